What follows belongs to an exercise in optimizing a design on an open flow for small area and a short achievable clock period; a production flow would make more cautious choices. In this exercise RTL edits were held to simulation tests only and were not proved equivalent to the original. The runs stand in the order in which they began. Some may have run side by side, so a run need not build on the results above it, and the first need not be the original design. Not every run is shown, and edits may drop behaviour that the tests do not exercise. No activity file was given, so power comes from the tool's default toggle rates.

<file path="flow/run.sh">
#!/bin/bash
# synth_recipe.tcl (not shown) runs the flow's synth.tcl, then flattens the netlist and writes it again
# the make line also repeats each setting of config.mk as NAME=value (left out here)
make -C /OpenROAD-flow-scripts/flow DESIGN_CONFIG=/design/flow/config.mk WORK_HOME=/design/flow/orfs CLKGATE_MAP_FILE= SYNTH_SCRIPT=/design/flow/synth_recipe.tcl finish
</file>
<file path="flow/config.mk">
export PLATFORM = sky130hd
export DESIGN_NAME = fp32_fma
export DESIGN_NICKNAME = fp32_fma
export VERILOG_FILES = /design/flow/design.v
export SDC_FILE = /design/flow/constraint.sdc
export NUM_CORES = 4
export LEC_CHECK = 0
export CAP_MARGIN = 20
export CORE_MARGIN = 2
export CORE_UTILIZATION = 40
export PLACE_DENSITY = 0.6
export SLEW_MARGIN = 20
</file>
<file path="flow/constraint.sdc">
create_clock -name core_clock -period 10.5 [get_ports {clk}]
set_input_delay 2.1000 -clock core_clock [delete_from_list [all_inputs] [get_ports {clk}]]
set_output_delay 2.1000 -clock core_clock [all_outputs]
set_load 0.01 [all_outputs]
</file>
<file path="flow/design.v">
package fma_pkg;
    localparam int ACC_W = 77;               
    typedef logic [31:0]               fp32_t;
    typedef logic signed [9:0]         expo_t;    
    typedef logic [23:0]               mant_t;    
    typedef logic signed [ACC_W-1:0]   acc_t;
    typedef logic [ACC_W-2:0]          mag_t;
    typedef logic [6:0]                shamt_t;
    typedef logic [2:0]                rmode_t;
    typedef logic [4:0]                fflags_t;  
    localparam int    EXP_BIAS  = 127;
    localparam int    EXP_INF   = 255;
    localparam fp32_t CANON_NAN = 32'h7fc0_0000;
    localparam rmode_t RM_RNE = 3'd0;
    localparam rmode_t RM_RTZ = 3'd1;
    localparam rmode_t RM_RDN = 3'd2;
    localparam rmode_t RM_RUP = 3'd3;
    localparam rmode_t RM_RMM = 3'd4;
    localparam int PRODUCT_OFFSET = 26;
    localparam int FMA_LATENCY = 4;
    typedef struct packed {
        logic   valid;
        rmode_t rm;
        logic   is_nan;            
        logic   is_inf;            
        logic   inf_sign;
        logic   res_is_addend;     
        logic   product_is_tiny;   
        logic   res_is_tiny;       
        logic   invalid;
        logic   is_subtract;       
        logic   prod_sign;
        fp32_t  addend;
        expo_t  prod_expo;         
    } spec_t;
    typedef struct packed {
        spec_t spec;
        mag_t  mag;
        logic  is_zero;
        logic  sign;
    } acc_stage_t;
    typedef struct packed {
        acc_stage_t acc;
        shamt_t     shift;
        expo_t      vexp;
        logic       subnormal;
    } norm_stage_t;
endpackage
`timescale 1ns/1ps
module fma_unpack (
    input  logic  clk,
    input  logic  rst_n,
    input  logic  in_valid,
    input  fma_pkg::fp32_t a,
    input  fma_pkg::fp32_t b,
    input  fma_pkg::fp32_t c,
    input  fma_pkg::rmode_t rm,
    output fma_pkg::spec_t spec,
    output fma_pkg::acc_t  op_a,
    output fma_pkg::acc_t  op_b,
    output fma_pkg::acc_t  op_c
);
    fma_pkg::fp32_t       opnd [3];       
    logic [2:0]  is_zero;
    logic [2:0]  is_inf;
    logic [2:0]  is_nan;
    logic [2:0]  is_snan;
    fma_pkg::expo_t       vexp [3];
    fma_pkg::mant_t       vmant [3];
    logic        prod_zero;
    logic        prod_inf;
    logic        prod_sign;
    logic        is_subtract;
    logic        invalid;
    fma_pkg::expo_t       prod_expo;
    fma_pkg::expo_t       addend_shift;
    logic [74:0] addend_aligned;
    logic        addend_sticky;
    fma_pkg::spec_t       spec_d;
    always_comb begin
        opnd[0] = a;
        opnd[1] = b;
        opnd[2] = c;
        for (int i = 0; i < 3; i++) begin
            is_zero[i] = opnd[i][30:0] == 31'h0;
            is_inf[i]  = opnd[i][30:23] == 8'hff && opnd[i][22:0] == 23'h0;
            is_nan[i]  = opnd[i][30:23] == 8'hff && opnd[i][22:0] != 23'h0;
            is_snan[i] = is_nan[i] && !opnd[i][22];   
            vexp[i]    = (opnd[i][30:23] == 8'h00) ? 10'sd1 : fma_pkg::expo_t'({2'b00, opnd[i][30:23]});
            vmant[i]   = {opnd[i][30:23] != 8'h00, opnd[i][22:0]};
        end
    end
    assign prod_sign   = a[31] ^ b[31];
    assign is_subtract = prod_sign ^ c[31];
    assign prod_zero   = is_zero[0] | is_zero[1];
    assign prod_inf    = (is_inf[0] & !is_nan[1]) | (is_inf[1] & !is_nan[0]);
    assign invalid = (|is_snan)
                   | (is_zero[0] & is_inf[1]) | (is_inf[0] & is_zero[1])
                   | (is_subtract & prod_inf & is_inf[2]);    
    assign prod_expo    = fma_pkg::expo_t'(vexp[0] + vexp[1] - fma_pkg::EXP_BIAS + fma_pkg::PRODUCT_OFFSET);
    assign addend_shift = prod_expo - vexp[2];
    always_comb begin
        addend_aligned = {vmant[2], 51'b0} >> addend_shift;
        if (addend_shift > 10'sd75) begin
            addend_sticky = |vmant[2];
        end else begin
            addend_sticky = |fma_pkg::mant_t'(vmant[2] << (75 - addend_shift));   
        end
    end
    always_comb begin
        spec_d                 = '0;
        spec_d.valid           = in_valid;
        spec_d.rm              = rm;
        spec_d.is_nan          = (|is_nan) | invalid;
        spec_d.is_inf          = |is_inf;
        spec_d.inf_sign        = is_inf[2] ? c[31] : prod_sign;
        spec_d.res_is_addend   = prod_zero & !is_zero[2];
        spec_d.product_is_tiny = addend_shift < 0 && !prod_zero && !is_zero[2];
        spec_d.res_is_tiny     = addend_shift < 0 && !prod_zero && is_zero[2];
        spec_d.invalid         = invalid;
        spec_d.is_subtract     = is_subtract;
        spec_d.prod_sign       = prod_sign;
        spec_d.addend          = c;
        spec_d.prod_expo       = prod_expo;
    end
    logic           valid_q;
    fma_pkg::spec_t spec_q;
    always_ff @(posedge clk or negedge rst_n) begin
        if (!rst_n) begin
            valid_q <= 1'b0;
        end else begin
            valid_q <= spec_d.valid;
        end
    end
    always_ff @(posedge clk) begin
        spec_q <= spec_d;
    end
    always_comb begin
        spec       = spec_q;
        spec.valid = valid_q;
    end
    always_ff @(posedge clk) begin
        op_a <= {51'b0, vmant[0], 2'b0};
        op_b <= {52'b0, vmant[1], 1'b0};
        op_c <= {1'b0, addend_aligned, addend_sticky};
    end
endmodule
`timescale 1ns/1ps
module fma_mac (
    input  logic       clk,
    input  logic       rst_n,
    input  fma_pkg::spec_t      spec_in,
    input  fma_pkg::acc_t       op_a,
    input  fma_pkg::acc_t       op_b,
    input  fma_pkg::acc_t       op_c,
    output fma_pkg::acc_stage_t acc_out
);
    fma_pkg::spec_t spec_q;
    fma_pkg::acc_t  sum_q;
    logic  sum_neg;
    logic           valid_q;
    fma_pkg::spec_t spec_r;
    always_ff @(posedge clk or negedge rst_n) begin
        if (!rst_n) begin
            valid_q <= 1'b0;
        end else begin
            valid_q <= spec_in.valid;
        end
    end
    always_ff @(posedge clk) begin
        spec_r <= spec_in;
    end
    always_comb begin
        spec_q       = spec_r;
        spec_q.valid = valid_q;
    end
    always_ff @(posedge clk) begin
        if (spec_in.is_subtract) begin
            sum_q <= op_a * op_b - op_c;
        end else begin
            sum_q <= op_a * op_b + op_c;
        end
    end
    assign sum_neg = sum_q[fma_pkg::ACC_W-1];
    always_comb begin
        acc_out         = '0;
        acc_out.spec    = spec_q;
        acc_out.mag     = sum_neg ? -sum_q[fma_pkg::ACC_W-2:0] : sum_q[fma_pkg::ACC_W-2:0];
        acc_out.is_zero = sum_q == '0;
        acc_out.sign    = spec_q.prod_sign ^ sum_neg;   
    end
endmodule
`timescale 1ns/1ps
module fma_normalize (
    input  logic        clk,
    input  logic        rst_n,
    input  fma_pkg::acc_stage_t  acc_in,
    output fma_pkg::norm_stage_t norm_out
);
    function automatic fma_pkg::shamt_t count_lz(fma_pkg::mag_t x);
        fma_pkg::shamt_t n;
        n = fma_pkg::shamt_t'(fma_pkg::ACC_W - 1);        
        for (int i = 0; i < fma_pkg::ACC_W - 1; i++) begin
            if (x[i]) n = fma_pkg::shamt_t'(fma_pkg::ACC_W - 2 - i);   
        end
        count_lz = n;
    endfunction
    fma_pkg::shamt_t      lz;
    fma_pkg::norm_stage_t norm_d;
    assign lz = count_lz(acc_in.mag);
    always_comb begin
        norm_d           = '0;
        norm_d.acc       = acc_in;
        norm_d.vexp      = acc_in.spec.prod_expo - fma_pkg::expo_t'({3'b000, lz});
        norm_d.subnormal = norm_d.vexp <= 0;
        norm_d.shift     = norm_d.subnormal ? acc_in.spec.prod_expo[6:0] : lz + 7'd1;
    end
    logic                 valid_q;
    fma_pkg::norm_stage_t norm_q;
    always_ff @(posedge clk or negedge rst_n) begin
        if (!rst_n) begin
            valid_q <= 1'b0;
        end else begin
            valid_q <= norm_d.acc.spec.valid;
        end
    end
    always_ff @(posedge clk) begin
        norm_q <= norm_d;
    end
    always_comb begin
        norm_out                = norm_q;
        norm_out.acc.spec.valid = valid_q;
    end
endmodule
`timescale 1ns/1ps
module fma_round (
    input  logic        clk,
    input  logic        rst_n,
    input  fma_pkg::norm_stage_t norm_in,
    output logic        out_valid,
    output fma_pkg::fp32_t       result,
    output fma_pkg::fflags_t     flags
);
    function automatic logic round_up(fma_pkg::rmode_t mode, logic sign, logic lsb,
                                      logic guard, logic sticky);
        case (mode)
            fma_pkg::RM_RNE: round_up = guard & (lsb | sticky);    
            fma_pkg::RM_RMM: round_up = guard;                     
            fma_pkg::RM_RDN: round_up = sign & (guard | sticky);
            fma_pkg::RM_RUP: round_up = !sign & (guard | sticky);
            default:         round_up = 1'b0;                      
        endcase
    endfunction
    fma_pkg::spec_t       spec;
    fma_pkg::mag_t        mag;
    logic        sign;
    logic        addend_sign;
    logic [24:0] frac;          
    logic        sticky;
    logic        round_away;
    logic        carry;
    logic        u_round_away;
    logic        u_carry;
    logic [22:0] res_mant;
    logic [7:0]  res_expo;
    logic        res_is_huge;
    logic        dir_is_away;
    logic        huge_is_inf;
    logic        nudge_down;
    logic        nudge_up;
    fma_pkg::fp32_t       addend_nudged;
    fma_pkg::fp32_t       huge_val;
    fma_pkg::fp32_t       tiny_val;
    fma_pkg::fp32_t       zero_val;
    fma_pkg::fp32_t       result_d;
    logic        overflow;
    logic        underflow;
    logic        inexact;
    assign spec        = norm_in.acc.spec;
    assign mag         = norm_in.acc.mag;
    assign sign        = norm_in.acc.sign;
    assign addend_sign = spec.addend[31];
    assign frac   = 25'({mag, 24'b0} >> (7'd75 - norm_in.shift));
    assign sticky = fma_pkg::mag_t'(mag << (25 + int'(norm_in.shift))) != '0;
    assign round_away = round_up(spec.rm, sign, frac[2], frac[1], frac[0] | sticky);
    assign carry      = frac >= 25'h1ff_fffc && round_away;
    assign u_round_away = round_up(spec.rm, sign, frac[1], frac[0], sticky);
    assign u_carry      = frac >= 25'h1ff_fffe && u_round_away;
    assign res_mant = frac[24:2] + {22'h0, round_away};   
    assign res_expo = (norm_in.subnormal ? 8'h00 : norm_in.vexp[7:0]) + {7'b0, carry};
    assign res_is_huge = norm_in.vexp >= fma_pkg::EXP_INF;
    assign dir_is_away = (spec.rm == fma_pkg::RM_RDN && sign) || (spec.rm == fma_pkg::RM_RUP && !sign);
    assign huge_is_inf = spec.rm == fma_pkg::RM_RNE || spec.rm == fma_pkg::RM_RMM || dir_is_away;
    assign nudge_down = spec.is_subtract && (spec.rm == fma_pkg::RM_RTZ
                        || (spec.rm == fma_pkg::RM_RDN && !addend_sign)
                        || (spec.rm == fma_pkg::RM_RUP && addend_sign));
    assign nudge_up   = !spec.is_subtract && ((spec.rm == fma_pkg::RM_RDN && addend_sign)
                        || (spec.rm == fma_pkg::RM_RUP && !addend_sign));
    always_comb begin
        if (nudge_down) begin
            addend_nudged = spec.addend - 32'd1;
        end else if (nudge_up) begin
            addend_nudged = spec.addend + 32'd1;
        end else begin
            addend_nudged = spec.addend;
        end
    end
    assign huge_val = huge_is_inf ? {sign, 8'(fma_pkg::EXP_INF), 23'h0}
                                  : {sign, 8'(fma_pkg::EXP_INF - 1), {23{1'b1}}};
    assign tiny_val = {sign, 8'h00, 22'h0, dir_is_away};
    assign zero_val = {spec.is_subtract ? spec.rm == fma_pkg::RM_RDN : addend_sign, 31'h0};
    always_comb begin
        if (spec.is_nan) begin
            result_d = fma_pkg::CANON_NAN;
        end else if (spec.is_inf) begin
            result_d = {spec.inf_sign, 8'(fma_pkg::EXP_INF), 23'h0};
        end else if (res_is_huge) begin
            result_d = huge_val;
        end else if (spec.res_is_tiny) begin
            result_d = tiny_val;
        end else if (spec.product_is_tiny) begin
            result_d = addend_nudged;
        end else if (spec.res_is_addend) begin
            result_d = spec.addend;
        end else if (norm_in.acc.is_zero) begin
            result_d = zero_val;
        end else begin
            result_d = {sign, res_expo, res_mant};
        end
    end
    assign overflow = !spec.is_nan && !spec.is_inf
                      && (spec.product_is_tiny ? addend_nudged[30:23] == 8'hff
                          : res_is_huge || (norm_in.vexp == fma_pkg::EXP_INF - 1 && carry));
    assign inexact  = !spec.is_nan && !spec.is_inf
                      && (overflow || spec.res_is_tiny || spec.product_is_tiny
                          || frac[1] || frac[0] || sticky);
    assign underflow = inexact
                       && (spec.product_is_tiny
                           ? (spec.addend[30:23] == 8'h00 || addend_nudged[30:23] == 8'h00)
                           : (spec.res_is_tiny || (norm_in.subnormal && !u_carry)));
    always_ff @(posedge clk or negedge rst_n) begin
        if (!rst_n) begin
            out_valid <= 1'b0;
        end else begin
            out_valid <= spec.valid;
        end
    end
    always_ff @(posedge clk) begin
        result <= result_d;
        flags  <= {spec.invalid, 1'b0, overflow, underflow, inexact};   
    end
endmodule
`timescale 1ns/1ps
module fp32_fma (
    input  logic    clk,
    input  logic    rst_n,
    input  logic    in_valid,
    input  fma_pkg::fp32_t   a,
    input  fma_pkg::fp32_t   b,
    input  fma_pkg::fp32_t   c,
    input  fma_pkg::rmode_t  rm,
    output logic    out_valid,
    output fma_pkg::fp32_t   result,
    output fma_pkg::fflags_t flags
);
    fma_pkg::spec_t       spec;
    fma_pkg::acc_t        op_a;
    fma_pkg::acc_t        op_b;
    fma_pkg::acc_t        op_c;
    fma_pkg::acc_stage_t  acc_stage;
    fma_pkg::norm_stage_t norm_stage;
    fma_unpack u_unpack (
        .clk      (clk),
        .rst_n    (rst_n),
        .in_valid (in_valid),
        .a        (a),
        .b        (b),
        .c        (c),
        .rm       (rm),
        .spec     (spec),
        .op_a     (op_a),
        .op_b     (op_b),
        .op_c     (op_c)
    );
    fma_mac u_mac (
        .clk     (clk),
        .rst_n   (rst_n),
        .spec_in (spec),
        .op_a    (op_a),
        .op_b    (op_b),
        .op_c    (op_c),
        .acc_out (acc_stage)
    );
    fma_normalize u_normalize (
        .clk      (clk),
        .rst_n    (rst_n),
        .acc_in   (acc_stage),
        .norm_out (norm_stage)
    );
    fma_round u_round (
        .clk       (clk),
        .rst_n     (rst_n),
        .norm_in   (norm_stage),
        .out_valid (out_valid),
        .result    (result),
        .flags     (flags)
    );
endmodule
</file>
==> results of run 1 <==
## state kept, by name (all words and copies together) (netlist names)
name	count
u_mac.spec_r	54
u_mac.sum_q	77
u_mac.valid_q	1
u_normalize.norm_q	139
u_normalize.valid_q	1
u_round.flags	4
u_round.out_valid	1
u_round.result	32
u_unpack.op_a	24
u_unpack.op_b	24
u_unpack.op_c	76
u_unpack.spec_q	54
u_unpack.valid_q	1
## placed cells by master (no fill, tap or decap), drive strengths merged, types with 74 or more instances in the layout
master,n
a21oi,322
and2,212
buf,132
clkdlybuf4s50,138
dfxtp,484
fa,486
ha,314
inv,735
mux2,75
mux2i,166
mux4,117
nand2,774
nand3,113
nor2,431
nor3,151
nor4,75
o21ai,240
xnor2,182
xor2,74
## layout make-up
type	count	area, µm²	share of cell area (%)
Clock buffer	73	1560	2.62
Timing Repair Buffer	270	2380	4.02
Inverter	729	2740	4.62
Sequential cell	488	9820	16.6
Multi-Input combinational cell	4855	40200	67.8
Tap cell	1781	2230	3.76
Clock inverter	27	362	0.610
Antenna cell	2	5.00	0.00844
## critical path, delay by kind of cell (launching register included)
kind	cells	cell delay, ns
AO/OA/AOI/OAI	17	3.61
AND/OR/NAND/NOR	5	0.63
flip-flops	1	0.40
buffers and inverters	8	1.07
adder cells (fa/ha/maj)	9	4.20
## cells in the mapped netlist, types with 23 or more instances
library cell / number / area share, %
nand2_1: 773 / 5.3
inv_1: 726 / 5.0
fa_1: 486 / 18
dfxtp_1: 484 / 18
nor2_1: 431 / 3.0
a21oi_1: 322 / 3.0
ha_1: 314 / 7.2
clkbuf_1: 305 / 2.1
o21ai_0: 238 / 2.2
and2_1: 212 / 2.4
xnor2_1: 182 / 2.9
mux2i_1: 166 / 3.1
nor3_1: 150 / 1.4
mux4_2: 117 / 4.8
nand3_1: 113 / 1.0
mux2_2: 75 / 1.6
xor2_1: 74 / 1.2
nor4_1: 66 / 0.76
a211oi_1: 65 / 0.90
a21o_1: 63 / 0.87
a31oi_1: 62 / 0.71
nand2b_1: 62 / 0.71
o31ai_1: 59 / 0.81
nand4_1: 58 / 0.67
nor2b_1: 57 / 0.66
o22ai_1: 50 / 0.57
or3_1: 46 / 0.53
and3_1: 45 / 0.52
buf_2: 44 / 0.40
buf_1: 38 / 0.26
or4_1: 38 / 0.52
o211ai_1: 36 / 0.50
o21bai_1: 36 / 0.50
o41ai_1: 36 / 0.58
o21a_1: 28 / 0.39
or2_2: 27 / 0.31
a22oi_1: 23 / 0.32
## through the flow
stage	utilization (%)	setup WS [ns]	hold WS, ns
after global placement	42.3	0.305	0.310
after global routing	43.8	-0.0493	0.323
after floorplan	-	0.938	0.310
final	43.8	0.591	0.318
after detailed placement	42.3	0.214	0.312
after CTS	43.8	0.177	0.322
## cell families (layout without fill, tap and decap cells)
logic type               count (synthesis)  after routing  synth area share (%)
multiplexers                           358            358                  9.45
other                                    1              3               0.00689
XOR/XNOR                               256            256                  4.12
buffers and inverters                 1150           1099                  8.37
adder cells (fa/ha/maj)                800            800                  25.1
AND/OR/NAND/NOR                       2153           2153                  19.1
flip-flops                             488            488                  18.0
AO/OA/AOI/OAI                         1287           1287                  15.8
## metal layers
layer | vias up | share of wire, % | global-route usage, %
li1 | 22105 | - | -
met1 | 23600 | 42 | 33.9
met2 | 1836 | 47 | 42.1
met3 | 322 | 5.8 | 2.45
met4 | 2 | 5.3 | 12.1
met5 | - | 0.0071 | 0
## what timing repair did
action,4_1_cts,5_1_grt
gates resized for setup,0,21
setup buffers,0,3
endpoints found under the hold margin,0,0
setup endpoints to repair,0,34
## final timing paths
kind                       depth (start not counted)                      from  slack (ns)                         endpoint
setup / recovery                                  39  u_unpack.op_b[8]$_DFF_P_        0.59          u_mac.sum_q[62]$_DFF_P_
min in group asynchronous                          1                     rst_n        1.60    u_normalize.valid_q$_DFF_PN0_
setup reg to reg                                  39  u_unpack.op_b[8]$_DFF_P_        0.59          u_mac.sum_q[62]$_DFF_P_
hold reg to reg                                    0  u_mac.spec_r[19]$_DFF_P_        0.32  u_normalize.norm_q[115]$_DFF_P_
hold / removal                                     0  u_mac.spec_r[19]$_DFF_P_        0.32  u_normalize.norm_q[115]$_DFF_P_
max in group asynchronous                          1                     rst_n        8.74          u_mac.valid_q$_DFF_PN0_
==> impl_metrics.csv, run 1 <==
group,metric,value,unit
routing,vias,47865,
critical_path,path_class,"reg -> reg",
sta,setup_tns,0,ns
placed_design,port_buffers,138,
cts,hold_buffers,0,
cts,clk_latency,0.70,ns
sta,period_share,94.4,%
min_path,hold_path_class,"reg -> reg",
synthesis,async_flop_share,0.820,%
sta,max_slew.worst_pin.slew,1.22,ns
critical_path,critPathMaxStageDelay,0.56,ns
grt,gr-total-overflow,0,
sta,skew,0.0946,ns
routing,vias_per_cell,5.82,
synthesis,synth-edff-count,0,
cts,cts_tree,"built",
routing,ant_nets,0,
cells_and_area,fin_cells,8225,
synthesis,ys_dominant_reg_cell,"dfxtp_1",
sta,maxSlewHeadroom,17.7,%
synthesis,yosysWarnings,7,
floorplan,die_w,373,µm
flow_run,drv_cap,0,
critical_path,cp.required,11.09,ns
outcome,outcome,"no timing/DRC/antenna violations",
floorplan,fp.dieArea,139000,µm²
cells_and_area,areaGrowthSynthToFinish,8.97,%
cells_and_area,fin_nets,7302,
cts,cts_max_path_buffers,3,
cts,clk_pin_slew,0.07,ns
grt,grt_max_degree,86,
floorplan,core.rowCount,135,
cells_and_area,nFillCells,13461,
floorplan,core,135000,µm²
critical_path,worstPathArrival,10.50,ns
sta,hold_viol_final,0,
grt,grt_pass1_vias,46155,
floorplan,die_h,373,µm
placed_design,dpl.hpwl,146,mm
synthesis,synth_area,54400,µm²
synthesis,ys_seq_area_share,18.0,%
critical_path,cp_slowest_cell,"fa_1",
cts,cts_sinks,488,
sta,finalSetupViolations,0,
synthesis,synthCells,6493,
routing,firstDrtPassIters,8,
routing,drt_iter0_drc,4551,
floorplan,io_pins,140,
routing,wl_per_cell,22.3,µm
routing,drcViolationCount,0,
synthesis,syn_avg_cell_area,8.38,µm²
synthesis,ys_seq_elements,488,
placed_design,gp_congestion,0.969,
cells_and_area,layout-drive-gt1-share,8.13,%
cts,cts_buffers,56,
synthesis,syn-num-nets,7395,
placed_design,place_area,57300,µm²
critical_path,cp_common_cell,"fa_1",
grt,antenna_found_initial,5,
critical_path,critPathCaptureType,"flip-flop",
grt,grt_pass1_wl,280,mm
critical_path,start_kind,"flip-flop",
cts,htree_num_levels,2,
floorplan,start_util,40.2,%
grt,track_usage,25.6,%
sta,final_max_slew_viol_count,0,
sta,fin_crit,9.91,ns
critical_path,crit_fanout,10,
placed_design,place_inst,8119,
cts,cts-root-buf,"clkbuf_16",
synthesis,synthDistinctLibCells,104,
cells_and_area,final_area,59300,µm²
routing,wl,183,mm
sta,fmax,101,MHz
Power of run 1 is not shown: default switching activity piles up to over one toggle a cycle in this logic, so the estimate is an artifact.
==> run 2, diff against run 1 <==
==> flow/design.v (replaced) <==
package fma_pkg;
    typedef logic [31:0] fp32_t;
    typedef logic [2:0]  rmode_t;
    typedef logic [4:0]  fflags_t;    
    localparam fp32_t CANON_NAN = 32'h7fc0_0000;
    localparam rmode_t RM_RNE = 3'd0;
    localparam rmode_t RM_RTZ = 3'd1;
    localparam rmode_t RM_RDN = 3'd2;
    localparam rmode_t RM_RUP = 3'd3;
    localparam rmode_t RM_RMM = 3'd4;
    localparam int SIDE_W = 18;
endpackage
`timescale 1ns/1ps
module fma_unpack (
    input  logic            clk,
    input  logic            rst_n,
    input  logic            in_valid,
    input  fma_pkg::fp32_t  a,
    input  fma_pkg::fp32_t  b,
    input  fma_pkg::fp32_t  c,
    input  fma_pkg::rmode_t rm,
    output logic            out_valid,
    output logic [23:0]     ma_q,
    output logic [12:0]     b_one_q,
    output logic [11:0]     b_two_q,
    output logic [11:0]     b_neg_q,
    output logic [23:0]     mc_q,
    output logic [6:0]      ashift_q,
    output logic            psticky_q,
    output logic            is_sub_q,
    output logic [fma_pkg::SIDE_W-1:0] side_q
);
    logic [2:0] ezero, eones, fzero;
    logic [2:0] is_zero, is_inf, is_nan, is_snan;
    logic [23:0] ma, mb, mc;
    logic [8:0]  ea, eb, ec;
    always_comb begin
        ezero = {c[30:23] == 8'h00, b[30:23] == 8'h00, a[30:23] == 8'h00};
        eones = {c[30:23] == 8'hff, b[30:23] == 8'hff, a[30:23] == 8'hff};
        fzero = {c[22:0] == 23'h0, b[22:0] == 23'h0, a[22:0] == 23'h0};
        is_zero = ezero & fzero;
        is_inf  = eones & fzero;
        is_nan  = eones & ~fzero;
        is_snan = is_nan & ~{c[22], b[22], a[22]};
        ma = {!ezero[0], a[22:0]};
        mb = {!ezero[1], b[22:0]};
        mc = {!ezero[2], c[22:0]};
        ea = {1'b0, a[30:24], a[23] | ezero[0]};
        eb = {1'b0, b[30:24], b[23] | ezero[1]};
        ec = {1'b0, c[30:24], c[23] | ezero[2]};
    end
    logic prod_sign, is_sub, prod_zero, prod_inf, invalid;
    assign prod_sign = a[31] ^ b[31];
    assign is_sub    = prod_sign ^ c[31];
    assign prod_zero = is_zero[0] | is_zero[1];
    assign prod_inf  = (is_inf[0] & !is_nan[1]) | (is_inf[1] & !is_nan[0]);
    assign invalid   = (|is_snan)
                     | (is_zero[0] & is_inf[1]) | (is_inf[0] & is_zero[1])
                     | (is_sub & prod_inf & is_inf[2]);
    logic signed [10:0] prod_expo;
    logic signed [10:0] shift_full;
    logic               anchor_c;
    logic [9:0]         e_anchor;
    logic [6:0]         ashift;
    always_comb begin
        prod_expo  = 11'(ea) + 11'(eb) - 11'sd101;
        shift_full = 11'(ea) + 11'(eb) - 11'(ec) - 11'sd101;
        anchor_c   = prod_zero | shift_full[10];
        e_anchor   = anchor_c ? {1'b0, ec} : prod_expo[9:0];
        if (anchor_c)                 ashift = 7'd0;
        else if (shift_full > 11'sd127) ashift = 7'd127;
        else                          ashift = shift_full[6:0];
    end
    logic [25:0] mbx;
    logic [12:0] b_one;
    logic [11:0] b_two, b_neg;
    always_comb begin
        mbx = {1'b0, mb, 1'b0};
        for (int j = 0; j < 12; j++) begin
            b_one[j] = (mbx[2*j+1] ^ mbx[2*j]) & !anchor_c;
            b_two[j] = ((mbx[2*j+2] & !mbx[2*j+1] & !mbx[2*j])
                      | (!mbx[2*j+2] & mbx[2*j+1] & mbx[2*j])) & !anchor_c;
            b_neg[j] = mbx[2*j+2] & !anchor_c;
        end
        b_one[12] = mbx[24] & !anchor_c;
    end
    logic valid_q;
    always_ff @(posedge clk or negedge rst_n) begin
        if (!rst_n) valid_q <= 1'b0;
        else        valid_q <= in_valid;
    end
    assign out_valid = valid_q;
    always_ff @(posedge clk) begin
        ma_q      <= ma;
        b_one_q   <= b_one;
        b_two_q   <= b_two;
        b_neg_q   <= b_neg;
        mc_q      <= mc;
        ashift_q  <= ashift;
        psticky_q <= anchor_c & !prod_zero;
        is_sub_q  <= is_sub;
        side_q    <= {e_anchor, rm, prod_sign, (|is_nan) | invalid, |is_inf,
                      is_inf[2] ? c[31] : prod_sign, invalid};
    end
endmodule
`timescale 1ns/1ps
module fma_mac (
    input  logic        clk,
    input  logic        rst_n,
    input  logic        in_valid,
    input  logic [23:0] ma,
    input  logic [12:0] b_one,
    input  logic [11:0] b_two,
    input  logic [11:0] b_neg,
    input  logic [23:0] mc,
    input  logic [6:0]  ashift,
    input  logic        psticky,
    input  logic        is_sub,
    input  logic [17:0] side_in,
    output logic        out_valid,
    output logic [50:0] row_a,
    output logic [50:0] row_b,
    output logic [1:0] spill,
    output logic [75:51] x_hi,
    output logic        is_sub_q,
    output logic [17:0] side_q
);
    logic [25:0] ma_ext;
    logic [24:0] pp [12];
    logic [23:0] pp12;
    logic [11:0] neg;
    logic [74:0] aligned;
    logic        asticky;
    logic [75:0] x;
    logic [50:0] x_lo;
    assign ma_ext = {1'b0, ma, 1'b0};
    always_comb begin
        for (int j = 0; j < 12; j++) begin
            for (int i = 0; i < 25; i++) begin
                pp[j][i] = ((b_one[j] & ma_ext[i + 1]) | (b_two[j] & ma_ext[i])) ^ b_neg[j];
            end
        end
        pp12 = b_one[12] ? ma : 24'h0;
        neg  = b_neg;
    end
    always_comb begin
        aligned = {mc, 51'b0} >> ashift;
        asticky = 1'b0;
        for (int i = 0; i < 24; i++) begin
            if (int'(ashift) > 51 + i) asticky = asticky | mc[i];
        end
        x    = {aligned, asticky} ^ {76{is_sub}};
        x_lo = x[50:0];
    end
    logic s1;
    logic k2;
    logic s3;
    logic k4;
    logic s5;
    logic k6;
    logic s7;
    logic k8;
    logic s9;
    logic k10;
    logic s11;
    logic k12;
    logic s13;
    logic k14;
    logic s15;
    logic k16;
    logic s17;
    logic k18;
    logic s19;
    logic k20;
    logic s21;
    logic k22;
    logic s23;
    logic k24;
    logic s25;
    logic k26;
    logic s27;
    logic k28;
    logic s29;
    logic k30;
    logic s31;
    logic k32;
    logic s33;
    logic k34;
    logic s35;
    logic k36;
    logic s37;
    logic k38;
    logic s39;
    logic k40;
    logic s41;
    logic k42;
    logic s43;
    logic k44;
    logic s45;
    logic k46;
    logic s47;
    logic k48;
    logic s49;
    logic k50;
    logic s51;
    logic k52;
    logic s53;
    logic k54;
    logic s55;
    logic k56;
    logic s57;
    logic k58;
    logic s59;
    logic k60;
    logic s61;
    logic k62;
    logic s63;
    logic k64;
    logic s65;
    logic k66;
    logic s67;
    logic k68;
    logic s69;
    logic k70;
    logic s71;
    logic k72;
    logic s73;
    logic k74;
    logic s75;
    logic k76;
    logic s77;
    logic k78;
    logic s79;
    logic k80;
    logic s81;
    logic k82;
    logic s83;
    logic k84;
    logic s85;
    logic k86;
    logic s87;
    logic k88;
    logic s89;
    logic k90;
    logic s91;
    logic k92;
    logic s93;
    logic k94;
    logic s95;
    logic k96;
    logic s97;
    logic k98;
    logic s99;
    logic k100;
    logic s101;
    logic k102;
    logic s103;
    logic k104;
    logic s105;
    logic k106;
    logic s107;
    logic k108;
    logic s109;
    logic k110;
    logic s111;
    logic k112;
    logic s113;
    logic k114;
    logic s115;
    logic k116;
    logic s117;
    logic k118;
    logic s119;
    logic k120;
    logic s121;
    logic k122;
    logic s123;
    logic k124;
    logic s125;
    logic k126;
    logic s127;
    logic k128;
    logic s129;
    logic k130;
    logic s131;
    logic k132;
    logic s133;
    logic k134;
    logic s135;
    logic k136;
    logic s137;
    logic k138;
    logic s139;
    logic k140;
    logic s141;
    logic k142;
    logic s143;
    logic k144;
    logic s145;
    logic k146;
    logic s147;
    logic k148;
    logic s149;
    logic k150;
    logic s151;
    logic k152;
    logic s153;
    logic k154;
    logic s155;
    logic k156;
    logic s157;
    logic k158;
    logic s159;
    logic k160;
    logic s161;
    logic k162;
    logic s163;
    logic k164;
    logic s165;
    logic k166;
    logic s167;
    logic k168;
    logic s169;
    logic k170;
    logic s171;
    logic k172;
    logic s173;
    logic k174;
    logic s175;
    logic k176;
    logic s177;
    logic k178;
    logic s179;
    logic k180;
    logic s181;
    logic k182;
    logic s183;
    logic k184;
    logic s185;
    logic k186;
    logic s187;
    logic k188;
    logic s189;
    logic k190;
    logic s191;
    logic k192;
    logic s193;
    logic k194;
    logic s195;
    logic k196;
    logic s197;
    logic k198;
    logic s199;
    logic k200;
    logic s201;
    logic k202;
    logic s203;
    logic k204;
    logic s205;
    logic k206;
    logic s207;
    logic k208;
    logic s209;
    logic k210;
    logic s211;
    logic k212;
    logic s213;
    logic k214;
    logic s215;
    logic k216;
    logic s217;
    logic k218;
    logic s219;
    logic k220;
    logic s221;
    logic k222;
    logic s223;
    logic k224;
    logic s225;
    logic k226;
    logic s227;
    logic k228;
    logic s229;
    logic k230;
    logic s231;
    logic k232;
    logic s233;
    logic k234;
    logic s235;
    logic k236;
    logic s237;
    logic k238;
    logic s239;
    logic k240;
    logic s241;
    logic k242;
    logic s243;
    logic k244;
    logic s245;
    logic k246;
    logic s247;
    logic k248;
    logic s249;
    logic k250;
    logic s251;
    logic k252;
    logic s253;
    logic k254;
    logic s255;
    logic k256;
    logic s257;
    logic k258;
    logic s259;
    logic k260;
    logic s261;
    logic k262;
    logic s263;
    logic k264;
    logic s265;
    logic k266;
    logic s267;
    logic k268;
    logic s269;
    logic k270;
    logic s271;
    logic k272;
    logic s273;
    logic k274;
    logic s275;
    logic k276;
    logic s277;
    logic k278;
    logic s279;
    logic k280;
    logic s281;
    logic k282;
    logic s283;
    logic k284;
    logic s285;
    logic k286;
    logic s287;
    logic k288;
    logic s289;
    logic k290;
    logic s291;
    logic k292;
    logic s293;
    logic k294;
    logic s295;
    logic k296;
    logic s297;
    logic k298;
    logic s299;
    logic k300;
    logic s301;
    logic k302;
    logic s303;
    logic k304;
    logic s305;
    logic k306;
    logic s307;
    logic k308;
    logic s309;
    logic k310;
    logic s311;
    logic k312;
    logic s313;
    logic k314;
    logic s315;
    logic k316;
    logic s317;
    logic k318;
    logic s319;
    logic k320;
    logic s321;
    logic k322;
    logic s323;
    logic k324;
    logic s325;
    logic k326;
    logic s327;
    logic k328;
    logic s329;
    logic k330;
    logic s331;
    logic k332;
    logic s333;
    logic k334;
    logic s335;
    logic k336;
    logic s337;
    logic k338;
    logic s339;
    logic k340;
    logic s341;
    logic k342;
    logic s343;
    logic k344;
    logic s345;
    logic k346;
    logic s347;
    logic k348;
    logic s349;
    logic k350;
    logic s351;
    logic k352;
    logic s353;
    logic k354;
    logic s355;
    logic k356;
    logic s357;
    logic k358;
    logic s359;
    logic k360;
    logic s361;
    logic k362;
    logic s363;
    logic k364;
    logic s365;
    logic k366;
    logic s367;
    logic k368;
    logic s369;
    logic k370;
    logic s371;
    logic k372;
    logic s373;
    logic k374;
    logic s375;
    logic k376;
    logic s377;
    logic k378;
    logic s379;
    logic k380;
    logic s381;
    logic k382;
    logic s383;
    logic k384;
    logic s385;
    logic k386;
    logic s387;
    logic k388;
    logic s389;
    logic k390;
    logic s391;
    logic k392;
    logic s393;
    logic k394;
    logic s395;
    logic k396;
    logic s397;
    logic k398;
    logic s399;
    logic k400;
    logic s401;
    logic k402;
    logic s403;
    logic k404;
    logic s405;
    logic k406;
    logic s407;
    logic k408;
    logic s409;
    logic k410;
    logic s411;
    logic k412;
    logic s413;
    logic k414;
    logic s415;
    logic k416;
    logic s417;
    logic k418;
    logic s419;
    logic k420;
    logic s421;
    logic k422;
    logic s423;
    logic k424;
    logic s425;
    logic k426;
    logic s427;
    logic k428;
    logic s429;
    logic k430;
    logic s431;
    logic k432;
    logic s433;
    logic k434;
    logic s435;
    logic k436;
    logic s437;
    logic k438;
    logic s439;
    logic k440;
    logic s441;
    logic k442;
    logic s443;
    logic k444;
    logic s445;
    logic k446;
    logic s447;
    logic k448;
    logic s449;
    logic k450;
    logic s451;
    logic k452;
    logic s453;
    logic k454;
    logic s455;
    logic k456;
    logic s457;
    logic k458;
    logic s459;
    logic k460;
    logic s461;
    logic k462;
    logic s463;
    logic k464;
    logic s465;
    logic k466;
    logic s467;
    logic k468;
    logic s469;
    logic k470;
    logic s471;
    logic k472;
    logic s473;
    logic k474;
    logic s475;
    logic k476;
    logic s477;
    logic k478;
    logic s479;
    logic k480;
    logic s481;
    logic k482;
    logic s483;
    logic k484;
    logic s485;
    logic k486;
    logic s487;
    logic k488;
    logic s489;
    logic k490;
    logic s491;
    logic k492;
    logic s493;
    logic k494;
    logic s495;
    logic k496;
    logic s497;
    logic k498;
    logic s499;
    logic k500;
    logic s501;
    logic k502;
    logic s503;
    logic k504;
    logic s505;
    logic k506;
    logic s507;
    logic k508;
    logic s509;
    logic k510;
    logic s511;
    logic k512;
    logic s513;
    logic k514;
    logic s515;
    logic k516;
    logic s517;
    logic k518;
    logic s519;
    logic k520;
    logic s521;
    logic k522;
    logic s523;
    logic k524;
    logic s525;
    logic k526;
    logic s527;
    logic k528;
    logic s529;
    logic k530;
    logic s531;
    logic k532;
    logic s533;
    logic k534;
    logic s535;
    logic k536;
    logic s537;
    logic k538;
    logic s539;
    logic k540;
    logic s541;
    logic k542;
    logic s543;
    logic k544;
    logic s545;
    logic k546;
    logic s547;
    logic k548;
    logic s549;
    logic k550;
    logic s551;
    logic k552;
    logic s553;
    logic k554;
    logic s555;
    logic k556;
    logic s557;
    logic k558;
    logic s559;
    logic k560;
    logic s561;
    logic k562;
    logic s563;
    logic k564;
    logic s565;
    logic k566;
    logic s567;
    logic k568;
    logic s569;
    logic k570;
    logic s571;
    logic k572;
    logic s573;
    logic k574;
    logic s575;
    logic k576;
    logic s577;
    logic k578;
    logic s579;
    logic k580;
    logic s581;
    logic k582;
    logic s583;
    logic k584;
    logic s585;
    logic k586;
    logic s587;
    logic k588;
    logic s589;
    logic k590;
    logic s591;
    logic k592;
    logic s593;
    logic k594;
    logic s595;
    logic k596;
    logic s597;
    logic k598;
    logic s599;
    logic k600;
    logic s601;
    logic k602;
    logic s603;
    logic k604;
    logic s605;
    logic k606;
    logic s607;
    logic k608;
    logic s609;
    logic k610;
    logic s611;
    logic k612;
    logic s613;
    logic k614;
    logic s615;
    logic k616;
    logic s617;
    logic k618;
    logic s619;
    logic k620;
    logic s621;
    logic k622;
    logic s623;
    logic k624;
    logic s625;
    logic k626;
    logic s627;
    logic k628;
    logic s629;
    logic k630;
    logic s631;
    logic k632;
    logic s633;
    logic k634;
    logic s635;
    logic k636;
    logic s637;
    logic k638;
    logic s639;
    logic k640;
    logic s641;
    logic k642;
    logic s643;
    logic k644;
    logic s645;
    logic k646;
    logic s647;
    logic k648;
    logic s649;
    logic k650;
    logic s651;
    logic k652;
    logic s653;
    logic k654;
    logic s655;
    logic k656;
    logic s657;
    logic k658;
    logic s659;
    logic k660;
    logic s661;
    logic k662;
    logic s663;
    logic k664;
    logic s665;
    logic k666;
    logic s667;
    logic k668;
    logic s669;
    logic k670;
    logic s671;
    logic k672;
    logic s673;
    logic k674;
    logic s675;
    logic k676;
    logic s677;
    logic k678;
    logic s679;
    logic k680;
    logic s681;
    logic k682;
    logic s683;
    logic k684;
    logic s685;
    logic k686;
    logic s687;
    logic k688;
    logic s689;
    logic k690;
    logic s691;
    logic k692;
    assign s1 = neg[0] ^ pp[0][0];
    assign k2 = neg[0] & pp[0][0];
    assign s3 = pp[0][1] ^ k2;
    assign k4 = pp[0][1] & k2;
    assign s5 = neg[1] ^ pp[0][2] ^ pp[1][0];
    assign k6 = (neg[1] & pp[0][2]) | (pp[1][0] & (neg[1] ^ pp[0][2]));
    assign s7 = k4 ^ s5;
    assign k8 = k4 & s5;
    assign s9 = pp[0][3] ^ pp[1][1] ^ k6;
    assign k10 = (pp[0][3] & pp[1][1]) | (k6 & (pp[0][3] ^ pp[1][1]));
    assign s11 = k8 ^ s9;
    assign k12 = k8 & s9;
    assign s13 = neg[2] ^ pp[0][4] ^ pp[1][2];
    assign k14 = (neg[2] & pp[0][4]) | (pp[1][2] & (neg[2] ^ pp[0][4]));
    assign s15 = pp[2][0] ^ s13 ^ k10;
    assign k16 = (pp[2][0] & s13) | (k10 & (pp[2][0] ^ s13));
    assign s17 = k12 ^ x_lo[7];
    assign k18 = k12 & x_lo[7];
    assign s19 = pp[0][5] ^ pp[1][3] ^ pp[2][1];
    assign k20 = (pp[0][5] & pp[1][3]) | (pp[2][1] & (pp[0][5] ^ pp[1][3]));
    assign s21 = k14 ^ s19 ^ x_lo[8];
    assign k22 = (k14 & s19) | (x_lo[8] & (k14 ^ s19));
    assign s23 = k16 ^ k18;
    assign k24 = k16 & k18;
    assign s25 = neg[3] ^ pp[0][6] ^ pp[1][4];
    assign k26 = (neg[3] & pp[0][6]) | (pp[1][4] & (neg[3] ^ pp[0][6]));
    assign s27 = pp[2][2] ^ pp[3][0] ^ k20;
    assign k28 = (pp[2][2] & pp[3][0]) | (k20 & (pp[2][2] ^ pp[3][0]));
    assign s29 = s25 ^ s27 ^ x_lo[9];
    assign k30 = (s25 & s27) | (x_lo[9] & (s25 ^ s27));
    assign s31 = k22 ^ s29;
    assign k32 = k22 & s29;
    assign s33 = pp[0][7] ^ pp[1][5] ^ pp[2][3];
    assign k34 = (pp[0][7] & pp[1][5]) | (pp[2][3] & (pp[0][7] ^ pp[1][5]));
    assign s35 = pp[3][1] ^ k26 ^ s33;
    assign k36 = (pp[3][1] & k26) | (s33 & (pp[3][1] ^ k26));
    assign s37 = k28 ^ s35 ^ x_lo[10];
    assign k38 = (k28 & s35) | (x_lo[10] & (k28 ^ s35));
    assign s39 = k30 ^ s37;
    assign k40 = k30 & s37;
    assign s41 = neg[4] ^ pp[0][8] ^ pp[1][6];
    assign k42 = (neg[4] & pp[0][8]) | (pp[1][6] & (neg[4] ^ pp[0][8]));
    assign s43 = pp[2][4] ^ pp[3][2] ^ pp[4][0];
    assign k44 = (pp[2][4] & pp[3][2]) | (pp[4][0] & (pp[2][4] ^ pp[3][2]));
    assign s45 = k34 ^ s41 ^ s43;
    assign k46 = (k34 & s41) | (s43 & (k34 ^ s41));
    assign s47 = k36 ^ s45 ^ x_lo[11];
    assign k48 = (k36 & s45) | (x_lo[11] & (k36 ^ s45));
    assign s49 = k38 ^ s47;
    assign k50 = k38 & s47;
    assign s51 = pp[0][9] ^ pp[1][7] ^ pp[2][5];
    assign k52 = (pp[0][9] & pp[1][7]) | (pp[2][5] & (pp[0][9] ^ pp[1][7]));
    assign s53 = pp[3][3] ^ pp[4][1] ^ k42;
    assign k54 = (pp[3][3] & pp[4][1]) | (k42 & (pp[3][3] ^ pp[4][1]));
    assign s55 = k44 ^ s51 ^ k46;
    assign k56 = (k44 & s51) | (k46 & (k44 ^ s51));
    assign s57 = s53 ^ x_lo[12] ^ s55;
    assign k58 = (s53 & x_lo[12]) | (s55 & (s53 ^ x_lo[12]));
    assign s59 = k48 ^ s57;
    assign k60 = k48 & s57;
    assign s61 = neg[5] ^ pp[0][10] ^ pp[1][8];
    assign k62 = (neg[5] & pp[0][10]) | (pp[1][8] & (neg[5] ^ pp[0][10]));
    assign s63 = pp[2][6] ^ pp[3][4] ^ pp[4][2];
    assign k64 = (pp[2][6] & pp[3][4]) | (pp[4][2] & (pp[2][6] ^ pp[3][4]));
    assign s65 = pp[5][0] ^ k52 ^ s61;
    assign k66 = (pp[5][0] & k52) | (s61 & (pp[5][0] ^ k52));
    assign s67 = s63 ^ k54 ^ s65;
    assign k68 = (s63 & k54) | (s65 & (s63 ^ k54));
    assign s69 = x_lo[13] ^ k56 ^ s67;
    assign k70 = (x_lo[13] & k56) | (s67 & (x_lo[13] ^ k56));
    assign s71 = k58 ^ s69;
    assign k72 = k58 & s69;
    assign s73 = pp[0][11] ^ pp[1][9] ^ pp[2][7];
    assign k74 = (pp[0][11] & pp[1][9]) | (pp[2][7] & (pp[0][11] ^ pp[1][9]));
    assign s75 = pp[3][5] ^ pp[4][3] ^ pp[5][1];
    assign k76 = (pp[3][5] & pp[4][3]) | (pp[5][1] & (pp[3][5] ^ pp[4][3]));
    assign s77 = k62 ^ k64 ^ s73;
    assign k78 = (k62 & k64) | (s73 & (k62 ^ k64));
    assign s79 = s75 ^ k66 ^ s77;
    assign k80 = (s75 & k66) | (s77 & (s75 ^ k66));
    assign s81 = x_lo[14] ^ k68 ^ s79;
    assign k82 = (x_lo[14] & k68) | (s79 & (x_lo[14] ^ k68));
    assign s83 = k70 ^ s81;
    assign k84 = k70 & s81;
    assign s85 = neg[6] ^ pp[0][12] ^ pp[1][10];
    assign k86 = (neg[6] & pp[0][12]) | (pp[1][10] & (neg[6] ^ pp[0][12]));
    assign s87 = pp[2][8] ^ pp[3][6] ^ pp[4][4];
    assign k88 = (pp[2][8] & pp[3][6]) | (pp[4][4] & (pp[2][8] ^ pp[3][6]));
    assign s89 = pp[5][2] ^ pp[6][0] ^ k74;
    assign k90 = (pp[5][2] & pp[6][0]) | (k74 & (pp[5][2] ^ pp[6][0]));
    assign s91 = k76 ^ s85 ^ s87;
    assign k92 = (k76 & s85) | (s87 & (k76 ^ s85));
    assign s93 = k78 ^ s89 ^ s91;
    assign k94 = (k78 & s89) | (s91 & (k78 ^ s89));
    assign s95 = x_lo[15] ^ k80 ^ s93;
    assign k96 = (x_lo[15] & k80) | (s93 & (x_lo[15] ^ k80));
    assign s97 = k82 ^ s95;
    assign k98 = k82 & s95;
    assign s99 = pp[0][13] ^ pp[1][11] ^ pp[2][9];
    assign k100 = (pp[0][13] & pp[1][11]) | (pp[2][9] & (pp[0][13] ^ pp[1][11]));
    assign s101 = pp[3][7] ^ pp[4][5] ^ pp[5][3];
    assign k102 = (pp[3][7] & pp[4][5]) | (pp[5][3] & (pp[3][7] ^ pp[4][5]));
    assign s103 = pp[6][1] ^ k86 ^ k88;
    assign k104 = (pp[6][1] & k86) | (k88 & (pp[6][1] ^ k86));
    assign s105 = s99 ^ s101 ^ k90;
    assign k106 = (s99 & s101) | (k90 & (s99 ^ s101));
    assign s107 = k92 ^ s103 ^ x_lo[16];
    assign k108 = (k92 & s103) | (x_lo[16] & (k92 ^ s103));
    assign s109 = s105 ^ k94 ^ s107;
    assign k110 = (s105 & k94) | (s107 & (s105 ^ k94));
    assign s111 = k96 ^ s109;
    assign k112 = k96 & s109;
    assign s113 = neg[7] ^ pp[0][14] ^ pp[1][12];
    assign k114 = (neg[7] & pp[0][14]) | (pp[1][12] & (neg[7] ^ pp[0][14]));
    assign s115 = pp[2][10] ^ pp[3][8] ^ pp[4][6];
    assign k116 = (pp[2][10] & pp[3][8]) | (pp[4][6] & (pp[2][10] ^ pp[3][8]));
    assign s117 = pp[5][4] ^ pp[6][2] ^ pp[7][0];
    assign k118 = (pp[5][4] & pp[6][2]) | (pp[7][0] & (pp[5][4] ^ pp[6][2]));
    assign s119 = k100 ^ k102 ^ s113;
    assign k120 = (k100 & k102) | (s113 & (k100 ^ k102));
    assign s121 = s115 ^ s117 ^ k104;
    assign k122 = (s115 & s117) | (k104 & (s115 ^ s117));
    assign s123 = s119 ^ x_lo[17] ^ k106;
    assign k124 = (s119 & x_lo[17]) | (k106 & (s119 ^ x_lo[17]));
    assign s125 = s121 ^ k108 ^ s123;
    assign k126 = (s121 & k108) | (s123 & (s121 ^ k108));
    assign s127 = k110 ^ s125;
    assign k128 = k110 & s125;
    assign s129 = pp[0][15] ^ pp[1][13] ^ pp[2][11];
    assign k130 = (pp[0][15] & pp[1][13]) | (pp[2][11] & (pp[0][15] ^ pp[1][13]));
    assign s131 = pp[3][9] ^ pp[4][7] ^ pp[5][5];
    assign k132 = (pp[3][9] & pp[4][7]) | (pp[5][5] & (pp[3][9] ^ pp[4][7]));
    assign s133 = pp[6][3] ^ pp[7][1] ^ k114;
    assign k134 = (pp[6][3] & pp[7][1]) | (k114 & (pp[6][3] ^ pp[7][1]));
    assign s135 = k116 ^ k118 ^ s129;
    assign k136 = (k116 & k118) | (s129 & (k116 ^ k118));
    assign s137 = s131 ^ k120 ^ s133;
    assign k138 = (s131 & k120) | (s133 & (s131 ^ k120));
    assign s139 = s135 ^ x_lo[18] ^ k122;
    assign k140 = (s135 & x_lo[18]) | (k122 & (s135 ^ x_lo[18]));
    assign s141 = s137 ^ k124 ^ s139;
    assign k142 = (s137 & k124) | (s139 & (s137 ^ k124));
    assign s143 = k126 ^ s141;
    assign k144 = k126 & s141;
    assign s145 = neg[8] ^ pp[0][16] ^ pp[1][14];
    assign k146 = (neg[8] & pp[0][16]) | (pp[1][14] & (neg[8] ^ pp[0][16]));
    assign s147 = pp[2][12] ^ pp[3][10] ^ pp[4][8];
    assign k148 = (pp[2][12] & pp[3][10]) | (pp[4][8] & (pp[2][12] ^ pp[3][10]));
    assign s149 = pp[5][6] ^ pp[6][4] ^ pp[7][2];
    assign k150 = (pp[5][6] & pp[6][4]) | (pp[7][2] & (pp[5][6] ^ pp[6][4]));
    assign s151 = pp[8][0] ^ k130 ^ k132;
    assign k152 = (pp[8][0] & k130) | (k132 & (pp[8][0] ^ k130));
    assign s153 = s145 ^ s147 ^ s149;
    assign k154 = (s145 & s147) | (s149 & (s145 ^ s147));
    assign s155 = k134 ^ k136 ^ s151;
    assign k156 = (k134 & k136) | (s151 & (k134 ^ k136));
    assign s157 = s153 ^ x_lo[19] ^ k138;
    assign k158 = (s153 & x_lo[19]) | (k138 & (s153 ^ x_lo[19]));
    assign s159 = s155 ^ k140 ^ s157;
    assign k160 = (s155 & k140) | (s157 & (s155 ^ k140));
    assign s161 = k142 ^ s159;
    assign k162 = k142 & s159;
    assign s163 = pp[0][17] ^ pp[1][15] ^ pp[2][13];
    assign k164 = (pp[0][17] & pp[1][15]) | (pp[2][13] & (pp[0][17] ^ pp[1][15]));
    assign s165 = pp[3][11] ^ pp[4][9] ^ pp[5][7];
    assign k166 = (pp[3][11] & pp[4][9]) | (pp[5][7] & (pp[3][11] ^ pp[4][9]));
    assign s167 = pp[6][5] ^ pp[7][3] ^ pp[8][1];
    assign k168 = (pp[6][5] & pp[7][3]) | (pp[8][1] & (pp[6][5] ^ pp[7][3]));
    assign s169 = k146 ^ k148 ^ k150;
    assign k170 = (k146 & k148) | (k150 & (k146 ^ k148));
    assign s171 = s163 ^ s165 ^ s167;
    assign k172 = (s163 & s165) | (s167 & (s163 ^ s165));
    assign s173 = k152 ^ k154 ^ s169;
    assign k174 = (k152 & k154) | (s169 & (k152 ^ k154));
    assign s175 = s171 ^ x_lo[20] ^ k156;
    assign k176 = (s171 & x_lo[20]) | (k156 & (s171 ^ x_lo[20]));
    assign s177 = s173 ^ k158 ^ s175;
    assign k178 = (s173 & k158) | (s175 & (s173 ^ k158));
    assign s179 = k160 ^ s177;
    assign k180 = k160 & s177;
    assign s181 = neg[9] ^ pp[0][18] ^ pp[1][16];
    assign k182 = (neg[9] & pp[0][18]) | (pp[1][16] & (neg[9] ^ pp[0][18]));
    assign s183 = pp[2][14] ^ pp[3][12] ^ pp[4][10];
    assign k184 = (pp[2][14] & pp[3][12]) | (pp[4][10] & (pp[2][14] ^ pp[3][12]));
    assign s185 = pp[5][8] ^ pp[6][6] ^ pp[7][4];
    assign k186 = (pp[5][8] & pp[6][6]) | (pp[7][4] & (pp[5][8] ^ pp[6][6]));
    assign s187 = pp[8][2] ^ pp[9][0] ^ k164;
    assign k188 = (pp[8][2] & pp[9][0]) | (k164 & (pp[8][2] ^ pp[9][0]));
    assign s189 = k166 ^ k168 ^ s181;
    assign k190 = (k166 & k168) | (s181 & (k166 ^ k168));
    assign s191 = s183 ^ s185 ^ k170;
    assign k192 = (s183 & s185) | (k170 & (s183 ^ s185));
    assign s193 = k172 ^ s187 ^ s189;
    assign k194 = (k172 & s187) | (s189 & (k172 ^ s187));
    assign s195 = x_lo[21] ^ k174 ^ s191;
    assign k196 = (x_lo[21] & k174) | (s191 & (x_lo[21] ^ k174));
    assign s197 = s193 ^ k176 ^ s195;
    assign k198 = (s193 & k176) | (s195 & (s193 ^ k176));
    assign s199 = k178 ^ s197;
    assign k200 = k178 & s197;
    assign s201 = pp[0][19] ^ pp[1][17] ^ pp[2][15];
    assign k202 = (pp[0][19] & pp[1][17]) | (pp[2][15] & (pp[0][19] ^ pp[1][17]));
    assign s203 = pp[3][13] ^ pp[4][11] ^ pp[5][9];
    assign k204 = (pp[3][13] & pp[4][11]) | (pp[5][9] & (pp[3][13] ^ pp[4][11]));
    assign s205 = pp[6][7] ^ pp[7][5] ^ pp[8][3];
    assign k206 = (pp[6][7] & pp[7][5]) | (pp[8][3] & (pp[6][7] ^ pp[7][5]));
    assign s207 = pp[9][1] ^ k182 ^ k184;
    assign k208 = (pp[9][1] & k182) | (k184 & (pp[9][1] ^ k182));
    assign s209 = k186 ^ s201 ^ s203;
    assign k210 = (k186 & s201) | (s203 & (k186 ^ s201));
    assign s211 = s205 ^ k188 ^ k190;
    assign k212 = (s205 & k188) | (k190 & (s205 ^ k188));
    assign s213 = s207 ^ s209 ^ x_lo[22];
    assign k214 = (s207 & s209) | (x_lo[22] & (s207 ^ s209));
    assign s215 = k192 ^ k194 ^ s211;
    assign k216 = (k192 & k194) | (s211 & (k192 ^ k194));
    assign s217 = s213 ^ k196 ^ s215;
    assign k218 = (s213 & k196) | (s215 & (s213 ^ k196));
    assign s219 = k198 ^ s217;
    assign k220 = k198 & s217;
    assign s221 = neg[10] ^ pp[0][20] ^ pp[1][18];
    assign k222 = (neg[10] & pp[0][20]) | (pp[1][18] & (neg[10] ^ pp[0][20]));
    assign s223 = pp[2][16] ^ pp[3][14] ^ pp[4][12];
    assign k224 = (pp[2][16] & pp[3][14]) | (pp[4][12] & (pp[2][16] ^ pp[3][14]));
    assign s225 = pp[5][10] ^ pp[6][8] ^ pp[7][6];
    assign k226 = (pp[5][10] & pp[6][8]) | (pp[7][6] & (pp[5][10] ^ pp[6][8]));
    assign s227 = pp[8][4] ^ pp[9][2] ^ pp[10][0];
    assign k228 = (pp[8][4] & pp[9][2]) | (pp[10][0] & (pp[8][4] ^ pp[9][2]));
    assign s229 = k202 ^ k204 ^ k206;
    assign k230 = (k202 & k204) | (k206 & (k202 ^ k204));
    assign s231 = s221 ^ s223 ^ s225;
    assign k232 = (s221 & s223) | (s225 & (s221 ^ s223));
    assign s233 = s227 ^ k208 ^ k210;
    assign k234 = (s227 & k208) | (k210 & (s227 ^ k208));
    assign s235 = s229 ^ s231 ^ x_lo[23];
    assign k236 = (s229 & s231) | (x_lo[23] & (s229 ^ s231));
    assign s237 = k212 ^ s233 ^ k214;
    assign k238 = (k212 & s233) | (k214 & (k212 ^ s233));
    assign s239 = s235 ^ k216 ^ s237;
    assign k240 = (s235 & k216) | (s237 & (s235 ^ k216));
    assign s241 = k218 ^ s239;
    assign k242 = k218 & s239;
    assign s243 = pp[0][21] ^ pp[1][19] ^ pp[2][17];
    assign k244 = (pp[0][21] & pp[1][19]) | (pp[2][17] & (pp[0][21] ^ pp[1][19]));
    assign s245 = pp[3][15] ^ pp[4][13] ^ pp[5][11];
    assign k246 = (pp[3][15] & pp[4][13]) | (pp[5][11] & (pp[3][15] ^ pp[4][13]));
    assign s247 = pp[6][9] ^ pp[7][7] ^ pp[8][5];
    assign k248 = (pp[6][9] & pp[7][7]) | (pp[8][5] & (pp[6][9] ^ pp[7][7]));
    assign s249 = pp[9][3] ^ pp[10][1] ^ k222;
    assign k250 = (pp[9][3] & pp[10][1]) | (k222 & (pp[9][3] ^ pp[10][1]));
    assign s251 = k224 ^ k226 ^ k228;
    assign k252 = (k224 & k226) | (k228 & (k224 ^ k226));
    assign s253 = s243 ^ s245 ^ s247;
    assign k254 = (s243 & s245) | (s247 & (s243 ^ s245));
    assign s255 = k230 ^ k232 ^ s249;
    assign k256 = (k230 & k232) | (s249 & (k230 ^ k232));
    assign s257 = s251 ^ s253 ^ x_lo[24];
    assign k258 = (s251 & s253) | (x_lo[24] & (s251 ^ s253));
    assign s259 = k234 ^ s255 ^ k236;
    assign k260 = (k234 & s255) | (k236 & (k234 ^ s255));
    assign s261 = s257 ^ k238 ^ s259;
    assign k262 = (s257 & k238) | (s259 & (s257 ^ k238));
    assign s263 = k240 ^ s261;
    assign k264 = k240 & s261;
    assign s265 = neg[11] ^ pp[0][22] ^ pp[1][20];
    assign k266 = (neg[11] & pp[0][22]) | (pp[1][20] & (neg[11] ^ pp[0][22]));
    assign s267 = pp[2][18] ^ pp[3][16] ^ pp[4][14];
    assign k268 = (pp[2][18] & pp[3][16]) | (pp[4][14] & (pp[2][18] ^ pp[3][16]));
    assign s269 = pp[5][12] ^ pp[6][10] ^ pp[7][8];
    assign k270 = (pp[5][12] & pp[6][10]) | (pp[7][8] & (pp[5][12] ^ pp[6][10]));
    assign s271 = pp[8][6] ^ pp[9][4] ^ pp[10][2];
    assign k272 = (pp[8][6] & pp[9][4]) | (pp[10][2] & (pp[8][6] ^ pp[9][4]));
    assign s273 = pp[11][0] ^ k244 ^ k246;
    assign k274 = (pp[11][0] & k244) | (k246 & (pp[11][0] ^ k244));
    assign s275 = k248 ^ s265 ^ s267;
    assign k276 = (k248 & s265) | (s267 & (k248 ^ s265));
    assign s277 = s269 ^ s271 ^ k250;
    assign k278 = (s269 & s271) | (k250 & (s269 ^ s271));
    assign s279 = k252 ^ k254 ^ s273;
    assign k280 = (k252 & k254) | (s273 & (k252 ^ k254));
    assign s281 = s275 ^ x_lo[25] ^ k256;
    assign k282 = (s275 & x_lo[25]) | (k256 & (s275 ^ x_lo[25]));
    assign s283 = s277 ^ s279 ^ k258;
    assign k284 = (s277 & s279) | (k258 & (s277 ^ s279));
    assign s285 = s281 ^ k260 ^ s283;
    assign k286 = (s281 & k260) | (s283 & (s281 ^ k260));
    assign s287 = k262 ^ s285;
    assign k288 = k262 & s285;
    assign s289 = pp[0][23] ^ pp[1][21] ^ pp[2][19];
    assign k290 = (pp[0][23] & pp[1][21]) | (pp[2][19] & (pp[0][23] ^ pp[1][21]));
    assign s291 = pp[3][17] ^ pp[4][15] ^ pp[5][13];
    assign k292 = (pp[3][17] & pp[4][15]) | (pp[5][13] & (pp[3][17] ^ pp[4][15]));
    assign s293 = pp[6][11] ^ pp[7][9] ^ pp[8][7];
    assign k294 = (pp[6][11] & pp[7][9]) | (pp[8][7] & (pp[6][11] ^ pp[7][9]));
    assign s295 = pp[9][5] ^ pp[10][3] ^ pp[11][1];
    assign k296 = (pp[9][5] & pp[10][3]) | (pp[11][1] & (pp[9][5] ^ pp[10][3]));
    assign s297 = k266 ^ k268 ^ k270;
    assign k298 = (k266 & k268) | (k270 & (k266 ^ k268));
    assign s299 = k272 ^ s289 ^ s291;
    assign k300 = (k272 & s289) | (s291 & (k272 ^ s289));
    assign s301 = s293 ^ s295 ^ k274;
    assign k302 = (s293 & s295) | (k274 & (s293 ^ s295));
    assign s303 = k276 ^ s297 ^ s299;
    assign k304 = (k276 & s297) | (s299 & (k276 ^ s297));
    assign s305 = x_lo[26] ^ k278 ^ k280;
    assign k306 = (x_lo[26] & k278) | (k280 & (x_lo[26] ^ k278));
    assign s307 = s301 ^ s303 ^ k282;
    assign k308 = (s301 & s303) | (k282 & (s301 ^ s303));
    assign s309 = s305 ^ k284 ^ s307;
    assign k310 = (s305 & k284) | (s307 & (s305 ^ k284));
    assign s311 = k286 ^ s309;
    assign k312 = k286 & s309;
    assign s313 = pp[0][24] ^ pp[1][22] ^ pp[2][20];
    assign k314 = (pp[0][24] & pp[1][22]) | (pp[2][20] & (pp[0][24] ^ pp[1][22]));
    assign s315 = pp[3][18] ^ pp[4][16] ^ pp[5][14];
    assign k316 = (pp[3][18] & pp[4][16]) | (pp[5][14] & (pp[3][18] ^ pp[4][16]));
    assign s317 = pp[6][12] ^ pp[7][10] ^ pp[8][8];
    assign k318 = (pp[6][12] & pp[7][10]) | (pp[8][8] & (pp[6][12] ^ pp[7][10]));
    assign s319 = pp[9][6] ^ pp[10][4] ^ pp[11][2];
    assign k320 = (pp[9][6] & pp[10][4]) | (pp[11][2] & (pp[9][6] ^ pp[10][4]));
    assign s321 = pp12[0] ^ k290 ^ k292;
    assign k322 = (pp12[0] & k290) | (k292 & (pp12[0] ^ k290));
    assign s323 = k294 ^ k296 ^ s313;
    assign k324 = (k294 & k296) | (s313 & (k294 ^ k296));
    assign s325 = s315 ^ s317 ^ s319;
    assign k326 = (s315 & s317) | (s319 & (s315 ^ s317));
    assign s327 = k298 ^ k300 ^ s321;
    assign k328 = (k298 & k300) | (s321 & (k298 ^ k300));
    assign s329 = s323 ^ s325 ^ x_lo[27];
    assign k330 = (s323 & s325) | (x_lo[27] & (s323 ^ s325));
    assign s331 = k302 ^ k304 ^ s327;
    assign k332 = (k302 & k304) | (s327 & (k302 ^ k304));
    assign s333 = s329 ^ k306 ^ s331;
    assign k334 = (s329 & k306) | (s331 & (s329 ^ k306));
    assign s335 = k308 ^ s333 ^ k310;
    assign k336 = (k308 & s333) | (k310 & (k308 ^ s333));
    assign s337 = ~(~neg[0] ^ pp[1][23]);
    assign k338 = ~neg[0] | pp[1][23];
    assign s339 = pp[2][21] ^ pp[3][19] ^ pp[4][17];
    assign k340 = (pp[2][21] & pp[3][19]) | (pp[4][17] & (pp[2][21] ^ pp[3][19]));
    assign s341 = pp[5][15] ^ pp[6][13] ^ pp[7][11];
    assign k342 = (pp[5][15] & pp[6][13]) | (pp[7][11] & (pp[5][15] ^ pp[6][13]));
    assign s343 = pp[8][9] ^ pp[9][7] ^ pp[10][5];
    assign k344 = (pp[8][9] & pp[9][7]) | (pp[10][5] & (pp[8][9] ^ pp[9][7]));
    assign s345 = pp[11][3] ^ pp12[1] ^ k314;
    assign k346 = (pp[11][3] & pp12[1]) | (k314 & (pp[11][3] ^ pp12[1]));
    assign s347 = k316 ^ k318 ^ k320;
    assign k348 = (k316 & k318) | (k320 & (k316 ^ k318));
    assign s349 = s337 ^ s339 ^ s341;
    assign k350 = (s337 & s339) | (s341 & (s337 ^ s339));
    assign s351 = s343 ^ k322 ^ k324;
    assign k352 = (s343 & k322) | (k324 & (s343 ^ k322));
    assign s353 = k326 ^ s345 ^ s347;
    assign k354 = (k326 & s345) | (s347 & (k326 ^ s345));
    assign s355 = s349 ^ x_lo[28] ^ k328;
    assign k356 = (s349 & x_lo[28]) | (k328 & (s349 ^ x_lo[28]));
    assign s357 = s351 ^ s353 ^ k330;
    assign k358 = (s351 & s353) | (k330 & (s351 ^ s353));
    assign s359 = k332 ^ s355 ^ s357;
    assign k360 = (k332 & s355) | (s357 & (k332 ^ s355));
    assign s361 = k334 ^ s359;
    assign k362 = k334 & s359;
    assign s363 = ~(pp[1][24] ^ pp[2][22]);
    assign k364 = pp[1][24] | pp[2][22];
    assign s365 = pp[3][20] ^ pp[4][18] ^ pp[5][16];
    assign k366 = (pp[3][20] & pp[4][18]) | (pp[5][16] & (pp[3][20] ^ pp[4][18]));
    assign s367 = pp[6][14] ^ pp[7][12] ^ pp[8][10];
    assign k368 = (pp[6][14] & pp[7][12]) | (pp[8][10] & (pp[6][14] ^ pp[7][12]));
    assign s369 = pp[9][8] ^ pp[10][6] ^ pp[11][4];
    assign k370 = (pp[9][8] & pp[10][6]) | (pp[11][4] & (pp[9][8] ^ pp[10][6]));
    assign s371 = pp12[2] ^ k338 ^ k340;
    assign k372 = (pp12[2] & k338) | (k340 & (pp12[2] ^ k338));
    assign s373 = k342 ^ k344 ^ s363;
    assign k374 = (k342 & k344) | (s363 & (k342 ^ k344));
    assign s375 = s365 ^ s367 ^ s369;
    assign k376 = (s365 & s367) | (s369 & (s365 ^ s367));
    assign s377 = k346 ^ k348 ^ k350;
    assign k378 = (k346 & k348) | (k350 & (k346 ^ k348));
    assign s379 = s371 ^ s373 ^ s375;
    assign k380 = (s371 & s373) | (s375 & (s371 ^ s373));
    assign s381 = x_lo[29] ^ k352 ^ k354;
    assign k382 = (x_lo[29] & k352) | (k354 & (x_lo[29] ^ k352));
    assign s383 = s377 ^ s379 ^ k356;
    assign k384 = (s377 & s379) | (k356 & (s377 ^ s379));
    assign s385 = s381 ^ k358 ^ s383;
    assign k386 = (s381 & k358) | (s383 & (s381 ^ k358));
    assign s387 = k360 ^ s385;
    assign k388 = k360 & s385;
    assign s389 = ~neg[1] ^ pp[2][23] ^ pp[3][21];
    assign k390 = (~neg[1] & pp[2][23]) | (pp[3][21] & (~neg[1] ^ pp[2][23]));
    assign s391 = pp[4][19] ^ pp[5][17] ^ pp[6][15];
    assign k392 = (pp[4][19] & pp[5][17]) | (pp[6][15] & (pp[4][19] ^ pp[5][17]));
    assign s393 = pp[7][13] ^ pp[8][11] ^ pp[9][9];
    assign k394 = (pp[7][13] & pp[8][11]) | (pp[9][9] & (pp[7][13] ^ pp[8][11]));
    assign s395 = pp[10][7] ^ pp[11][5] ^ pp12[3];
    assign k396 = (pp[10][7] & pp[11][5]) | (pp12[3] & (pp[10][7] ^ pp[11][5]));
    assign s397 = k364 ^ k366 ^ k368;
    assign k398 = (k364 & k366) | (k368 & (k364 ^ k366));
    assign s399 = k370 ^ s389 ^ s391;
    assign k400 = (k370 & s389) | (s391 & (k370 ^ s389));
    assign s401 = s393 ^ s395 ^ k372;
    assign k402 = (s393 & s395) | (k372 & (s393 ^ s395));
    assign s403 = k374 ^ k376 ^ s397;
    assign k404 = (k374 & k376) | (s397 & (k374 ^ k376));
    assign s405 = s399 ^ x_lo[30] ^ k378;
    assign k406 = (s399 & x_lo[30]) | (k378 & (s399 ^ x_lo[30]));
    assign s407 = s401 ^ k380 ^ s403;
    assign k408 = (s401 & k380) | (s403 & (s401 ^ k380));
    assign s409 = k382 ^ s405 ^ s407;
    assign k410 = (k382 & s405) | (s407 & (k382 ^ s405));
    assign s411 = k384 ^ s409 ^ k386;
    assign k412 = (k384 & s409) | (k386 & (k384 ^ s409));
    assign s413 = ~(pp[2][24] ^ pp[3][22]);
    assign k414 = pp[2][24] | pp[3][22];
    assign s415 = pp[4][20] ^ pp[5][18] ^ pp[6][16];
    assign k416 = (pp[4][20] & pp[5][18]) | (pp[6][16] & (pp[4][20] ^ pp[5][18]));
    assign s417 = pp[7][14] ^ pp[8][12] ^ pp[9][10];
    assign k418 = (pp[7][14] & pp[8][12]) | (pp[9][10] & (pp[7][14] ^ pp[8][12]));
    assign s419 = pp[10][8] ^ pp[11][6] ^ pp12[4];
    assign k420 = (pp[10][8] & pp[11][6]) | (pp12[4] & (pp[10][8] ^ pp[11][6]));
    assign s421 = k390 ^ k392 ^ k394;
    assign k422 = (k390 & k392) | (k394 & (k390 ^ k392));
    assign s423 = k396 ^ s413 ^ s415;
    assign k424 = (k396 & s413) | (s415 & (k396 ^ s413));
    assign s425 = s417 ^ s419 ^ k398;
    assign k426 = (s417 & s419) | (k398 & (s417 ^ s419));
    assign s427 = k400 ^ s421 ^ s423;
    assign k428 = (k400 & s421) | (s423 & (k400 ^ s421));
    assign s429 = x_lo[31] ^ k402 ^ k404;
    assign k430 = (x_lo[31] & k402) | (k404 & (x_lo[31] ^ k402));
    assign s431 = s425 ^ s427 ^ k406;
    assign k432 = (s425 & s427) | (k406 & (s425 ^ s427));
    assign s433 = k408 ^ s429 ^ s431;
    assign k434 = (k408 & s429) | (s431 & (k408 ^ s429));
    assign s435 = k410 ^ s433;
    assign k436 = k410 & s433;
    assign s437 = ~neg[2] ^ pp[3][23] ^ pp[4][21];
    assign k438 = (~neg[2] & pp[3][23]) | (pp[4][21] & (~neg[2] ^ pp[3][23]));
    assign s439 = pp[5][19] ^ pp[6][17] ^ pp[7][15];
    assign k440 = (pp[5][19] & pp[6][17]) | (pp[7][15] & (pp[5][19] ^ pp[6][17]));
    assign s441 = pp[8][13] ^ pp[9][11] ^ pp[10][9];
    assign k442 = (pp[8][13] & pp[9][11]) | (pp[10][9] & (pp[8][13] ^ pp[9][11]));
    assign s443 = pp[11][7] ^ pp12[5] ^ k414;
    assign k444 = (pp[11][7] & pp12[5]) | (k414 & (pp[11][7] ^ pp12[5]));
    assign s445 = k416 ^ k418 ^ k420;
    assign k446 = (k416 & k418) | (k420 & (k416 ^ k418));
    assign s447 = s437 ^ s439 ^ s441;
    assign k448 = (s437 & s439) | (s441 & (s437 ^ s439));
    assign s449 = k422 ^ k424 ^ s443;
    assign k450 = (k422 & k424) | (s443 & (k422 ^ k424));
    assign s451 = s445 ^ s447 ^ x_lo[32];
    assign k452 = (s445 & s447) | (x_lo[32] & (s445 ^ s447));
    assign s453 = k426 ^ k428 ^ s449;
    assign k454 = (k426 & k428) | (s449 & (k426 ^ k428));
    assign s455 = s451 ^ k430 ^ s453;
    assign k456 = (s451 & k430) | (s453 & (s451 ^ k430));
    assign s457 = k432 ^ s455 ^ k434;
    assign k458 = (k432 & s455) | (k434 & (k432 ^ s455));
    assign s459 = ~(pp[3][24] ^ pp[4][22]);
    assign k460 = pp[3][24] | pp[4][22];
    assign s461 = pp[5][20] ^ pp[6][18] ^ pp[7][16];
    assign k462 = (pp[5][20] & pp[6][18]) | (pp[7][16] & (pp[5][20] ^ pp[6][18]));
    assign s463 = pp[8][14] ^ pp[9][12] ^ pp[10][10];
    assign k464 = (pp[8][14] & pp[9][12]) | (pp[10][10] & (pp[8][14] ^ pp[9][12]));
    assign s465 = pp[11][8] ^ pp12[6] ^ k438;
    assign k466 = (pp[11][8] & pp12[6]) | (k438 & (pp[11][8] ^ pp12[6]));
    assign s467 = k440 ^ k442 ^ s459;
    assign k468 = (k440 & k442) | (s459 & (k440 ^ k442));
    assign s469 = s461 ^ s463 ^ k444;
    assign k470 = (s461 & s463) | (k444 & (s461 ^ s463));
    assign s471 = k446 ^ k448 ^ s465;
    assign k472 = (k446 & k448) | (s465 & (k446 ^ k448));
    assign s473 = s467 ^ x_lo[33] ^ k450;
    assign k474 = (s467 & x_lo[33]) | (k450 & (s467 ^ x_lo[33]));
    assign s475 = s469 ^ s471 ^ k452;
    assign k476 = (s469 & s471) | (k452 & (s469 ^ s471));
    assign s477 = k454 ^ s473 ^ s475;
    assign k478 = (k454 & s473) | (s475 & (k454 ^ s473));
    assign s479 = k456 ^ s477;
    assign k480 = k456 & s477;
    assign s481 = ~neg[3] ^ pp[4][23] ^ pp[5][21];
    assign k482 = (~neg[3] & pp[4][23]) | (pp[5][21] & (~neg[3] ^ pp[4][23]));
    assign s483 = pp[6][19] ^ pp[7][17] ^ pp[8][15];
    assign k484 = (pp[6][19] & pp[7][17]) | (pp[8][15] & (pp[6][19] ^ pp[7][17]));
    assign s485 = pp[9][13] ^ pp[10][11] ^ pp[11][9];
    assign k486 = (pp[9][13] & pp[10][11]) | (pp[11][9] & (pp[9][13] ^ pp[10][11]));
    assign s487 = pp12[7] ^ k460 ^ k462;
    assign k488 = (pp12[7] & k460) | (k462 & (pp12[7] ^ k460));
    assign s489 = k464 ^ s481 ^ s483;
    assign k490 = (k464 & s481) | (s483 & (k464 ^ s481));
    assign s491 = s485 ^ k466 ^ k468;
    assign k492 = (s485 & k466) | (k468 & (s485 ^ k466));
    assign s493 = s487 ^ s489 ^ x_lo[34];
    assign k494 = (s487 & s489) | (x_lo[34] & (s487 ^ s489));
    assign s495 = k470 ^ k472 ^ s491;
    assign k496 = (k470 & k472) | (s491 & (k470 ^ k472));
    assign s497 = s493 ^ k474 ^ s495;
    assign k498 = (s493 & k474) | (s495 & (s493 ^ k474));
    assign s499 = k476 ^ s497 ^ k478;
    assign k500 = (k476 & s497) | (k478 & (k476 ^ s497));
    assign s501 = ~(pp[4][24] ^ pp[5][22]);
    assign k502 = pp[4][24] | pp[5][22];
    assign s503 = pp[6][20] ^ pp[7][18] ^ pp[8][16];
    assign k504 = (pp[6][20] & pp[7][18]) | (pp[8][16] & (pp[6][20] ^ pp[7][18]));
    assign s505 = pp[9][14] ^ pp[10][12] ^ pp[11][10];
    assign k506 = (pp[9][14] & pp[10][12]) | (pp[11][10] & (pp[9][14] ^ pp[10][12]));
    assign s507 = pp12[8] ^ k482 ^ k484;
    assign k508 = (pp12[8] & k482) | (k484 & (pp12[8] ^ k482));
    assign s509 = k486 ^ s501 ^ s503;
    assign k510 = (k486 & s501) | (s503 & (k486 ^ s501));
    assign s511 = s505 ^ k488 ^ k490;
    assign k512 = (s505 & k488) | (k490 & (s505 ^ k488));
    assign s513 = s507 ^ s509 ^ x_lo[35];
    assign k514 = (s507 & s509) | (x_lo[35] & (s507 ^ s509));
    assign s515 = k492 ^ s511 ^ k494;
    assign k516 = (k492 & s511) | (k494 & (k492 ^ s511));
    assign s517 = s513 ^ k496 ^ s515;
    assign k518 = (s513 & k496) | (s515 & (s513 ^ k496));
    assign s519 = k498 ^ s517;
    assign k520 = k498 & s517;
    assign s521 = ~neg[4] ^ pp[5][23] ^ pp[6][21];
    assign k522 = (~neg[4] & pp[5][23]) | (pp[6][21] & (~neg[4] ^ pp[5][23]));
    assign s523 = pp[7][19] ^ pp[8][17] ^ pp[9][15];
    assign k524 = (pp[7][19] & pp[8][17]) | (pp[9][15] & (pp[7][19] ^ pp[8][17]));
    assign s525 = pp[10][13] ^ pp[11][11] ^ pp12[9];
    assign k526 = (pp[10][13] & pp[11][11]) | (pp12[9] & (pp[10][13] ^ pp[11][11]));
    assign s527 = k502 ^ k504 ^ k506;
    assign k528 = (k502 & k504) | (k506 & (k502 ^ k504));
    assign s529 = s521 ^ s523 ^ s525;
    assign k530 = (s521 & s523) | (s525 & (s521 ^ s523));
    assign s531 = k508 ^ k510 ^ s527;
    assign k532 = (k508 & k510) | (s527 & (k508 ^ k510));
    assign s533 = s529 ^ x_lo[36] ^ k512;
    assign k534 = (s529 & x_lo[36]) | (k512 & (s529 ^ x_lo[36]));
    assign s535 = s531 ^ k514 ^ s533;
    assign k536 = (s531 & k514) | (s533 & (s531 ^ k514));
    assign s537 = k516 ^ s535 ^ k518;
    assign k538 = (k516 & s535) | (k518 & (k516 ^ s535));
    assign s539 = ~(pp[5][24] ^ pp[6][22]);
    assign k540 = pp[5][24] | pp[6][22];
    assign s541 = pp[7][20] ^ pp[8][18] ^ pp[9][16];
    assign k542 = (pp[7][20] & pp[8][18]) | (pp[9][16] & (pp[7][20] ^ pp[8][18]));
    assign s543 = pp[10][14] ^ pp[11][12] ^ pp12[10];
    assign k544 = (pp[10][14] & pp[11][12]) | (pp12[10] & (pp[10][14] ^ pp[11][12]));
    assign s545 = k522 ^ k524 ^ k526;
    assign k546 = (k522 & k524) | (k526 & (k522 ^ k524));
    assign s547 = s539 ^ s541 ^ s543;
    assign k548 = (s539 & s541) | (s543 & (s539 ^ s541));
    assign s549 = k528 ^ k530 ^ s545;
    assign k550 = (k528 & k530) | (s545 & (k528 ^ k530));
    assign s551 = s547 ^ x_lo[37] ^ k532;
    assign k552 = (s547 & x_lo[37]) | (k532 & (s547 ^ x_lo[37]));
    assign s553 = s549 ^ k534 ^ s551;
    assign k554 = (s549 & k534) | (s551 & (s549 ^ k534));
    assign s555 = k536 ^ s553;
    assign k556 = k536 & s553;
    assign s557 = ~neg[5] ^ pp[6][23] ^ pp[7][21];
    assign k558 = (~neg[5] & pp[6][23]) | (pp[7][21] & (~neg[5] ^ pp[6][23]));
    assign s559 = pp[8][19] ^ pp[9][17] ^ pp[10][15];
    assign k560 = (pp[8][19] & pp[9][17]) | (pp[10][15] & (pp[8][19] ^ pp[9][17]));
    assign s561 = pp[11][13] ^ pp12[11] ^ k540;
    assign k562 = (pp[11][13] & pp12[11]) | (k540 & (pp[11][13] ^ pp12[11]));
    assign s563 = k542 ^ k544 ^ s557;
    assign k564 = (k542 & k544) | (s557 & (k542 ^ k544));
    assign s565 = s559 ^ k546 ^ k548;
    assign k566 = (s559 & k546) | (k548 & (s559 ^ k546));
    assign s567 = s561 ^ s563 ^ x_lo[38];
    assign k568 = (s561 & s563) | (x_lo[38] & (s561 ^ s563));
    assign s569 = k550 ^ s565 ^ s567;
    assign k570 = (k550 & s565) | (s567 & (k550 ^ s565));
    assign s571 = k552 ^ s569 ^ k554;
    assign k572 = (k552 & s569) | (k554 & (k552 ^ s569));
    assign s573 = ~(pp[6][24] ^ pp[7][22]);
    assign k574 = pp[6][24] | pp[7][22];
    assign s575 = pp[8][20] ^ pp[9][18] ^ pp[10][16];
    assign k576 = (pp[8][20] & pp[9][18]) | (pp[10][16] & (pp[8][20] ^ pp[9][18]));
    assign s577 = pp[11][14] ^ pp12[12] ^ k558;
    assign k578 = (pp[11][14] & pp12[12]) | (k558 & (pp[11][14] ^ pp12[12]));
    assign s579 = k560 ^ s573 ^ s575;
    assign k580 = (k560 & s573) | (s575 & (k560 ^ s573));
    assign s581 = k562 ^ k564 ^ s577;
    assign k582 = (k562 & k564) | (s577 & (k562 ^ k564));
    assign s583 = s579 ^ x_lo[39] ^ k566;
    assign k584 = (s579 & x_lo[39]) | (k566 & (s579 ^ x_lo[39]));
    assign s585 = s581 ^ k568 ^ s583;
    assign k586 = (s581 & k568) | (s583 & (s581 ^ k568));
    assign s587 = k570 ^ s585;
    assign k588 = k570 & s585;
    assign s589 = ~neg[6] ^ pp[7][23] ^ pp[8][21];
    assign k590 = (~neg[6] & pp[7][23]) | (pp[8][21] & (~neg[6] ^ pp[7][23]));
    assign s591 = pp[9][19] ^ pp[10][17] ^ pp[11][15];
    assign k592 = (pp[9][19] & pp[10][17]) | (pp[11][15] & (pp[9][19] ^ pp[10][17]));
    assign s593 = pp12[13] ^ k574 ^ k576;
    assign k594 = (pp12[13] & k574) | (k576 & (pp12[13] ^ k574));
    assign s595 = s589 ^ s591 ^ k578;
    assign k596 = (s589 & s591) | (k578 & (s589 ^ s591));
    assign s597 = k580 ^ s593 ^ x_lo[40];
    assign k598 = (k580 & s593) | (x_lo[40] & (k580 ^ s593));
    assign s599 = k582 ^ s595 ^ s597;
    assign k600 = (k582 & s595) | (s597 & (k582 ^ s595));
    assign s601 = k584 ^ s599 ^ k586;
    assign k602 = (k584 & s599) | (k586 & (k584 ^ s599));
    assign s603 = ~(pp[7][24] ^ pp[8][22]);
    assign k604 = pp[7][24] | pp[8][22];
    assign s605 = pp[9][20] ^ pp[10][18] ^ pp[11][16];
    assign k606 = (pp[9][20] & pp[10][18]) | (pp[11][16] & (pp[9][20] ^ pp[10][18]));
    assign s607 = pp12[14] ^ k590 ^ k592;
    assign k608 = (pp12[14] & k590) | (k592 & (pp12[14] ^ k590));
    assign s609 = s603 ^ s605 ^ k594;
    assign k610 = (s603 & s605) | (k594 & (s603 ^ s605));
    assign s611 = s607 ^ x_lo[41] ^ k596;
    assign k612 = (s607 & x_lo[41]) | (k596 & (s607 ^ x_lo[41]));
    assign s613 = s609 ^ k598 ^ s611;
    assign k614 = (s609 & k598) | (s611 & (s609 ^ k598));
    assign s615 = k600 ^ s613;
    assign k616 = k600 & s613;
    assign s617 = ~neg[7] ^ pp[8][23] ^ pp[9][21];
    assign k618 = (~neg[7] & pp[8][23]) | (pp[9][21] & (~neg[7] ^ pp[8][23]));
    assign s619 = pp[10][19] ^ pp[11][17] ^ pp12[15];
    assign k620 = (pp[10][19] & pp[11][17]) | (pp12[15] & (pp[10][19] ^ pp[11][17]));
    assign s621 = k604 ^ k606 ^ s617;
    assign k622 = (k604 & k606) | (s617 & (k604 ^ k606));
    assign s623 = s619 ^ k608 ^ s621;
    assign k624 = (s619 & k608) | (s621 & (s619 ^ k608));
    assign s625 = x_lo[42] ^ k610 ^ s623;
    assign k626 = (x_lo[42] & k610) | (s623 & (x_lo[42] ^ k610));
    assign s627 = k612 ^ s625 ^ k614;
    assign k628 = (k612 & s625) | (k614 & (k612 ^ s625));
    assign s629 = ~(pp[8][24] ^ pp[9][22]);
    assign k630 = pp[8][24] | pp[9][22];
    assign s631 = pp[10][20] ^ pp[11][18] ^ pp12[16];
    assign k632 = (pp[10][20] & pp[11][18]) | (pp12[16] & (pp[10][20] ^ pp[11][18]));
    assign s633 = k618 ^ k620 ^ s629;
    assign k634 = (k618 & k620) | (s629 & (k618 ^ k620));
    assign s635 = s631 ^ k622 ^ s633;
    assign k636 = (s631 & k622) | (s633 & (s631 ^ k622));
    assign s637 = x_lo[43] ^ k624 ^ s635;
    assign k638 = (x_lo[43] & k624) | (s635 & (x_lo[43] ^ k624));
    assign s639 = k626 ^ s637;
    assign k640 = k626 & s637;
    assign s641 = ~neg[8] ^ pp[9][23] ^ pp[10][21];
    assign k642 = (~neg[8] & pp[9][23]) | (pp[10][21] & (~neg[8] ^ pp[9][23]));
    assign s643 = pp[11][19] ^ pp12[17] ^ k630;
    assign k644 = (pp[11][19] & pp12[17]) | (k630 & (pp[11][19] ^ pp12[17]));
    assign s645 = k632 ^ s641 ^ k634;
    assign k646 = (k632 & s641) | (k634 & (k632 ^ s641));
    assign s647 = s643 ^ x_lo[44] ^ k636;
    assign k648 = (s643 & x_lo[44]) | (k636 & (s643 ^ x_lo[44]));
    assign s649 = s645 ^ k638 ^ s647;
    assign k650 = (s645 & k638) | (s647 & (s645 ^ k638));
    assign s651 = ~(pp[9][24] ^ pp[10][22]);
    assign k652 = pp[9][24] | pp[10][22];
    assign s653 = pp[11][20] ^ pp12[18] ^ k642;
    assign k654 = (pp[11][20] & pp12[18]) | (k642 & (pp[11][20] ^ pp12[18]));
    assign s655 = s651 ^ k644 ^ s653;
    assign k656 = (s651 & k644) | (s653 & (s651 ^ k644));
    assign s657 = x_lo[45] ^ k646 ^ s655;
    assign k658 = (x_lo[45] & k646) | (s655 & (x_lo[45] ^ k646));
    assign s659 = k648 ^ s657;
    assign k660 = k648 & s657;
    assign s661 = ~neg[9] ^ pp[10][23] ^ pp[11][21];
    assign k662 = (~neg[9] & pp[10][23]) | (pp[11][21] & (~neg[9] ^ pp[10][23]));
    assign s663 = pp12[19] ^ k652 ^ s661;
    assign k664 = (pp12[19] & k652) | (s661 & (pp12[19] ^ k652));
    assign s665 = k654 ^ s663 ^ x_lo[46];
    assign k666 = (k654 & s663) | (x_lo[46] & (k654 ^ s663));
    assign s667 = k656 ^ s665 ^ k658;
    assign k668 = (k656 & s665) | (k658 & (k656 ^ s665));
    assign s669 = ~(pp[10][24] ^ pp[11][22]);
    assign k670 = pp[10][24] | pp[11][22];
    assign s671 = pp12[20] ^ k662 ^ s669;
    assign k672 = (pp12[20] & k662) | (s669 & (pp12[20] ^ k662));
    assign s673 = k664 ^ s671 ^ x_lo[47];
    assign k674 = (k664 & s671) | (x_lo[47] & (k664 ^ s671));
    assign s675 = k666 ^ s673;
    assign k676 = k666 & s673;
    assign s677 = ~neg[10] ^ pp[11][23] ^ pp12[21];
    assign k678 = (~neg[10] & pp[11][23]) | (pp12[21] & (~neg[10] ^ pp[11][23]));
    assign s679 = k670 ^ s677 ^ k672;
    assign k680 = (k670 & s677) | (k672 & (k670 ^ s677));
    assign s681 = x_lo[48] ^ s679 ^ k674;
    assign k682 = (x_lo[48] & s679) | (k674 & (x_lo[48] ^ s679));
    assign s683 = ~(pp[11][24] ^ pp12[22]);
    assign k684 = pp[11][24] | pp12[22];
    assign s685 = k678 ^ s683 ^ x_lo[49];
    assign k686 = (k678 & s683) | (x_lo[49] & (k678 ^ s683));
    assign s687 = k680 ^ s685;
    assign k688 = k680 & s685;
    assign s689 = ~neg[11] ^ pp12[23] ^ k684;
    assign k690 = (~neg[11] & pp12[23]) | (k684 & (~neg[11] ^ pp12[23]));
    assign s691 = s689 ^ x_lo[50] ^ k686;
    assign k692 = (s689 & x_lo[50]) | (k686 & (s689 ^ x_lo[50]));
    logic        valid_q;
    always_ff @(posedge clk or negedge rst_n) begin
        if (!rst_n) valid_q <= 1'b0;
        else        valid_q <= in_valid;
    end
    assign out_valid = valid_q;
    always_ff @(posedge clk) begin
        row_a    <= {k688, k682, k676, k668, k660, k650, k640, k628, k616, k602, k588, k572, k556, k538, k520, k500, k480, k458, k436, k412, k388, k362, k336, k312, k288, k264, k242, k220, k200, k180, k162, k144, k128, k112, k98, k84, k72, k60, k50, k40, k32, k24, s21, s15, x_lo[6], x_lo[5], x_lo[4], x_lo[3], x_lo[2], x_lo[1], x_lo[0]};
        row_b    <= {s691, s687, s681, s675, s667, s659, s649, s639, s627, s615, s601, s587, s571, s555, s537, s519, s499, s479, s457, s435, s411, s387, s361, s335, s311, s287, s263, s241, s219, s199, s179, s161, s143, s127, s111, s97, s83, s71, s59, s49, s39, s31, s23, s17, s11, s7, s3, s1, 1'b0, 1'b0, psticky};
        spill    <= {k690, k692};
        x_hi     <= x[75:51];
        is_sub_q <= is_sub;
        side_q   <= side_in;
    end
endmodule
`timescale 1ns/1ps
module fma_normalize (
    input  logic        clk,
    input  logic        rst_n,
    input  logic        in_valid,
    input  logic [50:0] row_a,
    input  logic [50:0] row_b,
    input  logic [1:0]  spill,
    input  logic [75:51] x_hi,
    input  logic        is_sub,
    input  logic [fma_pkg::SIDE_W-1:0] side_in,
    output logic        out_valid,
    output logic [75:0] mag_q,
    output logic [6:0]  lz_q,
    output logic        zero_q,
    output logic        sign_q,
    output logic        is_sub_q,
    output logic [fma_pkg::SIDE_W-1:0] side_q
);
    localparam int W = 77;
    logic [W-1:0] opa, opb;
    logic         b51, bup;
    assign b51 = !(spill[0] ^ spill[1]);
    assign bup = !(spill[0] | spill[1]);
    assign opa = {is_sub, x_hi, row_a};
    assign opb = {{25{bup}}, b51, row_b};
    logic [W-1:0] t, s;
    logic [W-1:0] gg [8];
    logic [W-1:0] pp [8];
    logic [W-1:0] hp;
    always_comb begin
        hp    = opa ^ opb;
        gg[0] = opa & opb;
        pp[0] = hp;
        for (int l = 0; l < 7; l++) begin
            for (int i = 0; i < W; i++) begin
                if ((i >> l) & 1) begin
                    gg[l+1][i] = gg[l][i] | (pp[l][i] & gg[l][((i >> l) << l) - 1]);
                    pp[l+1][i] = pp[l][i] & pp[l][((i >> l) << l) - 1];
                end else begin
                    gg[l+1][i] = gg[l][i];
                    pp[l+1][i] = pp[l][i];
                end
            end
        end
        t[0] = hp[0];
        s[0] = !hp[0];
        for (int i = 1; i < W; i++) begin
            t[i] = hp[i] ^ gg[7][i-1];
            s[i] = hp[i] ^ (gg[7][i-1] | pp[7][i-1]);
        end
    end
    logic        neg;
    logic [75:0] mag;
    logic [9:0]  e_anchor;
    assign neg      = is_sub & s[76];
    assign mag      = !is_sub ? t[75:0] : (s[76] ? ~t[75:0] : s[75:0]);
    assign e_anchor = side_in[17:8];
    logic [75:0]  lim;
    logic [127:0] lzin;
    logic [6:0]   lz;
    always_comb begin
        for (int i = 0; i < 76; i++) lim[i] = (e_anchor == 10'(76 - i));
        lzin = {mag | lim, 1'b1, 51'b0};
    end
    logic [127:0] v0;
    logic [63:0]  v1;  logic [0:0] c1 [64];
    logic [31:0]  v2;  logic [1:0] c2 [32];
    logic [15:0]  v3;  logic [2:0] c3 [16];
    logic [7:0]   v4;  logic [3:0] c4 [8];
    logic [3:0]   v5;  logic [4:0] c5 [4];
    logic [1:0]   v6;  logic [5:0] c6 [2];
    always_comb begin
        v0 = lzin;
        for (int i = 0; i < 64; i++) begin
            v1[i] = v0[2*i+1] | v0[2*i];
            c1[i] = !v0[2*i+1];
        end
        for (int i = 0; i < 32; i++) begin
            v2[i] = v1[2*i+1] | v1[2*i];
            c2[i] = v1[2*i+1] ? {1'b0, c1[2*i+1]} : {1'b1, c1[2*i]};
        end
        for (int i = 0; i < 16; i++) begin
            v3[i] = v2[2*i+1] | v2[2*i];
            c3[i] = v2[2*i+1] ? {1'b0, c2[2*i+1]} : {1'b1, c2[2*i]};
        end
        for (int i = 0; i < 8; i++) begin
            v4[i] = v3[2*i+1] | v3[2*i];
            c4[i] = v3[2*i+1] ? {1'b0, c3[2*i+1]} : {1'b1, c3[2*i]};
        end
        for (int i = 0; i < 4; i++) begin
            v5[i] = v4[2*i+1] | v4[2*i];
            c5[i] = v4[2*i+1] ? {1'b0, c4[2*i+1]} : {1'b1, c4[2*i]};
        end
        for (int i = 0; i < 2; i++) begin
            v6[i] = v5[2*i+1] | v5[2*i];
            c6[i] = v5[2*i+1] ? {1'b0, c5[2*i+1]} : {1'b1, c5[2*i]};
        end
        lz = v6[1] ? {1'b0, c6[1]} : {1'b1, c6[0]};
    end
    logic valid_q;
    always_ff @(posedge clk or negedge rst_n) begin
        if (!rst_n) valid_q <= 1'b0;
        else        valid_q <= in_valid;
    end
    assign out_valid = valid_q;
    always_ff @(posedge clk) begin
        mag_q    <= mag;
        lz_q     <= lz;
        zero_q   <= mag == 76'h0;
        sign_q   <= side_in[4] ^ neg;
        is_sub_q <= is_sub;
        side_q   <= side_in;
    end
endmodule
`timescale 1ns/1ps
module fma_round (
    input  logic        clk,
    input  logic        rst_n,
    input  logic        in_valid,
    input  logic [75:0] mag,
    input  logic [6:0]  lz,
    input  logic        zero,
    input  logic        sign,
    input  logic        is_sub,
    input  logic [fma_pkg::SIDE_W-1:0] side_in,
    output logic        out_valid,
    output fma_pkg::fp32_t   result,
    output fma_pkg::fflags_t flags
);
    function automatic logic round_up(fma_pkg::rmode_t mode, logic sgn, logic lsb,
                                      logic guard, logic stk);
        case (mode)
            fma_pkg::RM_RNE: round_up = guard & (lsb | stk);    
            fma_pkg::RM_RMM: round_up = guard;                  
            fma_pkg::RM_RDN: round_up = sgn & (guard | stk);
            fma_pkg::RM_RUP: round_up = !sgn & (guard | stk);
            default:         round_up = 1'b0;                   
        endcase
    endfunction
    logic [9:0]      e_anchor;
    fma_pkg::rmode_t rm;
    logic            prod_sign, sp_nan, sp_inf, inf_sign, invalid;
    assign {e_anchor, rm, prod_sign, sp_nan, sp_inf, inf_sign, invalid} = side_in;
    logic [75:0] nrm;
    logic        sticky;
    logic [24:0] frac;        
    logic        subnormal;
    assign nrm       = mag << lz;
    assign frac      = nrm[74:50];
    assign subnormal = !nrm[75];
    always_comb begin
        sticky = 1'b0;
        for (int i = 0; i < 50; i++) begin
            if (int'(lz) < 50 - i) sticky = sticky | mag[i];
        end
    end
    logic signed [10:0] vexp;
    logic        round_away, carry, u_round_away, u_carry;
    logic [22:0] res_mant;
    logic [7:0]  res_expo;
    logic        res_is_huge, dir_is_away, huge_is_inf;
    logic        overflow, underflow, inexact;
    fma_pkg::fp32_t huge_val, result_d;
    assign vexp = 11'(e_anchor) - 11'(lz);
    assign round_away = round_up(rm, sign, frac[2], frac[1], frac[0] | sticky);
    assign carry      = (&frac[24:2]) & round_away;
    assign u_round_away = round_up(rm, sign, frac[1], frac[0], sticky);
    assign u_carry      = (&frac[24:1]) & u_round_away;
    assign res_mant = frac[24:2] + {22'h0, round_away};    
    assign res_expo = (subnormal ? 8'h00 : vexp[7:0]) + {7'b0, carry};
    assign res_is_huge = vexp >= 11'sd255;
    assign dir_is_away = (rm == fma_pkg::RM_RDN && sign) || (rm == fma_pkg::RM_RUP && !sign);
    assign huge_is_inf = rm == fma_pkg::RM_RNE || rm == fma_pkg::RM_RMM || dir_is_away;
    assign huge_val    = huge_is_inf ? {sign, 8'hff, 23'h0} : {sign, 8'hfe, {23{1'b1}}};
    always_comb begin
        if (sp_nan) begin
            result_d = fma_pkg::CANON_NAN;
        end else if (sp_inf) begin
            result_d = {inf_sign, 8'hff, 23'h0};
        end else if (res_is_huge) begin
            result_d = huge_val;
        end else if (zero) begin
            result_d = {is_sub ? rm == fma_pkg::RM_RDN : prod_sign, 31'h0};
        end else begin
            result_d = {sign, res_expo, res_mant};
        end
    end
    assign overflow  = !sp_nan && !sp_inf && (res_is_huge || (vexp == 11'sd254 && carry));
    assign inexact   = !sp_nan && !sp_inf && (overflow || frac[1] || frac[0] || sticky);
    assign underflow = inexact && subnormal && !u_carry;
    logic valid_q;
    always_ff @(posedge clk or negedge rst_n) begin
        if (!rst_n) valid_q <= 1'b0;
        else        valid_q <= in_valid;
    end
    assign out_valid = valid_q;
    always_ff @(posedge clk) begin
        result <= result_d;
        flags  <= {invalid, 1'b0, overflow, underflow, inexact};   
    end
endmodule
`timescale 1ns/1ps
module fp32_fma (
    input  logic    clk,
    input  logic    rst_n,
    input  logic    in_valid,
    input  fma_pkg::fp32_t   a,
    input  fma_pkg::fp32_t   b,
    input  fma_pkg::fp32_t   c,
    input  fma_pkg::rmode_t  rm,
    output logic    out_valid,
    output fma_pkg::fp32_t   result,
    output fma_pkg::fflags_t flags
);
    localparam int SW = fma_pkg::SIDE_W;
    logic        v1;
    logic [23:0] ma1, mc1;
    logic [12:0] b_one1;
    logic [11:0] b_two1, b_neg1;
    logic [6:0]  ashift1;
    logic        psticky1, is_sub1;
    logic [SW-1:0] side1;
    logic        v2;
    logic [50:0] row_a2, row_b2;
    logic [1:0]  spill2;
    logic [75:51] x_hi2;
    logic        is_sub2;
    logic [SW-1:0] side2;
    logic        v3;
    logic [75:0] mag3;
    logic [6:0]  lz3;
    logic        zero3, sign3, is_sub3;
    logic [SW-1:0] side3;
    fma_unpack u_unpack (
        .clk(clk), .rst_n(rst_n), .in_valid(in_valid), .a(a), .b(b), .c(c), .rm(rm),
        .out_valid(v1), .ma_q(ma1), .b_one_q(b_one1), .b_two_q(b_two1), .b_neg_q(b_neg1),
        .mc_q(mc1), .ashift_q(ashift1), .psticky_q(psticky1), .is_sub_q(is_sub1),
        .side_q(side1)
    );
    fma_mac u_mac (
        .clk(clk), .rst_n(rst_n), .in_valid(v1), .ma(ma1), .b_one(b_one1), .b_two(b_two1),
        .b_neg(b_neg1), .mc(mc1), .ashift(ashift1), .psticky(psticky1), .is_sub(is_sub1),
        .side_in(side1), .out_valid(v2), .row_a(row_a2), .row_b(row_b2), .spill(spill2),
        .x_hi(x_hi2), .is_sub_q(is_sub2), .side_q(side2)
    );
    fma_normalize u_normalize (
        .clk(clk), .rst_n(rst_n), .in_valid(v2), .row_a(row_a2), .row_b(row_b2),
        .spill(spill2), .x_hi(x_hi2), .is_sub(is_sub2), .side_in(side2),
        .out_valid(v3), .mag_q(mag3), .lz_q(lz3), .zero_q(zero3), .sign_q(sign3),
        .is_sub_q(is_sub3), .side_q(side3)
    );
    fma_round u_round (
        .clk(clk), .rst_n(rst_n), .in_valid(v3), .mag(mag3), .lz(lz3), .zero(zero3),
        .sign(sign3), .is_sub(is_sub3), .side_in(side3),
        .out_valid(out_valid), .result(result), .flags(flags)
    );
endmodule
==> impl_metrics.csv, run 2 <==
group,metric,value,unit
sta,hold_viol_final,0,
sta,max_slew.worst_pin.slew,1.18,ns
routing,wl_met2,68.3,mm
synthesis,syn_avg_cell_area,8.50,µm²
sta,maxSlewHeadroom,21.3,%
cts,cts_sinks,401,
cts,cts_tree,"built",
synthesis,ys_dominant_reg_cell,"dfxtp_1",
cts,cts_max_path_buffers,3,
critical_path,critPathCaptureType,"flip-flop",
placed_design,dpl.hpwl,117,mm
cts,clk_pin_slew,0.06,ns
synthesis,synth_common_cells,"404 x nand2_1, 397 x dfxtp_1, 376 x nor2_1",
grt,grt_pass1_wl,236,mm
cells_and_area,fin_cells,6243,
critical_path,cp_slowest_cell,"nor4_4",
critical_path,start_kind,"flip-flop",
floorplan,die_h,327,µm
sta,period_share,66.0,%
sta,fmax,144,MHz
critical_path,cp.required,10.99,ns
cells_and_area,final_cell_mix,"404 x nand2_1, 388 x dfxtp_1, 374 x nor2_1, 360 x inv_1, 304 x fa_1",
critical_path,worstPathBufferInverterCount,2,
synthesis,synthDistinctLibCells,116,
routing,wl_met1,64.9,mm
placed_design,port_buffers,138,
floorplan,io_pins,140,
synthesis,synth_area,41600,µm²
outcome,outcome,"no timing/DRC/antenna violations",
synthesis,ys_seq_elements,401,
cts,hold_buffers,0,
cells_and_area,fin_util,44.3,%
synthesis,ys_seq_area_share,19.3,%
cells_and_area,largest_register_ffs,76,
routing,vias_per_cell,6.09,
floorplan,die_w,327,µm
sta,final_max_slew_viol_count,0,
cells_and_area,regMostFlops,"u_normalize.mag_q",
cells_and_area,layout-drive-gt1-share,8.19,%
synthesis,synth.most_common_cell,"nand2_1",
synthesis,syn-num-nets,5469,
floorplan,fp.dieArea,107000,µm²
critical_path,crit_fanout,37,
cells_and_area,fin_nets,5392,
synthesis,synth-edff-count,0,
floorplan,start_util,40.3,%
grt,gr-total-overflow,0,
placed_design,gp_congestion,0.989,
synthesis,yosysWarnings,13,
critical_path,worstPathArrival,7.42,ns
floorplan,core,103000,µm²
routing,top_layer,"met4",
critical_path,cp_cell_sequence,"ha_1 -> nand4_1 -> nor4_4 -> and3_1 -> o21ai_2 -> a21oi_2 -> buf_4 -> nor2_2 -> buf_4 -> nand3b_1 -> a31oi_1 -> a2111oi_1 -> or4b_1 -> or3_4 -> or4_4 -> nor2b_4 -> o21ai_1 -> o211a_1",
cts,cts_buffers,47,
flow_run,drv_cap,0,
sta,rsz0062_at_grt,"no",
routing,wl,157,mm
critical_path,critPathMaxStageDelay,0.66,ns
routing,firstDrtPassIters,6,
synthesis,async_flop_share,0.998,%
grt,antenna_found_initial,1,
cts,htree_num_levels,2,
synthesis,synth_top_area_share,19.1,%
sta,setup_tns,0,ns
synthesis,synth_area_leaders,"dfxtp_1 19%, fa_1 15%, xor2_1 5.4%, mux4_2 5.2%, a22oi_1 5.2%",
cells_and_area,largestRegisters,"u_normalize.mag_q (76), u_mac.row_a (51), u_mac.row_b (49)",
critical_path,cp_common_cell,"buf_4",
routing,vias,38026,
sta,skew,0.0390,ns
floorplan,core.rowCount,118,
placed_design,place_inst,6154,
routing,drcViolationCount,0,
cells_and_area,areaGrowthSynthToFinish,10.1,%
sta,finalSetupViolations,0,
routing,ant_nets,0,
sta,fin_crit,6.93,ns
critical_path,critPathTopFamily,"simple AND/OR/NAND/NOR gates",
min_path,hold_path_class,"reg -> reg",
grt,grt_pass1_vias,36731,
routing,wl_per_cell,25.1,µm
routing,wl_met3,12.8,mm
cells_and_area,layout_commonest_cell,"nand2_1",
critical_path,path_class,"reg -> reg",
cts,clk_latency,0.63,ns
grt,track_usage,28.7,%
grt,grt_max_degree,87,
cts,cts-root-buf,"clkbuf_16",
synthesis,synth_top_area_cell,"dfxtp_1",
cts,cts_resized,0,
synthesis,synthCells,4901,
cts,post_cts_buffers,0,
routing,drt_iter0_drc,4223,
==> run 2: cell count changes in the layout (fill, tap and decap cells not counted), sizes merged, moves of 54 or more <==
cell   before  now
and2      212   48
xor2       74  255
nor3      151   83
a22oi      23  287
a21oi     322  264
xnor2     182  236
ha        314  162
mux2       75   21
fa        486  304
mux2i     166   97
dfxtp     484  397
inv       735  373
nand2     774  406
==> run 2: path summary, 6_finish.rpt <==
check	start	end	slack, ns	cells after the start
worst max-delay path	u_mac.row_a[33]$_DFF_P_	u_normalize.lz_q[2]$_DFF_P_	3.57	18
worst min-delay path	u_unpack.side_q[5]$_DFF_P_	u_mac.side_q[5]$_DFF_P_	0.32	0
worst max register to register	u_mac.row_a[33]$_DFF_P_	u_normalize.lz_q[2]$_DFF_P_	3.57	18
worst min register to register	u_unpack.side_q[5]$_DFF_P_	u_mac.side_q[5]$_DFF_P_	0.32	0
max in group asynchronous	rst_n	u_unpack.valid_q$_DFF_PN0_	8.65	1
min in group asynchronous	rst_n	u_round.valid_q$_DFF_PN0_	1.68	1
==> run 2: cell type report <==
cell class | count | area (µm²)
inverter | 367 | 1380
multi-input combinational | 3766 | 30800
clock buffer | 65 | 1410
clock inverter | 21 | 265
antenna | 2 | 5.00
fill | 10307 | 57500
tap | 1380 | 1730
timing repair buffer | 241 | 2170
sequential | 401 | 8070
==> run 2: kinds of logic after synthesis <==
| family | count (synthesis) | synth area share (%) |
|---|---|---|
| AND/OR/NAND/NOR | 1372 | 16.1 |
| AO/OA/AOI/OAI | 1221 | 19.9 |
| buffers and inverters | 734 | 6.75 |
| XOR/XNOR | 491 | 10.3 |
| adder cells (fa/ha/maj) | 467 | 19.5 |
| flip-flops | 401 | 19.3 |
| multiplexers | 214 | 8.09 |
| other | 1 | 0.00901 |
==> run 2: stage by stage <==
stage               hold slack, ns  instance area, µm²  worst slack [ns]
floorplan                    0.310               41600              4.48
global placement             0.310               44100              3.32
detailed placement           0.312               44100              3.22
CTS                          0.326               45800              3.71
global route                 0.329               45800              3.27
finish                       0.324               45800              3.57
==> run 2: per-layer routing <==
layer  vias to the layer above  GRT usage [%]
met3                       482           4.54
met4                         0           17.4
li1                      17143              -
met5                         -              0
met2                      2057           44.0
met1                     18344           38.0
Power of run 2 is left out for the same reason.
==> run 3, diff against run 2 <==
==> flow/design.v (replaced) <==
package fma_pkg;
    typedef logic [31:0] fp32_t;
    typedef logic [2:0]  rmode_t;
    typedef logic [4:0]  fflags_t;    
    localparam fp32_t CANON_NAN = 32'h7fc0_0000;
    localparam rmode_t RM_RNE = 3'd0;
    localparam rmode_t RM_RTZ = 3'd1;
    localparam rmode_t RM_RDN = 3'd2;
    localparam rmode_t RM_RUP = 3'd3;
    localparam rmode_t RM_RMM = 3'd4;
    localparam int SIDE_W = 18;
endpackage
`timescale 1ns/1ps
module fma_unpack (
    input  logic            clk,
    input  logic            rst_n,
    input  logic            in_valid,
    input  fma_pkg::fp32_t  a,
    input  fma_pkg::fp32_t  b,
    input  fma_pkg::fp32_t  c,
    input  fma_pkg::rmode_t rm,
    output logic            out_valid,
    output logic [23:0]     ma_q,
    output logic [12:0]     b_one_q,
    output logic [11:0]     b_two_q,
    output logic [11:0]     b_neg_q,
    output logic [23:0]     mc_q,
    output logic [7:0]      a_exp_q,
    output logic [7:0]      b_exp_q,
    output logic [7:0]      c_exp_q,
    output logic            prod_zero_q,
    output logic            is_sub_q,
    output logic [7:0]      side_q
);
    logic [2:0] ezero, eones, fzero;
    logic [2:0] is_zero, is_inf, is_nan, is_snan;
    logic [23:0] ma, mb, mc;
    always_comb begin
        ezero = {c[30:23] == 8'h00, b[30:23] == 8'h00, a[30:23] == 8'h00};
        eones = {c[30:23] == 8'hff, b[30:23] == 8'hff, a[30:23] == 8'hff};
        fzero = {c[22:0] == 23'h0, b[22:0] == 23'h0, a[22:0] == 23'h0};
        is_zero = ezero & fzero;
        is_inf  = eones & fzero;
        is_nan  = eones & ~fzero;
        is_snan = is_nan & ~{c[22], b[22], a[22]};
        ma = {!ezero[0], a[22:0]};
        mb = {!ezero[1], b[22:0]};
        mc = {!ezero[2], c[22:0]};
    end
    logic prod_sign, is_sub, prod_inf, invalid;
    assign prod_sign = a[31] ^ b[31];
    assign is_sub    = prod_sign ^ c[31];
    assign prod_inf  = (is_inf[0] & !is_nan[1]) | (is_inf[1] & !is_nan[0]);
    assign invalid   = (|is_snan)
                     | (is_zero[0] & is_inf[1]) | (is_inf[0] & is_zero[1])
                     | (is_sub & prod_inf & is_inf[2]);
    logic [25:0] mbx;
    logic [12:0] b_one;
    logic [11:0] b_two, b_neg;
    always_comb begin
        mbx = {1'b0, mb, 1'b0};
        for (int j = 0; j < 12; j++) begin
            b_one[j] = mbx[2*j+1] ^ mbx[2*j];
            b_two[j] = (mbx[2*j+2] & !mbx[2*j+1] & !mbx[2*j])
                     | (!mbx[2*j+2] & mbx[2*j+1] & mbx[2*j]);
            b_neg[j] = mbx[2*j+2];
        end
        b_one[12] = mbx[24];
    end
    logic valid_q;
    always_ff @(posedge clk or negedge rst_n) begin
        if (!rst_n) valid_q <= 1'b0;
        else        valid_q <= in_valid;
    end
    assign out_valid = valid_q;
    always_ff @(posedge clk) begin
        ma_q        <= ma;
        b_one_q     <= b_one;
        b_two_q     <= b_two;
        b_neg_q     <= b_neg;
        mc_q        <= mc;
        a_exp_q     <= a[30:23];
        b_exp_q     <= b[30:23];
        c_exp_q     <= c[30:23];
        prod_zero_q <= is_zero[0] | is_zero[1];
        is_sub_q    <= is_sub;
        side_q      <= {rm, prod_sign, (|is_nan) | invalid, |is_inf,
                        is_inf[2] ? c[31] : prod_sign, invalid};
    end
endmodule
`timescale 1ns/1ps
module fma_mac (
    input  logic        clk,
    input  logic        rst_n,
    input  logic        in_valid,
    input  logic [23:0] ma,
    input  logic [12:0] b_one,
    input  logic [11:0] b_two,
    input  logic [11:0] b_neg,
    input  logic [23:0] mc,
    input  logic [7:0]  a_exp,
    input  logic [7:0]  b_exp,
    input  logic [7:0]  c_exp,
    input  logic        prod_zero,
    input  logic        is_sub,
    input  logic [7:0]  side_in,
    output logic        out_valid,
    output logic [50:0] row_a,
    output logic [50:0] row_b,
    output logic        s3_q,
    output logic        sp_q,
    output logic        kill_q,
    output logic [75:51] x_hi,
    output logic        is_sub_q,
    output logic [fma_pkg::SIDE_W-1:0] side_q
);
    logic [8:0]         ea, eb, ec;
    logic signed [10:0] prod_expo, shift_full;
    logic               kill, psticky;
    logic [9:0]         e_anchor;
    logic [6:0]         ashift;
    always_comb begin
        ea = {1'b0, a_exp[7:1], a_exp[0] | !ma[23]};
        eb = {1'b0, b_exp[7:1], b_exp[0] | !b_one[12]};
        ec = {1'b0, c_exp[7:1], c_exp[0] | !mc[23]};
        prod_expo  = 11'(ea) + 11'(eb) - 11'sd101;
        shift_full = 11'(ea) + 11'(eb) - 11'(ec) - 11'sd101;
        kill       = prod_zero | shift_full[10];
        psticky    = kill & !prod_zero;
        e_anchor   = kill ? {1'b0, ec} : prod_expo[9:0];
        if (kill)                         ashift = 7'd0;
        else if (shift_full > 11'sd127)   ashift = 7'd127;
        else                              ashift = shift_full[6:0];
    end
    logic [25:0] ma_ext;
    logic [24:0] pp [12];
    logic [23:0] pp12;
    logic [11:0] neg;
    logic [74:0] aligned;
    logic        asticky;
    logic [75:0] x;
    assign ma_ext = {1'b0, ma, 1'b0};
    always_comb begin
        for (int j = 0; j < 12; j++) begin
            for (int i = 0; i < 25; i++) begin
                pp[j][i] = ((b_one[j] & ma_ext[i + 1]) | (b_two[j] & ma_ext[i])) ^ b_neg[j];
            end
        end
        pp12 = b_one[12] ? ma : 24'h0;
        neg  = b_neg;
    end
    always_comb begin
        aligned = {mc, 51'b0} >> ashift;
        asticky = 1'b0;
        for (int i = 0; i < 24; i++) begin
            if (int'(ashift) > 51 + i) asticky = asticky | mc[i];
        end
        x = {aligned, asticky} ^ {76{is_sub}};
    end
    logic s1;
    logic k2;
    logic s3;
    logic k4;
    logic s5;
    logic k6;
    logic s7;
    logic k8;
    logic s9;
    logic k10;
    logic s11;
    logic k12;
    logic s13;
    logic k14;
    logic s15;
    logic k16;
    logic s17;
    logic k18;
    logic s19;
    logic k20;
    logic s21;
    logic k22;
    logic s23;
    logic k24;
    logic s25;
    logic k26;
    logic s27;
    logic k28;
    logic s29;
    logic k30;
    logic s31;
    logic k32;
    logic s33;
    logic k34;
    logic s35;
    logic k36;
    logic s37;
    logic k38;
    logic s39;
    logic k40;
    logic s41;
    logic k42;
    logic s43;
    logic k44;
    logic s45;
    logic k46;
    logic s47;
    logic k48;
    logic s49;
    logic k50;
    logic s51;
    logic k52;
    logic s53;
    logic k54;
    logic s55;
    logic k56;
    logic s57;
    logic k58;
    logic s59;
    logic k60;
    logic s61;
    logic k62;
    logic s63;
    logic k64;
    logic s65;
    logic k66;
    logic s67;
    logic k68;
    logic s69;
    logic k70;
    logic s71;
    logic k72;
    logic s73;
    logic k74;
    logic s75;
    logic k76;
    logic s77;
    logic k78;
    logic s79;
    logic k80;
    logic s81;
    logic k82;
    logic s83;
    logic k84;
    logic s85;
    logic k86;
    logic s87;
    logic k88;
    logic s89;
    logic k90;
    logic s91;
    logic k92;
    logic s93;
    logic k94;
    logic s95;
    logic k96;
    logic s97;
    logic k98;
    logic s99;
    logic k100;
    logic s101;
    logic k102;
    logic s103;
    logic k104;
    logic s105;
    logic k106;
    logic s107;
    logic k108;
    logic s109;
    logic k110;
    logic s111;
    logic k112;
    logic s113;
    logic k114;
    logic s115;
    logic k116;
    logic s117;
    logic k118;
    logic s119;
    logic k120;
    logic s121;
    logic k122;
    logic s123;
    logic k124;
    logic s125;
    logic k126;
    logic s127;
    logic k128;
    logic s129;
    logic k130;
    logic s131;
    logic k132;
    logic s133;
    logic k134;
    logic s135;
    logic k136;
    logic s137;
    logic k138;
    logic s139;
    logic k140;
    logic s141;
    logic k142;
    logic s143;
    logic k144;
    logic s145;
    logic k146;
    logic s147;
    logic k148;
    logic s149;
    logic k150;
    logic s151;
    logic k152;
    logic s153;
    logic k154;
    logic s155;
    logic k156;
    logic s157;
    logic k158;
    logic s159;
    logic k160;
    logic s161;
    logic k162;
    logic s163;
    logic k164;
    logic s165;
    logic k166;
    logic s167;
    logic k168;
    logic s169;
    logic k170;
    logic s171;
    logic k172;
    logic s173;
    logic k174;
    logic s175;
    logic k176;
    logic s177;
    logic k178;
    logic s179;
    logic k180;
    logic s181;
    logic k182;
    logic s183;
    logic k184;
    logic s185;
    logic k186;
    logic s187;
    logic k188;
    logic s189;
    logic k190;
    logic s191;
    logic k192;
    logic s193;
    logic k194;
    logic s195;
    logic k196;
    logic s197;
    logic k198;
    logic s199;
    logic k200;
    logic s201;
    logic k202;
    logic s203;
    logic k204;
    logic s205;
    logic k206;
    logic s207;
    logic k208;
    logic s209;
    logic k210;
    logic s211;
    logic k212;
    logic s213;
    logic k214;
    logic s215;
    logic k216;
    logic s217;
    logic k218;
    logic s219;
    logic k220;
    logic s221;
    logic k222;
    logic s223;
    logic k224;
    logic s225;
    logic k226;
    logic s227;
    logic k228;
    logic s229;
    logic k230;
    logic s231;
    logic k232;
    logic s233;
    logic k234;
    logic s235;
    logic k236;
    logic s237;
    logic k238;
    logic s239;
    logic k240;
    logic s241;
    logic k242;
    logic s243;
    logic k244;
    logic s245;
    logic k246;
    logic s247;
    logic k248;
    logic s249;
    logic k250;
    logic s251;
    logic k252;
    logic s253;
    logic k254;
    logic s255;
    logic k256;
    logic s257;
    logic k258;
    logic s259;
    logic k260;
    logic s261;
    logic k262;
    logic s263;
    logic k264;
    logic s265;
    logic k266;
    logic s267;
    logic k268;
    logic s269;
    logic k270;
    logic s271;
    logic k272;
    logic s273;
    logic k274;
    logic s275;
    logic k276;
    logic s277;
    logic k278;
    logic s279;
    logic k280;
    logic s281;
    logic k282;
    logic s283;
    logic k284;
    logic s285;
    logic k286;
    logic s287;
    logic k288;
    logic s289;
    logic k290;
    logic s291;
    logic k292;
    logic s293;
    logic k294;
    logic s295;
    logic k296;
    logic s297;
    logic k298;
    logic s299;
    logic k300;
    logic s301;
    logic k302;
    logic s303;
    logic k304;
    logic s305;
    logic k306;
    logic s307;
    logic k308;
    logic s309;
    logic k310;
    logic s311;
    logic k312;
    logic s313;
    logic k314;
    logic s315;
    logic k316;
    logic s317;
    logic k318;
    logic s319;
    logic k320;
    logic s321;
    logic k322;
    logic s323;
    logic k324;
    logic s325;
    logic k326;
    logic s327;
    logic k328;
    logic s329;
    logic k330;
    logic s331;
    logic k332;
    logic s333;
    logic k334;
    logic s335;
    logic k336;
    logic s337;
    logic k338;
    logic s339;
    logic k340;
    logic s341;
    logic k342;
    logic s343;
    logic k344;
    logic s345;
    logic k346;
    logic s347;
    logic k348;
    logic s349;
    logic k350;
    logic s351;
    logic k352;
    logic s353;
    logic k354;
    logic s355;
    logic k356;
    logic s357;
    logic k358;
    logic s359;
    logic k360;
    logic s361;
    logic k362;
    logic s363;
    logic k364;
    logic s365;
    logic k366;
    logic s367;
    logic k368;
    logic s369;
    logic k370;
    logic s371;
    logic k372;
    logic s373;
    logic k374;
    logic s375;
    logic k376;
    logic s377;
    logic k378;
    logic s379;
    logic k380;
    logic s381;
    logic k382;
    logic s383;
    logic k384;
    logic s385;
    logic k386;
    logic s387;
    logic k388;
    logic s389;
    logic k390;
    logic s391;
    logic k392;
    logic s393;
    logic k394;
    logic s395;
    logic k396;
    logic s397;
    logic k398;
    logic s399;
    logic k400;
    logic s401;
    logic k402;
    logic s403;
    logic k404;
    logic s405;
    logic k406;
    logic s407;
    logic k408;
    logic s409;
    logic k410;
    logic s411;
    logic k412;
    logic s413;
    logic k414;
    logic s415;
    logic k416;
    logic s417;
    logic k418;
    logic s419;
    logic k420;
    logic s421;
    logic k422;
    logic s423;
    logic k424;
    logic s425;
    logic k426;
    logic s427;
    logic k428;
    logic s429;
    logic k430;
    logic s431;
    logic k432;
    logic s433;
    logic k434;
    logic s435;
    logic k436;
    logic s437;
    logic k438;
    logic s439;
    logic k440;
    logic s441;
    logic k442;
    logic s443;
    logic k444;
    logic s445;
    logic k446;
    logic s447;
    logic k448;
    logic s449;
    logic k450;
    logic s451;
    logic k452;
    logic s453;
    logic k454;
    logic s455;
    logic k456;
    logic s457;
    logic k458;
    logic s459;
    logic k460;
    logic s461;
    logic k462;
    logic s463;
    logic k464;
    logic s465;
    logic k466;
    logic s467;
    logic k468;
    logic s469;
    logic k470;
    logic s471;
    logic k472;
    logic s473;
    logic k474;
    logic s475;
    logic k476;
    logic s477;
    logic k478;
    logic s479;
    logic k480;
    logic s481;
    logic k482;
    logic s483;
    logic k484;
    logic s485;
    logic k486;
    logic s487;
    logic k488;
    logic s489;
    logic k490;
    logic s491;
    logic k492;
    logic s493;
    logic k494;
    logic s495;
    logic k496;
    logic s497;
    logic k498;
    logic s499;
    logic k500;
    logic s501;
    logic k502;
    logic s503;
    logic k504;
    logic s505;
    logic k506;
    logic s507;
    logic k508;
    logic s509;
    logic k510;
    logic s511;
    logic k512;
    logic s513;
    logic k514;
    logic s515;
    logic k516;
    logic s517;
    logic k518;
    logic s519;
    logic k520;
    logic s521;
    logic k522;
    logic s523;
    logic k524;
    logic s525;
    logic k526;
    logic s527;
    logic k528;
    logic s529;
    logic k530;
    logic s531;
    logic k532;
    logic s533;
    logic k534;
    logic s535;
    logic k536;
    logic s537;
    logic k538;
    logic s539;
    logic k540;
    logic s541;
    logic k542;
    logic s543;
    logic k544;
    logic s545;
    logic k546;
    logic s547;
    logic k548;
    logic s549;
    logic k550;
    logic s551;
    logic k552;
    logic s553;
    logic k554;
    logic s555;
    logic k556;
    logic s557;
    logic k558;
    logic s559;
    logic k560;
    logic s561;
    logic k562;
    logic s563;
    logic k564;
    logic s565;
    logic k566;
    logic s567;
    logic k568;
    logic s569;
    logic k570;
    logic s571;
    logic k572;
    logic s573;
    logic k574;
    logic s575;
    logic k576;
    logic s577;
    logic k578;
    logic s579;
    logic k580;
    logic s581;
    logic k582;
    logic s583;
    logic k584;
    logic s585;
    logic k586;
    logic s587;
    logic k588;
    logic s589;
    logic k590;
    logic s591;
    logic k592;
    logic s593;
    logic k594;
    logic s595;
    logic k596;
    assign s1 = neg[1] ^ pp[0][2];
    assign k2 = neg[1] & pp[0][2];
    assign s3 = pp[0][3] ^ pp[1][1];
    assign k4 = pp[0][3] & pp[1][1];
    assign s5 = neg[2] ^ pp[0][4] ^ pp[1][2];
    assign k6 = (neg[2] & pp[0][4]) | (pp[1][2] & (neg[2] ^ pp[0][4]));
    assign s7 = pp[2][0] ^ k4;
    assign k8 = pp[2][0] & k4;
    assign s9 = pp[0][5] ^ pp[1][3] ^ pp[2][1];
    assign k10 = (pp[0][5] & pp[1][3]) | (pp[2][1] & (pp[0][5] ^ pp[1][3]));
    assign s11 = k6 ^ k8;
    assign k12 = k6 & k8;
    assign s13 = neg[3] ^ pp[0][6] ^ pp[1][4];
    assign k14 = (neg[3] & pp[0][6]) | (pp[1][4] & (neg[3] ^ pp[0][6]));
    assign s15 = pp[2][2] ^ pp[3][0] ^ k10;
    assign k16 = (pp[2][2] & pp[3][0]) | (k10 & (pp[2][2] ^ pp[3][0]));
    assign s17 = s13 ^ k12;
    assign k18 = s13 & k12;
    assign s19 = pp[0][7] ^ pp[1][5] ^ pp[2][3];
    assign k20 = (pp[0][7] & pp[1][5]) | (pp[2][3] & (pp[0][7] ^ pp[1][5]));
    assign s21 = pp[3][1] ^ k14 ^ s19;
    assign k22 = (pp[3][1] & k14) | (s19 & (pp[3][1] ^ k14));
    assign s23 = k16 ^ k18;
    assign k24 = k16 & k18;
    assign s25 = neg[4] ^ pp[0][8] ^ pp[1][6];
    assign k26 = (neg[4] & pp[0][8]) | (pp[1][6] & (neg[4] ^ pp[0][8]));
    assign s27 = pp[2][4] ^ pp[3][2] ^ pp[4][0];
    assign k28 = (pp[2][4] & pp[3][2]) | (pp[4][0] & (pp[2][4] ^ pp[3][2]));
    assign s29 = k20 ^ s25 ^ s27;
    assign k30 = (k20 & s25) | (s27 & (k20 ^ s25));
    assign s31 = k22 ^ s29;
    assign k32 = k22 & s29;
    assign s33 = pp[0][9] ^ pp[1][7] ^ pp[2][5];
    assign k34 = (pp[0][9] & pp[1][7]) | (pp[2][5] & (pp[0][9] ^ pp[1][7]));
    assign s35 = pp[3][3] ^ pp[4][1] ^ k26;
    assign k36 = (pp[3][3] & pp[4][1]) | (k26 & (pp[3][3] ^ pp[4][1]));
    assign s37 = k28 ^ s33 ^ k30;
    assign k38 = (k28 & s33) | (k30 & (k28 ^ s33));
    assign s39 = s35 ^ k32;
    assign k40 = s35 & k32;
    assign s41 = neg[5] ^ pp[0][10] ^ pp[1][8];
    assign k42 = (neg[5] & pp[0][10]) | (pp[1][8] & (neg[5] ^ pp[0][10]));
    assign s43 = pp[2][6] ^ pp[3][4] ^ pp[4][2];
    assign k44 = (pp[2][6] & pp[3][4]) | (pp[4][2] & (pp[2][6] ^ pp[3][4]));
    assign s45 = pp[5][0] ^ k34 ^ s41;
    assign k46 = (pp[5][0] & k34) | (s41 & (pp[5][0] ^ k34));
    assign s47 = s43 ^ k36 ^ s45;
    assign k48 = (s43 & k36) | (s45 & (s43 ^ k36));
    assign s49 = k38 ^ k40;
    assign k50 = k38 & k40;
    assign s51 = pp[0][11] ^ pp[1][9] ^ pp[2][7];
    assign k52 = (pp[0][11] & pp[1][9]) | (pp[2][7] & (pp[0][11] ^ pp[1][9]));
    assign s53 = pp[3][5] ^ pp[4][3] ^ pp[5][1];
    assign k54 = (pp[3][5] & pp[4][3]) | (pp[5][1] & (pp[3][5] ^ pp[4][3]));
    assign s55 = k42 ^ k44 ^ s51;
    assign k56 = (k42 & k44) | (s51 & (k42 ^ k44));
    assign s57 = s53 ^ k46 ^ s55;
    assign k58 = (s53 & k46) | (s55 & (s53 ^ k46));
    assign s59 = k48 ^ s57;
    assign k60 = k48 & s57;
    assign s61 = neg[6] ^ pp[0][12] ^ pp[1][10];
    assign k62 = (neg[6] & pp[0][12]) | (pp[1][10] & (neg[6] ^ pp[0][12]));
    assign s63 = pp[2][8] ^ pp[3][6] ^ pp[4][4];
    assign k64 = (pp[2][8] & pp[3][6]) | (pp[4][4] & (pp[2][8] ^ pp[3][6]));
    assign s65 = pp[5][2] ^ pp[6][0] ^ k52;
    assign k66 = (pp[5][2] & pp[6][0]) | (k52 & (pp[5][2] ^ pp[6][0]));
    assign s67 = k54 ^ s61 ^ s63;
    assign k68 = (k54 & s61) | (s63 & (k54 ^ s61));
    assign s69 = k56 ^ s65 ^ s67;
    assign k70 = (k56 & s65) | (s67 & (k56 ^ s65));
    assign s71 = k58 ^ s69;
    assign k72 = k58 & s69;
    assign s73 = pp[0][13] ^ pp[1][11] ^ pp[2][9];
    assign k74 = (pp[0][13] & pp[1][11]) | (pp[2][9] & (pp[0][13] ^ pp[1][11]));
    assign s75 = pp[3][7] ^ pp[4][5] ^ pp[5][3];
    assign k76 = (pp[3][7] & pp[4][5]) | (pp[5][3] & (pp[3][7] ^ pp[4][5]));
    assign s77 = pp[6][1] ^ k62 ^ k64;
    assign k78 = (pp[6][1] & k62) | (k64 & (pp[6][1] ^ k62));
    assign s79 = s73 ^ s75 ^ k66;
    assign k80 = (s73 & s75) | (k66 & (s73 ^ s75));
    assign s81 = k68 ^ s77 ^ s79;
    assign k82 = (k68 & s77) | (s79 & (k68 ^ s77));
    assign s83 = k70 ^ k72;
    assign k84 = k70 & k72;
    assign s85 = neg[7] ^ pp[0][14] ^ pp[1][12];
    assign k86 = (neg[7] & pp[0][14]) | (pp[1][12] & (neg[7] ^ pp[0][14]));
    assign s87 = pp[2][10] ^ pp[3][8] ^ pp[4][6];
    assign k88 = (pp[2][10] & pp[3][8]) | (pp[4][6] & (pp[2][10] ^ pp[3][8]));
    assign s89 = pp[5][4] ^ pp[6][2] ^ pp[7][0];
    assign k90 = (pp[5][4] & pp[6][2]) | (pp[7][0] & (pp[5][4] ^ pp[6][2]));
    assign s91 = k74 ^ k76 ^ s85;
    assign k92 = (k74 & k76) | (s85 & (k74 ^ k76));
    assign s93 = s87 ^ s89 ^ k78;
    assign k94 = (s87 & s89) | (k78 & (s87 ^ s89));
    assign s95 = s91 ^ k80 ^ s93;
    assign k96 = (s91 & k80) | (s93 & (s91 ^ k80));
    assign s97 = k82 ^ s95;
    assign k98 = k82 & s95;
    assign s99 = pp[0][15] ^ pp[1][13] ^ pp[2][11];
    assign k100 = (pp[0][15] & pp[1][13]) | (pp[2][11] & (pp[0][15] ^ pp[1][13]));
    assign s101 = pp[3][9] ^ pp[4][7] ^ pp[5][5];
    assign k102 = (pp[3][9] & pp[4][7]) | (pp[5][5] & (pp[3][9] ^ pp[4][7]));
    assign s103 = pp[6][3] ^ pp[7][1] ^ k86;
    assign k104 = (pp[6][3] & pp[7][1]) | (k86 & (pp[6][3] ^ pp[7][1]));
    assign s105 = k88 ^ k90 ^ s99;
    assign k106 = (k88 & k90) | (s99 & (k88 ^ k90));
    assign s107 = s101 ^ k92 ^ s103;
    assign k108 = (s101 & k92) | (s103 & (s101 ^ k92));
    assign s109 = s105 ^ k94 ^ s107;
    assign k110 = (s105 & k94) | (s107 & (s105 ^ k94));
    assign s111 = k96 ^ s109;
    assign k112 = k96 & s109;
    assign s113 = neg[8] ^ pp[0][16] ^ pp[1][14];
    assign k114 = (neg[8] & pp[0][16]) | (pp[1][14] & (neg[8] ^ pp[0][16]));
    assign s115 = pp[2][12] ^ pp[3][10] ^ pp[4][8];
    assign k116 = (pp[2][12] & pp[3][10]) | (pp[4][8] & (pp[2][12] ^ pp[3][10]));
    assign s117 = pp[5][6] ^ pp[6][4] ^ pp[7][2];
    assign k118 = (pp[5][6] & pp[6][4]) | (pp[7][2] & (pp[5][6] ^ pp[6][4]));
    assign s119 = pp[8][0] ^ k100 ^ k102;
    assign k120 = (pp[8][0] & k100) | (k102 & (pp[8][0] ^ k100));
    assign s121 = s113 ^ s115 ^ s117;
    assign k122 = (s113 & s115) | (s117 & (s113 ^ s115));
    assign s123 = k104 ^ k106 ^ s119;
    assign k124 = (k104 & k106) | (s119 & (k104 ^ k106));
    assign s125 = s121 ^ k108 ^ s123;
    assign k126 = (s121 & k108) | (s123 & (s121 ^ k108));
    assign s127 = k110 ^ s125;
    assign k128 = k110 & s125;
    assign s129 = pp[0][17] ^ pp[1][15] ^ pp[2][13];
    assign k130 = (pp[0][17] & pp[1][15]) | (pp[2][13] & (pp[0][17] ^ pp[1][15]));
    assign s131 = pp[3][11] ^ pp[4][9] ^ pp[5][7];
    assign k132 = (pp[3][11] & pp[4][9]) | (pp[5][7] & (pp[3][11] ^ pp[4][9]));
    assign s133 = pp[6][5] ^ pp[7][3] ^ pp[8][1];
    assign k134 = (pp[6][5] & pp[7][3]) | (pp[8][1] & (pp[6][5] ^ pp[7][3]));
    assign s135 = k114 ^ k116 ^ k118;
    assign k136 = (k114 & k116) | (k118 & (k114 ^ k116));
    assign s137 = s129 ^ s131 ^ s133;
    assign k138 = (s129 & s131) | (s133 & (s129 ^ s131));
    assign s139 = k120 ^ k122 ^ s135;
    assign k140 = (k120 & k122) | (s135 & (k120 ^ k122));
    assign s141 = s137 ^ k124 ^ s139;
    assign k142 = (s137 & k124) | (s139 & (s137 ^ k124));
    assign s143 = k126 ^ s141;
    assign k144 = k126 & s141;
    assign s145 = neg[9] ^ pp[0][18] ^ pp[1][16];
    assign k146 = (neg[9] & pp[0][18]) | (pp[1][16] & (neg[9] ^ pp[0][18]));
    assign s147 = pp[2][14] ^ pp[3][12] ^ pp[4][10];
    assign k148 = (pp[2][14] & pp[3][12]) | (pp[4][10] & (pp[2][14] ^ pp[3][12]));
    assign s149 = pp[5][8] ^ pp[6][6] ^ pp[7][4];
    assign k150 = (pp[5][8] & pp[6][6]) | (pp[7][4] & (pp[5][8] ^ pp[6][6]));
    assign s151 = pp[8][2] ^ pp[9][0] ^ k130;
    assign k152 = (pp[8][2] & pp[9][0]) | (k130 & (pp[8][2] ^ pp[9][0]));
    assign s153 = k132 ^ k134 ^ s145;
    assign k154 = (k132 & k134) | (s145 & (k132 ^ k134));
    assign s155 = s147 ^ s149 ^ k136;
    assign k156 = (s147 & s149) | (k136 & (s147 ^ s149));
    assign s157 = k138 ^ s151 ^ s153;
    assign k158 = (k138 & s151) | (s153 & (k138 ^ s151));
    assign s159 = k140 ^ s155 ^ s157;
    assign k160 = (k140 & s155) | (s157 & (k140 ^ s155));
    assign s161 = k142 ^ s159;
    assign k162 = k142 & s159;
    assign s163 = pp[0][19] ^ pp[1][17] ^ pp[2][15];
    assign k164 = (pp[0][19] & pp[1][17]) | (pp[2][15] & (pp[0][19] ^ pp[1][17]));
    assign s165 = pp[3][13] ^ pp[4][11] ^ pp[5][9];
    assign k166 = (pp[3][13] & pp[4][11]) | (pp[5][9] & (pp[3][13] ^ pp[4][11]));
    assign s167 = pp[6][7] ^ pp[7][5] ^ pp[8][3];
    assign k168 = (pp[6][7] & pp[7][5]) | (pp[8][3] & (pp[6][7] ^ pp[7][5]));
    assign s169 = pp[9][1] ^ k146 ^ k148;
    assign k170 = (pp[9][1] & k146) | (k148 & (pp[9][1] ^ k146));
    assign s171 = k150 ^ s163 ^ s165;
    assign k172 = (k150 & s163) | (s165 & (k150 ^ s163));
    assign s173 = s167 ^ k152 ^ k154;
    assign k174 = (s167 & k152) | (k154 & (s167 ^ k152));
    assign s175 = s169 ^ s171 ^ k156;
    assign k176 = (s169 & s171) | (k156 & (s169 ^ s171));
    assign s177 = k158 ^ s173 ^ s175;
    assign k178 = (k158 & s173) | (s175 & (k158 ^ s173));
    assign s179 = k160 ^ k162;
    assign k180 = k160 & k162;
    assign s181 = neg[10] ^ pp[0][20] ^ pp[1][18];
    assign k182 = (neg[10] & pp[0][20]) | (pp[1][18] & (neg[10] ^ pp[0][20]));
    assign s183 = pp[2][16] ^ pp[3][14] ^ pp[4][12];
    assign k184 = (pp[2][16] & pp[3][14]) | (pp[4][12] & (pp[2][16] ^ pp[3][14]));
    assign s185 = pp[5][10] ^ pp[6][8] ^ pp[7][6];
    assign k186 = (pp[5][10] & pp[6][8]) | (pp[7][6] & (pp[5][10] ^ pp[6][8]));
    assign s187 = pp[8][4] ^ pp[9][2] ^ pp[10][0];
    assign k188 = (pp[8][4] & pp[9][2]) | (pp[10][0] & (pp[8][4] ^ pp[9][2]));
    assign s189 = k164 ^ k166 ^ k168;
    assign k190 = (k164 & k166) | (k168 & (k164 ^ k166));
    assign s191 = s181 ^ s183 ^ s185;
    assign k192 = (s181 & s183) | (s185 & (s181 ^ s183));
    assign s193 = s187 ^ k170 ^ k172;
    assign k194 = (s187 & k170) | (k172 & (s187 ^ k170));
    assign s195 = s189 ^ s191 ^ k174;
    assign k196 = (s189 & s191) | (k174 & (s189 ^ s191));
    assign s197 = s193 ^ k176 ^ s195;
    assign k198 = (s193 & k176) | (s195 & (s193 ^ k176));
    assign s199 = k178 ^ s197;
    assign k200 = k178 & s197;
    assign s201 = pp[0][21] ^ pp[1][19] ^ pp[2][17];
    assign k202 = (pp[0][21] & pp[1][19]) | (pp[2][17] & (pp[0][21] ^ pp[1][19]));
    assign s203 = pp[3][15] ^ pp[4][13] ^ pp[5][11];
    assign k204 = (pp[3][15] & pp[4][13]) | (pp[5][11] & (pp[3][15] ^ pp[4][13]));
    assign s205 = pp[6][9] ^ pp[7][7] ^ pp[8][5];
    assign k206 = (pp[6][9] & pp[7][7]) | (pp[8][5] & (pp[6][9] ^ pp[7][7]));
    assign s207 = pp[9][3] ^ pp[10][1] ^ k182;
    assign k208 = (pp[9][3] & pp[10][1]) | (k182 & (pp[9][3] ^ pp[10][1]));
    assign s209 = k184 ^ k186 ^ k188;
    assign k210 = (k184 & k186) | (k188 & (k184 ^ k186));
    assign s211 = s201 ^ s203 ^ s205;
    assign k212 = (s201 & s203) | (s205 & (s201 ^ s203));
    assign s213 = k190 ^ k192 ^ s207;
    assign k214 = (k190 & k192) | (s207 & (k190 ^ k192));
    assign s215 = s209 ^ s211 ^ k194;
    assign k216 = (s209 & s211) | (k194 & (s209 ^ s211));
    assign s217 = s213 ^ k196 ^ s215;
    assign k218 = (s213 & k196) | (s215 & (s213 ^ k196));
    assign s219 = k198 ^ s217;
    assign k220 = k198 & s217;
    assign s221 = neg[11] ^ pp[0][22] ^ pp[1][20];
    assign k222 = (neg[11] & pp[0][22]) | (pp[1][20] & (neg[11] ^ pp[0][22]));
    assign s223 = pp[2][18] ^ pp[3][16] ^ pp[4][14];
    assign k224 = (pp[2][18] & pp[3][16]) | (pp[4][14] & (pp[2][18] ^ pp[3][16]));
    assign s225 = pp[5][12] ^ pp[6][10] ^ pp[7][8];
    assign k226 = (pp[5][12] & pp[6][10]) | (pp[7][8] & (pp[5][12] ^ pp[6][10]));
    assign s227 = pp[8][6] ^ pp[9][4] ^ pp[10][2];
    assign k228 = (pp[8][6] & pp[9][4]) | (pp[10][2] & (pp[8][6] ^ pp[9][4]));
    assign s229 = pp[11][0] ^ k202 ^ k204;
    assign k230 = (pp[11][0] & k202) | (k204 & (pp[11][0] ^ k202));
    assign s231 = k206 ^ s221 ^ s223;
    assign k232 = (k206 & s221) | (s223 & (k206 ^ s221));
    assign s233 = s225 ^ s227 ^ k208;
    assign k234 = (s225 & s227) | (k208 & (s225 ^ s227));
    assign s235 = k210 ^ k212 ^ s229;
    assign k236 = (k210 & k212) | (s229 & (k210 ^ k212));
    assign s237 = s231 ^ k214 ^ s233;
    assign k238 = (s231 & k214) | (s233 & (s231 ^ k214));
    assign s239 = s235 ^ k216 ^ s237;
    assign k240 = (s235 & k216) | (s237 & (s235 ^ k216));
    assign s241 = k218 ^ s239;
    assign k242 = k218 & s239;
    assign s243 = pp[0][23] ^ pp[1][21] ^ pp[2][19];
    assign k244 = (pp[0][23] & pp[1][21]) | (pp[2][19] & (pp[0][23] ^ pp[1][21]));
    assign s245 = pp[3][17] ^ pp[4][15] ^ pp[5][13];
    assign k246 = (pp[3][17] & pp[4][15]) | (pp[5][13] & (pp[3][17] ^ pp[4][15]));
    assign s247 = pp[6][11] ^ pp[7][9] ^ pp[8][7];
    assign k248 = (pp[6][11] & pp[7][9]) | (pp[8][7] & (pp[6][11] ^ pp[7][9]));
    assign s249 = pp[9][5] ^ pp[10][3] ^ pp[11][1];
    assign k250 = (pp[9][5] & pp[10][3]) | (pp[11][1] & (pp[9][5] ^ pp[10][3]));
    assign s251 = k222 ^ k224 ^ k226;
    assign k252 = (k222 & k224) | (k226 & (k222 ^ k224));
    assign s253 = k228 ^ s243 ^ s245;
    assign k254 = (k228 & s243) | (s245 & (k228 ^ s243));
    assign s255 = s247 ^ s249 ^ k230;
    assign k256 = (s247 & s249) | (k230 & (s247 ^ s249));
    assign s257 = k232 ^ s251 ^ s253;
    assign k258 = (k232 & s251) | (s253 & (k232 ^ s251));
    assign s259 = k234 ^ k236 ^ s255;
    assign k260 = (k234 & k236) | (s255 & (k234 ^ k236));
    assign s261 = s257 ^ k238 ^ s259;
    assign k262 = (s257 & k238) | (s259 & (s257 ^ k238));
    assign s263 = k240 ^ s261;
    assign k264 = k240 & s261;
    assign s265 = pp[0][24] ^ pp[1][22] ^ pp[2][20];
    assign k266 = (pp[0][24] & pp[1][22]) | (pp[2][20] & (pp[0][24] ^ pp[1][22]));
    assign s267 = pp[3][18] ^ pp[4][16] ^ pp[5][14];
    assign k268 = (pp[3][18] & pp[4][16]) | (pp[5][14] & (pp[3][18] ^ pp[4][16]));
    assign s269 = pp[6][12] ^ pp[7][10] ^ pp[8][8];
    assign k270 = (pp[6][12] & pp[7][10]) | (pp[8][8] & (pp[6][12] ^ pp[7][10]));
    assign s271 = pp[9][6] ^ pp[10][4] ^ pp[11][2];
    assign k272 = (pp[9][6] & pp[10][4]) | (pp[11][2] & (pp[9][6] ^ pp[10][4]));
    assign s273 = pp12[0] ^ k244 ^ k246;
    assign k274 = (pp12[0] & k244) | (k246 & (pp12[0] ^ k244));
    assign s275 = k248 ^ k250 ^ s265;
    assign k276 = (k248 & k250) | (s265 & (k248 ^ k250));
    assign s277 = s267 ^ s269 ^ s271;
    assign k278 = (s267 & s269) | (s271 & (s267 ^ s269));
    assign s279 = k252 ^ k254 ^ s273;
    assign k280 = (k252 & k254) | (s273 & (k252 ^ k254));
    assign s281 = s275 ^ s277 ^ k256;
    assign k282 = (s275 & s277) | (k256 & (s275 ^ s277));
    assign s283 = k258 ^ s279 ^ k260;
    assign k284 = (k258 & s279) | (k260 & (k258 ^ s279));
    assign s285 = s281 ^ k262 ^ s283;
    assign k286 = (s281 & k262) | (s283 & (s281 ^ k262));
    assign s287 = ~(~neg[0] ^ pp[1][23]);
    assign k288 = ~neg[0] | pp[1][23];
    assign s289 = pp[2][21] ^ pp[3][19] ^ pp[4][17];
    assign k290 = (pp[2][21] & pp[3][19]) | (pp[4][17] & (pp[2][21] ^ pp[3][19]));
    assign s291 = pp[5][15] ^ pp[6][13] ^ pp[7][11];
    assign k292 = (pp[5][15] & pp[6][13]) | (pp[7][11] & (pp[5][15] ^ pp[6][13]));
    assign s293 = pp[8][9] ^ pp[9][7] ^ pp[10][5];
    assign k294 = (pp[8][9] & pp[9][7]) | (pp[10][5] & (pp[8][9] ^ pp[9][7]));
    assign s295 = pp[11][3] ^ pp12[1] ^ k266;
    assign k296 = (pp[11][3] & pp12[1]) | (k266 & (pp[11][3] ^ pp12[1]));
    assign s297 = k268 ^ k270 ^ k272;
    assign k298 = (k268 & k270) | (k272 & (k268 ^ k270));
    assign s299 = s287 ^ s289 ^ s291;
    assign k300 = (s287 & s289) | (s291 & (s287 ^ s289));
    assign s301 = s293 ^ k274 ^ k276;
    assign k302 = (s293 & k274) | (k276 & (s293 ^ k274));
    assign s303 = k278 ^ s295 ^ s297;
    assign k304 = (k278 & s295) | (s297 & (k278 ^ s295));
    assign s305 = s299 ^ k280 ^ s301;
    assign k306 = (s299 & k280) | (s301 & (s299 ^ k280));
    assign s307 = s303 ^ k282 ^ s305;
    assign k308 = (s303 & k282) | (s305 & (s303 ^ k282));
    assign s309 = k284 ^ s307;
    assign k310 = k284 & s307;
    assign s311 = ~(pp[1][24] ^ pp[2][22]);
    assign k312 = pp[1][24] | pp[2][22];
    assign s313 = pp[3][20] ^ pp[4][18] ^ pp[5][16];
    assign k314 = (pp[3][20] & pp[4][18]) | (pp[5][16] & (pp[3][20] ^ pp[4][18]));
    assign s315 = pp[6][14] ^ pp[7][12] ^ pp[8][10];
    assign k316 = (pp[6][14] & pp[7][12]) | (pp[8][10] & (pp[6][14] ^ pp[7][12]));
    assign s317 = pp[9][8] ^ pp[10][6] ^ pp[11][4];
    assign k318 = (pp[9][8] & pp[10][6]) | (pp[11][4] & (pp[9][8] ^ pp[10][6]));
    assign s319 = pp12[2] ^ k288 ^ k290;
    assign k320 = (pp12[2] & k288) | (k290 & (pp12[2] ^ k288));
    assign s321 = k292 ^ k294 ^ s311;
    assign k322 = (k292 & k294) | (s311 & (k292 ^ k294));
    assign s323 = s313 ^ s315 ^ s317;
    assign k324 = (s313 & s315) | (s317 & (s313 ^ s315));
    assign s325 = k296 ^ k298 ^ k300;
    assign k326 = (k296 & k298) | (k300 & (k296 ^ k298));
    assign s327 = s319 ^ s321 ^ s323;
    assign k328 = (s319 & s321) | (s323 & (s319 ^ s321));
    assign s329 = k302 ^ k304 ^ s325;
    assign k330 = (k302 & k304) | (s325 & (k302 ^ k304));
    assign s331 = s327 ^ k306 ^ s329;
    assign k332 = (s327 & k306) | (s329 & (s327 ^ k306));
    assign s333 = k308 ^ s331;
    assign k334 = k308 & s331;
    assign s335 = ~neg[1] ^ pp[2][23] ^ pp[3][21];
    assign k336 = (~neg[1] & pp[2][23]) | (pp[3][21] & (~neg[1] ^ pp[2][23]));
    assign s337 = pp[4][19] ^ pp[5][17] ^ pp[6][15];
    assign k338 = (pp[4][19] & pp[5][17]) | (pp[6][15] & (pp[4][19] ^ pp[5][17]));
    assign s339 = pp[7][13] ^ pp[8][11] ^ pp[9][9];
    assign k340 = (pp[7][13] & pp[8][11]) | (pp[9][9] & (pp[7][13] ^ pp[8][11]));
    assign s341 = pp[10][7] ^ pp[11][5] ^ pp12[3];
    assign k342 = (pp[10][7] & pp[11][5]) | (pp12[3] & (pp[10][7] ^ pp[11][5]));
    assign s343 = k312 ^ k314 ^ k316;
    assign k344 = (k312 & k314) | (k316 & (k312 ^ k314));
    assign s345 = k318 ^ s335 ^ s337;
    assign k346 = (k318 & s335) | (s337 & (k318 ^ s335));
    assign s347 = s339 ^ s341 ^ k320;
    assign k348 = (s339 & s341) | (k320 & (s339 ^ s341));
    assign s349 = k322 ^ k324 ^ s343;
    assign k350 = (k322 & k324) | (s343 & (k322 ^ k324));
    assign s351 = s345 ^ k326 ^ s347;
    assign k352 = (s345 & k326) | (s347 & (s345 ^ k326));
    assign s353 = k328 ^ s349 ^ k330;
    assign k354 = (k328 & s349) | (k330 & (k328 ^ s349));
    assign s355 = s351 ^ k332 ^ s353;
    assign k356 = (s351 & k332) | (s353 & (s351 ^ k332));
    assign s357 = ~(pp[2][24] ^ pp[3][22]);
    assign k358 = pp[2][24] | pp[3][22];
    assign s359 = pp[4][20] ^ pp[5][18] ^ pp[6][16];
    assign k360 = (pp[4][20] & pp[5][18]) | (pp[6][16] & (pp[4][20] ^ pp[5][18]));
    assign s361 = pp[7][14] ^ pp[8][12] ^ pp[9][10];
    assign k362 = (pp[7][14] & pp[8][12]) | (pp[9][10] & (pp[7][14] ^ pp[8][12]));
    assign s363 = pp[10][8] ^ pp[11][6] ^ pp12[4];
    assign k364 = (pp[10][8] & pp[11][6]) | (pp12[4] & (pp[10][8] ^ pp[11][6]));
    assign s365 = k336 ^ k338 ^ k340;
    assign k366 = (k336 & k338) | (k340 & (k336 ^ k338));
    assign s367 = k342 ^ s357 ^ s359;
    assign k368 = (k342 & s357) | (s359 & (k342 ^ s357));
    assign s369 = s361 ^ s363 ^ k344;
    assign k370 = (s361 & s363) | (k344 & (s361 ^ s363));
    assign s371 = k346 ^ s365 ^ s367;
    assign k372 = (k346 & s365) | (s367 & (k346 ^ s365));
    assign s373 = k348 ^ k350 ^ s369;
    assign k374 = (k348 & k350) | (s369 & (k348 ^ k350));
    assign s375 = s371 ^ k352 ^ s373;
    assign k376 = (s371 & k352) | (s373 & (s371 ^ k352));
    assign s377 = k354 ^ s375;
    assign k378 = k354 & s375;
    assign s379 = ~neg[2] ^ pp[3][23] ^ pp[4][21];
    assign k380 = (~neg[2] & pp[3][23]) | (pp[4][21] & (~neg[2] ^ pp[3][23]));
    assign s381 = pp[5][19] ^ pp[6][17] ^ pp[7][15];
    assign k382 = (pp[5][19] & pp[6][17]) | (pp[7][15] & (pp[5][19] ^ pp[6][17]));
    assign s383 = pp[8][13] ^ pp[9][11] ^ pp[10][9];
    assign k384 = (pp[8][13] & pp[9][11]) | (pp[10][9] & (pp[8][13] ^ pp[9][11]));
    assign s385 = pp[11][7] ^ pp12[5] ^ k358;
    assign k386 = (pp[11][7] & pp12[5]) | (k358 & (pp[11][7] ^ pp12[5]));
    assign s387 = k360 ^ k362 ^ k364;
    assign k388 = (k360 & k362) | (k364 & (k360 ^ k362));
    assign s389 = s379 ^ s381 ^ s383;
    assign k390 = (s379 & s381) | (s383 & (s379 ^ s381));
    assign s391 = k366 ^ k368 ^ s385;
    assign k392 = (k366 & k368) | (s385 & (k366 ^ k368));
    assign s393 = s387 ^ s389 ^ k370;
    assign k394 = (s387 & s389) | (k370 & (s387 ^ s389));
    assign s395 = k372 ^ s391 ^ k374;
    assign k396 = (k372 & s391) | (k374 & (k372 ^ s391));
    assign s397 = s393 ^ k376 ^ s395;
    assign k398 = (s393 & k376) | (s395 & (s393 ^ k376));
    assign s399 = ~(pp[3][24] ^ pp[4][22]);
    assign k400 = pp[3][24] | pp[4][22];
    assign s401 = pp[5][20] ^ pp[6][18] ^ pp[7][16];
    assign k402 = (pp[5][20] & pp[6][18]) | (pp[7][16] & (pp[5][20] ^ pp[6][18]));
    assign s403 = pp[8][14] ^ pp[9][12] ^ pp[10][10];
    assign k404 = (pp[8][14] & pp[9][12]) | (pp[10][10] & (pp[8][14] ^ pp[9][12]));
    assign s405 = pp[11][8] ^ pp12[6] ^ k380;
    assign k406 = (pp[11][8] & pp12[6]) | (k380 & (pp[11][8] ^ pp12[6]));
    assign s407 = k382 ^ k384 ^ s399;
    assign k408 = (k382 & k384) | (s399 & (k382 ^ k384));
    assign s409 = s401 ^ s403 ^ k386;
    assign k410 = (s401 & s403) | (k386 & (s401 ^ s403));
    assign s411 = k388 ^ k390 ^ s405;
    assign k412 = (k388 & k390) | (s405 & (k388 ^ k390));
    assign s413 = s407 ^ k392 ^ s409;
    assign k414 = (s407 & k392) | (s409 & (s407 ^ k392));
    assign s415 = s411 ^ k394 ^ s413;
    assign k416 = (s411 & k394) | (s413 & (s411 ^ k394));
    assign s417 = k396 ^ s415;
    assign k418 = k396 & s415;
    assign s419 = ~neg[3] ^ pp[4][23] ^ pp[5][21];
    assign k420 = (~neg[3] & pp[4][23]) | (pp[5][21] & (~neg[3] ^ pp[4][23]));
    assign s421 = pp[6][19] ^ pp[7][17] ^ pp[8][15];
    assign k422 = (pp[6][19] & pp[7][17]) | (pp[8][15] & (pp[6][19] ^ pp[7][17]));
    assign s423 = pp[9][13] ^ pp[10][11] ^ pp[11][9];
    assign k424 = (pp[9][13] & pp[10][11]) | (pp[11][9] & (pp[9][13] ^ pp[10][11]));
    assign s425 = pp12[7] ^ k400 ^ k402;
    assign k426 = (pp12[7] & k400) | (k402 & (pp12[7] ^ k400));
    assign s427 = k404 ^ s419 ^ s421;
    assign k428 = (k404 & s419) | (s421 & (k404 ^ s419));
    assign s429 = s423 ^ k406 ^ k408;
    assign k430 = (s423 & k406) | (k408 & (s423 ^ k406));
    assign s431 = s425 ^ s427 ^ k410;
    assign k432 = (s425 & s427) | (k410 & (s425 ^ s427));
    assign s433 = k412 ^ s429 ^ k414;
    assign k434 = (k412 & s429) | (k414 & (k412 ^ s429));
    assign s435 = s431 ^ k416 ^ s433;
    assign k436 = (s431 & k416) | (s433 & (s431 ^ k416));
    assign s437 = ~(pp[4][24] ^ pp[5][22]);
    assign k438 = pp[4][24] | pp[5][22];
    assign s439 = pp[6][20] ^ pp[7][18] ^ pp[8][16];
    assign k440 = (pp[6][20] & pp[7][18]) | (pp[8][16] & (pp[6][20] ^ pp[7][18]));
    assign s441 = pp[9][14] ^ pp[10][12] ^ pp[11][10];
    assign k442 = (pp[9][14] & pp[10][12]) | (pp[11][10] & (pp[9][14] ^ pp[10][12]));
    assign s443 = pp12[8] ^ k420 ^ k422;
    assign k444 = (pp12[8] & k420) | (k422 & (pp12[8] ^ k420));
    assign s445 = k424 ^ s437 ^ s439;
    assign k446 = (k424 & s437) | (s439 & (k424 ^ s437));
    assign s447 = s441 ^ k426 ^ k428;
    assign k448 = (s441 & k426) | (k428 & (s441 ^ k426));
    assign s449 = s443 ^ s445 ^ k430;
    assign k450 = (s443 & s445) | (k430 & (s443 ^ s445));
    assign s451 = s447 ^ k432 ^ s449;
    assign k452 = (s447 & k432) | (s449 & (s447 ^ k432));
    assign s453 = k434 ^ s451;
    assign k454 = k434 & s451;
    assign s455 = ~neg[4] ^ pp[5][23] ^ pp[6][21];
    assign k456 = (~neg[4] & pp[5][23]) | (pp[6][21] & (~neg[4] ^ pp[5][23]));
    assign s457 = pp[7][19] ^ pp[8][17] ^ pp[9][15];
    assign k458 = (pp[7][19] & pp[8][17]) | (pp[9][15] & (pp[7][19] ^ pp[8][17]));
    assign s459 = pp[10][13] ^ pp[11][11] ^ pp12[9];
    assign k460 = (pp[10][13] & pp[11][11]) | (pp12[9] & (pp[10][13] ^ pp[11][11]));
    assign s461 = k438 ^ k440 ^ k442;
    assign k462 = (k438 & k440) | (k442 & (k438 ^ k440));
    assign s463 = s455 ^ s457 ^ s459;
    assign k464 = (s455 & s457) | (s459 & (s455 ^ s457));
    assign s465 = k444 ^ k446 ^ s461;
    assign k466 = (k444 & k446) | (s461 & (k444 ^ k446));
    assign s467 = s463 ^ k448 ^ s465;
    assign k468 = (s463 & k448) | (s465 & (s463 ^ k448));
    assign s469 = k450 ^ s467 ^ k452;
    assign k470 = (k450 & s467) | (k452 & (k450 ^ s467));
    assign s471 = ~(pp[5][24] ^ pp[6][22]);
    assign k472 = pp[5][24] | pp[6][22];
    assign s473 = pp[7][20] ^ pp[8][18] ^ pp[9][16];
    assign k474 = (pp[7][20] & pp[8][18]) | (pp[9][16] & (pp[7][20] ^ pp[8][18]));
    assign s475 = pp[10][14] ^ pp[11][12] ^ pp12[10];
    assign k476 = (pp[10][14] & pp[11][12]) | (pp12[10] & (pp[10][14] ^ pp[11][12]));
    assign s477 = k456 ^ k458 ^ k460;
    assign k478 = (k456 & k458) | (k460 & (k456 ^ k458));
    assign s479 = s471 ^ s473 ^ s475;
    assign k480 = (s471 & s473) | (s475 & (s471 ^ s473));
    assign s481 = k462 ^ k464 ^ s477;
    assign k482 = (k462 & k464) | (s477 & (k462 ^ k464));
    assign s483 = s479 ^ k466 ^ s481;
    assign k484 = (s479 & k466) | (s481 & (s479 ^ k466));
    assign s485 = k468 ^ s483;
    assign k486 = k468 & s483;
    assign s487 = ~neg[5] ^ pp[6][23] ^ pp[7][21];
    assign k488 = (~neg[5] & pp[6][23]) | (pp[7][21] & (~neg[5] ^ pp[6][23]));
    assign s489 = pp[8][19] ^ pp[9][17] ^ pp[10][15];
    assign k490 = (pp[8][19] & pp[9][17]) | (pp[10][15] & (pp[8][19] ^ pp[9][17]));
    assign s491 = pp[11][13] ^ pp12[11] ^ k472;
    assign k492 = (pp[11][13] & pp12[11]) | (k472 & (pp[11][13] ^ pp12[11]));
    assign s493 = k474 ^ k476 ^ s487;
    assign k494 = (k474 & k476) | (s487 & (k474 ^ k476));
    assign s495 = s489 ^ k478 ^ k480;
    assign k496 = (s489 & k478) | (k480 & (s489 ^ k478));
    assign s497 = s491 ^ s493 ^ k482;
    assign k498 = (s491 & s493) | (k482 & (s491 ^ s493));
    assign s499 = s495 ^ k484 ^ s497;
    assign k500 = (s495 & k484) | (s497 & (s495 ^ k484));
    assign s501 = ~(pp[6][24] ^ pp[7][22]);
    assign k502 = pp[6][24] | pp[7][22];
    assign s503 = pp[8][20] ^ pp[9][18] ^ pp[10][16];
    assign k504 = (pp[8][20] & pp[9][18]) | (pp[10][16] & (pp[8][20] ^ pp[9][18]));
    assign s505 = pp[11][14] ^ pp12[12] ^ k488;
    assign k506 = (pp[11][14] & pp12[12]) | (k488 & (pp[11][14] ^ pp12[12]));
    assign s507 = k490 ^ s501 ^ s503;
    assign k508 = (k490 & s501) | (s503 & (k490 ^ s501));
    assign s509 = k492 ^ k494 ^ s505;
    assign k510 = (k492 & k494) | (s505 & (k492 ^ k494));
    assign s511 = s507 ^ k496 ^ s509;
    assign k512 = (s507 & k496) | (s509 & (s507 ^ k496));
    assign s513 = k498 ^ s511;
    assign k514 = k498 & s511;
    assign s515 = ~neg[6] ^ pp[7][23] ^ pp[8][21];
    assign k516 = (~neg[6] & pp[7][23]) | (pp[8][21] & (~neg[6] ^ pp[7][23]));
    assign s517 = pp[9][19] ^ pp[10][17] ^ pp[11][15];
    assign k518 = (pp[9][19] & pp[10][17]) | (pp[11][15] & (pp[9][19] ^ pp[10][17]));
    assign s519 = pp12[13] ^ k502 ^ k504;
    assign k520 = (pp12[13] & k502) | (k504 & (pp12[13] ^ k502));
    assign s521 = s515 ^ s517 ^ k506;
    assign k522 = (s515 & s517) | (k506 & (s515 ^ s517));
    assign s523 = k508 ^ s519 ^ k510;
    assign k524 = (k508 & s519) | (k510 & (k508 ^ s519));
    assign s525 = s521 ^ k512 ^ s523;
    assign k526 = (s521 & k512) | (s523 & (s521 ^ k512));
    assign s527 = ~(pp[7][24] ^ pp[8][22]);
    assign k528 = pp[7][24] | pp[8][22];
    assign s529 = pp[9][20] ^ pp[10][18] ^ pp[11][16];
    assign k530 = (pp[9][20] & pp[10][18]) | (pp[11][16] & (pp[9][20] ^ pp[10][18]));
    assign s531 = pp12[14] ^ k516 ^ k518;
    assign k532 = (pp12[14] & k516) | (k518 & (pp12[14] ^ k516));
    assign s533 = s527 ^ s529 ^ k520;
    assign k534 = (s527 & s529) | (k520 & (s527 ^ s529));
    assign s535 = s531 ^ k522 ^ s533;
    assign k536 = (s531 & k522) | (s533 & (s531 ^ k522));
    assign s537 = k524 ^ s535;
    assign k538 = k524 & s535;
    assign s539 = ~neg[7] ^ pp[8][23] ^ pp[9][21];
    assign k540 = (~neg[7] & pp[8][23]) | (pp[9][21] & (~neg[7] ^ pp[8][23]));
    assign s541 = pp[10][19] ^ pp[11][17] ^ pp12[15];
    assign k542 = (pp[10][19] & pp[11][17]) | (pp12[15] & (pp[10][19] ^ pp[11][17]));
    assign s543 = k528 ^ k530 ^ s539;
    assign k544 = (k528 & k530) | (s539 & (k528 ^ k530));
    assign s545 = s541 ^ k532 ^ s543;
    assign k546 = (s541 & k532) | (s543 & (s541 ^ k532));
    assign s547 = k534 ^ s545 ^ k536;
    assign k548 = (k534 & s545) | (k536 & (k534 ^ s545));
    assign s549 = ~(pp[8][24] ^ pp[9][22]);
    assign k550 = pp[8][24] | pp[9][22];
    assign s551 = pp[10][20] ^ pp[11][18] ^ pp12[16];
    assign k552 = (pp[10][20] & pp[11][18]) | (pp12[16] & (pp[10][20] ^ pp[11][18]));
    assign s553 = k540 ^ k542 ^ s549;
    assign k554 = (k540 & k542) | (s549 & (k540 ^ k542));
    assign s555 = s551 ^ k544 ^ s553;
    assign k556 = (s551 & k544) | (s553 & (s551 ^ k544));
    assign s557 = k546 ^ s555;
    assign k558 = k546 & s555;
    assign s559 = ~neg[8] ^ pp[9][23] ^ pp[10][21];
    assign k560 = (~neg[8] & pp[9][23]) | (pp[10][21] & (~neg[8] ^ pp[9][23]));
    assign s561 = pp[11][19] ^ pp12[17] ^ k550;
    assign k562 = (pp[11][19] & pp12[17]) | (k550 & (pp[11][19] ^ pp12[17]));
    assign s563 = k552 ^ s559 ^ k554;
    assign k564 = (k552 & s559) | (k554 & (k552 ^ s559));
    assign s565 = s561 ^ k556 ^ s563;
    assign k566 = (s561 & k556) | (s563 & (s561 ^ k556));
    assign s567 = ~(pp[9][24] ^ pp[10][22]);
    assign k568 = pp[9][24] | pp[10][22];
    assign s569 = pp[11][20] ^ pp12[18] ^ k560;
    assign k570 = (pp[11][20] & pp12[18]) | (k560 & (pp[11][20] ^ pp12[18]));
    assign s571 = s567 ^ k562 ^ s569;
    assign k572 = (s567 & k562) | (s569 & (s567 ^ k562));
    assign s573 = k564 ^ s571;
    assign k574 = k564 & s571;
    assign s575 = ~neg[9] ^ pp[10][23] ^ pp[11][21];
    assign k576 = (~neg[9] & pp[10][23]) | (pp[11][21] & (~neg[9] ^ pp[10][23]));
    assign s577 = pp12[19] ^ k568 ^ s575;
    assign k578 = (pp12[19] & k568) | (s575 & (pp12[19] ^ k568));
    assign s579 = k570 ^ s577 ^ k572;
    assign k580 = (k570 & s577) | (k572 & (k570 ^ s577));
    assign s581 = ~(pp[10][24] ^ pp[11][22]);
    assign k582 = pp[10][24] | pp[11][22];
    assign s583 = pp12[20] ^ k576 ^ s581;
    assign k584 = (pp12[20] & k576) | (s581 & (pp12[20] ^ k576));
    assign s585 = k578 ^ s583;
    assign k586 = k578 & s583;
    assign s587 = ~neg[10] ^ pp[11][23] ^ pp12[21];
    assign k588 = (~neg[10] & pp[11][23]) | (pp12[21] & (~neg[10] ^ pp[11][23]));
    assign s589 = k582 ^ s587 ^ k584;
    assign k590 = (k582 & s587) | (k584 & (k582 ^ s587));
    assign s591 = ~(pp[11][24] ^ pp12[22]);
    assign k592 = pp[11][24] | pp12[22];
    assign s593 = k588 ^ s591;
    assign k594 = k588 & s591;
    assign s595 = ~neg[11] ^ pp12[23] ^ k592;
    assign k596 = (~neg[11] & pp12[23]) | (k592 & (~neg[11] ^ pp12[23]));
    logic [50:0] pa, pb, fs;
    logic [51:0] fc;
    logic        sp;
    assign pa = {k594, k590, k586, k580, k574, k566, k558, k548, k538, k526, k514, k500, k486, k470, k454, k436, k418, k398, k378, k356, k334, k310, k286, k264, k242, k220, k200, k180, s177, k144, k128, k112, k98, k84, s81, k60, k50, s47, s37, k24, s21, s15, s9, s5, k2, pp[1][0], pp[0][1], pp[0][0], 1'b0, 1'b0, 1'b0} & {51{!kill}};
    assign pb = {s595, s593, s589, s585, s579, s573, s565, s557, s547, s537, s525, s513, s499, s485, s469, s453, s435, s417, s397, s377, s355, s333, s309, s285, s263, s241, s219, s199, s179, s161, s143, s127, s111, s97, s83, s71, s59, s49, s39, s31, s23, s17, s11, s7, s3, s1, 1'b0, neg[0], 1'b0, 1'b0, 1'b0} & {51{!kill}};
    assign sp = k596;
    always_comb begin
        fc[0] = psticky;
        for (int i = 0; i < 51; i++) begin
            fs[i]   = pa[i] ^ pb[i] ^ x[i];
            fc[i+1] = (pa[i] & pb[i]) | (x[i] & (pa[i] ^ pb[i]));
        end
    end
    logic        valid_q;
    always_ff @(posedge clk or negedge rst_n) begin
        if (!rst_n) valid_q <= 1'b0;
        else        valid_q <= in_valid;
    end
    assign out_valid = valid_q;
    always_ff @(posedge clk) begin
        row_a    <= fs;
        row_b    <= fc[50:0];
        s3_q     <= fc[51];
        sp_q     <= sp;
        kill_q   <= kill;
        x_hi     <= x[75:51];
        is_sub_q <= is_sub;
        side_q   <= {e_anchor, side_in};
    end
endmodule
`timescale 1ns/1ps
module fma_normalize (
    input  logic        clk,
    input  logic        rst_n,
    input  logic        in_valid,
    input  logic [50:0] row_a,
    input  logic [50:0] row_b,
    input  logic        s3,
    input  logic        sp,
    input  logic        kill,
    input  logic [75:51] x_hi,
    input  logic        is_sub,
    input  logic [fma_pkg::SIDE_W-1:0] side_in,
    output logic        out_valid,
    output logic [75:0] mag_q,
    output logic [6:0]  lz_q,
    output logic        zero_q,
    output logic        sign_q,
    output logic        is_sub_q,
    output logic [fma_pkg::SIDE_W-1:0] side_q
);
    localparam int W = 77;
    logic [W-1:0] opa, opb;
    logic         b51, bup;
    assign b51 = kill ? s3 : !(s3 ^ sp);
    assign bup = !kill & !s3 & !sp;
    assign opa = {is_sub, x_hi, row_a};
    assign opb = {{25{bup}}, b51, row_b};
    logic [W-1:0] t, s;
    logic [W-1:0] gg [8];
    logic [W-1:0] pp [8];
    logic [W-1:0] hp;
    always_comb begin
        hp    = opa ^ opb;
        gg[0] = opa & opb;
        pp[0] = hp;
        for (int l = 0; l < 7; l++) begin
            for (int i = 0; i < W; i++) begin
                if ((i >> l) & 1) begin
                    gg[l+1][i] = gg[l][i] | (pp[l][i] & gg[l][((i >> l) << l) - 1]);
                    pp[l+1][i] = pp[l][i] & pp[l][((i >> l) << l) - 1];
                end else begin
                    gg[l+1][i] = gg[l][i];
                    pp[l+1][i] = pp[l][i];
                end
            end
        end
        t[0] = hp[0];
        s[0] = !hp[0];
        for (int i = 1; i < W; i++) begin
            t[i] = hp[i] ^ gg[7][i-1];
            s[i] = hp[i] ^ (gg[7][i-1] | pp[7][i-1]);
        end
    end
    logic        neg;
    logic [75:0] mag;
    logic [9:0]  e_anchor;
    assign neg      = is_sub & s[76];
    assign mag      = !is_sub ? t[75:0] : (s[76] ? ~t[75:0] : s[75:0]);
    assign e_anchor = side_in[17:8];
    logic [75:0]  lim;
    logic [127:0] lzin;
    logic [6:0]   lz;
    always_comb begin
        for (int i = 0; i < 76; i++) lim[i] = (e_anchor == 10'(76 - i));
        lzin = {mag | lim, 1'b1, 51'b0};
    end
    logic [127:0] v0;
    logic [63:0]  v1;  logic [0:0] c1 [64];
    logic [31:0]  v2;  logic [1:0] c2 [32];
    logic [15:0]  v3;  logic [2:0] c3 [16];
    logic [7:0]   v4;  logic [3:0] c4 [8];
    logic [3:0]   v5;  logic [4:0] c5 [4];
    logic [1:0]   v6;  logic [5:0] c6 [2];
    always_comb begin
        v0 = lzin;
        for (int i = 0; i < 64; i++) begin
            v1[i] = v0[2*i+1] | v0[2*i];
            c1[i] = !v0[2*i+1];
        end
        for (int i = 0; i < 32; i++) begin
            v2[i] = v1[2*i+1] | v1[2*i];
            c2[i] = v1[2*i+1] ? {1'b0, c1[2*i+1]} : {1'b1, c1[2*i]};
        end
        for (int i = 0; i < 16; i++) begin
            v3[i] = v2[2*i+1] | v2[2*i];
            c3[i] = v2[2*i+1] ? {1'b0, c2[2*i+1]} : {1'b1, c2[2*i]};
        end
        for (int i = 0; i < 8; i++) begin
            v4[i] = v3[2*i+1] | v3[2*i];
            c4[i] = v3[2*i+1] ? {1'b0, c3[2*i+1]} : {1'b1, c3[2*i]};
        end
        for (int i = 0; i < 4; i++) begin
            v5[i] = v4[2*i+1] | v4[2*i];
            c5[i] = v4[2*i+1] ? {1'b0, c4[2*i+1]} : {1'b1, c4[2*i]};
        end
        for (int i = 0; i < 2; i++) begin
            v6[i] = v5[2*i+1] | v5[2*i];
            c6[i] = v5[2*i+1] ? {1'b0, c5[2*i+1]} : {1'b1, c5[2*i]};
        end
        lz = v6[1] ? {1'b0, c6[1]} : {1'b1, c6[0]};
    end
    logic valid_q;
    always_ff @(posedge clk or negedge rst_n) begin
        if (!rst_n) valid_q <= 1'b0;
        else        valid_q <= in_valid;
    end
    assign out_valid = valid_q;
    always_ff @(posedge clk) begin
        mag_q    <= mag;
        lz_q     <= lz;
        zero_q   <= mag == 76'h0;
        sign_q   <= side_in[4] ^ neg;
        is_sub_q <= is_sub;
        side_q   <= side_in;
    end
endmodule
`timescale 1ns/1ps
module fma_round (
    input  logic        clk,
    input  logic        rst_n,
    input  logic        in_valid,
    input  logic [75:0] mag,
    input  logic [6:0]  lz,
    input  logic        zero,
    input  logic        sign,
    input  logic        is_sub,
    input  logic [fma_pkg::SIDE_W-1:0] side_in,
    output logic        out_valid,
    output fma_pkg::fp32_t   result,
    output fma_pkg::fflags_t flags
);
    function automatic logic round_up(fma_pkg::rmode_t mode, logic sgn, logic lsb,
                                      logic guard, logic stk);
        case (mode)
            fma_pkg::RM_RNE: round_up = guard & (lsb | stk);    
            fma_pkg::RM_RMM: round_up = guard;                  
            fma_pkg::RM_RDN: round_up = sgn & (guard | stk);
            fma_pkg::RM_RUP: round_up = !sgn & (guard | stk);
            default:         round_up = 1'b0;                   
        endcase
    endfunction
    logic [9:0]      e_anchor;
    fma_pkg::rmode_t rm;
    logic            prod_sign, sp_nan, sp_inf, inf_sign, invalid;
    assign {e_anchor, rm, prod_sign, sp_nan, sp_inf, inf_sign, invalid} = side_in;
    logic [75:0] nrm;
    logic        sticky;
    logic [24:0] frac;        
    logic        subnormal;
    assign nrm       = mag << lz;
    assign frac      = nrm[74:50];
    assign subnormal = !nrm[75];
    always_comb begin
        sticky = 1'b0;
        for (int i = 0; i < 50; i++) begin
            if (int'(lz) < 50 - i) sticky = sticky | mag[i];
        end
    end
    logic signed [10:0] vexp;
    logic        round_away, carry, u_round_away, u_carry;
    logic [22:0] res_mant;
    logic [7:0]  res_expo;
    logic        res_is_huge, dir_is_away, huge_is_inf;
    logic        overflow, underflow, inexact;
    fma_pkg::fp32_t huge_val, result_d;
    assign vexp = 11'(e_anchor) - 11'(lz);
    assign round_away = round_up(rm, sign, frac[2], frac[1], frac[0] | sticky);
    assign carry      = (&frac[24:2]) & round_away;
    assign u_round_away = round_up(rm, sign, frac[1], frac[0], sticky);
    assign u_carry      = (&frac[24:1]) & u_round_away;
    assign res_mant = frac[24:2] + {22'h0, round_away};    
    assign res_expo = (subnormal ? 8'h00 : vexp[7:0]) + {7'b0, carry};
    assign res_is_huge = vexp >= 11'sd255;
    assign dir_is_away = (rm == fma_pkg::RM_RDN && sign) || (rm == fma_pkg::RM_RUP && !sign);
    assign huge_is_inf = rm == fma_pkg::RM_RNE || rm == fma_pkg::RM_RMM || dir_is_away;
    assign huge_val    = huge_is_inf ? {sign, 8'hff, 23'h0} : {sign, 8'hfe, {23{1'b1}}};
    always_comb begin
        if (sp_nan) begin
            result_d = fma_pkg::CANON_NAN;
        end else if (sp_inf) begin
            result_d = {inf_sign, 8'hff, 23'h0};
        end else if (res_is_huge) begin
            result_d = huge_val;
        end else if (zero) begin
            result_d = {is_sub ? rm == fma_pkg::RM_RDN : prod_sign, 31'h0};
        end else begin
            result_d = {sign, res_expo, res_mant};
        end
    end
    assign overflow  = !sp_nan && !sp_inf && (res_is_huge || (vexp == 11'sd254 && carry));
    assign inexact   = !sp_nan && !sp_inf && (overflow || frac[1] || frac[0] || sticky);
    assign underflow = inexact && subnormal && !u_carry;
    logic valid_q;
    always_ff @(posedge clk or negedge rst_n) begin
        if (!rst_n) valid_q <= 1'b0;
        else        valid_q <= in_valid;
    end
    assign out_valid = valid_q;
    always_ff @(posedge clk) begin
        result <= result_d;
        flags  <= {invalid, 1'b0, overflow, underflow, inexact};   
    end
endmodule
`timescale 1ns/1ps
module fp32_fma (
    input  logic    clk,
    input  logic    rst_n,
    input  logic    in_valid,
    input  fma_pkg::fp32_t   a,
    input  fma_pkg::fp32_t   b,
    input  fma_pkg::fp32_t   c,
    input  fma_pkg::rmode_t  rm,
    output logic    out_valid,
    output fma_pkg::fp32_t   result,
    output fma_pkg::fflags_t flags
);
    localparam int SW = fma_pkg::SIDE_W;
    logic        v1;
    logic [23:0] ma1, mc1;
    logic [12:0] b_one1;
    logic [11:0] b_two1, b_neg1;
    logic [7:0]  a_exp1, b_exp1, c_exp1;
    logic        prod_zero1, is_sub1;
    logic [7:0]  side1;
    logic        v2;
    logic [50:0] row_a2, row_b2;
    logic        s3_2, sp2, kill2;
    logic [75:51] x_hi2;
    logic        is_sub2;
    logic [SW-1:0] side2;
    logic        v3;
    logic [75:0] mag3;
    logic [6:0]  lz3;
    logic        zero3, sign3, is_sub3;
    logic [SW-1:0] side3;
    fma_unpack u_unpack (
        .clk(clk), .rst_n(rst_n), .in_valid(in_valid), .a(a), .b(b), .c(c), .rm(rm),
        .out_valid(v1), .ma_q(ma1), .b_one_q(b_one1), .b_two_q(b_two1), .b_neg_q(b_neg1),
        .mc_q(mc1), .a_exp_q(a_exp1), .b_exp_q(b_exp1), .c_exp_q(c_exp1),
        .prod_zero_q(prod_zero1), .is_sub_q(is_sub1), .side_q(side1)
    );
    fma_mac u_mac (
        .clk(clk), .rst_n(rst_n), .in_valid(v1), .ma(ma1), .b_one(b_one1), .b_two(b_two1),
        .b_neg(b_neg1), .mc(mc1), .a_exp(a_exp1), .b_exp(b_exp1), .c_exp(c_exp1),
        .prod_zero(prod_zero1), .is_sub(is_sub1),
        .side_in(side1), .out_valid(v2), .row_a(row_a2), .row_b(row_b2),
        .s3_q(s3_2), .sp_q(sp2), .kill_q(kill2),
        .x_hi(x_hi2), .is_sub_q(is_sub2), .side_q(side2)
    );
    fma_normalize u_normalize (
        .clk(clk), .rst_n(rst_n), .in_valid(v2), .row_a(row_a2), .row_b(row_b2),
        .s3(s3_2), .sp(sp2), .kill(kill2), .x_hi(x_hi2), .is_sub(is_sub2), .side_in(side2),
        .out_valid(v3), .mag_q(mag3), .lz_q(lz3), .zero_q(zero3), .sign_q(sign3),
        .is_sub_q(is_sub3), .side_q(side3)
    );
    fma_round u_round (
        .clk(clk), .rst_n(rst_n), .in_valid(v3), .mag(mag3), .lz(lz3), .zero(zero3),
        .sign(sign3), .is_sub(is_sub3), .side_in(side3),
        .out_valid(out_valid), .result(result), .flags(flags)
    );
endmodule
--- a/flow/config.mk
+++ b/flow/config.mk
@@ -9,4 +9,5 @@
 export CORE_MARGIN = 2
 export CORE_UTILIZATION = 40
 export PLACE_DENSITY = 0.6
+export SETUP_SLACK_MARGIN = 4
 export SLEW_MARGIN = 20
==> impl_metrics.csv, run 3 <==
group,metric,value,unit
sta,final_max_slew_viol_count,0,
cells_and_area,largest_register_ffs,76,
critical_path,cp.required,11.02,ns
critical_path,critPathCaptureType,"flip-flop",
grt,track_usage,30.3,%
critical_path,crit_path_end,"u_normalize.lz_q[0]$_DFF_P_",
routing,vias_per_cell,6.17,
placed_design,port_buffers,138,
synthesis,synth_area,41600,µm²
sta,finalSetupViolations,0,
synthesis,ys_dominant_reg_cell,"dfxtp_1",
cells_and_area,layout-drive-gt1-share,11.7,%
synthesis,syn-num-nets,5392,
cts,cts_max_path_buffers,3,
routing,ant_nets,0,
cells_and_area,fin_nets,5389,
cells_and_area,final_area,47100,µm²
synthesis,synthCells,4824,
synthesis,synth_area_leaders,"dfxtp_1 19%, fa_1 15%, xor2_1 6.8%, mux4_2 5.5%, a22oi_1 5.3%",
cts,hold_buffers,0,
cts,cts_sinks,408,
critical_path,timing.rr.start,"u_mac.row_a[21]$_DFF_P_",
sta,fin_crit,6.33,ns
cells_and_area,regMostFlops,"u_normalize.mag_q",
routing,firstDrtPassIters,6,
critical_path,cp_slowest_cell,"o31ai_1",
grt,grt_pass1_vias,37494,
placed_design,place_area,44200,µm²
sta,hold_slack,0.325,ns
floorplan,io_pins,140,
cts,cts_tree,"built",
synthesis,synth_common_cells,"466 x nand2_1, 404 x dfxtp_1, 325 x inv_1, 325 x xor2_1, 306 x fa_1",
min_path,min_from,"u_normalize.side_q[0]$_DFF_P_",
floorplan,start_util,40.2,%
outcome,outcome,"no timing/DRC/antenna violations",
critical_path,crit_fanout,8,
min_path,hold_path_class,"reg -> reg",
critical_path,start_kind,"flip-flop",
sta,rsz0062_at_grt,"yes",
sta,period_share,60.3,%
synthesis,ys_seq_area_share,19.7,%
cells_and_area,areaGrowthSynthToFinish,13.3,%
routing,drt_iter0_drc,4341,
routing,drcViolationCount,0,
cts,clk_latency,0.66,ns
synthesis,syn_avg_cell_area,8.62,µm²
floorplan,core.rowCount,118,
critical_path,critPathMaxStageDelay,0.69,ns
critical_path,r2r_setup_slack,4.17,ns
critical_path,worstPathArrival,6.85,ns
flow_run,drv_cap,0,
synthesis,async_flop_share,0.980,%
floorplan,fp.dieArea,107000,µm²
critical_path,cp_cell_sequence,"ha_1 -> a21oi_1 -> o21ai_0 -> a22oi_1 -> a21oi_1 -> buf_4 -> o31ai_1 -> nand2_1 -> inv_1 -> fa_1 -> nand2_1 -> nor2_1 -> o21ai_0 -> a41oi_1 -> a2111o_1 -> nor4_4 -> buf_4 -> and4b_1 -> a21boi_2 -> a221oi_2",
synthesis,synth.most_common_cell,"nand2_1",
cells_and_area,layout_commonest_cell,"nand2_1",
cells_and_area,final_cell_mix,"461 x nand2_1, 397 x dfxtp_1, 322 x inv_1, 322 x xor2_1, 305 x fa_1",
sta,fmax,158,MHz
cells_and_area,largestRegisters,"u_normalize.mag_q (76), u_mac.row_a (51), u_mac.row_b (48)",
cts,cts_buffers,48,
synthesis,synthDistinctLibCells,107,
critical_path,reg2reg_depth,20,
routing,wl,166,mm
placed_design,dpl.hpwl,123,mm
sta,maxSlewHeadroom,27.1,%
cts,htree_num_levels,2,
placed_design,gp_congestion,1.05,
sta,max_slew.worst_pin.slew,1.08,ns
synthesis,synth_top_area_share,19.4,%
synthesis,synth_top_area_cell,"dfxtp_1",
synthesis,yosysWarnings,13,
cells_and_area,antenna_cells,0,
floorplan,die_w,326,µm
sta,setup_tns,0,ns
synthesis,synth-edff-count,0,
critical_path,startpoint,"u_mac.row_a[21]$_DFF_P_",
sta,skew,0.0357,ns
cts,clk_pin_slew,0.06,ns
critical_path,path_class,"reg -> reg",
grt,grt_max_degree,66,
synthesis,ys_seq_elements,408,
grt,grt_pass1_wl,248,mm
routing,vias,38533,
floorplan,core,103000,µm²
routing,wl_per_cell,26.6,µm
grt,antenna_found_initial,1,
grt,gr-total-overflow,0,
floorplan,die_h,326,µm
cts,cts-root-buf,"clkbuf_16",
critical_path,r2r-end,"u_normalize.lz_q[0]$_DFF_P_",
sta,hold_viol_final,0,
[run 3: cell types whose count changed in the layout (fill, tap and decap cells not counted), sizes merged, moves of 17 or more]
cell    delta
nor2      -96
xor2      +70
nand2     +60
buf       +58
xnor2     -53
a21oi     -47
inv       -39
o21ai     +21
o221ai    +17
[run 3: per-layer routing]
layer	up-vias	GRT usage, %	share of wire, %
met2	2144	49.9	46
met1	18818	39.3	40
met4	0	13.8	5.7
li1	17104	-	-
met3	467	4.64	8.2
met5	-	0	0
[run 3: kinds of logic after synthesis]
group | Yosys count | share of synthesized area (%)
simple gates | 1291 | 14.8
flops | 408 | 19.7
buf+inv | 688 | 6.42
xor+xnor | 508 | 10.7
fa+ha+maj | 468 | 19.6
other cells | 1 | 0.00902
mux | 237 | 8.85
compound gates | 1223 | 19.9
[run 3: critical path, delay by kind of cell, from the launching register on]
family	cells	cell delay, ns
AOI/OAI and AO/OA	10	3.23
adders and majority gates	2	0.90
and+or+nand+nor	5	1.07
buffers and inverters	3	0.65
DFF	1	0.34
[run 3: area by class of cell]
type,count,area [µm²]
Clock buffer,59,1310
Clock inverter,31,352
Fill cell,10172,56200
Inverter,329,1240
Multi-Input combinational cell,3730,31500
Sequential cell,408,8210
Tap cell,1380,1730
Timing Repair Buffer,302,2770
Timing Repair inverter,2,12.5
[run 3: timing repair]
action / 4_1_cts / 5_1_grt
gates cloned: 4 / 4
endpoints found under the setup margin: 130 / 103
pin swaps: 10 / 21
endpoints found under the hold margin: 0 / 0
setup buffers: 17 / 25
resized for setup: 79 / 102
[run 3: per-stage QoR]
stage                     instances  setup WS [ns]  utilization (%)
after global routing           6241           3.95             45.6
after detailed placement       6101           2.48             42.8
final                          6241           4.17             45.6
after global placement         6101           2.58             42.8
after floorplan                4824           3.97                -
after CTS                      6212           3.96             44.9
[run 3: worst min path at each step]
stage	endpoint	slack, ns	depth (start not counted)
final	u_round.flags[4]$_DFF_P_	0.32	0
after global routing	u_normalize.side_q[2]$_DFF_P_	0.33	0
after CTS	u_normalize.side_q[5]$_DFF_P_	0.33	0
after detailed placement	u_mac.side_q[1]$_DFF_P_	0.31	0
after global placement	u_mac.side_q[1]$_DFF_P_	0.31	0
after floorplan	u_mac.side_q[0]$_DFF_P_	0.31	0
Power of run 3 is not shown: the default activity estimate is doubtful for this run.
==> run 4, diff against run 3 <==
--- a/flow/design.v
+++ b/flow/design.v
@@ -25,12 +25,11 @@
     output logic [11:0]     b_two_q,
     output logic [11:0]     b_neg_q,
     output logic [23:0]     mc_q,
-    output logic [7:0]      a_exp_q,
-    output logic [7:0]      b_exp_q,
-    output logic [7:0]      c_exp_q,
-    output logic            prod_zero_q,
+    output logic [6:0]      ashift_q,
+    output logic            kill_q,
+    output logic            psticky_q,
     output logic            is_sub_q,
-    output logic [7:0]      side_q
+    output logic [fma_pkg::SIDE_W-1:0] side_q
 );
     logic [2:0] ezero, eones, fzero;
     logic [2:0] is_zero, is_inf, is_nan, is_snan;
@@ -47,13 +46,31 @@
         mb = {!ezero[1], b[22:0]};
         mc = {!ezero[2], c[22:0]};
     end
-    logic prod_sign, is_sub, prod_inf, invalid;
+    logic prod_sign, is_sub, prod_inf, invalid, prod_zero;
     assign prod_sign = a[31] ^ b[31];
     assign is_sub    = prod_sign ^ c[31];
     assign prod_inf  = (is_inf[0] & !is_nan[1]) | (is_inf[1] & !is_nan[0]);
     assign invalid   = (|is_snan)
                      | (is_zero[0] & is_inf[1]) | (is_inf[0] & is_zero[1])
                      | (is_sub & prod_inf & is_inf[2]);
+    assign prod_zero = is_zero[0] | is_zero[1];
+    logic [8:0]         ea, eb, ec;
+    logic signed [10:0] prod_expo, shift_full;
+    logic               kill;
+    logic [9:0]         e_anchor;
+    logic [6:0]         ashift;
+    always_comb begin
+        ea = {1'b0, a[30:24], a[23] | ezero[0]};
+        eb = {1'b0, b[30:24], b[23] | ezero[1]};
+        ec = {1'b0, c[30:24], c[23] | ezero[2]};
+        prod_expo  = 11'(ea) + 11'(eb) - 11'sd101;
+        shift_full = 11'(ea) + 11'(eb) - 11'(ec) - 11'sd101;
+        kill       = prod_zero | shift_full[10];
+        e_anchor   = kill ? {1'b0, ec} : prod_expo[9:0];
+        if (kill)                         ashift = 7'd0;
+        else if (shift_full > 11'sd127)   ashift = 7'd127;
+        else                              ashift = shift_full[6:0];
+    end
     logic [25:0] mbx;
     logic [12:0] b_one;
     logic [11:0] b_two, b_neg;
@@ -79,12 +96,11 @@
         b_two_q     <= b_two;
         b_neg_q     <= b_neg;
         mc_q        <= mc;
-        a_exp_q     <= a[30:23];
-        b_exp_q     <= b[30:23];
-        c_exp_q     <= c[30:23];
-        prod_zero_q <= is_zero[0] | is_zero[1];
+        ashift_q    <= ashift;
+        kill_q      <= kill;
+        psticky_q   <= kill & !prod_zero;
         is_sub_q    <= is_sub;
-        side_q      <= {rm, prod_sign, (|is_nan) | invalid, |is_inf,
+        side_q      <= {e_anchor, rm, prod_sign, (|is_nan) | invalid, |is_inf,
                         is_inf[2] ? c[31] : prod_sign, invalid};
     end
 endmodule
@@ -98,12 +114,11 @@
     input  logic [11:0] b_two,
     input  logic [11:0] b_neg,
     input  logic [23:0] mc,
-    input  logic [7:0]  a_exp,
-    input  logic [7:0]  b_exp,
-    input  logic [7:0]  c_exp,
-    input  logic        prod_zero,
+    input  logic [6:0]  ashift,
+    input  logic        kill,
+    input  logic        psticky,
     input  logic        is_sub,
-    input  logic [7:0]  side_in,
+    input  logic [fma_pkg::SIDE_W-1:0] side_in,
     output logic        out_valid,
     output logic [50:0] row_a,
     output logic [50:0] row_b,
@@ -114,24 +129,6 @@
     output logic        is_sub_q,
     output logic [fma_pkg::SIDE_W-1:0] side_q
 );
-    logic [8:0]         ea, eb, ec;
-    logic signed [10:0] prod_expo, shift_full;
-    logic               kill, psticky;
-    logic [9:0]         e_anchor;
-    logic [6:0]         ashift;
-    always_comb begin
-        ea = {1'b0, a_exp[7:1], a_exp[0] | !ma[23]};
-        eb = {1'b0, b_exp[7:1], b_exp[0] | !b_one[12]};
-        ec = {1'b0, c_exp[7:1], c_exp[0] | !mc[23]};
-        prod_expo  = 11'(ea) + 11'(eb) - 11'sd101;
-        shift_full = 11'(ea) + 11'(eb) - 11'(ec) - 11'sd101;
-        kill       = prod_zero | shift_full[10];
-        psticky    = kill & !prod_zero;
-        e_anchor   = kill ? {1'b0, ec} : prod_expo[9:0];
-        if (kill)                         ashift = 7'd0;
-        else if (shift_full > 11'sd127)   ashift = 7'd127;
-        else                              ashift = shift_full[6:0];
-    end
     logic [25:0] ma_ext;
     logic [24:0] pp [12];
     logic [23:0] pp12;
@@ -1376,7 +1373,7 @@
         kill_q   <= kill;
         x_hi     <= x[75:51];
         is_sub_q <= is_sub;
-        side_q   <= {e_anchor, side_in};
+        side_q   <= side_in;
     end
 endmodule
 `timescale 1ns/1ps
@@ -1601,9 +1598,9 @@
     logic [23:0] ma1, mc1;
     logic [12:0] b_one1;
     logic [11:0] b_two1, b_neg1;
-    logic [7:0]  a_exp1, b_exp1, c_exp1;
-    logic        prod_zero1, is_sub1;
-    logic [7:0]  side1;
+    logic [6:0]  ashift1;
+    logic        kill1, psticky1, is_sub1;
+    logic [SW-1:0] side1;
     logic        v2;
     logic [50:0] row_a2, row_b2;
     logic        s3_2, sp2, kill2;
@@ -1618,13 +1615,13 @@
     fma_unpack u_unpack (
         .clk(clk), .rst_n(rst_n), .in_valid(in_valid), .a(a), .b(b), .c(c), .rm(rm),
         .out_valid(v1), .ma_q(ma1), .b_one_q(b_one1), .b_two_q(b_two1), .b_neg_q(b_neg1),
-        .mc_q(mc1), .a_exp_q(a_exp1), .b_exp_q(b_exp1), .c_exp_q(c_exp1),
-        .prod_zero_q(prod_zero1), .is_sub_q(is_sub1), .side_q(side1)
+        .mc_q(mc1), .ashift_q(ashift1), .kill_q(kill1), .psticky_q(psticky1),
+        .is_sub_q(is_sub1), .side_q(side1)
     );
     fma_mac u_mac (
         .clk(clk), .rst_n(rst_n), .in_valid(v1), .ma(ma1), .b_one(b_one1), .b_two(b_two1),
-        .b_neg(b_neg1), .mc(mc1), .a_exp(a_exp1), .b_exp(b_exp1), .c_exp(c_exp1),
-        .prod_zero(prod_zero1), .is_sub(is_sub1),
+        .b_neg(b_neg1), .mc(mc1), .ashift(ashift1), .kill(kill1), .psticky(psticky1),
+        .is_sub(is_sub1),
         .side_in(side1), .out_valid(v2), .row_a(row_a2), .row_b(row_b2),
         .s3_q(s3_2), .sp_q(sp2), .kill_q(kill2),
         .x_hi(x_hi2), .is_sub_q(is_sub2), .side_q(side2)
==> impl_metrics.csv, run 4 <==
group,metric,value,unit
routing,vias_per_cell,6.06,
critical_path,cp.required,11.07,ns
grt,gr-total-overflow,0,
min_path,min_from,"u_unpack.side_q[1]$_DFF_P_",
sta,skew,0.0278,ns
sta,setup_tns,0,ns
grt,track_usage,27.5,%
synthesis,synthDistinctLibCells,112,
grt,antenna_found_initial,0,
routing,wl,152,mm
outcome,outcome,"no timing/DRC/antenna violations",
cts,cts-root-buf,"clkbuf_16",
synthesis,synthCells,4903,
cells_and_area,seq_area,8090,µm²
cells_and_area,layout_commonest_cell,"dfxtp_1",
cells_and_area,layout-drive-gt1-share,9.56,%
cells_and_area,areaGrowthSynthToFinish,10.1,%
cts,cts_sinks,402,
floorplan,die_h,329,µm
synthesis,synth_area_leaders,"dfxtp_1 19%, fa_1 14%, xor2_1 6.5%, mux4_2 6.1%, a22oi_1 5.2%",
synthesis,async_flop_share,0.995,%
critical_path,critPathTopFamily,"compound AO/OA/AOI/OAI gates",
critical_path,worstPathBufferInverterCount,2,
cts,cts_max_path_buffers,3,
cells_and_area,final_cell_mix,"389 x dfxtp_1, 383 x nand2_1, 324 x inv_1, 319 x nor2_1, 315 x xor2_1",
synthesis,ys_dominant_reg_cell,"dfxtp_1",
flow_run,drv_cap,0,
critical_path,start_kind,"flip-flop",
critical_path,path_class,"reg -> reg",
placed_design,place_inst,6165,
grt,grt_max_degree,97,
critical_path,crit_fanout,42,
sta,final_max_slew_viol_count,0,
cts,htree_num_levels,2,
routing,wl_per_cell,24.3,µm
synthesis,synth_common_cells,"398 x dfxtp_1, 383 x nand2_1, 324 x inv_1",
floorplan,core.rowCount,119,
critical_path,critPathCaptureType,"flip-flop",
synthesis,syn-num-nets,5471,
critical_path,critPathMaxStageDelay,0.58,ns
synthesis,synth_top_area_share,18.8,%
critical_path,timing.rr.start,"u_mac.sp_q$_DFF_P_",
cells_and_area,fin_cells,6254,
floorplan,fp.dieArea,109000,µm²
grt,grt_pass1_vias,36595,
cells_and_area,nFillCells,10435,
placed_design,port_buffers,138,
synthesis,synth_top_area_cell,"dfxtp_1",
sta,maxSlewHeadroom,17.7,%
floorplan,core,105000,µm²
critical_path,cp_slowest_cell,"or4_4",
sta,fin_crit,6.22,ns
cts,cts_buffers,47,
sta,finalSetupViolations,0,
synthesis,yosysWarnings,13,
cells_and_area,fin_nets,5397,
synthesis,synth-edff-count,0,
sta,fmax,161,MHz
cells_and_area,antenna_cells,0,
floorplan,start_util,40.3,%
routing,firstDrtPassIters,6,
synthesis,ys_seq_area_share,19.0,%
cts,cts_tree,"built",
synthesis,syn_avg_cell_area,8.64,µm²
synthesis,synth.most_common_cell,"dfxtp_1",
critical_path,worstPathArrival,6.79,ns
cells_and_area,largestRegisters,"u_normalize.mag_q (76), u_mac.row_a (51), u_mac.row_b (48)",
grt,grt_pass1_wl,230,mm
routing,vias,37922,
sta,hold_viol_final,0,
cells_and_area,regMostFlops,"u_normalize.mag_q",
critical_path,startpoint,"u_mac.sp_q$_DFF_P_",
routing,ant_nets,0,
routing,drt_iter0_drc,4539,
synthesis,synth_area,42400,µm²
sta,max_slew.worst_pin.slew,1.22,ns
sta,period_share,59.2,%
routing,drcViolationCount,0,
floorplan,die_w,329,µm
cts,clk_pin_slew,0.07,ns
cts,clk_latency,0.64,ns
critical_path,cp_cell_sequence,"or3_1 -> bufinv_16 -> ha_1 -> a21oi_2 -> o21ai_1 -> a221o_1 -> or2_1 -> o21a_2 -> o31ai_4 -> buf_8 -> a31oi_1 -> o22a_1 -> xnor2_2 -> nand3b_1 -> or4_4 -> or3_1 -> a311oi_1 -> mux2_1",
critical_path,cp_common_cell,"or3_1",
min_path,hold_path_class,"reg -> reg",
cells_and_area,largest_register_ffs,76,
placed_design,gp_congestion,1.00,
sta,rsz0062_at_grt,"no",
placed_design,dpl.hpwl,113,mm
cells_and_area,multi_input_area,31700,µm²
floorplan,io_pins,140,
synthesis,ys_seq_elements,402,
run 4: cell count changes after synthesis, moves of 15 or more:
| cell | before | now |
|---|---|---|
| nand2b_1 | 42 | 129 |
| nand2_1 | 466 | 383 |
| nor2_1 | 278 | 320 |
| or2_2 | 20 | 48 |
| or3_1 | 49 | 26 |
| a211oi_1 | 50 | 29 |
| o21ai_0 | 220 | 204 |
| a21o_1 | 54 | 39 |
run 4: worst register-to-register path: cells and delay by family (launching register included):
family	cells	cell delay, ns
AND/OR/NAND/NOR	5	2.05
adder cells (fa/ha/maj)	1	0.38
flip-flops	1	0.30
XOR/XNOR	1	0.28
multiplexers	1	0.15
AO/OA/AOI/OAI	8	2.35
buffers and inverters	2	0.64
run 4: path summary, 6_finish.rpt:
check	cells past startpoint	end	slack, ns
min in group asynchronous	1	u_mac.valid_q$_DFF_PN0_	1.68
min reg2reg	0	u_mac.side_q[1]$_DFF_P_	0.33
max	18	u_normalize.lz_q[1]$_DFF_P_	4.28
min	0	u_mac.side_q[1]$_DFF_P_	0.33
max in group asynchronous	1	u_round.valid_q$_DFF_PN0_	8.66
max reg2reg	18	u_normalize.lz_q[1]$_DFF_P_	4.28
run 4: final cells by class:
class	instances	area share [%]
Inverter	334	2.75
Tap cell	1391	3.73
Timing Repair Buffer	245	4.75
Clock buffer	60	2.89
Multi-Input combinational cell	3799	68.0
Sequential cell	402	17.3
Clock inverter	23	0.534
run 4: cell families (layout without fill, tap and decap cells):
kind of cell	count (synthesis)	after routing	share of synthesized area, %
muxes	239	239	9.12
DFF	402	402	19.0
AOI/OAI and AO/OA	1197	1197	19.3
other	1	1	0.00885
xor gates and xnor gates	490	490	10.1
buffers and inverters	702	662	6.47
adders and majority gates	466	466	19.2
and+or+nand+nor	1406	1406	16.7
run 4: per-layer routing:
layer,wire [µm],global-route usage [%]
met1,63700,36.7
met4,8370,14.2
met5,0,0
met3,11100,3.49
met2,68900,43.7
run 4: repair_timing:
item | CTS | global route
endpoints found under the setup margin | 7 | 24
gates cloned | 0 | 0
setup buffers | 3 | 3
pin swaps | 2 | 6
hold buffers | 0 | 0
resized for setup | 9 | 39
run 4: through the flow:
stage | util [%] | setup slack [ns] | cell area (µm²) | hold WS, ns
after floorplan | - | 4.49 | 42400 | 0.310
after global placement | 42.6 | 3.49 | 44800 | 0.314
after detailed placement | 42.6 | 3.34 | 44800 | 0.312
after CTS | 44.2 | 4.01 | 46500 | 0.326
after global routing | 44.4 | 4.02 | 46600 | 0.329
final | 44.4 | 4.28 | 46600 | 0.325
Power of run 4 is not shown: the default activity estimate is doubtful for this run.
==> run 5, diff against run 4 <==
--- a/flow/design.v
+++ b/flow/design.v
@@ -25,11 +25,11 @@
     output logic [11:0]     b_two_q,
     output logic [11:0]     b_neg_q,
     output logic [23:0]     mc_q,
-    output logic [6:0]      ashift_q,
-    output logic            kill_q,
-    output logic            psticky_q,
+    output logic signed [10:0] prod_expo_q,
+    output logic [7:0]      ec_q,
+    output logic            prod_zero_q,
     output logic            is_sub_q,
-    output logic [fma_pkg::SIDE_W-1:0] side_q
+    output logic [7:0]      side_q
 );
     logic [2:0] ezero, eones, fzero;
     logic [2:0] is_zero, is_inf, is_nan, is_snan;
@@ -55,21 +55,12 @@
                      | (is_sub & prod_inf & is_inf[2]);
     assign prod_zero = is_zero[0] | is_zero[1];
     logic [8:0]         ea, eb, ec;
-    logic signed [10:0] prod_expo, shift_full;
-    logic               kill;
-    logic [9:0]         e_anchor;
-    logic [6:0]         ashift;
+    logic signed [10:0] prod_expo;
     always_comb begin
         ea = {1'b0, a[30:24], a[23] | ezero[0]};
         eb = {1'b0, b[30:24], b[23] | ezero[1]};
         ec = {1'b0, c[30:24], c[23] | ezero[2]};
-        prod_expo  = 11'(ea) + 11'(eb) - 11'sd101;
-        shift_full = 11'(ea) + 11'(eb) - 11'(ec) - 11'sd101;
-        kill       = prod_zero | shift_full[10];
-        e_anchor   = kill ? {1'b0, ec} : prod_expo[9:0];
-        if (kill)                         ashift = 7'd0;
-        else if (shift_full > 11'sd127)   ashift = 7'd127;
-        else                              ashift = shift_full[6:0];
+        prod_expo = 11'(ea) + 11'(eb) - 11'sd101;
     end
     logic [25:0] mbx;
     logic [12:0] b_one;
@@ -96,11 +87,11 @@
         b_two_q     <= b_two;
         b_neg_q     <= b_neg;
         mc_q        <= mc;
-        ashift_q    <= ashift;
-        kill_q      <= kill;
-        psticky_q   <= kill & !prod_zero;
+        prod_expo_q <= prod_expo;
+        ec_q        <= ec[7:0];
+        prod_zero_q <= prod_zero;
         is_sub_q    <= is_sub;
-        side_q      <= {e_anchor, rm, prod_sign, (|is_nan) | invalid, |is_inf,
+        side_q      <= {rm, prod_sign, (|is_nan) | invalid, |is_inf,
                         is_inf[2] ? c[31] : prod_sign, invalid};
     end
 endmodule
@@ -114,11 +105,11 @@
     input  logic [11:0] b_two,
     input  logic [11:0] b_neg,
     input  logic [23:0] mc,
-    input  logic [6:0]  ashift,
-    input  logic        kill,
-    input  logic        psticky,
+    input  logic signed [10:0] prod_expo,
+    input  logic [7:0]  ec,
+    input  logic        prod_zero,
     input  logic        is_sub,
-    input  logic [fma_pkg::SIDE_W-1:0] side_in,
+    input  logic [7:0]  side_in,
     output logic        out_valid,
     output logic [50:0] row_a,
     output logic [50:0] row_b,
@@ -129,6 +120,16 @@
     output logic        is_sub_q,
     output logic [fma_pkg::SIDE_W-1:0] side_q
 );
+    logic signed [10:0] shift_full;
+    logic               kill, psticky, big;
+    logic [9:0]         e_anchor;
+    always_comb begin
+        shift_full = prod_expo - 11'(ec);
+        kill       = prod_zero | shift_full[10];
+        psticky    = kill & !prod_zero;
+        big        = !shift_full[10] & (shift_full[9:7] != 3'b000);
+        e_anchor   = kill ? {2'b00, ec} : prod_expo[9:0];
+    end
     logic [25:0] ma_ext;
     logic [24:0] pp [12];
     logic [23:0] pp12;
@@ -146,11 +147,26 @@
         pp12 = b_one[12] ? ma : 24'h0;
         neg  = b_neg;
     end
+    logic [74:0] sh [8];
+    logic        stk_raw;
     always_comb begin
-        aligned = {mc, 51'b0} >> ashift;
-        asticky = 1'b0;
+        sh[0] = {mc, 51'b0};
+        for (int k = 0; k < 7; k++) begin
+            sh[k+1] = shift_full[k] ? (sh[k] >> (1 << k)) : sh[k];
+        end
+        stk_raw = 1'b0;
         for (int i = 0; i < 24; i++) begin
-            if (int'(ashift) > 51 + i) asticky = asticky | mc[i];
+            if (int'(shift_full[6:0]) > 51 + i) stk_raw = stk_raw | mc[i];
+        end
+        if (kill) begin
+            aligned = {mc, 51'b0};
+            asticky = 1'b0;
+        end else if (big) begin
+            aligned = '0;
+            asticky = |mc;
+        end else begin
+            aligned = sh[7];
+            asticky = stk_raw;
         end
         x = {aligned, asticky} ^ {76{is_sub}};
     end
@@ -1373,11 +1389,11 @@
         kill_q   <= kill;
         x_hi     <= x[75:51];
         is_sub_q <= is_sub;
-        side_q   <= side_in;
+        side_q   <= {e_anchor, side_in};
     end
 endmodule
 `timescale 1ns/1ps
-module fma_normalize (
+module fma_add (
     input  logic        clk,
     input  logic        rst_n,
     input  logic        in_valid,
@@ -1391,8 +1407,8 @@
     input  logic [fma_pkg::SIDE_W-1:0] side_in,
     output logic        out_valid,
     output logic [75:0] mag_q,
-    output logic [6:0]  lz_q,
-    output logic        zero_q,
+    output logic [9:0]  lim_hi_q,
+    output logic [7:0]  lim_lo_q,
     output logic        sign_q,
     output logic        is_sub_q,
     output logic [fma_pkg::SIDE_W-1:0] side_q
@@ -1433,17 +1449,57 @@
     logic        neg;
     logic [75:0] mag;
     logic [9:0]  e_anchor;
+    logic [6:0]  q;
+    logic        qv;
     assign neg      = is_sub & s[76];
     assign mag      = !is_sub ? t[75:0] : (s[76] ? ~t[75:0] : s[75:0]);
     assign e_anchor = side_in[17:8];
-    logic [75:0]  lim;
+    assign qv = e_anchor >= 10'd1 && e_anchor <= 10'd76;
+    assign q  = 7'(10'd76 - e_anchor);
+    logic valid_q;
+    always_ff @(posedge clk or negedge rst_n) begin
+        if (!rst_n) valid_q <= 1'b0;
+        else        valid_q <= in_valid;
+    end
+    assign out_valid = valid_q;
+    always_ff @(posedge clk) begin
+        mag_q    <= mag;
+        for (int k = 0; k < 10; k++) lim_hi_q[k] <= qv && q[6:3] == 4'(k);
+        for (int k = 0; k < 8; k++)  lim_lo_q[k] <= q[2:0] == 3'(k);
+        sign_q   <= side_in[4] ^ neg;
+        is_sub_q <= is_sub;
+        side_q   <= side_in;
+    end
+endmodule
+module fma_normalize (
+    input  logic        clk,
+    input  logic        rst_n,
+    input  logic        in_valid,
+    input  logic [75:0] mag,
+    input  logic [9:0]  lim_hi,
+    input  logic [7:0]  lim_lo,
+    input  logic        sign,
+    input  logic        is_sub,
+    input  logic [fma_pkg::SIDE_W-1:0] side_in,
+    output logic        out_valid,
+    output logic [24:0] frac_q,
+    output logic        subnormal_q,
+    output logic        sticky_q,
+    output logic        zero_q,
+    output logic [7:0]  vexp_q,
+    output logic        huge_q,
+    output logic        e254_q,
+    output logic        sign_q,
+    output logic        is_sub_q,
+    output logic [7:0]  side_q
+);
     logic [127:0] lzin;
     logic [6:0]   lz;
     always_comb begin
-        for (int i = 0; i < 76; i++) lim[i] = (e_anchor == 10'(76 - i));
-        lzin = {mag | lim, 1'b1, 51'b0};
+        lzin = '0;
+        for (int i = 0; i < 76; i++) lzin[i + 52] = mag[i] | (lim_hi[i >> 3] & lim_lo[i & 7]);
+        lzin[51] = 1'b1;
     end
-    logic [127:0] v0;
     logic [63:0]  v1;  logic [0:0] c1 [64];
     logic [31:0]  v2;  logic [1:0] c2 [32];
     logic [15:0]  v3;  logic [2:0] c3 [16];
@@ -1451,10 +1507,9 @@
     logic [3:0]   v5;  logic [4:0] c5 [4];
     logic [1:0]   v6;  logic [5:0] c6 [2];
     always_comb begin
-        v0 = lzin;
         for (int i = 0; i < 64; i++) begin
-            v1[i] = v0[2*i+1] | v0[2*i];
-            c1[i] = !v0[2*i+1];
+            v1[i] = lzin[2*i+1] | lzin[2*i];
+            c1[i] = !lzin[2*i+1];
         end
         for (int i = 0; i < 32; i++) begin
             v2[i] = v1[2*i+1] | v1[2*i];
@@ -1478,6 +1533,50 @@
         end
         lz = v6[1] ? {1'b0, c6[1]} : {1'b1, c6[0]};
     end
+    logic [127:0] tzin;
+    logic [6:0]   tz;
+    logic [63:0]  w1;  logic [0:0] d1 [64];
+    logic [31:0]  w2;  logic [1:0] d2 [32];
+    logic [15:0]  w3;  logic [2:0] d3 [16];
+    logic [7:0]   w4;  logic [3:0] d4 [8];
+    logic [3:0]   w5;  logic [4:0] d5 [4];
+    logic [1:0]   w6;  logic [5:0] d6 [2];
+    always_comb begin
+        tzin = '0;
+        tzin[75:0] = mag;
+        tzin[76]   = 1'b1;
+        for (int i = 0; i < 64; i++) begin
+            w1[i] = tzin[2*i+1] | tzin[2*i];
+            d1[i] = !tzin[2*i];
+        end
+        for (int i = 0; i < 32; i++) begin
+            w2[i] = w1[2*i+1] | w1[2*i];
+            d2[i] = w1[2*i] ? {1'b0, d1[2*i]} : {1'b1, d1[2*i+1]};
+        end
+        for (int i = 0; i < 16; i++) begin
+            w3[i] = w2[2*i+1] | w2[2*i];
+            d3[i] = w2[2*i] ? {1'b0, d2[2*i]} : {1'b1, d2[2*i+1]};
+        end
+        for (int i = 0; i < 8; i++) begin
+            w4[i] = w3[2*i+1] | w3[2*i];
+            d4[i] = w3[2*i] ? {1'b0, d3[2*i]} : {1'b1, d3[2*i+1]};
+        end
+        for (int i = 0; i < 4; i++) begin
+            w5[i] = w4[2*i+1] | w4[2*i];
+            d5[i] = w4[2*i] ? {1'b0, d4[2*i]} : {1'b1, d4[2*i+1]};
+        end
+        for (int i = 0; i < 2; i++) begin
+            w6[i] = w5[2*i+1] | w5[2*i];
+            d6[i] = w5[2*i] ? {1'b0, d5[2*i]} : {1'b1, d5[2*i+1]};
+        end
+        tz = w6[0] ? {1'b0, d6[0]} : {1'b1, d6[1]};
+    end
+    logic [75:0]        nrm;
+    logic [9:0]         e_anchor;
+    logic signed [10:0] vexp;
+    assign nrm      = mag << lz;
+    assign e_anchor = side_in[17:8];
+    assign vexp     = 11'(e_anchor) - 11'(lz);
     logic valid_q;
     always_ff @(posedge clk or negedge rst_n) begin
         if (!rst_n) valid_q <= 1'b0;
@@ -1485,26 +1584,30 @@
     end
     assign out_valid = valid_q;
     always_ff @(posedge clk) begin
-        mag_q    <= mag;
-        lz_q     <= lz;
-        zero_q   <= mag == 76'h0;
-        sign_q   <= side_in[4] ^ neg;
-        is_sub_q <= is_sub;
-        side_q   <= side_in;
+        frac_q      <= nrm[74:50];
+        subnormal_q <= !nrm[75];
+        sticky_q    <= (8'(tz) + 8'(lz)) < 8'd50;
+        zero_q      <= tz == 7'd76;
+        vexp_q      <= vexp[7:0];
+        huge_q      <= vexp >= 11'sd255;
+        e254_q      <= vexp == 11'sd254;
+        sign_q      <= sign;
+        is_sub_q    <= is_sub;
+        side_q      <= side_in[7:0];
     end
 endmodule
 `timescale 1ns/1ps
 module fma_round (
-    input  logic        clk,
-    input  logic        rst_n,
-    input  logic        in_valid,
-    input  logic [75:0] mag,
-    input  logic [6:0]  lz,
+    input  logic        [24:0] frac,        
+    input  logic        subnormal,
+    input  logic        sticky,
     input  logic        zero,
+    input  logic [7:0]  vexp,
+    input  logic        huge,
+    input  logic        e254,
     input  logic        sign,
     input  logic        is_sub,
-    input  logic [fma_pkg::SIDE_W-1:0] side_in,
-    output logic        out_valid,
+    input  logic [7:0]  side_in,
     output fma_pkg::fp32_t   result,
     output fma_pkg::fflags_t flags
 );
@@ -1518,67 +1621,41 @@
             default:         round_up = 1'b0;                   
         endcase
     endfunction
-    logic [9:0]      e_anchor;
     fma_pkg::rmode_t rm;
     logic            prod_sign, sp_nan, sp_inf, inf_sign, invalid;
-    assign {e_anchor, rm, prod_sign, sp_nan, sp_inf, inf_sign, invalid} = side_in;
-    logic [75:0] nrm;
-    logic        sticky;
-    logic [24:0] frac;        
-    logic        subnormal;
-    assign nrm       = mag << lz;
-    assign frac      = nrm[74:50];
-    assign subnormal = !nrm[75];
-    always_comb begin
-        sticky = 1'b0;
-        for (int i = 0; i < 50; i++) begin
-            if (int'(lz) < 50 - i) sticky = sticky | mag[i];
-        end
-    end
-    logic signed [10:0] vexp;
+    assign {rm, prod_sign, sp_nan, sp_inf, inf_sign, invalid} = side_in;
     logic        round_away, carry, u_round_away, u_carry;
     logic [22:0] res_mant;
     logic [7:0]  res_expo;
-    logic        res_is_huge, dir_is_away, huge_is_inf;
+    logic        dir_is_away, huge_is_inf;
     logic        overflow, underflow, inexact;
-    fma_pkg::fp32_t huge_val, result_d;
-    assign vexp = 11'(e_anchor) - 11'(lz);
+    fma_pkg::fp32_t huge_val;
     assign round_away = round_up(rm, sign, frac[2], frac[1], frac[0] | sticky);
     assign carry      = (&frac[24:2]) & round_away;
     assign u_round_away = round_up(rm, sign, frac[1], frac[0], sticky);
     assign u_carry      = (&frac[24:1]) & u_round_away;
     assign res_mant = frac[24:2] + {22'h0, round_away};    
-    assign res_expo = (subnormal ? 8'h00 : vexp[7:0]) + {7'b0, carry};
-    assign res_is_huge = vexp >= 11'sd255;
+    assign res_expo = (subnormal ? 8'h00 : vexp) + {7'b0, carry};
     assign dir_is_away = (rm == fma_pkg::RM_RDN && sign) || (rm == fma_pkg::RM_RUP && !sign);
     assign huge_is_inf = rm == fma_pkg::RM_RNE || rm == fma_pkg::RM_RMM || dir_is_away;
     assign huge_val    = huge_is_inf ? {sign, 8'hff, 23'h0} : {sign, 8'hfe, {23{1'b1}}};
     always_comb begin
         if (sp_nan) begin
-            result_d = fma_pkg::CANON_NAN;
+            result = fma_pkg::CANON_NAN;
         end else if (sp_inf) begin
-            result_d = {inf_sign, 8'hff, 23'h0};
-        end else if (res_is_huge) begin
-            result_d = huge_val;
+            result = {inf_sign, 8'hff, 23'h0};
+        end else if (huge) begin
+            result = huge_val;
         end else if (zero) begin
-            result_d = {is_sub ? rm == fma_pkg::RM_RDN : prod_sign, 31'h0};
+            result = {is_sub ? rm == fma_pkg::RM_RDN : prod_sign, 31'h0};
         end else begin
-            result_d = {sign, res_expo, res_mant};
+            result = {sign, res_expo, res_mant};
         end
     end
-    assign overflow  = !sp_nan && !sp_inf && (res_is_huge || (vexp == 11'sd254 && carry));
+    assign overflow  = !sp_nan && !sp_inf && (huge || (e254 && carry));
     assign inexact   = !sp_nan && !sp_inf && (overflow || frac[1] || frac[0] || sticky);
     assign underflow = inexact && subnormal && !u_carry;
-    logic valid_q;
-    always_ff @(posedge clk or negedge rst_n) begin
-        if (!rst_n) valid_q <= 1'b0;
-        else        valid_q <= in_valid;
-    end
-    assign out_valid = valid_q;
-    always_ff @(posedge clk) begin
-        result <= result_d;
-        flags  <= {invalid, 1'b0, overflow, underflow, inexact};   
-    end
+    assign flags     = {invalid, 1'b0, overflow, underflow, inexact};   
 endmodule
 `timescale 1ns/1ps
 module fp32_fma (
@@ -1598,9 +1675,10 @@
     logic [23:0] ma1, mc1;
     logic [12:0] b_one1;
     logic [11:0] b_two1, b_neg1;
-    logic [6:0]  ashift1;
-    logic        kill1, psticky1, is_sub1;
-    logic [SW-1:0] side1;
+    logic signed [10:0] prod_expo1;
+    logic [7:0]  ec1;
+    logic        prod_zero1, is_sub1;
+    logic [7:0]  side1;
     logic        v2;
     logic [50:0] row_a2, row_b2;
     logic        s3_2, sp2, kill2;
@@ -1609,32 +1687,43 @@
     logic [SW-1:0] side2;
     logic        v3;
     logic [75:0] mag3;
-    logic [6:0]  lz3;
-    logic        zero3, sign3, is_sub3;
+    logic [9:0]  lim_hi3;
+    logic [7:0]  lim_lo3;
+    logic        sign3, is_sub3;
     logic [SW-1:0] side3;
+    logic [24:0] frac4;
+    logic        subnormal4, sticky4, zero4, huge4, e254_4, sign4, is_sub4;
+    logic [7:0]  vexp4, side4;
     fma_unpack u_unpack (
         .clk(clk), .rst_n(rst_n), .in_valid(in_valid), .a(a), .b(b), .c(c), .rm(rm),
         .out_valid(v1), .ma_q(ma1), .b_one_q(b_one1), .b_two_q(b_two1), .b_neg_q(b_neg1),
-        .mc_q(mc1), .ashift_q(ashift1), .kill_q(kill1), .psticky_q(psticky1),
+        .mc_q(mc1), .prod_expo_q(prod_expo1), .ec_q(ec1), .prod_zero_q(prod_zero1),
         .is_sub_q(is_sub1), .side_q(side1)
     );
     fma_mac u_mac (
         .clk(clk), .rst_n(rst_n), .in_valid(v1), .ma(ma1), .b_one(b_one1), .b_two(b_two1),
-        .b_neg(b_neg1), .mc(mc1), .ashift(ashift1), .kill(kill1), .psticky(psticky1),
+        .b_neg(b_neg1), .mc(mc1), .prod_expo(prod_expo1), .ec(ec1), .prod_zero(prod_zero1),
         .is_sub(is_sub1),
         .side_in(side1), .out_valid(v2), .row_a(row_a2), .row_b(row_b2),
         .s3_q(s3_2), .sp_q(sp2), .kill_q(kill2),
         .x_hi(x_hi2), .is_sub_q(is_sub2), .side_q(side2)
     );
-    fma_normalize u_normalize (
+    fma_add u_add (
         .clk(clk), .rst_n(rst_n), .in_valid(v2), .row_a(row_a2), .row_b(row_b2),
         .s3(s3_2), .sp(sp2), .kill(kill2), .x_hi(x_hi2), .is_sub(is_sub2), .side_in(side2),
-        .out_valid(v3), .mag_q(mag3), .lz_q(lz3), .zero_q(zero3), .sign_q(sign3),
-        .is_sub_q(is_sub3), .side_q(side3)
+        .out_valid(v3), .mag_q(mag3), .lim_hi_q(lim_hi3), .lim_lo_q(lim_lo3),
+        .sign_q(sign3), .is_sub_q(is_sub3), .side_q(side3)
+    );
+    fma_normalize u_normalize (
+        .clk(clk), .rst_n(rst_n), .in_valid(v3), .mag(mag3), .lim_hi(lim_hi3),
+        .lim_lo(lim_lo3), .sign(sign3), .is_sub(is_sub3), .side_in(side3),
+        .out_valid(out_valid), .frac_q(frac4), .subnormal_q(subnormal4), .sticky_q(sticky4),
+        .zero_q(zero4), .vexp_q(vexp4), .huge_q(huge4), .e254_q(e254_4), .sign_q(sign4),
+        .is_sub_q(is_sub4), .side_q(side4)
     );
     fma_round u_round (
-        .clk(clk), .rst_n(rst_n), .in_valid(v3), .mag(mag3), .lz(lz3), .zero(zero3),
-        .sign(sign3), .is_sub(is_sub3), .side_in(side3),
-        .out_valid(out_valid), .result(result), .flags(flags)
+        .frac(frac4), .subnormal(subnormal4), .sticky(sticky4), .zero(zero4),
+        .vexp(vexp4), .huge(huge4), .e254(e254_4), .sign(sign4), .is_sub(is_sub4),
+        .side_in(side4), .result(result), .flags(flags)
     );
 endmodule
--- a/flow/config.mk
+++ b/flow/config.mk
@@ -9,5 +9,5 @@
 export CORE_MARGIN = 2
 export CORE_UTILIZATION = 40
 export PLACE_DENSITY = 0.6
-export SETUP_SLACK_MARGIN = 4
+export SETUP_SLACK_MARGIN = 5
 export SLEW_MARGIN = 20
==> impl_metrics.csv, run 5 <==
group,metric,value,unit
synthesis,yosysWarnings,21,
critical_path,worstPathBufferInverterCount,1,
critical_path,critPathTopFamily,"simple AND/OR/NAND/NOR gates",
critical_path,critPathMaxStageDelay,0.54,ns
min_path,min_path_cells,0,
synthesis,synth_area_leaders,"dfxtp_1 20%, fa_1 15%, xor2_1 7.5%, mux2i_1 6.1%, a22oi_1 5.6%",
critical_path,worstPathArrival,3.26,ns
cts,cts-root-buf,"clkbuf_16",
sta,max_slew.worst_pin.slew,1.18,ns
cts,cts_tree,"built",
synthesis,ys_seq_elements,425,
sta,fin_crit,5.36,ns
flow_run,drv_cap,0,
sta,period_share,51.0,%
routing,drcViolationCount,0,
cells_and_area,final_cell_mix,"488 x nand2_1, 412 x dfxtp_1, 357 x xor2_1, 323 x nor2_1, 314 x inv_1",
synthesis,synthXorXnorAreaFrac,11.0,%
routing,firstDrtPassIters,9,
cells_and_area,nFillCells,10233,
synthesis,synth_compound_area_share,19.7,%
sta,rsz0062_at_grt,"yes",
cells_and_area,layout-drive-gt1-share,6.79,%
sta,final_max_slew_viol_count,0,
grt,gr-total-overflow,0,
synthesis,synth_area,41600,µm²
cts,clk_pin_slew,0.06,ns
cells_and_area,layout_commonest_cell,"nand2_1",
grt,track_usage,26.8,%
cells_and_area,fin_util,44.1,%
routing,vias,37044,
cells_and_area,regMostFlops,"u_add.mag_q",
floorplan,io_pins,140,
grt,grt_pass1_wl,225,mm
critical_path,reg2reg_depth,19,
sta,setup_tns,0,ns
synthesis,synth_common_cells,"490 x nand2_1, 421 x dfxtp_1, 358 x xor2_1",
critical_path,path_class,"reg -> out",
critical_path,crit_fanout,4,
sta,skew,0.0457,ns
placed_design,port_buffers,138,
floorplan,die_w,326,µm
cells_and_area,largest_register_ffs,76,
critical_path,cp_common_cell,"nor2_1",
cts,htree_num_levels,2,
sta,fmax,187,MHz
synthesis,ys_dominant_reg_cell,"dfxtp_1",
placed_design,dpl.hpwl,107,mm
synthesis,synth_top_area_cell,"dfxtp_1",
critical_path,cp_slowest_cell,"clkdlybuf4s50_1",
placed_design,place_inst,6184,
outcome,outcome,"no timing/DRC/antenna violations",
sta,hold_viol_final,0,
cells_and_area,areaGrowthSynthToFinish,9.65,%
cts,hold_buffers,0,
floorplan,start_util,40.3,%
cts,cts_sinks,425,
cts,cts_buffers,47,
sta,finalSetupViolations,0,
critical_path,r2r-end,"u_normalize.huge_q$_DFF_P_",
cells_and_area,fin_nets,5436,
synthesis,syn-num-nets,5521,
critical_path,cp_cell_sequence,"xor2_1 -> nand3b_1 -> nor2_1 -> nor2_1 -> a21oi_2 -> ha_2 -> nand3_4 -> nor2_4 -> nand2_1 -> nor2_1 -> xor2_1 -> nor2_1 -> nor2_1 -> clkdlybuf4s50_1",
synthesis,synth.most_common_cell,"nand2_1",
synthesis,muxShareOfSynthArea,7.42,%
critical_path,startpoint,"u_normalize.sign_q$_DFF_P_",
synthesis,ys_seq_area_share,20.5,%
sta,hold_slack,0.323,ns
routing,vias_per_cell,5.90,
synthesis,synthDistinctLibCells,111,
routing,wl,147,mm
synthesis,synthAdderAreaFrac,19.6,%
synthesis,async_flop_share,0.941,%
cells_and_area,antenna_cells,0,
critical_path,start_kind,"flip-flop",
min_path,hold_path_class,"reg -> reg",
synthesis,synth_comb_area_leader,"compound AO/OA/AOI/OAI gates",
placed_design,gp_congestion,1.02,
floorplan,core.rowCount,118,
synthesis,synthSimpleGateAreaFrac,14.7,%
grt,grt_pass1_vias,36569,
synthesis,synth-edff-count,0,
critical_path,r2r_setup_slack,5.21,ns
cts,clk_latency,0.65,ns
floorplan,die_h,326,µm
grt,antenna_found_initial,5,
critical_path,crit_cells,14,
critical_path,crit_path_end,"result[21]",
cells_and_area,largestRegisters,"u_add.mag_q (76), u_mac.row_a (51), u_mac.row_b (48)",
synthesis,synth_top_area_share,20.3,%
synthesis,synthCells,4952,
critical_path,critPathCaptureType,"output port",
synthesis,syn_avg_cell_area,8.40,µm²
grt,grt_max_degree,89,
sta,maxSlewHeadroom,21.5,%
routing,ant_nets,0,
critical_path,timing.rr.start,"u_add.lim_lo_q[1]$_DFF_P_",
routing,drt_iter0_drc,3841,
routing,wl_per_cell,23.4,µm
critical_path,cp.required,8.40,ns
cts,cts_max_path_buffers,3,
cells_and_area,fin_cells,6281,
floorplan,fp.dieArea,107000,µm²
floorplan,core,103000,µm²
[run 5: changes by cell type after synthesis, moves of 41 or more]
| cell | previous run | this run |
|---|---|---|
| a21oi_1 | 229 | 270 |
| mux2i_1 | 88 | 253 |
| mux4_2 | 114 | 10 |
| nand2_1 | 383 | 490 |
| nand2b_1 | 129 | 51 |
| xor2_1 | 315 | 358 |
[run 5: final cells by class]
cell class / instances / area [µm²] / area share (%)
flip-flops and latches: 425 / 8550 / 18.7
repair inverters: 1 / 5.00 / 0.0110
multi-input cells: 3822 / 30300 / 66.4
clock inverters: 24 / 285 / 0.625
well taps: 1380 / 1730 / 3.79
repair buffers: 250 / 2260 / 4.95
clock buffers: 59 / 1290 / 2.83
inverters: 320 / 1220 / 2.67
[run 5: what timing repair did]
action | in CTS | in global routing
setup endpoints to repair | 58 | 89
pin swaps | 6 | 4
resized for setup | 26 | 36
setup buffers | 7 | 5
cloned | 1 | 1
[run 5: worst min-delay path by stage]
stage	startpoint	endpoint	slack, ns
global route	u_unpack.side_q[1]$_DFF_P_	u_mac.side_q[1]$_DFF_P_	0.33
finish	u_mac.side_q[3]$_DFF_P_	u_add.side_q[3]$_DFF_P_	0.32
detailed placement	u_mac.side_q[3]$_DFF_P_	u_add.side_q[3]$_DFF_P_	0.31
CTS	u_mac.side_q[3]$_DFF_P_	u_add.side_q[3]$_DFF_P_	0.32
floorplan	u_mac.side_q[0]$_DFF_P_	u_add.side_q[0]$_DFF_P_	0.31
global placement	u_add.side_q[7]$_DFF_P_	u_normalize.side_q[7]$_DFF_P_	0.31
[run 5: routing by layer]
layer | vias up | part of all wire [%] | global-route usage [%]
met5 | - | 0.0089 | 0
met4 | 2 | 5.2 | 12.8
met3 | 426 | 8.2 | 4.24
met2 | 1992 | 45 | 42.8
met1 | 17624 | 41 | 35.4
li1 | 17000 | - | -
[run 5: worst reg2reg max path, delay by kind of cell, from the launching register on]
kind,cells,cell delay (ns)
xor+xnor,1,0.18
buf+inv,2,0.67
flops,1,0.30
compound gates,10,2.32
simple gates,4,1.21
fa+ha+maj,2,0.53
[run 5: kinds of logic after synthesis]
logic type / count (synthesis)
AO/OA/AOI/OAI: 1237
XOR/XNOR: 522
adder cells (fa/ha/maj): 467
buffers and inverters: 706
flip-flops: 425
multiplexers: 292
other: 1
AND/OR/NAND/NOR: 1302
[run 5: through the flow]
step	setup slack [ns]	area, µm²
after CTS	5.00	45500
after floorplan	5.65	41600
final	5.14	45600
after detailed placement	4.86	43800
after global routing	4.83	45600
after global placement	4.96	43800
Power of run 5 is not shown: the default activity estimate is doubtful for this run.
==> run 6, diff against run 5 <==
--- a/flow/config.mk
+++ b/flow/config.mk
@@ -7,7 +7,7 @@
 export LEC_CHECK = 0
 export CAP_MARGIN = 20
 export CORE_MARGIN = 2
-export CORE_UTILIZATION = 40
-export PLACE_DENSITY = 0.6
+export CORE_UTILIZATION = 60
+export PLACE_DENSITY = 0.72
 export SETUP_SLACK_MARGIN = 5
 export SLEW_MARGIN = 20
==> impl_metrics.csv, run 6 <==
group,metric,value,unit
outcome,outcome,"no timing/DRC/antenna violations",
floorplan,fp.dieArea,71500,µm²
sta,period_share,50.8,%
grt,grt_pass1_vias,36746,
floorplan,core.rowCount,96,
critical_path,critPathMaxStageDelay,0.38,ns
synthesis,synth_top_area_share,20.3,%
synthesis,synth-edff-count,0,
cts,clk_pin_slew,0.06,ns
placed_design,port_buffers,138,
min_path,min_path_cells,0,
synthesis,synth_top_area_cell,"dfxtp_1",
synthesis,synth_area,41600,µm²
synthesis,syn-num-nets,5521,
sta,setup_tns,0,ns
grt,gr-total-overflow,0,
cells_and_area,fin_nets,5433,
cts,cts-root-buf,"clkbuf_16",
synthesis,synth.most_common_cell,"nand2_1",
sta,max_slew.worst_pin.slew,1.13,ns
cts,cts_buffers,48,
critical_path,worstPathBufferInverterCount,1,
synthesis,ys_seq_elements,425,
cells_and_area,regMostFlops,"u_add.mag_q",
cts,htree_num_levels,2,
sta,fmax,187,MHz
grt,grt_pass1_wl,219,mm
routing,vias_per_cell,6.49,
cells_and_area,largest_register_ffs,76,
cts,cts_tree,"built",
critical_path,cp_cell_sequence,"and3_1 -> and3_1 -> nand3_1 -> nor4_2 -> and2_1 -> ha_2 -> ha_2 -> nand3_1 -> nor2_1 -> xnor2_1 -> o21ai_0 -> dlygate4sd2_1",
critical_path,critPathCaptureType,"output port",
synthesis,synth_common_cells,"490 x nand2_1, 421 x dfxtp_1, 358 x xor2_1",
critical_path,timing.rr.start,"u_unpack.b_neg_q[2]$_DFF_P_",
grt,track_usage,39.6,%
min_path,hold_path_class,"reg -> reg",
critical_path,start_kind,"flip-flop",
cells_and_area,layout-drive-gt1-share,6.96,%
floorplan,die_w,267,µm
grt,grt_max_degree,92,
synthesis,ys_dominant_reg_cell,"dfxtp_1",
cells_and_area,final_cell_mix,"487 x nand2_1, 408 x dfxtp_1, 357 x xor2_1, 323 x nor2_1, 314 x inv_1",
routing,wl_per_cell,24.4,µm
cts,cts_sinks,425,
routing,firstDrtPassIters,8,
sta,finalSetupViolations,0,
floorplan,core,68600,µm²
critical_path,path_class,"reg -> out",
sta,maxSlewHeadroom,23.3,%
synthesis,async_flop_share,0.941,%
floorplan,io_pins,140,
synthesis,synthDistinctLibCells,111,
sta,fin_crit,5.34,ns
floorplan,die_h,267,µm
sta,rsz0062_at_grt,"no",
critical_path,cp_slowest_cell,"dfxtp_1",
cells_and_area,largestRegisters,"u_add.mag_q (76), u_mac.row_a (51), u_mac.row_b (48)",
critical_path,critPathTopFamily,"simple AND/OR/NAND/NOR gates",
flow_run,drv_cap,0,
grt,antenna_found_initial,6,
cells_and_area,fin_util,65.8,%
critical_path,reg2reg_depth,11,
min_path,hold_end,"u_normalize.side_q[4]$_DFF_P_",
synthesis,syn_avg_cell_area,8.40,µm²
min_path,min_from,"u_add.side_q[4]$_DFF_P_",
cts,cts_max_path_buffers,3,
placed_design,dpl.hpwl,103,mm
placed_design,gp_congestion,1.05,
routing,drcViolationCount,0,
routing,vias,37839,
synthesis,synth_area_leaders,"dfxtp_1 20%, fa_1 15%, xor2_1 7.5%, mux2i_1 6.1%, a22oi_1 5.6%",
critical_path,r2r_setup_slack,5.21,ns
floorplan,start_util,60.7,%
cts,clk_latency,0.65,ns
routing,drt_iter0_drc,4459,
placed_design,place_inst,5732,
synthesis,synthCells,4952,
critical_path,r2r-end,"u_mac.row_a[28]$_DFF_P_",
critical_path,worstPathArrival,3.24,ns
critical_path,cp.required,8.40,ns
synthesis,yosysWarnings,21,
sta,skew,0.0702,ns
synthesis,ys_seq_area_share,20.5,%
cells_and_area,fin_cells,5831,
cells_and_area,areaGrowthSynthToFinish,8.40,%
sta,hold_viol_final,0,
critical_path,crit_fanout,4,
routing,ant_nets,0,
sta,final_max_slew_viol_count,0,
routing,wl,143,mm
cts,hold_buffers,0,
cells_and_area,layout_commonest_cell,"nand2_1",
==> run 6: cell counts after synthesis <==
Identical to the previous run, type by type.
==> run 6: worst max-delay path by stage <==
stage                     cells after the start  slack, ns                 endpoint                             from
final                                        12       5.16               result[29]   u_normalize.frac_q[17]$_DFF_P_
after global placement                       20       4.28  u_mac.row_a[47]$_DFF_P_  u_unpack.prod_expo_q[0]$_DFF_P_
after global routing                         12       4.96               result[30]   u_normalize.frac_q[17]$_DFF_P_
after floorplan                              12       5.65  u_mac.row_a[30]$_DFF_P_      u_unpack.b_neg_q[4]$_DFF_P_
after CTS                                    14       4.93               result[21]    u_normalize.side_q[5]$_DFF_P_
after detailed placement                     20       4.13  u_mac.row_a[46]$_DFF_P_  u_unpack.prod_expo_q[0]$_DFF_P_
==> run 6: layout make-up <==
type	instances	area (µm²)
fillers	5876	23500
multi-input cells	3823	30300
well taps	931	1160
diodes	3	7.51
clock inverters	24	299
flip-flops and latches	425	8550
clock buffers	59	1290
inverters	320	1220
repair buffers	246	2230
==> run 6: cell families after synthesis <==
family | Yosys count | synth area share [%]
compound gates | 1237 | 19.7
xor+xnor | 522 | 11.0
fa+ha+maj | 467 | 19.6
buf+inv | 706 | 7.14
flops | 425 | 20.5
mux | 292 | 7.42
other cells | 1 | 0.00901
simple gates | 1302 | 14.7
==> run 6: per-layer routing <==
metal	track usage, %	vias up	share of wire, %
met3	8.20	598	9.4
met4	26.0	4	7.7
li1	-	16988	-
met2	63.6	2399	45
met1	48.2	17850	38
met5	0	-	0.019
==> run 6: repair_timing <==
item	4_1_cts	5_1_grt
gates resized for setup	28	38
setup buffers	6	5
pin swaps	6	9
endpoints found under the setup margin	114	68
gates cloned	2	0
==> run 6: per-stage QoR <==
| stage | hold slack (ns) | worst slack, ns | instance area (µm²) |
|---|---|---|---|
| after floorplan | 0.310 | 5.65 | 41600 |
| after global placement | 0.310 | 4.28 | 43200 |
| after detailed placement | 0.312 | 4.13 | 43200 |
| after CTS | 0.323 | 4.93 | 44900 |
| after global routing | 0.326 | 4.96 | 45100 |
| final | 0.325 | 5.16 | 45100 |
Power of run 6 is not shown: the default activity estimate is doubtful for this run.
==> run 7, diff against run 6 <==
--- a/flow/config.mk
+++ b/flow/config.mk
@@ -11,3 +11,4 @@
 export PLACE_DENSITY = 0.72
 export SETUP_SLACK_MARGIN = 5
 export SLEW_MARGIN = 20
+export TNS_END_PERCENT = 5
==> impl_metrics.csv, run 7 <==
group,metric,value,unit
outcome,outcome,"no timing/DRC/antenna violations",
grt,grt_pass1_wl,218,mm
critical_path,crit_fanout,5,
cells_and_area,areaGrowthSynthToFinish,8.26,%
synthesis,async_flop_share,0.941,%
sta,finalSetupViolations,0,
grt,track_usage,39.6,%
sta,maxSlewHeadroom,22.1,%
routing,wl,142,mm
floorplan,start_util,60.7,%
synthesis,ys_seq_elements,425,
floorplan,core,68600,µm²
synthesis,synth-edff-count,0,
cts,cts_sinks,425,
grt,gr-total-overflow,0,
sta,final_max_slew_viol_count,0,
floorplan,io_pins,140,
synthesis,synth_area,41600,µm²
critical_path,r2r_setup_slack,5.05,ns
placed_design,place_area,43200,µm²
routing,ant_nets,0,
critical_path,r2r-end,"u_mac.row_a[30]$_DFF_P_",
synthesis,syn-num-nets,5521,
synthesis,yosysWarnings,21,
floorplan,core.rowCount,96,
cells_and_area,nFillCells,5893,
critical_path,start_kind,"flip-flop",
cells_and_area,final_area,45000,µm²
grt,antenna_found_initial,5,
cts,cts-root-buf,"clkbuf_16",
routing,drt_iter0_drc,4650,
sta,hold_slack,0.323,ns
placed_design,port_buffers,138,
min_path,min_from,"u_mac.side_q[6]$_DFF_P_",
synthesis,synth_top_area_share,20.3,%
routing,wl_per_cell,24.4,µm
floorplan,die_h,267,µm
grt,grt_max_degree,92,
grt,grt_pass1_vias,36789,
floorplan,fp.dieArea,71500,µm²
min_path,hold_end,"u_add.side_q[6]$_DFF_P_",
min_path,hold_path_class,"reg -> reg",
synthesis,synth_area_leaders,"dfxtp_1 20%, fa_1 15%, xor2_1 7.5%, mux2i_1 6.1%, a22oi_1 5.6%",
critical_path,cp.required,8.40,ns
routing,firstDrtPassIters,7,
critical_path,cp_cell_sequence,"and4_2 -> nand4_1 -> nor4_4 -> and2_1 -> ha_1 -> nand2_1 -> nor3_4 -> nand3_1 -> xor2_1 -> o21ai_0 -> clkdlybuf4s50_1",
cells_and_area,largest_register_ffs,76,
critical_path,path_class,"reg -> out",
synthesis,synth_top_area_cell,"dfxtp_1",
min_path,min_path_cells,0,
synthesis,synthDistinctLibCells,111,
synthesis,ys_dominant_reg_cell,"dfxtp_1",
cts,cts_buffers,48,
floorplan,die_w,267,µm
sta,hold_viol_final,0,
routing,drcViolationCount,0,
cts,htree_num_levels,2,
placed_design,pre_cts_ws,4.13,ns
critical_path,critPathCaptureType,"output port",
flow_run,drv_cap,0,
synthesis,syn_avg_cell_area,8.40,µm²
cells_and_area,layout-drive-gt1-share,6.60,%
sta,rsz0062_at_grt,"yes",
placed_design,gp_congestion,1.05,
synthesis,ys_seq_area_share,20.5,%
synthesis,synthCells,4952,
sta,fmax,176,MHz
cells_and_area,fin_nets,5429,
critical_path,critPathMaxStageDelay,0.58,ns
critical_path,reg2reg_depth,12,
critical_path,worstPathArrival,3.58,ns
cts,cts_max_path_buffers,3,
sta,max_slew.worst_pin.slew,1.17,ns
sta,setup_tns,0,ns
sta,setup_ws,4.82,ns
sta,period_share,54.1,%
synthesis,synth_common_cells,"490 x nand2_1, 421 x dfxtp_1, 358 x xor2_1",
cts,hold_buffers,0,
cells_and_area,largestRegisters,"u_add.mag_q (76), u_mac.row_a (51), u_mac.row_b (48)",
routing,vias,37826,
sta,skew,0.0683,ns
cts,clk_latency,0.65,ns
critical_path,cp_slowest_cell,"clkdlybuf4s50_1",
cells_and_area,regMostFlops,"u_add.mag_q",
synthesis,synth.most_common_cell,"nand2_1",
cts,clk_pin_slew,0.06,ns
sta,fin_crit,5.68,ns
placed_design,dpl.hpwl,103,mm
cells_and_area,layout_commonest_cell,"nand2_1",
cts,cts_tree,"built",
critical_path,timing.rr.start,"u_unpack.b_neg_q[10]$_DFF_P_",
routing,vias_per_cell,6.49,
cells_and_area,final_cell_mix,"489 x nand2_1, 410 x dfxtp_1, 357 x xor2_1, 323 x nor2_1, 315 x inv_1",
## run 7: cell counts after synthesis
No cell type changed its count.
## run 7: repair_timing
| item | 4_1_cts | 5_1_grt |
|---|---|---|
| resized for setup | 16 | 25 |
| setup buffers | 3 | 4 |
| setup endpoints to repair | 114 | 114 |
| pin swaps | 5 | 3 |
| gates cloned | 2 | 0 |
## run 7: critical path, delay by kind of cell (launching register included)
family | cells | cell delay (ns)
AND/OR/NAND/NOR | 7 | 1.40
flip-flops | 1 | 0.40
buffers and inverters | 1 | 0.58
XOR/XNOR | 1 | 0.15
adder cells (fa/ha/maj) | 1 | 0.21
AO/OA/AOI/OAI | 1 | 0.20
## run 7: stage by stage
stage | util [%] | std cells
floorplan | - | 4952
global placement | 63.0 | 5732
detailed placement | 63.0 | 5732
CTS | 65.4 | 5820
global route | 65.7 | 5824
finish | 65.7 | 5826
## run 7: final cells by class
type                    instances  area, µm²  area share [%]
diodes                          2       5.00          0.0111
clock buffers                  59       1290            2.87
clock inverters                24        299           0.664
inverters                     320       1220            2.70
multi-input cells            3823      30300            67.3
flip-flops and latches        425       8540            19.0
well taps                     931       1160            2.59
repair buffers                242       2190            4.87
## run 7: kinds of logic after synthesis
| logic type | after synthesis | share of synthesized area, % |
|---|---|---|
| other | 1 | 0.00901 |
| buffers and inverters | 706 | 7.14 |
| DFF | 425 | 20.5 |
| muxes | 292 | 7.42 |
| xor gates and xnor gates | 522 | 11.0 |
| and+or+nand+nor | 1302 | 14.7 |
| AOI/OAI and AO/OA | 1237 | 19.7 |
| adders and majority gates | 467 | 19.6 |
## run 7: routing by layer
| layer | part of all wire, % | track usage [%] | wire (µm) | up-vias |
|---|---|---|---|---|
| li1 | - | - | - | 16979 |
| met1 | 37 | 48.1 | 52900 | 17875 |
| met2 | 46 | 63.7 | 64700 | 2356 |
| met3 | 9.5 | 8.05 | 13500 | 614 |
| met4 | 7.7 | 26.0 | 11000 | 2 |
| met5 | 0.0091 | 0 | 13 | - |
## run 7: how the worst max path moves through the flow
stage	start	endpoint	slack, ns	cells after the start
5_1_grt	u_normalize.frac_q[10]$_SDFF_PP0_	result[30]	4.67	11
3_3_place_gp	u_unpack.prod_expo_q[0]$_DFF_P_	u_mac.row_a[47]$_DFF_P_	4.28	20
6_report	u_normalize.frac_q[10]$_SDFF_PP0_	result[30]	4.82	11
4_1_cts	u_normalize.side_q[5]$_DFF_P_	result[21]	4.79	14
2_1_floorplan	u_unpack.b_neg_q[4]$_DFF_P_	u_mac.row_a[30]$_DFF_P_	5.65	12
3_5_place_dp	u_unpack.prod_expo_q[0]$_DFF_P_	u_mac.row_a[46]$_DFF_P_	4.13	20
Power of run 7 is not shown: the default activity estimate is doubtful for this run.
==> run 8, diff against run 7 <==
--- a/flow/design.v
+++ b/flow/design.v
@@ -1574,7 +1574,14 @@
     logic [75:0]        nrm;
     logic [9:0]         e_anchor;
     logic signed [10:0] vexp;
-    assign nrm      = mag << lz;
+    logic [75:0] ns [8];
+    always_comb begin
+        ns[0] = mag;
+        for (int k = 0; k < 7; k++) begin
+            ns[k+1] = lz[6-k] ? (ns[k] << (64 >> k)) : ns[k];
+        end
+        nrm = ns[7];
+    end
     assign e_anchor = side_in[17:8];
     assign vexp     = 11'(e_anchor) - 11'(lz);
     logic valid_q;
--- a/flow/config.mk
+++ b/flow/config.mk
@@ -11,4 +11,3 @@
 export PLACE_DENSITY = 0.72
 export SETUP_SLACK_MARGIN = 5
 export SLEW_MARGIN = 20
-export TNS_END_PERCENT = 5
==> impl_metrics.csv, run 8 <==
group,metric,value,unit
synthesis,synth_top_area_share,21.7,%
cells_and_area,fin_nets,5048,
cells_and_area,fin_util,66.9,%
floorplan,core,64200,µm²
sta,setup_tns,0,ns
critical_path,worstPathArrival,3.48,ns
flow_run,drv_cap,0,
cells_and_area,areaGrowthSynthToFinish,10.7,%
grt,grt_pass1_vias,34679,
cells_and_area,largest_register_ffs,76,
cells_and_area,layout_commonest_cell,"dfxtp_1",
min_path,hold_path_class,"reg -> reg",
critical_path,reg2reg_depth,20,
cts,cts_buffers,48,
sta,fin_crit,5.58,ns
placed_design,dpl.hpwl,101,mm
floorplan,die_w,258,µm
synthesis,syn_avg_cell_area,8.63,µm²
cts,clk_pin_slew,0.06,ns
cts,cts_tree,"built",
cts,clk_latency,0.64,ns
critical_path,cp_slowest_cell,"dfxtp_2",
placed_design,gp_congestion,1.07,
critical_path,cp_cell_sequence,"xor2_2 -> nand2_2 -> o31ai_2 -> nand2_1 -> o21ai_2 -> ha_2 -> ha_4 -> nand3_4 -> nor2_4 -> and2_4 -> nand2_4 -> nor4_4 -> buf_4 -> nand3_2 -> xor2_1 -> o21ai_1 -> and2_1 -> buf_2",
routing,drcViolationCount,0,
sta,rsz0062_at_grt,"yes",
synthesis,yosysWarnings,22,
floorplan,io_pins,140,
critical_path,critPathMaxStageDelay,0.35,ns
grt,grt_max_degree,82,
critical_path,timing.rr.start,"u_add.lim_lo_q[1]$_DFF_P_",
routing,firstDrtPassIters,7,
floorplan,core.rowCount,93,
routing,wl,140,mm
critical_path,cp.required,8.40,ns
critical_path,r2r-end,"u_normalize.huge_q$_DFF_P_",
cts,cts-root-buf,"clkbuf_16",
synthesis,synthCells,4498,
critical_path,startpoint,"u_normalize.side_q[5]$_DFF_P_",
critical_path,crit_path_end,"result[20]",
routing,ant_nets,0,
sta,finalSetupViolations,0,
synthesis,synth-edff-count,0,
grt,track_usage,41.1,%
synthesis,synthDistinctLibCells,101,
critical_path,crit_fanout,3,
placed_design,port_buffers,138,
cells_and_area,largestRegisters,"u_add.mag_q (76), u_mac.row_a (51), u_mac.row_b (48)",
synthesis,synth_top_area_cell,"dfxtp_1",
sta,max_slew.worst_pin.slew,1.27,ns
sta,skew,0.0540,ns
sta,period_share,53.1,%
cts,htree_num_levels,2,
grt,gr-total-overflow,0,
sta,maxSlewHeadroom,14.8,%
synthesis,ys_dominant_reg_cell,"dfxtp_1",
sta,hold_viol_final,0,
sta,fmax,179,MHz
synthesis,ys_seq_area_share,22.0,%
cells_and_area,final_cell_mix,"401 x dfxtp_1, 356 x xor2_1, 343 x nand2_1, 315 x inv_1, 315 x a22oi_1",
synthesis,synth.most_common_cell,"dfxtp_1",
sta,final_max_slew_viol_count,0,
cts,cts_sinks,425,
routing,vias,35666,
routing,wl_per_cell,26.1,µm
synthesis,synth_common_cells,"421 x dfxtp_1, 358 x xor2_1, 347 x nand2_1",
grt,grt_pass1_wl,210,mm
outcome,outcome,"no timing/DRC/antenna violations",
routing,drt_iter0_drc,4834,
synthesis,async_flop_share,0.941,%
floorplan,fp.dieArea,66700,µm²
cells_and_area,layout-drive-gt1-share,7.79,%
grt,antenna_found_initial,6,
floorplan,die_h,258,µm
critical_path,start_kind,"flip-flop",
critical_path,path_class,"reg -> out",
synthesis,ys_seq_elements,425,
critical_path,critPathCaptureType,"output port",
critical_path,r2r_setup_slack,5.12,ns
synthesis,synth_area_leaders,"dfxtp_1 22%, fa_1 16%, xor2_1 8.1%, a22oi_1 6.1%, ha_1 5.2%",
floorplan,start_util,60.4,%
synthesis,synth_area,38800,µm²
synthesis,syn-num-nets,5067,
cells_and_area,regMostFlops,"u_add.mag_q",
routing,vias_per_cell,6.64,
cts,cts_max_path_buffers,3,
-- run 8: cell count changes in the layout (fill, tap and decap cells not counted), moves of 15 or more --
cell,delta
nand2b_1,-15
a21oi_1,-39
a31oi_1,-17
nor2_1,-73
o22ai_1,-16
nand2_1,-146
mux2i_1,-160
o21ai_1,-46
or3_1,+29
-- run 8: kinds of logic after synthesis --
logic type                 Yosys count  synth area share (%)
muxes                              134                  4.01
AOI/OAI and AO/OA                 1209                  21.1
DFF                                425                  22.0
buffers and inverters              640                  6.32
and+or+nand+nor                   1101                  13.8
xor gates and xnor gates           521                  11.8
other                                1               0.00966
adders and majority gates          467                  21.0
-- run 8: critical path, delay by kind of cell (launching register included) --
family                     cells  cell delay (ns)
and+or+nand+nor                9             1.24
adders and majority gates      2             0.39
DFF                            1             0.35
xor gates and xnor gates       2             0.35
buffers and inverters          2             0.30
AOI/OAI and AO/OA              3             0.23
-- run 8: worst min-delay path by stage --
stage,cells after the start,startpoint,endpoint
6_report,0,u_mac.side_q[6]$_DFF_P_,u_add.side_q[6]$_DFF_P_
5_1_grt,0,u_unpack.side_q[1]$_DFF_P_,u_mac.side_q[1]$_DFF_P_
4_1_cts,0,u_mac.side_q[6]$_DFF_P_,u_add.side_q[6]$_DFF_P_
3_5_place_dp,0,u_add.side_q[1]$_DFF_P_,u_normalize.side_q[1]$_DFF_P_
3_3_place_gp,0,u_mac.side_q[1]$_DFF_P_,u_add.side_q[1]$_DFF_P_
2_1_floorplan,0,u_mac.side_q[0]$_DFF_P_,u_add.side_q[0]$_DFF_P_
-- run 8: layer usage --
| metal | GRT usage [%] | part of all wire, % | vias up |
|---|---|---|---|
| met3 | 9.46 | 11 | 630 |
| met5 | 0.997 | 0.078 | - |
| met2 | 65.0 | 44 | 2451 |
| met1 | 50.6 | 37 | 16841 |
| met4 | 26.0 | 7.9 | 6 |
| li1 | - | - | 15738 |
-- run 8: layout make-up --
cell class                 instances  area, µm²
multi-input combinational       3434      28100
fill                            5309      21300
sequential                       425       8560
timing repair buffer             249       2270
clock buffer                      59       1290
inverter                         321       1210
tap                              855       1070
clock inverter                    30        402
antenna                            2       5.00
-- run 8: stage by stage --
stage               hold slack, ns  instances  cell area, µm²  setup slack (ns)
floorplan                    0.310       4498           38800              5.36
global placement             0.310       5261           40700              4.19
detailed placement           0.312       5261           40700              4.12
CTS                          0.322       5362           42600              4.90
global route                 0.331       5373           42900              4.71
finish                       0.323       5375           42900              4.92
-- run 8: what timing repair did --
item / 4_1_cts / 5_1_grt
pin swaps: 11 / 17
hold buffers: 0 / 0
setup buffers: 11 / 9
cloned: 1 / 1
gates resized for setup: 48 / 56
endpoints found under the setup margin: 49 / 119
Power of run 8 is not shown: the default activity estimate is doubtful for this run.
==> run 9, diff against run 8 <==
--- a/flow/design.v
+++ b/flow/design.v
@@ -1584,6 +1584,12 @@
     end
     assign e_anchor = side_in[17:8];
     assign vexp     = 11'(e_anchor) - 11'(lz);
+    logic signed [10:0] lz_huge, lz_254;
+    logic               huge, e254;
+    assign lz_huge = 11'(e_anchor) - 11'sd255;    
+    assign lz_254  = 11'(e_anchor) - 11'sd254;    
+    assign huge    = !lz_huge[10] && (lz_huge[9:7] != 3'b000 || lz_huge[6:0] >= lz);
+    assign e254    = !lz_254[10] && lz_254[9:7] == 3'b000 && lz_254[6:0] == lz;
     logic valid_q;
     always_ff @(posedge clk or negedge rst_n) begin
         if (!rst_n) valid_q <= 1'b0;
@@ -1596,8 +1602,8 @@
         sticky_q    <= (8'(tz) + 8'(lz)) < 8'd50;
         zero_q      <= tz == 7'd76;
         vexp_q      <= vexp[7:0];
-        huge_q      <= vexp >= 11'sd255;
-        e254_q      <= vexp == 11'sd254;
+        huge_q      <= huge;
+        e254_q      <= e254;
         sign_q      <= sign;
         is_sub_q    <= is_sub;
         side_q      <= side_in[7:0];
==> impl_metrics.csv, run 9 <==
group,metric,value,unit
cts,clk_pin_slew,0.06,ns
cells_and_area,layout_commonest_cell,"dfxtp_1",
synthesis,syn_avg_cell_area,8.65,µm²
routing,ant_nets,0,
sta,fin_crit,5.45,ns
grt,met1_usage,48.8,%
routing,wl_per_cell,24.4,µm
grt,track_usage,38.4,%
sta,period_share,51.9,%
routing,vias_per_cell,6.50,
synthesis,synthDistinctLibCells,105,
synthesis,synth_top_area_share,21.6,%
synthesis,synth_common_cells,"421 x dfxtp_1, 378 x nand2_1, 378 x xor2_1",
floorplan,io_pins,140,
synthesis,ys_seq_elements,425,
floorplan,start_util,60.6,%
grt,grt_max_degree,92,
cells_and_area,largest_register_ffs,76,
placed_design,place_inst,5257,
cells_and_area,final_cell_mix,"406 x dfxtp_1, 378 x xor2_1, 376 x nand2_1, 307 x fa_1, 305 x a22oi_1",
cells_and_area,final_area,42400,µm²
cells_and_area,areaGrowthSynthToFinish,8.83,%
sta,skew,0.0318,ns
cells_and_area,antenna_cells,0,
placed_design,gp_congestion,1.06,
placed_design,dpl.hpwl,96.3,mm
grt,grt_use_met2,62.1,%
cts,cts_max_path_buffers,3,
synthesis,async_flop_share,0.941,%
sta,setup_tns,0,ns
synthesis,ys_dominant_reg_cell,"dfxtp_1",
cts,cts-root-buf,"clkbuf_16",
floorplan,die_h,259,µm
grt,gr-total-overflow,0,
cells_and_area,fin_cells,5344,
grt,top_usage_layer,"met2",
placed_design,port_buffers,138,
synthesis,syn-num-nets,5088,
grt,grt_util_met3,6.88,%
routing,vias,34725,
cts,clk_latency,0.62,ns
flow_run,drv_cap,0,
sta,max_slew.worst_pin.slew,1.22,ns
cts,cts_buffers,47,
grt,grt_pass1_wl,200,mm
synthesis,synth-edff-count,0,
critical_path,cp.required,8.40,ns
synthesis,synth_area_leaders,"dfxtp_1 22%, fa_1 16%, xor2_1 8.5%, a22oi_1 5.9%, ha_1 5.4%",
placed_design,place_area,40800,µm²
routing,wl,130,mm
floorplan,die_w,259,µm
sta,final_max_slew_viol_count,0,
synthesis,synth.most_common_cell,"dfxtp_1",
cts,cts_tree,"built",
floorplan,core,64300,µm²
cts,cts_sinks,425,
cts,htree_num_levels,2,
synthesis,synth_area,39000,µm²
synthesis,synth_top_area_cell,"dfxtp_1",
sta,rsz0062_at_grt,"yes",
cells_and_area,regMostFlops,"u_add.mag_q",
critical_path,critPathCaptureType,"output port",
sta,setup_ws,5.05,ns
cells_and_area,largestRegisters,"u_add.mag_q (76), u_mac.row_a (51), u_mac.row_b (48)",
synthesis,synthCells,4510,
synthesis,ys_seq_area_share,21.9,%
floorplan,fp.dieArea,67000,µm²
sta,hold_viol_final,0,
routing,drt_iter0_drc,4321,
critical_path,start_kind,"flip-flop",
floorplan,core.rowCount,93,
critical_path,crit_fanout,6,
synthesis,yosysWarnings,22,
routing,drcViolationCount,0,
outcome,outcome,"no timing/DRC/antenna violations",
cells_and_area,layout-drive-gt1-share,6.57,%
cells_and_area,fin_nets,5034,
grt,antenna_found_initial,1,
critical_path,worstPathArrival,3.35,ns
critical_path,path_class,"reg -> out",
grt,grt_pass1_vias,33713,
routing,firstDrtPassIters,7,
sta,finalSetupViolations,0,
sta,fmax,184,MHz
sta,maxSlewHeadroom,18.7,%
placed_design,pre_cts_ws,4.69,ns
min_path,hold_path_class,"reg -> reg",
-- run 9: cell count changes after synthesis, moves of 17 or more --
cell	before	now
mux2i_1	92	132
nand2_1	347	378
or3_1	42	12
a21oi_1	231	259
o21ai_0	230	202
buf_2	10	36
nor2_1	256	233
o22ai_1	22	44
a31oi_1	24	45
clkbuf_1	270	249
and3_1	53	33
xor2_1	358	378
inv_1	315	298
-- run 9: area by class of cell --
cell class	instances	area, µm²
repair inverters	1	5.00
flip-flops and latches	425	8550
inverters	306	1160
well taps	855	1070
fillers	5554	21900
multi-input cells	3453	28100
repair buffers	222	2000
clock buffers	57	1290
clock inverters	25	285
-- run 9: repair_timing --
action                     4_1_cts  5_1_grt
setup endpoints to repair       74      119
setup buffers                    0        3
gates cloned                     1        1
resized for setup               29       14
hold buffers                     0        0
pin swaps                        0        2
-- run 9: logic make-up (layout without fill, tap and decap cells) --
logic type | after synthesis | in the layout | synth area share (%)
other cells | 1 | 1 | 0.00962
simple gates | 1098 | 1099 | 13.9
buf+inv | 633 | 611 | 6.45
xor+xnor | 535 | 535 | 12.0
flops | 425 | 425 | 21.9
mux | 154 | 154 | 4.37
fa+ha+maj | 477 | 477 | 21.2
compound gates | 1187 | 1187 | 20.2
-- run 9: through the flow --
stage / hold slack (ns) / utilization, %
2_1_floorplan: 0.310 / -
3_3_place_gp: 0.310 / 63.3
3_5_place_dp: 0.313 / 63.3
4_1_cts: 0.324 / 65.9
5_1_grt: 0.328 / 66.0
6_report: 0.321 / 66.0
-- run 9: final timing paths --
kind | start | end | slack, ns | cells past startpoint
min in group asynchronous | rst_n | u_unpack.valid_q$_DFF_PN0_ | 1.70 | 1
max | u_normalize.side_q[5]$_DFF_P_ | result[21] | 5.05 | 13
min | u_unpack.side_q[1]$_DFF_P_ | u_mac.side_q[1]$_DFF_P_ | 0.32 | 0
min reg2reg | u_unpack.side_q[1]$_DFF_P_ | u_mac.side_q[1]$_DFF_P_ | 0.32 | 0
max reg2reg | u_add.lim_lo_q[6]$_DFF_P_ | u_normalize.vexp_q[6]$_DFF_P_ | 5.10 | 17
max in group asynchronous | rst_n | u_normalize.valid_q$_DFF_PN0_ | 8.64 | 1
-- run 9: critical path: stages, from the launching register on --
cell and delay [ns]:
dfxtp_2 0.38, xor2_1 0.15, and2_4 0.17, o21a_1 0.11
o22ai_1 0.09, inv_1 0.07, ha_1 0.16, nand3_1 0.16
nor2_2 0.25, and3_1 0.24, nand3_1 0.10, xor2_1 0.16
a21oi_1 0.15, clkdlybuf4s50_1 0.55
-- run 9: layer usage --
metal	vias up	part of all wire (%)	wire, µm
li1	15633	-	-
met1	16455	38	49300
met2	2150	46	60000
met3	487	9.7	12600
met4	0	6.4	8400
met5	-	0	0
Power of run 9 is not shown: the default activity estimate is doubtful for this run.
==> run 10, diff against run 9 <==
--- a/flow/config.mk
+++ b/flow/config.mk
@@ -8,6 +8,7 @@
 export CAP_MARGIN = 20
 export CORE_MARGIN = 2
 export CORE_UTILIZATION = 60
+export CTS_BUF_LIST = sky130_fd_sc_hd__clkbuf_4 sky130_fd_sc_hd__clkbuf_8
 export PLACE_DENSITY = 0.72
 export SETUP_SLACK_MARGIN = 5
 export SLEW_MARGIN = 20
==> impl_metrics.csv, run 10 <==
group,metric,value,unit
outcome,outcome,"no timing/DRC/antenna violations",
placed_design,dpl.hpwl,96.3,mm
routing,drcViolationCount,0,
critical_path,worstPathBufferInverterCount,2,
synthesis,synth_area,39000,µm²
critical_path,critPathMaxStageDelay,0.36,ns
cells_and_area,layout-drive-gt1-share,7.74,%
sta,fin_crit,5.41,ns
synthesis,yosysWarnings,22,
grt,track_usage,38.7,%
synthesis,syn_avg_cell_area,8.65,µm²
cts,cts_sinks,425,
sta,final_max_slew_viol_count,0,
cells_and_area,fin_nets,5059,
critical_path,critPathTopFamily,"simple AND/OR/NAND/NOR gates",
routing,vias_per_cell,6.49,
critical_path,cp_cell_sequence,"nor2b_4 -> and2_4 -> o21a_1 -> o22ai_1 -> inv_1 -> ha_1 -> ha_2 -> nand2_1 -> nor2_2 -> and2_4 -> nand3_2 -> nor2_1 -> xor2_1 -> a21oi_1 -> o21bai_1 -> clkbuf_2",
synthesis,async_flop_share,0.941,%
cells_and_area,layout_commonest_cell,"dfxtp_1",
grt,gr-total-overflow,0,
routing,drt_iter0_drc,4248,
synthesis,synth.most_common_cell,"dfxtp_1",
routing,firstDrtPassIters,8,
cells_and_area,regMostFlops,"u_add.mag_q",
routing,ant_nets,0,
cells_and_area,final_cell_mix,"406 x dfxtp_1, 378 x xor2_1, 376 x nand2_1, 307 x fa_1, 305 x a22oi_1",
min_path,hold_path_class,"reg -> reg",
critical_path,cp_slowest_cell,"dfxtp_2",
sta,fmax,185,MHz
placed_design,pre_cts_ws,4.69,ns
flow_run,drv_cap,0,
placed_design,gp_congestion,1.06,
cts,cts_tree,"built",
sta,finalSetupViolations,0,
sta,setup_ws,5.09,ns
synthesis,synth_top_area_share,21.6,%
floorplan,core,64300,µm²
synthesis,synth_common_cells,"421 x dfxtp_1, 378 x nand2_1, 378 x xor2_1",
critical_path,path_class,"reg -> out",
synthesis,synth_area_leaders,"dfxtp_1 22%, fa_1 16%, xor2_1 8.5%, a22oi_1 5.9%, ha_1 5.4%",
floorplan,start_util,60.6,%
floorplan,die_h,259,µm
placed_design,port_buffers,138,
critical_path,start_kind,"flip-flop",
critical_path,worstPathArrival,3.31,ns
cts,htree_num_levels,3,
sta,rsz0062_at_grt,"yes",
cells_and_area,seq_area,8550,µm²
cells_and_area,areaGrowthSynthToFinish,9.06,%
cells_and_area,nFillCells,5564,
critical_path,crit_fanout,5,
cts,hold_buffers,0,
cells_and_area,largestRegisters,"u_add.mag_q (76), u_mac.row_a (51), u_mac.row_b (48)",
sta,hold_viol_final,0,
cts,cts_max_path_buffers,3,
synthesis,synthDistinctLibCells,105,
sta,skew,0.0549,ns
sta,hold_slack,0.312,ns
synthesis,ys_seq_elements,425,
critical_path,cp_common_cell,"and2_4",
sta,maxSlewHeadroom,23.6,%
sta,period_share,51.5,%
grt,grt_max_degree,92,
grt,antenna_found_initial,2,
critical_path,critPathCaptureType,"output port",
synthesis,ys_dominant_reg_cell,"dfxtp_1",
sta,setup_tns,0,ns
cts,clk_latency,0.71,ns
routing,vias,34982,
placed_design,place_area,40800,µm²
floorplan,fp.dieArea,67000,µm²
floorplan,die_w,259,µm
synthesis,ys_seq_area_share,21.9,%
routing,wl,131,mm
routing,wl_per_cell,24.3,µm
synthesis,synth_top_area_cell,"dfxtp_1",
floorplan,io_pins,140,
cts,cts_buffers,71,
synthesis,synth-edff-count,0,
synthesis,synthCells,4510,
cells_and_area,final_area,42500,µm²
cts,cts-root-buf,"clkbuf_8",
grt,grt_pass1_vias,33977,
cells_and_area,largest_register_ffs,76,
floorplan,core.rowCount,93,
critical_path,cp.required,8.40,ns
grt,grt_pass1_wl,201,mm
sta,max_slew.worst_pin.slew,1.14,ns
cts,clk_pin_slew,0.07,ns
cells_and_area,multi_input_area,28100,µm²
synthesis,syn-num-nets,5088,
## run 10: per-layer routing
metal,up-vias,part of all wire (%),global-route usage (%)
met5,-,0,0
met1,16620,38,48.7
li1,15714,-,-
met3,507,9.6,7.29
met2,2141,46,62.6
met4,0,6.3,21.4
## run 10: logic make-up (layout without fill, tap and decap cells)
logic type | after synthesis | after routing | synth area share, %
xor gates and xnor gates | 535 | 535 | 12.0
AOI/OAI and AO/OA | 1187 | 1187 | 20.2
adders and majority gates | 477 | 477 | 21.2
DFF | 425 | 425 | 21.9
muxes | 154 | 154 | 4.37
buffers and inverters | 633 | 659 | 6.45
other | 1 | 2 | 0.00962
and+or+nand+nor | 1098 | 1099 | 13.9
## run 10: timing repair
| item | 4_1_cts | 5_1_grt |
|---|---|---|
| pin swaps | 0 | 3 |
| endpoints found under the setup margin | 75 | 117 |
| setup buffers | 0 | 3 |
| resized for setup | 31 | 32 |
| gates cloned | 1 | 1 |
| hold endpoints to repair | 0 | 0 |
## run 10: final timing paths
check,depth (start not counted),slack (ns),endpoint,start
max,16,5.09,result[22],u_normalize.side_q[6]$_DFF_P_
min,0,0.31,u_add.side_q[7]$_DFF_P_,u_mac.side_q[7]$_DFF_P_
max reg2reg,11,5.21,u_mac.row_a[27]$_DFF_P_,u_unpack.b_two_q[2]$_DFF_P_
min reg2reg,0,0.31,u_add.side_q[7]$_DFF_P_,u_mac.side_q[7]$_DFF_P_
max in group asynchronous,1,8.70,u_unpack.valid_q$_DFF_PN0_,rst_n
min in group asynchronous,1,1.64,u_normalize.valid_q$_DFF_PN0_,rst_n
## run 10: layout make-up
cell class	count	share of cell area (%)
Sequential cell	425	20.1
Antenna cell	1	0.00588
Inverter	306	2.73
Clock inverter	24	0.674
Multi-Input combinational cell	3453	66.1
Timing Repair inverter	1	0.0118
Tap cell	855	2.52
Timing Repair Buffer	223	4.75
Clock buffer	105	3.13
## run 10: stage by stage
stage | std cells | utilization, %
after floorplan | 4510 | -
after global placement | 5257 | 63.3
after detailed placement | 5257 | 63.3
after CTS | 5387 | 65.9
after global routing | 5393 | 66.1
final | 5393 | 66.1
Power of run 10 is not shown: the default activity estimate is doubtful for this run.
==> run 11, diff against run 10 <==
==> flow/config.mk (replaced) <==
export PLATFORM = sky130hd
export DESIGN_NAME = fp32_fma
export DESIGN_NICKNAME = fp32_fma
export VERILOG_FILES = /design/flow/design.v
export SDC_FILE = /design/flow/constraint.sdc
export NUM_CORES = 4
export LEC_CHECK = 0
export CAP_MARGIN = 50
export CORE_MARGIN = 2
export CORE_UTILIZATION = 60
export PLACE_DENSITY = 0.72
export SETUP_SLACK_MARGIN = 5
export SLEW_MARGIN = 60
==> impl_metrics.csv, run 11 <==
group,metric,value,unit
synthesis,synthCells,4510,
synthesis,synth.most_common_cell,"dfxtp_1",
outcome,outcome,"no timing/DRC/antenna violations",
critical_path,r2r-end,"u_normalize.vexp_q[6]$_DFF_P_",
critical_path,reg2reg_depth,17,
critical_path,timing.rr.start,"u_add.lim_lo_q[5]$_DFF_P_",
cells_and_area,largestRegisters,"u_add.mag_q (76), u_mac.row_a (51), u_mac.row_b (48)",
floorplan,fp.dieArea,67000,µm²
synthesis,async_flop_share,0.941,%
synthesis,synth_area,39000,µm²
cells_and_area,layout-drive-gt1-share,7.57,%
critical_path,critPathCaptureType,"output port",
flow_run,drv_cap,0,
floorplan,die_h,259,µm
grt,grt_max_degree,92,
routing,firstDrtPassIters,10,
cts,htree_num_levels,2,
synthesis,muxShareOfSynthArea,4.37,%
synthesis,ys_dominant_reg_cell,"dfxtp_1",
routing,ant_nets,0,
min_path,min_path_cells,0,
sta,hold_viol_final,0,
cts,hold_buffers,0,
synthesis,yosysWarnings,22,
sta,setup_tns,0,ns
synthesis,syn-num-nets,5088,
cells_and_area,layout_commonest_cell,"dfxtp_1",
cts,cts-root-buf,"clkbuf_16",
cells_and_area,regMostFlops,"u_add.mag_q",
routing,drcViolationCount,0,
critical_path,worstPathArrival,3.36,ns
floorplan,die_w,259,µm
cts,cts_max_path_buffers,3,
cells_and_area,antenna_cells,0,
synthesis,synth_top_area_share,21.6,%
routing,vias_per_cell,6.49,
sta,maxSlewHeadroom,54.5,%
placed_design,port_buffers,138,
synthesis,synthXorXnorAreaFrac,12.0,%
cts,clk_latency,0.62,ns
sta,max_slew.worst_pin.slew,0.680,ns
min_path,min_from,"u_mac.side_q[7]$_DFF_P_",
sta,fin_crit,5.46,ns
synthesis,synth-edff-count,0,
grt,gr-total-overflow,0,
critical_path,r2r_setup_slack,5.30,ns
cells_and_area,fin_cells,5346,
synthesis,synth_top_area_cell,"dfxtp_1",
placed_design,place_inst,5258,
sta,setup_ws,5.04,ns
routing,wl_per_cell,24.4,µm
placed_design,pre_cts_ws,4.91,ns
sta,final_max_slew_viol_count,0,
critical_path,path_class,"reg -> out",
routing,wl,130,mm
synthesis,synth_area_leaders,"dfxtp_1 22%, fa_1 16%, xor2_1 8.5%, a22oi_1 5.9%, ha_1 5.4%",
sta,hold_slack,0.316,ns
sta,period_share,52.0,%
floorplan,io_pins,140,
routing,vias,34670,
synthesis,synth_compound_area_share,20.2,%
synthesis,synthAdderAreaFrac,21.2,%
placed_design,dpl.hpwl,96.4,mm
synthesis,ys_seq_elements,425,
sta,skew,0.0378,ns
cells_and_area,fin_nets,5035,
routing,drt_iter0_drc,4181,
synthesis,synth_common_cells,"421 x dfxtp_1, 378 x nand2_1, 378 x xor2_1",
grt,antenna_found_initial,2,
min_path,hold_end,"u_add.side_q[7]$_DFF_P_",
floorplan,core,64300,µm²
sta,finalSetupViolations,0,
critical_path,crit_fanout,4,
critical_path,cp.required,8.40,ns
grt,track_usage,38.5,%
floorplan,start_util,60.6,%
cells_and_area,areaGrowthSynthToFinish,9.57,%
synthesis,synth_comb_area_leader,"adder cells",
floorplan,core.rowCount,93,
placed_design,gp_congestion,1.06,
critical_path,start_kind,"flip-flop",
grt,grt_pass1_vias,34036,
cts,cts_buffers,46,
grt,grt_pass1_wl,200,mm
synthesis,synthSimpleGateAreaFrac,13.9,%
cts,cts_sinks,425,
cells_and_area,final_cell_mix,"398 x dfxtp_1, 378 x xor2_1, 377 x nand2_1, 307 x fa_1, 304 x a22oi_1",
synthesis,synthDistinctLibCells,105,
synthesis,syn_avg_cell_area,8.65,µm²
sta,fmax,183,MHz
synthesis,ys_seq_area_share,21.9,%
cells_and_area,largest_register_ffs,76,
min_path,hold_path_class,"reg -> reg",
cts,clk_pin_slew,0.07,ns
cts,cts_tree,"built",
sta,rsz0062_at_grt,"yes",
run 11: cell counts after synthesis:
No cell type changed its count.
run 11: worst max-delay path by stage:
stage	end	slack, ns	start	depth (start not counted)
floorplan	u_mac.row_a[30]$_DFF_P_	5.65	u_unpack.b_neg_q[4]$_DFF_P_	12
global placement	u_mac.row_a[45]$_DFF_P_	4.87	u_unpack.prod_expo_q[0]$_DFF_P_	20
detailed placement	u_mac.row_a[19]$_DFF_P_	4.91	u_unpack.prod_expo_q[0]$_DFF_P_	20
CTS	result[22]	4.94	u_normalize.side_q[6]$_DFF_P_	16
global route	result[22]	4.83	u_normalize.side_q[6]$_DFF_P_	16
finish	result[19]	5.04	u_normalize.side_q[6]$_DFF_P_	13
run 11: area by class of cell:
cell class,instances,area (µm²)
Multi-Input combinational cell,3453,28300
Fill cell,5539,21600
Sequential cell,425,8570
Timing Repair Buffer,225,2070
Clock buffer,52,1210
Inverter,306,1150
Tap cell,855,1070
Clock inverter,30,375
run 11: worst max-delay path, cell delays in order, from the launching register on:
cell and delay (ns):
dfxtp_2 0.36, nor2b_4 0.17, and2_1 0.18, o21a_1 0.13, o22ai_1 0.09, inv_1 0.07, ha_1 0.16, nand3_1 0.20
nor2_4 0.18, and3_1 0.22, nand4_1 0.12, xor2_1 0.16, a21oi_1 0.14, clkdlybuf4s50_1 0.55
run 11: metrics by stage:
step           util (%)  area [µm²]
2_1_floorplan         -       39000
3_3_place_gp       63.3       40800
3_5_place_dp       63.7       41000
4_1_cts            66.2       42600
5_1_grt            66.4       42700
6_report           66.4       42700
run 11: cell families (layout without fill, tap and decap cells):
logic type      count (synthesis)  after routing
compound gates               1187           1187
xor+xnor                      535            535
fa+ha+maj                     477            477
buf+inv                       633            613
flops                         425            425
mux                           154            154
other cells                     1              1
simple gates                 1098           1099
run 11: timing repair:
action	4_1_cts	5_1_grt
endpoints found under the setup margin	35	47
resized for setup	22	9
pin swaps	0	2
gates cloned	1	0
setup buffers	1	3
run 11: per-layer routing:
metal / vias up / routed length (µm) / global-route usage, %
met5: - / 13 / 0
met4: 2 / 8920 / 22.5
met3: 526 / 12200 / 7.22
met2: 2079 / 59900 / 62.7
met1: 16404 / 49300 / 47.8
li1: 15659 / - / -
Power of run 11 is not shown: the default activity estimate is doubtful for this run.
==> run 12, diff against run 11 <==
==> flow/flow/run.sh (new file) <==
#!/bin/bash
set -euo pipefail
bash standard.sh SETUP_SLACK_MARGIN=6 finish > flow_make.log 2>&1
==> flow/standard.sh (new file) <==
#!/bin/bash
# synth_recipe.tcl (not shown) runs the flow's synth.tcl, then flattens the netlist and writes it again
# the make line also repeats each setting of config.mk as NAME=value (left out here)
make -C /OpenROAD-flow-scripts/flow DESIGN_CONFIG=/design/flow/config.mk WORK_HOME=/design/flow/orfs CLKGATE_MAP_FILE= SYNTH_SCRIPT=/design/flow/synth_recipe.tcl "${@:-finish}"
--- a/flow/config.mk
+++ b/flow/config.mk
@@ -5,9 +5,10 @@
 export SDC_FILE = /design/flow/constraint.sdc
 export NUM_CORES = 4
 export LEC_CHECK = 0
-export CAP_MARGIN = 50
+export CAP_MARGIN = 20
 export CORE_MARGIN = 2
 export CORE_UTILIZATION = 60
+export CTS_BUF_LIST = sky130_fd_sc_hd__clkbuf_4 sky130_fd_sc_hd__clkbuf_8
 export PLACE_DENSITY = 0.72
 export SETUP_SLACK_MARGIN = 5
-export SLEW_MARGIN = 60
+export SLEW_MARGIN = 20
removed: flow/run.sh
==> impl_metrics.csv, run 12 <==
group,metric,value,unit
outcome,outcome,"no timing/DRC/antenna violations",
sta,maxSlewHeadroom,28.3,%
critical_path,cp_slowest_cell,"dfxtp_4",
grt,grt_pass1_wl,214,mm
sta,skew,0.0362,ns
sta,period_share,49.0,%
critical_path,worstPathArrival,3.04,ns
cells_and_area,layout_commonest_cell,"dfxtp_1",
grt,gr-total-overflow,0,
cts,cts_sinks,425,
synthesis,synthXorXnorAreaFrac,12.0,%
routing,wl_per_cell,26.4,µm
synthesis,synth_area_leaders,"dfxtp_1 22%, fa_1 16%, xor2_1 8.5%, a22oi_1 5.9%, ha_1 5.4%",
synthesis,synth.most_common_cell,"dfxtp_1",
placed_design,port_buffers,138,
cells_and_area,largestRegisters,"u_add.mag_q (76), u_mac.row_a (51), u_mac.row_b (48)",
cts,clk_latency,0.71,ns
cells_and_area,final_cell_mix,"375 x dfxtp_1, 372 x nand2_1, 363 x xor2_1, 292 x inv_1, 272 x fa_1",
cts,cts_buffers,72,
routing,firstDrtPassIters,6,
synthesis,ys_seq_area_share,21.9,%
grt,antenna_found_initial,4,
cts,hold_buffers,0,
synthesis,yosysWarnings,22,
synthesis,synthAdderAreaFrac,21.2,%
floorplan,die_h,259,µm
critical_path,cp_cell_sequence,"xor2_1 -> and2_4 -> o21a_1 -> o22ai_2 -> inv_2 -> ha_4 -> ha_4 -> nand2_4 -> nor2_4 -> and2_4 -> nand3_4 -> nor2_4 -> xor2_2 -> a21oi_1 -> o21bai_1 -> buf_2",
critical_path,critPathMaxStageDelay,0.36,ns
grt,grt_max_degree,93,
floorplan,fp.dieArea,67000,µm²
sta,final_max_slew_viol_count,0,
synthesis,synth_compound_area_share,20.2,%
cells_and_area,largest_register_ffs,76,
synthesis,async_flop_share,0.941,%
sta,finalSetupViolations,0,
floorplan,core.rowCount,93,
placed_design,dpl.hpwl,99.7,mm
sta,setup_tns,0,ns
critical_path,crit_fanout,3,
flow_run,drv_cap,0,
synthesis,synthCells,4510,
cells_and_area,areaGrowthSynthToFinish,16.6,%
cells_and_area,final_area,45500,µm²
floorplan,core,64300,µm²
routing,vias_per_cell,6.64,
cts,cts_tree,"built",
cts,cts-root-buf,"clkbuf_8",
grt,track_usage,41.5,%
cts,htree_num_levels,3,
critical_path,worstPathBufferInverterCount,2,
sta,hold_slack,0.303,ns
sta,fmax,195,MHz
floorplan,io_pins,140,
cells_and_area,fin_nets,5181,
synthesis,syn_avg_cell_area,8.65,µm²
cts,clk_pin_slew,0.06,ns
synthesis,synthSimpleGateAreaFrac,13.9,%
critical_path,start_kind,"flip-flop",
cts,cts_max_path_buffers,3,
sta,fin_crit,5.14,ns
synthesis,synth_top_area_share,21.6,%
floorplan,die_w,259,µm
routing,drcViolationCount,0,
synthesis,synth-edff-count,0,
synthesis,synth_area,39000,µm²
sta,hold_viol_final,0,
synthesis,synth_top_area_cell,"dfxtp_1",
synthesis,ys_seq_elements,425,
sta,max_slew.worst_pin.slew,1.07,ns
synthesis,synthDistinctLibCells,105,
placed_design,gp_congestion,1.08,
min_path,hold_path_class,"reg -> reg",
critical_path,cp.required,8.40,ns
critical_path,path_class,"reg -> out",
placed_design,place_area,40800,µm²
cells_and_area,nFillCells,4953,
cells_and_area,layout-drive-gt1-share,15.5,%
synthesis,synth_common_cells,"421 x dfxtp_1, 378 x nand2_1, 378 x xor2_1",
floorplan,start_util,60.6,%
sta,rsz0062_at_grt,"yes",
routing,drt_iter0_drc,4715,
cells_and_area,regMostFlops,"u_add.mag_q",
synthesis,syn-num-nets,5088,
routing,vias,36646,
synthesis,synth_comb_area_leader,"adder cells",
synthesis,muxShareOfSynthArea,4.37,%
grt,grt_pass1_vias,35240,
routing,wl,146,mm
critical_path,critPathTopFamily,"simple AND/OR/NAND/NOR gates",
synthesis,ys_dominant_reg_cell,"dfxtp_1",
routing,ant_nets,0,
critical_path,critPathCaptureType,"output port",
-- run 12: cell counts after synthesis --
No cell type changed its count.
-- run 12: worst reg2reg max path: cells and delay by family (launching register included) --
family          cells  cell delay [ns]
fa+ha+maj           7             3.13
compound gates      1             0.34
buf+inv             2             0.21
flops               1             0.38
simple gates        1             0.16
xor+xnor            1             0.26
-- run 12: cells by family after synthesis --
kind of cell,count (synthesis)
adder cells (fa/ha/maj),477
flip-flops,425
buffers and inverters,633
AND/OR/NAND/NOR,1098
XOR/XNOR,535
multiplexers,154
AO/OA/AOI/OAI,1187
other,1
-- run 12: path summary, 6_finish.rpt --
path                                          startpoint                            to  slack (ns)  cells past startpoint
min                               u_add.is_sub_q$_DFF_P_  u_normalize.is_sub_q$_DFF_P_        0.30                      0
max                        u_normalize.side_q[5]$_DFF_P_                    result[22]        5.36                     16
min in group asynchronous                          rst_n    u_unpack.valid_q$_DFF_PN0_        1.61                      1
max reg2reg                    u_unpack.ma_q[13]$_DFF_P_       u_mac.row_a[32]$_DFF_P_        5.91                     12
min reg2reg                       u_add.is_sub_q$_DFF_P_  u_normalize.is_sub_q$_DFF_P_        0.30                      0
max in group asynchronous                          rst_n       u_add.valid_q$_DFF_PN0_        8.73                      1
-- run 12: final cells by class --
type | count | area, µm² | share of cell area, %
clock inverter | 24 | 287 | 0.630
antenna | 2 | 5.00 | 0.0110
tap | 855 | 1070 | 2.35
inverter | 306 | 1190 | 2.61
clock buffer | 108 | 1390 | 3.05
timing repair inverter | 2 | 12.5 | 0.0275
timing repair buffer | 342 | 3610 | 7.94
multi-input combinational | 3454 | 29300 | 64.4
sequential | 425 | 8640 | 19.0
-- run 12: per-stage QoR --
stage / instances / utilization, % / setup slack (ns)
2_1_floorplan: 4510 / - / 5.98
3_3_place_gp: 5261 / 63.4 / 4.42
3_5_place_dp: 5261 / 63.4 / 4.27
4_1_cts: 5450 / 68.1 / 5.40
5_1_grt: 5517 / 70.7 / 5.18
6_report: 5518 / 70.7 / 5.36
-- run 12: what timing repair did --
action,4_1_cts,5_1_grt
endpoints found under the hold margin,0,0
setup endpoints to repair,267,231
gates cloned,5,11
setup buffers,52,55
gates resized for setup,389,239
pin swaps,53,71
-- run 12: routing by layer --
| metal | GRT usage [%] | part of all wire, % | up-vias |
|---|---|---|---|
| met1 | 50.9 | 36 | 17377 |
| met3 | 7.62 | 10 | 773 |
| met4 | 27.1 | 9.0 | 0 |
| met5 | 0 | 0 | - |
| li1 | - | - | 15954 |
| met2 | 67.1 | 45 | 2542 |
Power of run 12 is not shown: the default activity estimate is doubtful for this run.
==> run 13, diff against run 12 <==
--- a/flow/design.v
+++ b/flow/design.v
@@ -24,6 +24,10 @@
     output logic [12:0]     b_one_q,
     output logic [11:0]     b_two_q,
     output logic [11:0]     b_neg_q,
+    output logic [23:0]     ma_n_q,
+    output logic [12:0]     b_one_n_q,
+    output logic [11:0]     b_two_n_q,
+    output logic [11:0]     b_neg_n_q,
     output logic [23:0]     mc_q,
     output logic signed [10:0] prod_expo_q,
     output logic [7:0]      ec_q,
@@ -86,6 +90,10 @@
         b_one_q     <= b_one;
         b_two_q     <= b_two;
         b_neg_q     <= b_neg;
+        ma_n_q      <= ~ma;
+        b_one_n_q   <= ~b_one;
+        b_two_n_q   <= ~b_two;
+        b_neg_n_q   <= ~b_neg;
         mc_q        <= mc;
         prod_expo_q <= prod_expo;
         ec_q        <= ec[7:0];
@@ -104,6 +112,10 @@
     input  logic [12:0] b_one,
     input  logic [11:0] b_two,
     input  logic [11:0] b_neg,
+    input  logic [23:0] ma_n,
+    input  logic [12:0] b_one_n,
+    input  logic [11:0] b_two_n,
+    input  logic [11:0] b_neg_n,
     input  logic [23:0] mc,
     input  logic signed [10:0] prod_expo,
     input  logic [7:0]  ec,
@@ -137,14 +149,21 @@
     logic [74:0] aligned;
     logic        asticky;
     logic [75:0] x;
-    assign ma_ext = {1'b0, ma, 1'b0};
+    logic [25:0] ma_ext2;
+    assign ma_ext  = {1'b0, ma, 1'b0};
+    assign ma_ext2 = {1'b0, ~ma_n, 1'b0};
     always_comb begin
         for (int j = 0; j < 12; j++) begin
             for (int i = 0; i < 25; i++) begin
-                pp[j][i] = ((b_one[j] & ma_ext[i + 1]) | (b_two[j] & ma_ext[i])) ^ b_neg[j];
+                if (i < 13)
+                    pp[j][i] = ((b_one[j] & (j < 6 ? ma_ext[i + 1] : ma_ext2[i + 1]))
+                              | (b_two[j] & (j < 6 ? ma_ext[i] : ma_ext2[i]))) ^ b_neg[j];
+                else
+                    pp[j][i] = ((!b_one_n[j] & (j < 6 ? ma_ext[i + 1] : ma_ext2[i + 1]))
+                              | (!b_two_n[j] & (j < 6 ? ma_ext[i] : ma_ext2[i]))) ^ !b_neg_n[j];
             end
         end
-        pp12 = b_one[12] ? ma : 24'h0;
+        for (int i = 0; i < 24; i++) pp12[i] = (i < 12 ? b_one[12] : !b_one_n[12]) & !ma_n[i];
         neg  = b_neg;
     end
     logic [74:0] sh [8];
@@ -1688,6 +1707,9 @@
     logic [23:0] ma1, mc1;
     logic [12:0] b_one1;
     logic [11:0] b_two1, b_neg1;
+    logic [23:0] ma_n1;
+    logic [12:0] b_one_n1;
+    logic [11:0] b_two_n1, b_neg_n1;
     logic signed [10:0] prod_expo1;
     logic [7:0]  ec1;
     logic        prod_zero1, is_sub1;
@@ -1710,12 +1732,14 @@
     fma_unpack u_unpack (
         .clk(clk), .rst_n(rst_n), .in_valid(in_valid), .a(a), .b(b), .c(c), .rm(rm),
         .out_valid(v1), .ma_q(ma1), .b_one_q(b_one1), .b_two_q(b_two1), .b_neg_q(b_neg1),
+        .ma_n_q(ma_n1), .b_one_n_q(b_one_n1), .b_two_n_q(b_two_n1), .b_neg_n_q(b_neg_n1),
         .mc_q(mc1), .prod_expo_q(prod_expo1), .ec_q(ec1), .prod_zero_q(prod_zero1),
         .is_sub_q(is_sub1), .side_q(side1)
     );
     fma_mac u_mac (
         .clk(clk), .rst_n(rst_n), .in_valid(v1), .ma(ma1), .b_one(b_one1), .b_two(b_two1),
-        .b_neg(b_neg1), .mc(mc1), .prod_expo(prod_expo1), .ec(ec1), .prod_zero(prod_zero1),
+        .b_neg(b_neg1), .ma_n(ma_n1), .b_one_n(b_one_n1), .b_two_n(b_two_n1),
+        .b_neg_n(b_neg_n1), .mc(mc1), .prod_expo(prod_expo1), .ec(ec1), .prod_zero(prod_zero1),
         .is_sub(is_sub1),
         .side_in(side1), .out_valid(v2), .row_a(row_a2), .row_b(row_b2),
         .s3_q(s3_2), .sp_q(sp2), .kill_q(kill2),
==> flow/run.sh (new file) <==
#!/bin/bash
# synth_recipe.tcl (not shown) runs the flow's synth.tcl, then flattens the netlist and writes it again
# the make line also repeats each setting of config.mk as NAME=value (left out here)
make -C /OpenROAD-flow-scripts/flow DESIGN_CONFIG=/design/flow/config.mk WORK_HOME=/design/flow/orfs CLKGATE_MAP_FILE= SYNTH_SCRIPT=/design/flow/synth_recipe.tcl finish
removed: flow/flow/run.sh
removed: flow/standard.sh
==> impl_metrics.csv, run 13 <==
group,metric,value,unit
floorplan,fp.dieArea,69500,µm²
sta,hold_slack,0.299,ns
routing,wl,138,mm
floorplan,start_util,60.4,%
critical_path,critPathCaptureType,"output port",
synthesis,synth.most_common_cell,"dfxtp_1",
placed_design,dpl.hpwl,106,mm
sta,setup_tns,0,ns
critical_path,start_kind,"flip-flop",
cells_and_area,layout-drive-gt1-share,8.02,%
sta,rsz0062_at_grt,"yes",
cells_and_area,regMostFlops,"u_add.mag_q",
cts,cts_buffers,82,
cells_and_area,largestRegisters,"u_add.mag_q (76), u_mac.row_a (51), u_mac.row_b (48)",
synthesis,synthSimpleGateAreaFrac,13.2,%
synthesis,async_flop_share,0.825,%
synthesis,synthAdderAreaFrac,20.4,%
synthesis,synth_top_area_cell,"dfxtp_1",
cells_and_area,largest_register_ffs,76,
min_path,hold_end,"u_mac.side_q[4]$_DFF_P_",
critical_path,worstPathArrival,3.39,ns
routing,vias_per_cell,6.40,
cts,clk_pin_slew,0.06,ns
critical_path,cp_slowest_cell,"or3_4",
min_path,min_from,"u_unpack.side_q[4]$_DFF_P_",
sta,hold_viol_final,0,
synthesis,synth_top_area_share,23.8,%
sta,max_slew.worst_pin.slew,1.22,ns
critical_path,r2r_setup_slack,5.25,ns
sta,period_share,52.3,%
sta,finalSetupViolations,0,
synthesis,synth_compound_area_share,20.8,%
routing,vias,36308,
cts,hold_buffers,0,
cts,cts_sinks,485,
critical_path,timing.rr.start,"u_unpack.prod_expo_q[0]$_DFF_P_",
flow_run,drv_cap,0,
cells_and_area,areaGrowthSynthToFinish,10.0,%
synthesis,ys_seq_elements,485,
sta,skew,0.0578,ns
cells_and_area,fin_util,66.5,%
cells_and_area,final_area,44500,µm²
cts,cts_max_path_buffers,3,
cts,clk_latency,0.75,ns
grt,grt_pass1_wl,209,mm
floorplan,die_h,264,µm
critical_path,path_class,"reg -> out",
synthesis,synth-edff-count,0,
synthesis,syn_avg_cell_area,8.52,µm²
critical_path,cp_cell_sequence,"xor2_2 -> nor2b_4 -> a21oi_2 -> a21oi_2 -> ha_2 -> ha_4 -> nand3_4 -> or3_4 -> buf_4 -> buf_4 -> nor2_2 -> xor2_1 -> nor2_1 -> nor2_1 -> buf_2",
synthesis,ys_seq_area_share,24.1,%
routing,drcViolationCount,0,
cts,cts_tree,"built",
placed_design,port_buffers,138,
routing,top_layer,"met5",
synthesis,syn-num-nets,5322,
critical_path,reg2reg_depth,18,
critical_path,r2r-end,"u_mac.row_a[38]$_DFF_P_",
min_path,hold_path_class,"reg -> reg",
synthesis,synth_area_leaders,"dfxtp_1 24%, fa_1 15%, xor2_1 6.0%, xnor2_1 5.5%, ha_1 5.2%",
routing,wl_met3,12.1,mm
grt,grt_pass1_vias,35002,
floorplan,io_pins,140,
sta,fin_crit,5.49,ns
grt,antenna_found_initial,5,
cells_and_area,layout_commonest_cell,"dfxtp_1",
critical_path,cp.required,8.40,ns
sta,fmax,182,MHz
synthesis,synthCells,4744,
grt,track_usage,38.9,%
synthesis,ys_dominant_reg_cell,"dfxtp_1",
min_path,min_path_cells,0,
critical_path,crit_fanout,4,
outcome,outcome,"no timing/DRC/antenna violations",
grt,grt_max_degree,66,
cts,htree_num_levels,3,
synthesis,muxShareOfSynthArea,2.99,%
cts,cts-root-buf,"clkbuf_8",
sta,final_max_slew_viol_count,0,
grt,gr-total-overflow,0,
floorplan,die_w,264,µm
routing,wl_per_cell,24.3,µm
placed_design,gp_congestion,1.08,
synthesis,synthXorXnorAreaFrac,11.5,%
cells_and_area,fin_nets,5311,
cells_and_area,final_cell_mix,"468 x dfxtp_1, 405 x inv_1, 335 x nor2_1, 330 x nand2_1, 308 x fa_1",
floorplan,core.rowCount,95,
routing,drt_iter0_drc,4022,
critical_path,worstPathBufferInverterCount,3,
routing,firstDrtPassIters,9,
routing,wl_met1,51.9,mm
placed_design,place_area,42000,µm²
synthesis,yosysWarnings,22,
sta,maxSlewHeadroom,17.9,%
routing,wl_met2,63.9,mm
synthesis,synth_area,40400,µm²
synthesis,synth_common_cells,"481 x dfxtp_1, 406 x inv_1, 345 x nor2_1",
floorplan,core,66900,µm²
cells_and_area,nFillCells,5632,
critical_path,critPathMaxStageDelay,0.41,ns
synthesis,synthDistinctLibCells,95,
routing,ant_nets,0,
synthesis,synth_comb_area_leader,"compound AO/OA/AOI/OAI gates",
critical_path,critPathTopFamily,"simple AND/OR/NAND/NOR gates",
[run 13: how the worst max path moves through the flow]
stage / startpoint / to / slack (ns) / cells past startpoint
final: u_normalize.side_q[5]$_DFF_P_ / result[20] / 5.01 / 15
after global routing: u_normalize.side_q[7]$_DFF_P_ / result[15] / 4.85 / 16
after CTS: u_normalize.side_q[7]$_DFF_P_ / result[22] / 4.90 / 13
after detailed placement: u_unpack.prod_expo_q[0]$_DFF_P_ / u_mac.row_a[38]$_DFF_P_ / 4.10 / 18
after global placement: u_unpack.prod_expo_q[0]$_DFF_P_ / u_mac.row_a[37]$_DFF_P_ / 4.31 / 18
after floorplan: u_unpack.b_neg_q[9]$_DFF_P_ / u_mac.row_a[30]$_DFF_P_ / 5.60 / 12
[run 13: cells by family (layout without fill, tap and decap cells)]
| group | after synthesis | count (layout) |
|---|---|---|
| buffers and inverters | 720 | 773 |
| and+or+nand+nor | 1128 | 1129 |
| adders and majority gates | 476 | 476 |
| DFF | 485 | 485 |
| xor gates and xnor gates | 530 | 530 |
| other | 1 | 3 |
| muxes | 112 | 112 |
| AOI/OAI and AO/OA | 1292 | 1292 |
[run 13: layer usage]
layer	vias to the layer above	global-route usage (%)
li1	16507	-
met1	17182	47.3
met2	2130	63.7
met3	483	7.51
met4	6	23.9
met5	-	0
[run 13: area by class of cell]
cell class | instances | area [µm²] | share of cell area [%]
diodes | 2 | 5.00 | 0.0112
clock buffers | 105 | 1350 | 3.04
clock inverters | 44 | 598 | 1.34
inverters | 411 | 1550 | 3.48
multi-input cells | 3540 | 28300 | 63.5
flip-flops and latches | 485 | 9750 | 21.9
well taps | 873 | 1090 | 2.45
repair buffers | 212 | 1890 | 4.24
repair inverters | 1 | 7.51 | 0.0169
[run 13: worst reg2reg max path, cell delays in order (launching register included)]
cell and delay [ns]:
dfxtp_1 0.30, inv_1 0.06, ha_1 0.17, inv_1 0.06, fa_1 0.47, a21o_1 0.22, a21o_1 0.24, a211oi_1 0.41
o21bai_1 0.23, a2111oi_4 0.49, xor2_2 0.11, buf_4 0.27, nor2_4 0.46, nand3_2 0.40, nor2_4 0.38, a22oi_1 0.16
xor2_1 0.18, fa_1 0.53, inv_1 0.05
[run 13: what timing repair did]
| action | 4_1_cts | 5_1_grt |
|---|---|---|
| pin swaps | 17 | 20 |
| gates resized for setup | 77 | 53 |
| gates cloned | 1 | 1 |
| endpoints found under the setup margin | 149 | 107 |
| setup buffers | 20 | 12 |
[run 13: metrics by stage]
step                setup slack, ns  std cells
floorplan                      5.60       4744
global placement               4.31       5488
detailed placement             4.10       5488
CTS                            4.90       5658
global route                   4.85       5672
finish                         5.01       5673
Power of run 13 is not shown: the default activity estimate is doubtful for this run.
==> run 14, diff against run 13 <==
==> flow/design.v (replaced) <==
package fma_pkg;
    typedef logic [31:0] fp32_t;
    typedef logic [2:0]  rmode_t;
    typedef logic [4:0]  fflags_t;    
    localparam fp32_t CANON_NAN = 32'h7fc0_0000;
    localparam rmode_t RM_RNE = 3'd0;
    localparam rmode_t RM_RTZ = 3'd1;
    localparam rmode_t RM_RDN = 3'd2;
    localparam rmode_t RM_RUP = 3'd3;
    localparam rmode_t RM_RMM = 3'd4;
    localparam int SIDE_W = 18;
endpackage
`timescale 1ns/1ps
module fma_unpack (
    input  logic            clk,
    input  logic            rst_n,
    input  logic            in_valid,
    input  fma_pkg::fp32_t  a,
    input  fma_pkg::fp32_t  b,
    input  fma_pkg::fp32_t  c,
    input  fma_pkg::rmode_t rm,
    output logic            out_valid,
    output logic [23:0]     ma_q,
    output logic [12:0]     b_one_q,
    output logic [11:0]     b_two_q,
    output logic [11:0]     b_neg_q,
    output logic [23:0]     mc_q,
    output logic signed [10:0] prod_expo_q,
    output logic [7:0]      ec_q,
    output logic            prod_zero_q,
    output logic            is_sub_q,
    output logic [7:0]      side_q
);
    logic [2:0] ezero, eones, fzero;
    logic [2:0] is_zero, is_inf, is_nan, is_snan;
    logic [23:0] ma, mb, mc;
    always_comb begin
        ezero = {c[30:23] == 8'h00, b[30:23] == 8'h00, a[30:23] == 8'h00};
        eones = {c[30:23] == 8'hff, b[30:23] == 8'hff, a[30:23] == 8'hff};
        fzero = {c[22:0] == 23'h0, b[22:0] == 23'h0, a[22:0] == 23'h0};
        is_zero = ezero & fzero;
        is_inf  = eones & fzero;
        is_nan  = eones & ~fzero;
        is_snan = is_nan & ~{c[22], b[22], a[22]};
        ma = {!ezero[0], a[22:0]};
        mb = {!ezero[1], b[22:0]};
        mc = {!ezero[2], c[22:0]};
    end
    logic prod_sign, is_sub, prod_inf, invalid, prod_zero;
    assign prod_sign = a[31] ^ b[31];
    assign is_sub    = prod_sign ^ c[31];
    assign prod_inf  = (is_inf[0] & !is_nan[1]) | (is_inf[1] & !is_nan[0]);
    assign invalid   = (|is_snan)
                     | (is_zero[0] & is_inf[1]) | (is_inf[0] & is_zero[1])
                     | (is_sub & prod_inf & is_inf[2]);
    assign prod_zero = is_zero[0] | is_zero[1];
    logic [8:0]         ea, eb, ec;
    logic signed [10:0] prod_expo;
    always_comb begin
        ea = {1'b0, a[30:24], a[23] | ezero[0]};
        eb = {1'b0, b[30:24], b[23] | ezero[1]};
        ec = {1'b0, c[30:24], c[23] | ezero[2]};
        prod_expo = 11'(ea) + 11'(eb) - 11'sd101;
    end
    logic [25:0] mbx;
    logic [12:0] b_one;
    logic [11:0] b_two, b_neg;
    always_comb begin
        mbx = {1'b0, mb, 1'b0};
        for (int j = 0; j < 12; j++) begin
            b_one[j] = mbx[2*j+1] ^ mbx[2*j];
            b_two[j] = (mbx[2*j+2] & !mbx[2*j+1] & !mbx[2*j])
                     | (!mbx[2*j+2] & mbx[2*j+1] & mbx[2*j]);
            b_neg[j] = mbx[2*j+2];
        end
        b_one[12] = mbx[24];
    end
    logic valid_q;
    always_ff @(posedge clk or negedge rst_n) begin
        if (!rst_n) valid_q <= 1'b0;
        else        valid_q <= in_valid;
    end
    assign out_valid = valid_q;
    always_ff @(posedge clk) begin
        ma_q        <= ma;
        b_one_q     <= b_one;
        b_two_q     <= b_two;
        b_neg_q     <= b_neg;
        mc_q        <= mc;
        prod_expo_q <= prod_expo;
        ec_q        <= ec[7:0];
        prod_zero_q <= prod_zero;
        is_sub_q    <= is_sub;
        side_q      <= {rm, prod_sign, (|is_nan) | invalid, |is_inf,
                        is_inf[2] ? c[31] : prod_sign, invalid};
    end
endmodule
`timescale 1ns/1ps
module fma_mac (
    input  logic        clk,
    input  logic        rst_n,
    input  logic        in_valid,
    input  logic [23:0] ma,
    input  logic [12:0] b_one,
    input  logic [11:0] b_two,
    input  logic [11:0] b_neg,
    input  logic [23:0] mc,
    input  logic signed [10:0] prod_expo,
    input  logic [7:0]  ec,
    input  logic        prod_zero,
    input  logic        is_sub,
    input  logic [7:0]  side_in,
    output logic        out_valid,
    output logic [50:0] row_a,
    output logic [50:0] row_b,
    output logic        s3_q,
    output logic        sp_q,
    output logic        kill_q,
    output logic [75:51] x_hi,
    output logic        is_sub_q,
    output logic [fma_pkg::SIDE_W-1:0] side_q
);
    logic signed [10:0] shift_full;
    logic               kill, psticky, big;
    logic [9:0]         e_anchor;
    always_comb begin
        shift_full = prod_expo - 11'(ec);
        kill       = prod_zero | shift_full[10];
        psticky    = kill & !prod_zero;
        big        = !shift_full[10] & (shift_full[9:7] != 3'b000);
        e_anchor   = kill ? {2'b00, ec} : prod_expo[9:0];
    end
    logic [25:0] ma_ext;
    logic [24:0] pp [12];
    logic [23:0] pp12;
    logic [11:0] neg;
    logic [74:0] aligned;
    logic        asticky;
    logic [75:0] x;
    assign ma_ext = {1'b0, ma, 1'b0};
    always_comb begin
        for (int j = 0; j < 12; j++) begin
            for (int i = 0; i < 25; i++) begin
                pp[j][i] = ((b_one[j] & ma_ext[i + 1]) | (b_two[j] & ma_ext[i])) ^ b_neg[j];
            end
        end
        pp12 = b_one[12] ? ma : 24'h0;
        neg  = b_neg;
    end
    logic [74:0] sh [8];
    logic        stk_raw;
    always_comb begin
        sh[0] = {mc, 51'b0};
        for (int k = 0; k < 7; k++) begin
            sh[k+1] = shift_full[k] ? (sh[k] >> (1 << k)) : sh[k];
        end
        stk_raw = 1'b0;
        for (int i = 0; i < 24; i++) begin
            if (int'(shift_full[6:0]) > 51 + i) stk_raw = stk_raw | mc[i];
        end
        if (kill) begin
            aligned = {mc, 51'b0};
            asticky = 1'b0;
        end else if (big) begin
            aligned = '0;
            asticky = |mc;
        end else begin
            aligned = sh[7];
            asticky = stk_raw;
        end
        x = {aligned, asticky} ^ {76{is_sub}};
    end
    logic s1;
    logic k2;
    logic s3;
    logic k4;
    logic s5;
    logic k6;
    logic s7;
    logic k8;
    logic s9;
    logic k10;
    logic s11;
    logic k12;
    logic s13;
    logic k14;
    logic s15;
    logic k16;
    logic s17;
    logic k18;
    logic s19;
    logic k20;
    logic s21;
    logic k22;
    logic s23;
    logic k24;
    logic s25;
    logic k26;
    logic s27;
    logic k28;
    logic s29;
    logic k30;
    logic s31;
    logic k32;
    logic s33;
    logic k34;
    logic s35;
    logic k36;
    logic s37;
    logic k38;
    logic s39;
    logic k40;
    logic s41;
    logic k42;
    logic s43;
    logic k44;
    logic s45;
    logic k46;
    logic s47;
    logic k48;
    logic s49;
    logic k50;
    logic s51;
    logic k52;
    logic s53;
    logic k54;
    logic s55;
    logic k56;
    logic s57;
    logic k58;
    logic s59;
    logic k60;
    logic s61;
    logic k62;
    logic s63;
    logic k64;
    logic s65;
    logic k66;
    logic s67;
    logic k68;
    logic s69;
    logic k70;
    logic s71;
    logic k72;
    logic s73;
    logic k74;
    logic s75;
    logic k76;
    logic s77;
    logic k78;
    logic s79;
    logic k80;
    logic s81;
    logic k82;
    logic s83;
    logic k84;
    logic s85;
    logic k86;
    logic s87;
    logic k88;
    logic s89;
    logic k90;
    logic s91;
    logic k92;
    logic s93;
    logic k94;
    logic s95;
    logic k96;
    logic s97;
    logic k98;
    logic s99;
    logic k100;
    logic s101;
    logic k102;
    logic s103;
    logic k104;
    logic s105;
    logic k106;
    logic s107;
    logic k108;
    logic s109;
    logic k110;
    logic s111;
    logic k112;
    logic s113;
    logic k114;
    logic s115;
    logic k116;
    logic s117;
    logic k118;
    logic s119;
    logic k120;
    logic s121;
    logic k122;
    logic s123;
    logic k124;
    logic s125;
    logic k126;
    logic s127;
    logic k128;
    logic s129;
    logic k130;
    logic s131;
    logic k132;
    logic s133;
    logic k134;
    logic s135;
    logic k136;
    logic s137;
    logic k138;
    logic s139;
    logic k140;
    logic s141;
    logic k142;
    logic s143;
    logic k144;
    logic s145;
    logic k146;
    logic s147;
    logic k148;
    logic s149;
    logic k150;
    logic s151;
    logic k152;
    logic s153;
    logic k154;
    logic s155;
    logic k156;
    logic s157;
    logic k158;
    logic s159;
    logic k160;
    logic s161;
    logic k162;
    logic s163;
    logic k164;
    logic s165;
    logic k166;
    logic s167;
    logic k168;
    logic s169;
    logic k170;
    logic s171;
    logic k172;
    logic s173;
    logic k174;
    logic s175;
    logic k176;
    logic s177;
    logic k178;
    logic s179;
    logic k180;
    logic s181;
    logic k182;
    logic s183;
    logic k184;
    logic s185;
    logic k186;
    logic s187;
    logic k188;
    logic s189;
    logic k190;
    logic s191;
    logic k192;
    logic s193;
    logic k194;
    logic s195;
    logic k196;
    logic s197;
    logic k198;
    logic s199;
    logic k200;
    logic s201;
    logic k202;
    logic s203;
    logic k204;
    logic s205;
    logic k206;
    logic s207;
    logic k208;
    logic s209;
    logic k210;
    logic s211;
    logic k212;
    logic s213;
    logic k214;
    logic s215;
    logic k216;
    logic s217;
    logic k218;
    logic s219;
    logic k220;
    logic s221;
    logic k222;
    logic s223;
    logic k224;
    logic s225;
    logic k226;
    logic s227;
    logic k228;
    logic s229;
    logic k230;
    logic s231;
    logic k232;
    logic s233;
    logic k234;
    logic s235;
    logic k236;
    logic s237;
    logic k238;
    logic s239;
    logic k240;
    logic s241;
    logic k242;
    logic s243;
    logic k244;
    logic s245;
    logic k246;
    logic s247;
    logic k248;
    logic s249;
    logic k250;
    logic s251;
    logic k252;
    logic s253;
    logic k254;
    logic s255;
    logic k256;
    logic s257;
    logic k258;
    logic s259;
    logic k260;
    logic s261;
    logic k262;
    logic s263;
    logic k264;
    logic s265;
    logic k266;
    logic s267;
    logic k268;
    logic s269;
    logic k270;
    logic s271;
    logic k272;
    logic s273;
    logic k274;
    logic s275;
    logic k276;
    logic s277;
    logic k278;
    logic s279;
    logic k280;
    logic s281;
    logic k282;
    logic s283;
    logic k284;
    logic s285;
    logic k286;
    logic s287;
    logic k288;
    logic s289;
    logic k290;
    logic s291;
    logic k292;
    logic s293;
    logic k294;
    logic s295;
    logic k296;
    logic s297;
    logic k298;
    logic s299;
    logic k300;
    logic s301;
    logic k302;
    logic s303;
    logic k304;
    logic s305;
    logic k306;
    logic s307;
    logic k308;
    logic s309;
    logic k310;
    logic s311;
    logic k312;
    logic s313;
    logic k314;
    logic s315;
    logic k316;
    logic s317;
    logic k318;
    logic s319;
    logic k320;
    logic s321;
    logic k322;
    logic s323;
    logic k324;
    logic s325;
    logic k326;
    logic s327;
    logic k328;
    logic s329;
    logic k330;
    logic s331;
    logic k332;
    logic s333;
    logic k334;
    logic s335;
    logic k336;
    logic s337;
    logic k338;
    logic s339;
    logic k340;
    logic s341;
    logic k342;
    logic s343;
    logic k344;
    logic s345;
    logic k346;
    logic s347;
    logic k348;
    logic s349;
    logic k350;
    logic s351;
    logic k352;
    logic s353;
    logic k354;
    logic s355;
    logic k356;
    logic s357;
    logic k358;
    logic s359;
    logic k360;
    logic s361;
    logic k362;
    logic s363;
    logic k364;
    logic s365;
    logic k366;
    logic s367;
    logic k368;
    logic s369;
    logic k370;
    logic s371;
    logic k372;
    logic s373;
    logic k374;
    logic s375;
    logic k376;
    logic s377;
    logic k378;
    logic s379;
    logic k380;
    logic s381;
    logic k382;
    logic s383;
    logic k384;
    logic s385;
    logic k386;
    logic s387;
    logic k388;
    logic s389;
    logic k390;
    logic s391;
    logic k392;
    logic s393;
    logic k394;
    logic s395;
    logic k396;
    logic s397;
    logic k398;
    logic s399;
    logic k400;
    logic s401;
    logic k402;
    logic s403;
    logic k404;
    logic s405;
    logic k406;
    logic s407;
    logic k408;
    logic s409;
    logic k410;
    logic s411;
    logic k412;
    logic s413;
    logic k414;
    logic s415;
    logic k416;
    logic s417;
    logic k418;
    logic s419;
    logic k420;
    logic s421;
    logic k422;
    logic s423;
    logic k424;
    logic s425;
    logic k426;
    logic s427;
    logic k428;
    logic s429;
    logic k430;
    logic s431;
    logic k432;
    logic s433;
    logic k434;
    logic s435;
    logic k436;
    logic s437;
    logic k438;
    logic s439;
    logic k440;
    logic s441;
    logic k442;
    logic s443;
    logic k444;
    logic s445;
    logic k446;
    logic s447;
    logic k448;
    logic s449;
    logic k450;
    logic s451;
    logic k452;
    logic s453;
    logic k454;
    logic s455;
    logic k456;
    logic s457;
    logic k458;
    logic s459;
    logic k460;
    logic s461;
    logic k462;
    logic s463;
    logic k464;
    logic s465;
    logic k466;
    logic s467;
    logic k468;
    logic s469;
    logic k470;
    logic s471;
    logic k472;
    logic s473;
    logic k474;
    logic s475;
    logic k476;
    logic s477;
    logic k478;
    logic s479;
    logic k480;
    logic s481;
    logic k482;
    logic s483;
    logic k484;
    logic s485;
    logic k486;
    logic s487;
    logic k488;
    logic s489;
    logic k490;
    logic s491;
    logic k492;
    logic s493;
    logic k494;
    logic s495;
    logic k496;
    logic s497;
    logic k498;
    logic s499;
    logic k500;
    logic s501;
    logic k502;
    logic s503;
    logic k504;
    logic s505;
    logic k506;
    logic s507;
    logic k508;
    logic s509;
    logic k510;
    logic s511;
    logic k512;
    logic s513;
    logic k514;
    logic s515;
    logic k516;
    logic s517;
    logic k518;
    logic s519;
    logic k520;
    logic s521;
    logic k522;
    logic s523;
    logic k524;
    logic s525;
    logic k526;
    logic s527;
    logic k528;
    logic s529;
    logic k530;
    logic s531;
    logic k532;
    logic s533;
    logic k534;
    logic s535;
    logic k536;
    logic s537;
    logic k538;
    logic s539;
    logic k540;
    logic s541;
    logic k542;
    logic s543;
    logic k544;
    logic s545;
    logic k546;
    logic s547;
    logic k548;
    logic s549;
    logic k550;
    logic s551;
    logic k552;
    logic s553;
    logic k554;
    logic s555;
    logic k556;
    logic s557;
    logic k558;
    logic s559;
    logic k560;
    logic s561;
    logic k562;
    logic s563;
    logic k564;
    logic s565;
    logic k566;
    logic s567;
    logic k568;
    logic s569;
    logic k570;
    logic s571;
    logic k572;
    logic s573;
    logic k574;
    logic s575;
    logic k576;
    logic s577;
    logic k578;
    logic s579;
    logic k580;
    logic s581;
    logic k582;
    logic s583;
    logic k584;
    logic s585;
    logic k586;
    logic s587;
    logic k588;
    logic s589;
    logic k590;
    logic s591;
    logic k592;
    assign s1 = neg[8] ^ pp[0][16];
    assign k2 = neg[8] & pp[0][16];
    assign s3 = pp[0][17] ^ pp[1][15];
    assign k4 = pp[0][17] & pp[1][15];
    assign s5 = neg[9] ^ pp[0][18] ^ pp[1][16];
    assign k6 = (neg[9] & pp[0][18]) | (pp[1][16] & (neg[9] ^ pp[0][18]));
    assign s7 = pp[2][14] ^ pp[3][12];
    assign k8 = pp[2][14] & pp[3][12];
    assign s9 = pp[0][19] ^ pp[1][17] ^ pp[2][15];
    assign k10 = (pp[0][19] & pp[1][17]) | (pp[2][15] & (pp[0][19] ^ pp[1][17]));
    assign s11 = pp[3][13] ^ pp[4][11];
    assign k12 = pp[3][13] & pp[4][11];
    assign s13 = neg[10] ^ pp[0][20] ^ pp[1][18];
    assign k14 = (neg[10] & pp[0][20]) | (pp[1][18] & (neg[10] ^ pp[0][20]));
    assign s15 = pp[2][16] ^ pp[3][14] ^ pp[4][12];
    assign k16 = (pp[2][16] & pp[3][14]) | (pp[4][12] & (pp[2][16] ^ pp[3][14]));
    assign s17 = pp[5][10] ^ pp[6][8];
    assign k18 = pp[5][10] & pp[6][8];
    assign s19 = pp[0][21] ^ pp[1][19] ^ pp[2][17];
    assign k20 = (pp[0][21] & pp[1][19]) | (pp[2][17] & (pp[0][21] ^ pp[1][19]));
    assign s21 = pp[3][15] ^ pp[4][13] ^ pp[5][11];
    assign k22 = (pp[3][15] & pp[4][13]) | (pp[5][11] & (pp[3][15] ^ pp[4][13]));
    assign s23 = pp[6][9] ^ pp[7][7];
    assign k24 = pp[6][9] & pp[7][7];
    assign s25 = neg[11] ^ pp[0][22] ^ pp[1][20];
    assign k26 = (neg[11] & pp[0][22]) | (pp[1][20] & (neg[11] ^ pp[0][22]));
    assign s27 = pp[2][18] ^ pp[3][16] ^ pp[4][14];
    assign k28 = (pp[2][18] & pp[3][16]) | (pp[4][14] & (pp[2][18] ^ pp[3][16]));
    assign s29 = pp[5][12] ^ pp[6][10] ^ pp[7][8];
    assign k30 = (pp[5][12] & pp[6][10]) | (pp[7][8] & (pp[5][12] ^ pp[6][10]));
    assign s31 = pp[8][6] ^ pp[9][4];
    assign k32 = pp[8][6] & pp[9][4];
    assign s33 = pp[0][23] ^ pp[1][21] ^ pp[2][19];
    assign k34 = (pp[0][23] & pp[1][21]) | (pp[2][19] & (pp[0][23] ^ pp[1][21]));
    assign s35 = pp[3][17] ^ pp[4][15] ^ pp[5][13];
    assign k36 = (pp[3][17] & pp[4][15]) | (pp[5][13] & (pp[3][17] ^ pp[4][15]));
    assign s37 = pp[6][11] ^ pp[7][9] ^ pp[8][7];
    assign k38 = (pp[6][11] & pp[7][9]) | (pp[8][7] & (pp[6][11] ^ pp[7][9]));
    assign s39 = pp[9][5] ^ pp[10][3];
    assign k40 = pp[9][5] & pp[10][3];
    assign s41 = pp[0][24] ^ pp[1][22] ^ pp[2][20];
    assign k42 = (pp[0][24] & pp[1][22]) | (pp[2][20] & (pp[0][24] ^ pp[1][22]));
    assign s43 = pp[3][18] ^ pp[4][16] ^ pp[5][14];
    assign k44 = (pp[3][18] & pp[4][16]) | (pp[5][14] & (pp[3][18] ^ pp[4][16]));
    assign s45 = pp[6][12] ^ pp[7][10] ^ pp[8][8];
    assign k46 = (pp[6][12] & pp[7][10]) | (pp[8][8] & (pp[6][12] ^ pp[7][10]));
    assign s47 = pp[9][6] ^ pp[10][4] ^ pp[11][2];
    assign k48 = (pp[9][6] & pp[10][4]) | (pp[11][2] & (pp[9][6] ^ pp[10][4]));
    assign s49 = neg[0] ^ pp[1][23] ^ pp[2][21];
    assign k50 = (neg[0] & pp[1][23]) | (pp[2][21] & (neg[0] ^ pp[1][23]));
    assign s51 = pp[3][19] ^ pp[4][17] ^ pp[5][15];
    assign k52 = (pp[3][19] & pp[4][17]) | (pp[5][15] & (pp[3][19] ^ pp[4][17]));
    assign s53 = pp[6][13] ^ pp[7][11] ^ pp[8][9];
    assign k54 = (pp[6][13] & pp[7][11]) | (pp[8][9] & (pp[6][13] ^ pp[7][11]));
    assign s55 = pp[9][7] ^ pp[10][5] ^ pp[11][3];
    assign k56 = (pp[9][7] & pp[10][5]) | (pp[11][3] & (pp[9][7] ^ pp[10][5]));
    assign s57 = neg[0] ^ pp[1][24] ^ pp[2][22];
    assign k58 = (neg[0] & pp[1][24]) | (pp[2][22] & (neg[0] ^ pp[1][24]));
    assign s59 = pp[3][20] ^ pp[4][18] ^ pp[5][16];
    assign k60 = (pp[3][20] & pp[4][18]) | (pp[5][16] & (pp[3][20] ^ pp[4][18]));
    assign s61 = pp[6][14] ^ pp[7][12] ^ pp[8][10];
    assign k62 = (pp[6][14] & pp[7][12]) | (pp[8][10] & (pp[6][14] ^ pp[7][12]));
    assign s63 = pp[9][8] ^ pp[10][6] ^ pp[11][4];
    assign k64 = (pp[9][8] & pp[10][6]) | (pp[11][4] & (pp[9][8] ^ pp[10][6]));
    assign s65 = ~neg[1] ^ ~neg[0] ^ pp[2][23];
    assign k66 = (~neg[1] & ~neg[0]) | (pp[2][23] & (~neg[1] ^ ~neg[0]));
    assign s67 = pp[3][21] ^ pp[4][19] ^ pp[5][17];
    assign k68 = (pp[3][21] & pp[4][19]) | (pp[5][17] & (pp[3][21] ^ pp[4][19]));
    assign s69 = pp[6][15] ^ pp[7][13] ^ pp[8][11];
    assign k70 = (pp[6][15] & pp[7][13]) | (pp[8][11] & (pp[6][15] ^ pp[7][13]));
    assign s71 = pp[9][9] ^ pp[10][7] ^ pp[11][5];
    assign k72 = (pp[9][9] & pp[10][7]) | (pp[11][5] & (pp[9][9] ^ pp[10][7]));
    assign s73 = ~(pp[2][24] ^ pp[3][22]);
    assign k74 = pp[2][24] | pp[3][22];
    assign s75 = pp[4][20] ^ pp[5][18] ^ pp[6][16];
    assign k76 = (pp[4][20] & pp[5][18]) | (pp[6][16] & (pp[4][20] ^ pp[5][18]));
    assign s77 = pp[7][14] ^ pp[8][12] ^ pp[9][10];
    assign k78 = (pp[7][14] & pp[8][12]) | (pp[9][10] & (pp[7][14] ^ pp[8][12]));
    assign s79 = pp[10][8] ^ pp[11][6];
    assign k80 = pp[10][8] & pp[11][6];
    assign s81 = ~neg[2] ^ pp[3][23] ^ pp[4][21];
    assign k82 = (~neg[2] & pp[3][23]) | (pp[4][21] & (~neg[2] ^ pp[3][23]));
    assign s83 = pp[5][19] ^ pp[6][17] ^ pp[7][15];
    assign k84 = (pp[5][19] & pp[6][17]) | (pp[7][15] & (pp[5][19] ^ pp[6][17]));
    assign s85 = pp[8][13] ^ pp[9][11] ^ pp[10][9];
    assign k86 = (pp[8][13] & pp[9][11]) | (pp[10][9] & (pp[8][13] ^ pp[9][11]));
    assign s87 = ~(pp[3][24] ^ pp[4][22]);
    assign k88 = pp[3][24] | pp[4][22];
    assign s89 = pp[5][20] ^ pp[6][18] ^ pp[7][16];
    assign k90 = (pp[5][20] & pp[6][18]) | (pp[7][16] & (pp[5][20] ^ pp[6][18]));
    assign s91 = pp[8][14] ^ pp[9][12];
    assign k92 = pp[8][14] & pp[9][12];
    assign s93 = ~neg[3] ^ pp[4][23] ^ pp[5][21];
    assign k94 = (~neg[3] & pp[4][23]) | (pp[5][21] & (~neg[3] ^ pp[4][23]));
    assign s95 = pp[6][19] ^ pp[7][17] ^ pp[8][15];
    assign k96 = (pp[6][19] & pp[7][17]) | (pp[8][15] & (pp[6][19] ^ pp[7][17]));
    assign s97 = ~(pp[4][24] ^ pp[5][22]);
    assign k98 = pp[4][24] | pp[5][22];
    assign s99 = pp[6][20] ^ pp[7][18];
    assign k100 = pp[6][20] & pp[7][18];
    assign s101 = ~neg[4] ^ pp[5][23] ^ pp[6][21];
    assign k102 = (~neg[4] & pp[5][23]) | (pp[6][21] & (~neg[4] ^ pp[5][23]));
    assign s103 = ~pp[5][24];
    assign k104 = pp[5][24];
    assign s105 = neg[5] ^ pp[0][10];
    assign k106 = neg[5] & pp[0][10];
    assign s107 = pp[0][11] ^ pp[1][9];
    assign k108 = pp[0][11] & pp[1][9];
    assign s109 = neg[6] ^ pp[0][12] ^ pp[1][10];
    assign k110 = (neg[6] & pp[0][12]) | (pp[1][10] & (neg[6] ^ pp[0][12]));
    assign s111 = pp[2][8] ^ pp[3][6];
    assign k112 = pp[2][8] & pp[3][6];
    assign s113 = pp[0][13] ^ pp[1][11] ^ pp[2][9];
    assign k114 = (pp[0][13] & pp[1][11]) | (pp[2][9] & (pp[0][13] ^ pp[1][11]));
    assign s115 = pp[3][7] ^ pp[4][5];
    assign k116 = pp[3][7] & pp[4][5];
    assign s117 = neg[7] ^ pp[0][14] ^ pp[1][12];
    assign k118 = (neg[7] & pp[0][14]) | (pp[1][12] & (neg[7] ^ pp[0][14]));
    assign s119 = pp[2][10] ^ pp[3][8] ^ pp[4][6];
    assign k120 = (pp[2][10] & pp[3][8]) | (pp[4][6] & (pp[2][10] ^ pp[3][8]));
    assign s121 = pp[5][4] ^ pp[6][2];
    assign k122 = pp[5][4] & pp[6][2];
    assign s123 = pp[0][15] ^ pp[1][13] ^ pp[2][11];
    assign k124 = (pp[0][15] & pp[1][13]) | (pp[2][11] & (pp[0][15] ^ pp[1][13]));
    assign s125 = pp[3][9] ^ pp[4][7] ^ pp[5][5];
    assign k126 = (pp[3][9] & pp[4][7]) | (pp[5][5] & (pp[3][9] ^ pp[4][7]));
    assign s127 = pp[6][3] ^ pp[7][1];
    assign k128 = pp[6][3] & pp[7][1];
    assign s129 = pp[1][14] ^ pp[2][12] ^ pp[3][10];
    assign k130 = (pp[1][14] & pp[2][12]) | (pp[3][10] & (pp[1][14] ^ pp[2][12]));
    assign s131 = pp[4][8] ^ pp[5][6] ^ pp[6][4];
    assign k132 = (pp[4][8] & pp[5][6]) | (pp[6][4] & (pp[4][8] ^ pp[5][6]));
    assign s133 = pp[7][2] ^ pp[8][0] ^ s1;
    assign k134 = (pp[7][2] & pp[8][0]) | (s1 & (pp[7][2] ^ pp[8][0]));
    assign s135 = pp[2][13] ^ pp[3][11] ^ pp[4][9];
    assign k136 = (pp[2][13] & pp[3][11]) | (pp[4][9] & (pp[2][13] ^ pp[3][11]));
    assign s137 = pp[5][7] ^ pp[6][5] ^ pp[7][3];
    assign k138 = (pp[5][7] & pp[6][5]) | (pp[7][3] & (pp[5][7] ^ pp[6][5]));
    assign s139 = pp[8][1] ^ k2 ^ s3;
    assign k140 = (pp[8][1] & k2) | (s3 & (pp[8][1] ^ k2));
    assign s141 = pp[4][10] ^ pp[5][8] ^ pp[6][6];
    assign k142 = (pp[4][10] & pp[5][8]) | (pp[6][6] & (pp[4][10] ^ pp[5][8]));
    assign s143 = pp[7][4] ^ pp[8][2] ^ pp[9][0];
    assign k144 = (pp[7][4] & pp[8][2]) | (pp[9][0] & (pp[7][4] ^ pp[8][2]));
    assign s145 = k4 ^ s7 ^ s5;
    assign k146 = (k4 & s7) | (s5 & (k4 ^ s7));
    assign s147 = pp[5][9] ^ pp[6][7] ^ pp[7][5];
    assign k148 = (pp[5][9] & pp[6][7]) | (pp[7][5] & (pp[5][9] ^ pp[6][7]));
    assign s149 = pp[8][3] ^ pp[9][1] ^ k8;
    assign k150 = (pp[8][3] & pp[9][1]) | (k8 & (pp[8][3] ^ pp[9][1]));
    assign s151 = s11 ^ k6 ^ s9;
    assign k152 = (s11 & k6) | (s9 & (s11 ^ k6));
    assign s153 = pp[7][6] ^ pp[8][4] ^ pp[9][2];
    assign k154 = (pp[7][6] & pp[8][4]) | (pp[9][2] & (pp[7][6] ^ pp[8][4]));
    assign s155 = pp[10][0] ^ k12 ^ s17;
    assign k156 = (pp[10][0] & k12) | (s17 & (pp[10][0] ^ k12));
    assign s157 = k10 ^ s13 ^ s15;
    assign k158 = (k10 & s13) | (s15 & (k10 ^ s13));
    assign s159 = pp[8][5] ^ pp[9][3] ^ pp[10][1];
    assign k160 = (pp[8][5] & pp[9][3]) | (pp[10][1] & (pp[8][5] ^ pp[9][3]));
    assign s161 = k18 ^ s23 ^ k14;
    assign k162 = (k18 & s23) | (k14 & (k18 ^ s23));
    assign s163 = k16 ^ s19 ^ s21;
    assign k164 = (k16 & s19) | (s21 & (k16 ^ s19));
    assign s165 = pp[10][2] ^ pp[11][0] ^ k24;
    assign k166 = (pp[10][2] & pp[11][0]) | (k24 & (pp[10][2] ^ pp[11][0]));
    assign s167 = s31 ^ k20 ^ k22;
    assign k168 = (s31 & k20) | (k22 & (s31 ^ k20));
    assign s169 = s25 ^ s27 ^ s29;
    assign k170 = (s25 & s27) | (s29 & (s25 ^ s27));
    assign s171 = pp[11][1] ^ k32 ^ s39;
    assign k172 = (pp[11][1] & k32) | (s39 & (pp[11][1] ^ k32));
    assign s173 = k26 ^ k28 ^ k30;
    assign k174 = (k26 & k28) | (k30 & (k26 ^ k28));
    assign s175 = s33 ^ s35 ^ s37;
    assign k176 = (s33 & s35) | (s37 & (s33 ^ s35));
    assign s177 = pp12[0] ^ k40 ^ k34;
    assign k178 = (pp12[0] & k40) | (k34 & (pp12[0] ^ k40));
    assign s179 = k36 ^ k38 ^ s41;
    assign k180 = (k36 & k38) | (s41 & (k36 ^ k38));
    assign s181 = s43 ^ s45 ^ s47;
    assign k182 = (s43 & s45) | (s47 & (s43 ^ s45));
    assign s183 = pp12[1] ^ k42 ^ k44;
    assign k184 = (pp12[1] & k42) | (k44 & (pp12[1] ^ k42));
    assign s185 = k46 ^ k48 ^ s49;
    assign k186 = (k46 & k48) | (s49 & (k46 ^ k48));
    assign s187 = s51 ^ s53 ^ s55;
    assign k188 = (s51 & s53) | (s55 & (s51 ^ s53));
    assign s189 = pp12[2] ^ k50 ^ k52;
    assign k190 = (pp12[2] & k50) | (k52 & (pp12[2] ^ k50));
    assign s191 = k54 ^ k56 ^ s57;
    assign k192 = (k54 & k56) | (s57 & (k54 ^ k56));
    assign s193 = s59 ^ s61 ^ s63;
    assign k194 = (s59 & s61) | (s63 & (s59 ^ s61));
    assign s195 = pp12[3] ^ k58 ^ k60;
    assign k196 = (pp12[3] & k58) | (k60 & (pp12[3] ^ k58));
    assign s197 = k62 ^ k64 ^ s65;
    assign k198 = (k62 & k64) | (s65 & (k62 ^ k64));
    assign s199 = s67 ^ s69 ^ s71;
    assign k200 = (s67 & s69) | (s71 & (s67 ^ s69));
    assign s201 = pp12[4] ^ s79 ^ k66;
    assign k202 = (pp12[4] & s79) | (k66 & (pp12[4] ^ s79));
    assign s203 = k68 ^ k70 ^ k72;
    assign k204 = (k68 & k70) | (k72 & (k68 ^ k70));
    assign s205 = s73 ^ s75 ^ s77;
    assign k206 = (s73 & s75) | (s77 & (s73 ^ s75));
    assign s207 = pp[11][7] ^ pp12[5] ^ k80;
    assign k208 = (pp[11][7] & pp12[5]) | (k80 & (pp[11][7] ^ pp12[5]));
    assign s209 = k74 ^ k76 ^ k78;
    assign k210 = (k74 & k76) | (k78 & (k74 ^ k76));
    assign s211 = s81 ^ s83 ^ s85;
    assign k212 = (s81 & s83) | (s85 & (s81 ^ s83));
    assign s213 = pp[10][10] ^ pp[11][8] ^ pp12[6];
    assign k214 = (pp[10][10] & pp[11][8]) | (pp12[6] & (pp[10][10] ^ pp[11][8]));
    assign s215 = s91 ^ k82 ^ k84;
    assign k216 = (s91 & k82) | (k84 & (s91 ^ k82));
    assign s217 = k86 ^ s87 ^ s89;
    assign k218 = (k86 & s87) | (s89 & (k86 ^ s87));
    assign s219 = pp[9][13] ^ pp[10][11] ^ pp[11][9];
    assign k220 = (pp[9][13] & pp[10][11]) | (pp[11][9] & (pp[9][13] ^ pp[10][11]));
    assign s221 = pp12[7] ^ k92 ^ k88;
    assign k222 = (pp12[7] & k92) | (k88 & (pp12[7] ^ k92));
    assign s223 = k90 ^ s93 ^ s95;
    assign k224 = (k90 & s93) | (s95 & (k90 ^ s93));
    assign s225 = pp[8][16] ^ pp[9][14] ^ pp[10][12];
    assign k226 = (pp[8][16] & pp[9][14]) | (pp[10][12] & (pp[8][16] ^ pp[9][14]));
    assign s227 = pp[11][10] ^ pp12[8] ^ s99;
    assign k228 = (pp[11][10] & pp12[8]) | (s99 & (pp[11][10] ^ pp12[8]));
    assign s229 = k94 ^ k96 ^ s97;
    assign k230 = (k94 & k96) | (s97 & (k94 ^ k96));
    assign s231 = pp[7][19] ^ pp[8][17] ^ pp[9][15];
    assign k232 = (pp[7][19] & pp[8][17]) | (pp[9][15] & (pp[7][19] ^ pp[8][17]));
    assign s233 = pp[10][13] ^ pp[11][11] ^ pp12[9];
    assign k234 = (pp[10][13] & pp[11][11]) | (pp12[9] & (pp[10][13] ^ pp[11][11]));
    assign s235 = k100 ^ k98 ^ s101;
    assign k236 = (k100 & k98) | (s101 & (k100 ^ k98));
    assign s237 = pp[6][22] ^ pp[7][20] ^ pp[8][18];
    assign k238 = (pp[6][22] & pp[7][20]) | (pp[8][18] & (pp[6][22] ^ pp[7][20]));
    assign s239 = pp[9][16] ^ pp[10][14] ^ pp[11][12];
    assign k240 = (pp[9][16] & pp[10][14]) | (pp[11][12] & (pp[9][16] ^ pp[10][14]));
    assign s241 = pp12[10] ^ s103 ^ k102;
    assign k242 = (pp12[10] & s103) | (k102 & (pp12[10] ^ s103));
    assign s243 = ~neg[5] ^ pp[6][23] ^ pp[7][21];
    assign k244 = (~neg[5] & pp[6][23]) | (pp[7][21] & (~neg[5] ^ pp[6][23]));
    assign s245 = pp[8][19] ^ pp[9][17] ^ pp[10][15];
    assign k246 = (pp[8][19] & pp[9][17]) | (pp[10][15] & (pp[8][19] ^ pp[9][17]));
    assign s247 = pp[11][13] ^ pp12[11] ^ k104;
    assign k248 = (pp[11][13] & pp12[11]) | (k104 & (pp[11][13] ^ pp12[11]));
    assign s249 = ~(pp[6][24] ^ pp[7][22]);
    assign k250 = pp[6][24] | pp[7][22];
    assign s251 = pp[8][20] ^ pp[9][18] ^ pp[10][16];
    assign k252 = (pp[8][20] & pp[9][18]) | (pp[10][16] & (pp[8][20] ^ pp[9][18]));
    assign s253 = pp[11][14] ^ pp12[12];
    assign k254 = pp[11][14] & pp12[12];
    assign s255 = ~neg[6] ^ pp[7][23] ^ pp[8][21];
    assign k256 = (~neg[6] & pp[7][23]) | (pp[8][21] & (~neg[6] ^ pp[7][23]));
    assign s257 = pp[9][19] ^ pp[10][17] ^ pp[11][15];
    assign k258 = (pp[9][19] & pp[10][17]) | (pp[11][15] & (pp[9][19] ^ pp[10][17]));
    assign s259 = ~(pp[7][24] ^ pp[8][22]);
    assign k260 = pp[7][24] | pp[8][22];
    assign s261 = pp[9][20] ^ pp[10][18];
    assign k262 = pp[9][20] & pp[10][18];
    assign s263 = ~neg[7] ^ pp[8][23] ^ pp[9][21];
    assign k264 = (~neg[7] & pp[8][23]) | (pp[9][21] & (~neg[7] ^ pp[8][23]));
    assign s265 = ~pp[8][24];
    assign k266 = pp[8][24];
    assign s267 = neg[3] ^ pp[0][6];
    assign k268 = neg[3] & pp[0][6];
    assign s269 = pp[0][7] ^ pp[1][5];
    assign k270 = pp[0][7] & pp[1][5];
    assign s271 = neg[4] ^ pp[0][8] ^ pp[1][6];
    assign k272 = (neg[4] & pp[0][8]) | (pp[1][6] & (neg[4] ^ pp[0][8]));
    assign s273 = pp[2][4] ^ pp[3][2];
    assign k274 = pp[2][4] & pp[3][2];
    assign s275 = pp[0][9] ^ pp[1][7] ^ pp[2][5];
    assign k276 = (pp[0][9] & pp[1][7]) | (pp[2][5] & (pp[0][9] ^ pp[1][7]));
    assign s277 = pp[3][3] ^ pp[4][1];
    assign k278 = pp[3][3] & pp[4][1];
    assign s279 = pp[1][8] ^ pp[2][6] ^ pp[3][4];
    assign k280 = (pp[1][8] & pp[2][6]) | (pp[3][4] & (pp[1][8] ^ pp[2][6]));
    assign s281 = pp[4][2] ^ pp[5][0] ^ s105;
    assign k282 = (pp[4][2] & pp[5][0]) | (s105 & (pp[4][2] ^ pp[5][0]));
    assign s283 = pp[2][7] ^ pp[3][5] ^ pp[4][3];
    assign k284 = (pp[2][7] & pp[3][5]) | (pp[4][3] & (pp[2][7] ^ pp[3][5]));
    assign s285 = pp[5][1] ^ k106 ^ s107;
    assign k286 = (pp[5][1] & k106) | (s107 & (pp[5][1] ^ k106));
    assign s287 = pp[4][4] ^ pp[5][2] ^ pp[6][0];
    assign k288 = (pp[4][4] & pp[5][2]) | (pp[6][0] & (pp[4][4] ^ pp[5][2]));
    assign s289 = k108 ^ s111 ^ s109;
    assign k290 = (k108 & s111) | (s109 & (k108 ^ s111));
    assign s291 = pp[5][3] ^ pp[6][1] ^ k112;
    assign k292 = (pp[5][3] & pp[6][1]) | (k112 & (pp[5][3] ^ pp[6][1]));
    assign s293 = s115 ^ k110 ^ s113;
    assign k294 = (s115 & k110) | (s113 & (s115 ^ k110));
    assign s295 = pp[7][0] ^ k116 ^ s121;
    assign k296 = (pp[7][0] & k116) | (s121 & (pp[7][0] ^ k116));
    assign s297 = k114 ^ s117 ^ s119;
    assign k298 = (k114 & s117) | (s119 & (k114 ^ s117));
    assign s299 = k122 ^ s127 ^ k118;
    assign k300 = (k122 & s127) | (k118 & (k122 ^ s127));
    assign s301 = k120 ^ s123 ^ s125;
    assign k302 = (k120 & s123) | (s125 & (k120 ^ s123));
    assign s303 = k128 ^ k124 ^ k126;
    assign k304 = (k128 & k124) | (k126 & (k128 ^ k124));
    assign s305 = s129 ^ s131 ^ s133;
    assign k306 = (s129 & s131) | (s133 & (s129 ^ s131));
    assign s307 = k130 ^ k132 ^ s135;
    assign k308 = (k130 & k132) | (s135 & (k130 ^ k132));
    assign s309 = s137 ^ k134 ^ s139;
    assign k310 = (s137 & k134) | (s139 & (s137 ^ k134));
    assign s311 = k136 ^ k138 ^ s141;
    assign k312 = (k136 & k138) | (s141 & (k136 ^ k138));
    assign s313 = s143 ^ k140 ^ s145;
    assign k314 = (s143 & k140) | (s145 & (s143 ^ k140));
    assign s315 = k142 ^ k144 ^ s147;
    assign k316 = (k142 & k144) | (s147 & (k142 ^ k144));
    assign s317 = s149 ^ k146 ^ s151;
    assign k318 = (s149 & k146) | (s151 & (s149 ^ k146));
    assign s319 = k148 ^ s153 ^ k150;
    assign k320 = (k148 & s153) | (k150 & (k148 ^ s153));
    assign s321 = s155 ^ k152 ^ s157;
    assign k322 = (s155 & k152) | (s157 & (s155 ^ k152));
    assign s323 = k154 ^ s159 ^ k156;
    assign k324 = (k154 & s159) | (k156 & (k154 ^ s159));
    assign s325 = k158 ^ s161 ^ s163;
    assign k326 = (k158 & s161) | (s163 & (k158 ^ s161));
    assign s327 = k160 ^ s165 ^ k162;
    assign k328 = (k160 & s165) | (k162 & (k160 ^ s165));
    assign s329 = k164 ^ s167 ^ s169;
    assign k330 = (k164 & s167) | (s169 & (k164 ^ s167));
    assign s331 = k166 ^ k168 ^ s171;
    assign k332 = (k166 & k168) | (s171 & (k166 ^ k168));
    assign s333 = k170 ^ s173 ^ s175;
    assign k334 = (k170 & s173) | (s175 & (k170 ^ s173));
    assign s335 = k172 ^ k174 ^ k176;
    assign k336 = (k172 & k174) | (k176 & (k172 ^ k174));
    assign s337 = s177 ^ s179 ^ s181;
    assign k338 = (s177 & s179) | (s181 & (s177 ^ s179));
    assign s339 = k178 ^ k180 ^ k182;
    assign k340 = (k178 & k180) | (k182 & (k178 ^ k180));
    assign s341 = s183 ^ s185 ^ s187;
    assign k342 = (s183 & s185) | (s187 & (s183 ^ s185));
    assign s343 = k184 ^ k186 ^ k188;
    assign k344 = (k184 & k186) | (k188 & (k184 ^ k186));
    assign s345 = s189 ^ s191 ^ s193;
    assign k346 = (s189 & s191) | (s193 & (s189 ^ s191));
    assign s347 = k190 ^ k192 ^ k194;
    assign k348 = (k190 & k192) | (k194 & (k190 ^ k192));
    assign s349 = s195 ^ s197 ^ s199;
    assign k350 = (s195 & s197) | (s199 & (s195 ^ s197));
    assign s351 = k196 ^ k198 ^ k200;
    assign k352 = (k196 & k198) | (k200 & (k196 ^ k198));
    assign s353 = s201 ^ s203 ^ s205;
    assign k354 = (s201 & s203) | (s205 & (s201 ^ s203));
    assign s355 = s207 ^ k202 ^ k204;
    assign k356 = (s207 & k202) | (k204 & (s207 ^ k202));
    assign s357 = k206 ^ s209 ^ s211;
    assign k358 = (k206 & s209) | (s211 & (k206 ^ s209));
    assign s359 = s213 ^ k208 ^ k210;
    assign k360 = (s213 & k208) | (k210 & (s213 ^ k208));
    assign s361 = k212 ^ s215 ^ s217;
    assign k362 = (k212 & s215) | (s217 & (k212 ^ s215));
    assign s363 = k214 ^ s219 ^ k216;
    assign k364 = (k214 & s219) | (k216 & (k214 ^ s219));
    assign s365 = k218 ^ s221 ^ s223;
    assign k366 = (k218 & s221) | (s223 & (k218 ^ s221));
    assign s367 = k220 ^ s225 ^ k222;
    assign k368 = (k220 & s225) | (k222 & (k220 ^ s225));
    assign s369 = s227 ^ k224 ^ s229;
    assign k370 = (s227 & k224) | (s229 & (s227 ^ k224));
    assign s371 = k226 ^ s231 ^ s233;
    assign k372 = (k226 & s231) | (s233 & (k226 ^ s231));
    assign s373 = k228 ^ k230 ^ s235;
    assign k374 = (k228 & k230) | (s235 & (k228 ^ k230));
    assign s375 = k232 ^ k234 ^ s237;
    assign k376 = (k232 & k234) | (s237 & (k232 ^ k234));
    assign s377 = s239 ^ k236 ^ s241;
    assign k378 = (s239 & k236) | (s241 & (s239 ^ k236));
    assign s379 = k238 ^ k240 ^ s243;
    assign k380 = (k238 & k240) | (s243 & (k238 ^ k240));
    assign s381 = s245 ^ s247 ^ k242;
    assign k382 = (s245 & s247) | (k242 & (s245 ^ s247));
    assign s383 = s253 ^ k244 ^ k246;
    assign k384 = (s253 & k244) | (k246 & (s253 ^ k244));
    assign s385 = s249 ^ s251 ^ k248;
    assign k386 = (s249 & s251) | (k248 & (s249 ^ s251));
    assign s387 = pp12[13] ^ k254 ^ k250;
    assign k388 = (pp12[13] & k254) | (k250 & (pp12[13] ^ k254));
    assign s389 = k252 ^ s255 ^ s257;
    assign k390 = (k252 & s255) | (s257 & (k252 ^ s255));
    assign s391 = pp[11][16] ^ pp12[14] ^ s261;
    assign k392 = (pp[11][16] & pp12[14]) | (s261 & (pp[11][16] ^ pp12[14]));
    assign s393 = k256 ^ k258 ^ s259;
    assign k394 = (k256 & k258) | (s259 & (k256 ^ k258));
    assign s395 = pp[10][19] ^ pp[11][17] ^ pp12[15];
    assign k396 = (pp[10][19] & pp[11][17]) | (pp12[15] & (pp[10][19] ^ pp[11][17]));
    assign s397 = k262 ^ k260 ^ s263;
    assign k398 = (k262 & k260) | (s263 & (k262 ^ k260));
    assign s399 = pp[9][22] ^ pp[10][20] ^ pp[11][18];
    assign k400 = (pp[9][22] & pp[10][20]) | (pp[11][18] & (pp[9][22] ^ pp[10][20]));
    assign s401 = pp12[16] ^ s265 ^ k264;
    assign k402 = (pp12[16] & s265) | (k264 & (pp12[16] ^ s265));
    assign s403 = ~neg[8] ^ pp[9][23] ^ pp[10][21];
    assign k404 = (~neg[8] & pp[9][23]) | (pp[10][21] & (~neg[8] ^ pp[9][23]));
    assign s405 = pp[11][19] ^ pp12[17] ^ k266;
    assign k406 = (pp[11][19] & pp12[17]) | (k266 & (pp[11][19] ^ pp12[17]));
    assign s407 = ~(pp[9][24] ^ pp[10][22]);
    assign k408 = pp[9][24] | pp[10][22];
    assign s409 = pp[11][20] ^ pp12[18];
    assign k410 = pp[11][20] & pp12[18];
    assign s411 = ~neg[9] ^ pp[10][23] ^ pp[11][21];
    assign k412 = (~neg[9] & pp[10][23]) | (pp[11][21] & (~neg[9] ^ pp[10][23]));
    assign s413 = ~pp[10][24];
    assign k414 = pp[10][24];
    assign s415 = neg[2] ^ pp[0][4];
    assign k416 = neg[2] & pp[0][4];
    assign s417 = pp[0][5] ^ pp[1][3];
    assign k418 = pp[0][5] & pp[1][3];
    assign s419 = pp[1][4] ^ pp[2][2] ^ pp[3][0];
    assign k420 = (pp[1][4] & pp[2][2]) | (pp[3][0] & (pp[1][4] ^ pp[2][2]));
    assign s421 = pp[2][3] ^ pp[3][1] ^ k268;
    assign k422 = (pp[2][3] & pp[3][1]) | (k268 & (pp[2][3] ^ pp[3][1]));
    assign s423 = pp[4][0] ^ k270 ^ s273;
    assign k424 = (pp[4][0] & k270) | (s273 & (pp[4][0] ^ k270));
    assign s425 = k274 ^ s277 ^ k272;
    assign k426 = (k274 & s277) | (k272 & (k274 ^ s277));
    assign s427 = k278 ^ k276 ^ s279;
    assign k428 = (k278 & k276) | (s279 & (k278 ^ k276));
    assign s429 = k280 ^ s283 ^ k282;
    assign k430 = (k280 & s283) | (k282 & (k280 ^ s283));
    assign s431 = k284 ^ s287 ^ k286;
    assign k432 = (k284 & s287) | (k286 & (k284 ^ s287));
    assign s433 = k288 ^ s291 ^ k290;
    assign k434 = (k288 & s291) | (k290 & (k288 ^ s291));
    assign s435 = k292 ^ s295 ^ k294;
    assign k436 = (k292 & s295) | (k294 & (k292 ^ s295));
    assign s437 = k296 ^ k298 ^ s299;
    assign k438 = (k296 & k298) | (s299 & (k296 ^ k298));
    assign s439 = k300 ^ k302 ^ s303;
    assign k440 = (k300 & k302) | (s303 & (k300 ^ k302));
    assign s441 = k304 ^ s307 ^ k306;
    assign k442 = (k304 & s307) | (k306 & (k304 ^ s307));
    assign s443 = k308 ^ s311 ^ k310;
    assign k444 = (k308 & s311) | (k310 & (k308 ^ s311));
    assign s445 = k312 ^ s315 ^ k314;
    assign k446 = (k312 & s315) | (k314 & (k312 ^ s315));
    assign s447 = k316 ^ s319 ^ k318;
    assign k448 = (k316 & s319) | (k318 & (k316 ^ s319));
    assign s449 = k320 ^ s323 ^ k322;
    assign k450 = (k320 & s323) | (k322 & (k320 ^ s323));
    assign s451 = k324 ^ s327 ^ k326;
    assign k452 = (k324 & s327) | (k326 & (k324 ^ s327));
    assign s453 = k328 ^ s331 ^ k330;
    assign k454 = (k328 & s331) | (k330 & (k328 ^ s331));
    assign s455 = k332 ^ k334 ^ s335;
    assign k456 = (k332 & k334) | (s335 & (k332 ^ k334));
    assign s457 = k336 ^ k338 ^ s339;
    assign k458 = (k336 & k338) | (s339 & (k336 ^ k338));
    assign s459 = k340 ^ k342 ^ s343;
    assign k460 = (k340 & k342) | (s343 & (k340 ^ k342));
    assign s461 = k344 ^ k346 ^ s347;
    assign k462 = (k344 & k346) | (s347 & (k344 ^ k346));
    assign s463 = k348 ^ k350 ^ s351;
    assign k464 = (k348 & k350) | (s351 & (k348 ^ k350));
    assign s465 = k352 ^ s355 ^ k354;
    assign k466 = (k352 & s355) | (k354 & (k352 ^ s355));
    assign s467 = k356 ^ s359 ^ k358;
    assign k468 = (k356 & s359) | (k358 & (k356 ^ s359));
    assign s469 = k360 ^ s363 ^ k362;
    assign k470 = (k360 & s363) | (k362 & (k360 ^ s363));
    assign s471 = k364 ^ s367 ^ k366;
    assign k472 = (k364 & s367) | (k366 & (k364 ^ s367));
    assign s473 = s371 ^ k368 ^ k370;
    assign k474 = (s371 & k368) | (k370 & (s371 ^ k368));
    assign s475 = k372 ^ s375 ^ k374;
    assign k476 = (k372 & s375) | (k374 & (k372 ^ s375));
    assign s477 = k376 ^ s379 ^ k378;
    assign k478 = (k376 & s379) | (k378 & (k376 ^ s379));
    assign s479 = k380 ^ s383 ^ s385;
    assign k480 = (k380 & s383) | (s385 & (k380 ^ s383));
    assign s481 = k384 ^ s387 ^ s389;
    assign k482 = (k384 & s387) | (s389 & (k384 ^ s387));
    assign s483 = k388 ^ s391 ^ k390;
    assign k484 = (k388 & s391) | (k390 & (k388 ^ s391));
    assign s485 = s395 ^ k392 ^ k394;
    assign k486 = (s395 & k392) | (k394 & (s395 ^ k392));
    assign s487 = k396 ^ s399 ^ k398;
    assign k488 = (k396 & s399) | (k398 & (k396 ^ s399));
    assign s489 = k400 ^ s403 ^ s405;
    assign k490 = (k400 & s403) | (s405 & (k400 ^ s403));
    assign s491 = s409 ^ k404 ^ s407;
    assign k492 = (s409 & k404) | (s407 & (s409 ^ k404));
    assign s493 = pp12[19] ^ k410 ^ k408;
    assign k494 = (pp12[19] & k410) | (k408 & (pp12[19] ^ k410));
    assign s495 = pp[11][22] ^ pp12[20] ^ s413;
    assign k496 = (pp[11][22] & pp12[20]) | (s413 & (pp[11][22] ^ pp12[20]));
    assign s497 = ~neg[10] ^ pp[11][23] ^ pp12[21];
    assign k498 = (~neg[10] & pp[11][23]) | (pp12[21] & (~neg[10] ^ pp[11][23]));
    assign s499 = ~pp[11][24];
    assign k500 = pp[11][24];
    assign s501 = neg[1] ^ pp[0][2];
    assign k502 = neg[1] & pp[0][2];
    assign s503 = pp[0][3] ^ pp[1][1];
    assign k504 = pp[0][3] & pp[1][1];
    assign s505 = pp[1][2] ^ pp[2][0] ^ s415;
    assign k506 = (pp[1][2] & pp[2][0]) | (s415 & (pp[1][2] ^ pp[2][0]));
    assign s507 = pp[2][1] ^ k416 ^ s417;
    assign k508 = (pp[2][1] & k416) | (s417 & (pp[2][1] ^ k416));
    assign s509 = k418 ^ s267 ^ s419;
    assign k510 = (k418 & s267) | (s419 & (k418 ^ s267));
    assign s511 = s269 ^ k420 ^ s421;
    assign k512 = (s269 & k420) | (s421 & (s269 ^ k420));
    assign s513 = s271 ^ k422 ^ s423;
    assign k514 = (s271 & k422) | (s423 & (s271 ^ k422));
    assign s515 = s275 ^ k424 ^ s425;
    assign k516 = (s275 & k424) | (s425 & (s275 ^ k424));
    assign s517 = k426 ^ s281 ^ s427;
    assign k518 = (k426 & s281) | (s427 & (k426 ^ s281));
    assign s519 = s285 ^ k428 ^ s429;
    assign k520 = (s285 & k428) | (s429 & (s285 ^ k428));
    assign s521 = s289 ^ k430 ^ s431;
    assign k522 = (s289 & k430) | (s431 & (s289 ^ k430));
    assign s523 = s293 ^ k432 ^ s433;
    assign k524 = (s293 & k432) | (s433 & (s293 ^ k432));
    assign s525 = s297 ^ k434 ^ s435;
    assign k526 = (s297 & k434) | (s435 & (s297 ^ k434));
    assign s527 = s301 ^ k436 ^ s437;
    assign k528 = (s301 & k436) | (s437 & (s301 ^ k436));
    assign s529 = k438 ^ s305 ^ s439;
    assign k530 = (k438 & s305) | (s439 & (k438 ^ s305));
    assign s531 = k440 ^ s309 ^ s441;
    assign k532 = (k440 & s309) | (s441 & (k440 ^ s309));
    assign s533 = s313 ^ k442 ^ s443;
    assign k534 = (s313 & k442) | (s443 & (s313 ^ k442));
    assign s535 = s317 ^ k444 ^ s445;
    assign k536 = (s317 & k444) | (s445 & (s317 ^ k444));
    assign s537 = s321 ^ k446 ^ s447;
    assign k538 = (s321 & k446) | (s447 & (s321 ^ k446));
    assign s539 = s325 ^ k448 ^ s449;
    assign k540 = (s325 & k448) | (s449 & (s325 ^ k448));
    assign s541 = s329 ^ k450 ^ s451;
    assign k542 = (s329 & k450) | (s451 & (s329 ^ k450));
    assign s543 = s333 ^ k452 ^ s453;
    assign k544 = (s333 & k452) | (s453 & (s333 ^ k452));
    assign s545 = s337 ^ k454 ^ s455;
    assign k546 = (s337 & k454) | (s455 & (s337 ^ k454));
    assign s547 = s341 ^ k456 ^ s457;
    assign k548 = (s341 & k456) | (s457 & (s341 ^ k456));
    assign s549 = s345 ^ k458 ^ s459;
    assign k550 = (s345 & k458) | (s459 & (s345 ^ k458));
    assign s551 = s349 ^ k460 ^ s461;
    assign k552 = (s349 & k460) | (s461 & (s349 ^ k460));
    assign s553 = s353 ^ k462 ^ s463;
    assign k554 = (s353 & k462) | (s463 & (s353 ^ k462));
    assign s555 = s357 ^ k464 ^ s465;
    assign k556 = (s357 & k464) | (s465 & (s357 ^ k464));
    assign s557 = s361 ^ k466 ^ s467;
    assign k558 = (s361 & k466) | (s467 & (s361 ^ k466));
    assign s559 = s365 ^ k468 ^ s469;
    assign k560 = (s365 & k468) | (s469 & (s365 ^ k468));
    assign s561 = s369 ^ k470 ^ s471;
    assign k562 = (s369 & k470) | (s471 & (s369 ^ k470));
    assign s563 = s373 ^ k472 ^ s473;
    assign k564 = (s373 & k472) | (s473 & (s373 ^ k472));
    assign s565 = s377 ^ k474 ^ s475;
    assign k566 = (s377 & k474) | (s475 & (s377 ^ k474));
    assign s567 = s381 ^ k476 ^ s477;
    assign k568 = (s381 & k476) | (s477 & (s381 ^ k476));
    assign s569 = k382 ^ s479 ^ k478;
    assign k570 = (k382 & s479) | (k478 & (k382 ^ s479));
    assign s571 = k386 ^ s481 ^ k480;
    assign k572 = (k386 & s481) | (k480 & (k386 ^ s481));
    assign s573 = s393 ^ k482 ^ s483;
    assign k574 = (s393 & k482) | (s483 & (s393 ^ k482));
    assign s575 = s397 ^ k484 ^ s485;
    assign k576 = (s397 & k484) | (s485 & (s397 ^ k484));
    assign s577 = s401 ^ k486 ^ s487;
    assign k578 = (s401 & k486) | (s487 & (s401 ^ k486));
    assign s579 = k402 ^ s489 ^ k488;
    assign k580 = (k402 & s489) | (k488 & (k402 ^ s489));
    assign s581 = k406 ^ s491 ^ k490;
    assign k582 = (k406 & s491) | (k490 & (k406 ^ s491));
    assign s583 = s411 ^ k492 ^ s493;
    assign k584 = (s411 & k492) | (s493 & (s411 ^ k492));
    assign s585 = k412 ^ k494 ^ s495;
    assign k586 = (k412 & k494) | (s495 & (k412 ^ k494));
    assign s587 = k414 ^ s497 ^ k496;
    assign k588 = (k414 & s497) | (k496 & (k414 ^ s497));
    assign s589 = pp12[22] ^ s499 ^ k498;
    assign k590 = (pp12[22] & s499) | (k498 & (pp12[22] ^ s499));
    assign s591 = ~neg[11] ^ pp12[23] ^ k500;
    assign k592 = (~neg[11] & pp12[23]) | (k500 & (~neg[11] ^ pp12[23]));
    logic [50:0] pa, pb, fs;
    logic [51:0] fc;
    logic        sp;
    assign pa = {k590, k588, k586, k584, k582, k580, k578, k576, k574, k572, k570, k568, k566, k564, k562, k560, k558, k556, k554, k552, k550, k548, k546, k544, k542, k540, k538, k536, k534, k532, k530, k528, k526, k524, k522, k520, k518, k516, k514, k512, k510, k508, k506, k504, k502, s501, pp[0][1], neg[0], 1'b0, 1'b0, 1'b0} & {51{!kill}};
    assign pb = {s591, s589, s587, s585, s583, s581, s579, s577, s575, s573, s571, s569, s567, s565, s563, s561, s559, s557, s555, s553, s551, s549, s547, s545, s543, s541, s539, s537, s535, s533, s531, s529, s527, s525, s523, s521, s519, s517, s515, s513, s511, s509, s507, s505, s503, pp[1][0], 1'b0, pp[0][0], 1'b0, 1'b0, 1'b0} & {51{!kill}};
    assign sp = k592;
    always_comb begin
        fc[0] = psticky;
        for (int i = 0; i < 51; i++) begin
            fs[i]   = pa[i] ^ pb[i] ^ x[i];
            fc[i+1] = (pa[i] & pb[i]) | (x[i] & (pa[i] ^ pb[i]));
        end
    end
    logic        valid_q;
    always_ff @(posedge clk or negedge rst_n) begin
        if (!rst_n) valid_q <= 1'b0;
        else        valid_q <= in_valid;
    end
    assign out_valid = valid_q;
    always_ff @(posedge clk) begin
        row_a    <= fs;
        row_b    <= fc[50:0];
        s3_q     <= fc[51];
        sp_q     <= sp;
        kill_q   <= kill;
        x_hi     <= x[75:51];
        is_sub_q <= is_sub;
        side_q   <= {e_anchor, side_in};
    end
endmodule
`timescale 1ns/1ps
module fma_add (
    input  logic        clk,
    input  logic        rst_n,
    input  logic        in_valid,
    input  logic [50:0] row_a,
    input  logic [50:0] row_b,
    input  logic        s3,
    input  logic        sp,
    input  logic        kill,
    input  logic [75:51] x_hi,
    input  logic        is_sub,
    input  logic [fma_pkg::SIDE_W-1:0] side_in,
    output logic        out_valid,
    output logic [75:0] mag_q,
    output logic [9:0]  lim_hi_q,
    output logic [7:0]  lim_lo_q,
    output logic        sign_q,
    output logic        is_sub_q,
    output logic [fma_pkg::SIDE_W-1:0] side_q
);
    localparam int W = 77;
    logic [W-1:0] opa, opb;
    logic         b51, bup;
    assign b51 = kill ? s3 : !(s3 ^ sp);
    assign bup = !kill & !s3 & !sp;
    assign opa = {is_sub, x_hi, row_a};
    assign opb = {{25{bup}}, b51, row_b};
    logic [W-1:0] t, s;
    logic [W-1:0] gg [8];
    logic [W-1:0] pp [8];
    logic [W-1:0] hp;
    always_comb begin
        hp    = opa ^ opb;
        gg[0] = opa & opb;
        pp[0] = hp;
        for (int l = 0; l < 7; l++) begin
            for (int i = 0; i < W; i++) begin
                if ((i >> l) & 1) begin
                    gg[l+1][i] = gg[l][i] | (pp[l][i] & gg[l][((i >> l) << l) - 1]);
                    pp[l+1][i] = pp[l][i] & pp[l][((i >> l) << l) - 1];
                end else begin
                    gg[l+1][i] = gg[l][i];
                    pp[l+1][i] = pp[l][i];
                end
            end
        end
        t[0] = hp[0];
        s[0] = !hp[0];
        for (int i = 1; i < W; i++) begin
            t[i] = hp[i] ^ gg[7][i-1];
            s[i] = hp[i] ^ (gg[7][i-1] | pp[7][i-1]);
        end
    end
    logic        neg;
    logic [75:0] mag;
    logic [9:0]  e_anchor;
    logic [6:0]  q;
    logic        qv;
    assign neg      = is_sub & s[76];
    assign mag      = !is_sub ? t[75:0] : (s[76] ? ~t[75:0] : s[75:0]);
    assign e_anchor = side_in[17:8];
    assign qv = e_anchor >= 10'd1 && e_anchor <= 10'd76;
    assign q  = 7'(10'd76 - e_anchor);
    logic valid_q;
    always_ff @(posedge clk or negedge rst_n) begin
        if (!rst_n) valid_q <= 1'b0;
        else        valid_q <= in_valid;
    end
    assign out_valid = valid_q;
    always_ff @(posedge clk) begin
        mag_q    <= mag;
        for (int k = 0; k < 10; k++) lim_hi_q[k] <= qv && q[6:3] == 4'(k);
        for (int k = 0; k < 8; k++)  lim_lo_q[k] <= q[2:0] == 3'(k);
        sign_q   <= side_in[4] ^ neg;
        is_sub_q <= is_sub;
        side_q   <= side_in;
    end
endmodule
module fma_normalize (
    input  logic        clk,
    input  logic        rst_n,
    input  logic        in_valid,
    input  logic [75:0] mag,
    input  logic [9:0]  lim_hi,
    input  logic [7:0]  lim_lo,
    input  logic        sign,
    input  logic        is_sub,
    input  logic [fma_pkg::SIDE_W-1:0] side_in,
    output logic        out_valid,
    output logic [24:0] frac_q,
    output logic        subnormal_q,
    output logic        sticky_q,
    output logic        zero_q,
    output logic [7:0]  vexp_q,
    output logic        huge_q,
    output logic        e254_q,
    output logic        sign_q,
    output logic        is_sub_q,
    output logic [7:0]  side_q
);
    logic [127:0] lzin;
    logic [6:0]   lz;
    always_comb begin
        lzin = '0;
        for (int i = 0; i < 76; i++) lzin[i + 52] = mag[i] | (lim_hi[i >> 3] & lim_lo[i & 7]);
        lzin[51] = 1'b1;
    end
    logic [63:0]  v1;  logic [0:0] c1 [64];
    logic [31:0]  v2;  logic [1:0] c2 [32];
    logic [15:0]  v3;  logic [2:0] c3 [16];
    logic [7:0]   v4;  logic [3:0] c4 [8];
    logic [3:0]   v5;  logic [4:0] c5 [4];
    logic [1:0]   v6;  logic [5:0] c6 [2];
    always_comb begin
        for (int i = 0; i < 64; i++) begin
            v1[i] = lzin[2*i+1] | lzin[2*i];
            c1[i] = !lzin[2*i+1];
        end
        for (int i = 0; i < 32; i++) begin
            v2[i] = v1[2*i+1] | v1[2*i];
            c2[i] = v1[2*i+1] ? {1'b0, c1[2*i+1]} : {1'b1, c1[2*i]};
        end
        for (int i = 0; i < 16; i++) begin
            v3[i] = v2[2*i+1] | v2[2*i];
            c3[i] = v2[2*i+1] ? {1'b0, c2[2*i+1]} : {1'b1, c2[2*i]};
        end
        for (int i = 0; i < 8; i++) begin
            v4[i] = v3[2*i+1] | v3[2*i];
            c4[i] = v3[2*i+1] ? {1'b0, c3[2*i+1]} : {1'b1, c3[2*i]};
        end
        for (int i = 0; i < 4; i++) begin
            v5[i] = v4[2*i+1] | v4[2*i];
            c5[i] = v4[2*i+1] ? {1'b0, c4[2*i+1]} : {1'b1, c4[2*i]};
        end
        for (int i = 0; i < 2; i++) begin
            v6[i] = v5[2*i+1] | v5[2*i];
            c6[i] = v5[2*i+1] ? {1'b0, c5[2*i+1]} : {1'b1, c5[2*i]};
        end
        lz = v6[1] ? {1'b0, c6[1]} : {1'b1, c6[0]};
    end
    logic [127:0] tzin;
    logic [6:0]   tz;
    logic [63:0]  w1;  logic [0:0] d1 [64];
    logic [31:0]  w2;  logic [1:0] d2 [32];
    logic [15:0]  w3;  logic [2:0] d3 [16];
    logic [7:0]   w4;  logic [3:0] d4 [8];
    logic [3:0]   w5;  logic [4:0] d5 [4];
    logic [1:0]   w6;  logic [5:0] d6 [2];
    always_comb begin
        tzin = '0;
        tzin[75:0] = mag;
        tzin[76]   = 1'b1;
        for (int i = 0; i < 64; i++) begin
            w1[i] = tzin[2*i+1] | tzin[2*i];
            d1[i] = !tzin[2*i];
        end
        for (int i = 0; i < 32; i++) begin
            w2[i] = w1[2*i+1] | w1[2*i];
            d2[i] = w1[2*i] ? {1'b0, d1[2*i]} : {1'b1, d1[2*i+1]};
        end
        for (int i = 0; i < 16; i++) begin
            w3[i] = w2[2*i+1] | w2[2*i];
            d3[i] = w2[2*i] ? {1'b0, d2[2*i]} : {1'b1, d2[2*i+1]};
        end
        for (int i = 0; i < 8; i++) begin
            w4[i] = w3[2*i+1] | w3[2*i];
            d4[i] = w3[2*i] ? {1'b0, d3[2*i]} : {1'b1, d3[2*i+1]};
        end
        for (int i = 0; i < 4; i++) begin
            w5[i] = w4[2*i+1] | w4[2*i];
            d5[i] = w4[2*i] ? {1'b0, d4[2*i]} : {1'b1, d4[2*i+1]};
        end
        for (int i = 0; i < 2; i++) begin
            w6[i] = w5[2*i+1] | w5[2*i];
            d6[i] = w5[2*i] ? {1'b0, d5[2*i]} : {1'b1, d5[2*i+1]};
        end
        tz = w6[0] ? {1'b0, d6[0]} : {1'b1, d6[1]};
    end
    logic [75:0]        nrm;
    logic [9:0]         e_anchor;
    logic signed [10:0] vexp;
    logic [75:0] ns [8];
    always_comb begin
        ns[0] = mag;
        for (int k = 0; k < 7; k++) begin
            ns[k+1] = lz[6-k] ? (ns[k] << (64 >> k)) : ns[k];
        end
        nrm = ns[7];
    end
    assign e_anchor = side_in[17:8];
    assign vexp     = 11'(e_anchor) - 11'(lz);
    logic signed [10:0] lz_huge, lz_254;
    logic               huge, e254;
    assign lz_huge = 11'(e_anchor) - 11'sd255;    
    assign lz_254  = 11'(e_anchor) - 11'sd254;    
    assign huge    = !lz_huge[10] && (lz_huge[9:7] != 3'b000 || lz_huge[6:0] >= lz);
    assign e254    = !lz_254[10] && lz_254[9:7] == 3'b000 && lz_254[6:0] == lz;
    logic valid_q;
    always_ff @(posedge clk or negedge rst_n) begin
        if (!rst_n) valid_q <= 1'b0;
        else        valid_q <= in_valid;
    end
    assign out_valid = valid_q;
    always_ff @(posedge clk) begin
        frac_q      <= nrm[74:50];
        subnormal_q <= !nrm[75];
        sticky_q    <= (8'(tz) + 8'(lz)) < 8'd50;
        zero_q      <= tz == 7'd76;
        vexp_q      <= vexp[7:0];
        huge_q      <= huge;
        e254_q      <= e254;
        sign_q      <= sign;
        is_sub_q    <= is_sub;
        side_q      <= side_in[7:0];
    end
endmodule
`timescale 1ns/1ps
module fma_round (
    input  logic        [24:0] frac,        
    input  logic        subnormal,
    input  logic        sticky,
    input  logic        zero,
    input  logic [7:0]  vexp,
    input  logic        huge,
    input  logic        e254,
    input  logic        sign,
    input  logic        is_sub,
    input  logic [7:0]  side_in,
    output fma_pkg::fp32_t   result,
    output fma_pkg::fflags_t flags
);
    function automatic logic round_up(fma_pkg::rmode_t mode, logic sgn, logic lsb,
                                      logic guard, logic stk);
        case (mode)
            fma_pkg::RM_RNE: round_up = guard & (lsb | stk);    
            fma_pkg::RM_RMM: round_up = guard;                  
            fma_pkg::RM_RDN: round_up = sgn & (guard | stk);
            fma_pkg::RM_RUP: round_up = !sgn & (guard | stk);
            default:         round_up = 1'b0;                   
        endcase
    endfunction
    fma_pkg::rmode_t rm;
    logic            prod_sign, sp_nan, sp_inf, inf_sign, invalid;
    assign {rm, prod_sign, sp_nan, sp_inf, inf_sign, invalid} = side_in;
    logic        round_away, carry, u_round_away, u_carry;
    logic [22:0] res_mant;
    logic [7:0]  res_expo;
    logic        dir_is_away, huge_is_inf;
    logic        overflow, underflow, inexact;
    fma_pkg::fp32_t huge_val;
    assign round_away = round_up(rm, sign, frac[2], frac[1], frac[0] | sticky);
    assign carry      = (&frac[24:2]) & round_away;
    assign u_round_away = round_up(rm, sign, frac[1], frac[0], sticky);
    assign u_carry      = (&frac[24:1]) & u_round_away;
    assign res_mant = frac[24:2] + {22'h0, round_away};    
    assign res_expo = (subnormal ? 8'h00 : vexp) + {7'b0, carry};
    assign dir_is_away = (rm == fma_pkg::RM_RDN && sign) || (rm == fma_pkg::RM_RUP && !sign);
    assign huge_is_inf = rm == fma_pkg::RM_RNE || rm == fma_pkg::RM_RMM || dir_is_away;
    assign huge_val    = huge_is_inf ? {sign, 8'hff, 23'h0} : {sign, 8'hfe, {23{1'b1}}};
    always_comb begin
        if (sp_nan) begin
            result = fma_pkg::CANON_NAN;
        end else if (sp_inf) begin
            result = {inf_sign, 8'hff, 23'h0};
        end else if (huge) begin
            result = huge_val;
        end else if (zero) begin
            result = {is_sub ? rm == fma_pkg::RM_RDN : prod_sign, 31'h0};
        end else begin
            result = {sign, res_expo, res_mant};
        end
    end
    assign overflow  = !sp_nan && !sp_inf && (huge || (e254 && carry));
    assign inexact   = !sp_nan && !sp_inf && (overflow || frac[1] || frac[0] || sticky);
    assign underflow = inexact && subnormal && !u_carry;
    assign flags     = {invalid, 1'b0, overflow, underflow, inexact};   
endmodule
`timescale 1ns/1ps
module fp32_fma (
    input  logic    clk,
    input  logic    rst_n,
    input  logic    in_valid,
    input  fma_pkg::fp32_t   a,
    input  fma_pkg::fp32_t   b,
    input  fma_pkg::fp32_t   c,
    input  fma_pkg::rmode_t  rm,
    output logic    out_valid,
    output fma_pkg::fp32_t   result,
    output fma_pkg::fflags_t flags
);
    localparam int SW = fma_pkg::SIDE_W;
    logic        v1;
    logic [23:0] ma1, mc1;
    logic [12:0] b_one1;
    logic [11:0] b_two1, b_neg1;
    logic signed [10:0] prod_expo1;
    logic [7:0]  ec1;
    logic        prod_zero1, is_sub1;
    logic [7:0]  side1;
    logic        v2;
    logic [50:0] row_a2, row_b2;
    logic        s3_2, sp2, kill2;
    logic [75:51] x_hi2;
    logic        is_sub2;
    logic [SW-1:0] side2;
    logic        v3;
    logic [75:0] mag3;
    logic [9:0]  lim_hi3;
    logic [7:0]  lim_lo3;
    logic        sign3, is_sub3;
    logic [SW-1:0] side3;
    logic [24:0] frac4;
    logic        subnormal4, sticky4, zero4, huge4, e254_4, sign4, is_sub4;
    logic [7:0]  vexp4, side4;
    fma_unpack u_unpack (
        .clk(clk), .rst_n(rst_n), .in_valid(in_valid), .a(a), .b(b), .c(c), .rm(rm),
        .out_valid(v1), .ma_q(ma1), .b_one_q(b_one1), .b_two_q(b_two1), .b_neg_q(b_neg1),
        .mc_q(mc1), .prod_expo_q(prod_expo1), .ec_q(ec1), .prod_zero_q(prod_zero1),
        .is_sub_q(is_sub1), .side_q(side1)
    );
    fma_mac u_mac (
        .clk(clk), .rst_n(rst_n), .in_valid(v1), .ma(ma1), .b_one(b_one1), .b_two(b_two1),
        .b_neg(b_neg1), .mc(mc1), .prod_expo(prod_expo1), .ec(ec1), .prod_zero(prod_zero1),
        .is_sub(is_sub1),
        .side_in(side1), .out_valid(v2), .row_a(row_a2), .row_b(row_b2),
        .s3_q(s3_2), .sp_q(sp2), .kill_q(kill2),
        .x_hi(x_hi2), .is_sub_q(is_sub2), .side_q(side2)
    );
    fma_add u_add (
        .clk(clk), .rst_n(rst_n), .in_valid(v2), .row_a(row_a2), .row_b(row_b2),
        .s3(s3_2), .sp(sp2), .kill(kill2), .x_hi(x_hi2), .is_sub(is_sub2), .side_in(side2),
        .out_valid(v3), .mag_q(mag3), .lim_hi_q(lim_hi3), .lim_lo_q(lim_lo3),
        .sign_q(sign3), .is_sub_q(is_sub3), .side_q(side3)
    );
    fma_normalize u_normalize (
        .clk(clk), .rst_n(rst_n), .in_valid(v3), .mag(mag3), .lim_hi(lim_hi3),
        .lim_lo(lim_lo3), .sign(sign3), .is_sub(is_sub3), .side_in(side3),
        .out_valid(out_valid), .frac_q(frac4), .subnormal_q(subnormal4), .sticky_q(sticky4),
        .zero_q(zero4), .vexp_q(vexp4), .huge_q(huge4), .e254_q(e254_4), .sign_q(sign4),
        .is_sub_q(is_sub4), .side_q(side4)
    );
    fma_round u_round (
        .frac(frac4), .subnormal(subnormal4), .sticky(sticky4), .zero(zero4),
        .vexp(vexp4), .huge(huge4), .e254(e254_4), .sign(sign4), .is_sub(is_sub4),
        .side_in(side4), .result(result), .flags(flags)
    );
endmodule
==> impl_metrics.csv, run 14 <==
group,metric,value,unit
outcome,outcome,"no timing/DRC/antenna violations",
critical_path,start_kind,"flip-flop",
sta,fmax,184,MHz
sta,maxSlewHeadroom,25.2,%
cells_and_area,nFillCells,5466,
critical_path,critPathCaptureType,"output port",
synthesis,synthCells,4543,
grt,grt_pass1_vias,34919,
sta,fin_crit,5.43,ns
critical_path,worstPathArrival,3.33,ns
critical_path,critPathTopFamily,"simple AND/OR/NAND/NOR gates",
sta,finalSetupViolations,0,
synthesis,syn_avg_cell_area,8.63,µm²
min_path,min_from,"u_add.side_q[5]$_DFF_P_",
cts,clk_pin_slew,0.06,ns
grt,grt_max_degree,88,
cts,cts_max_path_buffers,3,
floorplan,fp.dieArea,67400,µm²
sta,skew,0.0450,ns
cells_and_area,final_cell_mix,"402 x dfxtp_1, 344 x nor2_1, 312 x fa_1, 305 x a22oi_1, 277 x inv_1",
cts,cts_sinks,425,
cells_and_area,fin_util,66.4,%
synthesis,ys_seq_area_share,21.8,%
floorplan,start_util,60.7,%
critical_path,cp_slowest_cell,"or4_4",
cells_and_area,largest_register_ffs,76,
critical_path,path_class,"reg -> out",
routing,drcViolationCount,0,
placed_design,gp_congestion,1.07,
sta,final_max_slew_viol_count,0,
cts,cts-root-buf,"clkbuf_8",
floorplan,io_pins,140,
critical_path,worstPathBufferInverterCount,2,
routing,firstDrtPassIters,7,
floorplan,die_w,260,µm
cells_and_area,largestRegisters,"u_add.mag_q (76), u_mac.row_a (51), u_mac.row_b (48)",
cts,cts_buffers,74,
cells_and_area,multi_input_area,28500,µm²
routing,vias_per_cell,6.56,
synthesis,syn-num-nets,5114,
sta,rsz0062_at_grt,"yes",
grt,track_usage,40.6,%
synthesis,synth_top_area_share,21.5,%
sta,period_share,51.7,%
synthesis,synth-edff-count,0,
cells_and_area,layout-drive-gt1-share,8.49,%
floorplan,core,64600,µm²
sta,setup_tns,0,ns
critical_path,timing.rr.start,"u_add.lim_lo_q[1]$_DFF_P_",
synthesis,synth.most_common_cell,"dfxtp_1",
synthesis,synthDistinctLibCells,97,
synthesis,ys_dominant_reg_cell,"dfxtp_1",
critical_path,cp_cell_sequence,"nand4_1 -> nor2_2 -> nand3_2 -> or4_4 -> a211oi_4 -> ha_2 -> buf_6 -> ha_4 -> nand3_4 -> xor2_2 -> o21ai_1 -> buf_2",
floorplan,core.rowCount,93,
critical_path,crit_fanout,4,
cells_and_area,fin_nets,5086,
placed_design,port_buffers,138,
routing,ant_nets,0,
cts,clk_latency,0.70,ns
synthesis,yosysWarnings,22,
floorplan,die_h,260,µm
critical_path,cp.required,8.40,ns
min_path,hold_path_class,"reg -> reg",
synthesis,async_flop_share,0.941,%
critical_path,critPathMaxStageDelay,0.59,ns
flow_run,drv_cap,0,
sta,hold_viol_final,0,
routing,drt_iter0_drc,4176,
grt,antenna_found_initial,1,
placed_design,dpl.hpwl,101,mm
synthesis,synth_area_leaders,"dfxtp_1 21%, fa_1 16%, xor2_1 6.2%, a22oi_1 5.8%, xnor2_1 5.7%",
synthesis,ys_seq_elements,425,
grt,grt_pass1_wl,209,mm
routing,vias,35599,
cells_and_area,regMostFlops,"u_add.mag_q",
synthesis,synth_area,39200,µm²
synthesis,synth_common_cells,"421 x dfxtp_1, 351 x nor2_1, 313 x fa_1",
cts,htree_num_levels,3,
cells_and_area,seq_area,8560,µm²
cells_and_area,layout_commonest_cell,"dfxtp_1",
cells_and_area,areaGrowthSynthToFinish,9.41,%
routing,wl,139,mm
sta,max_slew.worst_pin.slew,1.12,ns
cts,cts_tree,"built",
critical_path,startpoint,"u_normalize.frac_q[14]$_DFF_P_",
grt,gr-total-overflow,0,
routing,wl_per_cell,25.5,µm
synthesis,synth_top_area_cell,"dfxtp_1",
[run 14: path summary, 6_finish.rpt]
check | to | slack, ns | cells after the start
worst max-delay path | result[29] | 5.07 | 12
worst min-delay path | u_normalize.side_q[5]$_DFF_P_ | 0.32 | 0
worst min register to register | u_normalize.side_q[5]$_DFF_P_ | 0.32 | 0
max in group asynchronous | u_normalize.valid_q$_DFF_PN0_ | 8.72 | 1
min in group asynchronous | u_mac.valid_q$_DFF_PN0_ | 1.61 | 1
worst max register to register | u_normalize.huge_q$_DFF_P_ | 5.15 | 19
[run 14: routing by layer]
metal | global-route usage [%] | vias to the layer above | part of all wire [%] | wire length [µm]
met3 | 9.42 | 582 | 10 | 13900
met5 | 0 | - | 0 | 0
met4 | 26.1 | 0 | 7.8 | 10800
li1 | - | 15875 | - | -
met1 | 48.5 | 16931 | 36 | 50500
met2 | 65.7 | 2211 | 46 | 63400
[run 14: stage by stage]
stage / instances / worst slack [ns] / hold slack [ns] / instance area, µm²
3_5_place_dp: 5275 / 4.59 / 0.312 / 41000
5_1_grt: 5426 / 4.92 / 0.331 / 42900
3_3_place_gp: 5275 / 4.64 / 0.310 / 41000
4_1_cts: 5414 / 4.89 / 0.326 / 42700
2_1_floorplan: 4543 / 5.70 / 0.310 / 39200
6_report: 5427 / 5.07 / 0.323 / 42900
[run 14: area by class of cell]
cell class / instances / share of cell area, %
Multi-Input combinational cell: 3493 / 66.4
Clock buffer: 103 / 3.06
Antenna cell: 2 / 0.0117
Clock inverter: 28 / 0.665
Sequential cell: 425 / 20.0
Timing Repair inverter: 1 / 0.0117
Timing Repair Buffer: 237 / 4.87
Tap cell: 855 / 2.49
Inverter: 283 / 2.50
[run 14: cells by family after synthesis]
logic type,Yosys count,share of synthesized area [%]
other,1,0.00957
xor gates and xnor gates,535,12.0
muxes,162,4.59
buffers and inverters,625,6.25
AOI/OAI and AO/OA,1172,20.1
DFF,425,21.8
adders and majority gates,470,21.0
and+or+nand+nor,1153,14.4
[run 14: what timing repair did]
item                                    CTS  global route
pin swaps                                12            15
gates cloned                              0             1
setup buffers                             8             9
endpoints found under the setup margin   70           115
hold buffers                              0             0
gates resized for setup                  57            49
[run 14: worst register-to-register path, stage by stage (launching register included)]
cell,delay (ns)
dfxtp_1,0.53
or4_1,0.69
a21boi_1,0.38
nand2_1,0.34
mux2i_1,0.38
o2bb2ai_1,0.19
a2111oi_4,0.71
inv_4,0.34
ha_1,0.42
nand2_1,0.06
a21oi_1,0.17
nor2b_1,0.06
o21ai_0,0.15
nand2b_1,0.07
a21oi_1,0.14
nor2b_1,0.05
o21ai_0,0.15
nand3b_1,0.11
a211oi_1,0.23
a21oi_1,0.06
Power of run 14 is not shown: the default activity estimate is doubtful for this run.
==> run 15, diff against run 14 <==
--- a/flow/config.mk
+++ b/flow/config.mk
@@ -7,8 +7,8 @@
 export LEC_CHECK = 0
 export CAP_MARGIN = 20
 export CORE_MARGIN = 2
-export CORE_UTILIZATION = 60
+export CORE_UTILIZATION = 70
 export CTS_BUF_LIST = sky130_fd_sc_hd__clkbuf_4 sky130_fd_sc_hd__clkbuf_8
-export PLACE_DENSITY = 0.72
+export PLACE_DENSITY = 0.8
 export SETUP_SLACK_MARGIN = 5
 export SLEW_MARGIN = 20
==> impl_metrics.csv, run 15 <==
group,metric,value,unit
outcome,outcome,"no timing/DRC/antenna violations",
synthesis,synthCells,4543,
cts,cts_tree,"built",
cells_and_area,fin_nets,5084,
synthesis,async_flop_share,0.941,%
synthesis,synthAdderAreaFrac,21.0,%
critical_path,start_kind,"flip-flop",
synthesis,muxShareOfSynthArea,4.59,%
sta,max_slew.worst_pin.slew,1.29,ns
critical_path,reg2reg_depth,19,
placed_design,place_inst,5161,
synthesis,synth_common_cells,"421 x dfxtp_1, 351 x nor2_1, 313 x fa_1",
sta,hold_viol_final,0,
sta,fin_crit,5.53,ns
synthesis,synth_area,39200,µm²
floorplan,start_util,71.0,%
cells_and_area,largestRegisters,"u_add.mag_q (76), u_mac.row_a (51), u_mac.row_b (48)",
critical_path,cp.required,8.40,ns
cts,cts-root-buf,"clkbuf_8",
critical_path,path_class,"reg -> out",
cts,clk_latency,0.71,ns
synthesis,yosysWarnings,22,
sta,rsz0062_at_grt,"yes",
sta,fmax,181,MHz
sta,period_share,52.6,%
cells_and_area,largest_register_ffs,76,
cts,cts_max_path_buffers,3,
synthesis,synth-edff-count,0,
sta,hold_slack,0.301,ns
routing,drcViolationCount,0,
floorplan,core.rowCount,86,
cts,clk_pin_slew,0.08,ns
cts,htree_num_levels,3,
synthesis,ys_dominant_reg_cell,"dfxtp_1",
synthesis,syn-num-nets,5114,
cells_and_area,fin_cells,5320,
grt,track_usage,48.9,%
routing,wl_per_cell,27.1,µm
critical_path,critPathCaptureType,"output port",
floorplan,die_w,241,µm
sta,setup_tns,0,ns
floorplan,io_pins,140,
min_path,min_path_cells,0,
synthesis,ys_seq_elements,425,
sta,skew,0.0672,ns
floorplan,core,55200,µm²
synthesis,synth_top_area_share,21.5,%
floorplan,fp.dieArea,57900,µm²
cts,hold_buffers,0,
cts,cts_sinks,425,
routing,firstDrtPassIters,10,
synthesis,synthSimpleGateAreaFrac,14.4,%
synthesis,synthXorXnorAreaFrac,12.0,%
grt,antenna_found_initial,5,
placed_design,dpl.hpwl,99.7,mm
critical_path,crit_fanout,5,
synthesis,synth_top_area_cell,"dfxtp_1",
placed_design,gp_congestion,1.06,
routing,drt_iter0_drc,5458,
synthesis,ys_seq_area_share,21.8,%
floorplan,die_h,241,µm
cells_and_area,layout-drive-gt1-share,8.50,%
routing,vias_per_cell,7.08,
synthesis,synthDistinctLibCells,97,
cts,cts_buffers,71,
grt,grt_pass1_wl,216,mm
sta,maxSlewHeadroom,13.2,%
grt,grt_max_degree,89,
routing,wl,144,mm
synthesis,synth_area_leaders,"dfxtp_1 21%, fa_1 16%, xor2_1 6.2%, a22oi_1 5.8%, xnor2_1 5.7%",
grt,grt_pass1_vias,36472,
synthesis,synth.most_common_cell,"dfxtp_1",
placed_design,port_buffers,138,
synthesis,syn_avg_cell_area,8.63,µm²
cells_and_area,final_cell_mix,"403 x dfxtp_1, 343 x nor2_1, 312 x fa_1, 305 x a22oi_1",
sta,final_max_slew_viol_count,0,
synthesis,synth_compound_area_share,20.1,%
sta,finalSetupViolations,0,
synthesis,synth_comb_area_leader,"adder cells",
cells_and_area,fin_util,77.6,%
critical_path,worstPathArrival,3.43,ns
cells_and_area,areaGrowthSynthToFinish,9.34,%
grt,gr-total-overflow,0,
min_path,hold_path_class,"reg -> reg",
flow_run,drv_cap,0,
cells_and_area,layout_commonest_cell,"dfxtp_1",
cells_and_area,regMostFlops,"u_add.mag_q",
routing,ant_nets,0,
routing,vias,37682,
[run 15: cell counts after synthesis]
Identical to the previous run, type by type.
[run 15: critical path: stages, from the launching register on]
cell             delay, ns
dfxtp_4               0.37
nand4_1               0.14
nor2_2                0.24
nand3_4               0.11
or4_4                 0.55
a211oi_4              0.20
a21oi_1               0.15
a211oi_2              0.30
buf_4                 0.15
clkdlybuf4s50_1       0.53
[run 15: worst paths after layout]
kind / start / end / slack (ns)
worst max-delay path: u_normalize.frac_q[13]$_DFF_P_ / flags[0] / 4.97
worst min-delay path: u_add.side_q[6]$_DFF_P_ / u_normalize.side_q[6]$_DFF_P_ / 0.30
worst max register to register: u_add.lim_lo_q[7]$_DFF_P_ / u_normalize.huge_q$_DFF_P_ / 5.10
worst min register to register: u_add.side_q[6]$_DFF_P_ / u_normalize.side_q[6]$_DFF_P_ / 0.30
max in group asynchronous: rst_n / u_normalize.valid_q$_DFF_PN0_ / 8.72
min in group asynchronous: rst_n / u_unpack.valid_q$_DFF_PN0_ / 1.62
[run 15: layout make-up]
| cell class | instances | area (µm²) |
|---|---|---|
| flip-flops and latches | 425 | 8560 |
| repair inverters | 2 | 10.0 |
| clock buffers | 105 | 1300 |
| inverters | 283 | 1070 |
| fillers | 3597 | 12300 |
| multi-input cells | 3494 | 28500 |
| diodes | 5 | 12.5 |
| repair buffers | 236 | 2090 |
| clock inverters | 22 | 362 |
| well taps | 748 | 936 |
[run 15: cell families (layout without fill, tap and decap cells)]
kind of cell             Yosys count  count (layout)
other                              1               6
adder cells (fa/ha/maj)          470             470
XOR/XNOR                         535             535
multiplexers                     162             162
flip-flops                       425             425
AO/OA/AOI/OAI                   1172            1172
AND/OR/NAND/NOR                 1153            1154
buffers and inverters            625             648
[run 15: routing by layer]
layer  vias up  wire length [µm]  global-route usage (%)
met5         -                27                       0
met1     17614             48500                    56.6
li1      15897                 -                       -
met4         4             15000                    38.2
met3      1034             17600                    14.3
met2      3133             63200                    76.1
[run 15: timing repair]
action	CTS	global route
gates cloned	2	1
setup endpoints to repair	161	116
setup buffers	7	15
pin swaps	7	19
endpoints found under the hold margin	0	0
gates resized for setup	59	52
[run 15: stage by stage]
stage / setup WS (ns) / cell area (µm²)
6_report: 4.97 / 42900
5_1_grt: 4.82 / 42900
4_1_cts: 4.85 / 42600
3_5_place_dp: 3.41 / 40800
3_3_place_gp: 3.73 / 40800
2_1_floorplan: 5.70 / 39200
Power of run 15 is not shown: the default activity estimate is doubtful for this run.
==> run 16, diff against run 15 <==
--- a/flow/design.v
+++ b/flow/design.v
@@ -1525,43 +1525,11 @@
         end
         lz = v6[1] ? {1'b0, c6[1]} : {1'b1, c6[0]};
     end
-    logic [127:0] tzin;
-    logic [6:0]   tz;
-    logic [63:0]  w1;  logic [0:0] d1 [64];
-    logic [31:0]  w2;  logic [1:0] d2 [32];
-    logic [15:0]  w3;  logic [2:0] d3 [16];
-    logic [7:0]   w4;  logic [3:0] d4 [8];
-    logic [3:0]   w5;  logic [4:0] d5 [4];
-    logic [1:0]   w6;  logic [5:0] d6 [2];
+    logic sticky, zero;
     always_comb begin
-        tzin = '0;
-        tzin[75:0] = mag;
-        tzin[76]   = 1'b1;
-        for (int i = 0; i < 64; i++) begin
-            w1[i] = tzin[2*i+1] | tzin[2*i];
-            d1[i] = !tzin[2*i];
-        end
-        for (int i = 0; i < 32; i++) begin
-            w2[i] = w1[2*i+1] | w1[2*i];
-            d2[i] = w1[2*i] ? {1'b0, d1[2*i]} : {1'b1, d1[2*i+1]};
-        end
-        for (int i = 0; i < 16; i++) begin
-            w3[i] = w2[2*i+1] | w2[2*i];
-            d3[i] = w2[2*i] ? {1'b0, d2[2*i]} : {1'b1, d2[2*i+1]};
-        end
-        for (int i = 0; i < 8; i++) begin
-            w4[i] = w3[2*i+1] | w3[2*i];
-            d4[i] = w3[2*i] ? {1'b0, d3[2*i]} : {1'b1, d3[2*i+1]};
-        end
-        for (int i = 0; i < 4; i++) begin
-            w5[i] = w4[2*i+1] | w4[2*i];
-            d5[i] = w4[2*i] ? {1'b0, d4[2*i]} : {1'b1, d4[2*i+1]};
-        end
-        for (int i = 0; i < 2; i++) begin
-            w6[i] = w5[2*i+1] | w5[2*i];
-            d6[i] = w5[2*i] ? {1'b0, d5[2*i]} : {1'b1, d5[2*i+1]};
-        end
-        tz = w6[0] ? {1'b0, d6[0]} : {1'b1, d6[1]};
+        sticky = 1'b0;
+        for (int i = 0; i < 50; i++) sticky = sticky | (mag[i] & (lz < 7'(50 - i)));
+        zero = mag == 76'h0;
     end
     logic [75:0]        nrm;
     logic [9:0]         e_anchor;
@@ -1591,8 +1559,8 @@
     always_ff @(posedge clk) begin
         frac_q      <= nrm[74:50];
         subnormal_q <= !nrm[75];
-        sticky_q    <= (8'(tz) + 8'(lz)) < 8'd50;
-        zero_q      <= tz == 7'd76;
+        sticky_q    <= sticky;
+        zero_q      <= zero;
         vexp_q      <= vexp[7:0];
         huge_q      <= huge;
         e254_q      <= e254;
--- a/flow/config.mk
+++ b/flow/config.mk
@@ -7,8 +7,8 @@
 export LEC_CHECK = 0
 export CAP_MARGIN = 20
 export CORE_MARGIN = 2
-export CORE_UTILIZATION = 70
+export CORE_UTILIZATION = 60
 export CTS_BUF_LIST = sky130_fd_sc_hd__clkbuf_4 sky130_fd_sc_hd__clkbuf_8
-export PLACE_DENSITY = 0.8
+export PLACE_DENSITY = 0.72
 export SETUP_SLACK_MARGIN = 5
 export SLEW_MARGIN = 20
==> impl_metrics.csv, run 16 <==
group,metric,value,unit
synthesis,synth.most_common_cell,"dfxtp_1",
sta,skew,0.0642,ns
synthesis,synth_common_cells,"421 x dfxtp_1, 312 x a22oi_1, 312 x fa_1",
sta,final_max_slew_viol_count,0,
sta,maxSlewHeadroom,23.7,%
routing,drt_iter0_drc,3833,
placed_design,port_buffers,138,
sta,hold_viol_final,0,
cts,cts-root-buf,"clkbuf_8",
synthesis,synthXorXnorAreaFrac,12.4,%
grt,grt_max_degree,89,
cts,clk_latency,0.71,ns
cells_and_area,layout_commonest_cell,"dfxtp_1",
synthesis,synth_compound_area_share,19.8,%
cells_and_area,areaGrowthSynthToFinish,9.85,%
routing,firstDrtPassIters,7,
routing,drcViolationCount,0,
floorplan,core.rowCount,92,
cts,clk_pin_slew,0.06,ns
floorplan,fp.dieArea,65700,µm²
synthesis,ys_seq_elements,425,
floorplan,io_pins,140,
routing,ant_nets,0,
outcome,outcome,"no timing/DRC/antenna violations",
synthesis,synth_top_area_cell,"dfxtp_1",
synthesis,synth_area,38200,µm²
cts,cts_sinks,425,
placed_design,gp_congestion,1.06,
grt,gr-total-overflow,0,
cells_and_area,largest_register_ffs,76,
min_path,min_from,"u_unpack.side_q[6]$_DFF_P_",
critical_path,path_class,"reg -> out",
cells_and_area,fin_nets,4940,
floorplan,start_util,60.6,%
critical_path,r2r_setup_slack,5.22,ns
sta,max_slew.worst_pin.slew,1.14,ns
routing,wl_per_cell,24.9,µm
routing,vias,34319,
cells_and_area,layout-drive-gt1-share,8.34,%
cells_and_area,final_cell_mix,"401 x dfxtp_1, 312 x a22oi_1, 312 x fa_1, 301 x nor2_1, 287 x xor2_1",
floorplan,core,63100,µm²
min_path,hold_path_class,"reg -> reg",
cts,htree_num_levels,3,
synthesis,yosysWarnings,16,
synthesis,ys_seq_area_share,22.3,%
synthesis,synthDistinctLibCells,102,
cells_and_area,regMostFlops,"u_add.mag_q",
critical_path,startpoint,"u_normalize.sign_q$_DFF_P_",
critical_path,start_kind,"flip-flop",
sta,rsz0062_at_grt,"yes",
floorplan,die_w,256,µm
cells_and_area,largestRegisters,"u_add.mag_q (76), u_mac.row_a (51), u_mac.row_b (48)",
sta,period_share,53.2,%
critical_path,critPathCaptureType,"output port",
critical_path,timing.rr.start,"u_add.lim_lo_q[0]$_DFF_P_",
cts,cts_max_path_buffers,3,
cts,cts_buffers,72,
grt,grt_pass1_wl,201,mm
grt,antenna_found_initial,6,
placed_design,dpl.hpwl,95.6,mm
critical_path,cp.required,8.40,ns
synthesis,muxShareOfSynthArea,4.33,%
cells_and_area,nFillCells,5339,
flow_run,drv_cap,0,
critical_path,worstPathArrival,3.49,ns
critical_path,crit_fanout,4,
synthesis,async_flop_share,0.941,%
synthesis,synthCells,4390,
floorplan,die_h,256,µm
synthesis,synth-edff-count,0,
synthesis,ys_dominant_reg_cell,"dfxtp_1",
routing,wl,132,mm
sta,fin_crit,5.59,ns
routing,vias_per_cell,6.50,
synthesis,syn_avg_cell_area,8.71,µm²
sta,finalSetupViolations,0,
synthesis,synthAdderAreaFrac,21.2,%
sta,setup_tns,0,ns
synthesis,synth_area_leaders,"dfxtp_1 22%, fa_1 16%, xor2_1 6.6%, a22oi_1 6.1%, xnor2_1 5.7%",
sta,fmax,179,MHz
grt,track_usage,39.3,%
synthesis,synth_comb_area_leader,"adder cells",
synthesis,syn-num-nets,4954,
grt,grt_pass1_vias,34126,
synthesis,synth_top_area_share,22.0,%
synthesis,synthSimpleGateAreaFrac,13.7,%
cts,cts_tree,"built",
-- run 16: cell types whose count changed in the layout (fill, tap and decap cells not counted), sizes merged, moves of 16 or more --
cell / delta
nand2b: +85
or3: -84
nor2: -43
o21ai: +38
a21oi: -24
a211oi: -22
a32oi: +16
-- run 16: path summary, 6_finish.rpt --
path / to / depth (start not counted)
worst min-delay path: u_mac.side_q[6]$_DFF_P_ / 0
worst max-delay path: result[22] / 15
max in group asynchronous: u_normalize.valid_q$_DFF_PN0_ / 1
worst min register to register: u_mac.side_q[6]$_DFF_P_ / 0
worst max register to register: u_normalize.sticky_q$_DFF_P_ / 15
min in group asynchronous: u_mac.valid_q$_DFF_PN0_ / 1
-- run 16: per-stage QoR --
| stage | cells | instance area (µm²) | worst slack, ns | util (%) | hold WS [ns] |
|---|---|---|---|---|---|
| after detailed placement | 5126 | 40000 | 4.86 | 63.5 | 0.312 |
| after CTS | 5257 | 41800 | 4.80 | 66.2 | 0.294 |
| final | 5276 | 42000 | 4.91 | 66.6 | 0.291 |
| after floorplan | 4390 | 38200 | 5.59 | - | 0.310 |
| after global placement | 5126 | 40000 | 4.84 | 63.5 | 0.311 |
| after global routing | 5274 | 42000 | 4.72 | 66.6 | 0.311 |
-- run 16: layer usage --
metal,track usage [%],part of all wire [%]
met3,9.55,9.9
met1,47.3,37
met5,0,0.019
met4,25.3,7.7
met2,63.1,45
-- run 16: logic make-up after synthesis --
family | Yosys count
mux | 147
flops | 425
xor+xnor | 539
simple gates | 1067
buf+inv | 602
other cells | 1
compound gates | 1147
fa+ha+maj | 462
-- run 16: repair_timing --
action / 4_1_cts / 5_1_grt
hold buffers: 0 / 0
setup endpoints to repair: 23 / 116
gates cloned: 0 / 2
pin swaps: 14 / 15
hold endpoints to repair: 0 / 0
setup buffers: 6 / 14
resized for setup: 38 / 44
-- run 16: worst max-delay path, stage by stage (launching register included) --
cell	delay [ns]
dfxtp_2	0.34
xor2_1	0.15
nand3b_1	0.12
buf_4	0.17
a21oi_2	0.14
ha_2	0.23
ha_4	0.17
nand2_4	0.05
or3_4	0.34
or3_4	0.35
nor3_2	0.18
xnor2_1	0.11
nor2_1	0.10
nor2_1	0.04
o21bai_1	0.13
buf_2	0.14
-- run 16: layout make-up --
cell class	instances	area [µm²]	share of cell area (%)
multi-input cells	3364	27600	65.7
flip-flops and latches	425	8560	20.4
repair buffers	243	2180	5.18
clock buffers	97	1240	2.96
well taps	846	1060	2.52
inverters	269	1010	2.41
clock inverters	28	333	0.793
diodes	3	7.51	0.0179
repair inverters	1	5.00	0.0119
Power of run 16 is not shown: the default activity estimate is doubtful for this run.
==> run 17, diff against run 16 <==
--- a/flow/design.v
+++ b/flow/design.v
@@ -1607,8 +1607,13 @@
     assign carry      = (&frac[24:2]) & round_away;
     assign u_round_away = round_up(rm, sign, frac[1], frac[0], sticky);
     assign u_carry      = (&frac[24:1]) & u_round_away;
-    assign res_mant = frac[24:2] + {22'h0, round_away};    
-    assign res_expo = (subnormal ? 8'h00 : vexp) + {7'b0, carry};
+    logic [22:0] mant_inc;
+    logic [7:0]  e_base, e_inc;
+    assign mant_inc = frac[24:2] + 23'd1;
+    assign e_base   = subnormal ? 8'h00 : vexp;
+    assign e_inc    = e_base + 8'd1;
+    assign res_mant = round_away ? mant_inc : frac[24:2];    
+    assign res_expo = carry ? e_inc : e_base;
     assign dir_is_away = (rm == fma_pkg::RM_RDN && sign) || (rm == fma_pkg::RM_RUP && !sign);
     assign huge_is_inf = rm == fma_pkg::RM_RNE || rm == fma_pkg::RM_RMM || dir_is_away;
     assign huge_val    = huge_is_inf ? {sign, 8'hff, 23'h0} : {sign, 8'hfe, {23{1'b1}}};
==> impl_metrics.csv, run 17 <==
group,metric,value,unit
routing,vias_per_cell,6.53,
routing,wl_per_cell,24.9,µm
cells_and_area,regMostFlops,"u_add.mag_q",
synthesis,async_flop_share,0.941,%
sta,period_share,51.4,%
cells_and_area,layout-drive-gt1-share,8.03,%
grt,antenna_found_initial,4,
placed_design,pre_cts_ws,4.47,ns
synthesis,synth_top_area_cell,"dfxtp_1",
flow_run,drv_cap,0,
cells_and_area,layout_commonest_cell,"dfxtp_1",
routing,firstDrtPassIters,9,
critical_path,cp_cell_sequence,"xnor2_1 -> nor3_2 -> o22a_2 -> and3_4 -> nor2b_4 -> nand2b_4 -> nor2_4 -> a21oi_1 -> a211oi_2 -> buf_4 -> clkdlybuf4s50_1",
cells_and_area,fin_nets,4950,
synthesis,ys_dominant_reg_cell,"dfxtp_1",
synthesis,synthCells,4410,
critical_path,critPathCaptureType,"output port",
floorplan,core.rowCount,92,
routing,drcViolationCount,0,
sta,setup_ws,5.10,ns
critical_path,cp.required,8.40,ns
critical_path,path_class,"reg -> out",
sta,max_slew.worst_pin.slew,1.23,ns
floorplan,die_w,258,µm
cts,hold_buffers,0,
cells_and_area,largestRegisters,"u_add.mag_q (76), u_mac.row_a (51), u_mac.row_b (48)",
cells_and_area,final_cell_mix,"414 x dfxtp_1, 316 x xor2_1, 314 x nand2_1, 312 x fa_1, 301 x a22oi_1",
sta,hold_viol_final,0,
placed_design,place_inst,5148,
cells_and_area,nFillCells,5311,
sta,final_max_slew_viol_count,0,
critical_path,timing.rr.start,"u_add.lim_lo_q[2]$_DFF_P_",
synthesis,syn-num-nets,4972,
sta,fin_crit,5.40,ns
synthesis,yosysWarnings,16,
grt,track_usage,39.1,%
cells_and_area,areaGrowthSynthToFinish,9.36,%
floorplan,start_util,60.9,%
cts,clk_pin_slew,0.06,ns
floorplan,fp.dieArea,66300,µm²
synthesis,syn_avg_cell_area,8.75,µm²
min_path,hold_path_class,"reg -> reg",
sta,rsz0062_at_grt,"no",
sta,setup_tns,0,ns
placed_design,port_buffers,138,
cells_and_area,largest_register_ffs,76,
synthesis,synth_area,38600,µm²
critical_path,worstPathArrival,3.30,ns
cts,cts_buffers,73,
placed_design,gp_congestion,1.06,
floorplan,die_h,258,µm
sta,fmax,185,MHz
routing,vias,34562,
synthesis,synth_top_area_share,21.8,%
routing,drt_iter0_drc,4452,
critical_path,cp_slowest_cell,"clkdlybuf4s50_1",
synthesis,synth.most_common_cell,"dfxtp_1",
cts,cts_sinks,425,
floorplan,core,63300,µm²
grt,grt_max_degree,70,
sta,finalSetupViolations,0,
cts,cts-root-buf,"clkbuf_8",
cts,htree_num_levels,3,
min_path,min_from,"u_unpack.side_q[4]$_DFF_P_",
routing,ant_nets,0,
critical_path,startpoint,"u_normalize.sign_q$_DFF_P_",
synthesis,ys_seq_elements,425,
synthesis,synth_area_leaders,"dfxtp_1 22%, fa_1 16%, xor2_1 7.2%, a22oi_1 5.9%, xnor2_1 4.9%",
cts,clk_latency,0.72,ns
floorplan,io_pins,140,
outcome,outcome,"no timing/DRC/antenna violations",
placed_design,dpl.hpwl,95.7,mm
cts,cts_max_path_buffers,3,
grt,grt_pass1_vias,33595,
sta,maxSlewHeadroom,16.8,%
synthesis,synthDistinctLibCells,108,
sta,skew,0.0456,ns
synthesis,synth_common_cells,"421 x dfxtp_1, 319 x xor2_1, 314 x nand2_1",
routing,wl,132,mm
cts,cts_tree,"built",
grt,gr-total-overflow,0,
critical_path,start_kind,"flip-flop",
grt,grt_pass1_wl,201,mm
synthesis,synth-edff-count,0,
synthesis,ys_seq_area_share,22.1,%
cells_and_area,fin_cells,5294,
critical_path,crit_fanout,6,
sta,hold_slack,0.301,ns
critical_path,critPathMaxStageDelay,0.52,ns
## run 17: area by class of cell
type	count	area (µm²)	area share, %
Tap cell	846	1060	2.51
Clock inverter	25	211	0.501
Clock buffer	108	1390	3.30
Timing Repair Buffer	232	2130	5.06
Antenna cell	2	5.00	0.0119
Sequential cell	425	8540	20.2
Multi-Input combinational cell	3398	27900	66.1
Timing Repair inverter	1	7.51	0.0178
Inverter	257	972	2.30
## run 17: critical path, delay by kind of cell (launching register included)
family	cells	cell delay [ns]
flip-flops	1	0.34
XOR/XNOR	1	0.19
AO/OA/AOI/OAI	3	0.57
AND/OR/NAND/NOR	5	0.83
buffers and inverters	2	0.67
## run 17: logic make-up after synthesis
family / after synthesis / synth area share, %
and+or+nand+nor: 1121 / 14.2
AOI/OAI and AO/OA: 1117 / 19.6
buffers and inverters: 587 / 6.11
xor gates and xnor gates: 537 / 12.2
adders and majority gates: 461 / 21.0
DFF: 425 / 22.1
muxes: 161 / 4.69
other: 1 / 0.00972
## run 17: metrics by stage
| stage | area (µm²) | utilization, % |
|---|---|---|
| 2_1_floorplan | 38600 | - |
| 3_3_place_gp | 40300 | 63.7 |
| 3_5_place_dp | 40300 | 63.7 |
| 4_1_cts | 42100 | 66.5 |
| 5_1_grt | 42200 | 66.6 |
| 6_report | 42200 | 66.6 |
## run 17: repair_timing
item	in CTS	in global routing
setup buffers	9	1
resized for setup	21	22
setup endpoints to repair	106	151
cloned	0	1
pin swaps	5	2
hold endpoints to repair	0	0
## run 17: path summary, 6_finish.rpt
kind,to,slack (ns),cells after the start
max in group asynchronous,u_normalize.valid_q$_DFF_PN0_,8.75,1
hold / removal,u_mac.side_q[4]$_DFF_P_,0.30,0
setup / recovery,flags[0],5.10,11
min in group asynchronous,u_mac.valid_q$_DFF_PN0_,1.59,1
setup reg to reg,u_normalize.sticky_q$_DFF_P_,5.18,15
hold reg to reg,u_mac.side_q[4]$_DFF_P_,0.30,0
## run 17: per-layer routing
layer | wire length, µm | part of all wire (%) | up-vias | global-route usage, %
li1 | - | - | 15358 | -
met1 | 48800 | 37 | 16230 | 48.1
met2 | 60100 | 46 | 2333 | 63.7
met3 | 13600 | 10 | 641 | 8.21
met4 | 9470 | 7.2 | 0 | 23.1
met5 | 0 | 0 | - | 0
Power of run 17 is not shown: the default activity estimate is doubtful for this run.
==> run 18, diff against run 17 <==
--- a/flow/design.v
+++ b/flow/design.v
@@ -1607,13 +1607,8 @@
     assign carry      = (&frac[24:2]) & round_away;
     assign u_round_away = round_up(rm, sign, frac[1], frac[0], sticky);
     assign u_carry      = (&frac[24:1]) & u_round_away;
-    logic [22:0] mant_inc;
-    logic [7:0]  e_base, e_inc;
-    assign mant_inc = frac[24:2] + 23'd1;
-    assign e_base   = subnormal ? 8'h00 : vexp;
-    assign e_inc    = e_base + 8'd1;
-    assign res_mant = round_away ? mant_inc : frac[24:2];    
-    assign res_expo = carry ? e_inc : e_base;
+    assign res_mant = frac[24:2] + {22'h0, round_away};    
+    assign res_expo = (subnormal ? 8'h00 : vexp) + {7'b0, carry};
     assign dir_is_away = (rm == fma_pkg::RM_RDN && sign) || (rm == fma_pkg::RM_RUP && !sign);
     assign huge_is_inf = rm == fma_pkg::RM_RNE || rm == fma_pkg::RM_RMM || dir_is_away;
     assign huge_val    = huge_is_inf ? {sign, 8'hff, 23'h0} : {sign, 8'hfe, {23{1'b1}}};
==> flow/flow/run.sh (new file) <==
#!/bin/bash
set -euo pipefail
bash standard.sh "BUFFER_PORTS_ARGS=-buffer_cell sky130_fd_sc_hd__buf_2" finish > flow_make.log 2>&1
==> flow/standard.sh (new file) <==
#!/bin/bash
# synth_recipe.tcl (not shown) runs the flow's synth.tcl, then flattens the netlist and writes it again
# the make line also repeats each setting of config.mk as NAME=value (left out here)
make -C /OpenROAD-flow-scripts/flow DESIGN_CONFIG=/design/flow/config.mk WORK_HOME=/design/flow/orfs CLKGATE_MAP_FILE= SYNTH_SCRIPT=/design/flow/synth_recipe.tcl "${@:-finish}"
removed: flow/run.sh
==> impl_metrics.csv, run 18 <==
group,metric,value,unit
min_path,hold_path_class,"reg -> reg",
synthesis,synthCells,4390,
flow_run,drv_cap,0,
floorplan,start_util,60.6,%
grt,grt_pass1_vias,33733,
grt,grt_util_met3,8.36,%
routing,vias,34322,
sta,fin_crit,5.59,ns
cells_and_area,regMostFlops,"u_add.mag_q",
placed_design,port_buffers,138,
synthesis,yosysWarnings,16,
floorplan,fp.dieArea,65700,µm²
cts,cts_tree,"built",
routing,drcViolationCount,0,
routing,firstDrtPassIters,7,
cts,clk_pin_slew,0.06,ns
synthesis,synth_area,38200,µm²
grt,met1_usage,47.6,%
cts,hold_buffers,0,
cts,clk_latency,0.70,ns
cts,cts-root-buf,"clkbuf_8",
cells_and_area,final_cell_mix,"414 x dfxtp_1, 312 x a22oi_1, 312 x fa_1, 305 x nor2_1, 287 x xor2_1",
routing,wl_per_cell,24.6,µm
synthesis,synth_area_leaders,"dfxtp_1 22%, fa_1 16%, xor2_1 6.6%, a22oi_1 6.1%, xnor2_1 5.7%",
placed_design,dpl.hpwl,93.8,mm
cells_and_area,nFillCells,5423,
critical_path,worstPathArrival,3.49,ns
critical_path,path_class,"reg -> out",
cts,cts_max_path_buffers,3,
sta,setup_tns,0,ns
synthesis,syn-num-nets,4954,
critical_path,critPathCaptureType,"output port",
sta,finalSetupViolations,0,
synthesis,ys_seq_elements,425,
sta,final_max_slew_viol_count,0,
synthesis,ys_dominant_reg_cell,"dfxtp_1",
floorplan,die_h,256,µm
grt,grt_use_met2,62.8,%
cells_and_area,largest_register_ffs,76,
grt,grt_pass1_wl,199,mm
sta,maxSlewHeadroom,22.6,%
sta,max_slew.worst_pin.slew,1.15,ns
sta,rsz0062_at_grt,"yes",
synthesis,synth_common_cells,"421 x dfxtp_1, 312 x a22oi_1, 312 x fa_1",
grt,gr-total-overflow,0,
floorplan,io_pins,140,
critical_path,start_kind,"flip-flop",
synthesis,synth_top_area_cell,"dfxtp_1",
synthesis,synth.most_common_cell,"dfxtp_1",
sta,hold_viol_final,0,
grt,top_usage_layer,"met2",
cts,cts_buffers,75,
floorplan,core,63100,µm²
synthesis,syn_avg_cell_area,8.71,µm²
critical_path,crit_fanout,4,
synthesis,synth_top_area_share,22.0,%
outcome,outcome,"no timing/DRC/antenna violations",
floorplan,core.rowCount,92,
sta,fmax,179,MHz
floorplan,die_w,256,µm
critical_path,cp.required,8.40,ns
cts,cts_sinks,425,
routing,ant_nets,0,
grt,antenna_found_initial,6,
cells_and_area,layout_commonest_cell,"dfxtp_1",
cells_and_area,fin_nets,4935,
cells_and_area,largestRegisters,"u_add.mag_q (76), u_mac.row_a (51), u_mac.row_b (48)",
routing,drt_iter0_drc,4138,
routing,wl,130,mm
routing,vias_per_cell,6.50,
grt,track_usage,38.8,%
sta,skew,0.0652,ns
synthesis,async_flop_share,0.941,%
cells_and_area,layout-drive-gt1-share,10.8,%
placed_design,gp_congestion,1.09,
cells_and_area,areaGrowthSynthToFinish,8.15,%
cts,htree_num_levels,3,
grt,grt_max_degree,58,
synthesis,synth-edff-count,0,
synthesis,ys_seq_area_share,22.3,%
sta,period_share,53.2,%
synthesis,synthDistinctLibCells,102,
[run 18: path summary, 6_finish.rpt]
path                            cells after the start                       endpoint  slack [ns]                     startpoint
worst max-delay path                               16                     result[22]        4.91  u_normalize.side_q[5]$_DFF_P_
worst min-delay path                                0  u_normalize.side_q[0]$_DFF_P_        0.33        u_add.side_q[0]$_DFF_P_
worst max register to register                     13   u_normalize.sticky_q$_DFF_P_        5.27      u_add.lim_lo_q[3]$_DFF_P_
worst min register to register                      0  u_normalize.side_q[0]$_DFF_P_        0.33        u_add.side_q[0]$_DFF_P_
max in group asynchronous                           1        u_add.valid_q$_DFF_PN0_        9.15                          rst_n
min in group asynchronous                           1     u_unpack.valid_q$_DFF_PN0_        1.22                          rst_n
[run 18: repair_timing]
item | 4_1_cts | 5_1_grt
setup buffers | 10 | 0
gates cloned | 2 | 1
endpoints found under the setup margin | 43 | 107
gates resized for setup | 18 | 8
pin swaps | 9 | 7
[run 18: layout make-up]
type                       count  area, µm²  area share (%)
clock buffer                 108       1360            3.29
tap                          846       1060            2.56
clock inverter                27        375           0.908
inverter                     269       1010            2.45
timing repair buffer         235       1460            3.52
multi-input combinational   3364      27500            66.6
antenna                        4       10.0          0.0242
sequential                   425       8540            20.7
timing repair inverter         1       5.00          0.0121
[run 18: logic make-up (layout without fill, tap and decap cells)]
| family | count (synthesis) | in the layout | share of synthesized area [%] |
|---|---|---|---|
| fa+ha+maj | 462 | 462 | 21.2 |
| xor+xnor | 539 | 539 | 12.4 |
| other cells | 1 | 5 | 0.00981 |
| flops | 425 | 425 | 22.3 |
| simple gates | 1067 | 1068 | 13.7 |
| buf+inv | 602 | 640 | 6.16 |
| compound gates | 1147 | 1147 | 19.8 |
| mux | 147 | 147 | 4.33 |
[run 18: critical path, stage by stage, from the launching register on]
cell	delay (ns)
dfxtp_4	0.35
xor2_1	0.14
nand3b_1	0.17
nor2_1	0.14
nor2_1	0.07
a21oi_2	0.12
ha_2	0.22
ha_4	0.15
nand2_4	0.04
or3_4	0.33
or3_4	0.35
nor3_2	0.18
xnor2_1	0.12
nor2_1	0.11
nor2_1	0.05
o21bai_1	0.14
buf_2	0.14
[run 18: metrics by stage]
stage | util (%) | std cells | worst slack, ns | hold slack (ns) | instance area (µm²)
finish | 65.5 | 5279 | 4.91 | 0.325 | 41300
detailed placement | 62.4 | 5127 | 4.49 | 0.312 | 39400
global placement | 62.4 | 5127 | 4.63 | 0.310 | 39400
CTS | 65.5 | 5274 | 4.90 | 0.326 | 41300
floorplan | - | 4390 | 5.59 | 0.310 | 38200
global route | 65.5 | 5276 | 4.71 | 0.330 | 41300
[run 18: layer usage]
| metal | routed length [µm] | vias up | share of wire [%] |
|---|---|---|---|
| li1 | - | 15305 | - |
| met3 | 13300 | 598 | 10 |
| met4 | 9000 | 6 | 6.9 |
| met1 | 48300 | 16248 | 37 |
| met2 | 59300 | 2165 | 46 |
| met5 | 36 | - | 0.028 |
Power of run 18 is not shown: the default activity estimate is doubtful for this run.
==> run 19, diff against run 18 <==
--- a/flow/design.v
+++ b/flow/design.v
@@ -1607,8 +1607,13 @@
     assign carry      = (&frac[24:2]) & round_away;
     assign u_round_away = round_up(rm, sign, frac[1], frac[0], sticky);
     assign u_carry      = (&frac[24:1]) & u_round_away;
-    assign res_mant = frac[24:2] + {22'h0, round_away};    
-    assign res_expo = (subnormal ? 8'h00 : vexp) + {7'b0, carry};
+    logic [22:0] mant_inc;
+    logic [7:0]  e_base, e_inc;
+    assign mant_inc = frac[24:2] + 23'd1;
+    assign e_base   = subnormal ? 8'h00 : vexp;
+    assign e_inc    = e_base + 8'd1;
+    assign res_mant = round_away ? mant_inc : frac[24:2];    
+    assign res_expo = carry ? e_inc : e_base;
     assign dir_is_away = (rm == fma_pkg::RM_RDN && sign) || (rm == fma_pkg::RM_RUP && !sign);
     assign huge_is_inf = rm == fma_pkg::RM_RNE || rm == fma_pkg::RM_RMM || dir_is_away;
     assign huge_val    = huge_is_inf ? {sign, 8'hff, 23'h0} : {sign, 8'hfe, {23{1'b1}}};
==> impl_metrics.csv, run 19 <==
group,metric,value,unit
outcome,outcome,"no timing/DRC/antenna violations",
cells_and_area,fin_nets,4951,
routing,drcViolationCount,0,
floorplan,start_util,60.9,%
critical_path,start_kind,"flip-flop",
critical_path,critPathCaptureType,"output port",
grt,gr-total-overflow,0,
synthesis,synth_common_cells,"421 x dfxtp_1, 319 x xor2_1, 314 x nand2_1",
synthesis,ys_seq_area_share,22.1,%
critical_path,path_class,"reg -> out",
placed_design,port_buffers,138,
sta,final_max_slew_viol_count,0,
synthesis,synthDistinctLibCells,108,
floorplan,io_pins,140,
critical_path,r2r-end,"u_normalize.sticky_q$_DFF_P_",
synthesis,async_flop_share,0.941,%
sta,fin_crit,5.34,ns
floorplan,die_h,258,µm
sta,rsz0062_at_grt,"no",
sta,hold_viol_final,0,
synthesis,ys_seq_elements,425,
min_path,hold_end,"u_normalize.side_q[4]$_DFF_P_",
critical_path,cp.required,8.40,ns
grt,grt_max_degree,100,
routing,firstDrtPassIters,6,
critical_path,reg2reg_depth,13,
synthesis,synth_top_area_share,21.8,%
floorplan,fp.dieArea,66300,µm²
cts,cts_max_path_buffers,3,
grt,antenna_found_initial,3,
cts,hold_buffers,0,
flow_run,drv_cap,0,
floorplan,die_w,258,µm
synthesis,syn-num-nets,4972,
critical_path,timing.rr.start,"u_add.lim_lo_q[1]$_DFF_P_",
cells_and_area,layout_commonest_cell,"dfxtp_1",
routing,wl,133,mm
floorplan,core.rowCount,92,
cells_and_area,areaGrowthSynthToFinish,7.75,%
routing,drt_iter0_drc,4491,
cts,cts-root-buf,"clkbuf_8",
synthesis,yosysWarnings,16,
routing,ant_nets,0,
synthesis,synth_area,38600,µm²
cts,cts_buffers,72,
sta,max_slew.worst_pin.slew,1.21,ns
cts,cts_sinks,425,
sta,setup_tns,0,ns
placed_design,gp_congestion,1.07,
cts,clk_latency,0.72,ns
sta,period_share,50.9,%
grt,track_usage,39.7,%
sta,fmax,187,MHz
min_path,min_path_cells,0,
synthesis,ys_dominant_reg_cell,"dfxtp_1",
grt,grt_pass1_wl,203,mm
synthesis,synth-edff-count,0,
cells_and_area,layout-drive-gt1-share,11.1,%
cells_and_area,nFillCells,5353,
cells_and_area,final_cell_mix,"409 x dfxtp_1, 316 x xor2_1, 314 x nand2_1, 312 x fa_1, 301 x a22oi_1",
grt,grt_pass1_vias,33955,
cells_and_area,multi_input_area,27900,µm²
critical_path,worstPathArrival,3.24,ns
synthesis,synth.most_common_cell,"dfxtp_1",
routing,wl_per_cell,25.2,µm
critical_path,r2r_setup_slack,5.17,ns
cells_and_area,final_area,41600,µm²
synthesis,synth_area_leaders,"dfxtp_1 22%, fa_1 16%, xor2_1 7.2%, a22oi_1 5.9%, xnor2_1 4.9%",
min_path,min_from,"u_add.side_q[4]$_DFF_P_",
cells_and_area,regMostFlops,"u_add.mag_q",
sta,skew,0.0599,ns
synthesis,synthCells,4410,
placed_design,dpl.hpwl,96.1,mm
placed_design,place_area,39700,µm²
synthesis,synth_top_area_cell,"dfxtp_1",
min_path,hold_path_class,"reg -> reg",
sta,finalSetupViolations,0,
cells_and_area,largestRegisters,"u_add.mag_q (76), u_mac.row_a (51), u_mac.row_b (48)",
cells_and_area,seq_area,8550,µm²
routing,vias_per_cell,6.55,
routing,vias,34626,
cells_and_area,fin_util,65.7,%
critical_path,crit_fanout,6,
cells_and_area,largest_register_ffs,76,
cts,cts_tree,"built",
synthesis,syn_avg_cell_area,8.75,µm²
cts,clk_pin_slew,0.06,ns
sta,maxSlewHeadroom,18.9,%
cts,htree_num_levels,3,
floorplan,core,63300,µm²
==> run 19: routing by layer <==
layer  vias to the layer above  wire (µm)  track usage [%]
li1                      15320          -                -
met1                     16185      48800             48.5
met2                      2441      59600             62.2
met3                       678      14300             9.72
met4                         2      10700             26.7
met5                         -         14                0
==> run 19: how the worst max path moves through the flow <==
stage,startpoint,end,slack (ns),cells after the start
CTS,u_normalize.side_q[7]$_DFF_P_,result[22],5.00,11
global placement,u_unpack.prod_expo_q[0]$_DFF_P_,u_mac.row_a[5]$_DFF_P_,4.57,18
global route,u_normalize.side_q[7]$_DFF_P_,flags[1],5.02,12
floorplan,u_normalize.side_q[7]$_DFF_P_,result[28],5.67,12
detailed placement,u_unpack.prod_expo_q[0]$_DFF_P_,u_mac.row_a[50]$_DFF_P_,4.47,18
finish,u_normalize.side_q[7]$_DFF_P_,result[22],5.16,11
==> run 19: cell type report <==
type                    count  share of cell area (%)
clock buffers              97                    2.99
flip-flops and latches    425                    20.6
repair inverters            1                  0.0181
well taps                 846                    2.55
clock inverters            28                    1.02
diodes                      2                  0.0120
inverters                 257                    2.34
repair buffers            234                    3.50
multi-input cells        3398                    67.0
==> run 19: repair_timing <==
action / CTS / global route
resized for setup: 12 / 21
pin swaps: 1 / 5
setup buffers: 4 / 8
gates cloned: 0 / 1
endpoints found under the hold margin: 0 / 0
endpoints found under the setup margin: 100 / 129
==> run 19: kinds of logic after synthesis <==
logic type	after synthesis	synth area share, %
adder cells (fa/ha/maj)	461	21.0
flip-flops	425	22.1
XOR/XNOR	537	12.2
other	1	0.00972
AND/OR/NAND/NOR	1121	14.2
buffers and inverters	587	6.11
multiplexers	161	4.69
AO/OA/AOI/OAI	1117	19.6
==> run 19: metrics by stage <==
stage	hold WS [ns]	worst slack, ns	instances
after detailed placement	0.312	4.47	5148
after floorplan	0.310	5.67	4410
final	0.314	5.16	5288
after CTS	0.314	5.00	5277
after global placement	0.310	4.57	5148
after global routing	0.321	5.02	5288
==> run 19: critical path: stages (launching register included) <==
cell and delay, ns:
dfxtp_1 0.36, nand2b_2 0.26, nor3_1 0.21, o22a_2 0.23, and3_4 0.23, nor2b_4 0.17, nand2b_1 0.13, or3_1 0.38
a21oi_2 0.20, nor2_1 0.06, o21bai_1 0.16, buf_2 0.14
Power of run 19 is not shown: the default activity estimate is doubtful for this run.
==> run 20, diff against run 19 <==
--- a/flow/design.v
+++ b/flow/design.v
@@ -1482,7 +1482,6 @@
     output logic        huge_q,
     output logic        e254_q,
     output logic        sign_q,
-    output logic        is_sub_q,
     output logic [7:0]  side_q
 );
     logic [127:0] lzin;
@@ -1542,6 +1541,8 @@
         end
         nrm = ns[7];
     end
+    fma_pkg::rmode_t rm;
+    assign rm       = side_in[7:5];
     assign e_anchor = side_in[17:8];
     assign vexp     = 11'(e_anchor) - 11'(lz);
     logic signed [10:0] lz_huge, lz_254;
@@ -1565,8 +1566,9 @@
         huge_q      <= huge;
         e254_q      <= e254;
         sign_q      <= sign;
-        is_sub_q    <= is_sub;
-        side_q      <= side_in[7:0];
+        side_q      <= {rm == fma_pkg::RM_RNE, rm == fma_pkg::RM_RMM,
+                        (rm == fma_pkg::RM_RDN && sign) || (rm == fma_pkg::RM_RUP && !sign),
+                        is_sub ? rm == fma_pkg::RM_RDN : side_in[4], side_in[3:0]};
     end
 endmodule
 `timescale 1ns/1ps
@@ -1579,33 +1581,23 @@
     input  logic        huge,
     input  logic        e254,
     input  logic        sign,
-    input  logic        is_sub,
-    input  logic [7:0]  side_in,
+    input  logic [7:0]  side_in,      
     output fma_pkg::fp32_t   result,
     output fma_pkg::fflags_t flags
 );
-    function automatic logic round_up(fma_pkg::rmode_t mode, logic sgn, logic lsb,
-                                      logic guard, logic stk);
-        case (mode)
-            fma_pkg::RM_RNE: round_up = guard & (lsb | stk);    
-            fma_pkg::RM_RMM: round_up = guard;                  
-            fma_pkg::RM_RDN: round_up = sgn & (guard | stk);
-            fma_pkg::RM_RUP: round_up = !sgn & (guard | stk);
-            default:         round_up = 1'b0;                   
-        endcase
-    endfunction
-    fma_pkg::rmode_t rm;
-    logic            prod_sign, sp_nan, sp_inf, inf_sign, invalid;
-    assign {rm, prod_sign, sp_nan, sp_inf, inf_sign, invalid} = side_in;
+    logic m_rne, m_rmm, m_away, zsign, sp_nan, sp_inf, inf_sign, invalid;
+    assign {m_rne, m_rmm, m_away, zsign, sp_nan, sp_inf, inf_sign, invalid} = side_in;
     logic        round_away, carry, u_round_away, u_carry;
     logic [22:0] res_mant;
     logic [7:0]  res_expo;
-    logic        dir_is_away, huge_is_inf;
+    logic        huge_is_inf;
     logic        overflow, underflow, inexact;
     fma_pkg::fp32_t huge_val;
-    assign round_away = round_up(rm, sign, frac[2], frac[1], frac[0] | sticky);
+    assign round_away = (m_rne & frac[1] & (frac[2] | frac[0] | sticky)) | (m_rmm & frac[1])
+                      | (m_away & (frac[1] | frac[0] | sticky));
     assign carry      = (&frac[24:2]) & round_away;
-    assign u_round_away = round_up(rm, sign, frac[1], frac[0], sticky);
+    assign u_round_away = (m_rne & frac[0] & (frac[1] | sticky)) | (m_rmm & frac[0])
+                        | (m_away & (frac[0] | sticky));
     assign u_carry      = (&frac[24:1]) & u_round_away;
     logic [22:0] mant_inc;
     logic [7:0]  e_base, e_inc;
@@ -1614,8 +1606,7 @@
     assign e_inc    = e_base + 8'd1;
     assign res_mant = round_away ? mant_inc : frac[24:2];    
     assign res_expo = carry ? e_inc : e_base;
-    assign dir_is_away = (rm == fma_pkg::RM_RDN && sign) || (rm == fma_pkg::RM_RUP && !sign);
-    assign huge_is_inf = rm == fma_pkg::RM_RNE || rm == fma_pkg::RM_RMM || dir_is_away;
+    assign huge_is_inf = m_rne | m_rmm | m_away;
     assign huge_val    = huge_is_inf ? {sign, 8'hff, 23'h0} : {sign, 8'hfe, {23{1'b1}}};
     always_comb begin
         if (sp_nan) begin
@@ -1625,7 +1616,7 @@
         end else if (huge) begin
             result = huge_val;
         end else if (zero) begin
-            result = {is_sub ? rm == fma_pkg::RM_RDN : prod_sign, 31'h0};
+            result = {zsign, 31'h0};
         end else begin
             result = {sign, res_expo, res_mant};
         end
@@ -1670,7 +1661,7 @@
     logic        sign3, is_sub3;
     logic [SW-1:0] side3;
     logic [24:0] frac4;
-    logic        subnormal4, sticky4, zero4, huge4, e254_4, sign4, is_sub4;
+    logic        subnormal4, sticky4, zero4, huge4, e254_4, sign4;
     logic [7:0]  vexp4, side4;
     fma_unpack u_unpack (
         .clk(clk), .rst_n(rst_n), .in_valid(in_valid), .a(a), .b(b), .c(c), .rm(rm),
@@ -1697,11 +1688,10 @@
         .lim_lo(lim_lo3), .sign(sign3), .is_sub(is_sub3), .side_in(side3),
         .out_valid(out_valid), .frac_q(frac4), .subnormal_q(subnormal4), .sticky_q(sticky4),
         .zero_q(zero4), .vexp_q(vexp4), .huge_q(huge4), .e254_q(e254_4), .sign_q(sign4),
-        .is_sub_q(is_sub4), .side_q(side4)
+        .side_q(side4)
     );
     fma_round u_round (
         .frac(frac4), .subnormal(subnormal4), .sticky(sticky4), .zero(zero4),
-        .vexp(vexp4), .huge(huge4), .e254(e254_4), .sign(sign4), .is_sub(is_sub4),
-        .side_in(side4), .result(result), .flags(flags)
+        .vexp(vexp4), .huge(huge4), .e254(e254_4), .sign(sign4), .side_in(side4), .result(result), .flags(flags)
     );
 endmodule
==> impl_metrics.csv, run 20 <==
group,metric,value,unit
synthesis,async_flop_share,0.943,%
synthesis,synthXorXnorAreaFrac,12.1,%
floorplan,io_pins,140,
grt,grt_pass1_wl,205,mm
synthesis,syn-num-nets,4964,
placed_design,place_area,40000,µm²
cells_and_area,largest_register_ffs,76,
routing,vias_per_cell,6.55,
cts,clk_pin_slew,0.06,ns
synthesis,synth-edff-count,0,
cells_and_area,regMostFlops,"u_add.mag_q",
sta,rsz0062_at_grt,"no",
floorplan,die_w,259,µm
floorplan,core,64200,µm²
synthesis,synthAdderAreaFrac,20.8,%
cts,cts_max_path_buffers,3,
outcome,outcome,"no timing/DRC/antenna violations",
grt,track_usage,39.7,%
placed_design,dpl.hpwl,98.2,mm
floorplan,die_h,259,µm
routing,firstDrtPassIters,6,
critical_path,start_kind,"flip-flop",
synthesis,syn_avg_cell_area,8.83,µm²
synthesis,ys_seq_area_share,21.9,%
floorplan,core.rowCount,93,
sta,skew,0.0594,ns
cells_and_area,fin_cells,5284,
placed_design,gp_congestion,1.06,
synthesis,synth_area,38900,µm²
cells_and_area,areaGrowthSynthToFinish,7.70,%
min_path,hold_path_class,"reg -> reg",
sta,max_slew.worst_pin.slew,1.21,ns
sta,fmax,190,MHz
routing,ant_nets,0,
sta,final_max_slew_viol_count,0,
sta,hold_viol_final,0,
cts,htree_num_levels,3,
synthesis,synthCells,4402,
critical_path,crit_fanout,4,
routing,wl_per_cell,25.2,µm
sta,finalSetupViolations,0,
cells_and_area,nFillCells,5506,
synthesis,synth_compound_area_share,19.8,%
critical_path,worstPathArrival,3.17,ns
cts,hold_buffers,0,
floorplan,fp.dieArea,66900,µm²
routing,wl,133,mm
synthesis,synthDistinctLibCells,96,
synthesis,yosysWarnings,16,
synthesis,synth_top_area_share,21.6,%
critical_path,cp.required,8.40,ns
routing,drcViolationCount,0,
cts,cts-root-buf,"clkbuf_8",
critical_path,critPathCaptureType,"output port",
synthesis,synthSimpleGateAreaFrac,13.5,%
cts,cts_tree,"built",
floorplan,start_util,60.5,%
cells_and_area,layout-drive-gt1-share,11.7,%
cells_and_area,fin_nets,4934,
sta,setup_tns,0,ns
synthesis,ys_seq_elements,424,
synthesis,synth_comb_area_leader,"adder cells",
synthesis,synth_common_cells,"420 x dfxtp_1, 323 x xor2_1, 312 x fa_1",
placed_design,place_inst,5146,
cells_and_area,largestRegisters,"u_add.mag_q (76), u_mac.row_a (51), u_mac.row_b (48)",
synthesis,muxShareOfSynthArea,5.68,%
critical_path,path_class,"reg -> out",
cts,clk_latency,0.71,ns
cells_and_area,layout_commonest_cell,"dfxtp_1",
grt,grt_pass1_vias,34371,
sta,fin_crit,5.27,ns
sta,hold_slack,0.304,ns
placed_design,port_buffers,138,
cts,cts_sinks,424,
routing,vias,34607,
cells_and_area,final_cell_mix,"412 x dfxtp_1, 322 x xor2_1, 312 x fa_1, 292 x a22oi_1, 278 x nand2_1",
synthesis,synth_area_leaders,"dfxtp_1 22%, fa_1 16%, xor2_1 7.3%, a22oi_1 5.6%, xnor2_1 4.8%",
grt,grt_max_degree,96,
grt,antenna_found_initial,1,
cts,cts_buffers,72,
sta,period_share,50.2,%
routing,drt_iter0_drc,4479,
grt,gr-total-overflow,0,
synthesis,synth_top_area_cell,"dfxtp_1",
synthesis,synth.most_common_cell,"dfxtp_1",
sta,maxSlewHeadroom,19.3,%
cells_and_area,final_area,41900,µm²
synthesis,ys_dominant_reg_cell,"dfxtp_1",
flow_run,drv_cap,0,
[run 20: changes by cell type in the layout (fill, tap and decap cells not counted), sizes merged, moves of 10 or more]
cell    delta
nand2     -34
a31oi     +19
inv       +19
o31ai     +15
nand2b    -10
nor3      -19
a21o      +10
o21ai     -39
nand4     +13
mux2      +41
mux2i     +10
nor2      -69
and4      +15
[run 20: metrics by stage]
stage	worst slack [ns]	utilization (%)
3_5_place_dp	4.58	62.3
2_1_floorplan	5.80	-
3_3_place_gp	4.63	62.3
6_report	5.23	65.2
4_1_cts	5.00	65.1
5_1_grt	4.99	65.2
[run 20: path summary, 6_finish.rpt]
check                                                      from                       endpoint  slack [ns]  cells past startpoint
max in group asynchronous                                 rst_n  u_normalize.valid_q$_DFF_PN0_        9.17                      1
worst min register to register       u_unpack.side_q[6]$_DFF_P_        u_mac.side_q[6]$_DFF_P_        0.30                      0
worst max register to register  u_unpack.prod_expo_q[0]$_DFF_P_        u_mac.row_a[21]$_DFF_P_        5.26                     17
worst min-delay path                 u_unpack.side_q[6]$_DFF_P_        u_mac.side_q[6]$_DFF_P_        0.30                      0
min in group asynchronous                                 rst_n        u_mac.valid_q$_DFF_PN0_        1.21                      1
worst max-delay path              u_normalize.frac_q[6]$_DFF_P_                     result[30]        5.23                     12
[run 20: worst max-delay path, cell delays in order (launching register included)]
cell and delay, ns:
dfxtp_1 0.36, and3_4 0.22, and4_2 0.27, and4_2 0.27, nand4_1 0.15, nor2_2 0.18
nand2_2 0.11, nor2_4 0.12, and4_4 0.26, nand3_1 0.09, xor2_1 0.15, o21ai_0 0.13
buf_2 0.15
[run 20: per-layer routing]
layer / share of wire [%] / GRT usage [%]
met3: 9.7 / 7.96
met1: 37 / 48.7
met4: 6.7 / 23.4
met5: 0 / 0
met2: 46 / 64.7
[run 20: cell families (layout without fill, tap and decap cells)]
group | Yosys count | count (layout)
other cells | 1 | 3
buf+inv | 617 | 641
flops | 424 | 424
mux | 205 | 205
simple gates | 1032 | 1032
compound gates | 1125 | 1126
fa+ha+maj | 460 | 460
xor+xnor | 538 | 538
[run 20: layout make-up]
cell class	instances	area (µm²)	area share, %
clock buffer	100	1280	3.06
multi-input combinational	3362	28100	67.1
clock inverter	29	417	0.995
inverter	277	1050	2.50
timing repair buffer	235	1440	3.43
antenna	2	5.00	0.0120
sequential	424	8520	20.3
tap	855	1070	2.55
[run 20: what timing repair did]
| action | in CTS | in global routing |
|---|---|---|
| pin swaps | 3 | 2 |
| endpoints found under the setup margin | 45 | 64 |
| setup buffers | 5 | 1 |
| gates resized for setup | 6 | 16 |
| gates cloned | 1 | 0 |
Power of run 20 is not shown: the default activity estimate is doubtful for this run.
==> run 21, diff against run 20 <==
--- a/flow/design.v
+++ b/flow/design.v
@@ -25,9 +25,10 @@
     output logic [11:0]     b_two_q,
     output logic [11:0]     b_neg_q,
     output logic [23:0]     mc_q,
-    output logic signed [10:0] prod_expo_q,
+    output logic signed [10:0] shift_q,
     output logic [7:0]      ec_q,
-    output logic            prod_zero_q,
+    output logic            kill_q,
+    output logic            psticky_q,
     output logic            is_sub_q,
     output logic [7:0]      side_q
 );
@@ -55,12 +56,16 @@
                      | (is_sub & prod_inf & is_inf[2]);
     assign prod_zero = is_zero[0] | is_zero[1];
     logic [8:0]         ea, eb, ec;
-    logic signed [10:0] prod_expo;
     always_comb begin
         ea = {1'b0, a[30:24], a[23] | ezero[0]};
         eb = {1'b0, b[30:24], b[23] | ezero[1]};
         ec = {1'b0, c[30:24], c[23] | ezero[2]};
-        prod_expo = 11'(ea) + 11'(eb) - 11'sd101;
+    end
+    logic signed [10:0] shift_full;
+    logic               kill;
+    always_comb begin
+        shift_full = 11'(ea) + 11'(eb) - 11'(ec) - 11'sd101;
+        kill       = prod_zero | shift_full[10];
     end
     logic [25:0] mbx;
     logic [12:0] b_one;
@@ -87,9 +92,10 @@
         b_two_q     <= b_two;
         b_neg_q     <= b_neg;
         mc_q        <= mc;
-        prod_expo_q <= prod_expo;
+        shift_q     <= shift_full;
         ec_q        <= ec[7:0];
-        prod_zero_q <= prod_zero;
+        kill_q      <= kill;
+        psticky_q   <= kill & !prod_zero;
         is_sub_q    <= is_sub;
         side_q      <= {rm, prod_sign, (|is_nan) | invalid, |is_inf,
                         is_inf[2] ? c[31] : prod_sign, invalid};
@@ -105,31 +111,25 @@
     input  logic [11:0] b_two,
     input  logic [11:0] b_neg,
     input  logic [23:0] mc,
-    input  logic signed [10:0] prod_expo,
+    input  logic signed [10:0] shift_full,
     input  logic [7:0]  ec,
-    input  logic        prod_zero,
+    input  logic        kill,
+    input  logic        psticky,
     input  logic        is_sub,
     input  logic [7:0]  side_in,
     output logic        out_valid,
     output logic [50:0] row_a,
     output logic [50:0] row_b,
-    output logic        s3_q,
-    output logic        sp_q,
-    output logic        kill_q,
+    output logic        b51_q,
+    output logic        bup_q,
     output logic [75:51] x_hi,
     output logic        is_sub_q,
     output logic [fma_pkg::SIDE_W-1:0] side_q
 );
-    logic signed [10:0] shift_full;
-    logic               kill, psticky, big;
-    logic [9:0]         e_anchor;
-    always_comb begin
-        shift_full = prod_expo - 11'(ec);
-        kill       = prod_zero | shift_full[10];
-        psticky    = kill & !prod_zero;
-        big        = !shift_full[10] & (shift_full[9:7] != 3'b000);
-        e_anchor   = kill ? {2'b00, ec} : prod_expo[9:0];
-    end
+    logic       big;
+    logic [9:0] e_anchor;
+    assign big      = shift_full[9:7] != 3'b000;
+    assign e_anchor = kill ? {2'b00, ec} : shift_full[9:0] + {2'b00, ec};
     logic [25:0] ma_ext;
     logic [24:0] pp [12];
     logic [23:0] pp12;
@@ -1376,9 +1376,8 @@
     always_ff @(posedge clk) begin
         row_a    <= fs;
         row_b    <= fc[50:0];
-        s3_q     <= fc[51];
-        sp_q     <= sp;
-        kill_q   <= kill;
+        b51_q    <= kill ? fc[51] : !(fc[51] ^ sp);
+        bup_q    <= !kill & !fc[51] & !sp;
         x_hi     <= x[75:51];
         is_sub_q <= is_sub;
         side_q   <= {e_anchor, side_in};
@@ -1391,9 +1390,8 @@
     input  logic        in_valid,
     input  logic [50:0] row_a,
     input  logic [50:0] row_b,
-    input  logic        s3,
-    input  logic        sp,
-    input  logic        kill,
+    input  logic        b51,
+    input  logic        bup,
     input  logic [75:51] x_hi,
     input  logic        is_sub,
     input  logic [fma_pkg::SIDE_W-1:0] side_in,
@@ -1407,9 +1405,6 @@
 );
     localparam int W = 77;
     logic [W-1:0] opa, opb;
-    logic         b51, bup;
-    assign b51 = kill ? s3 : !(s3 ^ sp);
-    assign bup = !kill & !s3 & !sp;
     assign opa = {is_sub, x_hi, row_a};
     assign opb = {{25{bup}}, b51, row_b};
     logic [W-1:0] t, s;
@@ -1644,13 +1639,13 @@
     logic [23:0] ma1, mc1;
     logic [12:0] b_one1;
     logic [11:0] b_two1, b_neg1;
-    logic signed [10:0] prod_expo1;
+    logic signed [10:0] shift1;
     logic [7:0]  ec1;
-    logic        prod_zero1, is_sub1;
+    logic        kill1, psticky1, is_sub1;
     logic [7:0]  side1;
     logic        v2;
     logic [50:0] row_a2, row_b2;
-    logic        s3_2, sp2, kill2;
+    logic        b51_2, bup2;
     logic [75:51] x_hi2;
     logic        is_sub2;
     logic [SW-1:0] side2;
@@ -1666,20 +1661,22 @@
     fma_unpack u_unpack (
         .clk(clk), .rst_n(rst_n), .in_valid(in_valid), .a(a), .b(b), .c(c), .rm(rm),
         .out_valid(v1), .ma_q(ma1), .b_one_q(b_one1), .b_two_q(b_two1), .b_neg_q(b_neg1),
-        .mc_q(mc1), .prod_expo_q(prod_expo1), .ec_q(ec1), .prod_zero_q(prod_zero1),
+        .mc_q(mc1), .shift_q(shift1), .ec_q(ec1), .kill_q(kill1),
+        .psticky_q(psticky1),
         .is_sub_q(is_sub1), .side_q(side1)
     );
     fma_mac u_mac (
         .clk(clk), .rst_n(rst_n), .in_valid(v1), .ma(ma1), .b_one(b_one1), .b_two(b_two1),
-        .b_neg(b_neg1), .mc(mc1), .prod_expo(prod_expo1), .ec(ec1), .prod_zero(prod_zero1),
+        .b_neg(b_neg1), .mc(mc1), .shift_full(shift1), .ec(ec1), .kill(kill1),
+        .psticky(psticky1),
         .is_sub(is_sub1),
         .side_in(side1), .out_valid(v2), .row_a(row_a2), .row_b(row_b2),
-        .s3_q(s3_2), .sp_q(sp2), .kill_q(kill2),
+        .b51_q(b51_2), .bup_q(bup2),
         .x_hi(x_hi2), .is_sub_q(is_sub2), .side_q(side2)
     );
     fma_add u_add (
         .clk(clk), .rst_n(rst_n), .in_valid(v2), .row_a(row_a2), .row_b(row_b2),
-        .s3(s3_2), .sp(sp2), .kill(kill2), .x_hi(x_hi2), .is_sub(is_sub2), .side_in(side2),
+        .b51(b51_2), .bup(bup2), .x_hi(x_hi2), .is_sub(is_sub2), .side_in(side2),
         .out_valid(v3), .mag_q(mag3), .lim_hi_q(lim_hi3), .lim_lo_q(lim_lo3),
         .sign_q(sign3), .is_sub_q(is_sub3), .side_q(side3)
     );
==> impl_metrics.csv, run 21 <==
group,metric,value,unit
outcome,outcome,"no timing/DRC/antenna violations",
sta,hold_slack,0.325,ns
floorplan,core.rowCount,93,
floorplan,fp.dieArea,66400,µm²
routing,firstDrtPassIters,9,
sta,final_max_slew_viol_count,0,
critical_path,critPathCaptureType,"flip-flop",
synthesis,syn_avg_cell_area,8.74,µm²
synthesis,syn-num-nets,4996,
floorplan,die_w,258,µm
cts,cts_tree,"built",
sta,maxSlewHeadroom,26.0,%
synthesis,ys_seq_area_share,22.0,%
floorplan,die_h,258,µm
cells_and_area,regMostFlops,"u_add.mag_q",
grt,gr-total-overflow,0,
synthesis,ys_seq_elements,423,
min_path,hold_path_class,"reg -> reg",
cells_and_area,final_cell_mix,"411 x dfxtp_1, 324 x xor2_1, 313 x fa_1, 298 x a22oi_1, 282 x nand2_1",
synthesis,synthDistinctLibCells,90,
sta,period_share,51.0,%
critical_path,cp.required,11.04,ns
sta,fmax,187,MHz
power,power_density,316,nW/µm²
routing,drcViolationCount,0,
critical_path,start_kind,"flip-flop",
cts,clk_pin_slew,0.06,ns
cts,cts_max_path_buffers,3,
cells_and_area,fin_nets,4954,
grt,antenna_found_initial,2,
routing,wl,132,mm
critical_path,crit_fanout,51,
critical_path,path_class,"reg -> reg",
grt,grt_pass1_wl,202,mm
sta,skew,0.0578,ns
critical_path,critPathTopFamily,"compound AO/OA/AOI/OAI gates",
synthesis,yosysWarnings,16,
routing,ant_nets,0,
cts,cts-root-buf,"clkbuf_8",
cells_and_area,areaGrowthSynthToFinish,7.40,%
synthesis,async_flop_share,0.946,%
sta,setup_tns,0,ns
cts,clk_latency,0.71,ns
sta,finalSetupViolations,0,
synthesis,synth-edff-count,0,
sta,rsz0062_at_grt,"no",
cells_and_area,largest_register_ffs,76,
critical_path,critPathMaxStageDelay,0.55,ns
flow_run,drv_cap,0,
cells_and_area,layout-drive-gt1-share,12.2,%
cts,hold_buffers,0,
critical_path,worstPathBufferInverterCount,4,
floorplan,start_util,60.4,%
placed_design,gp_congestion,1.03,
synthesis,synthCells,4418,
critical_path,cp_cell_sequence,"o21ai_0 -> and4_1 -> and4_2 -> nand2_1 -> buf_4 -> nor2_4 -> inv_2 -> o211ai_4 -> buf_4 -> inv_4 -> a31oi_1 -> nor2b_1 -> a311o_1 -> a2111oi_0 -> and4_1 -> nand4_1",
critical_path,cp_slowest_cell,"dfxtp_1",
synthesis,synth_top_area_share,21.7,%
placed_design,port_buffers,138,
routing,vias_per_cell,6.58,
synthesis,synth_area,38600,µm²
synthesis,synth_top_area_cell,"dfxtp_1",
cts,cts_buffers,73,
critical_path,worstPathArrival,5.89,ns
cts,cts_sinks,423,
routing,drt_iter0_drc,4325,
floorplan,io_pins,140,
synthesis,synth.most_common_cell,"dfxtp_1",
routing,vias,34811,
sta,max_slew.worst_pin.slew,1.11,ns
floorplan,core,64000,µm²
power,peakVddDrop,0.144,mV
sta,hold_viol_final,0,
cts,htree_num_levels,3,
cells_and_area,layout_commonest_cell,"dfxtp_1",
placed_design,dpl.hpwl,96.2,mm
sta,fin_crit,5.35,ns
cells_and_area,largestRegisters,"u_add.mag_q (76), u_mac.row_a (51), u_mac.row_b (48)",
synthesis,ys_dominant_reg_cell,"dfxtp_1",
routing,wl_per_cell,24.9,µm
synthesis,synth_area_leaders,"dfxtp_1 22%, fa_1 16%, xor2_1 7.3%, a22oi_1 5.8%, ha_1 5.3%",
power,total_power,13.1,mW
power,power.leakage,17.3,nW
grt,grt_max_degree,104,
grt,track_usage,39.1,%
synthesis,synth_common_cells,"419 x dfxtp_1, 324 x xor2_1, 313 x fa_1",
grt,grt_pass1_vias,33941,
run 21: what timing repair did:
action                                  4_1_cts  5_1_grt
resized for setup                             6       12
setup buffers                                 1        1
endpoints found under the setup margin       12       10
gates cloned                                  0        1
pin swaps                                     1        1
run 21: worst paths after layout:
kind / startpoint / end / slack [ns] / cells past startpoint
min: u_unpack.side_q[7]$_DFF_P_ / u_mac.side_q[7]$_DFF_P_ / 0.33 / 0
max reg2reg: u_add.lim_lo_q[1]$_DFF_P_ / u_normalize.sticky_q$_DFF_P_ / 5.15 / 16
max in group asynchronous: rst_n / u_unpack.valid_q$_DFF_PN0_ / 9.17 / 1
min in group asynchronous: rst_n / u_add.valid_q$_DFF_PN0_ / 1.21 / 1
max: u_add.lim_lo_q[1]$_DFF_P_ / u_normalize.sticky_q$_DFF_P_ / 5.15 / 16
min reg2reg: u_unpack.side_q[7]$_DFF_P_ / u_mac.side_q[7]$_DFF_P_ / 0.33 / 0
run 21: per-stage QoR:
stage	setup slack, ns	cell area [µm²]	instances	util, %
after detailed placement	4.97	39700	5152	62.0
after global placement	4.91	39700	5152	62.0
final	5.15	41500	5288	64.8
after global routing	5.00	41500	5287	64.8
after CTS	4.99	41400	5283	64.7
after floorplan	5.56	38600	4418	-
run 21: logic make-up after synthesis:
kind of cell	Yosys count	share of synthesized area (%)
AOI/OAI and AO/OA	1176	20.2
and+or+nand+nor	1026	13.3
buffers and inverters	614	6.14
xor gates and xnor gates	533	12.1
adders and majority gates	476	21.5
DFF	423	22.0
muxes	169	4.83
other	1	0.00971
run 21: metal layers:
metal | vias to the layer above | GRT usage [%] | share of wire [%]
met1 | 16487 | 49.7 | 38
met3 | 542 | 9.28 | 11
met5 | - | 0 | 0.0099
li1 | 15435 | - | -
met4 | 2 | 21.0 | 6.2
met2 | 2345 | 61.8 | 45
run 21: final cells by class:
cell class	count	area, µm²
Fill cell	5416	22500
Clock inverter	29	372
Multi-Input combinational cell	3381	27900
Sequential cell	423	8500
Timing Repair Buffer	222	1320
Clock buffer	101	1320
Tap cell	855	1070
Timing Repair inverter	1	5.00
Inverter	274	1040
Antenna cell	2	5.00
run 21: report_power, final:
| group | internal (mW) | switching, mW |
|---|---|---|
| clock network | 0.981 | 0.735 |
| registers | 2.25 | 0.883 |
| logic | 3.46 | 4.81 |
==> run 22, diff against run 21 <==
--- a/flow/design.v
+++ b/flow/design.v
@@ -1519,12 +1519,49 @@
         end
         lz = v6[1] ? {1'b0, c6[1]} : {1'b1, c6[0]};
     end
-    logic sticky, zero;
+    logic [127:0] tzin;
+    logic [6:0]   tz;
+    logic [63:0]  w1;  logic [0:0] d1 [64];
+    logic [31:0]  w2;  logic [1:0] d2 [32];
+    logic [15:0]  w3;  logic [2:0] d3 [16];
+    logic [7:0]   w4;  logic [3:0] d4 [8];
+    logic [3:0]   w5;  logic [4:0] d5 [4];
+    logic [1:0]   w6;  logic [5:0] d6 [2];
     always_comb begin
-        sticky = 1'b0;
-        for (int i = 0; i < 50; i++) sticky = sticky | (mag[i] & (lz < 7'(50 - i)));
-        zero = mag == 76'h0;
+        tzin = '0;
+        tzin[75:0] = mag;
+        tzin[76]   = 1'b1;
+        for (int i = 0; i < 64; i++) begin
+            w1[i] = tzin[2*i+1] | tzin[2*i];
+            d1[i] = !tzin[2*i];
+        end
+        for (int i = 0; i < 32; i++) begin
+            w2[i] = w1[2*i+1] | w1[2*i];
+            d2[i] = w1[2*i] ? {1'b0, d1[2*i]} : {1'b1, d1[2*i+1]};
+        end
+        for (int i = 0; i < 16; i++) begin
+            w3[i] = w2[2*i+1] | w2[2*i];
+            d3[i] = w2[2*i] ? {1'b0, d2[2*i]} : {1'b1, d2[2*i+1]};
+        end
+        for (int i = 0; i < 8; i++) begin
+            w4[i] = w3[2*i+1] | w3[2*i];
+            d4[i] = w3[2*i] ? {1'b0, d3[2*i]} : {1'b1, d3[2*i+1]};
+        end
+        for (int i = 0; i < 4; i++) begin
+            w5[i] = w4[2*i+1] | w4[2*i];
+            d5[i] = w4[2*i] ? {1'b0, d4[2*i]} : {1'b1, d4[2*i+1]};
+        end
+        for (int i = 0; i < 2; i++) begin
+            w6[i] = w5[2*i+1] | w5[2*i];
+            d6[i] = w5[2*i] ? {1'b0, d5[2*i]} : {1'b1, d5[2*i+1]};
+        end
+        tz = w6[0] ? {1'b0, d6[0]} : {1'b1, d6[1]};
     end
+    logic [7:0] tz_room;
+    logic       sticky, zero;
+    assign tz_room = 8'd50 - 8'(tz);           
+    assign sticky  = !tz_room[7] && tz_room != 8'd0 && 8'(lz) < tz_room;
+    assign zero    = tz == 7'd76;
     logic [75:0]        nrm;
     logic [9:0]         e_anchor;
     logic signed [10:0] vexp;
==> impl_metrics.csv, run 22 <==
group,metric,value,unit
critical_path,start_kind,"flip-flop",
power,peakVddDrop,0.163,mV
grt,grt_pass1_vias,36604,
placed_design,gp_congestion,1.08,
cells_and_area,seq_area,8500,µm²
sta,fmax,188,MHz
routing,drt_iter0_drc,5196,
synthesis,async_flop_share,0.946,%
critical_path,worstPathBufferInverterCount,1,
cells_and_area,regMostFlops,"u_add.mag_q",
grt,grt_pass1_wl,219,mm
synthesis,synth_top_area_cell,"dfxtp_1",
synthesis,ys_seq_elements,423,
floorplan,start_util,60.5,%
synthesis,syn_avg_cell_area,8.68,µm²
grt,gr-total-overflow,0,
routing,wl,143,mm
synthesis,synthDistinctLibCells,101,
cts,cts_sinks,423,
min_path,hold_path_class,"reg -> reg",
cells_and_area,final_area,43400,µm²
synthesis,yosysWarnings,22,
sta,final_max_slew_viol_count,0,
sta,period_share,50.7,%
synthesis,synthXorXnorAreaFrac,11.5,%
critical_path,critPathMaxStageDelay,0.42,ns
power,switching_share,50.0,%
routing,firstDrtPassIters,7,
cts,cts_buffers,72,
cells_and_area,largest_register_ffs,76,
critical_path,critPathCaptureType,"output port",
floorplan,core,67000,µm²
power,power_density,321,nW/µm²
placed_design,place_area,41700,µm²
grt,antenna_found_initial,6,
synthesis,ys_seq_area_share,20.9,%
cts,cts_max_path_buffers,3,
synthesis,synth.most_common_cell,"dfxtp_1",
synthesis,synth_common_cells,"419 x dfxtp_1, 318 x a22oi_1, 313 x fa_1",
floorplan,core.rowCount,95,
critical_path,worstPathArrival,3.23,ns
cells_and_area,nFillCells,5744,
synthesis,ys_dominant_reg_cell,"dfxtp_1",
floorplan,io_pins,140,
power,power.clock.fraction,12.0,%
critical_path,cp_cell_sequence,"o31a_1 -> o21ai_0 -> a21oi_2 -> nand4_1 -> or2_2 -> nor2_2 -> nand3_1 -> xnor2_1 -> a2bb2oi_1 -> o21bai_1 -> buf_2",
placed_design,dpl.hpwl,105,mm
routing,ant_nets,0,
cts,clk_latency,0.72,ns
cts,cts_tree,"built",
power,internal-power,6.97,mW
synthesis,synth-edff-count,0,
routing,drcViolationCount,0,
floorplan,die_w,264,µm
cells_and_area,layout-drive-gt1-share,12.7,%
sta,hold_slack,0.326,ns
sta,maxSlewHeadroom,23.2,%
cts,cts-root-buf,"clkbuf_8",
sta,setup_tns,0,ns
power,seqPwrFrac,22.6,%
cells_and_area,final_cell_mix,"413 x dfxtp_1, 318 x a22oi_1, 313 x fa_1, 305 x xor2_1, 294 x inv_1",
synthesis,synth_compound_area_share,21.3,%
synthesis,muxShareOfSynthArea,5.15,%
flow_run,drv_cap,0,
sta,hold_viol_final,0,
critical_path,path_class,"reg -> out",
synthesis,synthAdderAreaFrac,20.8,%
cts,hold_buffers,0,
cts,htree_num_levels,3,
synthesis,synth_area_leaders,"dfxtp_1 21%, fa_1 15%, xor2_1 6.6%, a22oi_1 5.9%, ha_1 5.3%",
synthesis,synth_comb_area_leader,"compound AO/OA/AOI/OAI gates",
sta,max_slew.worst_pin.slew,1.15,ns
grt,grt_max_degree,92,
cells_and_area,fin_util,64.7,%
cells_and_area,multi_input_area,29600,µm²
synthesis,synth_area,40500,µm²
cells_and_area,areaGrowthSynthToFinish,7.00,%
floorplan,fp.dieArea,69700,µm²
placed_design,place_inst,5417,
routing,vias,37309,
grt,track_usage,40.6,%
cts,clk_pin_slew,0.07,ns
sta,fin_crit,5.33,ns
critical_path,cp_slowest_cell,"dfxtp_4",
synthesis,synthSimpleGateAreaFrac,13.9,%
critical_path,cp.required,8.40,ns
floorplan,die_h,264,µm
critical_path,crit_fanout,5,
critical_path,critPathTopFamily,"simple AND/OR/NAND/NOR gates",
sta,finalSetupViolations,0,
outcome,outcome,"no timing/DRC/antenna violations",
cells_and_area,fin_cells,5557,
placed_design,port_buffers,138,
power,power_frac_comb,65.4,%
routing,wl_per_cell,25.8,µm
sta,skew,0.0642,ns
sta,rsz0062_at_grt,"no",
power,power.leakage,17.8,nW
cells_and_area,largestRegisters,"u_add.mag_q (76), u_mac.row_a (51), u_mac.row_b (48)",
synthesis,syn-num-nets,5256,
synthesis,synth_top_area_share,20.7,%
cells_and_area,layout_commonest_cell,"dfxtp_1",
cells_and_area,fin_nets,5211,
power,power.net_switching,6.97,mW
routing,vias_per_cell,6.71,
synthesis,synthCells,4669,
[run 22: metal layers]
layer / vias to the layer above / part of all wire [%] / global-route usage, %
met5: - / 0.032 / 0
met4: 4 / 6.9 / 24.5
met3: 603 / 10 / 8.72
met2: 2527 / 46 / 65.9
met1: 17720 / 37 / 49.5
li1: 16455 / - / -
[run 22: power by group through the flow]
stage | registers [mW] | logic [mW] | clock network [mW]
floorplan | 2.59 | 6.47 | 0
global placement | 3.13 | 8.74 | 0
detailed placement | 3.13 | 8.85 | 0
CTS | 3.09 | 8.88 | 1.70
global route | 3.17 | 10.1 | 1.78
finish | 3.16 | 9.11 | 1.67
[run 22: per-stage QoR]
| stage | total power [mW] | setup WS, ns |
|---|---|---|
| floorplan | 9.06 | 5.27 |
| global placement | 11.9 | 4.89 |
| detailed placement | 12.0 | 4.87 |
| CTS | 13.7 | 5.01 |
| global route | 15.0 | 4.96 |
| finish | 13.9 | 5.17 |
[run 22: cell families after synthesis]
logic type / count (synthesis)
compound gates: 1267
simple gates: 1112
buf+inv: 657
xor+xnor: 534
fa+ha+maj: 485
flops: 423
mux: 190
other cells: 1
[run 22: area by class of cell]
class | instances | share of cell area, %
Tap cell | 873 | 2.52
Multi-Input combinational cell | 3589 | 68.2
Timing Repair Buffer | 234 | 3.25
Clock inverter | 27 | 0.750
Antenna cell | 4 | 0.0231
Sequential cell | 423 | 19.6
Inverter | 304 | 2.65
Clock buffer | 103 | 3.02
[run 22: worst paths after layout]
| kind | to | startpoint | cells after the start | slack [ns] |
|---|---|---|---|---|
| min reg2reg | u_mac.side_q[4]$_DFF_P_ | u_unpack.side_q[4]$_DFF_P_ | 0 | 0.33 |
| min | u_mac.side_q[4]$_DFF_P_ | u_unpack.side_q[4]$_DFF_P_ | 0 | 0.33 |
| max in group asynchronous | u_unpack.valid_q$_DFF_PN0_ | rst_n | 1 | 9.19 |
| max reg2reg | u_normalize.frac_q[9]$_DFF_P_ | u_add.lim_lo_q[1]$_DFF_P_ | 12 | 5.26 |
| min in group asynchronous | u_add.valid_q$_DFF_PN0_ | rst_n | 1 | 1.18 |
| max | result[22] | u_normalize.sticky_q$_DFF_P_ | 11 | 5.17 |
[run 22: repair_timing]
action / CTS / global route
resized for setup: 2 / 9
setup buffers: 0 / 6
pin swaps: 0 / 4
setup endpoints to repair: 11 / 15

[separate check: timing with driven ports]
In the flow no input, the clock included, has a driving cell. The finished layouts below were timed again as built, in two steps. Step 1, drivers: a clkbuf_16 drives clk and a buf_2 each remaining input, both assumed. Step 2 times the ports against the registers' clock, not the clock port: input delays grow and output delays shrink by t, the midpoint of the rising clock arrivals with the driver on. Slacks: ideal / step 1 / step 2; pairs: ideal / step 1.
run | shift t [ns] | setup slack, ns | hold slack, ns | pins driven straight from the clock port
run 1 | 0.729 | 0.591 / 0.591 / 0.591 | 0.318 / 0.318 / 0.318 | 1
run 2 | 0.674 | 3.567 / 3.567 / 3.125 | 0.324 / 0.324 / 0.324 | 1
run 3 | 0.714 | 4.170 / 4.170 / 4.170 | 0.325 / 0.325 / 0.325 | 1
run 4 | 0.698 | 4.281 / 4.281 / 3.776 | 0.325 / 0.325 / 0.325 | 1
run 5 | 0.701 | 5.145 / 5.072 / 4.871 | 0.323 / 0.323 / 0.323 | 1
run 6 | 0.682 | 5.165 / 5.097 / 5.183 | 0.325 / 0.325 / 0.325 | 1
run 7 | 0.680 | 4.824 / 4.756 / 5.049 | 0.323 / 0.323 / 0.323 | 1
run 8 | 0.675 | 4.920 / 4.853 / 5.116 | 0.323 / 0.323 / 0.323 | 1
run 9 | 0.672 | 5.051 / 4.981 / 5.100 | 0.321 / 0.321 / 0.321 | 1
run 10 | 0.740 | 5.094 / 5.034 / 5.207 | 0.312 / 0.312 / 0.312 | 1
run 11 | 0.674 | 5.041 / 4.972 / 5.300 | 0.316 / 0.316 / 0.316 | 1
run 12 | 0.754 | 5.360 / 5.297 / 5.466 | 0.303 / 0.303 / 0.303 | 1
run 13 | 0.784 | 5.008 / 4.939 / 4.444 | 0.299 / 0.299 / 0.299 | 1
run 14 | 0.742 | 5.072 / 5.006 / 5.095 | 0.323 / 0.323 / 0.323 | 1
run 15 | 0.746 | 4.973 / 4.906 / 5.014 | 0.301 / 0.301 / 0.301 | 1
run 16 | 0.748 | 4.915 / 4.846 / 5.215 | 0.291 / 0.291 / 0.291 | 1
run 17 | 0.756 | 5.098 / 5.037 / 5.179 | 0.301 / 0.301 / 0.301 | 1
run 18 | 0.736 | 4.913 / 4.848 / 5.272 | 0.325 / 0.325 / 0.325 | 1
run 19 | 0.755 | 5.159 / 5.092 / 5.171 | 0.314 / 0.314 / 0.314 | 1
run 20 | 0.749 | 5.232 / 5.163 / 5.259 | 0.304 / 0.304 / 0.304 | 1
run 21 | 0.740 | 5.147 / 5.147 / 5.140 | 0.325 / 0.325 / 0.325 | 1
run 22 | 0.760 | 5.173 / 5.104 / 4.869 | 0.326 / 0.326 / 0.326 | 1
After both steps setup and hold are still met in every run listed. For run 13, which loses most, drivers alone change the setup slack by -0.069 ns; drivers and shift together by -0.564 ns.
